This design comes from an exercise in tuning for small area and a short achievable clock period on the open sky130 flow, not from production work.
At most, simulation tests tie the RTL to the original design; equivalence was not proved.
The runs stand in the order in which they began. Some may have run side by side, so a run need not build on the results above it, and the first need not be the original design.
Some runs may be left out. An edit can pass the tests and still lose a function that they never use.
No functional check of the RTL was part of runs 3, 4, 8, 12, 14, 17 to 21 and 25.
In runs 15 to 29 the design's own scripts or RTL, not TritonCTS, make the clock network.
The flow treats the clock pin as an ideal source. Dropping or thinning the clock tree relies on that and would not hold on a real chip.

--- flow/config.mk ---
export PLATFORM = sky130hd
export DESIGN_NAME = trace_monitor_top
export DESIGN_NICKNAME = trace_monitor_top
export VERILOG_FILES = /design/flow/design.v
export SDC_FILE = /design/flow/constraint.sdc
export NUM_CORES = 4
export LEC_CHECK = 0
export CAP_MARGIN = 20
export CORE_MARGIN = 2
export CORE_UTILIZATION = 40
export SLEW_MARGIN = 20
--- flow/constraint.sdc ---
create_clock -name core_clock -period 3.5 [get_ports {clk}]
set_input_delay 0.7000 -clock core_clock [delete_from_list [all_inputs] [get_ports {clk}]]
set_output_delay 0.7000 -clock core_clock [all_outputs]
set_load 0.01 [all_outputs]
--- flow/design.v ---
`timescale 1ns/1ps
`default_nettype none
package trace_monitor_pkg;
    typedef enum logic [3:0] {
        RANGE_LOWER_EN   = 4'd0,
        RANGE_UPPER_EN   = 4'd1,
        RANGE_LOWER      = 4'd2,
        RANGE_UPPER      = 4'd3,
        TRIGGER_START_EN = 4'd4,
        TRIGGER_END_EN   = 4'd5,
        TRIGGER_START    = 4'd6,
        TRIGGER_END      = 4'd7,
        WFI_STOP         = 4'd8,
        HALT_ON_FULL_EN  = 4'd9,
        FORCED_HALT      = 4'd10
    } ctrl_addr_e;
    typedef struct packed {
        logic [32-1:0]        pc;
        logic [32-1:0] instr;
        logic [32-1:0] delta;
        logic                          last;
    } trace_record_t;
    typedef struct packed {
        logic                   range_lower_en;
        logic                   range_upper_en;
        logic [32-1:0] range_lower;
        logic [32-1:0] range_upper;
        logic                   trigger_start_en;
        logic                   trigger_end_en;
        logic [32-1:0] trigger_start;
        logic [32-1:0] trigger_end;
        logic                   halt_on_full_en;
        logic                   forced_halt;
        logic                   wfi_stop_clear;
    } trace_config_t;
endpackage
`default_nettype wire
`timescale 1ns/1ps
`default_nettype none
module trace_control_regs (
    input  wire logic                           clk,
    input  wire logic                           rst_n,
    input  wire logic [3:0]                     ctrl_addr,
    input  wire logic [32-1:0]         ctrl_wdata,
    input  wire logic                           ctrl_write_enable,
    output trace_monitor_pkg::trace_config_t    cfg
);
    always_ff @(posedge clk or negedge rst_n) begin
        if (!rst_n) begin
            cfg.range_lower_en   <= 1'b0;
            cfg.range_upper_en   <= 1'b0;
            cfg.range_lower      <= '0;
            cfg.range_upper      <= '1;
            cfg.trigger_start_en <= 1'b0;
            cfg.trigger_end_en   <= 1'b0;
            cfg.trigger_start    <= '0;
            cfg.trigger_end      <= '1;
            cfg.halt_on_full_en  <= 1'b1;
            cfg.forced_halt      <= 1'b0;
            cfg.wfi_stop_clear   <= 1'b0;
        end else begin
            cfg.wfi_stop_clear <= 1'b0;
            if (ctrl_write_enable) begin
                case (ctrl_addr)
                    trace_monitor_pkg::RANGE_LOWER_EN:   cfg.range_lower_en   <= ctrl_wdata[0];
                    trace_monitor_pkg::RANGE_UPPER_EN:   cfg.range_upper_en   <= ctrl_wdata[0];
                    trace_monitor_pkg::RANGE_LOWER:      cfg.range_lower      <= ctrl_wdata;
                    trace_monitor_pkg::RANGE_UPPER:      cfg.range_upper      <= ctrl_wdata;
                    trace_monitor_pkg::TRIGGER_START_EN: cfg.trigger_start_en <= ctrl_wdata[0];
                    trace_monitor_pkg::TRIGGER_END_EN:   cfg.trigger_end_en   <= ctrl_wdata[0];
                    trace_monitor_pkg::TRIGGER_START:    cfg.trigger_start    <= ctrl_wdata;
                    trace_monitor_pkg::TRIGGER_END:      cfg.trigger_end      <= ctrl_wdata;
                    trace_monitor_pkg::WFI_STOP:         cfg.wfi_stop_clear   <= 1'b1;
                    trace_monitor_pkg::HALT_ON_FULL_EN:  cfg.halt_on_full_en  <= ctrl_wdata[0];
                    trace_monitor_pkg::FORCED_HALT:      cfg.forced_halt      <= ctrl_wdata[0];
                    default: begin
                    end
                endcase
            end
        end
    end
endmodule
`default_nettype wire
`timescale 1ns/1ps
`default_nettype none
module trace_capture (
    input  wire logic                             clk,
    input  wire logic                             rst_n,
    input  wire logic [32-1:0]           pc,
    input  wire logic [32-1:0]    instr,
    input  wire logic                             en,
    input  wire trace_monitor_pkg::trace_config_t cfg,
    output logic                                  out_valid,
    input  wire logic                             out_ready,
    output trace_monitor_pkg::trace_record_t      out_record
);
    localparam int WFI_THRESH = 16;
    localparam int WFI_CNT_W  = $clog2(WFI_THRESH + 1);
    logic [32-1:0]        s0_pc;
    logic [32-1:0]        s1_pc;
    logic [32-1:0] s0_instr;
    logic [32-1:0] s1_instr;
    logic [WFI_CNT_W-1:0]          wfi_cnt;
    logic [32-1:0] delta_cnt;
    logic                          start_reached;
    logic                          end_reached;
    logic                          s1_is_wfi;
    logic                          run_end;
    logic                          wfi_fire;
    logic                          in_range;
    logic                          in_window;
    logic                          keep;
    logic                          load;
    trace_monitor_pkg::trace_record_t                 out_rec;
    trace_monitor_pkg::trace_record_t                 rec_next;
    always_ff @(posedge clk or negedge rst_n) begin
        if (!rst_n) begin
            s0_pc    <= '0;
            s0_instr <= '0;
            s1_pc    <= '0;
            s1_instr <= '0;
        end else begin
            s0_pc    <= pc;
            s0_instr <= instr;
            s1_pc    <= s0_pc;
            s1_instr <= s0_instr;
        end
    end
    assign s1_is_wfi = (s1_instr == 32'h10500073);
    assign run_end   = (s1_pc != s0_pc) && (s1_pc != '0) && !s1_is_wfi;
    assign wfi_fire  = s1_is_wfi && en && (wfi_cnt == WFI_CNT_W'(WFI_THRESH - 1));
    assign in_range  = (!cfg.range_lower_en || (s1_pc >= cfg.range_lower)) &&
                       (!cfg.range_upper_en || (s1_pc <= cfg.range_upper));
    assign in_window = (start_reached || !cfg.trigger_start_en) &&
                       (!end_reached || !cfg.trigger_end_en);
    assign keep = (run_end || wfi_fire) && en && in_range && in_window;
    assign load = keep && (!out_valid || out_ready);
    always_ff @(posedge clk or negedge rst_n) begin
        if (!rst_n) begin
            wfi_cnt <= '0;
        end else if (!s1_is_wfi || cfg.wfi_stop_clear) begin
            wfi_cnt <= '0;
        end else if (en && (wfi_cnt < WFI_CNT_W'(WFI_THRESH))) begin
            wfi_cnt <= wfi_cnt + 1'b1;
        end
    end
    always_ff @(posedge clk or negedge rst_n) begin
        if (!rst_n) begin
            start_reached <= 1'b0;
            end_reached   <= 1'b0;
        end else begin
            if (cfg.trigger_start_en && (s0_pc == cfg.trigger_start)) begin
                start_reached <= 1'b1;
                end_reached   <= 1'b0;
            end
            if (cfg.trigger_end_en && (s0_pc == cfg.trigger_end)) begin
                end_reached   <= 1'b1;
                start_reached <= 1'b0;
            end
        end
    end
    always_ff @(posedge clk or negedge rst_n) begin
        if (!rst_n) begin
            delta_cnt <= '0;
        end else if (load) begin
            delta_cnt <= 32'(1);
        end else if (delta_cnt != '1) begin
            delta_cnt <= delta_cnt + 1'b1;
        end
    end
    always_comb begin
        rec_next.pc    = s1_pc;
        rec_next.instr = s1_instr;
        rec_next.delta = delta_cnt;
        rec_next.last  = wfi_fire;
    end
    always_ff @(posedge clk or negedge rst_n) begin
        if (!rst_n) begin
            out_valid <= 1'b0;
        end else if (load) begin
            out_valid <= 1'b1;
        end else if (out_ready) begin
            out_valid <= 1'b0;
        end
    end
    always_ff @(posedge clk) begin
        if (load) begin
            out_rec <= rec_next;
        end
    end
    assign out_record = out_rec;
endmodule
`default_nettype wire
`timescale 1ns/1ps
`default_nettype none
module trace_buffer (
    input  wire logic      clk,
    input  wire logic      rst_n,
    input  wire logic                        in_valid,
    output logic                             in_ready,
    input  wire trace_monitor_pkg::trace_record_t in_record,
    output logic                             out_valid,
    input  wire logic                        out_ready,
    output trace_monitor_pkg::trace_record_t out_record,
    output logic                             full
);
    localparam int DEPTH = 8;
    localparam int PTR_W = $clog2(DEPTH);
    logic [(32 + 32 + 32):0] mem [0:DEPTH-1];
    logic [PTR_W-1:0] wr_ptr;
    logic [PTR_W-1:0] rd_ptr;
    logic [PTR_W:0]   count;
    logic             push;
    logic             pop;
    assign full  = (count == (PTR_W + 1)'(DEPTH));
    assign push  = in_valid && !full;
    assign pop   = out_valid && out_ready;
    assign in_ready   = !full;
    assign out_valid  = (count != '0);
    assign out_record = mem[rd_ptr];
    always_ff @(posedge clk) begin
        if (push) begin
            mem[wr_ptr] <= in_record;
        end
    end
    always_ff @(posedge clk or negedge rst_n) begin
        if (!rst_n) begin
            wr_ptr <= '0;
            rd_ptr <= '0;
            count  <= '0;
        end else begin
            if (push) begin
                wr_ptr <= wr_ptr + 1'b1;
            end
            if (pop) begin
                rd_ptr <= rd_ptr + 1'b1;
            end
            case ({push, pop})
                2'b10:   count <= count + 1'b1;
                2'b01:   count <= count - 1'b1;
                default: count <= count;
            endcase
        end
    end
endmodule
`default_nettype wire
`timescale 1ns/1ps
`default_nettype none
module trace_stream_out (
    input  wire logic                        clk,
    input  wire logic                        rst_n,
    input  wire logic                        in_valid,
    output logic                             in_ready,
    input  wire trace_monitor_pkg::trace_record_t in_record,
    output logic                             tvalid,
    input  wire logic                        tready,
    output logic [(32 + 32 + 32)-1:0]     tdata,
    output logic                             tlast
);
    logic [(32 + 32 + 32)-1:0] data_q;
    logic                         last_q;
    logic                         take;
    assign in_ready = !tvalid || tready;
    assign take     = in_valid && in_ready;
    always_ff @(posedge clk or negedge rst_n) begin
        if (!rst_n) begin
            tvalid <= 1'b0;
        end else if (in_ready) begin
            tvalid <= in_valid;
        end
    end
    always_ff @(posedge clk) begin
        if (take) begin
            data_q <= {in_record.instr, in_record.pc, in_record.delta};
            last_q <= in_record.last;
        end
    end
    assign tdata = data_q;
    assign tlast = last_q;
endmodule
`default_nettype wire
`timescale 1ns/1ps
`default_nettype none
module trace_monitor_top (
    input  wire logic                          clk,
    input  wire logic                          rst_n,
    input  wire logic [32-1:0]        pc,
    input  wire logic [32-1:0] instr,
    input  wire logic                          en,
    input  wire logic [3:0]                    ctrl_addr,
    input  wire logic [32-1:0]        ctrl_wdata,
    input  wire logic                          ctrl_write_enable,
    output logic                               tvalid,
    input  wire logic                          tready,
    output logic [(32 + 32 + 32)-1:0]       tdata,
    output logic                               tlast,
    output logic                               halt_cpu
);
    trace_monitor_pkg::trace_config_t cfg;
    logic          buf_full;
    logic          cap_valid;
    logic          cap_ready;
    trace_monitor_pkg::trace_record_t cap_record;
    logic          buf_valid;
    logic          buf_ready;
    trace_monitor_pkg::trace_record_t buf_record;
    trace_control_regs trace_control_regs_inst (
        .clk               (clk),
        .rst_n             (rst_n),
        .ctrl_addr         (ctrl_addr),
        .ctrl_wdata        (ctrl_wdata),
        .ctrl_write_enable (ctrl_write_enable),
        .cfg               (cfg)
    );
    trace_capture trace_capture_inst (
        .clk   (clk),
        .rst_n (rst_n),
        .pc    (pc),
        .instr (instr),
        .en    (en),
        .cfg   (cfg),
        .out_valid  (cap_valid),
        .out_ready  (cap_ready),
        .out_record (cap_record)
    );
    trace_buffer trace_buffer_inst (
        .clk   (clk),
        .rst_n (rst_n),
        .in_valid   (cap_valid),
        .in_ready   (cap_ready),
        .in_record  (cap_record),
        .out_valid  (buf_valid),
        .out_ready  (buf_ready),
        .out_record (buf_record),
        .full  (buf_full)
    );
    trace_stream_out trace_stream_out_inst (
        .clk    (clk),
        .rst_n  (rst_n),
        .in_valid  (buf_valid),
        .in_ready  (buf_ready),
        .in_record (buf_record),
        .tvalid (tvalid),
        .tready (tready),
        .tdata  (tdata),
        .tlast  (tlast)
    );
    assign halt_cpu = (cfg.halt_on_full_en && buf_full) || cfg.forced_halt;
endmodule
`default_nettype wire
--- flow/run.sh ---
#!/bin/bash
# synth_recipe.tcl (not shown) runs the flow's synth.tcl, then flattens the netlist and writes it again
# the make line also repeats each setting of config.mk as NAME=value (left out here)
make -C /OpenROAD-flow-scripts/flow DESIGN_CONFIG=/design/flow/config.mk WORK_HOME=/design/flow/orfs CLKGATE_MAP_FILE= SYNTH_SCRIPT=/design/flow/synth_recipe.tcl finish
==> results.sh, run 1 <==
export IMPL_synth_top_flop_cell="edfxtp_1"
export IMPL_start_kind="flip-flop"
export IMPL_clock_sinks=1284
export IMPL_synth_xor_area_share_pct=2.432
export IMPL_cts_tree="built"
export IMPL_slowest_delay_ns=0.60
export IMPL_rr_startpoint="trace_capture_inst.s1_instr[16]"
export IMPL_grt_max_degree=110
export IMPL_die_w_um=352.7
export IMPL_cp_arrival_ns=2.58
export IMPL_synth_comb_area_leader="multiplexers"
export IMPL_stdcell_count=4475
export IMPL_routabilityCongestion=0.8269
export IMPL_hpwl_mm=62.34
export IMPL_crit_family="simple AND/OR/NAND/NOR gates"
export IMPL_ys_seq_elements=1284
export IMPL_tightest_slew_ns=0.9516
export IMPL_maxCapViolCount=0
export IMPL_ys_warn_count=4
export IMPL_synthAdderAreaFrac_pct=1.894
export IMPL_htree_levels=4
export IMPL_clock_fmax_mhz=305.1
export IMPL_critPathCaptureType="output port"
export IMPL_period_minus_slack_ns=3.278
export IMPL_syn_nets=2610
export IMPL_track_usage_pct=16.79
export IMPL_period_share_pct=93.65
export IMPL_post_cts_buffers=0
export IMPL_fin_skew_ns=0.05252
export IMPL_outcome="timing/DRC/antenna clean"
export IMPL_drive_above_1_share_pct=27.25
export IMPL_syn_to_final_growth_pct=18.94
export IMPL_initial_core_util_pct=40.42
export IMPL_die_area_um2=124400
export IMPL_wl_per_cell_um=23.15
export IMPL_dp_cells=4224
export IMPL_port_buffers=203
export IMPL_drtIter0Drc=1913
export IMPL_cts_root_buf="clkbuf_16"
export IMPL_yosys_area_top_type="edfxtp_1"
export IMPL_syn_area_per_cell_um2=19.99
export IMPL_synthArstFlopShare_pct=24.45
export IMPL_synth_common_cells="edfxtp_1 (970), dfrtp_1 (249), mux2_2 (195), mux4_2 (194), xnor2_1 (91)"
export IMPL_synth_area_leaders="edfxtp_1 (60%), dfrtp_1 (13%), mux4_2 (9.0%)"
export IMPL_yosysMostFrequentCell="edfxtp_1"
export IMPL_path_buf_inv=1
export IMPL_die_y_um=352.7
export IMPL_ios=204
export IMPL_synth_simple_area_share_pct=3.227
export IMPL_grt_pass1_vias=24730
export IMPL_dr_pass1_iters=6
export IMPL_synthMuxAreaShare_pct=13.66
export IMPL_placeableCoreArea_um2=120300
export IMPL_grt_overflow_total=0
export IMPL_required_ns=2.80
export IMPL_startpoint="trace_buffer_inst.count[0]"
export IMPL_hold_viol_final=0
export IMPL_drc=0
export IMPL_cp_max_fo=5
export IMPL_path_clk_slew_ns=0.05
export IMPL_critPathKind="flip-flop to output port"
export IMPL_nets=2928
export IMPL_wirelength_mm=103.6
export IMPL_vias_per_cell=5.150
export IMPL_cp_cell_sequence="nor4b_4 > a21o_1 > clkdlybuf4s50_1"
export IMPL_setup_violations_final=0
export IMPL_dpl_worst_slack_ns=-0.1464
export IMPL_synth_edf_count=970
export IMPL_seq_area_frac_synth_pct=76.23
export IMPL_num_rows=127
export IMPL_ys_types=59
export IMPL_worst_path_max_delay_cell="nor4b_4"
export IMPL_vias=23050
export IMPL_cts_inserted_buffers=136
export IMPL_syn_inst=2432
export IMPL_netlist_area_leader_share_pct=59.91
export IMPL_cts_path_max_buffers=3
export IMPL_ant_nets=0
export IMPL_syn_area_um2=48620
export IMPL_clock_latency_ns=0.75
export IMPL_hold_path_class="input pin to async pin"
export IMPL_antenna_found_initial=7
export IMPL_drv_slew=0
export IMPL_worst_slack_ns=0.2223
export IMPL_cts_resized=0
export IMPL_grt_setup_unrepaired="false"
export IMPL_grt_pass1_wl_mm=156.1
export IMPL_cts_hold_buf=0
export IMPL_fin_util_pct=48.08
export IMPL_synth_compound_area_share_pct=1.230
export IMPL_slew_headroom_pct=36.56
-- metrics by stage --
| stage | hold slack [ns] | TNS, ns | cell area, µm² |
|---|---|---|---|
| global placement | 0.3365 | -13.27 | 53290 |
| floorplan | 0.3312 | -168.91 | 48760 |
| CTS | 0.05110 | 0 | 57830 |
| finish | 0.03415 | 0 | 57830 |
| detailed placement | 0.3347 | -10.44 | 53290 |
| global route | 0.06475 | 0 | 57830 |
-- final cells by class --
class	instances	area [µm²]
Tap cell	1612	2017
Antenna cell	1	2.502
Timing Repair Buffer	258	2838
Clock inverter	55	669.4
Fill cell	9750	62460
Inverter	82	325.3
Clock buffer	195	3867
Multi-Input combinational cell	988	11040
Sequential cell	1284	37080
-- cell usage in the layout, fill, tap and decap left out, types with 36 or more instances in the layout --
cell type / count
nand2_1: 75
inv_1: 79
clkbuf_1: 37
o21ai_0: 40
xnor2_1: 91
edfxtp_1: 970
clkdlybuf4s50_1: 202
clkbuf_16: 138
xor2_1: 44
nand4_1: 36
mux2_2: 195
ha_1: 72
dfrtp_1: 246
dfstp_2: 65
mux4_2: 194
-- flip-flops by register name (all words and copies together), names as in the netlist --
signal and cells:
trace_capture_inst.start_reached 1, trace_capture_inst.s0_pc 32, trace_capture_inst.out_rec 97, trace_capture_inst.s1_instr 32, trace_buffer_inst.mem 776, trace_control_regs_inst.cfg 135
trace_capture_inst.end_reached 1, trace_capture_inst.s0_instr 32, trace_capture_inst.wfi_cnt 5, trace_buffer_inst.count 4, trace_capture_inst.delta_cnt 32, trace_buffer_inst.rd_ptr 3
trace_stream_out_inst.tvalid 1, trace_buffer_inst.wr_ptr 3, trace_stream_out_inst.data_q 96, trace_capture_inst.out_valid 1, trace_stream_out_inst.last_q 1, trace_capture_inst.s1_pc 32
-- kinds of logic (layout without fill, tap and decap cells) --
kind of cell,count (synthesis),count (layout)
flops,1284,1284
mux,396,396
simple gates,285,285
buf+inv,160,590
xor+xnor,135,135
compound gates,99,99
fa+ha+maj,73,73
other cells,0,1
-- metal layers --
metal	vias to the layer above	GRT usage [%]	share of wire (%)
li1	10150	-	-
met1	12130	23.24	44
met2	614	27.15	49
met3	150	3.146	5.3
met4	2	4.991	2.1
met5	-	0	0.013
-- path summary, 6_finish.rpt --
kind                                                    to  slack [ns]  depth (start not counted)
setup / recovery                                  halt_cpu        0.22                          3
max in group asynchronous  trace_control_regs_inst.cfg[83]        2.48                          2
setup reg to reg            trace_capture_inst.out_rec[17]        0.35                          8
hold / removal                trace_capture_inst.s0_pc[26]        0.03                          1
hold reg to reg             trace_capture_inst.s1_instr[5]        0.35                          0
min in group core_clock     trace_capture_inst.s1_instr[5]        0.35                          0
Power of run 1 is not shown: the default activity estimate is doubtful for this run.
==> run 2, diff against run 1 <==
==> flow/design.v (replaced) <==
`timescale 1ns/1ps
`default_nettype none
package trace_monitor_pkg;
    typedef enum logic [3:0] {
        RANGE_LOWER_EN   = 4'd0,
        RANGE_UPPER_EN   = 4'd1,
        RANGE_LOWER      = 4'd2,
        RANGE_UPPER      = 4'd3,
        TRIGGER_START_EN = 4'd4,
        TRIGGER_END_EN   = 4'd5,
        TRIGGER_START    = 4'd6,
        TRIGGER_END      = 4'd7,
        WFI_STOP         = 4'd8,
        HALT_ON_FULL_EN  = 4'd9,
        FORCED_HALT      = 4'd10
    } ctrl_addr_e;
    typedef struct packed {
        logic [32-1:0]        pc;
        logic [32-1:0] instr;
        logic [32-1:0] delta;
        logic                          last;
    } trace_record_t;
    typedef struct packed {
        logic                   range_lower_en;
        logic                   range_upper_en;
        logic [32-1:0] range_lower;
        logic [32-1:0] range_upper;
        logic                   trigger_start_en;
        logic                   trigger_end_en;
        logic [32-1:0] trigger_start;
        logic [32-1:0] trigger_end;
        logic                   halt_on_full_en;
        logic                   forced_halt;
        logic                   wfi_stop_clear;
    } trace_config_t;
endpackage
`default_nettype wire
`timescale 1ns/1ps
`default_nettype none
module trace_monitor_top (
    input  wire logic                          clk,
    input  wire logic                          rst_n,
    input  wire logic [32-1:0]        pc,
    input  wire logic [32-1:0] instr,
    input  wire logic                          en,
    input  wire logic [3:0]                    ctrl_addr,
    input  wire logic [32-1:0]        ctrl_wdata,
    input  wire logic                          ctrl_write_enable,
    output logic                               tvalid,
    input  wire logic                          tready,
    output logic [(32 + 32 + 32)-1:0]       tdata,
    output logic                               tlast,
    output logic                               halt_cpu
);
    localparam int DEPTH = 8;
    localparam int RW    = (32 + 32 + 32) + 1;
    logic w_lo_en, w_hi_en, w_lo, w_hi, w_ts_en, w_te_en, w_ts, w_te;
    logic w_clr, w_hen, w_frc;
    always_comb begin
        w_lo_en = 1'b0; w_hi_en = 1'b0; w_lo = 1'b0; w_hi = 1'b0;
        w_ts_en = 1'b0; w_te_en = 1'b0; w_ts = 1'b0; w_te = 1'b0;
        w_clr = 1'b0; w_hen = 1'b0; w_frc = 1'b0;
        if (ctrl_write_enable) begin
            case (ctrl_addr)
                4'd0:  w_lo_en = 1'b1;
                4'd1:  w_hi_en = 1'b1;
                4'd2:  w_lo    = 1'b1;
                4'd3:  w_hi    = 1'b1;
                4'd4:  w_ts_en = 1'b1;
                4'd5:  w_te_en = 1'b1;
                4'd6:  w_ts    = 1'b1;
                4'd7:  w_te    = 1'b1;
                4'd8:  w_clr   = 1'b1;
                4'd9:  w_hen   = 1'b1;
                4'd10: w_frc   = 1'b1;
                default: ;
            endcase
        end
    end
    logic        lo_en, hi_en, ts_en, te_en, halt_en, forced, clr;
    logic        lo_wr, hi_wr, ts_wr, te_wr;
    logic [31:0] lo, hi, ts, te;
    logic        lo_en_n, hi_en_n, ts_en_n, te_en_n, halt_en_n, forced_n;
    logic        lo_wr_n, hi_wr_n;
    assign lo_en_n   = w_lo_en ? ctrl_wdata[0] : lo_en;
    assign hi_en_n   = w_hi_en ? ctrl_wdata[0] : hi_en;
    assign ts_en_n   = w_ts_en ? ctrl_wdata[0] : ts_en;
    assign te_en_n   = w_te_en ? ctrl_wdata[0] : te_en;
    assign halt_en_n = w_hen   ? ctrl_wdata[0] : halt_en;
    assign forced_n  = w_frc   ? ctrl_wdata[0] : forced;
    assign lo_wr_n   = lo_wr | w_lo;
    assign hi_wr_n   = hi_wr | w_hi;
    always_ff @(posedge clk or negedge rst_n) begin
        if (!rst_n) begin
            lo_en   <= 1'b0;
            hi_en   <= 1'b0;
            ts_en   <= 1'b0;
            te_en   <= 1'b0;
            halt_en <= 1'b1;
            forced  <= 1'b0;
            clr     <= 1'b0;
            lo_wr   <= 1'b0;
            hi_wr   <= 1'b0;
            ts_wr   <= 1'b0;
            te_wr   <= 1'b0;
        end else begin
            lo_en   <= lo_en_n;
            hi_en   <= hi_en_n;
            ts_en   <= ts_en_n;
            te_en   <= te_en_n;
            halt_en <= halt_en_n;
            forced  <= forced_n;
            clr     <= w_clr;
            lo_wr   <= lo_wr_n;
            hi_wr   <= hi_wr_n;
            ts_wr   <= ts_wr | w_ts;
            te_wr   <= te_wr | w_te;
        end
    end
    always_ff @(posedge clk) begin
        if (w_lo) lo <= ctrl_wdata;
        if (w_hi) hi <= ctrl_wdata;
        if (w_ts) ts <= ctrl_wdata;
        if (w_te) te <= ctrl_wdata;
    end
    logic [31:0] s0_pc, s0_instr, s1_pc, s1_instr;
    logic        s0_wfi, s1_wfi;
    always_ff @(posedge clk or negedge rst_n) begin
        if (!rst_n) begin
            s0_pc  <= '0;
            s0_wfi <= 1'b0;
            s1_wfi <= 1'b0;
        end else begin
            s0_pc  <= pc;
            s0_wfi <= (instr == 32'h10500073);
            s1_wfi <= s0_wfi;
        end
    end
    always_ff @(posedge clk) begin
        s0_instr <= instr;
        s1_pc    <= s0_pc;
        s1_instr <= s0_instr;
    end
    logic [4:0] wfi_cnt, wfi_cnt_n;
    logic       sr, er, sr_n, er_n;
    logic       pre_q, wf_q;
    logic       re_n, wf_n, ge_lo_n, le_hi_n, inr_n, win_n;
    logic       ms, me;
    always_comb begin
        if (!s1_wfi || clr)
            wfi_cnt_n = '0;
        else if (en && (wfi_cnt < 5'd16))
            wfi_cnt_n = wfi_cnt + 5'd1;
        else
            wfi_cnt_n = wfi_cnt;
    end
    assign ms   = ts_en && (ts_wr ? (s0_pc == ts) : (s0_pc == 32'h0));
    assign me   = te_en && (te_wr ? (s0_pc == te) : (s0_pc == 32'hFFFF_FFFF));
    assign sr_n = me ? 1'b0 : (ms ? 1'b1 : sr);
    assign er_n = me ? 1'b1 : (ms ? 1'b0 : er);
    assign re_n    = (s0_pc != pc) && (s0_pc != 32'h0) && !s0_wfi;
    assign wf_n    = s0_wfi && (wfi_cnt_n == 5'd15);
    assign ge_lo_n = w_lo ? (s0_pc >= ctrl_wdata) : (s0_pc >= lo);
    assign le_hi_n = w_hi ? (s0_pc <= ctrl_wdata) : (s0_pc <= hi);
    assign inr_n   = (!(lo_en_n && lo_wr_n) || ge_lo_n) &&
                     (!(hi_en_n && hi_wr_n) || le_hi_n);
    assign win_n   = (sr_n || !ts_en_n) && (!er_n || !te_en_n);
    always_ff @(posedge clk or negedge rst_n) begin
        if (!rst_n) begin
            wfi_cnt <= '0;
            sr      <= 1'b0;
            er      <= 1'b0;
            pre_q   <= 1'b0;
            wf_q    <= 1'b0;
        end else begin
            wfi_cnt <= wfi_cnt_n;
            sr      <= sr_n;
            er      <= er_n;
            pre_q   <= (re_n || wf_n) && inr_n && win_n;
            wf_q    <= wf_n;
        end
    end
    logic          full_q, cap_v, load, push;
    logic [31:0]   delta;
    logic [RW-1:0] cap;
    assign load = en && pre_q && (!cap_v || !full_q);
    assign push = cap_v && !full_q;
    always_ff @(posedge clk or negedge rst_n) begin
        if (!rst_n) begin
            delta <= '0;
            cap_v <= 1'b0;
        end else begin
            if (load)
                delta <= 32'd1;
            else if (delta != 32'hFFFF_FFFF)
                delta <= delta + 32'd1;
            if (load)
                cap_v <= 1'b1;
            else if (!full_q)
                cap_v <= 1'b0;
        end
    end
    always_ff @(posedge clk) begin
        if (load)
            cap <= {s1_instr, s1_pc, delta, wf_q};
    end
    logic [DEPTH-1:0][RW-1:0] mem;
    logic [DEPTH-1:0]         wr_oh, rd_oh;
    logic [3:0]               count, count_n;
    logic                     ne_q, pop, take_rdy;
    logic [RW-1:0]            rd_data;
    assign take_rdy = !tvalid || tready;
    assign pop      = ne_q && take_rdy;
    always_comb begin
        count_n = count;
        if (push && !pop)
            count_n = count + 4'd1;
        else if (!push && pop)
            count_n = count - 4'd1;
    end
    always_ff @(posedge clk or negedge rst_n) begin
        if (!rst_n) begin
            wr_oh    <= DEPTH'(1);
            rd_oh    <= DEPTH'(1);
            count    <= '0;
            full_q   <= 1'b0;
            ne_q     <= 1'b0;
            halt_cpu <= 1'b0;
            tvalid   <= 1'b0;
        end else begin
            if (push)
                wr_oh <= {wr_oh[DEPTH-2:0], wr_oh[DEPTH-1]};
            if (pop)
                rd_oh <= {rd_oh[DEPTH-2:0], rd_oh[DEPTH-1]};
            count    <= count_n;
            full_q   <= (count_n == 4'(DEPTH));
            ne_q     <= (count_n != 4'd0);
            halt_cpu <= (halt_en_n && (count_n == 4'(DEPTH))) || forced_n;
            if (take_rdy)
                tvalid <= ne_q;
        end
    end
    always_ff @(posedge clk) begin
        for (int i = 0; i < DEPTH; i++) begin
            if (push && wr_oh[i])
                mem[i] <= cap;
        end
    end
    always_comb begin
        rd_data = '0;
        for (int i = 0; i < DEPTH; i++)
            rd_data = rd_data | ({RW{rd_oh[i]}} & mem[i]);
    end
    logic [RW-1:0] out_q;
    always_ff @(posedge clk) begin
        if (pop)
            out_q <= rd_data;
    end
    assign tdata = out_q[RW-1:1];
    assign tlast = out_q[0];
endmodule
`default_nettype wire
==> results.sh, run 2 <==
export IMPL_cts_inserted_buffers=135
export IMPL_die_y_um=347.6
export IMPL_ant_nets=0
export IMPL_clock_latency_ns=0.74
export IMPL_period_share_pct=80.97
export IMPL_vias_per_cell=5.575
export IMPL_start_kind="flip-flop"
export IMPL_tns_ns=0
export IMPL_ys_warn_count=1
export IMPL_dr_pass1_iters=8
export IMPL_final_seq_area_um2=37700
export IMPL_yosysMostFrequentCell="edfxtp_1"
export IMPL_r2r_end="pre_q"
export IMPL_track_usage_pct=19.77
export IMPL_holdWs_ns=0.04257
export IMPL_tightest_slew_ns=0.9859
export IMPL_nets=3232
export IMPL_routabilityCongestion=0.9209
export IMPL_cts_root_buf="clkbuf_16"
export IMPL_rr_startpoint="s0_pc[0]"
export IMPL_ys_types=71
export IMPL_drtIter0Drc=2164
export IMPL_top_register="mem"
export IMPL_seq_area_frac_synth_pct=79.79
export IMPL_grt_overflow_total=0
export IMPL_synth_top_flop_cell="edfxtp_1"
export IMPL_grt_pass1_vias=26460
export IMPL_fin_skew_ns=0.03671
export IMPL_path_clk_slew_ns=0.06
export IMPL_ys_seq_elements=1305
export IMPL_critPathCaptureType="flip-flop"
export IMPL_grt_max_degree=112
export IMPL_num_rows=126
export IMPL_post_cts_buffers=0
export IMPL_worst_path_max_delay_cell="dfrtp_1"
export IMPL_drive_above_1_share_pct=9.975
export IMPL_period_minus_slack_ns=2.834
export IMPL_cp_arrival_ns=3.46
export IMPL_yosys_area_top_type="edfxtp_1"
export IMPL_vias=26080
export IMPL_htree_levels=4
export IMPL_antenna_found_initial=7
export IMPL_rrSetupSlack_ns=0.67
export IMPL_syn_inst=2732
export IMPL_wl_per_cell_um=25.80
export IMPL_hpwl_mm=71.06
export IMPL_wirelength_mm=120.7
export IMPL_hold_viol_final=0
export IMPL_cts_path_max_buffers=3
export IMPL_fillers=9751
export IMPL_cp_max_fo=8
export IMPL_placeableCoreArea_um2=117600
export IMPL_largest_register_ffs=776
export IMPL_outcome="timing/DRC/antenna clean"
export IMPL_synth_edf_count=1098
export IMPL_clock_sinks=1305
export IMPL_initial_core_util_pct=40.15
export IMPL_final_common_cell="edfxtp_1"
export IMPL_syn_nets=2937
export IMPL_synth_area_leaders="edfxtp_1 (70%), a22oi_1 (6.2%), dfrtp_1 (5.7%)"
export IMPL_syn_to_final_growth_pct=18.97
export IMPL_synth_common_cells="edfxtp_1 (1,098), a22oi_1 (389), nand4_1 (142), inv_1 (118), dfrtp_1 (108)"
export IMPL_setup_violations_final=0
export IMPL_clock_fmax_mhz=352.9
export IMPL_synthArstFlopShare_pct=8.506
export IMPL_top_regs="mem (776), cap (97), out_q (97)"
export IMPL_reg2regPathDepth=10
export IMPL_critPathKind="flip-flop to flip-flop"
export IMPL_drc=0
export IMPL_required_ns=4.13
export IMPL_slowest_delay_ns=0.61
export IMPL_ios=204
export IMPL_die_w_um=347.6
export IMPL_port_buffers=203
export IMPL_slew_headroom_pct=34.27
export IMPL_grt_pass1_wl_mm=175.5
export IMPL_die_area_um2=120800
export IMPL_drv_slew=0
export IMPL_cts_resized=0
export IMPL_multiInputGateArea_um2=8661
export IMPL_grt_setup_unrepaired="false"
export IMPL_mostFrequentLayoutCells="edfxtp_1 (1,098), a22oi_1 (389), clkdlybuf4s50_1 (202)"
export IMPL_cts_tree="built"
export IMPL_cp_cell_sequence="inv_1 > ha_1 > nand2b_1 > a2111oi_0 > nor4_1 > o21ai_0 > a31oi_1 > buf_4 > o221ai_1 > a2111oi_2"
export IMPL_syn_area_per_cell_um2=17.28
export IMPL_syn_area_um2=47220
export IMPL_maxCapViolCount=0
export IMPL_netlist_area_leader_share_pct=69.83
export IMPL_cts_hold_buf=0
export IMPL_hold_path_class="input pin to async pin"
## run 2: cell count changes in the layout (fill, tap and decap cells not counted), sizes merged, moves of 33 or more
cell / change
dfstp: -62
nand4: +107
dfxtp: +96
mux2: -188
a22oi: +389
mux4: -194
dfrtp: -141
edfxtp: +128
inv: +33
## run 2: final cells by class
| type | instances | area share [%] |
|---|---|---|
| Multi-Input combinational cell | 1195 | 15.42 |
| Antenna cell | 4 | 0.01782 |
| Clock inverter | 70 | 1.392 |
| Inverter | 118 | 0.7974 |
| Timing Repair Buffer | 272 | 5.181 |
| Sequential cell | 1305 | 67.12 |
| Tap cell | 1536 | 3.421 |
| Clock buffer | 178 | 6.649 |
## run 2: kinds of logic after synthesis
family / count (synthesis) / share of synthesized area, %
flops: 1305 / 79.79
xor+xnor: 107 / 1.985
fa+ha+maj: 100 / 2.650
mux: 16 / 0.3710
buf+inv: 232 / 1.921
simple gates: 443 / 5.160
compound gates: 529 / 8.120
## run 2: stage by stage
| step | area, µm² | utilization, % | cells | setup WS (ns) |
|---|---|---|---|---|
| 6_report | 56170 | 47.76 | 4678 | 0.6662 |
| 4_1_cts | 56160 | 47.75 | 4674 | 0.7163 |
| 3_5_place_dp | 51650 | 43.91 | 4426 | 0.1281 |
| 2_1_floorplan | 47230 | - | 2732 | 0.2177 |
| 3_3_place_gp | 51650 | 43.91 | 4426 | 0.08291 |
| 5_1_grt | 56170 | 47.76 | 4675 | 0.5285 |
## run 2: worst max-delay path by stage
stage                         from        to  slack (ns)  cells after the start
floorplan                   tready  halt_cpu        0.22                      8
global placement    ctrl_wdata[21]     pre_q        0.08                     10
detailed placement  ctrl_wdata[21]     pre_q        0.13                     10
CTS                      s0_pc[15]     pre_q        0.72                      8
global route              s0_pc[0]     pre_q        0.53                     10
finish                    s0_pc[0]     pre_q        0.67                     10
## run 2: routing by layer
layer	share of wire, %	vias to the layer above	routed length, µm	global-route usage (%)
li1	-	11420	-	-
met1	41	13460	49790	26.11
met2	49	992	59340	32.98
met3	6.8	202	8244	3.628
met4	2.7	2	3302	6.723
met5	0.011	-	13	0
## run 2: worst max-delay path: cells and delay by family (launching register included)
kind,cells,cell delay (ns)
buf+inv,2,0.40
compound gates,5,0.90
flops,1,0.61
fa+ha+maj,1,0.32
simple gates,2,0.47
Power of run 2 is not shown: the default activity estimate is doubtful for this run.
==> run 3, diff against run 2 <==
--- a/flow/design.v
+++ b/flow/design.v
@@ -53,7 +53,7 @@
     output logic                               halt_cpu
 );
     localparam int DEPTH = 8;
-    localparam int RW    = (32 + 32 + 32) + 1;
+    localparam int DW    = (32 + 32 + 32);
     logic w_lo_en, w_hi_en, w_lo, w_hi, w_ts_en, w_te_en, w_ts, w_te;
     logic w_clr, w_hen, w_frc;
     always_comb begin
@@ -144,7 +144,7 @@
     logic [4:0] wfi_cnt, wfi_cnt_n;
     logic       sr, er, sr_n, er_n;
     logic       pre_q, wf_q;
-    logic       re_n, wf_n, ge_lo_n, le_hi_n, inr_n, win_n;
+    logic       re_n, wf_n, win_n;
     logic       ms, me;
     always_comb begin
         if (!s1_wfi || clr)
@@ -160,29 +160,44 @@
     assign er_n = me ? 1'b1 : (ms ? 1'b0 : er);
     assign re_n    = (s0_pc != pc) && (s0_pc != 32'h0) && !s0_wfi;
     assign wf_n    = s0_wfi && (wfi_cnt_n == 5'd15);
-    assign ge_lo_n = w_lo ? (s0_pc >= ctrl_wdata) : (s0_pc >= lo);
-    assign le_hi_n = w_hi ? (s0_pc <= ctrl_wdata) : (s0_pc <= hi);
-    assign inr_n   = (!(lo_en_n && lo_wr_n) || ge_lo_n) &&
-                     (!(hi_en_n && hi_wr_n) || le_hi_n);
     assign win_n   = (sr_n || !ts_en_n) && (!er_n || !te_en_n);
+    logic ge_lo_q, le_hi_q, ge_wd_q, le_wd_q, w_lo_q, w_hi_q;
+    logic lo_on_q, hi_on_q, sel_q;
+    logic ge_lo, le_hi, in_range;
+    always_ff @(posedge clk) begin
+        ge_lo_q <= (s0_pc >= lo);
+        le_hi_q <= (s0_pc <= hi);
+        ge_wd_q <= (s0_pc >= ctrl_wdata);
+        le_wd_q <= (s0_pc <= ctrl_wdata);
+        w_lo_q  <= w_lo;
+        w_hi_q  <= w_hi;
+    end
+    assign ge_lo    = w_lo_q ? ge_wd_q : ge_lo_q;
+    assign le_hi    = w_hi_q ? le_wd_q : le_hi_q;
+    assign in_range = (!lo_on_q || ge_lo) && (!hi_on_q || le_hi);
     always_ff @(posedge clk or negedge rst_n) begin
         if (!rst_n) begin
             wfi_cnt <= '0;
             sr      <= 1'b0;
             er      <= 1'b0;
-            pre_q   <= 1'b0;
+            sel_q   <= 1'b0;
             wf_q    <= 1'b0;
+            lo_on_q <= 1'b0;
+            hi_on_q <= 1'b0;
         end else begin
             wfi_cnt <= wfi_cnt_n;
             sr      <= sr_n;
             er      <= er_n;
-            pre_q   <= (re_n || wf_n) && inr_n && win_n;
+            sel_q   <= (re_n || wf_n) && win_n;
             wf_q    <= wf_n;
-        end
-    end
+            lo_on_q <= lo_en_n && lo_wr_n;
+            hi_on_q <= hi_en_n && hi_wr_n;
+        end
+    end
+    assign pre_q = sel_q && in_range;
     logic          full_q, cap_v, load, push;
     logic [31:0]   delta;
-    logic [RW-1:0] cap;
+    logic [DW:0]   cap;
     assign load = en && pre_q && (!cap_v || !full_q);
     assign push = cap_v && !full_q;
     always_ff @(posedge clk or negedge rst_n) begin
@@ -204,11 +219,10 @@
         if (load)
             cap <= {s1_instr, s1_pc, delta, wf_q};
     end
-    logic [DEPTH-1:0][RW-1:0] mem;
+    logic [DEPTH-1:0][DW:0]   mem;
     logic [DEPTH-1:0]         wr_oh, rd_oh;
     logic [3:0]               count, count_n;
     logic                     ne_q, pop, take_rdy;
-    logic [RW-1:0]            rd_data;
     assign take_rdy = !tvalid || tready;
     assign pop      = ne_q && take_rdy;
     always_comb begin
@@ -246,17 +260,17 @@
                 mem[i] <= cap;
         end
     end
-    always_comb begin
-        rd_data = '0;
+    logic [DW:0]   out_q, out_d, head;
+    always_comb begin
+        head = '0;
         for (int i = 0; i < DEPTH; i++)
-            rd_data = rd_data | ({RW{rd_oh[i]}} & mem[i]);
-    end
-    logic [RW-1:0] out_q;
-    always_ff @(posedge clk) begin
-        if (pop)
-            out_q <= rd_data;
-    end
-    assign tdata = out_q[RW-1:1];
+            head = head | ({(DW+1){rd_oh[i]}} & mem[i]);
+    end
+    assign out_d = ({(DW+1){pop}} & head) | ({(DW+1){!pop}} & out_q);
+    always_ff @(posedge clk) begin
+        out_q <= out_d;
+    end
+    assign tdata = out_q[DW:1];
     assign tlast = out_q[0];
 endmodule
 `default_nettype wire
--- a/flow/config.mk
+++ b/flow/config.mk
@@ -5,7 +5,11 @@
 export SDC_FILE = /design/flow/constraint.sdc
 export NUM_CORES = 4
 export LEC_CHECK = 0
+export ABC_CLOCK_PERIOD_IN_PS = 1800
 export CAP_MARGIN = 20
 export CORE_MARGIN = 2
-export CORE_UTILIZATION = 40
+export CORE_UTILIZATION = 60
+export CTS_CLUSTER_DIAMETER = 60
+export CTS_CLUSTER_SIZE = 30
+export SETUP_SLACK_MARGIN = 1.5
 export SLEW_MARGIN = 20
==> results.sh, run 3 <==
export IMPL_outcome="timing/DRC/antenna clean"
export IMPL_syn_inst=2739
export IMPL_synth_edf_count=1098
export IMPL_seq_area_frac_synth_pct=79.79
export IMPL_setup_violations_final=0
export IMPL_drive_above_1_share_pct=16.75
export IMPL_required_ns=4.02
export IMPL_period_minus_slack_ns=2.261
export IMPL_drtIter0Drc=2602
export IMPL_nets=3281
export IMPL_stdcell_count=4190
export IMPL_critPathKind="flip-flop to flip-flop"
export IMPL_ys_warn_count=1
export IMPL_synthArstFlopShare_pct=8.606
export IMPL_yosysMostFrequentCell="edfxtp_1"
export IMPL_slowest_delay_ns=0.48
export IMPL_cts_hold_buf=0
export IMPL_critPathCaptureType="flip-flop"
export IMPL_die_w_um=285.2
export IMPL_routabilityCongestion=0.9389
export IMPL_grt_setup_unrepaired="true"
export IMPL_cp_arrival_ns=2.78
export IMPL_top_register="mem"
export IMPL_hpwl_mm=67.32
export IMPL_hold_path_class="input pin to async pin"
export IMPL_grt_pass1_wl_mm=174.5
export IMPL_ys_types=67
export IMPL_cts_inserted_buffers=79
export IMPL_synth_common_cells="edfxtp_1 (1,098), a22oi_1 (389), nand4_1 (140), inv_1 (124), dfrtp_1 (110)"
export IMPL_rrSetupSlack_ns=1.24
export IMPL_cp_cell_sequence="buf_12 > ha_1 > nand2_1 > nor2_1 > a2111oi_2 > o21ai_1 > o221a_2 > or3b_4"
export IMPL_ys_seq_elements=1313
export IMPL_worst_path_max_delay_cell="dfrtp_2"
export IMPL_dr_pass1_iters=7
export IMPL_clock_latency_ns=0.66
export IMPL_dp_cells=3961
export IMPL_syn_area_per_cell_um2=17.32
export IMPL_synth_area_leaders="edfxtp_1 (70%), a22oi_1 (6.2%), dfrtp_1 (5.8%)"
export IMPL_ios=204
export IMPL_hold_viol_final=0
export IMPL_tns_ns=0
export IMPL_final_common_cell="edfxtp_1"
export IMPL_fillers=5185
export IMPL_slew_headroom_pct=37.36
export IMPL_wl_per_cell_um=28.64
export IMPL_vias=26590
export IMPL_yosys_area_top_type="edfxtp_1"
export IMPL_syn_area_um2=47430
export IMPL_port_buffers=203
export IMPL_antenna_found_initial=2
export IMPL_period_share_pct=64.60
export IMPL_start_kind="flip-flop"
export IMPL_rr_startpoint="s0_pc[26]"
export IMPL_htree_levels=3
export IMPL_n_antenna_cell=0
export IMPL_path_clk_slew_ns=0.09
export IMPL_placeableCoreArea_um2=78610
export IMPL_initial_core_util_pct=60.33
export IMPL_drv_slew=0
export IMPL_grt_pass1_vias=26950
export IMPL_cp_max_fo=4
export IMPL_fin_util_pct=70.38
export IMPL_drc=0
export IMPL_ant_nets=0
export IMPL_grt_overflow_total=0
export IMPL_synth_top_flop_cell="edfxtp_1"
export IMPL_clock_sinks=1313
export IMPL_die_area_um2=81320
export IMPL_worst_slack_ns=1.239
export IMPL_cts_path_max_buffers=3
export IMPL_fin_skew_ns=0.04355
export IMPL_track_usage_pct=29.25
export IMPL_die_y_um=285.2
export IMPL_reg2regPathDepth=8
export IMPL_cts_root_buf="clkbuf_16"
export IMPL_tightest_slew_ns=0.9396
export IMPL_num_rows=103
export IMPL_mostFrequentLayoutCells="edfxtp_1 (1,098), a22oi_1 (389), nand4_1 (140)"
export IMPL_vias_per_cell=6.346
export IMPL_grt_max_degree=68
export IMPL_syn_nets=2944
export IMPL_top_regs="mem (776), cap (97)"
export IMPL_cts_tree="built"
export IMPL_clock_fmax_mhz=442.3
export IMPL_wirelength_mm=120.0
export IMPL_r2r_end="ge_wd_q"
export IMPL_netlist_area_leader_share_pct=69.52
export IMPL_maxCapViolCount=0
export IMPL_largest_register_ffs=776
export IMPL_syn_to_final_growth_pct=16.65
export IMPL_dpl_worst_slack_ns=0.4166
## run 3: cell families after synthesis
family	count (synthesis)	synth area share, %
AOI/OAI and AO/OA	546	8.291
DFF	1313	79.79
xor gates and xnor gates	106	1.957
muxes	18	0.4115
buffers and inverters	234	1.862
and+or+nand+nor	422	5.049
adders and majority gates	100	2.638
## run 3: layer usage
layer / vias to the layer above / share of wire [%] / wire length [µm] / track usage [%]
met5: - / 0 / 0 / 0
met4: 0 / 3.7 / 4496 / 10.33
met3: 212 / 7.6 / 9089 / 4.032
met2: 1215 / 50 / 59940 / 49.27
met1: 13650 / 39 / 46470 / 39.59
li1: 11510 / - / - / -
## run 3: metrics by stage
step | area, µm² | hold WS [ns]
finish | 55330 | 0.1232
global route | 55330 | 0.1770
CTS | 54630 | 0.1389
detailed placement | 51450 | 0.3121
global placement | 51450 | 0.3117
floorplan | 47620 | 0.3096
## run 3: area by class of cell
type / count / area (µm²) / share of cell area [%]
well taps: 1050 / 1314 / 2.375
clock buffers: 87 / 2059 / 3.722
clock inverters: 58 / 825.8 / 1.493
multi-input cells: 1198 / 9308 / 16.82
repair buffers: 360 / 3437 / 6.212
flip-flops and latches: 1313 / 37910 / 68.51
inverters: 124 / 476.7 / 0.8616
## run 3: worst max-delay path by stage
stage / cells past startpoint / slack (ns) / endpoint / startpoint
3_5_place_dp: 9 / 0.42 / ge_wd_q / ctrl_wdata[25]
4_1_cts: 6 / 1.22 / sel_q / s0_pc[8]
3_3_place_gp: 9 / 0.40 / ge_wd_q / ctrl_wdata[25]
5_1_grt: 7 / 1.18 / sel_q / te_wr
6_report: 8 / 1.24 / ge_wd_q / s0_pc[26]
2_1_floorplan: 3 / 0.73 / flip-flop / tready
## run 3: critical path, delay by kind of cell, from the launching register on
kind | cells | cell delay, ns
simple gates | 3 | 0.57
compound gates | 3 | 0.65
flops | 1 | 0.48
fa+ha+maj | 1 | 0.28
buf+inv | 1 | 0.16
## run 3: repair_timing
action | CTS | global route
setup endpoints to repair | 485 | 588
setup buffers | 37 | 37
cloned | 4 | 6
pin swaps | 24 | 22
hold endpoints to repair | 0 | 0
resized for setup | 440 | 81
Power of run 3 is not shown: the default activity estimate is doubtful for this run.
==> run 4, diff against run 3 <==
--- a/flow/config.mk
+++ b/flow/config.mk
@@ -9,7 +9,7 @@
 export CAP_MARGIN = 20
 export CORE_MARGIN = 2
 export CORE_UTILIZATION = 60
-export CTS_CLUSTER_DIAMETER = 60
-export CTS_CLUSTER_SIZE = 30
+export CTS_CLUSTER_DIAMETER = 45
+export CTS_CLUSTER_SIZE = 40
 export SETUP_SLACK_MARGIN = 1.5
 export SLEW_MARGIN = 20
==> results.sh, run 4 <==
export IMPL_outcome="timing/DRC/antenna clean"
export IMPL_tns_ns=0
export IMPL_drive_above_1_share_pct=20.04
export IMPL_reg2regPathDepth=8
export IMPL_largest_register_ffs=776
export IMPL_maxCapViolCount=0
export IMPL_cts_tree="built"
export IMPL_hold_path_class="input pin to async pin"
export IMPL_vias_per_cell=6.283
export IMPL_synthArstFlopShare_pct=8.606
export IMPL_clock_fmax_mhz=453.9
export IMPL_drtIter0Drc=2631
export IMPL_wl_met2_mm=60.65
export IMPL_period_minus_slack_ns=2.203
export IMPL_cts_root_buf="clkbuf_16"
export IMPL_required_ns=4.18
export IMPL_die_area_um2=81320
export IMPL_cp_arrival_ns=2.88
export IMPL_initial_core_util_pct=60.33
export IMPL_synth_top_flop_cell="edfxtp_1"
export IMPL_final_common_cell="edfxtp_1"
export IMPL_grt_overflow_total=0
export IMPL_wirelength_mm=122.0
export IMPL_clock_latency_ns=0.73
export IMPL_synth_common_cells="edfxtp_1 (1,098), a22oi_1 (389), nand4_1 (140), inv_1 (124), dfrtp_1 (110)"
export IMPL_die_w_um=285.2
export IMPL_dpl_worst_slack_ns=0.4166
export IMPL_tightest_slew_ns=0.9167
export IMPL_htree_levels=4
export IMPL_syn_area_um2=47430
export IMPL_wl_per_cell_um=28.29
export IMPL_routabilityCongestion=0.9389
export IMPL_antenna_found_initial=1
export IMPL_slew_headroom_pct=38.89
export IMPL_mostFrequentLayoutCells="edfxtp_1 (1,098), a22oi_1 (389), clkbuf_16 (147)"
export IMPL_fin_skew_ns=0.03486
export IMPL_nets=3350
export IMPL_syn_area_per_cell_um2=17.32
export IMPL_grt_max_degree=68
export IMPL_yosys_area_top_type="edfxtp_1"
export IMPL_grt_setup_unrepaired="true"
export IMPL_top_register="mem"
export IMPL_rr_startpoint="s0_pc[26]"
export IMPL_worst_path_max_delay_cell="dfrtp_2"
export IMPL_grt_pass1_vias=27700
export IMPL_yosysMostFrequentCell="edfxtp_1"
export IMPL_ant_nets=0
export IMPL_hpwl_mm=67.32
export IMPL_rrSetupSlack_ns=1.30
export IMPL_r2r_end="sel_q"
export IMPL_hold_viol_final=0
export IMPL_path_buf_inv=2
export IMPL_path_clk_slew_ns=0.06
export IMPL_drv_slew=0
export IMPL_top_regs="mem (776), cap (97)"
export IMPL_cp_max_fo=5
export IMPL_synth_edf_count=1098
export IMPL_period_share_pct=62.95
export IMPL_cp_depth=8
export IMPL_cts_path_max_buffers=3
export IMPL_placeableCoreArea_um2=78610
export IMPL_worst_slack_ns=1.297
export IMPL_n_antenna_cell=0
export IMPL_fin_util_pct=73.01
export IMPL_drc=0
export IMPL_cp_cell_sequence="buf_6 > buf_4 > xnor2_2 > nand4_1 > nor4_2 > a31oi_2 > a2bb2oi_1 > o21a_1"
export IMPL_ios=204
export IMPL_start_kind="flip-flop"
export IMPL_cts_inserted_buffers=138
export IMPL_die_y_um=285.2
export IMPL_critPathCaptureType="flip-flop"
export IMPL_track_usage_pct=29.74
export IMPL_seq_area_frac_synth_pct=79.79
export IMPL_ys_types=67
export IMPL_critPathKind="flip-flop to flip-flop"
export IMPL_slowest_delay_ns=0.49
export IMPL_syn_to_final_growth_pct=21.01
export IMPL_port_buffers=203
export IMPL_num_rows=103
export IMPL_ys_warn_count=1
export IMPL_netlist_area_leader_share_pct=69.52
export IMPL_met3RoutedLength_mm=9.262
export IMPL_grt_pass1_wl_mm=177.2
export IMPL_setup_violations_final=0
export IMPL_m1WireLength_mm=47.42
export IMPL_top_layer="met4"
export IMPL_fillers=4972
export IMPL_startpoint="s0_pc[26]"
export IMPL_synth_area_leaders="edfxtp_1 (70%), a22oi_1 (6.2%), dfrtp_1 (5.8%)"
export IMPL_vias=27100
export IMPL_crit_family="compound AO/OA/AOI/OAI gates"
export IMPL_syn_nets=2944
export IMPL_ys_seq_elements=1313
export IMPL_cp_endpoint="sel_q"
export IMPL_dr_pass1_iters=8
export IMPL_syn_inst=2739
export IMPL_clock_sinks=1313
## run 4: changes by cell type in the layout (fill, tap and decap cells not counted), sizes merged
cell / previous run / this run
clkbuf: 98 / 167
buf: 232 / 263
clkinv: 22 / 41
clkdlybuf4s15: 13 / 0
dlygate4sd2: 15 / 6
bufinv: 1 / 9
clkdlybuf4s50: 80 / 87
clkinvlp: 3 / 9
inv: 156 / 159
dlymetal6s2s: 8 / 10
## run 4: worst min path at each step
stage | start | endpoint | slack, ns | cells after the start
2_1_floorplan | s0_instr[0] | s1_instr[0] | 0.31 | 0
6_report | rst_n | halt_cpu | 0.06 | 1
3_3_place_gp | s0_instr[19] | s1_instr[19] | 0.31 | 0
3_5_place_dp | s0_instr[12] | s1_instr[12] | 0.31 | 0
4_1_cts | rst_n | halt_cpu | 0.07 | 1
5_1_grt | rst_n | halt_cpu | 0.10 | 1
## run 4: layout make-up
class | count | area, µm² | area share, %
well taps | 1050 | 1314 | 2.289
clock inverters | 94 | 1132 | 1.973
flip-flops and latches | 1313 | 37910 | 66.04
repair buffers | 370 | 3443 | 5.999
clock buffers | 164 | 3769 | 6.566
inverters | 124 | 476.7 | 0.8306
multi-input cells | 1198 | 9354 | 16.30
## run 4: worst register-to-register path, stage by stage (launching register included)
cell and delay, ns:
dfrtp_2 0.49, buf_6 0.16, buf_4 0.15, xnor2_2 0.27, nand4_1 0.14, nor4_2 0.34
a31oi_2 0.25, a2bb2oi_1 0.22, o21a_1 0.14
## run 4: metrics by stage
| stage | std cells | hold slack [ns] | instance area [µm²] |
|---|---|---|---|
| 3_3_place_gp | 3961 | 0.3117 | 51450 |
| 6_report | 4313 | 0.05664 | 57390 |
| 4_1_cts | 4264 | 0.06531 | 56560 |
| 3_5_place_dp | 3961 | 0.3121 | 51450 |
| 5_1_grt | 4313 | 0.1039 | 57390 |
| 2_1_floorplan | 2739 | 0.3096 | 47620 |
## run 4: cell families after synthesis
logic type               synth area share [%]
flip-flops                              79.79
AO/OA/AOI/OAI                           8.291
buffers and inverters                   1.862
multiplexers                           0.4115
XOR/XNOR                                1.957
AND/OR/NAND/NOR                         5.049
adder cells (fa/ha/maj)                 2.638
## run 4: timing repair
item | 4_1_cts | 5_1_grt
setup buffers | 41 | 43
pin swaps | 23 | 26
endpoints found under the setup margin | 527 | 499
resized for setup | 484 | 78
hold buffers | 0 | 0
cloned | 4 | 6
## run 4: per-layer routing
metal	up-vias	global-route usage, %
li1	11730	-
met1	13840	39.53
met2	1284	49.71
met3	248	4.664
met4	0	12.00
met5	-	0
Power of run 4 is not shown: the default activity estimate is doubtful for this run.
==> run 5, diff against run 4 <==
--- a/flow/design.v
+++ b/flow/design.v
@@ -53,7 +53,7 @@
     output logic                               halt_cpu
 );
     localparam int DEPTH = 8;
-    localparam int DW    = (32 + 32 + 32);
+    localparam int RW    = (32 + 32 + 32) + 1;
     logic w_lo_en, w_hi_en, w_lo, w_hi, w_ts_en, w_te_en, w_ts, w_te;
     logic w_clr, w_hen, w_frc;
     always_comb begin
@@ -124,16 +124,18 @@
         if (w_te) te <= ctrl_wdata;
     end
     logic [31:0] s0_pc, s0_instr, s1_pc, s1_instr;
-    logic        s0_wfi, s1_wfi;
+    logic        s0_wfi, s1_wfi, s0_nz;
     always_ff @(posedge clk or negedge rst_n) begin
         if (!rst_n) begin
             s0_pc  <= '0;
             s0_wfi <= 1'b0;
             s1_wfi <= 1'b0;
+            s0_nz  <= 1'b0;
         end else begin
             s0_pc  <= pc;
             s0_wfi <= (instr == 32'h10500073);
             s1_wfi <= s0_wfi;
+            s0_nz  <= (pc != 32'h0);
         end
     end
     always_ff @(posedge clk) begin
@@ -141,11 +143,18 @@
         s1_pc    <= s0_pc;
         s1_instr <= s0_instr;
     end
+    logic s0_ms, s0_me, ms, me, sr, er, sr_n, er_n;
+    logic eq_wd, eq_ts, eq_te;
+    assign eq_wd = (pc == ctrl_wdata);
+    assign eq_ts = ts_wr ? (pc == ts) : (pc == 32'h0);
+    assign eq_te = te_wr ? (pc == te) : (pc == 32'hFFFF_FFFF);
+    assign ms   = ts_en && s0_ms;
+    assign me   = te_en && s0_me;
+    assign sr_n = me ? 1'b0 : (ms ? 1'b1 : sr);
+    assign er_n = me ? 1'b1 : (ms ? 1'b0 : er);
     logic [4:0] wfi_cnt, wfi_cnt_n;
-    logic       sr, er, sr_n, er_n;
-    logic       pre_q, wf_q;
+    logic       sel_q, wf_q, lo_on_q, hi_on_q;
     logic       re_n, wf_n, win_n;
-    logic       ms, me;
     always_comb begin
         if (!s1_wfi || clr)
             wfi_cnt_n = '0;
@@ -154,32 +163,16 @@
         else
             wfi_cnt_n = wfi_cnt;
     end
-    assign ms   = ts_en && (ts_wr ? (s0_pc == ts) : (s0_pc == 32'h0));
-    assign me   = te_en && (te_wr ? (s0_pc == te) : (s0_pc == 32'hFFFF_FFFF));
-    assign sr_n = me ? 1'b0 : (ms ? 1'b1 : sr);
-    assign er_n = me ? 1'b1 : (ms ? 1'b0 : er);
-    assign re_n    = (s0_pc != pc) && (s0_pc != 32'h0) && !s0_wfi;
-    assign wf_n    = s0_wfi && (wfi_cnt_n == 5'd15);
-    assign win_n   = (sr_n || !ts_en_n) && (!er_n || !te_en_n);
-    logic ge_lo_q, le_hi_q, ge_wd_q, le_wd_q, w_lo_q, w_hi_q;
-    logic lo_on_q, hi_on_q, sel_q;
-    logic ge_lo, le_hi, in_range;
-    always_ff @(posedge clk) begin
-        ge_lo_q <= (s0_pc >= lo);
-        le_hi_q <= (s0_pc <= hi);
-        ge_wd_q <= (s0_pc >= ctrl_wdata);
-        le_wd_q <= (s0_pc <= ctrl_wdata);
-        w_lo_q  <= w_lo;
-        w_hi_q  <= w_hi;
-    end
-    assign ge_lo    = w_lo_q ? ge_wd_q : ge_lo_q;
-    assign le_hi    = w_hi_q ? le_wd_q : le_hi_q;
-    assign in_range = (!lo_on_q || ge_lo) && (!hi_on_q || le_hi);
+    assign re_n  = (s0_pc != pc) && s0_nz && !s0_wfi;
+    assign wf_n  = s0_wfi && (wfi_cnt_n == 5'd15);
+    assign win_n = (sr_n || !ts_en_n) && (!er_n || !te_en_n);
     always_ff @(posedge clk or negedge rst_n) begin
         if (!rst_n) begin
             wfi_cnt <= '0;
             sr      <= 1'b0;
             er      <= 1'b0;
+            s0_ms   <= 1'b1;
+            s0_me   <= 1'b0;
             sel_q   <= 1'b0;
             wf_q    <= 1'b0;
             lo_on_q <= 1'b0;
@@ -188,18 +181,46 @@
             wfi_cnt <= wfi_cnt_n;
             sr      <= sr_n;
             er      <= er_n;
+            s0_ms   <= w_ts ? eq_wd : eq_ts;
+            s0_me   <= w_te ? eq_wd : eq_te;
             sel_q   <= (re_n || wf_n) && win_n;
             wf_q    <= wf_n;
             lo_on_q <= lo_en_n && lo_wr_n;
             hi_on_q <= hi_en_n && hi_wr_n;
         end
     end
-    assign pre_q = sel_q && in_range;
-    logic          full_q, cap_v, load, push;
+    logic lo_gt_h, lo_eq_h, lo_ge_l;
+    logic hi_lt_h, hi_eq_h, hi_le_l;
+    logic wd_gt_h, wd_lt_h, wd_eq_h, wd_ge_l, wd_le_l;
+    logic w_lo_q, w_hi_q;
+    logic ge_lo, le_hi, in_range, pre_q;
+    always_ff @(posedge clk) begin
+        lo_gt_h <= (s0_pc[31:16] >  lo[31:16]);
+        lo_eq_h <= (s0_pc[31:16] == lo[31:16]);
+        lo_ge_l <= (s0_pc[15:0]  >= lo[15:0]);
+        hi_lt_h <= (s0_pc[31:16] <  hi[31:16]);
+        hi_eq_h <= (s0_pc[31:16] == hi[31:16]);
+        hi_le_l <= (s0_pc[15:0]  <= hi[15:0]);
+        wd_gt_h <= (s0_pc[31:16] >  ctrl_wdata[31:16]);
+        wd_lt_h <= (s0_pc[31:16] <  ctrl_wdata[31:16]);
+        wd_eq_h <= (s0_pc[31:16] == ctrl_wdata[31:16]);
+        wd_ge_l <= (s0_pc[15:0]  >= ctrl_wdata[15:0]);
+        wd_le_l <= (s0_pc[15:0]  <= ctrl_wdata[15:0]);
+        w_lo_q  <= w_lo;
+        w_hi_q  <= w_hi;
+    end
+    assign ge_lo    = w_lo_q ? (wd_gt_h || (wd_eq_h && wd_ge_l))
+                             : (lo_gt_h || (lo_eq_h && lo_ge_l));
+    assign le_hi    = w_hi_q ? (wd_lt_h || (wd_eq_h && wd_le_l))
+                             : (hi_lt_h || (hi_eq_h && hi_le_l));
+    assign in_range = (!lo_on_q || ge_lo) && (!hi_on_q || le_hi);
+    assign pre_q    = sel_q && in_range;
+    logic          full_q, cap_v, cap_v_n, load, push;
     logic [31:0]   delta;
-    logic [DW:0]   cap;
-    assign load = en && pre_q && (!cap_v || !full_q);
-    assign push = cap_v && !full_q;
+    logic [RW-1:0] cap;
+    assign load    = en && pre_q && (!cap_v || !full_q);
+    assign push    = cap_v && !full_q;
+    assign cap_v_n = load || (cap_v && full_q);
     always_ff @(posedge clk or negedge rst_n) begin
         if (!rst_n) begin
             delta <= '0;
@@ -209,20 +230,17 @@
                 delta <= 32'd1;
             else if (delta != 32'hFFFF_FFFF)
                 delta <= delta + 32'd1;
-            if (load)
-                cap_v <= 1'b1;
-            else if (!full_q)
-                cap_v <= 1'b0;
+            cap_v <= cap_v_n;
         end
     end
     always_ff @(posedge clk) begin
         if (load)
             cap <= {s1_instr, s1_pc, delta, wf_q};
     end
-    logic [DEPTH-1:0][DW:0]   mem;
-    logic [DEPTH-1:0]         wr_oh, rd_oh;
+    logic [DEPTH-1:0][RW-1:0] mem;
+    logic [DEPTH-1:0]         wr_oh, rd_oh, wr_oh_n, rd_oh_n, we_q;
     logic [3:0]               count, count_n;
-    logic                     ne_q, pop, take_rdy;
+    logic                     ne_q, pop, take_rdy, full_n;
     assign take_rdy = !tvalid || tready;
     assign pop      = ne_q && take_rdy;
     always_comb begin
@@ -232,45 +250,47 @@
         else if (!push && pop)
             count_n = count - 4'd1;
     end
+    assign full_n  = (count_n == 4'(DEPTH));
+    assign wr_oh_n = push ? {wr_oh[DEPTH-2:0], wr_oh[DEPTH-1]} : wr_oh;
+    assign rd_oh_n = pop  ? {rd_oh[DEPTH-2:0], rd_oh[DEPTH-1]} : rd_oh;
     always_ff @(posedge clk or negedge rst_n) begin
         if (!rst_n) begin
             wr_oh    <= DEPTH'(1);
             rd_oh    <= DEPTH'(1);
+            we_q     <= '0;
             count    <= '0;
             full_q   <= 1'b0;
             ne_q     <= 1'b0;
             halt_cpu <= 1'b0;
             tvalid   <= 1'b0;
         end else begin
-            if (push)
-                wr_oh <= {wr_oh[DEPTH-2:0], wr_oh[DEPTH-1]};
-            if (pop)
-                rd_oh <= {rd_oh[DEPTH-2:0], rd_oh[DEPTH-1]};
+            wr_oh    <= wr_oh_n;
+            rd_oh    <= rd_oh_n;
+            we_q     <= (cap_v_n && !full_n) ? wr_oh_n : '0;
             count    <= count_n;
-            full_q   <= (count_n == 4'(DEPTH));
+            full_q   <= full_n;
             ne_q     <= (count_n != 4'd0);
-            halt_cpu <= (halt_en_n && (count_n == 4'(DEPTH))) || forced_n;
+            halt_cpu <= (halt_en_n && full_n) || forced_n;
             if (take_rdy)
                 tvalid <= ne_q;
         end
     end
     always_ff @(posedge clk) begin
         for (int i = 0; i < DEPTH; i++) begin
-            if (push && wr_oh[i])
+            if (we_q[i])
                 mem[i] <= cap;
         end
     end
-    logic [DW:0]   out_q, out_d, head;
-    always_comb begin
-        head = '0;
+    logic [RW-1:0] out_q, out_d;
+    always_comb begin
+        out_d = {RW{!pop}} & out_q;
         for (int i = 0; i < DEPTH; i++)
-            head = head | ({(DW+1){rd_oh[i]}} & mem[i]);
-    end
-    assign out_d = ({(DW+1){pop}} & head) | ({(DW+1){!pop}} & out_q);
+            out_d = out_d | ({RW{pop && rd_oh[i]}} & mem[i]);
+    end
     always_ff @(posedge clk) begin
         out_q <= out_d;
     end
-    assign tdata = out_q[DW:1];
+    assign tdata = out_q[RW-1:1];
     assign tlast = out_q[0];
 endmodule
 `default_nettype wire
--- a/flow/config.mk
+++ b/flow/config.mk
@@ -9,7 +9,7 @@
 export CAP_MARGIN = 20
 export CORE_MARGIN = 2
 export CORE_UTILIZATION = 60
-export CTS_CLUSTER_DIAMETER = 45
-export CTS_CLUSTER_SIZE = 40
+export CTS_CLUSTER_DIAMETER = 60
+export CTS_CLUSTER_SIZE = 30
 export SETUP_SLACK_MARGIN = 1.5
 export SLEW_MARGIN = 20
==> results.sh, run 5 <==
export IMPL_largest_register_ffs=776
export IMPL_final_common_cell="edfxtp_1"
export IMPL_die_y_um=287.6
export IMPL_ant_nets=0
export IMPL_cts_tree="built"
export IMPL_clock_fmax_mhz=467.8
export IMPL_placeableCoreArea_um2=80030
export IMPL_synth_common_cells="edfxtp_1 (1,001), nand2_1 (275), dfxtp_1 (206), clkbuf_1 (140), nand3_1 (124)"
export IMPL_netlist_area_leader_share_pct=62.29
export IMPL_syn_area_per_cell_um2=15.79
export IMPL_critPathCaptureType="flip-flop"
export IMPL_vias=28700
export IMPL_clock_latency_ns=0.65
export IMPL_clock_sinks=1331
export IMPL_initial_core_util_pct=60.30
export IMPL_busiest_layer="met2"
export IMPL_top_register="mem"
export IMPL_fin_skew_ns=0.02649
export IMPL_slew_headroom_pct=34.96
export IMPL_dr_pass1_iters=8
export IMPL_wirelength_mm=130.2
export IMPL_htree_levels=3
export IMPL_nets=3579
export IMPL_synth_area_leaders="edfxtp_1 (62%), dfxtp_1 (8.5%), dfrtp_1 (6.2%)"
export IMPL_drc=0
export IMPL_tightest_slew_ns=0.9756
export IMPL_yosysMostFrequentCell="edfxtp_1"
export IMPL_die_w_um=287.6
export IMPL_dpl_worst_slack_ns=0.4747
export IMPL_grt_max_degree=91
export IMPL_synth_edf_count=1001
export IMPL_fin_area_um2=57270
export IMPL_syn_inst=3056
export IMPL_ys_types=65
export IMPL_port_buffers=203
export IMPL_maxCapViolCount=0
export IMPL_die_area_um2=82710
export IMPL_seq_area_frac_synth_pct=77.27
export IMPL_drv_slew=0
export IMPL_drive_above_1_share_pct=17.76
export IMPL_placed_cell_area_um2=52210
export IMPL_hpwl_mm=71.96
export IMPL_mostFrequentLayoutCells="edfxtp_1 (1,001), nand2_1 (273), dfxtp_1 (158)"
export IMPL_track_usage_pct=31.15
export IMPL_period_minus_slack_ns=2.138
export IMPL_top_regs="mem (776), cap (97), out_q (97)"
export IMPL_grt_setup_unrepaired="true"
export IMPL_antenna_found_initial=1
export IMPL_critPathKind="flip-flop to flip-flop"
export IMPL_grt_pass1_vias=28570
export IMPL_ios=204
export IMPL_ys_warn_count=1
export IMPL_cp_arrival_ns=2.67
export IMPL_required_ns=4.03
export IMPL_grt_overflow_total=0
export IMPL_n_antenna_cell=0
export IMPL_synthArstFlopShare_pct=9.316
export IMPL_grtUsageMet1_pct=41.54
export IMPL_path_clk_slew_ns=0.10
export IMPL_hold_viol_final=0
export IMPL_yosys_area_top_type="edfxtp_1"
export IMPL_drtIter0Drc=3373
export IMPL_worst_slack_ns=1.362
export IMPL_synth_top_flop_cell="edfxtp_1"
export IMPL_cp_max_fo=6
export IMPL_met3_usage_pct=4.184
export IMPL_routabilityCongestion=0.9974
export IMPL_start_kind="flip-flop"
export IMPL_outcome="timing/DRC/antenna clean"
export IMPL_grt_pass1_wl_mm=186.9
export IMPL_num_rows=104
export IMPL_cts_root_buf="clkbuf_16"
export IMPL_wl_per_cell_um=28.98
export IMPL_ys_seq_elements=1331
export IMPL_cts_path_max_buffers=3
export IMPL_cts_inserted_buffers=74
export IMPL_period_share_pct=61.07
export IMPL_tns_ns=0
export IMPL_vias_per_cell=6.384
export IMPL_gr_usage_met2_pct=52.61
export IMPL_syn_nets=3261
export IMPL_syn_to_final_growth_pct=18.68
export IMPL_setup_violations_final=0
export IMPL_syn_area_um2=48260
export IMPL_hold_path_class="input pin to async pin"
-- run 5: cell types whose count changed after synthesis, sizes merged, moves of 89 or more --
cell,before,now
dfxtp,102,206
edfxtp,1098,1001
o21ai,29,123
nand3,17,125
nand4,140,51
nand2,58,275
a22oi,389,110
a222oi,2,101
-- run 5: logic make-up after synthesis --
family                   count (synthesis)  share of synthesized area (%)
buffers and inverters                  263                          2.074
AND/OR/NAND/NOR                        659                          6.731
adder cells (fa/ha/maj)                100                          2.593
multiplexers                             9                         0.2022
flip-flops                            1331                          77.27
AO/OA/AOI/OAI                          550                          8.512
XOR/XNOR                               144                          2.613
-- run 5: metrics by stage --
| step | utilization [%] | std cells | hold WS, ns |
|---|---|---|---|
| floorplan | - | 3056 | 0.3096 |
| global placement | 65.23 | 4245 | 0.3098 |
| CTS | 70.69 | 4461 | 0.1609 |
| global route | 71.57 | 4495 | 0.1979 |
| detailed placement | 65.23 | 4245 | 0.3121 |
| finish | 71.57 | 4495 | 0.1398 |
-- run 5: final cells by class --
type	instances	area, µm²
Sequential cell	1331	37470
Multi-Input combinational cell	1468	10760
Tap cell	1060	1326
Timing Repair Buffer	397	4593
Clock inverter	51	673.1
Inverter	102	397.9
Clock buffer	86	2056
Fill cell	5077	22750
-- run 5: worst paths after layout --
kind | to | depth (start not counted) | start | slack, ns
min in group core_clock | s1_instr[3] | 0 | s0_instr[3] | 0.31
max in group asynchronous | s0_pc[26] | 2 | rst_n | 2.39
worst min register to register | s1_instr[3] | 0 | s0_instr[3] | 0.31
worst min-delay path | halt_cpu | 1 | rst_n | 0.14
worst max register to register | delta[27] | 7 | delta[1] | 1.36
worst max-delay path | delta[27] | 7 | delta[1] | 1.36
-- run 5: worst max-delay path, stage by stage, from the launching register on --
cell and delay (ns):
dfrtp_1 0.46, buf_4 0.15, nand3_1 0.15, or2_4 0.32, or4_1 0.56, nor2_2 0.14, xnor2_1 0.18, nor2_4 0.06
-- run 5: per-layer routing --
metal,part of all wire [%],up-vias
met5,0,-
met4,4.0,0
met3,8.5,250
met2,50,1450
met1,38,14540
li1,-,12450
-- run 5: what timing repair did --
action                                  CTS  global route
cloned                                   21             5
setup buffers                            58            29
endpoints found under the setup margin  430           288
hold buffers                              0             0
resized for setup                       449           152
pin swaps                                34            32
Power of run 5 is not shown: the default activity estimate is doubtful for this run.
==> run 6, diff against run 5 <==
--- a/flow/design.v
+++ b/flow/design.v
@@ -127,18 +127,17 @@
     logic        s0_wfi, s1_wfi, s0_nz;
     always_ff @(posedge clk or negedge rst_n) begin
         if (!rst_n) begin
-            s0_pc  <= '0;
             s0_wfi <= 1'b0;
             s1_wfi <= 1'b0;
             s0_nz  <= 1'b0;
         end else begin
-            s0_pc  <= pc;
             s0_wfi <= (instr == 32'h10500073);
             s1_wfi <= s0_wfi;
             s0_nz  <= (pc != 32'h0);
         end
     end
     always_ff @(posedge clk) begin
+        s0_pc    <= pc;
         s0_instr <= instr;
         s1_pc    <= s0_pc;
         s1_instr <= s0_instr;
@@ -189,33 +188,28 @@
             hi_on_q <= hi_en_n && hi_wr_n;
         end
     end
-    logic lo_gt_h, lo_eq_h, lo_ge_l;
-    logic hi_lt_h, hi_eq_h, hi_le_l;
-    logic wd_gt_h, wd_lt_h, wd_eq_h, wd_ge_l, wd_le_l;
+    logic lo_gt_h, lo_ge_l;
+    logic hi_lt_h, hi_le_l;
+    logic wd_gt_h, wd_lt_h, wd_ge_l, wd_le_l;
     logic w_lo_q, w_hi_q;
     logic ge_lo, le_hi, in_range, pre_q;
     always_ff @(posedge clk) begin
         lo_gt_h <= (s0_pc[31:16] >  lo[31:16]);
-        lo_eq_h <= (s0_pc[31:16] == lo[31:16]);
-        lo_ge_l <= (s0_pc[15:0]  >= lo[15:0]);
+        lo_ge_l <= (s0_pc[31:16] == lo[31:16]) && (s0_pc[15:0] >= lo[15:0]);
         hi_lt_h <= (s0_pc[31:16] <  hi[31:16]);
-        hi_eq_h <= (s0_pc[31:16] == hi[31:16]);
-        hi_le_l <= (s0_pc[15:0]  <= hi[15:0]);
+        hi_le_l <= (s0_pc[31:16] == hi[31:16]) && (s0_pc[15:0] <= hi[15:0]);
         wd_gt_h <= (s0_pc[31:16] >  ctrl_wdata[31:16]);
         wd_lt_h <= (s0_pc[31:16] <  ctrl_wdata[31:16]);
-        wd_eq_h <= (s0_pc[31:16] == ctrl_wdata[31:16]);
-        wd_ge_l <= (s0_pc[15:0]  >= ctrl_wdata[15:0]);
-        wd_le_l <= (s0_pc[15:0]  <= ctrl_wdata[15:0]);
+        wd_ge_l <= (s0_pc[31:16] == ctrl_wdata[31:16]) && (s0_pc[15:0] >= ctrl_wdata[15:0]);
+        wd_le_l <= (s0_pc[31:16] == ctrl_wdata[31:16]) && (s0_pc[15:0] <= ctrl_wdata[15:0]);
         w_lo_q  <= w_lo;
         w_hi_q  <= w_hi;
     end
-    assign ge_lo    = w_lo_q ? (wd_gt_h || (wd_eq_h && wd_ge_l))
-                             : (lo_gt_h || (lo_eq_h && lo_ge_l));
-    assign le_hi    = w_hi_q ? (wd_lt_h || (wd_eq_h && wd_le_l))
-                             : (hi_lt_h || (hi_eq_h && hi_le_l));
+    assign ge_lo    = w_lo_q ? (wd_gt_h || wd_ge_l) : (lo_gt_h || lo_ge_l);
+    assign le_hi    = w_hi_q ? (wd_lt_h || wd_le_l) : (hi_lt_h || hi_le_l);
     assign in_range = (!lo_on_q || ge_lo) && (!hi_on_q || le_hi);
     assign pre_q    = sel_q && in_range;
-    logic          full_q, cap_v, cap_v_n, load, push;
+    logic          full_q, cap_v, cap_v_n, load, push, cap_hold;
     logic [31:0]   delta;
     logic [RW-1:0] cap;
     assign load    = en && pre_q && (!cap_v || !full_q);
@@ -223,18 +217,20 @@
     assign cap_v_n = load || (cap_v && full_q);
     always_ff @(posedge clk or negedge rst_n) begin
         if (!rst_n) begin
-            delta <= '0;
-            cap_v <= 1'b0;
+            delta    <= '0;
+            cap_v    <= 1'b0;
+            cap_hold <= 1'b0;
         end else begin
             if (load)
                 delta <= 32'd1;
             else if (delta != 32'hFFFF_FFFF)
                 delta <= delta + 32'd1;
-            cap_v <= cap_v_n;
-        end
-    end
-    always_ff @(posedge clk) begin
-        if (load)
+            cap_v    <= cap_v_n;
+            cap_hold <= cap_v_n && full_n;
+        end
+    end
+    always_ff @(posedge clk) begin
+        if (!cap_hold)
             cap <= {s1_instr, s1_pc, delta, wf_q};
     end
     logic [DEPTH-1:0][RW-1:0] mem;
==> flow/flow/run.sh (new file) <==
#!/bin/bash
# Standard ORFS layout (standard.sh, standard synthesis unchanged),
# with the port buffers made from plain buf cells instead of the delay-cell
# buffer that buffer_ports picks by default. Each tool's output goes to the
# ORFS logs under orfs/logs/, and make's own output to flow_make.log here.
set -euo pipefail
export BUFFER_PORTS_ARGS="-buffer_cell sky130_fd_sc_hd__buf_2"
bash standard.sh finish > flow_make.log 2>&1
==> flow/standard.sh (new file) <==
#!/bin/bash
# synth_recipe.tcl (not shown) runs the flow's synth.tcl, then flattens the netlist and writes it again
# the make line also repeats each setting of config.mk as NAME=value (left out here)
make -C /OpenROAD-flow-scripts/flow DESIGN_CONFIG=/design/flow/config.mk WORK_HOME=/design/flow/orfs CLKGATE_MAP_FILE= SYNTH_SCRIPT=/design/flow/synth_recipe.tcl "${@:-finish}"
==> flow/config.mk (replaced) <==
export PLATFORM = sky130hd
export DESIGN_NAME = trace_monitor_top
export DESIGN_NICKNAME = trace_monitor_top
export VERILOG_FILES = /design/flow/design.v
export SDC_FILE = /design/flow/constraint.sdc
export NUM_CORES = 4
export LEC_CHECK = 0
export ABC_CLOCK_PERIOD_IN_PS = 1600
export CAP_MARGIN = 20
export CORE_MARGIN = 2
export CORE_UTILIZATION = 65
export CTS_CLUSTER_DIAMETER = 60
export CTS_CLUSTER_SIZE = 30
export SETUP_SLACK_MARGIN = 1.7
export SLEW_MARGIN = 20
removed: flow/run.sh
==> results.sh, run 6 <==
export IMPL_synth_edf_count=1001
export IMPL_placeableCoreArea_um2=73080
export IMPL_ys_warn_count=1
export IMPL_port_buffers=203
export IMPL_period_minus_slack_ns=2.066
export IMPL_synth_top_flop_cell="edfxtp_1"
export IMPL_rrSetupSlack_ns=1.43
export IMPL_synthArstFlopShare_pct=6.998
export IMPL_rr_startpoint="delta[18]"
export IMPL_yosysMostFrequentCell="edfxtp_1"
export IMPL_multiInputGateArea_um2=11900
export IMPL_hpwl_mm=69.64
export IMPL_grt_setup_unrepaired="true"
export IMPL_wl_per_cell_um=31.90
export IMPL_cts_hold_buf=0
export IMPL_fin_skew_ns=0.03137
export IMPL_clock_latency_ns=0.66
export IMPL_hold_path_class="input pin to async pin"
export IMPL_cts_inserted_buffers=73
export IMPL_cts_root_buf="clkbuf_16"
export IMPL_drive_above_1_share_pct=28.78
export IMPL_syn_area_um2=48130
export IMPL_grt_max_degree=74
export IMPL_fillers=3805
export IMPL_start_kind="flip-flop"
export IMPL_initial_core_util_pct=65.86
export IMPL_synth_area_leaders="edfxtp_1 (62%), dfxtp_1 (9.8%), dfrtp_1 (4.6%)"
export IMPL_maxCapViolCount=0
export IMPL_nets=3654
export IMPL_syn_to_final_growth_pct=21.75
export IMPL_final_common_cell="edfxtp_1"
export IMPL_num_rows=99
export IMPL_required_ns=4.03
export IMPL_cts_tree="built"
export IMPL_holdWs_ns=0.01857
export IMPL_cp_arrival_ns=2.60
export IMPL_routabilityCongestion=0.9415
export IMPL_hold_viol_final=0
export IMPL_largest_register_ffs=776
export IMPL_period_share_pct=59.04
export IMPL_critPathKind="flip-flop to flip-flop"
export IMPL_fin_area_um2=58600
export IMPL_clock_fmax_mhz=484.0
export IMPL_grt_pass1_wl_mm=188.2
export IMPL_mostFrequentLayoutCells="edfxtp_1 (1,001), nand2_1 (250), nand3_1 (126), buf_6 (126), buf_4 (125)"
export IMPL_syn_inst=3052
export IMPL_clock_sinks=1329
export IMPL_ios=204
export IMPL_critPathCaptureType="flip-flop"
export IMPL_die_w_um=276.1
export IMPL_outcome="timing/DRC/antenna clean"
export IMPL_htree_levels=3
export IMPL_vias=30270
export IMPL_yosys_area_top_type="edfxtp_1"
export IMPL_tightest_slew_ns=0.7896
export IMPL_reg2regPathDepth=7
export IMPL_grt_pass1_vias=29020
export IMPL_placed_cell_area_um2=50750
export IMPL_path_clk_slew_ns=0.10
export IMPL_ys_seq_elements=1329
export IMPL_drtIter0Drc=4304
export IMPL_dr_pass1_iters=6
export IMPL_r2r_end="delta[24]"
export IMPL_ant_nets=0
export IMPL_vias_per_cell=6.770
export IMPL_top_regs="mem (776), cap (97), out_q (97)"
export IMPL_drc=0
export IMPL_setup_violations_final=0
export IMPL_ys_types=64
export IMPL_slew_headroom_pct=47.36
export IMPL_synth_common_cells="edfxtp_1 (1,001), nand2_1 (265), dfxtp_1 (235), nand3_1 (137), clkbuf_1 (121)"
export IMPL_syn_area_per_cell_um2=15.77
export IMPL_top_register="mem"
export IMPL_die_y_um=276.1
export IMPL_antenna_found_initial=6
export IMPL_final_seq_area_um2=37360
export IMPL_die_area_um2=76240
export IMPL_seq_area_frac_synth_pct=77.07
export IMPL_wirelength_mm=142.6
export IMPL_grt_overflow_total=0
export IMPL_cp_max_fo=5
export IMPL_drv_slew=0
export IMPL_cts_path_max_buffers=3
export IMPL_netlist_area_leader_share_pct=62.45
export IMPL_track_usage_pct=33.68
export IMPL_fin_util_pct=80.18
export IMPL_syn_nets=3257
==> run 6: cell types whose count changed in the layout (fill, tap and decap cells not counted), sizes merged, moves of 15 or more <==
cell / before / now
dfrtp: 120 / 89
dlygate4sd2: 35 / 0
dlymetal6s2s: 24 / 0
a32oi: 4 / 19
dfxtp: 206 / 235
clkdlybuf4s50: 47 / 0
buf: 206 / 435
clkdlybuf4s15: 67 / 0
==> run 6: layout make-up <==
cell class	instances	share of cell area [%]
Tap cell	959	2.048
Inverter	101	0.6598
Multi-Input combinational cell	1485	20.31
Sequential cell	1329	63.75
Antenna cell	3	0.01281
Timing Repair inverter	1	0.01281
Clock inverter	50	1.117
Timing Repair Buffer	458	8.690
Clock buffer	85	3.393
==> run 6: repair_timing <==
item	in CTS	in global routing
endpoints found under the setup margin	408	253
setup buffers	78	83
gates resized for setup	374	309
cloned	17	39
pin swaps	42	192
==> run 6: logic make-up (layout without fill, tap and decap cells) <==
kind of cell / Yosys count / count (layout) / share of synthesized area (%)
other: 0 / 3 / 0
xor gates and xnor gates: 146 / 146 / 2.672
and+or+nand+nor: 656 / 678 / 6.759
muxes: 8 / 8 / 0.1794
buffers and inverters: 260 / 695 / 2.108
AOI/OAI and AO/OA: 553 / 553 / 8.610
adders and majority gates: 100 / 100 / 2.600
DFF: 1329 / 1329 / 77.07
==> run 6: how the worst max path moves through the flow <==
stage               slack [ns]         start   endpoint  cells past startpoint
floorplan                 0.88  ctrl_addr[3]      s0_ms                      5
global placement         -0.99     instr[25]     s0_wfi                      4
detailed placement        0.40     instr[25]     s0_wfi                      5
CTS                       1.51        te[26]      s0_me                      7
global route              1.46     delta[18]  delta[24]                      7
finish                    1.43     delta[18]  delta[24]                      7
==> run 6: per-stage QoR <==
step	setup slack, ns	std cells	TNS (ns)
final	1.434	4471	0
after global routing	1.458	4470	0
after CTS	1.514	4346	0
after detailed placement	0.4000	4116	0
after global placement	-0.9913	4115	-0.9913
after floorplan	0.8762	3052	0
==> run 6: metal layers <==
metal / up-vias / GRT usage, % / part of all wire, %
met5: - / 0 / 0.027
met4: 6 / 14.43 / 6.0
met3: 427 / 5.484 / 11
met2: 1930 / 56.25 / 48
met1: 15250 / 44.41 / 36
li1: 12650 / - / -
==> run 6: critical path, cell delays in order (launching register included) <==
cell	delay, ns
dfrtp_1	0.49
buf_4	0.15
and4_4	0.21
and4_2	0.30
nand2_2	0.12
nor3_1	0.40
xnor2_1	0.20
nor2_1	0.07
Power of run 6 is not shown: the default activity estimate is doubtful for this run.
==> run 7, diff against run 6 <==
==> flow/design.v: back to that of run 5 <==
==> flow/config.mk (replaced) <==
export PLATFORM = sky130hd
export DESIGN_NAME = trace_monitor_top
export DESIGN_NICKNAME = trace_monitor_top
export VERILOG_FILES = /design/flow/design.v
export SDC_FILE = /design/flow/constraint.sdc
export NUM_CORES = 4
export LEC_CHECK = 0
export ABC_CLOCK_PERIOD_IN_PS = 1800
export CAP_MARGIN = 20
export CORE_MARGIN = 2
export CORE_UTILIZATION = 60
export CTS_CLUSTER_DIAMETER = 60
export CTS_CLUSTER_SIZE = 30
export SETUP_SLACK_MARGIN = 1.5
export SLEW_MARGIN = 20
==> results.sh, run 7 <==
export IMPL_synth_area_leaders="edfxtp_1 (62%), dfxtp_1 (8.5%), dfrtp_1 (6.2%)"
export IMPL_grt_setup_unrepaired="true"
export IMPL_cts_root_buf="clkbuf_16"
export IMPL_dr_pass1_iters=6
export IMPL_ys_types=65
export IMPL_ant_nets=0
export IMPL_final_seq_area_um2=37400
export IMPL_syn_area_per_cell_um2=15.79
export IMPL_die_area_um2=82710
export IMPL_tightest_slew_ns=0.8782
export IMPL_clock_latency_ns=0.68
export IMPL_cts_inserted_buffers=84
export IMPL_yosysMostFrequentCell="edfxtp_1"
export IMPL_drive_above_1_share_pct=18.93
export IMPL_top_register="mem"
export IMPL_yosys_area_top_type="edfxtp_1"
export IMPL_vias=28160
export IMPL_clock_sinks=1331
export IMPL_initial_core_util_pct=60.30
export IMPL_hold_path_class="input pin to async pin"
export IMPL_htree_levels=3
export IMPL_path_clk_slew_ns=0.10
export IMPL_period_minus_slack_ns=2.130
export IMPL_hpwl_mm=70.60
export IMPL_multiInputGateArea_um2=10370
export IMPL_rrSetupSlack_ns=1.37
export IMPL_fin_skew_ns=0.04682
export IMPL_die_y_um=287.6
export IMPL_netlist_area_leader_share_pct=62.29
export IMPL_die_w_um=287.6
export IMPL_port_buffers=203
export IMPL_ys_warn_count=1
export IMPL_syn_inst=3056
export IMPL_busiest_layer="met2"
export IMPL_placeableCoreArea_um2=80030
export IMPL_wl_per_cell_um=28.05
export IMPL_synth_common_cells="edfxtp_1 (1,001), nand2_1 (275), dfxtp_1 (206), clkbuf_1 (140), nand3_1 (124)"
export IMPL_track_usage_pct=30.21
export IMPL_r2r_end="cap[80]"
export IMPL_grt_pass1_vias=28130
export IMPL_outcome="timing/DRC/antenna clean"
export IMPL_drv_slew=0
export IMPL_maxCapViolCount=0
export IMPL_grtUsageMet1_pct=40.60
export IMPL_ys_seq_elements=1331
export IMPL_drtIter0Drc=3119
export IMPL_holdWs_ns=0.07846
export IMPL_syn_nets=3261
export IMPL_top_regs="mem (776), cap (97), out_q (97)"
export IMPL_start_kind="flip-flop"
export IMPL_hold_viol_final=0
export IMPL_grt_max_degree=74
export IMPL_cp_max_fo=5
export IMPL_grt_pass1_wl_mm=182.2
export IMPL_slew_headroom_pct=41.45
export IMPL_syn_to_final_growth_pct=14.96
export IMPL_drc=0
export IMPL_rr_startpoint="wd_eq_h"
export IMPL_routabilityCongestion=0.9752
export IMPL_wirelength_mm=125.2
export IMPL_cp_arrival_ns=2.53
export IMPL_reg2regPathDepth=8
export IMPL_nets=3535
export IMPL_critPathCaptureType="flip-flop"
export IMPL_ios=204
export IMPL_largest_register_ffs=776
export IMPL_clock_fmax_mhz=469.5
export IMPL_period_share_pct=60.85
export IMPL_final_common_cell="edfxtp_1"
export IMPL_seq_area_frac_synth_pct=77.27
export IMPL_num_rows=104
export IMPL_setup_violations_final=0
export IMPL_tns_ns=0
export IMPL_synthArstFlopShare_pct=9.316
export IMPL_gr_usage_met2_pct=51.17
export IMPL_cts_path_max_buffers=3
export IMPL_vias_per_cell=6.310
export IMPL_grt_overflow_total=0
export IMPL_met3_usage_pct=4.382
export IMPL_fillers=5282
export IMPL_antenna_found_initial=4
export IMPL_cts_tree="built"
export IMPL_syn_area_um2=48260
export IMPL_synth_top_flop_cell="edfxtp_1"
export IMPL_synth_edf_count=1001
export IMPL_required_ns=3.90
export IMPL_mostFrequentLayoutCells="edfxtp_1 (1,001), nand2_1 (273), buf_2 (202)"
export IMPL_critPathKind="flip-flop to flip-flop"
-- run 7: cell count changes in the layout (fill, tap and decap cells not counted), sizes merged, moves of 9 or more --
cell and change:
buf -98, nand4 -9, nand4bb -9, dfrtp +31, o31ai -9, nand3 -13
dfxtp -29, a32oi -15, a222oi +13, and3 -9, a21oi +13, inv +11
-- run 7: worst max path at each step --
stage / from / end / slack [ns] / depth (start not counted)
floorplan: ctrl_addr[3] / s0_ms / 0.96 / 5
global placement: tready / out_q[92] / 0.95 / 7
detailed placement: tready / out_q[88] / 0.89 / 7
CTS: lo_eq_h / cap[53] / 1.36 / 8
global route: wd_lt_h / cap[80] / 1.36 / 8
finish: wd_eq_h / cap[80] / 1.37 / 8
-- run 7: layout make-up --
cell class	instances	area share, %
Timing Repair Buffer	343	5.266
Antenna cell	1	0.004511
Multi-Input combinational cell	1468	18.70
Clock inverter	61	1.389
Tap cell	1060	2.391
Inverter	102	0.7172
Clock buffer	97	4.121
Sequential cell	1331	67.41
-- run 7: layer usage --
metal | share of wire, % | vias up
met3 | 7.6 | 217
met2 | 50 | 1256
met4 | 3.4 | 2
met1 | 39 | 14310
li1 | - | 12370
met5 | 0.0072 | -
-- run 7: metrics by stage --
stage	instance area, µm²	utilization, %	instances	setup WS (ns)
floorplan	48480	-	3056	0.9556
global placement	50980	63.70	4223	0.9494
detailed placement	50980	63.70	4223	0.8857
CTS	54870	68.56	4423	1.358
global route	55480	69.32	4463	1.363
finish	55480	69.32	4463	1.370
-- run 7: critical path, stage by stage (launching register included) --
cell and delay (ns):
dfxtp_2 0.36, a21oi_1 0.08, a21o_1 0.24, a221o_1 0.36
a21oi_4 0.25, buf_12 0.15, buf_16 0.14, buf_12 0.14
clkbuf_16 0.15
-- run 7: what timing repair did --
action	in CTS	in global routing
setup buffers	27	32
hold buffers	0	0
pin swaps	11	15
endpoints found under the setup margin	262	184
resized for setup	59	62
gates cloned	15	7
-- run 7: kinds of logic (layout without fill, tap and decap cells) --
kind of cell             count (synthesis)  after routing  synth area share (%)
buffers and inverters                  263            603                 2.074
flip-flops                            1331           1331                 77.27
AND/OR/NAND/NOR                        659            665                 6.731
AO/OA/AOI/OAI                          550            550                 8.512
XOR/XNOR                               144            144                 2.613
multiplexers                             9              9                0.2022
adder cells (fa/ha/maj)                100            100                 2.593
other                                    0              1                     0
Power of run 7 is not shown: the default activity estimate is doubtful for this run.
==> run 8, diff against run 7 <==
--- a/flow/design.v
+++ b/flow/design.v
@@ -127,18 +127,17 @@
     logic        s0_wfi, s1_wfi, s0_nz;
     always_ff @(posedge clk or negedge rst_n) begin
         if (!rst_n) begin
-            s0_pc  <= '0;
             s0_wfi <= 1'b0;
             s1_wfi <= 1'b0;
             s0_nz  <= 1'b0;
         end else begin
-            s0_pc  <= pc;
             s0_wfi <= (instr == 32'h10500073);
             s1_wfi <= s0_wfi;
             s0_nz  <= (pc != 32'h0);
         end
     end
     always_ff @(posedge clk) begin
+        s0_pc    <= pc;
         s0_instr <= instr;
         s1_pc    <= s0_pc;
         s1_instr <= s0_instr;
@@ -153,8 +152,8 @@
     assign sr_n = me ? 1'b0 : (ms ? 1'b1 : sr);
     assign er_n = me ? 1'b1 : (ms ? 1'b0 : er);
     logic [4:0] wfi_cnt, wfi_cnt_n;
-    logic       sel_q, wf_q, lo_on_q, hi_on_q;
-    logic       re_n, wf_n, win_n;
+    logic       wf_q;
+    logic       re_n, wf_n, win_n, sel_n, lo_on_n, hi_on_n;
     always_comb begin
         if (!s1_wfi || clr)
             wfi_cnt_n = '0;
@@ -163,9 +162,21 @@
         else
             wfi_cnt_n = wfi_cnt;
     end
-    assign re_n  = (s0_pc != pc) && s0_nz && !s0_wfi;
-    assign wf_n  = s0_wfi && (wfi_cnt_n == 5'd15);
-    assign win_n = (sr_n || !ts_en_n) && (!er_n || !te_en_n);
+    assign re_n    = (s0_pc != pc) && s0_nz && !s0_wfi;
+    assign wf_n    = s0_wfi && (wfi_cnt_n == 5'd15);
+    assign win_n   = (sr_n || !ts_en_n) && (!er_n || !te_en_n);
+    assign sel_n   = (re_n || wf_n) && win_n;
+    assign lo_on_n = lo_en_n && lo_wr_n;
+    assign hi_on_n = hi_en_n && hi_wr_n;
+    logic lo_gt_h, lo_ge_l, hi_lt_h, hi_le_l;
+    logic lo_a, lo_b, hi_a, hi_b;
+    logic pre_q;
+    assign lo_gt_h = w_lo ? (s0_pc[31:16] > ctrl_wdata[31:16]) : (s0_pc[31:16] > lo[31:16]);
+    assign lo_ge_l = w_lo ? ((s0_pc[31:16] == ctrl_wdata[31:16]) && (s0_pc[15:0] >= ctrl_wdata[15:0]))
+                          : ((s0_pc[31:16] == lo[31:16]) && (s0_pc[15:0] >= lo[15:0]));
+    assign hi_lt_h = w_hi ? (s0_pc[31:16] < ctrl_wdata[31:16]) : (s0_pc[31:16] < hi[31:16]);
+    assign hi_le_l = w_hi ? ((s0_pc[31:16] == ctrl_wdata[31:16]) && (s0_pc[15:0] <= ctrl_wdata[15:0]))
+                          : ((s0_pc[31:16] == hi[31:16]) && (s0_pc[15:0] <= hi[15:0]));
     always_ff @(posedge clk or negedge rst_n) begin
         if (!rst_n) begin
             wfi_cnt <= '0;
@@ -173,49 +184,26 @@
             er      <= 1'b0;
             s0_ms   <= 1'b1;
             s0_me   <= 1'b0;
-            sel_q   <= 1'b0;
             wf_q    <= 1'b0;
-            lo_on_q <= 1'b0;
-            hi_on_q <= 1'b0;
+            lo_a    <= 1'b0;
+            lo_b    <= 1'b0;
         end else begin
             wfi_cnt <= wfi_cnt_n;
             sr      <= sr_n;
             er      <= er_n;
             s0_ms   <= w_ts ? eq_wd : eq_ts;
             s0_me   <= w_te ? eq_wd : eq_te;
-            sel_q   <= (re_n || wf_n) && win_n;
             wf_q    <= wf_n;
-            lo_on_q <= lo_en_n && lo_wr_n;
-            hi_on_q <= hi_en_n && hi_wr_n;
-        end
-    end
-    logic lo_gt_h, lo_eq_h, lo_ge_l;
-    logic hi_lt_h, hi_eq_h, hi_le_l;
-    logic wd_gt_h, wd_lt_h, wd_eq_h, wd_ge_l, wd_le_l;
-    logic w_lo_q, w_hi_q;
-    logic ge_lo, le_hi, in_range, pre_q;
-    always_ff @(posedge clk) begin
-        lo_gt_h <= (s0_pc[31:16] >  lo[31:16]);
-        lo_eq_h <= (s0_pc[31:16] == lo[31:16]);
-        lo_ge_l <= (s0_pc[15:0]  >= lo[15:0]);
-        hi_lt_h <= (s0_pc[31:16] <  hi[31:16]);
-        hi_eq_h <= (s0_pc[31:16] == hi[31:16]);
-        hi_le_l <= (s0_pc[15:0]  <= hi[15:0]);
-        wd_gt_h <= (s0_pc[31:16] >  ctrl_wdata[31:16]);
-        wd_lt_h <= (s0_pc[31:16] <  ctrl_wdata[31:16]);
-        wd_eq_h <= (s0_pc[31:16] == ctrl_wdata[31:16]);
-        wd_ge_l <= (s0_pc[15:0]  >= ctrl_wdata[15:0]);
-        wd_le_l <= (s0_pc[15:0]  <= ctrl_wdata[15:0]);
-        w_lo_q  <= w_lo;
-        w_hi_q  <= w_hi;
-    end
-    assign ge_lo    = w_lo_q ? (wd_gt_h || (wd_eq_h && wd_ge_l))
-                             : (lo_gt_h || (lo_eq_h && lo_ge_l));
-    assign le_hi    = w_hi_q ? (wd_lt_h || (wd_eq_h && wd_le_l))
-                             : (hi_lt_h || (hi_eq_h && hi_le_l));
-    assign in_range = (!lo_on_q || ge_lo) && (!hi_on_q || le_hi);
-    assign pre_q    = sel_q && in_range;
-    logic          full_q, cap_v, cap_v_n, load, push;
+            lo_a    <= sel_n && (!lo_on_n || lo_gt_h);
+            lo_b    <= sel_n && (!lo_on_n || lo_ge_l);
+        end
+    end
+    always_ff @(posedge clk) begin
+        hi_a <= !hi_on_n || hi_lt_h;
+        hi_b <= !hi_on_n || hi_le_l;
+    end
+    assign pre_q = (lo_a || lo_b) && (hi_a || hi_b);
+    logic          full_q, cap_v, cap_v_n, load, push, cap_hold;
     logic [31:0]   delta;
     logic [RW-1:0] cap;
     assign load    = en && pre_q && (!cap_v || !full_q);
@@ -223,18 +211,20 @@
     assign cap_v_n = load || (cap_v && full_q);
     always_ff @(posedge clk or negedge rst_n) begin
         if (!rst_n) begin
-            delta <= '0;
-            cap_v <= 1'b0;
+            delta    <= '0;
+            cap_v    <= 1'b0;
+            cap_hold <= 1'b0;
         end else begin
             if (load)
                 delta <= 32'd1;
             else if (delta != 32'hFFFF_FFFF)
                 delta <= delta + 32'd1;
-            cap_v <= cap_v_n;
-        end
-    end
-    always_ff @(posedge clk) begin
-        if (load)
+            cap_v    <= cap_v_n;
+            cap_hold <= cap_v_n && full_n;
+        end
+    end
+    always_ff @(posedge clk) begin
+        if (!cap_hold)
             cap <= {s1_instr, s1_pc, delta, wf_q};
     end
     logic [DEPTH-1:0][RW-1:0] mem;
==> results.sh, run 8 <==
export IMPL_worst_path_max_delay_cell="o211ai_1"
export IMPL_required_ns=3.99
export IMPL_placeableCoreArea_um2=79000
export IMPL_slew_headroom_pct=32.08
export IMPL_outcome="timing/DRC/antenna clean"
export IMPL_ant_nets=0
export IMPL_critPathKind="flip-flop to flip-flop"
export IMPL_hold_viol_final=0
export IMPL_die_y_um=286.7
export IMPL_crit_top_cell="a2111oi_4"
export IMPL_grt_max_degree=73
export IMPL_port_buffers=203
export IMPL_ys_warn_count=1
export IMPL_crit_family="compound AO/OA/AOI/OAI gates"
export IMPL_die_area_um2=82200
export IMPL_syn_nets=3265
export IMPL_fin_skew_ns=0.02654
export IMPL_tns_ns=0
export IMPL_holdWs_ns=0.08929
export IMPL_num_rows=103
export IMPL_start_kind="flip-flop"
export IMPL_ys_seq_elements=1320
export IMPL_cp_arrival_ns=2.70
export IMPL_yosysMostFrequentCell="edfxtp_1"
export IMPL_critPathCaptureType="flip-flop"
export IMPL_dr_pass1_iters=8
export IMPL_r2r_end="lo_b"
export IMPL_syn_area_um2=47950
export IMPL_clock_sinks=1320
export IMPL_synth_top_flop_cell="edfxtp_1"
export IMPL_reg2regPathDepth=7
export IMPL_seq_area_frac_synth_pct=76.97
export IMPL_syn_inst=3060
export IMPL_wl_per_cell_um=27.70
export IMPL_period_share_pct=63.35
export IMPL_path_clk_slew_ns=0.10
export IMPL_cts_root_buf="clkbuf_16"
export IMPL_cts_path_max_buffers=3
export IMPL_antenna_found_initial=2
export IMPL_tightest_slew_ns=1.010
export IMPL_nets=3501
export IMPL_final_seq_area_um2=37030
export IMPL_synthArstFlopShare_pct=6.970
export IMPL_syn_to_final_growth_pct=13.32
export IMPL_ios=204
export IMPL_htree_levels=3
export IMPL_setup_violations_final=0
export IMPL_grt_overflow_total=0
export IMPL_synth_common_cells="edfxtp_1 (1,001), nand2_1 (292), dfxtp_1 (227), clkbuf_1 (128), o21ai_0 (123)"
export IMPL_drv_slew=0
export IMPL_dp_cells=4219
export IMPL_track_usage_pct=29.64
export IMPL_stdcell_count=4413
export IMPL_top_register="mem"
export IMPL_hpwl_mm=70.81
export IMPL_clock_latency_ns=0.66
export IMPL_grt_pass1_wl_mm=178.8
export IMPL_cts_inserted_buffers=78
export IMPL_routabilityCongestion=0.9513
export IMPL_mostFrequentLayoutCells="edfxtp_1 (1,001), nand2_1 (289), buf_2 (202)"
export IMPL_period_minus_slack_ns=2.217
export IMPL_cp_max_fo=1
export IMPL_synth_edf_count=1001
export IMPL_fin_area_um2=54340
export IMPL_rr_startpoint="lo[0]"
export IMPL_fillers=5289
export IMPL_die_w_um=286.7
export IMPL_drc=0
export IMPL_netlist_area_leader_share_pct=62.68
export IMPL_ys_types=76
export IMPL_slowest_delay_ns=0.44
export IMPL_vias_per_cell=6.359
export IMPL_syn_area_per_cell_um2=15.67
export IMPL_hold_path_class="input pin to async pin"
export IMPL_drtIter0Drc=2951
export IMPL_synth_area_leaders="edfxtp_1 (63%), dfxtp_1 (9.5%), dfrtp_1 (4.6%)"
export IMPL_largest_register_ffs=776
export IMPL_grt_pass1_vias=27490
export IMPL_path_buf_inv=0
export IMPL_initial_core_util_pct=60.70
export IMPL_vias=28060
export IMPL_clock_fmax_mhz=451.0
export IMPL_cts_tree="built"
export IMPL_yosys_area_top_type="edfxtp_1"
export IMPL_multiInputGateArea_um2=10550
export IMPL_maxCapViolCount=0
export IMPL_wirelength_mm=122.2
export IMPL_grt_setup_unrepaired="true"
export IMPL_final_common_cell="edfxtp_1"
export IMPL_top_regs="mem (776), cap (97), out_q (97)"
export IMPL_cp_cell_sequence="ha_4 > nand2b_4 > a2111oi_4 > a2111oi_4 > o211ai_1 > a2111o_1 > a31oi_1"
export IMPL_drive_above_1_share_pct=18.26
export IMPL_placed_cell_area_um2=50620
export IMPL_rrSetupSlack_ns=1.28
-- run 8: repair_timing --
item / CTS / global route
setup endpoints to repair: 147 / 114
hold buffers: 0 / 0
pin swaps: 14 / 19
setup buffers: 12 / 29
gates cloned: 5 / 1
gates resized for setup: 71 / 56
-- run 8: per-layer routing --
| metal | global-route usage, % | routed length [µm] | up-vias |
|---|---|---|---|
| met2 | 50.21 | 60460 | 1238 |
| li1 | - | - | 12330 |
| met5 | 0 | 11 | - |
| met3 | 3.402 | 8951 | 219 |
| met4 | 10.48 | 4557 | 2 |
| met1 | 40.16 | 48260 | 14270 |
-- run 8: cell type report --
cell class | instances | area share [%]
Sequential cell | 1320 | 68.15
Multi-Input combinational cell | 1480 | 19.41
Timing Repair Buffer | 308 | 3.949
Clock buffer | 89 | 3.940
Tap cell | 1050 | 2.418
Clock inverter | 57 | 1.356
Inverter | 108 | 0.7759
Antenna cell | 1 | 0.004605
-- run 8: how the worst max path moves through the flow --
stage	depth (start not counted)	endpoint	slack [ns]	startpoint
after detailed placement	9	hi_b	0.78	ctrl_wdata[13]
after floorplan	8	hi_b	1.12	ctrl_wdata[9]
final	7	lo_b	1.28	lo[0]
after global routing	7	hi_b	1.26	s0_pc[14]
after CTS	7	lo_b	1.29	lo[0]
after global placement	8	lo_b	0.80	s0_pc[0]
-- run 8: cells by family after synthesis --
group                      Yosys count  synth area share, %
buffers and inverters              266                2.171
and+or+nand+nor                    663                6.881
DFF                               1320                76.97
adders and majority gates          100                2.609
AOI/OAI and AO/OA                  571                8.775
xor gates and xnor gates           132                2.411
muxes                                8               0.1800
-- run 8: metrics by stage --
step	utilization [%]	setup WS (ns)
6_report	68.79	1.283
5_1_grt	68.78	1.263
4_1_cts	68.22	1.289
3_5_place_dp	64.07	0.7843
3_3_place_gp	64.07	0.7990
2_1_floorplan	-	1.121
Power of run 8 is not shown: the default activity estimate is doubtful for this run.
==> run 9, diff against run 8 <==
==> flow/design.v: back to that of run 6 <==
==> results.sh, run 9 <==
export IMPL_tightest_slew_ns=0.8048
export IMPL_cts_inserted_buffers=78
export IMPL_slew_headroom_pct=46.35
export IMPL_ys_warn_count=1
export IMPL_drv_slew=0
export IMPL_antenna_found_initial=1
export IMPL_clock_sinks=1329
export IMPL_hold_viol_final=0
export IMPL_initial_core_util_pct=60.73
export IMPL_critPathCaptureType="flip-flop"
export IMPL_fillers=5391
export IMPL_hold_path_class="input pin to async pin"
export IMPL_synth_area_leaders="edfxtp_1 (62%), dfxtp_1 (9.8%), dfrtp_1 (4.6%)"
export IMPL_netlist_area_leader_share_pct=62.45
export IMPL_grt_pass1_vias=27720
export IMPL_synth_top_flop_cell="edfxtp_1"
export IMPL_ant_nets=0
export IMPL_yosys_area_top_type="edfxtp_1"
export IMPL_fin_skew_ns=0.03503
export IMPL_grt_max_degree=94
export IMPL_drive_above_1_share_pct=16.25
export IMPL_period_minus_slack_ns=2.022
export IMPL_grt_setup_unrepaired="true"
export IMPL_syn_area_per_cell_um2=15.77
export IMPL_synth_common_cells="edfxtp_1 (1,001), nand2_1 (265), dfxtp_1 (235), nand3_1 (137), clkbuf_1 (121)"
export IMPL_num_rows=103
export IMPL_track_usage_pct=29.35
export IMPL_clock_fmax_mhz=494.6
export IMPL_top_register="mem"
export IMPL_routabilityCongestion=0.9093
export IMPL_nets=3473
export IMPL_setup_violations_final=0
export IMPL_final_seq_area_um2=37190
export IMPL_syn_inst=3052
export IMPL_die_area_um2=82500
export IMPL_hpwl_mm=70.96
export IMPL_largest_register_ffs=776
export IMPL_top_regs="mem (776), cap (97), out_q (97)"
export IMPL_ys_types=64
export IMPL_vias_per_cell=6.338
export IMPL_multiInputGateArea_um2=10350
export IMPL_drtIter0Drc=3000
export IMPL_placeableCoreArea_um2=79260
export IMPL_clock_latency_ns=0.66
export IMPL_die_y_um=287.2
export IMPL_tns_ns=0
export IMPL_synthArstFlopShare_pct=6.998
export IMPL_synth_edf_count=1001
export IMPL_wl_per_cell_um=27.67
export IMPL_cts_tree="built"
export IMPL_die_w_um=287.2
export IMPL_outcome="timing/DRC/antenna clean"
export IMPL_syn_to_final_growth_pct=12.24
export IMPL_path_clk_slew_ns=0.08
export IMPL_dr_pass1_iters=6
export IMPL_ios=204
export IMPL_start_kind="flip-flop"
export IMPL_required_ns=4.02
export IMPL_cts_path_max_buffers=3
export IMPL_maxCapViolCount=0
export IMPL_yosysMostFrequentCell="edfxtp_1"
export IMPL_grt_pass1_wl_mm=177.2
export IMPL_mostFrequentLayoutCells="edfxtp_1 (1,001), nand2_1 (263), dfxtp_1 (216)"
export IMPL_grt_overflow_total=0
export IMPL_drc=0
export IMPL_cts_root_buf="clkbuf_16"
export IMPL_vias=27760
export IMPL_ys_seq_elements=1329
export IMPL_syn_area_um2=48130
export IMPL_cts_hold_buf=0
export IMPL_seq_area_frac_synth_pct=77.07
export IMPL_syn_nets=3257
export IMPL_wirelength_mm=121.2
export IMPL_htree_levels=3
export IMPL_cp_max_fo=5
export IMPL_critPathKind="flip-flop to flip-flop"
export IMPL_cp_arrival_ns=2.54
export IMPL_rrSetupSlack_ns=1.48
export IMPL_final_common_cell="edfxtp_1"
export IMPL_period_share_pct=57.76
export IMPL_port_buffers=203
[run 9: cell count changes in the layout (fill, tap and decap cells not counted), moves of 17 or more]
cell	change
buf_4	-21
nand2_1	-26
dfxtp_1	+19
a21oi_1	-31
a22oi_1	+17
a21o_1	+17
[run 9: worst max-delay path, stage by stage (launching register included)]
cell     delay, ns
dfxtp_1       0.30
buf_4         0.17
ha_1          0.31
nand4_1       0.09
or2_4         0.29
nor3_4        0.32
o21ai_0       0.16
a31oi_1       0.25
[run 9: kinds of logic after synthesis]
group	share of synthesized area (%)
AOI/OAI and AO/OA	8.610
adders and majority gates	2.600
and+or+nand+nor	6.759
xor gates and xnor gates	2.672
DFF	77.07
muxes	0.1794
buffers and inverters	2.108
[run 9: per-layer routing]
layer / vias up / track usage (%) / part of all wire [%]
met5: - / 0 / 0
li1: 12240 / - / -
met4: 0 / 10.34 / 3.7
met2: 1172 / 49.92 / 50
met3: 212 / 4.127 / 7.9
met1: 14140 / 39.07 / 39
[run 9: path summary, 6_finish.rpt]
kind | start | end | cells past startpoint
setup / recovery | s0_pc[28] | lo_ge_l | 7
max in group asynchronous | rst_n | rd_oh[1] | 2
hold reg to reg | s0_instr[25] | s1_instr[25] | 0
setup reg to reg | s0_pc[28] | lo_ge_l | 7
min in group core_clock | instr[13] | s0_instr[13] | 1
hold / removal | rst_n | halt_cpu | 2
[run 9: final cells by class]
type / instances / share of cell area (%)
timing repair buffer: 295 / 3.984
clock buffer: 90 / 3.794
tap: 1050 / 2.432
sequential: 1329 / 68.85
clock inverter: 51 / 1.070
multi-input combinational: 1463 / 19.16
antenna: 1 / 0.004632
inverter: 101 / 0.7087
[run 9: per-stage QoR]
stage | worst slack (ns) | instance area, µm² | hold WS (ns) | std cells | utilization, %
final | 1.478 | 54020 | 0.1022 | 4380 | 68.16
after global routing | 1.455 | 54020 | 0.1327 | 4380 | 68.16
after CTS | 1.250 | 53740 | 0.1146 | 4362 | 67.80
after detailed placement | 0.6698 | 50760 | 0.3121 | 4208 | 64.05
after global placement | 0.7141 | 50760 | 0.3110 | 4208 | 64.05
after floorplan | 0.8762 | 48220 | 0.3096 | 3052 | -
[run 9: timing repair]
| action | CTS | global route |
|---|---|---|
| resized for setup | 56 | 40 |
| setup buffers | 13 | 17 |
| gates cloned | 0 | 0 |
| setup endpoints to repair | 140 | 102 |
| pin swaps | 8 | 13 |
Power of run 9 is not shown: the default activity estimate is doubtful for this run.
==> run 10, diff against run 9 <==
--- a/flow/config.mk
+++ b/flow/config.mk
@@ -11,5 +11,5 @@
 export CORE_UTILIZATION = 60
 export CTS_CLUSTER_DIAMETER = 60
 export CTS_CLUSTER_SIZE = 30
-export SETUP_SLACK_MARGIN = 1.5
+export SETUP_SLACK_MARGIN = 1.65
 export SLEW_MARGIN = 20
==> results.sh, run 10 <==
export IMPL_syn_to_final_growth_pct=17.61
export IMPL_drc=0
export IMPL_ys_types=64
export IMPL_die_w_um=287.2
export IMPL_fillers=5085
export IMPL_track_usage_pct=30.62
export IMPL_die_area_um2=82500
export IMPL_ios=204
export IMPL_grtUsageMet1_pct=40.97
export IMPL_htree_levels=3
export IMPL_yosysMostFrequentCell="edfxtp_1"
export IMPL_busiest_layer="met2"
export IMPL_gr_usage_met2_pct=52.25
export IMPL_synth_compound_area_share_pct=8.610
export IMPL_grt_overflow_total=0
export IMPL_cp_max_fo=3
export IMPL_mostFrequentLayoutCells="edfxtp_1 (1,001), nand2_1 (262), nand3_1 (133)"
export IMPL_synth_comb_area_leader="compound AO/OA/AOI/OAI gates"
export IMPL_ys_seq_elements=1329
export IMPL_worst_slack_ns=1.518
export IMPL_wl_per_cell_um=28.86
export IMPL_met3_usage_pct=3.651
export IMPL_cts_root_buf="clkbuf_16"
export IMPL_fin_util_pct=71.42
export IMPL_drive_above_1_share_pct=24.18
export IMPL_dpl_worst_slack_ns=0.7209
export IMPL_cp_arrival_ns=2.52
export IMPL_ys_warn_count=1
export IMPL_stdcell_count=4486
export IMPL_period_share_pct=56.64
export IMPL_top_regs="mem (776), cap (97), out_q (97)"
export IMPL_period_minus_slack_ns=1.982
export IMPL_cp_cell_sequence="xor2_1 > o31ai_1 > a32oi_1 > a2111oi_2 > nand4_1 > o21ai_2"
export IMPL_slowest_delay_ns=0.44
export IMPL_grt_pass1_wl_mm=184.3
export IMPL_path_buf_inv=0
export IMPL_vias=28630
export IMPL_outcome="timing/DRC/antenna clean"
export IMPL_netlist_area_leader_share_pct=62.45
export IMPL_synthAdderAreaFrac_pct=2.600
export IMPL_synth_top_flop_cell="edfxtp_1"
export IMPL_cts_hold_buf=0
export IMPL_syn_inst=3052
export IMPL_hold_path_class="input pin to async pin"
export IMPL_start_kind="flip-flop"
export IMPL_seq_area_frac_synth_pct=77.07
export IMPL_path_clk_slew_ns=0.10
export IMPL_ant_nets=0
export IMPL_r2r_end="s0_me"
export IMPL_synth_simple_area_share_pct=6.759
export IMPL_initial_core_util_pct=60.73
export IMPL_setup_violations_final=0
export IMPL_reg2regPathDepth=6
export IMPL_synth_edf_count=1001
export IMPL_routabilityCongestion=0.9367
export IMPL_nets=3573
export IMPL_tightest_slew_ns=0.9063
export IMPL_maxCapViolCount=0
export IMPL_synthMuxAreaShare_pct=0.1794
export IMPL_cts_tree="built"
export IMPL_top_register="mem"
export IMPL_clock_fmax_mhz=504.4
export IMPL_cts_path_max_buffers=3
export IMPL_rrSetupSlack_ns=1.52
export IMPL_syn_nets=3257
export IMPL_synth_xor_area_share_pct=2.672
export IMPL_critPathCaptureType="flip-flop"
export IMPL_fin_skew_ns=0.03533
export IMPL_clock_sinks=1329
export IMPL_slew_headroom_pct=39.58
export IMPL_num_rows=103
export IMPL_grt_setup_unrepaired="true"
export IMPL_synth_area_leaders="edfxtp_1 (62%), dfxtp_1 (9.8%), dfrtp_1 (4.6%)"
export IMPL_vias_per_cell=6.381
export IMPL_largest_register_ffs=776
export IMPL_synth_common_cells="edfxtp_1 (1,001), nand2_1 (265), dfxtp_1 (235), nand3_1 (137), clkbuf_1 (121)"
export IMPL_hold_viol_final=0
export IMPL_dp_cells=4212
export IMPL_grt_pass1_vias=28340
export IMPL_grt_max_degree=54
export IMPL_port_buffers=203
export IMPL_dr_pass1_iters=6
export IMPL_synthArstFlopShare_pct=6.998
export IMPL_required_ns=4.04
export IMPL_yosys_area_top_type="edfxtp_1"
export IMPL_syn_area_um2=48130
export IMPL_syn_area_per_cell_um2=15.77
export IMPL_rr_startpoint="te[30]"
export IMPL_wirelength_mm=129.5
export IMPL_drv_slew=0
export IMPL_final_common_cell="edfxtp_1"
export IMPL_worst_path_max_delay_cell="edfxtp_1"
export IMPL_drtIter0Drc=3407
export IMPL_cts_inserted_buffers=76
export IMPL_hpwl_mm=71.68
export IMPL_clock_latency_ns=0.66
export IMPL_die_y_um=287.2
export IMPL_placeableCoreArea_um2=79260
export IMPL_critPathKind="flip-flop to flip-flop"
export IMPL_crit_family="compound AO/OA/AOI/OAI gates"
export IMPL_antenna_found_initial=7
-- run 10: repair_timing --
| action | in CTS | in global routing |
|---|---|---|
| setup endpoints to repair | 319 | 199 |
| pin swaps | 25 | 70 |
| resized for setup | 285 | 167 |
| cloned | 12 | 14 |
| setup buffers | 67 | 35 |
-- run 10: cell type report --
type                    count  area [µm²]  share of cell area (%)
multi-input cells        1472       10980                   19.39
clock inverters            58       778.2                   1.375
clock buffers              84        2016                   3.561
well taps                1050        1314                   2.321
inverters                 101       382.9                  0.6763
repair inverters            1       7.507                 0.01326
flip-flops and latches   1329       37380                   66.02
diodes                      4       10.01                 0.01768
repair buffers            387        3747                   6.620
-- run 10: cells by family (layout without fill, tap and decap cells) --
kind of cell	count (synthesis)	after routing
AO/OA/AOI/OAI	553	553
XOR/XNOR	146	146
adder cells (fa/ha/maj)	100	100
buffers and inverters	260	631
flip-flops	1329	1329
multiplexers	8	8
other	0	4
AND/OR/NAND/NOR	656	665
-- run 10: through the flow --
step	cell area, µm²	setup TNS (ns)	hold WS (ns)
6_report	56610	0	0.07802
3_3_place_gp	50890	-0.8472	0.3102
5_1_grt	56600	0	0.1214
3_5_place_dp	50910	0	0.3132
4_1_cts	55390	0	0.07792
2_1_floorplan	48560	0	0.3096
-- run 10: worst max-delay path by stage --
stage               slack [ns]  cells past startpoint    startpoint      to
floorplan                 0.88                      5  ctrl_addr[3]   s0_ms
global placement         -0.85                      4     instr[25]  s0_wfi
detailed placement        0.72                      7        pc[30]   s0_me
CTS                       1.46                      7        te[26]   s0_me
global route              1.47                      7        te[31]   s0_me
finish                    1.52                      6        te[30]   s0_me
-- run 10: metal layers --
layer / up-vias / part of all wire [%] / routed length, µm
met5: - / 0.012 / 15
met4: 4 / 3.8 / 4870
met3: 208 / 7.9 / 10240
met2: 1316 / 50 / 64660
met1: 14630 / 38 / 49700
li1: 12470 / - / -
Power of run 10 is not shown: the default activity estimate is doubtful for this run.
==> run 11, diff against run 10 <==
--- a/flow/config.mk
+++ b/flow/config.mk
@@ -8,8 +8,8 @@
 export ABC_CLOCK_PERIOD_IN_PS = 1800
 export CAP_MARGIN = 20
 export CORE_MARGIN = 2
-export CORE_UTILIZATION = 60
+export CORE_UTILIZATION = 55
 export CTS_CLUSTER_DIAMETER = 60
 export CTS_CLUSTER_SIZE = 30
-export SETUP_SLACK_MARGIN = 1.65
+export SETUP_SLACK_MARGIN = 1.6
 export SLEW_MARGIN = 20
==> results.sh, run 11 <==
export IMPL_start_kind="flip-flop"
export IMPL_yosysMostFrequentCell="edfxtp_1"
export IMPL_tns_ns=0
export IMPL_hpwl_mm=72.18
export IMPL_syn_area_per_cell_um2=15.77
export IMPL_grt_setup_unrepaired="true"
export IMPL_cts_tree="built"
export IMPL_vias=28300
export IMPL_cp_arrival_ns=2.50
export IMPL_cts_inserted_buffers=90
export IMPL_yosys_area_top_type="edfxtp_1"
export IMPL_final_common_cell="edfxtp_1"
export IMPL_ys_warn_count=1
export IMPL_num_rows=108
export IMPL_die_y_um=299.8
export IMPL_nets=3536
export IMPL_dpl_worst_slack_ns=0.9448
export IMPL_startpoint="s0_pc[20]"
export IMPL_period_share_pct=55.72
export IMPL_die_w_um=299.8
export IMPL_ant_nets=0
export IMPL_vias_per_cell=6.200
export IMPL_slew_headroom_pct=38.26
export IMPL_wl_per_cell_um=28.33
export IMPL_rr_startpoint="s0_pc[20]"
export IMPL_syn_to_final_growth_pct=16.51
export IMPL_placeableCoreArea_um2=86750
export IMPL_antenna_found_initial=1
export IMPL_wirelength_mm=129.3
export IMPL_grt_pass1_vias=27900
export IMPL_drive_above_1_share_pct=22.30
export IMPL_port_buffers=203
export IMPL_ys_seq_elements=1329
export IMPL_period_minus_slack_ns=1.950
export IMPL_clock_latency_ns=0.68
export IMPL_top_regs="mem (776), cap (97), out_q (97)"
export IMPL_critPathCaptureType="flip-flop"
export IMPL_htree_levels=3
export IMPL_synth_top_flop_cell="edfxtp_1"
export IMPL_synth_common_cells="edfxtp_1 (1,001), nand2_1 (265), dfxtp_1 (235), nand3_1 (137), clkbuf_1 (121)"
export IMPL_grt_pass1_wl_mm=182.3
export IMPL_top_register="mem"
export IMPL_synth_edf_count=1001
export IMPL_synth_area_leaders="edfxtp_1 (62%), dfxtp_1 (9.8%), dfrtp_1 (4.6%)"
export IMPL_cts_root_buf="clkbuf_16"
export IMPL_r2r_end="sel_q"
export IMPL_largest_register_ffs=776
export IMPL_path_clk_slew_ns=0.10
export IMPL_min_from="instr[3]"
export IMPL_clock_sinks=1329
export IMPL_required_ns=4.05
export IMPL_mostFrequentLayoutCells="edfxtp_1 (1,001), nand2_1 (264), buf_2 (152)"
export IMPL_setup_violations_final=0
export IMPL_reg2regPathDepth=5
export IMPL_drc=0
export IMPL_netlist_area_leader_share_pct=62.45
export IMPL_tightest_slew_ns=0.9261
export IMPL_worst_slack_ns=1.550
export IMPL_initial_core_util_pct=55.48
export IMPL_grt_max_degree=81
export IMPL_seq_area_frac_synth_pct=77.07
export IMPL_drtIter0Drc=2855
export IMPL_fin_skew_ns=0.03009
export IMPL_routabilityCongestion=0.9064
export IMPL_clock_fmax_mhz=512.7
export IMPL_cp_endpoint="sel_q"
export IMPL_syn_nets=3257
export IMPL_grt_overflow_total=0
export IMPL_synthArstFlopShare_pct=6.998
export IMPL_syn_inst=3052
export IMPL_hold_viol_final=0
export IMPL_critPathKind="flip-flop to flip-flop"
export IMPL_cts_path_max_buffers=3
export IMPL_ios=204
export IMPL_cp_max_fo=5
export IMPL_track_usage_pct=27.77
export IMPL_hold_path_class="input pin to flip-flop"
export IMPL_maxCapViolCount=0
export IMPL_ys_types=64
export IMPL_syn_area_um2=48130
export IMPL_rrSetupSlack_ns=1.55
export IMPL_die_area_um2=89890
export IMPL_dr_pass1_iters=7
export IMPL_drv_slew=0
export IMPL_outcome="timing/DRC/antenna clean"
-- run 11: what timing repair did --
action	CTS	global route
hold buffers	0	0
gates cloned	4	9
setup buffers	36	24
hold endpoints to repair	0	0
pin swaps	14	34
gates resized for setup	200	102
endpoints found under the setup margin	258	146
-- run 11: area by class of cell --
cell class,instances,area [µm²]
fillers,6207,30670
diodes,1,2.502
clock buffers,100,2362
multi-input cells,1469,10760
repair buffers,340,2903
clock inverters,69,877.1
flip-flops and latches,1329,37350
inverters,101,382.9
well taps,1155,1445
-- run 11: logic make-up (layout without fill, tap and decap cells) --
| kind of cell | after synthesis | after routing | synth area share, % |
|---|---|---|---|
| adder cells (fa/ha/maj) | 100 | 100 | 2.600 |
| AND/OR/NAND/NOR | 656 | 662 | 6.759 |
| flip-flops | 1329 | 1329 | 77.07 |
| other | 0 | 1 | 0 |
| buffers and inverters | 260 | 610 | 2.108 |
| multiplexers | 8 | 8 | 0.1794 |
| AO/OA/AOI/OAI | 553 | 553 | 8.610 |
| XOR/XNOR | 146 | 146 | 2.672 |
-- run 11: critical path, stage by stage (launching register included) --
cell and delay [ns]:
dfxtp_1 0.55, xnor2_1 0.20, nand4_1 0.16, nor4_1 0.39, a21oi_1 0.23, o221a_2 0.31
-- run 11: per-layer routing --
metal	routed length, µm	track usage (%)
met1	49720	36.84
met2	64860	47.29
met3	9578	3.505
met4	5139	10.44
met5	0	0
-- run 11: through the flow --
step / instances / hold slack (ns) / cell area (µm²) / utilization, %
6_report: 4564 / 0.1320 / 56080 / 64.64
5_1_grt: 4564 / 0.1086 / 56080 / 64.64
4_1_cts: 4530 / 0.09599 / 55310 / 63.76
3_5_place_dp: 4321 / 0.3121 / 51110 / 58.91
3_3_place_gp: 4321 / 0.3109 / 51110 / 58.91
2_1_floorplan: 3052 / 0.3096 / 48620 / -
-- run 11: worst min path at each step --
stage	endpoint	slack (ns)	depth (start not counted)
detailed placement	s1_instr[26]	0.31	0
floorplan	s1_instr[0]	0.31	0
finish	s0_instr[3]	0.13	1
CTS	s0_instr[3]	0.1	1
global route	s0_instr[3]	0.11	1
global placement	s1_instr[8]	0.31	0
Power of run 11 is not shown: the default activity estimate is doubtful for this run.
==> run 12, diff against run 11 <==
--- a/flow/design.v
+++ b/flow/design.v
@@ -152,8 +152,8 @@
     assign sr_n = me ? 1'b0 : (ms ? 1'b1 : sr);
     assign er_n = me ? 1'b1 : (ms ? 1'b0 : er);
     logic [4:0] wfi_cnt, wfi_cnt_n;
-    logic       sel_q, wf_q, lo_on_q, hi_on_q;
-    logic       re_n, wf_n, win_n;
+    logic       wf_q, lo_on_q, hi_on_q, win_q, cand_q, ne_h_q, ne_l_q;
+    logic       wf_n, win_n, sel;
     always_comb begin
         if (!s1_wfi || clr)
             wfi_cnt_n = '0;
@@ -162,7 +162,6 @@
         else
             wfi_cnt_n = wfi_cnt;
     end
-    assign re_n  = (s0_pc != pc) && s0_nz && !s0_wfi;
     assign wf_n  = s0_wfi && (wfi_cnt_n == 5'd15);
     assign win_n = (sr_n || !ts_en_n) && (!er_n || !te_en_n);
     always_ff @(posedge clk or negedge rst_n) begin
@@ -172,7 +171,8 @@
             er      <= 1'b0;
             s0_ms   <= 1'b1;
             s0_me   <= 1'b0;
-            sel_q   <= 1'b0;
+            win_q   <= 1'b0;
+            cand_q  <= 1'b0;
             wf_q    <= 1'b0;
             lo_on_q <= 1'b0;
             hi_on_q <= 1'b0;
@@ -182,33 +182,42 @@
             er      <= er_n;
             s0_ms   <= w_ts ? eq_wd : eq_ts;
             s0_me   <= w_te ? eq_wd : eq_te;
-            sel_q   <= (re_n || wf_n) && win_n;
+            win_q   <= win_n;
+            cand_q  <= s0_nz && !s0_wfi;
             wf_q    <= wf_n;
             lo_on_q <= lo_en_n && lo_wr_n;
             hi_on_q <= hi_en_n && hi_wr_n;
         end
     end
-    logic lo_gt_h, lo_ge_l;
-    logic hi_lt_h, hi_le_l;
-    logic wd_gt_h, wd_lt_h, wd_ge_l, wd_le_l;
+    logic lo_gt_h, lo_eq_h, lo_ge_l;
+    logic hi_lt_h, hi_eq_h, hi_le_l;
+    logic wd_gt_h, wd_lt_h, wd_eq_h, wd_ge_l, wd_le_l;
     logic w_lo_q, w_hi_q;
     logic ge_lo, le_hi, in_range, pre_q;
     always_ff @(posedge clk) begin
         lo_gt_h <= (s0_pc[31:16] >  lo[31:16]);
-        lo_ge_l <= (s0_pc[31:16] == lo[31:16]) && (s0_pc[15:0] >= lo[15:0]);
+        lo_eq_h <= (s0_pc[31:16] == lo[31:16]);
+        lo_ge_l <= (s0_pc[15:0]  >= lo[15:0]);
         hi_lt_h <= (s0_pc[31:16] <  hi[31:16]);
-        hi_le_l <= (s0_pc[31:16] == hi[31:16]) && (s0_pc[15:0] <= hi[15:0]);
+        hi_eq_h <= (s0_pc[31:16] == hi[31:16]);
+        hi_le_l <= (s0_pc[15:0]  <= hi[15:0]);
         wd_gt_h <= (s0_pc[31:16] >  ctrl_wdata[31:16]);
         wd_lt_h <= (s0_pc[31:16] <  ctrl_wdata[31:16]);
-        wd_ge_l <= (s0_pc[31:16] == ctrl_wdata[31:16]) && (s0_pc[15:0] >= ctrl_wdata[15:0]);
-        wd_le_l <= (s0_pc[31:16] == ctrl_wdata[31:16]) && (s0_pc[15:0] <= ctrl_wdata[15:0]);
+        wd_eq_h <= (s0_pc[31:16] == ctrl_wdata[31:16]);
+        wd_ge_l <= (s0_pc[15:0]  >= ctrl_wdata[15:0]);
+        wd_le_l <= (s0_pc[15:0]  <= ctrl_wdata[15:0]);
+        ne_h_q  <= (s0_pc[31:16] != pc[31:16]);
+        ne_l_q  <= (s0_pc[15:0]  != pc[15:0]);
         w_lo_q  <= w_lo;
         w_hi_q  <= w_hi;
     end
-    assign ge_lo    = w_lo_q ? (wd_gt_h || wd_ge_l) : (lo_gt_h || lo_ge_l);
-    assign le_hi    = w_hi_q ? (wd_lt_h || wd_le_l) : (hi_lt_h || hi_le_l);
+    assign ge_lo    = w_lo_q ? (wd_gt_h || (wd_eq_h && wd_ge_l))
+                             : (lo_gt_h || (lo_eq_h && lo_ge_l));
+    assign le_hi    = w_hi_q ? (wd_lt_h || (wd_eq_h && wd_le_l))
+                             : (hi_lt_h || (hi_eq_h && hi_le_l));
     assign in_range = (!lo_on_q || ge_lo) && (!hi_on_q || le_hi);
-    assign pre_q    = sel_q && in_range;
+    assign sel      = (((ne_h_q || ne_l_q) && cand_q) || wf_q) && win_q;
+    assign pre_q    = sel && in_range;
     logic          full_q, cap_v, cap_v_n, load, push, cap_hold;
     logic [31:0]   delta;
     logic [RW-1:0] cap;
--- a/flow/config.mk
+++ b/flow/config.mk
@@ -8,8 +8,8 @@
 export ABC_CLOCK_PERIOD_IN_PS = 1800
 export CAP_MARGIN = 20
 export CORE_MARGIN = 2
-export CORE_UTILIZATION = 55
+export CORE_UTILIZATION = 60
 export CTS_CLUSTER_DIAMETER = 60
 export CTS_CLUSTER_SIZE = 30
-export SETUP_SLACK_MARGIN = 1.6
+export SETUP_SLACK_MARGIN = 1.5
 export SLEW_MARGIN = 20
==> results.sh, run 12 <==
export IMPL_grt_max_degree=83
export IMPL_port_buffers=203
export IMPL_fin_skew_ns=0.03807
export IMPL_maxCapViolCount=0
export IMPL_crit_top_cell="and3_4"
export IMPL_num_rows=103
export IMPL_synth_common_cells="edfxtp_1 (1,001), nand2_1 (269), dfxtp_1 (240), nand3_1 (124), a22oi_1 (121)"
export IMPL_setup_violations_final=0
export IMPL_drtIter0Drc=2721
export IMPL_crit_family="simple AND/OR/NAND/NOR gates"
export IMPL_synth_edf_count=1001
export IMPL_cp_cell_sequence="ha_2 > and3_4 > and3_4 > a41oi_2 > buf_6 > nand3_4 > or3_4 > a21oi_2"
export IMPL_met3_usage_pct=3.225
export IMPL_routabilityCongestion=0.8691
export IMPL_wl_per_cell_um=26.64
export IMPL_critPathKind="flip-flop to flip-flop"
export IMPL_syn_nets=3267
export IMPL_vias_per_cell=6.262
export IMPL_critPathCaptureType="flip-flop"
export IMPL_dpl_worst_slack_ns=0.9226
export IMPL_drv_slew=0
export IMPL_cp_max_fo=5
export IMPL_synth_area_leaders="edfxtp_1 (62%), dfxtp_1 (10%), dfrtp_1 (4.7%)"
export IMPL_hold_viol_final=0
export IMPL_ant_nets=0
export IMPL_synthArstFlopShare_pct=7.041
export IMPL_worst_path_max_delay_cell="dfrtp_1"
export IMPL_busiest_layer="met2"
export IMPL_period_minus_slack_ns=2.018
export IMPL_ys_warn_count=1
export IMPL_grt_pass1_vias=27540
export IMPL_top_regs="mem (776), cap (97), out_q (97)"
export IMPL_dr_pass1_iters=9
export IMPL_slew_headroom_pct=40.18
export IMPL_vias=27700
export IMPL_cts_tree="built"
export IMPL_ios=204
export IMPL_clock_sinks=1335
export IMPL_grt_pass1_wl_mm=174.0
export IMPL_worst_slack_ns=1.482
export IMPL_hpwl_mm=68.16
export IMPL_cp_arrival_ns=2.58
export IMPL_die_y_um=287.6
export IMPL_placeableCoreArea_um2=79260
export IMPL_cts_inserted_buffers=80
export IMPL_gr_usage_met2_pct=48.94
export IMPL_fin_util_pct=68.92
export IMPL_tns_ns=0
export IMPL_ys_seq_elements=1335
export IMPL_holdWs_ns=0.1421
export IMPL_nets=3509
export IMPL_tightest_slew_ns=0.8972
export IMPL_htree_levels=3
export IMPL_syn_to_final_growth_pct=13.20
export IMPL_cts_root_buf="clkbuf_16"
export IMPL_syn_inst=3062
export IMPL_syn_area_per_cell_um2=15.76
export IMPL_grt_overflow_total=0
export IMPL_top_register="mem"
export IMPL_cts_path_max_buffers=3
export IMPL_path_clk_slew_ns=0.11
export IMPL_wirelength_mm=117.8
export IMPL_final_common_cell="edfxtp_1"
export IMPL_largest_register_ffs=776
export IMPL_yosys_area_top_type="edfxtp_1"
export IMPL_die_w_um=287.6
export IMPL_fillers=5275
export IMPL_outcome="timing/DRC/antenna clean"
export IMPL_ys_types=72
export IMPL_clock_latency_ns=0.66
export IMPL_hold_path_class="input pin to flip-flop"
export IMPL_required_ns=4.06
export IMPL_netlist_area_leader_share_pct=62.29
export IMPL_period_share_pct=57.65
export IMPL_die_area_um2=82710
export IMPL_synth_top_flop_cell="edfxtp_1"
export IMPL_drive_above_1_share_pct=17.24
export IMPL_start_kind="flip-flop"
export IMPL_drc=0
export IMPL_seq_area_frac_synth_pct=77.14
export IMPL_path_buf_inv=1
export IMPL_mostFrequentLayoutCells="edfxtp_1 (1,001), nand2_1 (268), dfxtp_1 (224)"
export IMPL_grt_setup_unrepaired="true"
export IMPL_track_usage_pct=28.58
export IMPL_syn_area_um2=48250
export IMPL_clock_fmax_mhz=495.6
export IMPL_antenna_found_initial=4
export IMPL_slowest_delay_ns=0.40
export IMPL_grtUsageMet1_pct=38.87
export IMPL_yosysMostFrequentCell="edfxtp_1"
export IMPL_initial_core_util_pct=60.88
[run 12: kinds of logic (layout without fill, tap and decap cells)]
| group | count (synthesis) | in the layout | synth area share, % |
|---|---|---|---|
| buf+inv | 264 | 570 | 2.147 |
| xor+xnor | 139 | 139 | 2.523 |
| fa+ha+maj | 100 | 100 | 2.593 |
| mux | 10 | 10 | 0.2282 |
| flops | 1335 | 1335 | 77.14 |
| other cells | 0 | 2 | 0 |
| compound gates | 568 | 568 | 8.749 |
| simple gates | 646 | 649 | 6.625 |
[run 12: final timing paths]
kind	from	to	slack (ns)	depth (start not counted)
max	delta[1]	delta[21]	1.48	8
min	instr[22]	s0_instr[22]	0.14	1
max reg2reg	delta[1]	delta[21]	1.48	8
min reg2reg	s0_instr[0]	s1_instr[0]	0.34	0
max in group asynchronous	rst_n	delta[7]	2.30	3
min in group asynchronous	rst_n	halt_cpu	0.42	2
[run 12: metrics by stage]
stage	std cells	area, µm²
6_report	4423	54620
5_1_grt	4422	54620
4_1_cts	4391	54240
3_5_place_dp	4218	50830
3_3_place_gp	4218	50830
2_1_floorplan	3062	48320
[run 12: repair_timing]
action / in CTS / in global routing
endpoints found under the setup margin: 142 / 71
gates resized for setup: 51 / 38
cloned: 2 / 1
setup buffers: 21 / 29
pin swaps: 5 / 17
hold buffers: 1 / 0
hold endpoints to repair: 11 / 0
[run 12: layout make-up]
class                   instances  area, µm²  area share (%)
flip-flops and latches       1335      37310           68.30
multi-input cells            1466      10310           18.87
inverters                     105      397.9          0.7284
clock inverters                55      805.8           1.475
repair buffers                316       2282           4.178
well taps                    1050       1314           2.405
diodes                          2      5.005        0.009162
clock buffers                  94       2203           4.034
[run 12: per-layer routing]
| layer | wire (µm) | part of all wire (%) |
|---|---|---|
| met5 | 7 | 0.0059 |
| met4 | 3098 | 2.6 |
| met3 | 7628 | 6.5 |
| met2 | 59720 | 51 |
| met1 | 47360 | 40 |
Power of run 12 is not shown: the default activity estimate is doubtful for this run.
==> run 13, diff against run 12 <==
==> flow/design.v: back to that of run 6 <==
--- a/flow/config.mk
+++ b/flow/config.mk
@@ -5,7 +5,7 @@
 export SDC_FILE = /design/flow/constraint.sdc
 export NUM_CORES = 4
 export LEC_CHECK = 0
-export ABC_CLOCK_PERIOD_IN_PS = 1800
+export ABC_AREA = 1
 export CAP_MARGIN = 20
 export CORE_MARGIN = 2
 export CORE_UTILIZATION = 60
==> results.sh, run 13 <==
export IMPL_ios=204
export IMPL_grt_setup_unrepaired="false"
export IMPL_cts_hold_buf=0
export IMPL_cp_arrival_ns=1.26
export IMPL_cp_endpoint="tdata[43]"
export IMPL_top_register="mem"
export IMPL_clock_latency_ns=0.68
export IMPL_syn_nets=4270
export IMPL_die_y_um=294.6
export IMPL_syn_area_um2=50680
export IMPL_netlist_area_leader_share_pct=59.31
export IMPL_synth_top_flop_cell="edfxtp_1"
export IMPL_start_kind="flip-flop"
export IMPL_worst_path_max_delay_cell="dfxtp_2"
export IMPL_routabilityCongestion=0.8992
export IMPL_cts_path_max_buffers=3
export IMPL_nets=4466
export IMPL_cts_tree="built"
export IMPL_fin_util_pct=68.17
export IMPL_syn_area_per_cell_um2=12.47
export IMPL_dr_pass1_iters=6
export IMPL_tightest_slew_ns=1.017
export IMPL_hpwl_mm=72.21
export IMPL_port_buffers=203
export IMPL_num_rows=106
export IMPL_cp_cell_sequence="buf_2"
export IMPL_antenna_found_initial=4
export IMPL_drv_slew=0
export IMPL_maxCapViolCount=0
export IMPL_critPathKind="flip-flop to output port"
export IMPL_outcome="timing/DRC/antenna clean"
export IMPL_period_minus_slack_ns=1.961
export IMPL_drive_above_1_share_pct=12.68
export IMPL_rr_startpoint="te_wr"
export IMPL_die_w_um=294.6
export IMPL_grt_pass1_wl_mm=188.2
export IMPL_m1WireLength_mm=55.34
export IMPL_crit_family="flip-flops"
export IMPL_synth_edf_count=1001
export IMPL_r2r_end="s0_me"
export IMPL_synthArstFlopShare_pct=6.998
export IMPL_hold_path_class="input pin to async pin"
export IMPL_top_regs="mem (776), cap (97), out_q (97)"
export IMPL_setup_violations_final=0
export IMPL_slew_headroom_pct=32.19
export IMPL_rrSetupSlack_ns=1.57
export IMPL_synth_common_cells="edfxtp_1 (1,001), nand2_1 (749), nand3_1 (640), inv_1 (236), dfxtp_1 (235)"
export IMPL_placeableCoreArea_um2=83690
export IMPL_drtIter0Drc=2741
export IMPL_grt_max_degree=94
export IMPL_critPathCaptureType="output port"
export IMPL_htree_levels=3
export IMPL_required_ns=2.80
export IMPL_syn_inst=4065
export IMPL_cts_inserted_buffers=90
export IMPL_wirelength_mm=127.3
export IMPL_ant_nets=0
export IMPL_yosysMostFrequentCell="edfxtp_1"
export IMPL_clock_sinks=1329
export IMPL_syn_to_final_growth_pct=12.58
export IMPL_synth_area_leaders="edfxtp_1 (59%), dfxtp_1 (9.3%), nand3_1 (6.3%)"
export IMPL_top_layer="met5"
export IMPL_period_share_pct=56.03
export IMPL_fillers=6075
export IMPL_cts_root_buf="clkbuf_16"
export IMPL_holdWs_ns=0.07807
export IMPL_largest_register_ffs=776
export IMPL_vias=32090
export IMPL_initial_core_util_pct=60.56
export IMPL_slowest_delay_ns=0.43
export IMPL_ys_types=46
export IMPL_cp_max_fo=2
export IMPL_grt_overflow_total=0
export IMPL_path_clk_slew_ns=0.09
export IMPL_seq_area_frac_synth_pct=73.20
export IMPL_drc=0
export IMPL_ys_warn_count=1
export IMPL_vias_per_cell=5.865
export IMPL_worst_slack_ns=1.539
export IMPL_die_area_um2=86810
export IMPL_ys_seq_elements=1329
export IMPL_dpl_worst_slack_ns=0.8490
export IMPL_yosys_area_top_type="edfxtp_1"
export IMPL_clock_fmax_mhz=509.9
export IMPL_fin_skew_ns=0.04299
export IMPL_startpoint="out_q[44]"
export IMPL_wl_met2_mm=59.32
export IMPL_track_usage_pct=29.22
export IMPL_tns_ns=0
export IMPL_mostFrequentLayoutCells="edfxtp_1 (1,001), nand2_1 (746), nand3_1 (640)"
export IMPL_wl_per_cell_um=23.27
export IMPL_hold_viol_final=0
export IMPL_grt_pass1_vias=30560
export IMPL_cp_depth=1
export IMPL_met3RoutedLength_mm=9.040
export IMPL_final_common_cell="edfxtp_1"
export IMPL_reg2regPathDepth=9
export IMPL_path_buf_inv=1
run 13: per-layer routing:
layer | vias to the layer above | track usage [%]
li1 | 14900 | -
met1 | 15760 | 42.07
met2 | 1215 | 47.37
met3 | 220 | 3.733
met4 | 4 | 8.188
met5 | - | 0
run 13: how the worst min path moves through the flow:
stage | start | end | slack, ns | cells after the start
6_report | rst_n | delta[20] | 0.08 | 2
2_1_floorplan | s0_instr[0] | s1_instr[0] | 0.31 | 0
3_5_place_dp | s0_instr[1] | s1_instr[1] | 0.31 | 0
5_1_grt | instr[16] | s0_instr[16] | 0.09 | 1
4_1_cts | instr[16] | s0_instr[16] | 0.08 | 1
3_3_place_gp | s0_instr[20] | s1_instr[20] | 0.31 | 0
run 13: logic make-up after synthesis:
logic type,synth area share [%]
simple gates,14.63
xor+xnor,1.210
flops,73.20
buf+inv,3.397
fa+ha+maj,2.469
compound gates,5.096
run 13: area by class of cell:
type	count	area (µm²)	share of cell area, %
Multi-Input combinational cell	2307	11990	21.02
Inverter	241	917.1	1.607
Clock inverter	73	977.2	1.713
Tap cell	1134	1419	2.487
Sequential cell	1329	37180	65.17
Timing Repair Buffer	292	2261	3.963
Clock buffer	95	2302	4.035
Antenna cell	1	2.502	0.004386
run 13: metrics by stage:
| stage | cell area (µm²) | instances |
|---|---|---|
| 2_1_floorplan | 50720 | 4065 |
| 3_3_place_gp | 53160 | 5276 |
| 3_5_place_dp | 53160 | 5276 |
| 5_1_grt | 57050 | 5471 |
| 4_1_cts | 56760 | 5456 |
| 6_report | 57050 | 5472 |
run 13: repair_timing:
item | CTS | global route
gates resized for setup | 39 | 19
setup buffers | 6 | 9
setup endpoints to repair | 181 | 125
pin swaps | 2 | 4
gates cloned | 6 | 6
Power of run 13 is not shown: the default activity estimate is doubtful for this run.
==> run 14, diff against run 13 <==
--- a/flow/design.v
+++ b/flow/design.v
@@ -142,18 +142,20 @@
         s1_pc    <= s0_pc;
         s1_instr <= s0_instr;
     end
-    logic s0_ms, s0_me, ms, me, sr, er, sr_n, er_n;
-    logic eq_wd, eq_ts, eq_te;
-    assign eq_wd = (pc == ctrl_wdata);
-    assign eq_ts = ts_wr ? (pc == ts) : (pc == 32'h0);
-    assign eq_te = te_wr ? (pc == te) : (pc == 32'hFFFF_FFFF);
-    assign ms   = ts_en && s0_ms;
-    assign me   = te_en && s0_me;
+    logic [1:0] s0_ms, s0_me, eq_wd, eq_ts, eq_te;
+    logic       ms, me, sr, er, sr_n, er_n;
+    assign eq_wd = {pc[31:16] == ctrl_wdata[31:16], pc[15:0] == ctrl_wdata[15:0]};
+    assign eq_ts = ts_wr ? {pc[31:16] == ts[31:16], pc[15:0] == ts[15:0]}
+                         : {pc[31:16] == 16'h0, pc[15:0] == 16'h0};
+    assign eq_te = te_wr ? {pc[31:16] == te[31:16], pc[15:0] == te[15:0]}
+                         : {pc[31:16] == 16'hFFFF, pc[15:0] == 16'hFFFF};
+    assign ms   = ts_en && (&s0_ms);
+    assign me   = te_en && (&s0_me);
     assign sr_n = me ? 1'b0 : (ms ? 1'b1 : sr);
     assign er_n = me ? 1'b1 : (ms ? 1'b0 : er);
     logic [4:0] wfi_cnt, wfi_cnt_n;
-    logic       sel_q, wf_q, lo_on_q, hi_on_q;
-    logic       re_n, wf_n, win_n;
+    logic       wf_q, lo_on_q, hi_on_q, win_q, cand_q, ne_h_q, ne_l_q;
+    logic       wf_n, win_n, sel;
     always_comb begin
         if (!s1_wfi || clr)
             wfi_cnt_n = '0;
@@ -162,7 +164,6 @@
         else
             wfi_cnt_n = wfi_cnt;
     end
-    assign re_n  = (s0_pc != pc) && s0_nz && !s0_wfi;
     assign wf_n  = s0_wfi && (wfi_cnt_n == 5'd15);
     assign win_n = (sr_n || !ts_en_n) && (!er_n || !te_en_n);
     always_ff @(posedge clk or negedge rst_n) begin
@@ -170,9 +171,10 @@
             wfi_cnt <= '0;
             sr      <= 1'b0;
             er      <= 1'b0;
-            s0_ms   <= 1'b1;
-            s0_me   <= 1'b0;
-            sel_q   <= 1'b0;
+            s0_ms   <= 2'b11;
+            s0_me   <= 2'b00;
+            win_q   <= 1'b0;
+            cand_q  <= 1'b0;
             wf_q    <= 1'b0;
             lo_on_q <= 1'b0;
             hi_on_q <= 1'b0;
@@ -182,33 +184,42 @@
             er      <= er_n;
             s0_ms   <= w_ts ? eq_wd : eq_ts;
             s0_me   <= w_te ? eq_wd : eq_te;
-            sel_q   <= (re_n || wf_n) && win_n;
+            win_q   <= win_n;
+            cand_q  <= s0_nz && !s0_wfi;
             wf_q    <= wf_n;
             lo_on_q <= lo_en_n && lo_wr_n;
             hi_on_q <= hi_en_n && hi_wr_n;
         end
     end
-    logic lo_gt_h, lo_ge_l;
-    logic hi_lt_h, hi_le_l;
-    logic wd_gt_h, wd_lt_h, wd_ge_l, wd_le_l;
+    logic lo_gt_h, lo_eq_h, lo_ge_l;
+    logic hi_lt_h, hi_eq_h, hi_le_l;
+    logic wd_gt_h, wd_lt_h, wd_eq_h, wd_ge_l, wd_le_l;
     logic w_lo_q, w_hi_q;
     logic ge_lo, le_hi, in_range, pre_q;
     always_ff @(posedge clk) begin
         lo_gt_h <= (s0_pc[31:16] >  lo[31:16]);
-        lo_ge_l <= (s0_pc[31:16] == lo[31:16]) && (s0_pc[15:0] >= lo[15:0]);
+        lo_eq_h <= (s0_pc[31:16] == lo[31:16]);
+        lo_ge_l <= (s0_pc[15:0]  >= lo[15:0]);
         hi_lt_h <= (s0_pc[31:16] <  hi[31:16]);
-        hi_le_l <= (s0_pc[31:16] == hi[31:16]) && (s0_pc[15:0] <= hi[15:0]);
+        hi_eq_h <= (s0_pc[31:16] == hi[31:16]);
+        hi_le_l <= (s0_pc[15:0]  <= hi[15:0]);
         wd_gt_h <= (s0_pc[31:16] >  ctrl_wdata[31:16]);
         wd_lt_h <= (s0_pc[31:16] <  ctrl_wdata[31:16]);
-        wd_ge_l <= (s0_pc[31:16] == ctrl_wdata[31:16]) && (s0_pc[15:0] >= ctrl_wdata[15:0]);
-        wd_le_l <= (s0_pc[31:16] == ctrl_wdata[31:16]) && (s0_pc[15:0] <= ctrl_wdata[15:0]);
+        wd_eq_h <= (s0_pc[31:16] == ctrl_wdata[31:16]);
+        wd_ge_l <= (s0_pc[15:0]  >= ctrl_wdata[15:0]);
+        wd_le_l <= (s0_pc[15:0]  <= ctrl_wdata[15:0]);
+        ne_h_q  <= (s0_pc[31:16] != pc[31:16]);
+        ne_l_q  <= (s0_pc[15:0]  != pc[15:0]);
         w_lo_q  <= w_lo;
         w_hi_q  <= w_hi;
     end
-    assign ge_lo    = w_lo_q ? (wd_gt_h || wd_ge_l) : (lo_gt_h || lo_ge_l);
-    assign le_hi    = w_hi_q ? (wd_lt_h || wd_le_l) : (hi_lt_h || hi_le_l);
+    assign ge_lo    = w_lo_q ? (wd_gt_h || (wd_eq_h && wd_ge_l))
+                             : (lo_gt_h || (lo_eq_h && lo_ge_l));
+    assign le_hi    = w_hi_q ? (wd_lt_h || (wd_eq_h && wd_le_l))
+                             : (hi_lt_h || (hi_eq_h && hi_le_l));
     assign in_range = (!lo_on_q || ge_lo) && (!hi_on_q || le_hi);
-    assign pre_q    = sel_q && in_range;
+    assign sel      = (((ne_h_q || ne_l_q) && cand_q) || wf_q) && win_q;
+    assign pre_q    = sel && in_range;
     logic          full_q, cap_v, cap_v_n, load, push, cap_hold;
     logic [31:0]   delta;
     logic [RW-1:0] cap;
--- a/flow/config.mk
+++ b/flow/config.mk
@@ -5,11 +5,10 @@
 export SDC_FILE = /design/flow/constraint.sdc
 export NUM_CORES = 4
 export LEC_CHECK = 0
-export ABC_AREA = 1
 export CAP_MARGIN = 20
 export CORE_MARGIN = 2
 export CORE_UTILIZATION = 60
 export CTS_CLUSTER_DIAMETER = 60
 export CTS_CLUSTER_SIZE = 30
-export SETUP_SLACK_MARGIN = 1.5
+export SETUP_SLACK_MARGIN = 1.65
 export SLEW_MARGIN = 20
==> results.sh, run 14 <==
export IMPL_outcome="timing/DRC/antenna clean"
export IMPL_vias_per_cell=6.262
export IMPL_ys_types=73
export IMPL_synthArstFlopShare_pct=7.180
export IMPL_top_register="mem"
export IMPL_cp_max_fo=3
export IMPL_cp_arrival_ns=2.59
export IMPL_die_area_um2=82860
export IMPL_grt_overflow_total=0
export IMPL_setup_violations_final=0
export IMPL_synth_compound_area_share_pct=8.727
export IMPL_synthMuxAreaShare_pct=0.2692
export IMPL_die_w_um=287.9
export IMPL_maxCapViolCount=0
export IMPL_ys_seq_elements=1337
export IMPL_path_buf_inv=1
export IMPL_cts_root_buf="clkbuf_16"
export IMPL_synth_top_flop_cell="edfxtp_1"
export IMPL_initial_core_util_pct=60.31
export IMPL_crit_top_cell="a21o_1"
export IMPL_wl_per_cell_um=27.67
export IMPL_synth_xor_area_share_pct=2.554
export IMPL_yosys_area_top_type="edfxtp_1"
export IMPL_grt_pass1_wl_mm=176.8
export IMPL_period_share_pct=58.23
export IMPL_slowest_delay_ns=0.38
export IMPL_synth_edf_count=1001
export IMPL_clock_fmax_mhz=490.7
export IMPL_start_kind="flip-flop"
export IMPL_ios=204
export IMPL_top_regs="mem (776), cap (97), out_q (97)"
export IMPL_fin_skew_ns=0.03638
export IMPL_rrSetupSlack_ns=1.46
export IMPL_clock_latency_ns=0.68
export IMPL_drive_above_1_share_pct=26.20
export IMPL_cts_inserted_buffers=80
export IMPL_hpwl_mm=67.16
export IMPL_critPathCaptureType="flip-flop"
export IMPL_dp_cells=4227
export IMPL_grt_max_degree=97
export IMPL_period_minus_slack_ns=2.038
export IMPL_critPathKind="flip-flop to flip-flop"
export IMPL_final_common_cell="edfxtp_1"
export IMPL_hold_viol_final=0
export IMPL_die_y_um=287.9
export IMPL_port_buffers=203
export IMPL_slew_headroom_pct=28.69
export IMPL_placeableCoreArea_um2=80160
export IMPL_clock_sinks=1337
export IMPL_htree_levels=3
export IMPL_wirelength_mm=124.3
export IMPL_drtIter0Drc=2900
export IMPL_cts_tree="built"
export IMPL_drv_slew=0
export IMPL_synth_common_cells="edfxtp_1 (1,001), nand2_1 (242), dfxtp_1 (240), a22oi_1 (134), nand3_1 (127)"
export IMPL_ys_warn_count=1
export IMPL_nets=3568
export IMPL_synthAdderAreaFrac_pct=2.588
export IMPL_syn_inst=3054
export IMPL_grt_pass1_vias=28010
export IMPL_num_rows=104
export IMPL_synth_area_leaders="edfxtp_1 (62%), dfxtp_1 (9.9%), dfrtp_1 (4.7%)"
export IMPL_largest_register_ffs=776
export IMPL_tns_ns=0
export IMPL_syn_nets=3259
export IMPL_cts_hold_buf=0
export IMPL_stdcell_count=4492
export IMPL_cp_cell_sequence="inv_4 > ha_4 > nand2b_4 > a21o_1 > a21o_1 > a2111oi_4 > o21ai_2 > a221o_1"
export IMPL_routabilityCongestion=0.8698
export IMPL_drc=0
export IMPL_crit_family="compound AO/OA/AOI/OAI gates"
export IMPL_track_usage_pct=29.13
export IMPL_dr_pass1_iters=6
export IMPL_cts_path_max_buffers=3
export IMPL_grt_setup_unrepaired="true"
export IMPL_path_clk_slew_ns=0.10
export IMPL_mostFrequentLayoutCells="edfxtp_1 (1,001), nand2_1 (240), dfxtp_1 (131)"
export IMPL_holdWs_ns=0.01603
export IMPL_vias=28130
export IMPL_worst_path_max_delay_cell="dfxtp_4"
export IMPL_netlist_area_leader_share_pct=62.18
export IMPL_tightest_slew_ns=1.070
export IMPL_required_ns=4.05
export IMPL_hold_path_class="input pin to async pin"
export IMPL_syn_to_final_growth_pct=18.44
export IMPL_syn_area_per_cell_um2=15.83
export IMPL_seq_area_frac_synth_pct=77.10
export IMPL_antenna_found_initial=3
export IMPL_synth_simple_area_share_pct=6.628
export IMPL_ant_nets=0
export IMPL_syn_area_um2=48340
export IMPL_yosysMostFrequentCell="edfxtp_1"
export IMPL_synth_comb_area_leader="compound AO/OA/AOI/OAI gates"
run 14: cell types whose count changed after synthesis, sizes merged, moves of 112 or more:
cell and delta:
a22oi +134, nor2 -112, a21oi -113, nand2 -510, a31oi -193, inv -135, nand3 -514
run 14: repair_timing:
item / in CTS / in global routing
gates resized for setup: 286 / 155
endpoints found under the setup margin: 301 / 242
gates cloned: 8 / 13
setup buffers: 61 / 32
pin swaps: 38 / 86
run 14: metal layers:
layer	GRT usage, %	up-vias	share of wire, %
met5	0	-	0.022
met4	9.041	4	3.3
met3	3.732	210	7.3
met2	50.25	1121	50
met1	38.88	14360	39
li1	-	12430	-
run 14: path summary, 6_finish.rpt:
path                                   from     endpoint  cells past startpoint
worst min register to register  s0_instr[5]  s1_instr[5]                      0
worst max register to register     s0_pc[0]      lo_ge_l                      8
worst min-delay path                  rst_n        hi_en                      2
min in group core_clock            instr[6]  s0_instr[6]                      1
worst max-delay path               s0_pc[0]      lo_ge_l                      8
max in group asynchronous             rst_n     rd_oh[4]                      2
run 14: layout make-up:
type / instances / area [µm²]
flip-flops and latches: 1337 / 37510
fillers: 5101 / 22900
multi-input cells: 1466 / 11370
repair buffers: 372 / 3635
clock buffers: 94 / 2201
well taps: 1060 / 1326
clock inverters: 56 / 803.3
inverters: 106 / 404.1
diodes: 1 / 2.502
run 14: worst register-to-register path, stage by stage, from the launching register on:
cell       delay (ns)
dfxtp_4          0.38
inv_4            0.05
ha_4             0.22
nand2b_4         0.13
a21o_1           0.15
a21o_1           0.20
a2111oi_4        0.37
o21ai_2          0.12
a221o_1          0.33
run 14: cells by family after synthesis:
| kind of cell | count (synthesis) |
|---|---|
| AND/OR/NAND/NOR | 638 |
| buffers and inverters | 261 |
| XOR/XNOR | 141 |
| multiplexers | 12 |
| adder cells (fa/ha/maj) | 100 |
| flip-flops | 1337 |
| AO/OA/AOI/OAI | 565 |
run 14: per-stage QoR:
step | cell area [µm²] | utilization [%] | worst slack (ns)
finish | 57260 | 71.43 | 1.462
global placement | 51730 | 64.53 | -0.3555
floorplan | 49640 | - | 1.340
global route | 57260 | 71.43 | 1.415
CTS | 56300 | 70.24 | 1.482
detailed placement | 51740 | 64.55 | 0.7817
Power of run 14 is not shown: the default activity estimate is doubtful for this run.
==> run 15, diff against run 14 <==
--- a/flow/design.v
+++ b/flow/design.v
@@ -247,8 +247,8 @@
     logic [DEPTH-1:0][RW-1:0] mem;
     logic [DEPTH-1:0]         wr_oh, rd_oh, wr_oh_n, rd_oh_n, we_q;
     logic [3:0]               count, count_n;
-    logic                     ne_q, pop, take_rdy, full_n;
-    assign take_rdy = !tvalid || tready;
+    logic                     ne_q, pop, take_rdy, full_n, tv_n;
+    assign take_rdy = tv_n || tready;
     assign pop      = ne_q && take_rdy;
     always_comb begin
         count_n = count;
@@ -270,6 +270,7 @@
             ne_q     <= 1'b0;
             halt_cpu <= 1'b0;
             tvalid   <= 1'b0;
+            tv_n     <= 1'b1;
         end else begin
             wr_oh    <= wr_oh_n;
             rd_oh    <= rd_oh_n;
@@ -278,8 +279,10 @@
             full_q   <= full_n;
             ne_q     <= (count_n != 4'd0);
             halt_cpu <= (halt_en_n && full_n) || forced_n;
-            if (take_rdy)
+            if (take_rdy) begin
                 tvalid <= ne_q;
+                tv_n   <= !ne_q;
+            end
         end
     end
     always_ff @(posedge clk) begin
==> flow/flow/run.sh (replaced) <==
#!/bin/bash
# Standard ORFS layout (standard.sh, standard synthesis unchanged),
# with two changes:
#  - the port buffers are plain buf cells instead of the delay-cell buffer
#    that buffer_ports picks by default;
#  - the clock tree is built by flow/mcts_hook.tcl (run as the CTS step's
#    PRE_CTS_TCL hook): four root buffers on the clock port, each driving
#    leaf buffers of at most 30 flip-flops; the rest of the CTS step (timing
#    repair, legalisation) runs as usual.
# ORFS writes each tool's log under orfs/logs/; make's output goes to
# flow_make.log here.
set -euo pipefail
here=$(pwd)
export BUFFER_PORTS_ARGS="-buffer_cell sky130_fd_sc_hd__buf_2"
export MCTS_TCL="$here/flow/mcts.tcl"
export PRE_CTS_TCL="$here/flow/mcts_hook.tcl"
bash standard.sh finish > flow_make.log 2>&1
==> flow/flow/mcts.tcl (new file) <==
# Two-level clock tree: K leaf buffers at the centres of a k-means clustering
# of the clock sinks, and NROOT root buffers on the clock net, each at the
# centre of its group of leaf buffers (k-means on the leaf centres).
proc build_tree {K leafmaster rootmaster} {
  set db [ord::get_db]
  set block [ord::get_db_block]
  set clknet [$block findNet clk]
  set pts {}
  set its {}
  foreach it [$clknet getITerms] {
    set inst [$it getInst]
    set bb [$inst getBBox]
    lappend pts [list [expr {([$bb xMin]+[$bb xMax])/2.0}] [expr {([$bb yMin]+[$bb yMax])/2.0}]]
    lappend its $it
  }
  set n [llength $pts]
  # init centres: spread over sorted order
  set cs {}
  set sorted [lsort -real -index 0 $pts]
  for {set k 0} {$k < $K} {incr k} { lappend cs [lindex $sorted [expr {int(($k+0.5)*$n/$K)}]] }
  for {set iter 0} {$iter < 15} {incr iter} {
    set sx {}; set sy {}; set sc {}
    for {set k 0} {$k < $K} {incr k} { lappend sx 0.0; lappend sy 0.0; lappend sc 0 }
    set asg {}
    foreach p $pts {
      set px [lindex $p 0]; set py [lindex $p 1]
      set best 0; set bd 1e30
      for {set k 0} {$k < $K} {incr k} {
        set c [lindex $cs $k]
        set d [expr {abs($px-[lindex $c 0]) + abs($py-[lindex $c 1])}]
        if {$d < $bd} { set bd $d; set best $k }
      }
      lappend asg $best
      lset sx $best [expr {[lindex $sx $best]+$px}]
      lset sy $best [expr {[lindex $sy $best]+$py}]
      lset sc $best [expr {[lindex $sc $best]+1}]
    }
    set ncs {}
    for {set k 0} {$k < $K} {incr k} {
      set c [lindex $sc $k]
      if {$c > 0} { lappend ncs [list [expr {[lindex $sx $k]/$c}] [expr {[lindex $sy $k]/$c}]] } else { lappend ncs [lindex $cs $k] }
    }
    set cs $ncs
  }
  # cap each cluster at CAP sinks: move a full cluster's farthest sinks to
  # the nearest cluster that has room
  set CAP $::LEAF_CAP
  for {set k 0} {$k < $K} {incr k} { set members($k) {} }
  set i 0
  foreach a $asg { lappend members($a) $i; incr i }
  for {set k 0} {$k < $K} {incr k} {
    if {[llength $members($k)] <= $CAP} continue
    set c [lindex $cs $k]
    set byd {}
    foreach m $members($k) {
      set p [lindex $pts $m]
      lappend byd [list $m [expr {abs([lindex $p 0]-[lindex $c 0]) + abs([lindex $p 1]-[lindex $c 1])}]]
    }
    set byd [lsort -real -decreasing -index 1 $byd]
    while {[llength $members($k)] > $CAP} {
      set m [lindex [lindex $byd 0] 0]
      set byd [lrange $byd 1 end]
      set p [lindex $pts $m]
      set best -1; set bd 1e30
      for {set j 0} {$j < $K} {incr j} {
        if {$j == $k || [llength $members($j)] >= $CAP} continue
        set q [lindex $cs $j]
        set d [expr {abs([lindex $p 0]-[lindex $q 0]) + abs([lindex $p 1]-[lindex $q 1])}]
        if {$d < $bd} { set bd $d; set best $j }
      }
      if {$best < 0} break
      set idx [lsearch -exact $members($k) $m]
      set members($k) [lreplace $members($k) $idx $idx]
      lappend members($best) $m
      lset asg $m $best
    }
  }
  # leaf buffers at the centre of their final clusters
  for {set k 0} {$k < $K} {incr k} {
    if {[llength $members($k)] == 0} continue
    set x 0.0; set y 0.0
    foreach m $members($k) { set p [lindex $pts $m]; set x [expr {$x+[lindex $p 0]}]; set y [expr {$y+[lindex $p 1]}] }
    set n_k [llength $members($k)]
    lset cs $k [list [expr {$x/$n_k}] [expr {$y/$n_k}]]
  }
  set lm [$db findMaster $leafmaster]
  set rm [$db findMaster $rootmaster]
  # R roots, each at the centre of its group of leaves (k-means on the leaf centres)
  set R $::NROOT
  set rc {}
  set lsorted [lsort -real -index 1 $cs]
  for {set r 0} {$r < $R} {incr r} { lappend rc [lindex $lsorted [expr {int(($r+0.5)*$K/$R)}]] }
  for {set iter 0} {$iter < 20} {incr iter} {
    set rasg {}
    set sx {}; set sy {}; set sc {}
    for {set r 0} {$r < $R} {incr r} { lappend sx 0.0; lappend sy 0.0; lappend sc 0 }
    foreach c $cs {
      set best 0; set bd 1e30
      for {set r 0} {$r < $R} {incr r} {
        set q [lindex $rc $r]
        set d [expr {abs([lindex $c 0]-[lindex $q 0]) + abs([lindex $c 1]-[lindex $q 1])}]
        if {$d < $bd} { set bd $d; set best $r }
      }
      lappend rasg $best
      lset sx $best [expr {[lindex $sx $best]+[lindex $c 0]}]
      lset sy $best [expr {[lindex $sy $best]+[lindex $c 1]}]
      lset sc $best [expr {[lindex $sc $best]+1}]
    }
    set nrc {}
    for {set r 0} {$r < $R} {incr r} {
      set c [lindex $sc $r]
      if {$c > 0} { lappend nrc [list [expr {[lindex $sx $r]/$c}] [expr {[lindex $sy $r]/$c}]] } else { lappend nrc [lindex $rc $r] }
    }
    set rc $nrc
  }
  for {set r 0} {$r < $R} {incr r} {
    set q [lindex $rc $r]
    set root [odb::dbInst_create $block $rm mclk_root_$r]
    $root setLocation [expr {int([lindex $q 0])}] [expr {int([lindex $q 1])}]; $root setPlacementStatus PLACED
    set rnet($r) [odb::dbNet_create $block mclk_root_net_$r]
    $rnet($r) setSigType CLOCK
    [$root findITerm A] connect $clknet
    [$root findITerm X] connect $rnet($r)
  }
  for {set k 0} {$k < $K} {incr k} {
    set c [lindex $cs $k]
    set b [odb::dbInst_create $block $lm mclk_leaf_$k]
    $b setLocation [expr {int([lindex $c 0])}] [expr {int([lindex $c 1])}]; $b setPlacementStatus PLACED
    set ln [odb::dbNet_create $block mclk_leaf_net_$k]
    $ln setSigType CLOCK
    [$b findITerm A] connect $rnet([lindex $rasg $k])
    [$b findITerm X] connect $ln
    set lnets($k) $ln
  }
  set i 0
  foreach it $its {
    set k [lindex $asg $i]
    $it disconnect
    $it connect $lnets($k)
    incr i
  }
  puts "built tree: $n sinks, $K leaves"
}
==> flow/flow/mcts_hook.tcl (new file) <==
# PRE_CTS_TCL hook: build the clock tree here instead of with TritonCTS.
# Four root buffers (the clock port feeds only these) each drive a group of
# leaf buffers; each leaf buffer drives at most 30 flip-flops placed near it
# (k-means on the flip-flops' positions). The tree is balanced by
# construction only (equal depth for every flip-flop), not skewed.
source $::env(MCTS_TCL)
set ::NROOT 4
set ::LEAF_CAP 30
set nsinks [llength [[[ord::get_db_block] findNet clk] getITerms]]
build_tree [expr {int(ceil($nsinks / 26.0))}] sky130_fd_sc_hd__clkbuf_16 sky130_fd_sc_hd__clkbuf_16
set_propagated_clock [all_clocks]
# the tree is in place: the step's own clock_tree_synthesis call does nothing
rename clock_tree_synthesis __tritoncts_unused
proc clock_tree_synthesis {args} { puts "clock tree built by mcts_hook.tcl" }
==> flow/config.mk (replaced) <==
export PLATFORM = sky130hd
export DESIGN_NAME = trace_monitor_top
export DESIGN_NICKNAME = trace_monitor_top
export VERILOG_FILES = /design/flow/design.v
export SDC_FILE = /design/flow/constraint.sdc
export NUM_CORES = 4
export LEC_CHECK = 0
export ABC_CLOCK_PERIOD_IN_PS = 1800
export CAP_MARGIN = 20
export CORE_MARGIN = 2
export CORE_UTILIZATION = 60
export SETUP_SLACK_MARGIN = 1.8
export SLEW_MARGIN = 20
==> results.sh, run 15 <==
export IMPL_mostFrequentLayoutCells="edfxtp_1 (1,001), nand2_1 (183), buf_4 (174)"
export IMPL_placed_cell_area_um2=51770
export IMPL_placeableCoreArea_um2=80160
export IMPL_synth_area_leaders="edfxtp_1 (62%), dfxtp_1 (9.9%), dfrtp_1 (4.7%)"
export IMPL_nets=3741
export IMPL_maxCapViolCount=0
export IMPL_cp_max_fo=5
export IMPL_critPathKind="flip-flop to flip-flop"
export IMPL_syn_area_per_cell_um2=15.80
export IMPL_netlist_area_leader_share_pct=62.22
export IMPL_grt_pass1_wl_mm=202.3
export IMPL_reg2regPathDepth=8
export IMPL_ys_seq_elements=1338
export IMPL_die_y_um=287.8
export IMPL_grt_overflow_total=0
export IMPL_drc=0
export IMPL_syn_nets=3262
export IMPL_yosys_area_top_type="edfxtp_1"
export IMPL_drv_slew=0
export IMPL_yosysMostFrequentCell="edfxtp_1"
export IMPL_path_clk_slew_ns=0.10
export IMPL_outcome="timing/DRC/antenna clean"
export IMPL_initial_core_util_pct=60.27
export IMPL_tns_ns=0
export IMPL_antenna_found_initial=1
export IMPL_die_w_um=287.8
export IMPL_hold_viol_final=0
export IMPL_setup_violations_final=0
export IMPL_synth_common_cells="edfxtp_1 (1,001), nand2_1 (266), dfxtp_1 (240), o21ai_0 (127), nand3_1 (125)"
export IMPL_required_ns=3.85
export IMPL_worst_slack_ns=1.480
export IMPL_wl_per_cell_um=31.10
export IMPL_top_register="mem"
export IMPL_start_kind="flip-flop"
export IMPL_vias=29840
export IMPL_largest_register_ffs=776
export IMPL_top_layer="met4"
export IMPL_met3RoutedLength_mm=11.91
export IMPL_final_common_cell="edfxtp_1"
export IMPL_die_area_um2=82810
export IMPL_dr_pass1_iters=7
export IMPL_ios=204
export IMPL_track_usage_pct=33.86
export IMPL_tightest_slew_ns=0.6847
export IMPL_period_minus_slack_ns=2.020
export IMPL_syn_to_final_growth_pct=23.91
export IMPL_hold_path_class="input pin to async pin"
export IMPL_grt_setup_unrepaired="true"
export IMPL_vias_per_cell=6.491
export IMPL_synthArstFlopShare_pct=7.250
export IMPL_top_regs="mem (776), cap (97), out_q (97)"
export IMPL_critPathCaptureType="flip-flop"
export IMPL_port_buffers=203
export IMPL_synth_edf_count=1001
export IMPL_drtIter0Drc=3508
export IMPL_slew_headroom_pct=54.35
export IMPL_clock_latency_ns=0.48
export IMPL_ys_warn_count=1
export IMPL_routabilityCongestion=0.8694
export IMPL_syn_area_um2=48310
export IMPL_grt_pass1_vias=29700
export IMPL_period_share_pct=57.72
export IMPL_fin_area_um2=59870
export IMPL_fillers=4706
export IMPL_ant_nets=0
export IMPL_wl_met2_mm=72.34
export IMPL_num_rows=104
export IMPL_syn_inst=3057
export IMPL_m1WireLength_mm=51.16
export IMPL_drive_above_1_share_pct=34.10
export IMPL_wirelength_mm=143.0
export IMPL_cp_arrival_ns=2.37
export IMPL_clock_fmax_mhz=495.0
export IMPL_hpwl_mm=69.10
export IMPL_cts_hold_buf=0
export IMPL_seq_area_frac_synth_pct=77.20
export IMPL_ys_types=69
export IMPL_synth_top_flop_cell="edfxtp_1"
export IMPL_dpl_worst_slack_ns=0.8867
export IMPL_grt_max_degree=98
export IMPL_fin_skew_ns=0.04308
run 15: cell count changes in the layout (fill, tap and decap cells not counted), moves of 27 or more:
cell,before,now
buf_16,7,65
a22oi_1,101,74
buf_12,32,69
dfxtp_2,93,56
o21ai_1,72,22
dfxtp_4,16,45
nand2_1,240,183
buf_2,111,146
o21ai_2,3,71
nand2_4,2,70
buf_4,102,174
clkbuf_16,93,57
run 15: kinds of logic (layout without fill, tap and decap cells):
group                    Yosys count  in the layout  synth area share [%]
AO/OA/AOI/OAI                    546            550                 8.437
XOR/XNOR                         141            141                 2.556
flip-flops                      1338           1338                 77.20
adder cells (fa/ha/maj)          100            100                 2.590
AND/OR/NAND/NOR                  666            676                 6.909
other                              0              3                     0
multiplexers                       7              7                0.1606
buffers and inverters            259            722                 2.147
run 15: repair_timing:
action                                  4_1_cts  5_1_grt
pin swaps                                   173      170
setup buffers                               163       90
resized for setup                           591      274
cloned                                       64        3
endpoints found under the setup margin      524      206
run 15: final timing paths:
path | from | to | slack [ns]
max | tv_n | out_q[66] | 1.48
min | rst_n | count[3] | 0.19
max reg2reg | tv_n | out_q[66] | 1.48
min reg2reg | s0_instr[20] | s1_instr[20] | 0.32
max in group asynchronous | rst_n | delta[25] | 2.40
min in group core_clock | s0_instr[20] | s1_instr[20] | 0.32
run 15: worst max-delay path, cell delays in order (launching register included):
cell      delay [ns]
dfstp_2         0.41
o21a_4          0.27
buf_6           0.14
buf_6           0.12
and2_4          0.23
buf_12          0.16
buf_4           0.18
a221oi_4        0.28
nand3_2         0.10
run 15: stage by stage:
stage          hold WS [ns]  utilization (%)  instances
2_1_floorplan        0.3096                -       3057
3_3_place_gp         0.3109            64.59       4218
3_5_place_dp         0.3151            64.59       4218
4_1_cts              0.1890            72.42       4501
5_1_grt              0.2117            74.68       4595
6_report             0.1929            74.69       4597
run 15: routing by layer:
metal	global-route usage [%]	vias up
met5	0	-
met4	13.37	0
met3	4.477	337
met2	58.94	1505
met1	43.38	15280
li1	-	12720
run 15: cell type report:
type	count	area, µm²	area share, %
Sequential cell	1338	37600	62.80
Timing Repair Buffer	560	6434	10.75
Antenna cell	3	7.507	0.01254
Multi-Input combinational cell	1474	12640	21.12
Tap cell	1060	1326	2.215
Inverter	106	455.4	0.7608
Buffer	56	1401	2.341
Power of run 15 is not shown: the default activity estimate is doubtful for this run.
==> run 16, diff against run 15 <==
--- a/flow/config.mk
+++ b/flow/config.mk
@@ -9,5 +9,5 @@
 export CAP_MARGIN = 20
 export CORE_MARGIN = 2
 export CORE_UTILIZATION = 60
-export SETUP_SLACK_MARGIN = 1.8
+export SETUP_SLACK_MARGIN = 1.6
 export SLEW_MARGIN = 20
==> results.sh, run 16 <==
export IMPL_synthArstFlopShare_pct=7.250
export IMPL_rr_startpoint="tv_n"
export IMPL_grt_pass1_vias=27670
export IMPL_grt_setup_unrepaired="true"
export IMPL_synth_area_leaders="edfxtp_1 (62%), dfxtp_1 (9.9%), dfrtp_1 (4.7%)"
export IMPL_track_usage_pct=27.73
export IMPL_nets=3498
export IMPL_hpwl_mm=65.87
export IMPL_grt_pass1_wl_mm=171.6
export IMPL_port_buffers=203
export IMPL_period_share_pct=55.14
export IMPL_critPathKind="flip-flop to flip-flop"
export IMPL_vias_per_cell=6.272
export IMPL_startpoint="tv_n"
export IMPL_tightest_slew_ns=0.8436
export IMPL_cts_hold_buf=0
export IMPL_syn_inst=3057
export IMPL_synth_comb_area_leader="compound AO/OA/AOI/OAI gates"
export IMPL_drv_slew=0
export IMPL_initial_core_util_pct=60.27
export IMPL_placeableCoreArea_um2=80160
export IMPL_synthMuxAreaShare_pct=0.1606
export IMPL_num_rows=104
export IMPL_fin_util_pct=67.10
export IMPL_critPathCaptureType="flip-flop"
export IMPL_yosys_area_top_type="edfxtp_1"
export IMPL_dpl_worst_slack_ns=0.8199
export IMPL_hold_viol_final=0
export IMPL_top_regs="mem (776), cap (97), out_q (97)"
export IMPL_drive_above_1_share_pct=17.50
export IMPL_synth_edf_count=1001
export IMPL_die_area_um2=82810
export IMPL_synth_top_flop_cell="edfxtp_1"
export IMPL_syn_nets=3262
export IMPL_start_kind="flip-flop"
export IMPL_syn_to_final_growth_pct=11.33
export IMPL_outcome="timing/DRC/antenna clean"
export IMPL_ios=204
export IMPL_synthAdderAreaFrac_pct=2.590
export IMPL_top_register="mem"
export IMPL_synth_compound_area_share_pct=8.437
export IMPL_slowest_delay_ns=0.41
export IMPL_required_ns=3.81
export IMPL_fin_skew_ns=0.09692
export IMPL_netlist_area_leader_share_pct=62.22
export IMPL_synth_xor_area_share_pct=2.556
export IMPL_cp_max_fo=43
export IMPL_clock_fmax_mhz=518.1
export IMPL_hold_path_class="input pin to async pin"
export IMPL_vias=27300
export IMPL_final_common_cell="edfxtp_1"
export IMPL_drtIter0Drc=2808
export IMPL_syn_area_um2=48310
export IMPL_ys_warn_count=1
export IMPL_worst_path_max_delay_cell="dfstp_2"
export IMPL_slew_headroom_pct=43.45
export IMPL_dp_cells=4222
export IMPL_setup_violations_final=0
export IMPL_worst_slack_ns=1.570
export IMPL_path_clk_slew_ns=0.10
export IMPL_ys_seq_elements=1338
export IMPL_die_y_um=287.8
export IMPL_synth_common_cells="edfxtp_1 (1,001), nand2_1 (266), dfxtp_1 (240), o21ai_0 (127), nand3_1 (125)"
export IMPL_yosysMostFrequentCell="edfxtp_1"
export IMPL_maxCapViolCount=0
export IMPL_cp_cell_sequence="buf_4 > o21ai_4 > buf_12 > o21ai_0 > a221oi_1 > nand3_1"
export IMPL_clock_latency_ns=0.51
export IMPL_grt_overflow_total=0
export IMPL_wl_per_cell_um=27.05
export IMPL_mostFrequentLayoutCells="edfxtp_1 (1,001), nand2_1 (265), dfxtp_1 (225)"
export IMPL_cp_arrival_ns=2.24
export IMPL_syn_area_per_cell_um2=15.80
export IMPL_synth_simple_area_share_pct=6.909
export IMPL_stdcell_count=4353
export IMPL_largest_register_ffs=776
export IMPL_ant_nets=0
export IMPL_grt_max_degree=99
export IMPL_die_w_um=287.8
export IMPL_period_minus_slack_ns=1.930
export IMPL_drc=0
export IMPL_wirelength_mm=117.7
export IMPL_routabilityCongestion=0.8679
export IMPL_ys_types=69
export IMPL_holdWs_ns=0.2902
export IMPL_dr_pass1_iters=6
export IMPL_antenna_found_initial=2
export IMPL_seq_area_frac_synth_pct=77.20
==> run 16: cell types whose count changed in the layout (fill, tap and decap cells not counted), moves of 70 or more <==
cell     change
nand2_4     -70
buf_4       -98
dfxtp_1     +86
nand2_1     +82
buf_6       -79
o21ai_0     +74
==> run 16: final cells by class <==
class,count,area [µm²]
Fill cell,5551,26370
Sequential cell,1338,37370
Timing Repair inverter,1,5.005
Antenna cell,2,5.005
Timing Repair Buffer,321,2489
Tap cell,1060,1326
Multi-Input combinational cell,1469,10780
Inverter,106,407.9
Buffer,56,1401
==> run 16: path summary, 6_finish.rpt <==
check	cells past startpoint	end	slack [ns]
max reg2reg	6	out_q[44]	1.57
min reg2reg	0	s1_instr[11]	0.30
max	6	out_q[44]	1.57
min	1	s0_me[0]	0.29
max in group asynchronous	2	wr_oh[0]	2.39
min in group core_clock	0	s1_instr[11]	0.30
==> run 16: per-stage QoR <==
stage | TNS (ns) | cell area (µm²)
floorplan | 0 | 48950
global placement | -0.4310 | 51230
detailed placement | 0 | 51250
CTS | 0 | 53420
global route | 0 | 53790
finish | 0 | 53790
==> run 16: metal layers <==
metal	GRT usage, %	vias up	part of all wire (%)
li1	-	12170	-
met1	37.16	13930	39
met2	48.87	1032	51
met3	3.154	169	7.2
met4	6.697	0	2.8
met5	0	-	0
==> run 16: critical path, delay by kind of cell (launching register included) <==
family / cells / cell delay [ns]
AO/OA/AOI/OAI: 3 / 0.75
AND/OR/NAND/NOR: 1 / 0.12
flip-flops: 1 / 0.41
buffers and inverters: 2 / 0.46
==> run 16: cell families (layout without fill, tap and decap cells) <==
group | Yosys count | count (layout)
adders and majority gates | 100 | 100
muxes | 7 | 7
AOI/OAI and AO/OA | 546 | 548
other | 0 | 2
DFF | 1338 | 1338
xor gates and xnor gates | 141 | 141
and+or+nand+nor | 666 | 673
buffers and inverters | 259 | 484
==> run 16: timing repair <==
| item | 4_1_cts | 5_1_grt |
|---|---|---|
| gates cloned | 12 | 4 |
| endpoints found under the setup margin | 160 | 139 |
| setup buffers | 40 | 17 |
| resized for setup | 58 | 71 |
| pin swaps | 21 | 35 |
Power of run 16 is not shown: the default activity estimate is doubtful for this run.
==> run 17, diff against run 16 <==
--- a/flow/design.v
+++ b/flow/design.v
@@ -247,7 +247,7 @@
     logic [DEPTH-1:0][RW-1:0] mem;
     logic [DEPTH-1:0]         wr_oh, rd_oh, wr_oh_n, rd_oh_n, we_q;
     logic [3:0]               count, count_n;
-    logic                     ne_q, pop, take_rdy, full_n, tv_n;
+    logic                     ne_q, pop, take_rdy, full_n, ne_n, tv_n, c7_q, c1_q;
     assign take_rdy = tv_n || tready;
     assign pop      = ne_q && take_rdy;
     always_comb begin
@@ -257,7 +257,8 @@
         else if (!push && pop)
             count_n = count - 4'd1;
     end
-    assign full_n  = (count_n == 4'(DEPTH));
+    assign full_n  = !pop && (full_q || (c7_q && push));
+    assign ne_n    = push || (ne_q && !(c1_q && pop));
     assign wr_oh_n = push ? {wr_oh[DEPTH-2:0], wr_oh[DEPTH-1]} : wr_oh;
     assign rd_oh_n = pop  ? {rd_oh[DEPTH-2:0], rd_oh[DEPTH-1]} : rd_oh;
     always_ff @(posedge clk or negedge rst_n) begin
@@ -268,6 +269,8 @@
             count    <= '0;
             full_q   <= 1'b0;
             ne_q     <= 1'b0;
+            c7_q     <= 1'b0;
+            c1_q     <= 1'b0;
             halt_cpu <= 1'b0;
             tvalid   <= 1'b0;
             tv_n     <= 1'b1;
@@ -277,7 +280,9 @@
             we_q     <= (cap_v_n && !full_n) ? wr_oh_n : '0;
             count    <= count_n;
             full_q   <= full_n;
-            ne_q     <= (count_n != 4'd0);
+            ne_q     <= ne_n;
+            c7_q     <= (count_n == 4'(DEPTH - 1));
+            c1_q     <= (count_n == 4'd1);
             halt_cpu <= (halt_en_n && full_n) || forced_n;
             if (take_rdy) begin
                 tvalid <= ne_q;
@@ -293,9 +298,9 @@
     end
     logic [RW-1:0] out_q, out_d;
     always_comb begin
-        out_d = {RW{!pop}} & out_q;
+        out_d = {RW{!take_rdy}} & out_q;
         for (int i = 0; i < DEPTH; i++)
-            out_d = out_d | ({RW{pop && rd_oh[i]}} & mem[i]);
+            out_d = out_d | ({RW{take_rdy && rd_oh[i]}} & mem[i]);
     end
     always_ff @(posedge clk) begin
         out_q <= out_d;
==> results.sh, run 17 <==
export IMPL_hold_viol_final=0
export IMPL_grt_overflow_total=0
export IMPL_drv_slew=0
export IMPL_met3_usage_pct=5.000
export IMPL_outcome="timing/DRC/antenna clean"
export IMPL_grtUsageMet1_pct=39.90
export IMPL_final_common_cell="edfxtp_1"
export IMPL_hold_path_class="input pin to async pin"
export IMPL_synth_edf_count=1001
export IMPL_syn_nets=3158
export IMPL_ys_warn_count=1
export IMPL_syn_area_um2=48340
export IMPL_tightest_slew_ns=0.8565
export IMPL_yosys_area_top_type="edfxtp_1"
export IMPL_period_minus_slack_ns=1.931
export IMPL_critPathCaptureType="flip-flop"
export IMPL_netlist_area_leader_share_pct=62.19
export IMPL_port_buffers=203
export IMPL_cp_cell_sequence="or2_2 > buf_4 > buf_8 > nor2_1 > nor2_1 > a221oi_4 > nand3_1"
export IMPL_vias_per_cell=6.382
export IMPL_fin_skew_ns=0.09151
export IMPL_start_kind="flip-flop"
export IMPL_syn_area_per_cell_um2=16.37
export IMPL_holdWs_ns=0.3089
export IMPL_period_share_pct=55.17
export IMPL_dr_pass1_iters=5
export IMPL_placed_cell_area_um2=51750
export IMPL_num_rows=104
export IMPL_tns_ns=0
export IMPL_crit_top_cell="nor2_1"
export IMPL_largest_register_ffs=776
export IMPL_top_register="mem"
export IMPL_slew_headroom_pct=42.90
export IMPL_rrSetupSlack_ns=1.57
export IMPL_yosysMostFrequentCell="edfxtp_1"
export IMPL_required_ns=3.92
export IMPL_seq_area_frac_synth_pct=77.27
export IMPL_drc=0
export IMPL_setup_violations_final=0
export IMPL_cp_arrival_ns=2.35
export IMPL_synthArstFlopShare_pct=7.388
export IMPL_clock_fmax_mhz=517.9
export IMPL_fillers=5465
export IMPL_top_regs="mem (776), cap (97), out_q (97)"
export IMPL_ys_seq_elements=1340
export IMPL_fin_area_um2=54080
export IMPL_drive_above_1_share_pct=21.56
export IMPL_grt_setup_unrepaired="true"
export IMPL_worst_path_max_delay_cell="dfstp_2"
export IMPL_synth_common_cells="edfxtp_1 (1,001), a22oi_1 (255), dfxtp_1 (240), clkbuf_1 (122), nand4_1 (115)"
export IMPL_die_w_um=287.8
export IMPL_routabilityCongestion=0.8261
export IMPL_drtIter0Drc=2408
export IMPL_syn_inst=2953
export IMPL_grt_pass1_vias=27210
export IMPL_busiest_layer="met2"
export IMPL_grt_max_degree=81
export IMPL_nets=3384
export IMPL_cts_hold_buf=0
export IMPL_dp_cells=4112
export IMPL_ys_types=69
export IMPL_initial_core_util_pct=60.30
export IMPL_grt_pass1_wl_mm=175.4
export IMPL_cp_max_fo=49
export IMPL_antenna_found_initial=5
export IMPL_gr_usage_met2_pct=48.40
export IMPL_path_clk_slew_ns=0.10
export IMPL_wl_per_cell_um=28.68
export IMPL_synth_top_flop_cell="edfxtp_1"
export IMPL_clock_latency_ns=0.50
export IMPL_ios=204
export IMPL_slowest_delay_ns=0.61
export IMPL_die_y_um=287.8
export IMPL_wirelength_mm=121.5
export IMPL_synth_area_leaders="edfxtp_1 (62%), dfxtp_1 (9.9%), dfrtp_1 (4.8%)"
export IMPL_syn_to_final_growth_pct=11.88
export IMPL_critPathKind="flip-flop to flip-flop"
export IMPL_maxCapViolCount=0
export IMPL_hpwl_mm=68.08
export IMPL_placeableCoreArea_um2=80160
export IMPL_vias=27050
export IMPL_mostFrequentLayoutCells="edfxtp_1 (1,001), dfxtp_1 (234), buf_2 (199)"
export IMPL_ant_nets=0
export IMPL_die_area_um2=82850
export IMPL_stdcell_count=4238
export IMPL_track_usage_pct=28.87
-- run 17: timing repair --
action,CTS,global route
pin swaps,14,14
endpoints found under the hold margin,0,0
resized for setup,55,38
setup buffers,35,20
setup endpoints to repair,165,77
cloned,13,1
-- run 17: cell families (layout without fill, tap and decap cells) --
family                     after synthesis  count (layout)  synth area share (%)
AOI/OAI and AO/OA                      619             619                 9.555
xor gates and xnor gates               145             145                 2.627
adders and majority gates              100             100                 2.589
buffers and inverters                  255             467                 2.037
DFF                                   1340            1340                 77.27
muxes                                   24              24                0.5540
other                                    0               1                     0
and+or+nand+nor                        470             482                 5.369
-- run 17: layout make-up --
type	count	area, µm²	share of cell area (%)
diodes	1	2.502	0.004627
plain buffers	56	1401	2.591
inverters	102	390.4	0.7219
multi-input cells	1370	11320	20.94
flip-flops and latches	1340	37420	69.19
well taps	1060	1326	2.452
repair buffers	308	2208	4.084
repair inverters	1	7.507	0.01388
-- run 17: worst paths after layout --
path / from / endpoint / cells past startpoint
worst max-delay path: tv_n / out_q[18] / 7
worst min-delay path: rst_n / delta[26] / 1
worst max register to register: tv_n / out_q[18] / 7
worst min register to register: s0_instr[19] / s1_instr[19] / 0
max in group asynchronous: rst_n / s0_ms[1] / 2
min in group core_clock: instr[6] / s0_instr[6] / 1
-- run 17: per-stage QoR --
step,util (%),setup WS (ns)
global placement,64.52,-0.5166
floorplan,-,1.340
detailed placement,64.57,0.6562
CTS,67.07,1.600
finish,67.47,1.569
global route,67.47,1.555
-- run 17: layer usage --
layer	wire, µm	share of wire (%)
met1	48900	40
met2	59560	49
met3	9667	8.0
met4	3397	2.8
met5	0	0
-- run 17: worst max-delay path: cells and delay by family, from the launching register on --
family	cells	cell delay [ns]
simple gates	4	0.72
buf+inv	2	0.50
flops	1	0.61
compound gates	1	0.06
Power of run 17 is not shown: the default activity estimate is doubtful for this run.
==> run 18, diff against run 17 <==
--- a/flow/flow/mcts.tcl
+++ b/flow/flow/mcts.tcl
@@ -113,6 +113,47 @@
     }
     set rc $nrc
   }
+  # balance the roots: at most ceil(K/R) leaves each, moving a full root's
+  # farthest leaves to the nearest root with room
+  set RCAP [expr {int(ceil(double($K) / $R))}]
+  for {set r 0} {$r < $R} {incr r} { set rmem($r) {} }
+  set k 0
+  foreach a $rasg { lappend rmem($a) $k; incr k }
+  for {set r 0} {$r < $R} {incr r} {
+    if {[llength $rmem($r)] <= $RCAP} continue
+    set q [lindex $rc $r]
+    set byd {}
+    foreach m $rmem($r) {
+      set c [lindex $cs $m]
+      lappend byd [list $m [expr {abs([lindex $c 0]-[lindex $q 0]) + abs([lindex $c 1]-[lindex $q 1])}]]
+    }
+    set byd [lsort -real -decreasing -index 1 $byd]
+    while {[llength $rmem($r)] > $RCAP} {
+      set m [lindex [lindex $byd 0] 0]
+      set byd [lrange $byd 1 end]
+      set c [lindex $cs $m]
+      set best -1; set bd 1e30
+      for {set j 0} {$j < $R} {incr j} {
+        if {$j == $r || [llength $rmem($j)] >= $RCAP} continue
+        set q2 [lindex $rc $j]
+        set d [expr {abs([lindex $c 0]-[lindex $q2 0]) + abs([lindex $c 1]-[lindex $q2 1])}]
+        if {$d < $bd} { set bd $d; set best $j }
+      }
+      if {$best < 0} break
+      set idx [lsearch -exact $rmem($r) $m]
+      set rmem($r) [lreplace $rmem($r) $idx $idx]
+      lappend rmem($best) $m
+      lset rasg $m $best
+    }
+  }
+  # each root at the centre of its leaves
+  for {set r 0} {$r < $R} {incr r} {
+    if {[llength $rmem($r)] == 0} continue
+    set x 0.0; set y 0.0
+    foreach m $rmem($r) { set c [lindex $cs $m]; set x [expr {$x+[lindex $c 0]}]; set y [expr {$y+[lindex $c 1]}] }
+    set n_r [llength $rmem($r)]
+    lset rc $r [list [expr {$x/$n_r}] [expr {$y/$n_r}]]
+  }
   for {set r 0} {$r < $R} {incr r} {
     set q [lindex $rc $r]
     set root [odb::dbInst_create $block $rm mclk_root_$r]
--- a/flow/config.mk
+++ b/flow/config.mk
@@ -8,6 +8,6 @@
 export ABC_CLOCK_PERIOD_IN_PS = 1800
 export CAP_MARGIN = 20
 export CORE_MARGIN = 2
-export CORE_UTILIZATION = 60
-export SETUP_SLACK_MARGIN = 1.6
+export CORE_UTILIZATION = 70
+export SETUP_SLACK_MARGIN = 1.55
 export SLEW_MARGIN = 20
==> results.sh, run 18 <==
export IMPL_stdcell_count=4041
export IMPL_ant_nets=0
export IMPL_ys_warn_count=1
export IMPL_die_area_um2=71170
export IMPL_drtIter0Drc=2740
export IMPL_outcome="timing/DRC/antenna clean"
export IMPL_grt_max_degree=98
export IMPL_synth_area_leaders="edfxtp_1 (62%), dfxtp_1 (9.9%), dfrtp_1 (4.8%)"
export IMPL_period_share_pct=57.45
export IMPL_placeableCoreArea_um2=68470
export IMPL_synth_edf_count=1001
export IMPL_critPathCaptureType="flip-flop"
export IMPL_min_to="s0_instr[0]"
export IMPL_syn_area_um2=48340
export IMPL_hold_path_class="input pin to flip-flop"
export IMPL_cp_cell_sequence="nand4_4 > or4b_4 > a31oi_4 > buf_12 > nand4_1 > xor2_1 > nor2_1"
export IMPL_drive_above_1_share_pct=20.29
export IMPL_dr_pass1_iters=8
export IMPL_hold_viol_final=0
export IMPL_cp_arrival_ns=2.38
export IMPL_syn_nets=3158
export IMPL_fin_area_um2=53560
export IMPL_gr_usage_met2_pct=52.19
export IMPL_die_w_um=266.8
export IMPL_ys_seq_elements=1340
export IMPL_rrSetupSlack_ns=1.49
export IMPL_cts_hold_buf=0
export IMPL_critPathKind="flip-flop to flip-flop"
export IMPL_busiest_layer="met2"
export IMPL_port_buffers=203
export IMPL_met3_usage_pct=4.641
export IMPL_holdWs_ns=0.2990
export IMPL_tightest_slew_ns=0.9082
export IMPL_num_rows=96
export IMPL_vias_per_cell=6.738
export IMPL_synth_common_cells="edfxtp_1 (1,001), a22oi_1 (255), dfxtp_1 (240), clkbuf_1 (122), nand4_1 (115)"
export IMPL_placed_cell_area_um2=51480
export IMPL_top_regs="mem (776), cap (97), out_q (97)"
export IMPL_fin_skew_ns=0.07580
export IMPL_clock_fmax_mhz=497.3
export IMPL_period_minus_slack_ns=2.011
export IMPL_drv_slew=0
export IMPL_netlist_area_leader_share_pct=62.19
export IMPL_yosysMostFrequentCell="edfxtp_1"
export IMPL_yosys_area_top_type="edfxtp_1"
export IMPL_track_usage_pct=31.64
export IMPL_mostFrequentLayoutCells="edfxtp_1 (1,001), dfxtp_1 (235), buf_2 (199)"
export IMPL_setup_violations_final=0
export IMPL_vias=27230
export IMPL_syn_inst=2953
export IMPL_antenna_found_initial=8
export IMPL_initial_core_util_pct=70.60
export IMPL_nets=3361
export IMPL_dp_cells=3938
export IMPL_worst_slack_ns=1.489
export IMPL_top_register="mem"
export IMPL_syn_to_final_growth_pct=10.80
export IMPL_syn_area_per_cell_um2=16.37
export IMPL_cp_max_fo=5
export IMPL_slowest_delay_ns=0.56
export IMPL_path_buf_inv=1
export IMPL_min_from="instr[0]"
export IMPL_grt_pass1_wl_mm=166.2
export IMPL_dpl_worst_slack_ns=0.7027
export IMPL_ys_types=69
export IMPL_grt_overflow_total=0
export IMPL_grtUsageMet1_pct=44.06
export IMPL_synth_top_flop_cell="edfxtp_1"
export IMPL_required_ns=3.87
export IMPL_r2r_end="delta[19]"
export IMPL_cp_depth=7
export IMPL_ios=204
export IMPL_routabilityCongestion=0.8728
export IMPL_seq_area_frac_synth_pct=77.27
export IMPL_worst_path_max_delay_cell="or4b_4"
export IMPL_grt_setup_unrepaired="true"
export IMPL_maxCapViolCount=0
export IMPL_start_kind="flip-flop"
export IMPL_drc=0
export IMPL_wirelength_mm=114.1
export IMPL_largest_register_ffs=776
export IMPL_hpwl_mm=66.13
export IMPL_slew_headroom_pct=39.45
export IMPL_crit_family="simple AND/OR/NAND/NOR gates"
export IMPL_reg2regPathDepth=7
export IMPL_wl_per_cell_um=28.24
export IMPL_synthArstFlopShare_pct=7.388
export IMPL_clock_latency_ns=0.51
export IMPL_path_clk_slew_ns=0.11
export IMPL_grt_pass1_vias=27020
export IMPL_min_path_cells=1
export IMPL_final_common_cell="edfxtp_1"
export IMPL_rr_startpoint="delta[11]"
export IMPL_die_y_um=266.8
[run 18: routing by layer]
layer | vias to the layer above | share of wire, % | wire length (µm)
met3 | 225 | 9.2 | 10490
met1 | 13750 | 38 | 43600
met4 | 0 | 3.8 | 4324
li1 | 11870 | - | -
met2 | 1378 | 49 | 55690
met5 | - | 0 | 0
[run 18: logic make-up after synthesis]
group           Yosys count  synth area share, %
compound gates          619                9.555
flops                  1340                77.27
xor+xnor                145                2.627
fa+ha+maj               100                2.589
buf+inv                 255                2.037
simple gates            470                5.369
mux                      24               0.5540
[run 18: how the worst max path moves through the flow]
stage / startpoint / endpoint / slack (ns)
3_3_place_gp: instr[23] / s0_wfi / -0.64
6_report: delta[11] / delta[19] / 1.49
2_1_floorplan: cap_hold / cap[0] / 1.34
4_1_cts: delta[27] / delta[14] / 1.55
3_5_place_dp: tready / out_q[59] / 0.70
5_1_grt: delta[11] / delta[19] / 1.46
[run 18: timing repair]
action | 4_1_cts | 5_1_grt
pin swaps | 11 | 16
setup buffers | 15 | 19
gates cloned | 5 | 3
gates resized for setup | 34 | 47
setup endpoints to repair | 166 | 83
[run 18: metrics by stage]
| stage | setup TNS (ns) | utilization, % |
|---|---|---|
| 2_1_floorplan | 0 | - |
| 3_3_place_gp | -0.6415 | 75.16 |
| 3_5_place_dp | 0 | 75.19 |
| 4_1_cts | 0 | 77.67 |
| 5_1_grt | 0 | 78.21 |
| 6_report | 0 | 78.22 |
[run 18: area by class of cell]
class | instances | area (µm²)
Sequential cell | 1340 | 37420
Tap cell | 882 | 1104
Multi-Input combinational cell | 1364 | 11150
Antenna cell | 5 | 12.51
Buffer | 56 | 1401
Inverter | 102 | 392.9
Timing Repair Buffer | 291 | 2066
Timing Repair inverter | 1 | 7.507
Fill cell | 3804 | 14910
Power of run 18 is not shown: the default activity estimate is doubtful for this run.
==> run 19, diff against run 18 <==
--- a/flow/design.v
+++ b/flow/design.v
@@ -245,7 +245,7 @@
             cap <= {s1_instr, s1_pc, delta, wf_q};
     end
     logic [DEPTH-1:0][RW-1:0] mem;
-    logic [DEPTH-1:0]         wr_oh, rd_oh, wr_oh_n, rd_oh_n, we_q;
+    logic [DEPTH-1:0]         wr_oh, rd_oh, wr_oh_n, rd_oh_n, we_q, rd_sel;
     logic [3:0]               count, count_n;
     logic                     ne_q, pop, take_rdy, full_n, ne_n, tv_n, c7_q, c1_q;
     assign take_rdy = tv_n || tready;
@@ -265,7 +265,6 @@
         if (!rst_n) begin
             wr_oh    <= DEPTH'(1);
             rd_oh    <= DEPTH'(1);
-            we_q     <= '0;
             count    <= '0;
             full_q   <= 1'b0;
             ne_q     <= 1'b0;
@@ -277,7 +276,6 @@
         end else begin
             wr_oh    <= wr_oh_n;
             rd_oh    <= rd_oh_n;
-            we_q     <= (cap_v_n && !full_n) ? wr_oh_n : '0;
             count    <= count_n;
             full_q   <= full_n;
             ne_q     <= ne_n;
@@ -291,6 +289,10 @@
         end
     end
     always_ff @(posedge clk) begin
+        we_q   <= (cap_v_n && !full_n) ? wr_oh_n : '0;
+        rd_sel <= rd_oh_n;
+    end
+    always_ff @(posedge clk) begin
         for (int i = 0; i < DEPTH; i++) begin
             if (we_q[i])
                 mem[i] <= cap;
@@ -300,7 +302,7 @@
     always_comb begin
         out_d = {RW{!take_rdy}} & out_q;
         for (int i = 0; i < DEPTH; i++)
-            out_d = out_d | ({RW{take_rdy && rd_oh[i]}} & mem[i]);
+            out_d = out_d | ({RW{take_rdy && rd_sel[i]}} & mem[i]);
     end
     always_ff @(posedge clk) begin
         out_q <= out_d;
--- a/flow/config.mk
+++ b/flow/config.mk
@@ -8,6 +8,6 @@
 export ABC_CLOCK_PERIOD_IN_PS = 1800
 export CAP_MARGIN = 20
 export CORE_MARGIN = 2
-export CORE_UTILIZATION = 70
-export SETUP_SLACK_MARGIN = 1.55
+export CORE_UTILIZATION = 60
+export SETUP_SLACK_MARGIN = 1.6
 export SLEW_MARGIN = 20
==> results.sh, run 19 <==
export IMPL_outcome="timing/DRC/antenna clean"
export IMPL_synth_area_leaders="edfxtp_1 (62%), dfxtp_1 (11%), dfrtp_1 (4.4%)"
export IMPL_drv_slew=0
export IMPL_ys_types=59
export IMPL_top_register="mem"
export IMPL_synth_simple_area_share_pct=5.074
export IMPL_ant_nets=0
export IMPL_die_y_um=288.5
export IMPL_fin_skew_ns=0.04087
export IMPL_die_area_um2=83250
export IMPL_netlist_area_leader_share_pct=61.88
export IMPL_slowest_delay_ns=0.38
export IMPL_port_buffers=203
export IMPL_wirelength_mm=122.8
export IMPL_yosys_area_top_type="edfxtp_1"
export IMPL_wl_per_cell_um=28.51
export IMPL_critPathKind="flip-flop to flip-flop"
export IMPL_crit_top_cell="a21o_1"
export IMPL_n_antenna_cell=0
export IMPL_required_ns=3.85
export IMPL_critPathCaptureType="flip-flop"
export IMPL_syn_area_per_cell_um2=16.37
export IMPL_tns_ns=0
export IMPL_rr_startpoint="s0_pc[0]"
export IMPL_cp_arrival_ns=2.47
export IMPL_seq_area_frac_synth_pct=77.13
export IMPL_final_common_cell="edfxtp_1"
export IMPL_path_clk_slew_ns=0.09
export IMPL_vias=27440
export IMPL_cp_cell_sequence="inv_2 > ha_1 > nand2b_1 > a21o_1 > a21o_1 > a2111oi_4 > o21ai_2 > a221o_1"
export IMPL_synthArstFlopShare_pct=6.751
export IMPL_syn_to_final_growth_pct=14.37
export IMPL_cp_max_fo=3
export IMPL_synth_comb_area_leader="compound AO/OA/AOI/OAI gates"
export IMPL_hold_path_class="input pin to async pin"
export IMPL_antenna_found_initial=2
export IMPL_setup_violations_final=0
export IMPL_period_minus_slack_ns=2.121
export IMPL_clock_fmax_mhz=471.5
export IMPL_placeableCoreArea_um2=80290
export IMPL_syn_inst=2967
export IMPL_track_usage_pct=28.87
export IMPL_hpwl_mm=70.12
export IMPL_yosysMostFrequentCell="edfxtp_1"
export IMPL_synthMuxAreaShare_pct=0.5718
export IMPL_maxCapViolCount=0
export IMPL_grt_setup_unrepaired="true"
export IMPL_drc=0
export IMPL_slew_headroom_pct=38.62
export IMPL_initial_core_util_pct=60.50
export IMPL_dp_cells=4143
export IMPL_cts_hold_buf=0
export IMPL_ios=204
export IMPL_multiInputGateArea_um2=11570
export IMPL_ys_warn_count=1
export IMPL_fillers=5214
export IMPL_synth_top_flop_cell="edfxtp_1"
export IMPL_r2r_end="lo_ge_l"
export IMPL_synthAdderAreaFrac_pct=2.576
export IMPL_routabilityCongestion=0.8704
export IMPL_reg2regPathDepth=8
export IMPL_worst_path_max_delay_cell="dfxtp_4"
export IMPL_mostFrequentLayoutCells="edfxtp_1 (1,001), dfxtp_1 (235), buf_2 (197)"
export IMPL_num_rows=104
export IMPL_die_w_um=288.5
export IMPL_rrSetupSlack_ns=1.38
export IMPL_clock_latency_ns=0.48
export IMPL_synth_common_cells="edfxtp_1 (1,001), dfxtp_1 (256), a22oi_1 (221), o21ai_0 (122), inv_1 (106)"
export IMPL_largest_register_ffs=776
export IMPL_syn_nets=3172
export IMPL_period_share_pct=60.60
export IMPL_dr_pass1_iters=6
export IMPL_grt_pass1_wl_mm=177.3
export IMPL_nets=3455
export IMPL_vias_per_cell=6.370
export IMPL_final_seq_area_um2=37540
export IMPL_stdcell_count=4308
export IMPL_synth_compound_area_share_pct=10.01
export IMPL_start_kind="flip-flop"
export IMPL_tightest_slew_ns=0.9207
export IMPL_grt_max_degree=98
export IMPL_synth_xor_area_share_pct=2.524
export IMPL_drtIter0Drc=2510
export IMPL_hold_viol_final=0
export IMPL_drive_above_1_share_pct=24.05
export IMPL_synth_edf_count=1001
export IMPL_grt_pass1_vias=27430
export IMPL_syn_area_um2=48580
export IMPL_ys_seq_elements=1348
export IMPL_grt_overflow_total=0
export IMPL_top_regs="mem (776), cap (97), out_q (97)"
## run 19: changes by cell type in the layout (fill, tap and decap cells not counted), moves of 10 or more
cell,previous run,this run
nand4_1,115,101
buf_12,23,45
nor2_1,89,55
buf_6,7,17
a221oi_1,18,1
a21oi_1,25,48
buf_4,57,90
a22oi_1,113,60
o21ai_0,102,117
nor3_1,17,7
a221oi_2,22,37
a22o_1,15,37
a221o_1,83,95
a22oi_2,142,161
## run 19: critical path: cells and delay by family (launching register included)
kind,cells,cell delay [ns]
flip-flops,1,0.38
buffers and inverters,1,0.05
AND/OR/NAND/NOR,1,0.14
adder cells (fa/ha/maj),1,0.27
AO/OA/AOI/OAI,5,1.16
## run 19: metal layers
| metal | GRT usage (%) | up-vias | wire, µm |
|---|---|---|---|
| met1 | 40.22 | 14190 | 50190 |
| met5 | 0 | - | 0 |
| li1 | - | 12120 | - |
| met4 | 6.282 | 0 | 3356 |
| met2 | 49.69 | 943 | 61440 |
| met3 | 3.152 | 188 | 7842 |
## run 19: logic make-up after synthesis
logic type,count (synthesis)
multiplexers,25
XOR/XNOR,140
AO/OA/AOI/OAI,657
AND/OR/NAND/NOR,436
adder cells (fa/ha/maj),100
flip-flops,1348
buffers and inverters,261
## run 19: repair_timing
action | CTS | global route
setup endpoints to repair | 179 | 153
hold endpoints to repair | 0 | 0
pin swaps | 17 | 40
cloned | 14 | 4
resized for setup | 55 | 100
setup buffers | 53 | 38
## run 19: final cells by class
type,count,area share (%)
Timing Repair Buffer,374,5.952
Inverter,106,0.7297
Tap cell,1060,2.387
Buffer,56,2.522
Sequential cell,1348,67.57
Multi-Input combinational cell,1363,20.83
Timing Repair inverter,1,0.01351
## run 19: worst max path at each step
stage / slack, ns / start / endpoint / cells past startpoint
6_report: 1.38 / s0_pc[0] / lo_ge_l / 8
5_1_grt: 1.30 / s0_pc[0] / lo_ge_l / 8
4_1_cts: 1.32 / s0_pc[0] / lo_ge_l / 8
3_5_place_dp: 0.93 / tready / c1_q / 7
3_3_place_gp: 0.93 / tready / out_q[67] / 6
2_1_floorplan: 1.34 / cap_hold / cap[0] / 1
## run 19: metrics by stage
| step | utilization (%) | instance area, µm² | setup slack, ns | hold slack (ns) |
|---|---|---|---|---|
| 6_report | 69.20 | 55560 | 1.379 | 0.3214 |
| 5_1_grt | 69.20 | 55560 | 1.299 | 0.3289 |
| 4_1_cts | 68.14 | 54710 | 1.323 | 0.3262 |
| 3_5_place_dp | 65.09 | 52260 | 0.9251 | 0.3135 |
| 3_3_place_gp | 65.09 | 52260 | 0.9273 | 0.3126 |
| 2_1_floorplan | - | 50160 | 1.340 | 0.3096 |
Power of run 19 is not shown: the default activity estimate is doubtful for this run.
==> run 20, diff against run 19 <==
--- a/flow/flow/run.sh
+++ b/flow/flow/run.sh
@@ -5,7 +5,7 @@
 #    that buffer_ports picks by default;
 #  - the clock tree is built by flow/mcts_hook.tcl (run as the CTS step's
 #    PRE_CTS_TCL hook): four root buffers on the clock port, each driving
-#    leaf buffers of at most 30 flip-flops; the rest of the CTS step (timing
+#    leaf buffers of at most 24 flip-flops; the rest of the CTS step (timing
 #    repair, legalisation) runs as usual.
 # ORFS writes each tool's log under orfs/logs/; make's output goes to
 # flow_make.log here.
==> flow/flow/mcts_hook.tcl (replaced) <==
# PRE_CTS_TCL hook: build the clock tree here instead of with TritonCTS.
# Four root buffers (the clock port feeds only these) each drive a group of
# leaf buffers; each leaf buffer drives at most 24 flip-flops placed near it
# (k-means on the flip-flops' positions). The tree is balanced by
# construction only (equal depth for every flip-flop), not skewed.
source $::env(MCTS_TCL)
set ::NROOT 4
set ::LEAF_CAP 24
set nsinks [llength [[[ord::get_db_block] findNet clk] getITerms]]
build_tree [expr {int(ceil($nsinks / 22.0))}] sky130_fd_sc_hd__clkbuf_16 sky130_fd_sc_hd__clkbuf_16
set_propagated_clock [all_clocks]
# the tree is in place: the step's own clock_tree_synthesis call does nothing
rename clock_tree_synthesis __tritoncts_unused
proc clock_tree_synthesis {args} { puts "clock tree built by mcts_hook.tcl" }
==> results.sh, run 20 <==
export IMPL_reg2regPathDepth=8
export IMPL_slowest_delay_ns=0.38
export IMPL_track_usage_pct=28.86
export IMPL_nets=3477
export IMPL_dr_pass1_iters=5
export IMPL_clock_fmax_mhz=466.1
export IMPL_synth_edf_count=1001
export IMPL_ys_warn_count=1
export IMPL_setup_violations_final=0
export IMPL_ys_seq_elements=1348
export IMPL_cp_cell_sequence="inv_2 > ha_1 > nand2b_1 > a21o_1 > a21o_1 > a2111oi_4 > o21ai_2 > a221o_1"
export IMPL_crit_top_cell="a21o_1"
export IMPL_ys_types=59
export IMPL_die_area_um2=83250
export IMPL_vias=27580
export IMPL_grt_pass1_wl_mm=177.0
export IMPL_fillers=5233
export IMPL_grt_setup_unrepaired="true"
export IMPL_die_w_um=288.5
export IMPL_drv_slew=0
export IMPL_syn_to_final_growth_pct=14.48
export IMPL_synth_area_leaders="edfxtp_1 (62%), dfxtp_1 (11%), dfrtp_1 (4.4%)"
export IMPL_drtIter0Drc=2547
export IMPL_top_regs="mem (776), cap (97), out_q (97)"
export IMPL_clock_latency_ns=0.51
export IMPL_mostFrequentLayoutCells="edfxtp_1 (1,001), dfxtp_1 (237), buf_2 (198)"
export IMPL_vias_per_cell=6.370
export IMPL_cp_arrival_ns=2.53
export IMPL_netlist_area_leader_share_pct=61.88
export IMPL_wirelength_mm=123.1
export IMPL_hold_path_class="input pin to async pin"
export IMPL_path_clk_slew_ns=0.09
export IMPL_syn_area_per_cell_um2=16.37
export IMPL_synthArstFlopShare_pct=6.751
export IMPL_final_common_cell="edfxtp_1"
export IMPL_rrSetupSlack_ns=1.35
export IMPL_tightest_slew_ns=0.9415
export IMPL_grt_pass1_vias=27400
export IMPL_yosys_area_top_type="edfxtp_1"
export IMPL_syn_area_um2=48580
export IMPL_r2r_end="lo_ge_l"
export IMPL_cp_max_fo=3
export IMPL_drive_above_1_share_pct=24.04
export IMPL_routabilityCongestion=0.8704
export IMPL_drc=0
export IMPL_worst_path_max_delay_cell="dfxtp_4"
export IMPL_hpwl_mm=70.12
export IMPL_largest_register_ffs=776
export IMPL_synth_top_flop_cell="edfxtp_1"
export IMPL_antenna_found_initial=4
export IMPL_fin_skew_ns=0.06057
export IMPL_slew_headroom_pct=37.23
export IMPL_die_y_um=288.5
export IMPL_start_kind="flip-flop"
export IMPL_yosysMostFrequentCell="edfxtp_1"
export IMPL_holdWs_ns=0.2843
export IMPL_synth_common_cells="edfxtp_1 (1,001), dfxtp_1 (256), a22oi_1 (221), o21ai_0 (122), inv_1 (106)"
export IMPL_ant_nets=0
export IMPL_critPathCaptureType="flip-flop"
export IMPL_outcome="timing/DRC/antenna clean"
export IMPL_tns_ns=0
export IMPL_top_register="mem"
export IMPL_seq_area_frac_synth_pct=77.13
export IMPL_maxCapViolCount=0
export IMPL_ios=204
export IMPL_n_antenna_cell=0
export IMPL_wl_per_cell_um=28.43
export IMPL_placeableCoreArea_um2=80290
export IMPL_num_rows=104
export IMPL_grt_max_degree=98
export IMPL_period_share_pct=61.30
export IMPL_grt_overflow_total=0
export IMPL_initial_core_util_pct=60.50
export IMPL_period_minus_slack_ns=2.146
export IMPL_syn_inst=2967
export IMPL_critPathKind="flip-flop to flip-flop"
export IMPL_required_ns=3.88
export IMPL_hold_viol_final=0
export IMPL_cts_hold_buf=0
export IMPL_rr_startpoint="s0_pc[0]"
export IMPL_port_buffers=203
export IMPL_syn_nets=3172
==> run 20: what timing repair did <==
item / CTS / global route
gates resized for setup: 48 / 71
pin swaps: 19 / 54
cloned: 8 / 6
setup buffers: 47 / 60
setup endpoints to repair: 170 / 151
==> run 20: through the flow <==
| step | setup WS (ns) | utilization [%] | cell area, µm² | cells |
|---|---|---|---|---|
| 2_1_floorplan | 1.340 | - | 50160 | 2967 |
| 3_3_place_gp | 0.9273 | 65.09 | 52260 | 4143 |
| 3_5_place_dp | 0.9251 | 65.09 | 52260 | 4143 |
| 4_1_cts | 1.326 | 68.15 | 54720 | 4264 |
| 5_1_grt | 1.299 | 69.27 | 55610 | 4330 |
| 6_report | 1.354 | 69.27 | 55610 | 4330 |
==> run 20: worst max-delay path by stage <==
stage                     end      from  cells after the start
global route          lo_ge_l  s0_pc[0]                      8
floorplan              cap[0]  cap_hold                      1
CTS                   lo_ge_l  s0_pc[0]                      8
detailed placement       c1_q    tready                      7
global placement    out_q[67]    tready                      6
finish                lo_ge_l  s0_pc[0]                      8
==> run 20: critical path: cells and delay by family, from the launching register on <==
| family | cells | cell delay (ns) |
|---|---|---|
| buffers and inverters | 1 | 0.05 |
| adders and majority gates | 1 | 0.27 |
| DFF | 1 | 0.38 |
| AOI/OAI and AO/OA | 5 | 1.18 |
| and+or+nand+nor | 1 | 0.14 |
==> run 20: area by class of cell <==
| cell class | count | area (µm²) | share of cell area [%] |
|---|---|---|---|
| Buffer | 66 | 1652 | 2.970 |
| Inverter | 106 | 405.4 | 0.7290 |
| Timing Repair inverter | 1 | 7.507 | 0.01350 |
| Tap cell | 1060 | 1326 | 2.385 |
| Sequential cell | 1348 | 37540 | 67.51 |
| Timing Repair Buffer | 387 | 3208 | 5.769 |
| Multi-Input combinational cell | 1362 | 11470 | 20.63 |
==> run 20: per-layer routing <==
| metal | GRT usage [%] | vias to the layer above | wire length [µm] |
|---|---|---|---|
| met3 | 3.160 | 181 | 8254 |
| li1 | - | 12150 | - |
| met4 | 7.021 | 0 | 3569 |
| met1 | 40.06 | 14180 | 49680 |
| met2 | 49.50 | 1081 | 61600 |
| met5 | 0 | - | 0 |
==> run 20: kinds of logic (layout without fill, tap and decap cells) <==
family | count (synthesis) | in the layout | synth area share [%]
AO/OA/AOI/OAI | 657 | 657 | 10.01
XOR/XNOR | 140 | 140 | 2.524
adder cells (fa/ha/maj) | 100 | 100 | 2.576
buffers and inverters | 261 | 560 | 2.112
flip-flops | 1348 | 1348 | 77.13
multiplexers | 25 | 25 | 0.5718
AND/OR/NAND/NOR | 436 | 440 | 5.074
Power of run 20 is not shown: the default activity estimate is doubtful for this run.
==> run 21, diff against run 20 <==
--- a/flow/design.v
+++ b/flow/design.v
@@ -196,18 +196,51 @@
     logic wd_gt_h, wd_lt_h, wd_eq_h, wd_ge_l, wd_le_l;
     logic w_lo_q, w_hi_q;
     logic ge_lo, le_hi, in_range, pre_q;
+    logic c_lo_h_gt, c_lo_h_eq, c_lo_l_lt, c_hi_h_lt, c_hi_h_eq, c_hi_l_gt;
+    logic c_wd_h_gt, c_wd_h_lt, c_wd_h_eq, c_wd_l_gt, c_wd_l_lt;
+    logic [5:0][15:0] cmp_a, cmp_b;
+    logic [5:0][3:0]  cmp_g, cmp_l;
+    logic [5:0]       cmp_gt, cmp_lt, cmp_eq;
+    assign cmp_a = {s0_pc[15:0], s0_pc[31:16], s0_pc[15:0], s0_pc[31:16],
+                    s0_pc[15:0], s0_pc[31:16]};
+    assign cmp_b = {ctrl_wdata[15:0], ctrl_wdata[31:16], hi[15:0], hi[31:16],
+                    lo[15:0], lo[31:16]};
+    always_comb begin
+        for (int c = 0; c < 6; c++) begin
+            for (int k = 0; k < 4; k++) begin
+                cmp_g[c][k] = (cmp_a[c][4*k +: 4] > cmp_b[c][4*k +: 4]);
+                cmp_l[c][k] = (cmp_a[c][4*k +: 4] < cmp_b[c][4*k +: 4]);
+            end
+            cmp_gt[c] = cmp_g[c][3] || (!cmp_l[c][3] && (cmp_g[c][2] || (!cmp_l[c][2] &&
+                        (cmp_g[c][1] || (!cmp_l[c][1] && cmp_g[c][0])))));
+            cmp_lt[c] = cmp_l[c][3] || (!cmp_g[c][3] && (cmp_l[c][2] || (!cmp_g[c][2] &&
+                        (cmp_l[c][1] || (!cmp_g[c][1] && cmp_l[c][0])))));
+            cmp_eq[c] = !(|cmp_g[c]) && !(|cmp_l[c]);
+        end
+    end
+    assign c_lo_h_gt = cmp_gt[0];
+    assign c_lo_h_eq = cmp_eq[0];
+    assign c_lo_l_lt = cmp_lt[1];
+    assign c_hi_h_lt = cmp_lt[2];
+    assign c_hi_h_eq = cmp_eq[2];
+    assign c_hi_l_gt = cmp_gt[3];
+    assign c_wd_h_gt = cmp_gt[4];
+    assign c_wd_h_lt = cmp_lt[4];
+    assign c_wd_h_eq = cmp_eq[4];
+    assign c_wd_l_gt = cmp_gt[5];
+    assign c_wd_l_lt = cmp_lt[5];
     always_ff @(posedge clk) begin
-        lo_gt_h <= (s0_pc[31:16] >  lo[31:16]);
-        lo_eq_h <= (s0_pc[31:16] == lo[31:16]);
-        lo_ge_l <= (s0_pc[15:0]  >= lo[15:0]);
-        hi_lt_h <= (s0_pc[31:16] <  hi[31:16]);
-        hi_eq_h <= (s0_pc[31:16] == hi[31:16]);
-        hi_le_l <= (s0_pc[15:0]  <= hi[15:0]);
-        wd_gt_h <= (s0_pc[31:16] >  ctrl_wdata[31:16]);
-        wd_lt_h <= (s0_pc[31:16] <  ctrl_wdata[31:16]);
-        wd_eq_h <= (s0_pc[31:16] == ctrl_wdata[31:16]);
-        wd_ge_l <= (s0_pc[15:0]  >= ctrl_wdata[15:0]);
-        wd_le_l <= (s0_pc[15:0]  <= ctrl_wdata[15:0]);
+        lo_gt_h <= c_lo_h_gt;
+        lo_eq_h <= c_lo_h_eq;
+        lo_ge_l <= !c_lo_l_lt;
+        hi_lt_h <= c_hi_h_lt;
+        hi_eq_h <= c_hi_h_eq;
+        hi_le_l <= !c_hi_l_gt;
+        wd_gt_h <= c_wd_h_gt;
+        wd_lt_h <= c_wd_h_lt;
+        wd_eq_h <= c_wd_h_eq;
+        wd_ge_l <= !c_wd_l_lt;
+        wd_le_l <= !c_wd_l_gt;
         ne_h_q  <= (s0_pc[31:16] != pc[31:16]);
         ne_l_q  <= (s0_pc[15:0]  != pc[15:0]);
         w_lo_q  <= w_lo;
==> results.sh, run 21 <==
export IMPL_final_common_cell="edfxtp_1"
export IMPL_dpl_worst_slack_ns=0.8403
export IMPL_path_buf_inv=2
export IMPL_start_kind="flip-flop"
export IMPL_path_clk_slew_ns=0.10
export IMPL_crit_top_cell="buf_4"
export IMPL_worst_slack_ns=1.560
export IMPL_required_ns=3.83
export IMPL_critPathKind="flip-flop to flip-flop"
export IMPL_setup_violations_final=0
export IMPL_track_usage_pct=29.12
export IMPL_synthMuxAreaShare_pct=0.5932
export IMPL_yosys_area_top_type="edfxtp_1"
export IMPL_rrSetupSlack_ns=1.56
export IMPL_hold_path_class="input pin to async pin"
export IMPL_grt_setup_unrepaired="true"
export IMPL_cp_cell_sequence="buf_4 > nor2_4 > buf_4 > a221o_1 > o21ai_0 > nand4_1"
export IMPL_drv_slew=0
export IMPL_period_share_pct=55.44
export IMPL_synthAdderAreaFrac_pct=2.553
export IMPL_synth_simple_area_share_pct=5.723
export IMPL_crit_family="flip-flops"
export IMPL_drive_above_1_share_pct=20.94
export IMPL_cp_arrival_ns=2.27
export IMPL_num_rows=104
export IMPL_die_y_um=288.4
export IMPL_synth_compound_area_share_pct=9.437
export IMPL_synth_area_leaders="edfxtp_1 (62%), dfxtp_1 (11%), dfrtp_1 (4.4%)"
export IMPL_synthArstFlopShare_pct=6.751
export IMPL_largest_register_ffs=776
export IMPL_vias_per_cell=6.441
export IMPL_syn_area_per_cell_um2=16.33
export IMPL_wirelength_mm=123.7
export IMPL_synth_edf_count=1001
export IMPL_drtIter0Drc=2963
export IMPL_r2r_end="out_q[57]"
export IMPL_initial_core_util_pct=60.42
export IMPL_die_area_um2=83150
export IMPL_ios=204
export IMPL_cp_max_fo=48
export IMPL_dr_pass1_iters=6
export IMPL_mostFrequentLayoutCells="edfxtp_1 (1,001), dfxtp_1 (231), buf_2 (202)"
export IMPL_grt_overflow_total=0
export IMPL_reg2regPathDepth=6
export IMPL_critPathCaptureType="flip-flop"
export IMPL_seq_area_frac_synth_pct=77.23
export IMPL_antenna_found_initial=0
export IMPL_top_register="mem"
export IMPL_placeableCoreArea_um2=80290
export IMPL_clock_fmax_mhz=515.4
export IMPL_synth_xor_area_share_pct=2.546
export IMPL_period_minus_slack_ns=1.940
export IMPL_synth_comb_area_leader="compound AO/OA/AOI/OAI gates"
export IMPL_rr_startpoint="tv_n"
export IMPL_top_regs="mem (776), cap (97), out_q (97)"
export IMPL_fin_util_pct=68.16
export IMPL_outcome="timing/DRC/antenna clean"
export IMPL_slowest_delay_ns=0.62
export IMPL_maxCapViolCount=0
export IMPL_ys_types=61
export IMPL_grt_pass1_vias=27340
export IMPL_netlist_area_leader_share_pct=61.96
export IMPL_syn_area_um2=48510
export IMPL_routabilityCongestion=0.8167
export IMPL_syn_inst=2970
export IMPL_ys_warn_count=1
export IMPL_slew_headroom_pct=44.18
export IMPL_fin_skew_ns=0.07432
export IMPL_synth_top_flop_cell="edfxtp_1"
export IMPL_hold_viol_final=0
export IMPL_hpwl_mm=70.38
export IMPL_vias=27630
export IMPL_syn_nets=3174
export IMPL_drc=0
export IMPL_synth_common_cells="edfxtp_1 (1,001), dfxtp_1 (256), a22oi_1 (202), o21ai_0 (141), clkbuf_1 (115)"
export IMPL_clock_latency_ns=0.52
export IMPL_ant_nets=0
export IMPL_tns_ns=0
export IMPL_syn_to_final_growth_pct=12.81
export IMPL_worst_path_max_delay_cell="dfstp_2"
export IMPL_yosysMostFrequentCell="edfxtp_1"
export IMPL_grt_max_degree=98
export IMPL_grt_pass1_wl_mm=178.4
export IMPL_wl_per_cell_um=28.82
export IMPL_ys_seq_elements=1348
export IMPL_nets=3435
export IMPL_die_w_um=288.4
export IMPL_port_buffers=203
export IMPL_tightest_slew_ns=0.8373
## run 21: cell count changes in the layout (fill, tap and decap cells not counted), sizes merged, moves of 15 or more
cell / previous run / this run
buf: 379 / 330
a222oi: 0 / 30
a21o: 36 / 9
a21oi: 53 / 27
a22oi: 221 / 202
o21ai: 122 / 141
nor2b: 11 / 29
nand2: 59 / 74
## run 21: cell families after synthesis
logic type | Yosys count
muxes | 26
and+or+nand+nor | 499
DFF | 1348
adders and majority gates | 99
xor gates and xnor gates | 141
AOI/OAI and AO/OA | 615
buffers and inverters | 242
## run 21: how the worst max path moves through the flow
stage	from	end	slack [ns]	cells after the start
after floorplan	ctrl_addr[3]	ts[0]	0.65	2
after global placement	instr[24]	s0_wfi	-0.13	4
after detailed placement	tready	out_q[39]	0.84	6
after CTS	tv_n	c1_q	1.57	6
after global routing	delta[15]	delta[23]	1.51	6
final	tv_n	out_q[57]	1.56	6
## run 21: per-stage QoR
step           std cells  hold slack [ns]  instance area [µm²]
2_1_floorplan       2970           0.3096                49850
3_3_place_gp        4136           0.3111                51900
6_report            4290           0.1315                54730
5_1_grt             4289           0.1492                54720
4_1_cts             4258           0.1346                54190
3_5_place_dp        4137           0.3121                51910
## run 21: what timing repair did
action / in CTS / in global routing
setup buffers: 45 / 26
pin swaps: 9 / 23
resized for setup: 43 / 50
cloned: 10 / 5
hold buffers: 0 / 0
setup endpoints to repair: 139 / 84
## run 21: cell type report
cell class	count	area [µm²]
Sequential cell	1348	37550
Fill cell	5337	25560
Antenna cell	1	2.502
Tap cell	1060	1326
Multi-Input combinational cell	1389	11270
Inverter	91	355.3
Timing Repair Buffer	335	2562
Buffer	66	1652
## run 21: layer usage
metal | GRT usage, % | routed length, µm | vias to the layer above
met3 | 2.749 | 8274 | 192
met4 | 6.917 | 3655 | 0
li1 | - | - | 12100
met2 | 52.10 | 63500 | 1096
met1 | 38.78 | 48230 | 14250
met5 | 0 | 0 | -
## run 21: worst reg2reg max path, delay by kind of cell (launching register included)
family	cells	cell delay (ns)
simple gates	2	0.13
compound gates	2	0.54
flops	1	0.62
buf+inv	2	0.47
Power of run 21 is not shown: the default activity estimate is doubtful for this run.
==> run 22, diff against run 21 <==
--- a/flow/design.v
+++ b/flow/design.v
@@ -255,20 +255,29 @@
     assign pre_q    = sel && in_range;
     logic          full_q, cap_v, cap_v_n, load, push, cap_hold;
     logic [31:0]   delta;
+    logic          lo1_q, sat_q;
     logic [RW-1:0] cap;
-    assign load    = en && pre_q && (!cap_v || !full_q);
+    assign load    = en && pre_q && !cap_hold;
     assign push    = cap_v && !full_q;
     assign cap_v_n = load || (cap_v && full_q);
     always_ff @(posedge clk or negedge rst_n) begin
         if (!rst_n) begin
             delta    <= '0;
+            lo1_q    <= 1'b0;
+            sat_q    <= 1'b0;
             cap_v    <= 1'b0;
             cap_hold <= 1'b0;
         end else begin
             if (load)
-                delta <= 32'd1;
-            else if (delta != 32'hFFFF_FFFF)
-                delta <= delta + 32'd1;
+                delta[15:0] <= 16'd1;
+            else if (!sat_q)
+                delta[15:0] <= delta[15:0] + 16'd1;
+            if (load)
+                delta[31:16] <= 16'd0;
+            else if (!sat_q && lo1_q)
+                delta[31:16] <= delta[31:16] + 16'd1;
+            lo1_q    <= !load && (sat_q || (delta[15:0] == 16'hFFFE));
+            sat_q    <= !load && (sat_q || (delta == 32'hFFFF_FFFE));
             cap_v    <= cap_v_n;
             cap_hold <= cap_v_n && full_n;
         end
@@ -331,14 +340,16 @@
                 mem[i] <= cap;
         end
     end
-    logic [RW-1:0] out_q, out_d;
+    logic [RW-1:0] out_q;
+    logic [RW-1:0] head;
     always_comb begin
-        out_d = {RW{!take_rdy}} & out_q;
+        head = '0;
         for (int i = 0; i < DEPTH; i++)
-            out_d = out_d | ({RW{take_rdy && rd_sel[i]}} & mem[i]);
+            head = head | ({RW{rd_sel[i]}} & mem[i]);
     end
     always_ff @(posedge clk) begin
-        out_q <= out_d;
+        if (take_rdy)
+            out_q <= head;
     end
     assign tdata = out_q[RW-1:1];
     assign tlast = out_q[0];
==> results.sh, run 22 <==
export IMPL_gr_usage_met2_pct=45.73
export IMPL_start_kind="input pin"
export IMPL_hold_viol_final=0
export IMPL_wirelength_mm=111.4
export IMPL_port_buffers=203
export IMPL_antenna_found_initial=5
export IMPL_worst_path_max_delay_cell="or4b_4"
export IMPL_ant_nets=0
export IMPL_met3_usage_pct=2.235
export IMPL_grt_pass1_wl_mm=163.3
export IMPL_hold_path_class="input pin to async pin"
export IMPL_syn_inst=2831
export IMPL_busiest_layer="met2"
export IMPL_clock_latency_ns=0.50
export IMPL_syn_nets=3037
export IMPL_die_w_um=288.5
export IMPL_placeableCoreArea_um2=80290
export IMPL_cp_cell_sequence="buf_4 > inv_1 > ha_4 > nand4_1 > or2_4 > or4b_4 > nor4_4"
export IMPL_tightest_slew_ns=0.9009
export IMPL_synth_edf_count=1098
export IMPL_maxCapViolCount=0
export IMPL_grt_pass1_vias=25890
export IMPL_fin_skew_ns=0.05142
export IMPL_crit_family="simple AND/OR/NAND/NOR gates"
export IMPL_synthArstFlopShare_pct=6.889
export IMPL_clock_fmax_mhz=517.9
export IMPL_die_area_um2=83250
export IMPL_outcome="timing/DRC/antenna clean"
export IMPL_slew_headroom_pct=39.94
export IMPL_tns_ns=0
export IMPL_yosys_area_top_type="edfxtp_1"
export IMPL_vias_per_cell=6.263
export IMPL_mostFrequentLayoutCells="edfxtp_1 (1,098), a22oi_1 (390), buf_2 (193)"
export IMPL_fin_util_pct=66.53
export IMPL_critPathCaptureType="flip-flop"
export IMPL_synth_area_leaders="edfxtp_1 (68%), dfxtp_1 (6.6%), a22oi_1 (6.0%)"
export IMPL_grt_overflow_total=0
export IMPL_ios=204
export IMPL_seq_area_frac_synth_pct=79.24
export IMPL_setup_violations_final=0
export IMPL_nets=3244
export IMPL_drv_slew=0
export IMPL_rr_startpoint="s0_pc[20]"
export IMPL_netlist_area_leader_share_pct=67.88
export IMPL_ys_types=63
export IMPL_vias=25650
export IMPL_slowest_delay_ns=0.50
export IMPL_rrSetupSlack_ns=1.59
export IMPL_largest_register_ffs=776
export IMPL_top_register="mem"
export IMPL_yosysMostFrequentCell="edfxtp_1"
export IMPL_dr_pass1_iters=5
export IMPL_hpwl_mm=63.44
export IMPL_fin_area_um2=53420
export IMPL_cp_arrival_ns=2.36
export IMPL_path_buf_inv=2
export IMPL_n_antenna_cell=0
export IMPL_drive_above_1_share_pct=15.25
export IMPL_final_common_cell="edfxtp_1"
export IMPL_ys_warn_count=1
export IMPL_cts_hold_buf=0
export IMPL_drc=0
export IMPL_reg2regPathDepth=6
export IMPL_grtUsageMet1_pct=37.20
export IMPL_period_share_pct=55.17
export IMPL_wl_per_cell_um=27.21
export IMPL_grt_setup_unrepaired="true"
export IMPL_synth_common_cells="edfxtp_1 (1,098), a22oi_1 (390), dfxtp_1 (159), nand4_1 (136), clkbuf_1 (102)"
export IMPL_path_clk_slew_ns=0.10
export IMPL_initial_core_util_pct=60.50
export IMPL_die_y_um=288.5
export IMPL_syn_area_per_cell_um2=17.16
export IMPL_fillers=5478
export IMPL_grt_max_degree=98
export IMPL_ys_seq_elements=1350
export IMPL_holdWs_ns=0.2498
export IMPL_period_minus_slack_ns=1.931
export IMPL_r2r_end="wd_eq_h"
export IMPL_syn_to_final_growth_pct=9.969
export IMPL_cp_max_fo=6
export IMPL_routabilityCongestion=0.8964
export IMPL_drtIter0Drc=2412
export IMPL_critPathKind="input pin to flip-flop"
export IMPL_required_ns=3.93
export IMPL_top_regs="mem (776), cap (97), out_q (97)"
export IMPL_placed_cell_area_um2=51300
export IMPL_syn_area_um2=48570
export IMPL_num_rows=104
export IMPL_track_usage_pct=26.46
export IMPL_synth_top_flop_cell="edfxtp_1"
## run 22: timing repair
action                                  4_1_cts  5_1_grt
cloned                                        0        0
resized for setup                            18       62
pin swaps                                     2       12
setup buffers                                 8       10
hold endpoints to repair                      0        0
endpoints found under the setup margin      126       29
## run 22: kinds of logic (layout without fill, tap and decap cells)
kind of cell / after synthesis / count (layout) / share of synthesized area (%)
xor gates and xnor gates: 146 / 146 / 2.633
adders and majority gates: 101 / 101 / 2.602
AOI/OAI and AO/OA: 540 / 540 / 7.985
muxes: 24 / 24 / 0.5513
and+or+nand+nor: 439 / 439 / 5.172
DFF: 1350 / 1350 / 79.24
buffers and inverters: 231 / 436 / 1.816
## run 22: how the worst max path moves through the flow
stage	cells past startpoint	endpoint	startpoint
after floorplan	6	cap_hold	cap_hold
after global routing	7	wd_eq_h	ctrl_wdata[22]
after global placement	4	s0_wfi	instr[25]
after detailed placement	5	s0_wfi	instr[24]
after CTS	7	cap_hold	wd_ge_l
final	7	wd_eq_h	ctrl_wdata[23]
## run 22: worst reg2reg max path, cell delays in order (launching register included)
cell     delay (ns)
dfxtp_4        0.38
inv_4          0.05
ha_4           0.26
nand4_1        0.13
or2_4          0.28
or4b_4         0.50
nor4_4         0.27
## run 22: final cells by class
| class | count | area, µm² | area share (%) |
|---|---|---|---|
| Buffer | 66 | 1652 | 3.092 |
| Inverter | 100 | 409.1 | 0.7660 |
| Multi-Input combinational cell | 1250 | 9559 | 17.90 |
| Sequential cell | 1350 | 38590 | 72.24 |
| Tap cell | 1060 | 1326 | 2.483 |
| Timing Repair Buffer | 270 | 1881 | 3.521 |
## run 22: per-layer routing
metal | wire (µm) | vias to the layer above
li1 | - | 11420
met1 | 45530 | 13240
met2 | 56350 | 841
met3 | 6708 | 150
met4 | 2807 | 6
met5 | 41 | -
## run 22: through the flow
stage	std cells	setup slack, ns
2_1_floorplan	2831	0.7477
3_3_place_gp	4011	-0.5850
3_5_place_dp	4012	0.8056
4_1_cts	4086	1.602
5_1_grt	4096	1.533
6_report	4096	1.569
Power of run 22 is not shown: the default activity estimate is doubtful for this run.
==> run 23, diff against run 22 <==
--- a/flow/design.v
+++ b/flow/design.v
@@ -215,7 +215,7 @@
                         (cmp_g[c][1] || (!cmp_l[c][1] && cmp_g[c][0])))));
             cmp_lt[c] = cmp_l[c][3] || (!cmp_g[c][3] && (cmp_l[c][2] || (!cmp_g[c][2] &&
                         (cmp_l[c][1] || (!cmp_g[c][1] && cmp_l[c][0])))));
-            cmp_eq[c] = !(|cmp_g[c]) && !(|cmp_l[c]);
+            cmp_eq[c] = (cmp_a[c] == cmp_b[c]);
         end
     end
     assign c_lo_h_gt = cmp_gt[0];
--- a/flow/config.mk
+++ b/flow/config.mk
@@ -9,5 +9,5 @@
 export CAP_MARGIN = 20
 export CORE_MARGIN = 2
 export CORE_UTILIZATION = 60
-export SETUP_SLACK_MARGIN = 1.6
+export SETUP_SLACK_MARGIN = 1.68
 export SLEW_MARGIN = 20
==> results.sh, run 23 <==
export IMPL_outcome="timing/DRC/antenna clean"
export IMPL_ys_seq_elements=1350
export IMPL_ios=204
export IMPL_die_w_um=288.2
export IMPL_hold_path_class="input pin to async pin"
export IMPL_critPathCaptureType="output port"
export IMPL_antenna_found_initial=1
export IMPL_tightest_slew_ns=0.8534
export IMPL_worst_path_max_delay_cell="edfxtp_1"
export IMPL_placeableCoreArea_um2=80290
export IMPL_yosysMostFrequentCell="edfxtp_1"
export IMPL_mostFrequentLayoutCells="edfxtp_1 (1,098), a22oi_1 (393), buf_2 (199)"
export IMPL_path_clk_slew_ns=0.12
export IMPL_ant_nets=0
export IMPL_synth_area_leaders="edfxtp_1 (68%), dfxtp_1 (6.6%), a22oi_1 (6.1%)"
export IMPL_top_register="mem"
export IMPL_syn_to_final_growth_pct=9.554
export IMPL_wl_per_cell_um=27.33
export IMPL_hpwl_mm=62.12
export IMPL_slew_headroom_pct=43.11
export IMPL_wirelength_mm=111.2
export IMPL_ys_types=61
export IMPL_period_share_pct=54.74
export IMPL_setup_violations_final=0
export IMPL_drc=0
export IMPL_die_area_um2=83070
export IMPL_ys_warn_count=1
export IMPL_final_common_cell="edfxtp_1"
export IMPL_port_buffers=203
export IMPL_crit_family="flip-flops"
export IMPL_initial_core_util_pct=60.37
export IMPL_maxCapViolCount=0
export IMPL_synthArstFlopShare_pct=6.889
export IMPL_syn_nets=3016
export IMPL_dr_pass1_iters=5
export IMPL_fin_skew_ns=0.06439
export IMPL_die_y_um=288.2
export IMPL_syn_area_um2=48470
export IMPL_top_regs="mem (776), cap (97), out_q (97)"
export IMPL_synth_edf_count=1098
export IMPL_grt_pass1_vias=25840
export IMPL_routabilityCongestion=0.9096
export IMPL_grt_setup_unrepaired="true"
export IMPL_synth_top_flop_cell="edfxtp_1"
export IMPL_start_kind="flip-flop"
export IMPL_slowest_delay_ns=0.51
export IMPL_yosys_area_top_type="edfxtp_1"
export IMPL_tns_ns=0
export IMPL_grt_pass1_wl_mm=164.2
export IMPL_critPathKind="flip-flop to output port"
export IMPL_cp_max_fo=1
export IMPL_syn_inst=2810
export IMPL_period_minus_slack_ns=1.916
export IMPL_clock_latency_ns=0.51
export IMPL_cp_arrival_ns=1.22
export IMPL_required_ns=2.80
export IMPL_hold_viol_final=0
export IMPL_stdcell_count=4069
export IMPL_drv_slew=0
export IMPL_n_antenna_cell=0
export IMPL_vias=25590
export IMPL_synth_common_cells="edfxtp_1 (1,098), a22oi_1 (393), dfxtp_1 (159), nand4_1 (140), clkbuf_1 (111)"
export IMPL_track_usage_pct=26.56
export IMPL_clock_fmax_mhz=521.9
export IMPL_holdWs_ns=0.1762
export IMPL_seq_area_frac_synth_pct=79.41
export IMPL_drtIter0Drc=2193
export IMPL_drive_above_1_share_pct=14.66
export IMPL_syn_area_per_cell_um2=17.25
export IMPL_largest_register_ffs=776
export IMPL_nets=3217
export IMPL_grt_overflow_total=0
export IMPL_cp_cell_sequence="buf_2"
export IMPL_vias_per_cell=6.289
export IMPL_grt_max_degree=98
export IMPL_netlist_area_leader_share_pct=68.03
export IMPL_dp_cells=3994
export IMPL_num_rows=104
export IMPL_path_buf_inv=1
run 23: final cells by class:
type | instances | area (µm²)
buffer | 66 | 1652
fill | 5494 | 27190
inverter | 96 | 379.1
multi-input combinational | 1235 | 9382
sequential | 1350 | 38580
tap | 1060 | 1326
timing repair buffer | 262 | 1777
run 23: path summary, 6_finish.rpt:
path,slack (ns),to,depth (start not counted),start
worst max-delay path,1.58,tlast,1,out_q[0]
worst min-delay path,0.18,wr_oh[7],1,rst_n
worst max register to register,1.69,s0_me[1],7,te[24]
worst min register to register,0.33,s1_instr[5],0,s0_instr[5]
max in group asynchronous,2.58,s0_ms[0],2,rst_n
min in group core_clock,0.29,s0_instr[2],1,instr[2]
run 23: per-layer routing:
layer / global-route usage [%] / up-vias / wire length (µm)
met4: 6.179 / 0 / 2893
li1: - / 11330 / -
met3: 2.678 / 153 / 5952
met5: 0 / - / 0
met2: 46.13 / 820 / 56610
met1: 36.75 / 13290 / 45740
run 23: cell families (layout without fill, tap and decap cells):
kind of cell,after synthesis,count (layout),share of synthesized area [%]
flops,1350,1350,79.41
compound gates,527,527,7.897
simple gates,440,440,5.179
buf+inv,225,424,1.766
xor+xnor,143,143,2.584
fa+ha+maj,101,101,2.607
mux,24,24,0.5525
run 23: timing repair:
action / in CTS / in global routing
hold buffers: 0 / 0
hold endpoints to repair: 0 / 0
resized for setup: 25 / 34
pin swaps: 4 / 10
endpoints found under the setup margin: 95 / 52
setup buffers: 3 / 6
run 23: stage by stage:
| step | area [µm²] | utilization, % | setup slack [ns] |
|---|---|---|---|
| 4_1_cts | 52930 | 65.93 | 1.564 |
| 2_1_floorplan | 48680 | - | 0.7665 |
| 6_report | 53100 | 66.13 | 1.584 |
| 3_3_place_gp | 51170 | 63.74 | 0.8127 |
| 5_1_grt | 53100 | 66.13 | 1.552 |
| 3_5_place_dp | 51170 | 63.74 | 0.8829 |
run 23: worst reg2reg max path, stage by stage, from the launching register on:
cell and delay [ns]:
edfxtp_1 0.44, xor2_1 0.17, o31ai_1 0.22, a32oi_1 0.09, a2111oi_2 0.47, buf_4 0.19, nand4_1 0.06, o21ai_1 0.09
Power of run 23 is not shown: the default activity estimate is doubtful for this run.
==> run 24, diff against run 23 <==
--- a/flow/config.mk
+++ b/flow/config.mk
@@ -9,5 +9,5 @@
 export CAP_MARGIN = 20
 export CORE_MARGIN = 2
 export CORE_UTILIZATION = 60
-export SETUP_SLACK_MARGIN = 1.68
+export SETUP_SLACK_MARGIN = 1.6
 export SLEW_MARGIN = 20
==> results.sh, run 24 <==
export IMPL_outcome="timing/DRC/antenna clean"
export IMPL_grt_pass1_wl_mm=165.7
export IMPL_path_clk_slew_ns=0.11
export IMPL_syn_area_um2=48470
export IMPL_grt_max_degree=98
export IMPL_grt_setup_unrepaired="true"
export IMPL_drc=0
export IMPL_top_regs="mem (776), cap (97), out_q (97)"
export IMPL_yosysMostFrequentCell="edfxtp_1"
export IMPL_multiInputGateArea_um2=9320
export IMPL_grt_overflow_total=0
export IMPL_drv_slew=0
export IMPL_die_y_um=288.2
export IMPL_num_rows=104
export IMPL_final_common_cell="edfxtp_1"
export IMPL_syn_inst=2810
export IMPL_dr_pass1_iters=6
export IMPL_dp_cells=4001
export IMPL_final_seq_area_um2=38560
export IMPL_wirelength_mm=112.1
export IMPL_nets=3230
export IMPL_ys_seq_elements=1350
export IMPL_yosys_area_top_type="edfxtp_1"
export IMPL_syn_area_per_cell_um2=17.25
export IMPL_synth_top_flop_cell="edfxtp_1"
export IMPL_period_minus_slack_ns=1.917
export IMPL_worst_path_max_delay_cell="edfxtp_1"
export IMPL_slowest_delay_ns=0.50
export IMPL_netlist_area_leader_share_pct=68.03
export IMPL_clock_latency_ns=0.54
export IMPL_clock_fmax_mhz=521.7
export IMPL_ys_warn_count=1
export IMPL_hold_viol_final=0
export IMPL_required_ns=2.80
export IMPL_seq_area_frac_synth_pct=79.41
export IMPL_setup_violations_final=0
export IMPL_largest_register_ffs=776
export IMPL_maxCapViolCount=0
export IMPL_cp_cell_sequence="buf_2"
export IMPL_routabilityCongestion=0.8933
export IMPL_synth_edf_count=1098
export IMPL_antenna_found_initial=0
export IMPL_placed_cell_area_um2=51180
export IMPL_die_area_um2=83070
export IMPL_cp_max_fo=1
export IMPL_synth_common_cells="edfxtp_1 (1,098), a22oi_1 (393), dfxtp_1 (159), nand4_1 (140), clkbuf_1 (111)"
export IMPL_ios=204
export IMPL_placeableCoreArea_um2=80290
export IMPL_die_w_um=288.2
export IMPL_critPathKind="flip-flop to output port"
export IMPL_cp_arrival_ns=1.22
export IMPL_wl_per_cell_um=27.45
export IMPL_fin_skew_ns=0.08252
export IMPL_syn_nets=3016
export IMPL_path_buf_inv=1
export IMPL_start_kind="flip-flop"
export IMPL_period_share_pct=54.76
export IMPL_tns_ns=0
export IMPL_critPathCaptureType="output port"
export IMPL_synthArstFlopShare_pct=6.889
export IMPL_synth_area_leaders="edfxtp_1 (68%), dfxtp_1 (6.6%), a22oi_1 (6.1%)"
export IMPL_cts_hold_buf=0
export IMPL_slew_headroom_pct=28.76
export IMPL_vias=25650
export IMPL_grt_pass1_vias=25970
export IMPL_vias_per_cell=6.283
export IMPL_tightest_slew_ns=1.069
export IMPL_stdcell_count=4083
export IMPL_port_buffers=203
export IMPL_ant_nets=0
export IMPL_hpwl_mm=64.02
export IMPL_track_usage_pct=26.83
export IMPL_drtIter0Drc=2256
export IMPL_crit_family="flip-flops"
export IMPL_mostFrequentLayoutCells="edfxtp_1 (1,098), a22oi_1 (393), buf_2 (202)"
export IMPL_fillers=5422
export IMPL_holdWs_ns=0.1456
export IMPL_syn_to_final_growth_pct=9.531
export IMPL_ys_types=61
export IMPL_top_register="mem"
export IMPL_fin_area_um2=53090
export IMPL_initial_core_util_pct=60.37
export IMPL_hold_path_class="input pin to async pin"
export IMPL_drive_above_1_share_pct=14.33
run 24: cell counts after synthesis:
No cell type changed its count.
run 24: cells by family after synthesis:
logic type	share of synthesized area (%)
buffers and inverters	1.766
AOI/OAI and AO/OA	7.897
adders and majority gates	2.607
and+or+nand+nor	5.179
xor gates and xnor gates	2.584
muxes	0.5525
DFF	79.41
run 24: final cells by class:
class / instances / share of cell area (%)
inverters: 96 / 0.7047
flip-flops and latches: 1350 / 72.64
well taps: 1060 / 2.498
plain buffers: 66 / 3.111
repair buffers: 274 / 3.486
multi-input cells: 1236 / 17.56
diodes: 1 / 0.004714
run 24: per-layer routing:
layer	vias up	routed length, µm	track usage, %
met1	13210	45840	37.94
met2	938	56110	46.05
met5	-	0	0
li1	11370	-	-
met4	0	2709	5.855
met3	139	7394	2.520
run 24: path summary, 6_finish.rpt:
check                          endpoint  slack [ns]  cells after the start   startpoint
max                               tlast        1.58                      1     out_q[0]
min                            halt_cpu        0.15                      1        rst_n
max reg2reg                    s0_ms[0]        1.64                      5       ts[12]
min reg2reg                 s1_instr[4]        0.34                      0  s0_instr[4]
max in group asynchronous     delta[16]        2.54                      2        rst_n
min in group core_clock    s0_instr[12]        0.27                      1    instr[12]
run 24: per-stage QoR:
| step | worst slack, ns | utilization (%) |
|---|---|---|
| finish | 1.583 | 66.12 |
| global route | 1.553 | 66.12 |
| CTS | 1.553 | 65.98 |
| detailed placement | 0.6956 | 63.75 |
| global placement | 0.1597 | 63.74 |
| floorplan | 0.7478 | - |
run 24: repair_timing:
| action | CTS | global route |
|---|---|---|
| pin swaps | 3 | 1 |
| resized for setup | 15 | 12 |
| setup endpoints to repair | 95 | 37 |
| setup buffers | 5 | 9 |
| gates cloned | 1 | 0 |
Power of run 24 is not shown: the default activity estimate is doubtful for this run.
==> run 25, diff against run 24 <==
--- a/flow/design.v
+++ b/flow/design.v
@@ -341,15 +341,14 @@
         end
     end
     logic [RW-1:0] out_q;
-    logic [RW-1:0] head;
+    logic [RW-1:0] out_d;
     always_comb begin
-        head = '0;
+        out_d = {RW{!take_rdy}} & out_q;
         for (int i = 0; i < DEPTH; i++)
-            head = head | ({RW{rd_sel[i]}} & mem[i]);
+            out_d = out_d | ({RW{take_rdy && rd_sel[i]}} & mem[i]);
     end
     always_ff @(posedge clk) begin
-        if (take_rdy)
-            out_q <= head;
+        out_q <= out_d;
     end
     assign tdata = out_q[RW-1:1];
     assign tlast = out_q[0];
==> results.sh, run 25 <==
export IMPL_synth_common_cells="edfxtp_1 (1,001), dfxtp_1 (256), a22oi_1 (178), nor2_1 (151), clkbuf_1 (144)"
export IMPL_routabilityCongestion=0.8717
export IMPL_wirelength_mm=114.5
export IMPL_grt_max_degree=98
export IMPL_top_register="mem"
export IMPL_die_w_um=288.0
export IMPL_fin_skew_ns=0.06207
export IMPL_drc=0
export IMPL_hold_viol_final=0
export IMPL_period_minus_slack_ns=1.877
export IMPL_syn_area_per_cell_um2=16.19
export IMPL_syn_nets=3196
export IMPL_ys_seq_elements=1350
export IMPL_gr_usage_met2_pct=49.30
export IMPL_clock_latency_ns=0.51
export IMPL_ys_warn_count=1
export IMPL_clock_fmax_mhz=532.7
export IMPL_num_rows=104
export IMPL_netlist_area_leader_share_pct=62.10
export IMPL_yosysMostFrequentCell="edfxtp_1"
export IMPL_start_kind="flip-flop"
export IMPL_met3_usage_pct=2.052
export IMPL_port_buffers=203
export IMPL_maxCapViolCount=0
export IMPL_largest_register_ffs=776
export IMPL_wl_per_cell_um=27.00
export IMPL_grt_pass1_wl_mm=167.9
export IMPL_cp_max_fo=2
export IMPL_syn_area_um2=48400
export IMPL_track_usage_pct=27.23
export IMPL_drtIter0Drc=2066
export IMPL_synth_edf_count=1001
export IMPL_ant_nets=0
export IMPL_busiest_layer="met2"
export IMPL_slew_headroom_pct=38.35
export IMPL_synth_top_flop_cell="edfxtp_1"
export IMPL_initial_core_util_pct=60.39
export IMPL_holdWs_ns=0.3071
export IMPL_vias=26520
export IMPL_vias_per_cell=6.255
export IMPL_grt_setup_unrepaired="true"
export IMPL_fin_util_pct=66.07
export IMPL_critPathCaptureType="flip-flop"
export IMPL_final_common_cell="edfxtp_1"
export IMPL_period_share_pct=53.63
export IMPL_dr_pass1_iters=8
export IMPL_cp_arrival_ns=2.27
export IMPL_drive_above_1_share_pct=13.65
export IMPL_syn_inst=2990
export IMPL_top_regs="mem (776), cap (97), out_q (97)"
export IMPL_synthArstFlopShare_pct=6.889
export IMPL_required_ns=3.89
export IMPL_syn_to_final_growth_pct=9.417
export IMPL_die_y_um=288.0
export IMPL_antenna_found_initial=3
export IMPL_seq_area_frac_synth_pct=77.51
export IMPL_ios=204
export IMPL_placeableCoreArea_um2=80160
export IMPL_setup_violations_final=0
export IMPL_hpwl_mm=68.18
export IMPL_yosys_area_top_type="edfxtp_1"
export IMPL_tightest_slew_ns=0.9248
export IMPL_drv_slew=0
export IMPL_hold_path_class="input pin to async pin"
export IMPL_nets=3387
export IMPL_die_area_um2=82960
export IMPL_mostFrequentLayoutCells="edfxtp_1 (1,001), dfxtp_1 (226), buf_2 (202)"
export IMPL_path_clk_slew_ns=0.09
export IMPL_outcome="timing/DRC/antenna clean"
export IMPL_tns_ns=0
export IMPL_grt_overflow_total=0
export IMPL_grt_pass1_vias=26510
export IMPL_ys_types=61
export IMPL_synth_area_leaders="edfxtp_1 (62%), dfxtp_1 (11%), dfrtp_1 (4.5%)"
export IMPL_critPathKind="flip-flop to flip-flop"
export IMPL_grtUsageMet1_pct=36.81
-- run 25: cell types whose count changed after synthesis, moves of 68 or more --
cell	previous run	this run
a21oi_1	23	104
a221oi_1	1	128
a22o_1	0	68
a22oi_1	393	178
dfxtp_1	159	256
edfxtp_1	1098	1001
nand4_1	140	44
nor2_1	62	151
-- run 25: area by class of cell --
type / instances / area (µm²)
antenna: 1 / 2.502
buffer: 66 / 1652
fill: 5635 / 27190
inverter: 95 / 362.8
multi-input combinational: 1394 / 10220
sequential: 1350 / 37600
tap: 1060 / 1326
timing repair buffer: 274 / 1798
-- run 25: worst paths after layout --
check / start / endpoint / slack (ns) / depth (start not counted)
worst min-delay path: rst_n / tvalid / 0.31 / 1
max in group asynchronous: rst_n / s0_ms[1] / 2.26 / 2
worst max register to register: delta[7] / sat_q / 1.62 / 6
min in group core_clock: s0_instr[15] / s1_instr[15] / 0.31 / 0
worst min register to register: s0_instr[15] / s1_instr[15] / 0.31 / 0
worst max-delay path: delta[7] / sat_q / 1.62 / 6
-- run 25: cell families after synthesis --
group / synth area share, %
buf+inv: 1.915
flops: 77.51
compound gates: 9.580
simple gates: 5.224
fa+ha+maj: 2.611
xor+xnor: 2.606
mux: 0.5532
-- run 25: repair_timing --
action / 4_1_cts / 5_1_grt
pin swaps: 5 / 10
gates resized for setup: 21 / 24
hold buffers: 0 / 0
setup buffers: 8 / 9
gates cloned: 1 / 0
setup endpoints to repair: 53 / 49
endpoints found under the hold margin: 0 / 0
-- run 25: critical path, cell delays in order (launching register included) --
cell     delay (ns)
dfrtp_2        0.38
and4_4         0.22
and3_4         0.19
and4_4         0.23
nand4_1        0.13
or4_1          0.51
a21oi_2        0.12
-- run 25: layer usage --
layer,vias to the layer above,wire length (µm)
met3,131,6056
met5,-,0
met2,791,60110
met4,0,2283
li1,11910,-
met1,13700,46030
-- run 25: metrics by stage --
stage               std cells  cell area [µm²]  setup WS, ns
floorplan                2990            48730        0.7596
global placement         4155            51020         1.063
detailed placement       4155            51020        0.9886
CTS                      4230            52790         1.530
global route             4239            52960         1.541
finish                   4240            52960         1.623
Power of run 25 is not shown: the default activity estimate is doubtful for this run.
==> run 26, diff against run 25 <==
--- a/flow/design.v
+++ b/flow/design.v
@@ -205,18 +205,16 @@
                     s0_pc[15:0], s0_pc[31:16]};
     assign cmp_b = {ctrl_wdata[15:0], ctrl_wdata[31:16], hi[15:0], hi[31:16],
                     lo[15:0], lo[31:16]};
-    always_comb begin
-        for (int c = 0; c < 6; c++) begin
-            for (int k = 0; k < 4; k++) begin
-                cmp_g[c][k] = (cmp_a[c][4*k +: 4] > cmp_b[c][4*k +: 4]);
-                cmp_l[c][k] = (cmp_a[c][4*k +: 4] < cmp_b[c][4*k +: 4]);
-            end
-            cmp_gt[c] = cmp_g[c][3] || (!cmp_l[c][3] && (cmp_g[c][2] || (!cmp_l[c][2] &&
-                        (cmp_g[c][1] || (!cmp_l[c][1] && cmp_g[c][0])))));
-            cmp_lt[c] = cmp_l[c][3] || (!cmp_g[c][3] && (cmp_l[c][2] || (!cmp_g[c][2] &&
-                        (cmp_l[c][1] || (!cmp_g[c][1] && cmp_l[c][0])))));
-            cmp_eq[c] = (cmp_a[c] == cmp_b[c]);
+    for (genvar c = 0; c < 6; c++) begin : g_cmp
+        for (genvar k = 0; k < 4; k++) begin : g_nib
+            assign cmp_g[c][k] = (cmp_a[c][4*k+3:4*k] > cmp_b[c][4*k+3:4*k]);
+            assign cmp_l[c][k] = (cmp_a[c][4*k+3:4*k] < cmp_b[c][4*k+3:4*k]);
         end
+        assign cmp_gt[c] = cmp_g[c][3] || (!cmp_l[c][3] && (cmp_g[c][2] || (!cmp_l[c][2] &&
+                           (cmp_g[c][1] || (!cmp_l[c][1] && cmp_g[c][0])))));
+        assign cmp_lt[c] = cmp_l[c][3] || (!cmp_g[c][3] && (cmp_l[c][2] || (!cmp_g[c][2] &&
+                           (cmp_l[c][1] || (!cmp_g[c][1] && cmp_l[c][0])))));
+        assign cmp_eq[c] = (cmp_a[c] == cmp_b[c]);
     end
     assign c_lo_h_gt = cmp_gt[0];
     assign c_lo_h_eq = cmp_eq[0];
@@ -341,14 +339,15 @@
         end
     end
     logic [RW-1:0] out_q;
-    logic [RW-1:0] out_d;
+    logic [RW-1:0] head;
     always_comb begin
-        out_d = {RW{!take_rdy}} & out_q;
+        head = '0;
         for (int i = 0; i < DEPTH; i++)
-            out_d = out_d | ({RW{take_rdy && rd_sel[i]}} & mem[i]);
+            head = head | ({RW{rd_sel[i]}} & mem[i]);
     end
     always_ff @(posedge clk) begin
-        out_q <= out_d;
+        if (take_rdy)
+            out_q <= head;
     end
     assign tdata = out_q[RW-1:1];
     assign tlast = out_q[0];
==> results.sh, run 26 <==
export IMPL_n_antenna_cell=0
export IMPL_final_common_cell="edfxtp_1"
export IMPL_hold_path_class="input pin to async pin"
export IMPL_met3_usage_pct=3.246
export IMPL_die_w_um=288.4
export IMPL_grt_setup_unrepaired="true"
export IMPL_clock_fmax_mhz=514.5
export IMPL_dr_pass1_iters=5
export IMPL_synthArstFlopShare_pct=6.889
export IMPL_grt_overflow_total=0
export IMPL_ys_types=67
export IMPL_synth_xor_area_share_pct=2.563
export IMPL_cts_hold_buf=0
export IMPL_drive_above_1_share_pct=14.02
export IMPL_initial_core_util_pct=60.45
export IMPL_synth_simple_area_share_pct=5.249
export IMPL_rrSetupSlack_ns=1.67
export IMPL_top_regs="mem (776), cap (97), out_q (97)"
export IMPL_syn_nets=3021
export IMPL_yosysMostFrequentCell="edfxtp_1"
export IMPL_nets=3226
export IMPL_ios=204
export IMPL_track_usage_pct=26.70
export IMPL_seq_area_frac_synth_pct=79.31
export IMPL_wl_per_cell_um=27.69
export IMPL_maxCapViolCount=0
export IMPL_grt_max_degree=98
export IMPL_required_ns=3.81
export IMPL_outcome="timing/DRC/antenna clean"
export IMPL_dp_cells=3998
export IMPL_ys_seq_elements=1350
export IMPL_fin_skew_ns=0.09860
export IMPL_netlist_area_leader_share_pct=67.94
export IMPL_antenna_found_initial=3
export IMPL_grtUsageMet1_pct=37.24
export IMPL_hpwl_mm=64.21
export IMPL_gr_usage_met2_pct=44.89
export IMPL_synth_area_leaders="edfxtp_1 (68%), dfxtp_1 (6.6%), a22oi_1 (6.1%)"
export IMPL_setup_violations_final=0
export IMPL_vias=25680
export IMPL_syn_to_final_growth_pct=9.289
export IMPL_grt_pass1_wl_mm=164.3
export IMPL_grt_pass1_vias=25840
export IMPL_synthMuxAreaShare_pct=0.5517
export IMPL_busiest_layer="met2"
export IMPL_r2r_end="out_q[63]"
export IMPL_cp_max_fo=2
export IMPL_period_minus_slack_ns=1.944
export IMPL_critPathKind="input pin to flip-flop"
export IMPL_period_share_pct=55.53
export IMPL_tns_ns=0
export IMPL_port_buffers=203
export IMPL_hold_viol_final=0
export IMPL_synth_compound_area_share_pct=7.889
export IMPL_die_y_um=288.4
export IMPL_synth_common_cells="edfxtp_1 (1,098), a22oi_1 (392), dfxtp_1 (159), nand4_1 (143), ha_1 (101)"
export IMPL_syn_inst=2815
export IMPL_ant_nets=0
export IMPL_drtIter0Drc=2360
export IMPL_top_register="mem"
export IMPL_num_rows=104
export IMPL_routabilityCongestion=0.9011
export IMPL_ys_warn_count=1
export IMPL_critPathCaptureType="flip-flop"
export IMPL_synth_comb_area_leader="compound AO/OA/AOI/OAI gates"
export IMPL_drv_slew=0
export IMPL_path_clk_slew_ns=0.09
export IMPL_tightest_slew_ns=1.053
export IMPL_syn_area_um2=48530
export IMPL_synth_edf_count=1098
export IMPL_die_area_um2=83180
export IMPL_vias_per_cell=6.297
export IMPL_synth_top_flop_cell="edfxtp_1"
export IMPL_wirelength_mm=112.9
export IMPL_reg2regPathDepth=3
export IMPL_synthAdderAreaFrac_pct=2.604
export IMPL_drc=0
export IMPL_largest_register_ffs=776
export IMPL_clock_latency_ns=0.53
export IMPL_cp_arrival_ns=2.26
export IMPL_slew_headroom_pct=29.82
export IMPL_stdcell_count=4078
export IMPL_yosys_area_top_type="edfxtp_1"
export IMPL_rr_startpoint="rd_sel[4]"
export IMPL_placeableCoreArea_um2=80290
export IMPL_startpoint="instr[16]"
export IMPL_mostFrequentLayoutCells="edfxtp_1 (1,098), a22oi_1 (392), buf_2 (201)"
export IMPL_syn_area_per_cell_um2=17.24
export IMPL_start_kind="input pin"
[run 26: layout make-up]
type	instances	area, µm²
Sequential cell	1350	38560
Fill cell	5420	27250
Buffer	66	1652
Timing Repair Buffer	266	1809
Multi-Input combinational cell	1240	9316
Timing Repair inverter	1	7.507
Tap cell	1060	1326
Inverter	95	370.4
[run 26: worst max-delay path by stage]
stage,to,cells past startpoint
6_report,s0_wfi,5
5_1_grt,s0_wfi,5
4_1_cts,out_q[86],3
3_5_place_dp,s0_wfi,4
3_3_place_gp,s0_wfi,4
2_1_floorplan,cap_hold,6
[run 26: worst max-delay path, cell delays in order]
cell     delay, ns
buf_2         0.11
nor4_1        0.26
buf_4         0.19
nand4_1       0.42
nor4_4        0.56
[run 26: timing repair]
action,4_1_cts,5_1_grt
pin swaps,2,3
setup buffers,4,9
cloned,0,1
setup endpoints to repair,161,128
gates resized for setup,7,15
[run 26: stage by stage]
step                setup slack [ns]  cell area [µm²]  util (%)  hold slack (ns)
CTS                            1.423            52890     65.87           0.2566
global route                   1.545            53040     66.06           0.2673
global placement              0.1720            51150     63.70           0.3111
finish                         1.556            53040     66.06           0.2643
floorplan                     0.7438            48690         -           0.3096
detailed placement            0.5899            51150     63.71           0.3128
[run 26: metal layers]
metal	share of wire [%]	vias to the layer above
met5	0	-
met4	3.2	0
met3	7.4	173
met2	49	990
met1	40	13160
li1	-	11360
[run 26: cells by family (layout without fill, tap and decap cells)]
logic type / Yosys count / count (layout)
adders and majority gates: 101 / 101
and+or+nand+nor: 443 / 443
DFF: 1350 / 1350
xor gates and xnor gates: 142 / 142
buffers and inverters: 225 / 428
muxes: 24 / 24
AOI/OAI and AO/OA: 530 / 530
Power of run 26 is not shown: the default activity estimate is doubtful for this run.
==> run 27, diff against run 26 <==
--- a/flow/design.v
+++ b/flow/design.v
@@ -339,15 +339,14 @@
         end
     end
     logic [RW-1:0] out_q;
-    logic [RW-1:0] head;
+    logic [RW-1:0] out_d;
     always_comb begin
-        head = '0;
+        out_d = {RW{!take_rdy}} & out_q;
         for (int i = 0; i < DEPTH; i++)
-            head = head | ({RW{rd_sel[i]}} & mem[i]);
+            out_d = out_d | ({RW{take_rdy && rd_sel[i]}} & mem[i]);
     end
     always_ff @(posedge clk) begin
-        if (take_rdy)
-            out_q <= head;
+        out_q <= out_d;
     end
     assign tdata = out_q[RW-1:1];
     assign tlast = out_q[0];
==> results.sh, run 27 <==
export IMPL_outcome="timing/DRC/antenna clean"
export IMPL_required_ns=3.83
export IMPL_seq_area_frac_synth_pct=77.13
export IMPL_final_common_cell="edfxtp_1"
export IMPL_grt_pass1_vias=27170
export IMPL_synth_compound_area_share_pct=9.771
export IMPL_hold_path_class="input pin to async pin"
export IMPL_synthAdderAreaFrac_pct=2.618
export IMPL_dr_pass1_iters=5
export IMPL_ios=204
export IMPL_vias=26750
export IMPL_drc=0
export IMPL_cts_hold_buf=0
export IMPL_clock_latency_ns=0.51
export IMPL_die_y_um=288.7
export IMPL_synth_edf_count=1001
export IMPL_synth_area_leaders="edfxtp_1 (62%), dfxtp_1 (11%), dfrtp_1 (4.5%)"
export IMPL_drive_above_1_share_pct=15.07
export IMPL_wl_per_cell_um=27.48
export IMPL_yosys_area_top_type="edfxtp_1"
export IMPL_clock_fmax_mhz=533.1
export IMPL_netlist_area_leader_share_pct=61.79
export IMPL_synth_xor_area_share_pct=2.593
export IMPL_initial_core_util_pct=60.49
export IMPL_synth_comb_area_leader="compound AO/OA/AOI/OAI gates"
export IMPL_ys_types=71
export IMPL_maxCapViolCount=0
export IMPL_cp_max_fo=2
export IMPL_final_seq_area_um2=37580
export IMPL_die_w_um=288.7
export IMPL_tightest_slew_ns=0.8054
export IMPL_tns_ns=0
export IMPL_fillers=5543
export IMPL_synthMuxAreaShare_pct=0.5298
export IMPL_drv_slew=0
export IMPL_synthArstFlopShare_pct=6.889
export IMPL_top_register="mem"
export IMPL_ys_seq_elements=1350
export IMPL_critPathKind="input pin to flip-flop"
export IMPL_hold_viol_final=0
export IMPL_ys_warn_count=1
export IMPL_reg2regPathDepth=5
export IMPL_nets=3373
export IMPL_wirelength_mm=116.2
export IMPL_multiInputGateArea_um2=10570
export IMPL_top_regs="mem (776), cap (97), out_q (97)"
export IMPL_path_clk_slew_ns=0.10
export IMPL_synth_common_cells="edfxtp_1 (1,001), dfxtp_1 (256), a22oi_1 (174), nor2_1 (166), a221oi_1 (118)"
export IMPL_fin_skew_ns=0.05804
export IMPL_period_minus_slack_ns=1.876
export IMPL_placeableCoreArea_um2=80420
export IMPL_syn_nets=3192
export IMPL_num_rows=104
export IMPL_vias_per_cell=6.329
export IMPL_routabilityCongestion=0.9302
export IMPL_largest_register_ffs=776
export IMPL_synth_simple_area_share_pct=5.275
export IMPL_hpwl_mm=68.44
export IMPL_yosysMostFrequentCell="edfxtp_1"
export IMPL_syn_to_final_growth_pct=9.470
export IMPL_drtIter0Drc=2270
export IMPL_rr_startpoint="tv_n"
export IMPL_antenna_found_initial=1
export IMPL_grt_setup_unrepaired="true"
export IMPL_ant_nets=0
export IMPL_synth_top_flop_cell="edfxtp_1"
export IMPL_cp_arrival_ns=2.20
export IMPL_mostFrequentLayoutCells="edfxtp_1 (1,001), dfxtp_1 (238), buf_2 (202)"
export IMPL_syn_area_per_cell_um2=16.29
export IMPL_slew_headroom_pct=46.31
export IMPL_die_area_um2=83370
export IMPL_syn_area_um2=48650
export IMPL_port_buffers=203
export IMPL_start_kind="input pin"
export IMPL_grt_overflow_total=0
export IMPL_syn_inst=2986
export IMPL_grt_max_degree=98
export IMPL_setup_violations_final=0
export IMPL_rrSetupSlack_ns=1.63
export IMPL_r2r_end="out_q[96]"
export IMPL_critPathCaptureType="flip-flop"
export IMPL_period_share_pct=53.59
export IMPL_grt_pass1_wl_mm=170.7
export IMPL_track_usage_pct=27.47
==> run 27: cell count changes after synthesis, moves of 33 or more <==
cell,before,now
nand3_1,21,73
xnor2_1,44,77
a31oi_1,2,42
a22oi_1,392,174
nand4_1,143,43
a221oi_1,3,118
dfxtp_1,159,256
a21oi_1,29,103
edfxtp_1,1098,1001
nor2_1,68,166
a22o_1,0,70
==> run 27: worst max-delay path by stage <==
stage | start | endpoint | slack, ns | cells past startpoint
finish | instr[7] | s0_wfi | 1.62 | 4
global route | delta[3] | delta[15] | 1.55 | 5
CTS | te_wr | s0_me[0] | 1.49 | 6
detailed placement | instr[7] | s0_wfi | 0.94 | 4
global placement | instr[7] | s0_wfi | 0.48 | 4
floorplan | cap_hold | delta[10] | 0.89 | 7
==> run 27: repair_timing <==
action / CTS / global route
pin swaps: 1 / 1
setup buffers: 4 / 3
gates resized for setup: 11 / 14
endpoints found under the setup margin: 78 / 38
cloned: 1 / 1
==> run 27: critical path, cell delays in order <==
cell,delay [ns]
buf_2,0.11
nor2_1,0.47
nand3_1,0.31
nor4_4,0.59
==> run 27: per-stage QoR <==
| stage | util, % | cells | setup WS, ns | hold WS [ns] | cell area, µm² |
|---|---|---|---|---|---|
| floorplan | - | 2986 | 0.8941 | 0.3096 | 49120 |
| global placement | 63.91 | 4150 | 0.4766 | 0.3119 | 51390 |
| detailed placement | 63.92 | 4150 | 0.9393 | 0.3121 | 51400 |
| CTS | 66.10 | 4221 | 1.495 | 0.2727 | 53160 |
| global route | 66.21 | 4225 | 1.553 | 0.2750 | 53250 |
| finish | 66.22 | 4227 | 1.624 | 0.2800 | 53250 |
==> run 27: kinds of logic after synthesis <==
group / Yosys count
adders and majority gates: 102
muxes: 23
and+or+nand+nor: 492
DFF: 1350
buffers and inverters: 245
AOI/OAI and AO/OA: 630
xor gates and xnor gates: 144
==> run 27: cell type report <==
| class | instances | area share (%) |
|---|---|---|
| Tap cell | 1060 | 2.491 |
| Sequential cell | 1350 | 70.57 |
| Multi-Input combinational cell | 1393 | 19.84 |
| Inverter | 92 | 0.6555 |
| Buffer | 66 | 3.101 |
| Timing Repair Buffer | 264 | 3.332 |
| Antenna cell | 2 | 0.009398 |
==> run 27: per-layer routing <==
layer  GRT usage (%)  wire length, µm  vias up
met5               0                0        -
met4           7.281             3679        0
met3           2.536             6388      197
met2           49.55            60210      870
met1           35.94            45880    13810
li1                -                -    11870
Power of run 27 is not shown: the default activity estimate is doubtful for this run.
==> run 28, diff against run 27 <==
--- a/flow/design.v
+++ b/flow/design.v
@@ -339,14 +339,15 @@
         end
     end
     logic [RW-1:0] out_q;
-    logic [RW-1:0] out_d;
+    logic [RW-1:0] head;
     always_comb begin
-        out_d = {RW{!take_rdy}} & out_q;
+        head = '0;
         for (int i = 0; i < DEPTH; i++)
-            out_d = out_d | ({RW{take_rdy && rd_sel[i]}} & mem[i]);
+            head = head | ({RW{rd_sel[i]}} & mem[i]);
     end
     always_ff @(posedge clk) begin
-        out_q <= out_d;
+        if (take_rdy)
+            out_q <= head;
     end
     assign tdata = out_q[RW-1:1];
     assign tlast = out_q[0];
--- a/flow/config.mk
+++ b/flow/config.mk
@@ -8,6 +8,6 @@
 export ABC_CLOCK_PERIOD_IN_PS = 1800
 export CAP_MARGIN = 20
 export CORE_MARGIN = 2
-export CORE_UTILIZATION = 60
-export SETUP_SLACK_MARGIN = 1.6
+export CORE_UTILIZATION = 65
+export SETUP_SLACK_MARGIN = 1.65
 export SLEW_MARGIN = 20
==> results.sh, run 28 <==
export IMPL_start_kind="flip-flop"
export IMPL_path_clk_slew_ns=0.11
export IMPL_cp_cell_sequence="buf_2"
export IMPL_num_rows=100
export IMPL_crit_family="flip-flops"
export IMPL_cp_max_fo=1
export IMPL_hpwl_mm=62.03
export IMPL_routabilityCongestion=0.8653
export IMPL_holdWs_ns=0.1974
export IMPL_hold_path_class="input pin to async pin"
export IMPL_syn_area_um2=48530
export IMPL_seq_area_frac_synth_pct=79.31
export IMPL_syn_inst=2815
export IMPL_critPathKind="flip-flop to output port"
export IMPL_top_regs="mem (776), cap (97), out_q (97)"
export IMPL_wl_per_cell_um=27.54
export IMPL_die_area_um2=76870
export IMPL_hold_viol_final=0
export IMPL_syn_to_final_growth_pct=9.137
export IMPL_dr_pass1_iters=5
export IMPL_die_y_um=277.3
export IMPL_yosysMostFrequentCell="edfxtp_1"
export IMPL_ios=204
export IMPL_mostFrequentLayoutCells="edfxtp_1 (1,098), a22oi_1 (392), buf_2 (202)"
export IMPL_grt_overflow_total=0
export IMPL_port_buffers=203
export IMPL_cts_hold_buf=0
export IMPL_ys_seq_elements=1350
export IMPL_setup_violations_final=0
export IMPL_track_usage_pct=28.39
export IMPL_vias=25700
export IMPL_initial_core_util_pct=65.41
export IMPL_antenna_found_initial=2
export IMPL_rrSetupSlack_ns=1.65
export IMPL_maxCapViolCount=0
export IMPL_synth_area_leaders="edfxtp_1 (68%), dfxtp_1 (6.6%), a22oi_1 (6.1%)"
export IMPL_worst_path_max_delay_cell="edfxtp_1"
export IMPL_drv_slew=0
export IMPL_path_buf_inv=1
export IMPL_placeableCoreArea_um2=74200
export IMPL_required_ns=2.80
export IMPL_grt_pass1_vias=25880
export IMPL_syn_area_per_cell_um2=17.24
export IMPL_clock_fmax_mhz=524.9
export IMPL_synth_top_flop_cell="edfxtp_1"
export IMPL_ant_nets=0
export IMPL_cp_arrival_ns=1.21
export IMPL_outcome="timing/DRC/antenna clean"
export IMPL_ys_types=67
export IMPL_final_common_cell="edfxtp_1"
export IMPL_fin_util_pct=71.39
export IMPL_drive_above_1_share_pct=14.19
export IMPL_fin_skew_ns=0.05797
export IMPL_synthArstFlopShare_pct=6.889
export IMPL_critPathCaptureType="output port"
export IMPL_drc=0
export IMPL_synth_common_cells="edfxtp_1 (1,098), a22oi_1 (392), dfxtp_1 (159), nand4_1 (143), ha_1 (101)"
export IMPL_clock_latency_ns=0.50
export IMPL_grt_max_degree=98
export IMPL_slowest_delay_ns=0.51
export IMPL_top_register="mem"
export IMPL_drtIter0Drc=2535
export IMPL_vias_per_cell=6.446
export IMPL_grt_pass1_wl_mm=163.0
export IMPL_period_minus_slack_ns=1.905
export IMPL_syn_nets=3021
export IMPL_largest_register_ffs=776
export IMPL_yosys_area_top_type="edfxtp_1"
export IMPL_die_w_um=277.3
export IMPL_nets=3225
export IMPL_ys_warn_count=1
export IMPL_period_share_pct=54.44
export IMPL_wirelength_mm=109.8
export IMPL_grt_setup_unrepaired="true"
export IMPL_synth_edf_count=1098
export IMPL_netlist_area_leader_share_pct=67.94
export IMPL_slew_headroom_pct=47.38
export IMPL_tightest_slew_ns=0.7894
## run 28: cell types whose count changed after synthesis, moves of 70 or more
cell | before | now
a21oi_1 | 103 | 29
a221oi_1 | 118 | 3
a22o_1 | 70 | 0
a22oi_1 | 174 | 392
dfxtp_1 | 256 | 159
edfxtp_1 | 1001 | 1098
nand4_1 | 43 | 143
nor2_1 | 166 | 68
## run 28: layout make-up
class | count | area [µm²]
buffer | 66 | 1652
tap | 969 | 1212
antenna | 1 | 2.502
fill | 4631 | 21230
inverter | 95 | 375.4
sequential | 1350 | 38560
timing repair buffer | 265 | 1805
multi-input combinational | 1240 | 9349
timing repair inverter | 1 | 7.507
## run 28: routing by layer
metal  track usage [%]  vias to the layer above  wire length, µm
met2             48.41                      987            54710
met4             5.839                        0             2688
met1             40.94                    13220            45480
met5                 0                        -                0
met3             2.392                      149             6925
li1                  -                    11350                -
## run 28: worst paths after layout
check,startpoint,to,cells after the start
setup reg to reg,te[25],s0_me[1],7
max in group asynchronous,rst_n,s0_ms[1],2
hold reg to reg,s0_instr[3],s1_instr[3],0
min in group core_clock,s0_instr[3],s1_instr[3],0
setup / recovery,out_q[47],tdata[46],1
hold / removal,rst_n,ne_q,1
## run 28: stage by stage
| stage | cells | setup slack [ns] | setup TNS [ns] | area, µm² |
|---|---|---|---|---|
| 3_5_place_dp | 3907 | 0.8603 | 0 | 51010 |
| 4_1_cts | 3980 | 1.587 | 0 | 52830 |
| 5_1_grt | 3986 | 1.581 | 0 | 52960 |
| 3_3_place_gp | 3906 | -0.02283 | -0.02283 | 51000 |
| 2_1_floorplan | 2815 | 0.7438 | 0 | 48700 |
| 6_report | 3987 | 1.595 | 0 | 52970 |
## run 28: timing repair
item,CTS,global route
setup buffers,6,6
gates cloned,1,0
gates resized for setup,15,17
setup endpoints to repair,208,50
pin swaps,3,3
## run 28: logic make-up (layout without fill, tap and decap cells)
family	after synthesis	count (layout)	synth area share [%]
simple gates	443	443	5.249
xor+xnor	142	142	2.563
flops	1350	1350	79.31
mux	24	24	0.5517
compound gates	530	530	7.889
other cells	0	1	0
buf+inv	225	427	1.838
fa+ha+maj	101	101	2.604
Power of run 28 is not shown: the default activity estimate is doubtful for this run.
==> run 29, diff against run 28 <==
--- a/flow/config.mk
+++ b/flow/config.mk
@@ -8,6 +8,6 @@
 export ABC_CLOCK_PERIOD_IN_PS = 1800
 export CAP_MARGIN = 20
 export CORE_MARGIN = 2
-export CORE_UTILIZATION = 65
+export CORE_UTILIZATION = 55
 export SETUP_SLACK_MARGIN = 1.65
 export SLEW_MARGIN = 20
==> results.sh, run 29 <==
export IMPL_reg2regPathDepth=4
export IMPL_vias=25500
export IMPL_netlist_area_leader_share_pct=67.94
export IMPL_die_w_um=301.1
export IMPL_grt_pass1_vias=26030
export IMPL_largest_register_ffs=776
export IMPL_grt_max_degree=99
export IMPL_dp_cells=4093
export IMPL_port_buffers=203
export IMPL_drive_above_1_share_pct=14.41
export IMPL_hold_viol_final=0
export IMPL_antenna_found_initial=1
export IMPL_r2r_end="out_q[39]"
export IMPL_rr_startpoint="tv_n"
export IMPL_seq_area_frac_synth_pct=79.31
export IMPL_ios=204
export IMPL_yosysMostFrequentCell="edfxtp_1"
export IMPL_rrSetupSlack_ns=1.68
export IMPL_mostFrequentLayoutCells="edfxtp_1 (1,098), a22oi_1 (392), buf_2 (199)"
export IMPL_critPathCaptureType="output port"
export IMPL_track_usage_pct=24.61
export IMPL_slew_headroom_pct=39.23
export IMPL_fillers=6405
export IMPL_maxCapViolCount=0
export IMPL_final_seq_area_um2=38570
export IMPL_synth_edf_count=1098
export IMPL_nets=3227
export IMPL_ys_seq_elements=1350
export IMPL_grt_overflow_total=0
export IMPL_stdcell_count=4175
export IMPL_slowest_delay_ns=0.52
export IMPL_path_clk_slew_ns=0.11
export IMPL_top_register="mem"
export IMPL_grt_setup_unrepaired="true"
export IMPL_initial_core_util_pct=55.68
export IMPL_ys_warn_count=1
export IMPL_syn_inst=2815
export IMPL_path_buf_inv=1
export IMPL_syn_area_per_cell_um2=17.24
export IMPL_wl_per_cell_um=27.13
export IMPL_critPathKind="flip-flop to output port"
export IMPL_multiInputGateArea_um2=9385
export IMPL_num_rows=108
export IMPL_hpwl_mm=63.36
export IMPL_syn_nets=3021
export IMPL_required_ns=2.80
export IMPL_fin_util_pct=61.06
export IMPL_yosys_area_top_type="edfxtp_1"
export IMPL_routabilityCongestion=0.8728
export IMPL_cp_cell_sequence="buf_6"
export IMPL_clock_latency_ns=0.50
export IMPL_period_share_pct=54.46
export IMPL_outcome="timing/DRC/antenna clean"
export IMPL_fin_skew_ns=0.04733
export IMPL_synth_area_leaders="edfxtp_1 (68%), dfxtp_1 (6.6%), a22oi_1 (6.1%)"
export IMPL_wirelength_mm=113.3
export IMPL_worst_path_max_delay_cell="edfxtp_1"
export IMPL_hold_path_class="input pin to async pin"
export IMPL_ant_nets=0
export IMPL_die_area_um2=90630
export IMPL_cp_max_fo=1
export IMPL_top_regs="mem (776), cap (97), out_q (97)"
export IMPL_drc=0
export IMPL_setup_violations_final=0
export IMPL_start_kind="flip-flop"
export IMPL_syn_to_final_growth_pct=9.650
export IMPL_synth_top_flop_cell="edfxtp_1"
export IMPL_die_y_um=301.1
export IMPL_drv_slew=0
export IMPL_placeableCoreArea_um2=87160
export IMPL_period_minus_slack_ns=1.906
export IMPL_crit_family="flip-flops"
export IMPL_clock_fmax_mhz=524.6
export IMPL_tightest_slew_ns=0.9115
export IMPL_ys_types=67
export IMPL_cp_arrival_ns=1.21
export IMPL_synthArstFlopShare_pct=6.889
export IMPL_drtIter0Drc=2107
export IMPL_vias_per_cell=6.107
export IMPL_final_common_cell="edfxtp_1"
export IMPL_dr_pass1_iters=5
export IMPL_syn_area_um2=48530
export IMPL_synth_common_cells="edfxtp_1 (1,098), a22oi_1 (392), dfxtp_1 (159), nand4_1 (143), ha_1 (101)"
export IMPL_grt_pass1_wl_mm=166.7
[run 29: what timing repair did]
item / in CTS / in global routing
hold endpoints to repair: 0 / 0
setup buffers: 7 / 8
gates resized for setup: 14 / 25
pin swaps: 2 / 5
setup endpoints to repair: 143 / 25
hold buffers: 0 / 0
[run 29: cell families (layout without fill, tap and decap cells)]
family / Yosys count / in the layout / synth area share, %
adder cells (fa/ha/maj): 101 / 101 / 2.604
XOR/XNOR: 142 / 142 / 2.563
buffers and inverters: 225 / 429 / 1.838
AND/OR/NAND/NOR: 443 / 443 / 5.249
multiplexers: 24 / 24 / 0.5517
flip-flops: 1350 / 1350 / 79.31
other: 0 / 1 / 0
AO/OA/AOI/OAI: 530 / 530 / 7.889
[run 29: how the worst max path moves through the flow]
stage	start	to	slack, ns	cells after the start
2_1_floorplan	cap_hold	cap_hold	0.74	6
3_3_place_gp	instr[25]	s0_wfi	-0.13	4
3_5_place_dp	pc[31]	s0_me[1]	0.73	8
4_1_cts	out_q[51]	tdata[50]	1.57	1
5_1_grt	out_q[51]	tdata[50]	1.56	1
6_report	out_q[51]	tdata[50]	1.59	1
[run 29: cell type report]
type | instances | share of cell area [%]
sequential | 1350 | 72.47
multi-input combinational | 1240 | 17.64
tap | 1155 | 2.716
inverter | 95 | 0.7054
timing repair buffer | 268 | 3.365
antenna | 1 | 0.004702
buffer | 66 | 3.104
[run 29: per-layer routing]
metal	share of wire [%]	track usage (%)	vias to the layer above
met5	0	0	-
li1	-	-	11340
met2	50	42.34	733
met1	42	34.22	13270
met4	2.7	5.875	0
met3	5.1	2.392	157
[run 29: per-stage QoR]
| stage | hold slack, ns | setup slack (ns) | TNS [ns] | instance area [µm²] |
|---|---|---|---|---|
| final | 0.2535 | 1.594 | 0 | 53220 |
| after global routing | 0.2757 | 1.562 | 0 | 53210 |
| after CTS | 0.2459 | 1.566 | 0 | 53030 |
| after detailed placement | 0.3121 | 0.7261 | 0 | 51210 |
| after global placement | 0.3098 | -0.1279 | -0.1279 | 51190 |
| after floorplan | 0.3096 | 0.7438 | 0 | 48700 |
Power of run 29 is not shown: the default activity estimate is doubtful for this run.

[afterwards: timing with drivers on the ports]
The flow's constraints put no driver on any port. The routed layouts listed below were extracted and timed again, unchanged, in two steps. Step 1 (the two cells are an assumption about what drives the block):
set clk [get_ports {clk}]
set_driving_cell -lib_cell sky130_fd_sc_hd__clkbuf_16 $clk
set_driving_cell -lib_cell sky130_fd_sc_hd__buf_2 [delete_from_list [all_inputs] $clk]
Step 2 adds t to the input delays and takes it off the output delays; t is the mean of the earliest and latest rising clock arrival at the registers after step 1. Input paths then give back, and output paths get back, about the clock's delay inside the block. a / b / c = no drivers / after step 1 / after step 2; a / b = the first two.
run	shift t [ns]	setup slack, ns	hold WS [ns]	worst data-port slew with drivers (ns)
run 1	0.795	0.222 / 0.155 / -0.277	0.034 / 0.016 / 0.352	0.10
run 2	0.802	0.666 / 0.666 / 0.166	0.043 / 0.028 / 0.316	0.11
run 3	0.709	1.239 / 1.239 / 0.659	0.123 / 0.079 / 0.327	0.05
run 4	0.790	1.297 / 1.297 / 0.618	0.057 / 0.013 / 0.328	0.05
run 5	0.710	1.362 / 1.362 / 0.864	0.140 / 0.105 / 0.307	0.05
run 6	0.720	1.434 / 1.434 / 0.965	0.019 / -0.028 / 0.336	0.09
run 7	0.724	1.370 / 1.370 / 0.957	0.078 / 0.053 / 0.315	0.09
run 8	0.718	1.283 / 1.283 / 0.774	0.089 / 0.083 / 0.336	0.06
run 9	0.703	1.478 / 1.478 / 0.963	0.102 / 0.061 / 0.335	0.08
run 10	0.714	1.518 / 1.508 / 1.012	0.078 / 0.032 / 0.332	0.10
run 11	0.736	1.550 / 1.510 / 0.927	0.132 / 0.089 / 0.323	0.08
run 12	0.708	1.482 / 1.451 / 0.902	0.142 / 0.099 / 0.335	0.08
run 13	0.733	1.539 / 1.467 / 1.029	0.078 / 0.061 / 0.296	0.07
run 14	0.726	1.462 / 1.462 / 1.059	0.016 / -0.023 / 0.319	0.09
run 15	0.621	1.480 / 1.480 / 1.040	0.193 / 0.057 / 0.318	0.08
run 16	0.607	1.570 / 1.535 / 1.071	0.290 / 0.186 / 0.302	0.11
run 17	0.620	1.569 / 1.498 / 1.077	0.309 / 0.172 / 0.335	0.07
run 18	0.606	1.489 / 1.489 / 1.004	0.299 / 0.191 / 0.335	0.10
run 19	0.607	1.379 / 1.379 / 1.099	0.321 / 0.211 / 0.325	0.04
run 20	0.617	1.354 / 1.354 / 0.996	0.284 / 0.176 / 0.329	0.04
run 21	0.633	1.560 / 1.522 / 1.102	0.131 / 0.011 / 0.318	0.04
run 22	0.610	1.569 / 1.483 / 1.021	0.250 / 0.145 / 0.320	0.06
run 23	0.618	1.584 / 1.447 / 1.236	0.176 / 0.063 / 0.334	0.05
run 24	0.619	1.583 / 1.458 / 1.136	0.146 / 0.044 / 0.336	0.05
run 25	0.621	1.623 / 1.507 / 1.166	0.307 / 0.199 / 0.307	0.05
run 26	0.626	1.556 / 1.468 / 1.057	0.264 / 0.143 / 0.322	0.06
run 27	0.627	1.624 / 1.496 / 1.113	0.280 / 0.159 / 0.333	0.05
run 28	0.615	1.595 / 1.451 / 1.169	0.197 / 0.095 / 0.329	0.06
run 29	0.616	1.594 / 1.455 / 1.212	0.253 / 0.140 / 0.332	0.05
Met with ideal ports but missed after step 2: setup timing in run 1. For run 4, which loses most, drivers alone change the setup slack by 0.000 ns; drivers and shift together by -0.679 ns.
